This is an optimization exercise on Yosys and OpenROAD, whose aim is small area, a short achievable clock period and few clock cycles per item, not a production implementation. Where RTL was checked, it was by simulation tests only, not by an equivalence proof against the original. Runs are listed by start time; runs that overlapped did not see each other's results, and the first one shown may already differ from the original design. The series may have gaps, and a smaller design here may also do less where the tests do not look. Only the layout flow was run in runs 2, 5 to 7, 9, 10, 20, 25 and 26; the RTL was not checked for function there. Power and IR drop assume default switching activity.

<file path="flow/config.mk">
export PLATFORM = sky130hd
export DESIGN_NAME = ex_mdu
export DESIGN_NICKNAME = ex_mdu
export VERILOG_FILES = /design/flow/design.v
export SDC_FILE = /design/flow/constraint.sdc
export NUM_CORES = 4
export LEC_CHECK = 0
export CAP_MARGIN = 20
export CORE_MARGIN = 2
export CORE_UTILIZATION = 40
export SLEW_MARGIN = 20
</file>
<file path="flow/design.v">
`default_nettype none
module ex_mdu #(
   parameter int MULT_CYCLES = 5,
   parameter int DIV_CYCLES  = 10
) (
   input  logic        clk,
   input  logic        reset,
   input  logic        start,
   input  logic [2:0]  md_op,
   input  logic [31:0] rs,
   input  logic [31:0] rt,
   output logic        busy,
   output logic [31:0] hi,
   output logic [31:0] lo
);
   localparam int MAX_CYCLES = (MULT_CYCLES > DIV_CYCLES) ? MULT_CYCLES : DIV_CYCLES;
   localparam int CNT_W      = $clog2(MAX_CYCLES) + 1;
   localparam logic [2:0] OP_MULT  = 3'd1;
   localparam logic [2:0] OP_MULTU = 3'd2;
   localparam logic [2:0] OP_DIV   = 3'd3;
   localparam logic [2:0] OP_DIVU  = 3'd4;
   localparam logic [2:0] OP_MTHI  = 3'd5;
   localparam logic [2:0] OP_MTLO  = 3'd6;
   typedef enum logic [0:0] {S_IDLE = 1'b0, S_BUSY = 1'b1} state_t;
   state_t             state_q;
   logic [CNT_W-1:0]   cnt_q;
   logic [2:0]         op_q;
   logic [31:0]        a_q, b_q;
   logic [31:0]        hi_q, lo_q;
   logic [31:0]        hi_d, lo_d;
   logic               is_mult, sext, a_neg, b_neg;
   logic [63:0]        a_ext, b_ext, prod;
   logic [31:0]        a_mag, b_mag, b_safe, q_mag, r_mag;
   always_comb begin
      is_mult = (op_q == OP_MULT) || (op_q == OP_MULTU);
      sext    = (op_q == OP_MULT);
      a_ext   = {{32{sext & a_q[31]}}, a_q};
      b_ext   = {{32{sext & b_q[31]}}, b_q};
      prod    = a_ext * b_ext;
      a_neg   = (op_q == OP_DIV) && a_q[31];
      b_neg   = (op_q == OP_DIV) && b_q[31];
      a_mag   = a_neg ? (32'd0 - a_q) : a_q;
      b_mag   = b_neg ? (32'd0 - b_q) : b_q;
      b_safe  = (b_mag == 32'd0) ? 32'd1 : b_mag;
      q_mag   = a_mag / b_safe;
      r_mag   = a_mag % b_safe;
      hi_d = hi_q;
      lo_d = lo_q;
      if (is_mult) begin
         hi_d = prod[63:32];
         lo_d = prod[31:0];
      end else if (b_q != 32'd0) begin
         lo_d = (a_neg ^ b_neg) ? (32'd0 - q_mag) : q_mag;
         hi_d = a_neg ? (32'd0 - r_mag) : r_mag;
      end
   end
   always_ff @(posedge clk) begin
      if (reset) begin
         state_q <= S_IDLE;
         cnt_q   <= '0;
         op_q    <= 3'd0;
         a_q     <= 32'd0;
         b_q     <= 32'd0;
         hi_q    <= 32'd0;
         lo_q    <= 32'd0;
      end else if (state_q == S_IDLE) begin
         if (start) begin
            case (md_op)
               OP_MULT, OP_MULTU: begin
                  op_q    <= md_op;
                  a_q     <= rs;
                  b_q     <= rt;
                  cnt_q   <= CNT_W'(MULT_CYCLES - 1);
                  state_q <= S_BUSY;
               end
               OP_DIV, OP_DIVU: begin
                  op_q    <= md_op;
                  a_q     <= rs;
                  b_q     <= rt;
                  cnt_q   <= CNT_W'(DIV_CYCLES - 1);
                  state_q <= S_BUSY;
               end
               OP_MTHI: hi_q <= rs;
               OP_MTLO: lo_q <= rs;
               default: ;
            endcase
         end
      end else begin
         if (cnt_q == '0) begin
            hi_q    <= hi_d;
            lo_q    <= lo_d;
            state_q <= S_IDLE;
         end else begin
            cnt_q <= cnt_q - 1'b1;
         end
      end
   end
   assign busy = (state_q == S_BUSY);
   assign hi   = hi_q;
   assign lo   = lo_q;
endmodule
`default_nettype wire
</file>
<file path="flow/run.sh">
#!/bin/bash
# synth_recipe.tcl (not shown) runs the flow's synth.tcl, then flattens the netlist and writes it again
# the make line also repeats each setting of config.mk as NAME=value (left out here)
make -C /OpenROAD-flow-scripts/flow DESIGN_CONFIG=/design/flow/config.mk WORK_HOME=/design/flow/orfs CLKGATE_MAP_FILE= SYNTH_SCRIPT=/design/flow/synth_recipe.tcl finish
</file>
<file path="flow/constraint.sdc">
create_clock -name core_clock -period 110.0 [get_ports {clk}]
set_input_delay 22.0000 -clock core_clock [delete_from_list [all_inputs] [get_ports {clk}]]
set_output_delay 22.0000 -clock core_clock [all_outputs]
set_load 0.01 [all_outputs]
</file>
==> results of run 1 <==
[cell usage after synthesis (31+ instances only)]
library cell	n	share of area [%]
a211o_1	31	0.35
a211oi_1	90	0.86
a21o_1	158	1.5
a21oi_1	708	4.5
a31oi_1	97	0.77
and2_1	285	2.3
and3_1	72	0.57
buf_1	113	0.54
buf_2	46	0.29
clkbuf_1	352	1.7
dfxtp_1	137	3.5
fa_1	1126	29
ha_1	748	12
inv_1	1301	6.2
mux2_2	43	0.62
mux2i_1	41	0.52
nand2_1	1590	7.6
nand2b_1	94	0.75
nand3_1	194	1.2
nand4_1	78	0.62
nor2_1	670	3.2
nor2b_1	68	0.54
nor3_1	188	1.2
nor4_1	55	0.44
o211ai_1	115	1.1
o21a_1	116	1.1
o21ai_0	383	2.4
o21bai_1	50	0.48
o31ai_1	51	0.49
or2_2	47	0.37
or3_1	66	0.52
xnor2_1	334	3.7
xor2_1	240	2.7
[cell type report]
type	count	area (sq um)
sequential	137	2805
timing repair buffer	365	3074
fill	19930	111200
multi-input combinational	8325	69310
tap	2624	3283
clock inverter	15	173.9
inverter	1303	4891
antenna	14	35.03
clock buffer	17	425.4
[flip-flops by register name, summed over array words and instances (netlist names)]
name / count
lo_q: 32
cnt_q: 5
state_q: 1
a_q: 32
hi_q: 32
b_q: 32
op_q: 3
[stage by stage]
step | cell area [sq um] | utilization (%) | worst slack, ps | instances
global route | 83970 | 43.02 | 4133 | 12790
global placement | 83310 | 42.68 | 10750 | 12750
finish | 84000 | 43.03 | 7811 | 12800
floorplan | 78690 | - | 31110 | 10290
CTS | 83930 | 43.00 | 11730 | 12790
detailed placement | 83330 | 42.69 | 12140 | 12750
[cell families (layout without fill, tap and decap cells)]
| kind of cell | count (synthesis) | after routing | synth area share, % |
|---|---|---|---|
| DFF | 137 | 137 | 3.486 |
| muxes | 84 | 84 | 1.137 |
| and+or+nand+nor | 3551 | 3551 | 20.99 |
| AOI/OAI and AO/OA | 2242 | 2242 | 18.63 |
| xor gates and xnor gates | 574 | 574 | 6.389 |
| buffers and inverters | 1823 | 1700 | 8.832 |
| adders and majority gates | 1874 | 1874 | 40.54 |
| other | 0 | 14 | 0 |
[routing by layer]
metal	vias up	GRT usage [%]
li1	34140	-
met1	39300	47.77
met2	4111	59.55
met3	1074	7.737
met4	22	24.75
met5	-	0
[cell usage in the layout (no fill, tap or decap), drive strengths merged, types with 94 or more instances in the layout]
master | Yosys | layout
nand2 | 1592 | 1592
a21o | 158 | 158
clkdlybuf4s50 | 0 | 133
ha | 748 | 748
and2 | 286 | 286
o21ai | 409 | 409
o211ai | 118 | 118
nor2 | 675 | 675
nand2b | 94 | 94
nor3 | 202 | 202
a21oi | 714 | 714
fa | 1126 | 1126
xnor2 | 334 | 334
a31oi | 98 | 98
buf | 168 | 232
o21a | 116 | 116
xor2 | 240 | 240
nand3 | 194 | 194
inv | 1303 | 1312
dfxtp | 137 | 137
a211oi | 97 | 97
[worst paths after layout]
kind                                 to  depth (start not counted)                   from
hold / removal    hi_q[22]$_SDFFE_PP0P_                          2  hi_q[22]$_SDFFE_PP0P_
setup reg to reg  lo_q[29]$_SDFFE_PP0P_                        332    b_q[3]$_SDFFE_PP0P_
hold reg to reg   hi_q[22]$_SDFFE_PP0P_                          2  hi_q[22]$_SDFFE_PP0P_
setup / recovery  lo_q[29]$_SDFFE_PP0P_                        332    b_q[3]$_SDFFE_PP0P_
[critical path: cells and delay by family, from the launching register on]
kind / cells / cell delay, ps
AOI/OAI and AO/OA: 160 / 49910
and+or+nand+nor: 102 / 30570
DFF: 1 / 470
muxes: 5 / 2080
buffers and inverters: 32 / 7990
adders and majority gates: 32 / 10440
xor gates and xnor gates: 1 / 190
==> results.py, run 1 <==
metrics = {
    "global_routing": {
        "grt_pass1_wl_microns": 555400,
        "track_usage_pct": 38.12,
        "grt_pass1_vias": 78880,
        "antenna_found_initial": 16,
        "grt_max_degree": 77,
        "grt_overflow": 0,
    },
    "logic_synthesis": {
        "synth_top_flop_cell": "dfxtp_1",
        "yosysWarnings": 1,
        "synth_edf_count": 0,
        "postSynth.asyncResetShare_pct": 0,
        "synth-seq-cells": 137,
        "avgSynthCellArea_sq_um": 7.651,
        "synthesis.area_sq_um": 78690,
        "ys_seq_area_share_pct": 3.486,
        "synth_cell_types": 119,
        "synth_cells": 10290,
        "syn_nets": 12230,
    },
    "timing": {
        "hold_viol_final": 0,
        "worst_pin_slew_ps": 1207,
        "slew_violations": 0,
        "slew_headroom_pct": 19.56,
        "setup_violations": 0,
        "fin_crit_ps": 102190,
        "max_freq_mhz": 9.786,
        "rsz0062_at_grt": "false",
        "finalSetupTns_ps": 0,
        "whs_ps": 453.9,
        "skew_ps": 21.14,
        "finalCritPeriodShare_pct": 92.90,
    },
    "die": {
        "start_util_pct": 40.31,
        "fp.dieH_microns": 447.5,
        "io_pins": 135,
        "die_area_sq_um": 200300,
        "coreArea_sq_um": 195200,
        "die_w_microns": 447.5,
        "std_cell_rows": 162,
    },
    "setup_path": {
        "crit_path_max_incr_delay_ps": 950,
        "cp_slowest_cell": "a21oi_1",
        "startpoint_type": "register",
        "crit_fanout": 37,
        "r2r_slack_ps": 7810,
        "worstSetupEndpointType": "register",
        "crit_top_cell": "ha_1",
        "crit_arrival_ps": 102580,
        "path_class": "register to register",
        "required_ps": 110390,
    },
    "detailed_routing": {
        "via_per_inst": 6.144,
        "drtAntennaViolNets": 0,
        "wire_per_inst_microns": 30.03,
        "dr.first_iter.drc_count": 8077,
        "wl_met3_microns": 33930,
        "firstDrtPassIters": 9,
        "met1_length_microns": 150200,
        "num_vias": 78650,
        "routed_wl_microns": 384400,
        "drc": 0,
        "highest_layer": "met5",
        "met2WireLength_microns": 169400,
    },
    "cts": {
        "insertion_delay_ps": 500,
        "cts.reportedPaths.clkPinSlew_ps": 70,
        "cts_resized": 0,
        "clock-sinks": 137,
        "numCtsBuffers": 17,
        "postCtsSetupRepairBufs": 0,
        "htreeDepth": 4,
        "cts_root_buffer": "clkbuf_16",
        "cts_tree": "built",
        "holdBufCountCts": 0,
        "ctsLongestPathBuffers": 2,
    },
    "run_status": {
        "outcome": "no timing/DRC/antenna violations",
    },
    "placed_design": {
        "dp_hpwl_microns": 304400,
        "port_buffers": 134,
        "place_congestion": 1.091,
    },
    "finish": {
        "layout-drive-gt1-share_pct": 5.540,
        "area_growth_syn_to_layout_pct": 6.752,
        "nets": 12090,
    },
    "run": {
        "drv_cap": 0,
    },
    "min_path": {
        "hold_path_class": "register to register",
    },
}
Testbench counts, summed over its fixed seeds: cycles 89,565, ops 12,000.
Power of run 1 is left out: the tool's default activity adds up to more than one toggle a clock period on the data nets, which glitch-free logic cannot reach.
==> run 2: changes to the inputs <==
==> flow/design.v (replaced) <==
`default_nettype none
module ex_mdu (
   input  logic        clk,
   input  logic        reset,
   input  logic        start,
   input  logic [2:0]  md_op,
   input  logic [31:0] rs,
   input  logic [31:0] rt,
   output logic        busy,
   output logic [31:0] hi,
   output logic [31:0] lo
);
   localparam int KM = 8;              
   localparam int KD = 1;              
   localparam int W  = 32 + KM;        
   localparam logic [2:0] OP_MULT  = 3'd1;
   localparam logic [2:0] OP_MULTU = 3'd2;
   localparam logic [2:0] OP_DIV   = 3'd3;
   localparam logic [2:0] OP_DIVU  = 3'd4;
   localparam logic [2:0] OP_MTHI  = 3'd5;
   localparam logic [2:0] OP_MTLO  = 3'd6;
   logic        busy_q;
   logic [31:0] hi_q, lo_q;
   logic [31:0] b_q;                   
   logic [5:0]  rem_q;                 
   logic        mul_q, sgn_q, aneg_q, dneg_q, post_q, inc_q;
   logic          mlast;
   logic          mneg;
   logic [W-1:0]  bx, hx;
   logic [W-1:0]  cs_s, cs_c, row, s_n, c_n;
   logic [W-1:0]  msum;
   logic          mc;
   always_comb begin
      mlast = (rem_q == 6'(KM));
      mneg  = mlast & sgn_q & lo_q[KM-1];
      bx    = {{(W-32){sgn_q & b_q[31]}}, b_q};
      hx    = {{(W-32){sgn_q & hi_q[31]}}, hi_q};
      cs_s  = hx;
      cs_c  = '0;
      for (int i = 0; i < KM; i++) begin
         if (i == KM - 1)
            row = (lo_q[i] ? (mneg ? ~bx : bx) : '0) << i;
         else
            row = (lo_q[i] ? bx : '0) << i;
         if (i == KM - 1 && mneg)
            row = row | W'((1 << (KM - 1)) - 1);
         s_n  = cs_s ^ cs_c ^ row;
         c_n  = ((cs_s & cs_c) | (cs_s & row) | (cs_c & row)) << 1;
         cs_s = s_n;
         cs_c = c_n;
      end
      mc = mneg;
      for (int i = 0; i < W; i++) begin
         msum[i] = cs_s[i] ^ cs_c[i] ^ mc;
         mc      = (cs_s[i] & cs_c[i]) | (cs_s[i] & mc) | (cs_c[i] & mc);
      end
   end
   logic [31:0] lo_e;
   logic        ic;
   always_comb begin
      ic = inc_q;
      for (int i = 0; i < 32; i++) begin
         lo_e[i] = lo_q[i] ^ ic;
         ic      = lo_q[i] & ic;
      end
   end
   logic [31:0] hi_n;
   logic        hc;
   always_comb begin
      hc = 1'b1;
      for (int i = 0; i < 32; i++) begin
         hi_n[i] = ~hi_q[i] ^ hc;
         hc      = ~hi_q[i] & hc;
      end
   end
   localparam int NSK = 4;
   localparam logic [4*6-1:0] SKV = {6'd2, 6'd4, 6'd8, 6'd16};
   logic        qn;                    
   logic [32:0] dx, dy, dt;
   logic        dc;
   logic [31:0] dr, dl;
   logic [31:0] dm;
   logic [31:0] zt;                    
   logic [NSK-1:0] sk;
   logic [31:0] shi, slo;
   logic [5:0]  sdec;
   logic        skip;
   always_comb begin
      qn = aneg_q ^ dneg_q;
      dy = {1'b1, b_q};
      dr = hi_q;
      dl = lo_e;
      for (int s = 0; s < KD; s++) begin
         dx = {dr, dl[31]};
         dc = ~dneg_q;
         for (int i = 0; i < 33; i++) begin
            dt[i] = dx[i] ^ dy[i] ^ dc;
            dc    = (dx[i] & dy[i]) | (dx[i] & dc) | (dy[i] & dc);
         end
         dr = dc ? dt[31:0] : dx[31:0];
         dl = {dl[30:0], dc ^ qn};
      end
      dm = ~b_q;
      zt[31] = 1'b1;
      for (int p = 30; p >= 0; p--) zt[p] = zt[p+1] & ~dm[p+1];
      for (int k = 0; k < NSK; k++) begin
         sk[k] = (rem_q >= 6'(SKV[k*6 +: 6]));
         for (int p = 0; p < 32; p++)
            if (zt[p]) begin
               if (p >= SKV[k*6 +: 6]) sk[k] = sk[k] & ~hi_q[p - SKV[k*6 +: 6]];
               else             sk[k] = sk[k] & ~lo_e[32 - SKV[k*6 +: 6] + p];
            end
         for (int p = 32 - SKV[k*6 +: 6]; p < 32; p++) sk[k] = sk[k] & ~hi_q[p];
      end
      skip = |sk;
      shi  = dr;
      slo  = dl;
      sdec = 6'(KD);
      for (int k = NSK - 1; k >= 0; k--)
         if (sk[k]) begin
            shi  = (SKV[k*6 +: 6] == 32) ? lo_e : ((hi_q << SKV[k*6 +: 6]) | (lo_e >> (32 - SKV[k*6 +: 6])));
            slo  = (SKV[k*6 +: 6] == 32) ? {32{qn}} : ((lo_e << SKV[k*6 +: 6]) | ({32{qn}} >> (32 - SKV[k*6 +: 6])));
            sdec = 6'(SKV[k*6 +: 6]);
         end
   end
   logic        dlast;
   assign dlast = (rem_q == sdec);
   logic        op_div, op_dsg, op_md;
   assign op_div = (md_op == OP_DIV) | (md_op == OP_DIVU);
   assign op_dsg = (md_op == OP_DIV);
   assign op_md  = (md_op == OP_MULT) | (md_op == OP_MULTU) | (op_div & (rt != 32'd0));
   always_ff @(posedge clk) begin
      if (reset) begin
         busy_q <= 1'b0;
         hi_q   <= 32'd0;
         lo_q   <= 32'd0;
      end else if (!busy_q) begin
         if (start) begin
            if (op_md) begin
               busy_q <= 1'b1;
               mul_q  <= ~op_div;
               sgn_q  <= (md_op == OP_MULT);
               aneg_q <= op_dsg & rs[31];
               dneg_q <= op_dsg & rt[31];
               inc_q  <= op_dsg & rs[31];
               post_q <= 1'b0;
               b_q    <= rt ^ {32{op_div & ~(op_dsg & rt[31])}};
               lo_q   <= rs ^ {32{op_dsg & rs[31]}};
               hi_q   <= 32'd0;
               rem_q  <= 6'd32;
            end
            if (md_op == OP_MTHI) hi_q <= rs;
            if (md_op == OP_MTLO) lo_q <= rs;
         end
      end else if (mul_q) begin
         hi_q  <= msum[W-1:KM];
         lo_q  <= {msum[KM-1:0], lo_q[31:KM]};
         rem_q <= rem_q - 6'(KM);
         if (mlast) busy_q <= 1'b0;
      end else if (!post_q) begin
         inc_q <= 1'b0;
         hi_q  <= shi;
         lo_q  <= slo;
         rem_q <= rem_q - sdec;
         if (dlast) begin
            if (aneg_q | dneg_q) begin
               post_q <= 1'b1;
               inc_q  <= qn;
            end else begin
               busy_q <= 1'b0;
            end
         end
      end else begin
         lo_q   <= lo_e;
         if (aneg_q) hi_q <= hi_n;
         busy_q <= 1'b0;
      end
   end
   assign busy = busy_q;
   assign hi   = hi_q;
   assign lo   = lo_q;
endmodule
`default_nettype wire
==> run 2 against run 1 <==
  * Cell count decreased by 78%
  * Routed wire length decreased by 81%
  * Hold slack improved by 180 ps
  * Non-clock buffer count decreased by 201
  * Sequential share of layout area increased by 9.0 points
  * Global-route usage decreased by 9.1 points
  * Largest cell class unchanged
  * Design area decreased by 75%
  * Clock skew increased by 1.6 ps
  * Synthesized cell count decreased by 78%
  * First-iteration DRC count decreased by 75%
  * Die area decreased by 75%
  * Core utilization increased by 1.4 points
  * Critical path type is now primary input to register
  * Highest routed layer is now met4
==> results.py, run 2 <==
metrics = {
    "run_status": {
        "outcome": "no timing/DRC/antenna violations",
    },
    "finish": {
        "top_regs": "b_q x32, hi_q x32, lo_q x32",
        "final_common_cell": "nand2_1",
        "layout_common_cells": "nand2_1, fa_1, inv_1",
        "layout-drive-gt1-share_pct": 3.312,
        "nets": 2675,
        "area_growth_syn_to_layout_pct": 9.918,
        "diodes": 0,
    },
    "global_routing": {
        "grt_overflow": 0,
        "grt_pass1_wl_microns": 110300,
        "grt_max_degree": 60,
        "track_usage_pct": 29.00,
        "grt_pass1_vias": 17910,
        "antenna_found_initial": 0,
    },
    "setup_path": {
        "path_buf_inv": 1,
        "path_class": "primary input to register",
        "startpoint_type": "primary input",
        "crit_arrival_ps": 25740,
        "cp_slowest_cell": "nor4_1",
        "cp-startpoint": "rt[14]",
        "r2r-start": "lo_q[0]$_SDFFE_PP0P_",
        "path_cells": "clkdlybuf4s50_1 -> nor4_1 -> nand4_1 -> or2_2 -> a21o_1 -> nor2_1 -> o31ai_1 -> a211o_1 -> a31oi_1",
        "cpLargestDelayFamily": "simple AND/OR/NAND/NOR gates",
        "crit_path_max_incr_delay_ps": 780,
        "crit_fanout": 19,
        "required_ps": 110350,
        "worstSetupEndpointType": "register",
    },
    "detailed_routing": {
        "drtAntennaViolNets": 0,
        "wire_per_inst_microns": 25.44,
        "firstDrtPassIters": 10,
        "drc": 0,
        "via_per_inst": 6.286,
        "num_vias": 17720,
        "dr.first_iter.drc_count": 2041,
        "routed_wl_microns": 71720,
    },
    "die": {
        "die_w_microns": 223.7,
        "die_area_sq_um": 50060,
        "io_pins": 135,
        "std_cell_rows": 80,
        "fp.dieH_microns": 223.7,
        "start_util_pct": 40.45,
        "coreArea_sq_um": 47750,
    },
    "cts": {
        "clock-sinks": 109,
        "numCtsBuffers": 9,
        "ctsLongestPathBuffers": 2,
        "insertion_delay_ps": 420,
        "holdBufCountCts": 0,
        "cts.reportedPaths.clkPinSlew_ps": 100,
        "cts_root_buffer": "clkbuf_16",
        "cts_resized": 0,
        "htreeDepth": 3,
        "cts_tree": "built",
        "postCtsSetupRepairBufs": 0,
    },
    "timing": {
        "rsz0062_at_grt": "false",
        "whs_ps": 631.6,
        "skew_ps": 22.72,
        "hold_viol_final": 0,
        "finalCritPeriodShare_pct": 23.09,
        "max_freq_mhz": 39.38,
        "worst_pin_slew_ps": 1193,
        "slew_violations": 0,
        "finalSetupTns_ps": 0,
        "fin_crit_ps": 25390,
        "slew_headroom_pct": 20.16,
        "setup_violations": 0,
        "fin_ws_ps": 84610,
    },
    "pwr": {
        "p_leak_nw": 7.837,
        "power_density_nw_per_um2": 16.75,
        "fin_total_pwr_w": 0.0003557,
        "ir_drop_v": 0.000008356,
    },
    "logic_synthesis": {
        "synth_area_leader_cell": "fa_1",
        "avgSynthCellArea_sq_um": 8.696,
        "synth_top_cells_by_area": "fa_1, ha_1, edfxtp_1",
        "synthesis.area_sq_um": 19310,
        "ys_seq_area_share_pct": 13.58,
        "synth_cell_types": 74,
        "yosysTopAreaCellShare_pct": 30.78,
        "synth-seq-cells": 109,
        "yosysWarnings": 1,
        "syn_nets": 2697,
        "synth_top_flop_cell": "dfxtp_1",
        "synth_most_common_cell": "nand2_1",
        "postSynth.asyncResetShare_pct": 0,
        "synth_cells": 2221,
        "synthTopCellsByCount": "nand2_1, fa_1, inv_1, clkbuf_1, a21oi_1",
        "synth_edf_count": 44,
    },
    "placed_design": {
        "place_congestion": 0.9840,
        "port_buffers": 134,
        "place_ws_ps": 84220,
        "dp_hpwl_microns": 52830,
    },
    "min_path": {
        "hold_path_class": "register to register",
        "hold_start": "lo_q[21]$_SDFFE_PP0P_",
    },
    "run": {
        "drv_cap": 0,
    },
}
==> run 2: tightest hold or removal path, stage by stage (launching register included) <==
cell and delay, ps:
dfxtp_1 370, o221ai_1 170, a31oi_1 50
==> run 2: report_power, final <==
part	leakage, nW	switching [W]	total (W)	internal, W
registers	0.938	0.0000140	0.0000607	0.0000467
clock network	0.143	0.0000199	0.0000369	0.0000169
logic	6.76	0.000151	0.000258	0.000107
==> run 2: stage by stage <==
step,cell area [sq um],utilization (%),instances
2_1_floorplan,19310,-,2221
3_3_place_gp,20930,43.84,2803
3_5_place_dp,20930,43.84,2803
4_1_cts,21220,44.44,2819
5_1_grt,21230,44.47,2819
6_report,21230,44.47,2819
==> run 2: path summary, 6_finish.rpt <==
kind | endpoint | slack (ps) | depth (start not counted)
setup / recovery | lo_q[7]$_SDFFE_PP0P_ | 84610 | 9
hold / removal | lo_q[21]$_SDFFE_PP0P_ | 630 | 2
setup reg to reg | hi_q[31]$_SDFFE_PP0P_ | 88890 | 73
hold reg to reg | lo_q[21]$_SDFFE_PP0P_ | 630 | 2
==> run 2: layer usage <==
metal	GRT usage [%]	part of all wire, %	vias up
li1	-	-	7632
met1	38.68	41	8941
met2	45.70	46	960
met3	5.588	8.8	186
met4	13.29	4.6	0
met5	0	0	-
==> run 2: cells by family (layout without fill, tap and decap cells) <==
family / Yosys count / count (layout) / share of synthesized area [%]
simple gates: 620 / 620 / 14.96
buf+inv: 414 / 397 / 8.214
flops: 109 / 109 / 13.58
xor+xnor: 108 / 108 / 4.897
mux: 5 / 5 / 0.2785
fa+ha+maj: 406 / 406 / 37.84
compound gates: 559 / 559 / 20.23
==> run 2: area by class of cell <==
cell class,instances,area (sq um)
Clock inverter,4,27.53
Multi-Input combinational cell,1698,15180
Fill cell,4679,26520
Inverter,217,814.5
Timing Repair Buffer,164,1562
Tap cell,615,769.5
Clock buffer,12,257.7
Sequential cell,109,2623
==> run 3: changes to the inputs <==
--- a/flow/design.v
+++ b/flow/design.v
@@ -26,33 +26,33 @@
    logic        mul_q, sgn_q, aneg_q, dneg_q, post_q, inc_q;
    logic          mlast;
    logic          mneg;
-   logic [W-1:0]  bx, hx;
+   logic [32:0]   bx, nx;
    logic [W-1:0]  cs_s, cs_c, row, s_n, c_n;
    logic [W-1:0]  msum;
    logic          mc;
    always_comb begin
       mlast = (rem_q == 6'(KM));
       mneg  = mlast & sgn_q & lo_q[KM-1];
-      bx    = {{(W-32){sgn_q & b_q[31]}}, b_q};
-      hx    = {{(W-32){sgn_q & hi_q[31]}}, hi_q};
-      cs_s  = hx;
-      cs_c  = '0;
-      for (int i = 0; i < KM; i++) begin
-         if (i == KM - 1)
-            row = (lo_q[i] ? (mneg ? ~bx : bx) : '0) << i;
-         else
-            row = (lo_q[i] ? bx : '0) << i;
-         if (i == KM - 1 && mneg)
-            row = row | W'((1 << (KM - 1)) - 1);
+      bx    = {sgn_q & b_q[31], b_q};
+      cs_s  = W'({~(sgn_q & hi_q[31]), hi_q});
+      cs_c  = W'({~(lo_q[0] & bx[32]), lo_q[0] ? bx[31:0] : 32'd0});
+      for (int i = 1; i < KM; i++) begin
+         if (i == KM - 1) begin
+            nx  = mneg ? ~bx : bx;
+            row = (W'({~(lo_q[i] & nx[32]), lo_q[i] ? nx[31:0] : 32'd0}) << i)
+                | W'({(KM-1){mneg}});
+         end else begin
+            row = W'({~(lo_q[i] & bx[32]), lo_q[i] ? bx[31:0] : 32'd0}) << i;
+         end
          s_n  = cs_s ^ cs_c ^ row;
-         c_n  = ((cs_s & cs_c) | (cs_s & row) | (cs_c & row)) << 1;
+         c_n  = ((cs_s & cs_c) | ((cs_s ^ cs_c) & row)) << 1;
          cs_s = s_n;
          cs_c = c_n;
       end
       mc = mneg;
       for (int i = 0; i < W; i++) begin
          msum[i] = cs_s[i] ^ cs_c[i] ^ mc;
-         mc      = (cs_s[i] & cs_c[i]) | (cs_s[i] & mc) | (cs_c[i] & mc);
+         mc      = (cs_s[i] & cs_c[i]) | ((cs_s[i] ^ cs_c[i]) & mc);
       end
    end
    logic [31:0] lo_e;
@@ -95,7 +95,7 @@
          dc = ~dneg_q;
          for (int i = 0; i < 33; i++) begin
             dt[i] = dx[i] ^ dy[i] ^ dc;
-            dc    = (dx[i] & dy[i]) | (dx[i] & dc) | (dy[i] & dc);
+            dc    = (dx[i] & dy[i]) | ((dx[i] ^ dy[i]) & dc);
          end
          dr = dc ? dt[31:0] : dx[31:0];
          dl = {dl[30:0], dc ^ qn};
==> run 3 against run 2 <==
  * Still clean on timing, DRC and antenna
  * Cell count fell by 6.7%
  * Sequential share of layout area rose by 0.23 points
  * Synthesized cell count fell by 8.8%
  * Largest cell class unchanged
  * Largest power group unchanged
==> results.py, run 3 <==
metrics = {
    "run_status": {
        "outcome": "no timing/DRC/antenna violations",
    },
    "timing": {
        "skew_ps": 21.73,
        "max_freq_mhz": 39.23,
        "rsz0062_at_grt": "false",
        "finalSetupTns_ps": 0,
        "fin_ws_ps": 84510,
        "slew_headroom_pct": 25.32,
        "worst_pin_slew_ps": 1120,
        "setup_violations": 0,
        "finalCritPeriodShare_pct": 23.17,
        "fin_crit_ps": 25490,
        "hold_viol_final": 0,
        "slew_violations": 0,
    },
    "logic_synthesis": {
        "avgSynthCellArea_sq_um": 9.319,
        "synth-seq-cells": 109,
        "synthesis.area_sq_um": 18880,
        "yosysWarnings": 1,
        "synth_top_cells_by_area": "fa_1, and2_1, edfxtp_1",
        "synthTopCellsByCount": "fa_1, and2_1, clkbuf_1, o21ai_0, a21oi_1",
        "synth_top_flop_cell": "dfxtp_1",
        "syn_nets": 2470,
        "synth_area_leader_cell": "fa_1",
        "postSynth.asyncResetShare_pct": 0,
        "synth_cell_types": 77,
        "ys_seq_area_share_pct": 13.89,
        "synth_most_common_cell": "fa_1",
        "synth_cells": 2026,
        "yosysTopAreaCellShare_pct": 31.07,
        "synth_edf_count": 44,
    },
    "setup_path": {
        "required_ps": 110120,
        "worstSetupEndpointType": "register",
        "cpLargestDelayFamily": "simple AND/OR/NAND/NOR gates",
        "path_buf_inv": 2,
        "startpoint_type": "primary input",
        "crit_path_max_incr_delay_ps": 700,
        "crit_fanout": 21,
        "path_class": "primary input to register",
        "cp_slowest_cell": "nor4_1",
        "path_depth": 10,
        "crit_arrival_ps": 25600,
        "path_cells": "clkdlybuf4s50_1 -> nor4_1 -> nand2_1 -> or4_1 -> o21ai_0 -> a21oi_1 -> o21ai_0 -> nand2b_1 -> nor2_4 -> buf_4",
        "ff2ff_path_depth": 74,
        "crit_top_cell": "o21ai_0",
    },
    "die": {
        "start_util_pct": 40.55,
        "std_cell_rows": 79,
        "io_pins": 135,
        "coreArea_sq_um": 46560,
        "die_w_microns": 221.3,
        "die_area_sq_um": 48950,
        "fp.dieH_microns": 221.3,
    },
    "pwr": {
        "p_leak_nw": 8.261,
        "power_density_nw_per_um2": 14.18,
        "ir_drop_v": 0.000008775,
    },
    "finish": {
        "fin_util_pct": 44.91,
        "top_regs": "b_q x32, hi_q x32, lo_q x32",
        "final_cells": 2631,
        "final_common_cell": "fa_1",
        "layout-drive-gt1-share_pct": 5.385,
        "nets": 2463,
        "layout_common_cells": "fa_1, and2_1, clkdlybuf4s50_1",
        "area_growth_syn_to_layout_pct": 10.74,
        "finalInstanceArea_sq_um": 20910,
        "diodes": 0,
    },
    "global_routing": {
        "grt_overflow": 0,
        "track_usage_pct": 29.79,
        "grt.busiest_layer": "met2",
        "use_met3_pct": 7.715,
        "grt_pass1_vias": 17330,
        "grt.met2_usage_pct": 44.98,
        "use_met1_pct": 40.27,
        "antenna_found_initial": 0,
        "grt_pass1_wl_microns": 111100,
        "grt_max_degree": 67,
    },
    "cts": {
        "insertion_delay_ps": 410,
        "cts.reportedPaths.clkPinSlew_ps": 80,
        "numCtsBuffers": 9,
        "cts_tree": "built",
        "clock-sinks": 109,
        "holdBufCountCts": 0,
        "postCtsSetupRepairBufs": 0,
        "ctsLongestPathBuffers": 2,
        "cts_root_buffer": "clkbuf_16",
        "cts_resized": 0,
        "htreeDepth": 3,
    },
    "placed_design": {
        "place_congestion": 1.004,
        "place_ws_ps": 84300,
        "dp_hpwl_microns": 54970,
        "place_area_sq_um": 20620,
        "dp.cells": 2614,
        "port_buffers": 134,
    },
    "detailed_routing": {
        "wire_per_inst_microns": 27.62,
        "num_vias": 17160,
        "via_per_inst": 6.523,
        "dr.first_iter.drc_count": 2398,
        "firstDrtPassIters": 7,
        "drc": 0,
        "routed_wl_microns": 72670,
        "drtAntennaViolNets": 0,
    },
    "run": {
        "drv_cap": 0,
    },
    "min_path": {
        "hold_path_class": "register to register",
        "hold_depth": 2,
    },
}
-- run 3: power breakdown --
part,leakage [nW],switching (W),internal (W)
clock network,0.129,0.0000182,0.0000156
logic,7.19,0.000116,0.0000895
registers,0.939,0.0000108,0.0000460
total,8.26,0.000145,0.000151
-- run 3: layout make-up --
cell class,count,area (sq um)
Fill cell,4481,25650
Multi-Input combinational cell,1655,15300
Tap cell,607,759.5
Timing Repair Buffer,182,1725
Clock inverter,3,22.52
Sequential cell,109,2630
Clock buffer,13,240.2
Inverter,62,232.7
-- run 3: tightest hold or removal path, delay by kind of cell (launching register included) --
| kind | cells | cell delay (ps) |
|---|---|---|
| flops | 1 | 350 |
| compound gates | 2 | 230 |
-- run 3: through the flow --
stage	total power [W]	hold WS (ps)
2_1_floorplan	0.0001896	565.2
4_1_cts	0.0002962	636.8
6_report	0.0002964	633.8
3_5_place_dp	0.0002613	623.0
3_3_place_gp	0.0002584	622.5
5_1_grt	0.0003207	661.4
-- run 3: path summary, 6_finish.rpt --
check,startpoint,to,slack (ps)
worst max-delay path,rt[16],b_q[18]$_DFFE_PP_,84510
worst min-delay path,lo_q[10]$_SDFFE_PP0P_,lo_q[10]$_SDFFE_PP0P_,630
worst max register to register,lo_q[0]$_SDFFE_PP0P_,hi_q[4]$_SDFFE_PP0P_,89000
worst min register to register,lo_q[10]$_SDFFE_PP0P_,lo_q[10]$_SDFFE_PP0P_,630
-- run 3: metal layers --
metal | part of all wire, % | routed length [microns]
met2 | 44 | 32270
met5 | 0 | 0
met3 | 10 | 7617
met1 | 41 | 29490
met4 | 4.5 | 3286
-- run 3: kinds of logic after synthesis --
| group | after synthesis | share of synthesized area (%) |
|---|---|---|
| compound gates | 611 | 22.42 |
| fa+ha+maj | 374 | 36.44 |
| simple gates | 557 | 16.41 |
| xor+xnor | 103 | 4.818 |
| buf+inv | 262 | 5.468 |
| flops | 109 | 13.89 |
| mux | 10 | 0.5567 |
Testbench counts for the RTL of run 3, summed over its fixed seeds: cycles 72,286, ops 12,000.
==> run 4: changes to the inputs <==
==> flow/flow/run.sh (new file) <==
#!/bin/bash
# Own layout flow: the standard layout (standard.sh: standard synthesis,
# floorplan, place, CTS, route, finish) with one change: the buffers ORFS puts
# on every input and output port are sky130_fd_sc_hd__buf_1 cells instead of
# the default choice (clkdlybuf4s50_1, a slow and large delay buffer).
# Full make output goes to flow_standard.log in the work folder.
set -euo pipefail
cd "$(dirname "${BASH_SOURCE[0]}")/.."
export BUFFER_PORTS_ARGS="-buffer_cell sky130_fd_sc_hd__buf_1"
status=0
bash standard.sh > flow_standard.log 2>&1 || status=$?
tail -n 20 flow_standard.log
exit $status
==> flow/standard.sh (new file) <==
#!/bin/bash
# synth_recipe.tcl (not shown) runs the flow's synth.tcl, then flattens the netlist and writes it again
# the make line also repeats each setting of config.mk as NAME=value (left out here)
make -C /OpenROAD-flow-scripts/flow DESIGN_CONFIG=/design/flow/config.mk WORK_HOME=/design/flow/orfs CLKGATE_MAP_FILE= SYNTH_SCRIPT=/design/flow/synth_recipe.tcl "${@:-finish}"
removed: flow/run.sh
==> run 4 against run 3 <==
  * Still clean
  * Non-clock buffer count is 9 lower
  * Clock power increased by 5%
  * Core utilization shrank 1.9 points
  * Combinational power fell by 5%
  * Sequential cell count is the same
  * Clock skew fell by 8.0 ps
  * Critical path depth stayed put
  * Sequential share of layout area up 0.56 points
  * Cell count is 0.34% lower
  * Synthesized cell count unchanged
  * Critical endpoint is now lo_q[31]$_SDFFE_PP0P_
  * Highest routed layer unchanged
==> results.py, run 4 <==
metrics = {
    "run_status": {
        "outcome": "no timing/DRC/antenna violations",
    },
    "setup_path": {
        "worstSetupEndpointType": "register",
        "crit_fanout": 50,
        "required_ps": 110310,
        "startpoint_type": "primary input",
        "path_class": "primary input to register",
        "r2r_slack_ps": 88900,
        "crit_arrival_ps": 25320,
    },
    "logic_synthesis": {
        "ys_seq_area_share_pct": 13.89,
        "syn_nets": 2470,
        "synth_area_leader_cell": "fa_1",
        "synth-xor-area-share_pct": 4.818,
        "synth_most_common_cell": "fa_1",
        "synth_compound_area_share_pct": 22.42,
        "synth-seq-cells": 109,
        "synth_edf_count": 44,
        "synth_comb_area_leader": "adder cells",
        "postSynth.asyncResetShare_pct": 0,
        "synth_cells": 2026,
        "synthMuxAreaShare_pct": 0.5567,
        "synthTopCellsByCount": "fa_1, and2_1, clkbuf_1, o21ai_0, a21oi_1",
        "yosysWarnings": 1,
        "synth_top_cells_by_area": "fa_1, and2_1, edfxtp_1",
        "avgSynthCellArea_sq_um": 9.319,
        "synth-simple-area-share_pct": 16.41,
        "synthesis.area_sq_um": 18880,
        "synth-adder-area-share_pct": 36.44,
        "synth_top_flop_cell": "dfxtp_1",
        "synth_cell_types": 77,
        "yosysTopAreaCellShare_pct": 31.07,
    },
    "min_path": {
        "hold_path_class": "register to register",
    },
    "detailed_routing": {
        "drc": 0,
        "num_vias": 17200,
        "via_per_inst": 6.560,
        "drtAntennaViolNets": 0,
        "dr.first_iter.drc_count": 2286,
        "routed_wl_microns": 71890,
        "wire_per_inst_microns": 27.42,
        "firstDrtPassIters": 8,
    },
    "timing": {
        "setup_violations": 0,
        "max_freq_mhz": 39.99,
        "worst_pin_slew_ps": 1225,
        "slew_violations": 0,
        "slew_headroom_pct": 18.23,
        "fin_crit_ps": 25010,
        "finalSetupTns_ps": 0,
        "hold_viol_final": 0,
        "rsz0062_at_grt": "false",
        "skew_ps": 13.73,
        "finalCritPeriodShare_pct": 22.73,
        "whs_ps": 643.7,
    },
    "cts": {
        "htreeDepth": 3,
        "ctsLongestPathBuffers": 2,
        "cts_resized": 0,
        "clock-sinks": 109,
        "postCtsSetupRepairBufs": 0,
        "insertion_delay_ps": 410,
        "cts_root_buffer": "clkbuf_16",
        "holdBufCountCts": 0,
        "cts_tree": "built",
        "numCtsBuffers": 9,
        "cts.reportedPaths.clkPinSlew_ps": 90,
    },
    "finish": {
        "diodes": 0,
        "top_regs": "b_q x32, hi_q x32, lo_q x32",
        "area_growth_syn_to_layout_pct": 5.951,
        "layout-drive-gt1-share_pct": 5.012,
        "nets": 2454,
        "layout_common_cells": "fa_1, and2_1, buf_1",
        "final_common_cell": "fa_1",
    },
    "die": {
        "coreArea_sq_um": 46560,
        "io_pins": 135,
        "die_area_sq_um": 48950,
        "start_util_pct": 40.55,
        "std_cell_rows": 79,
        "fp.dieH_microns": 221.3,
        "die_w_microns": 221.3,
    },
    "global_routing": {
        "grt_max_degree": 67,
        "grt_pass1_wl_microns": 110400,
        "grt_overflow": 0,
        "antenna_found_initial": 2,
        "grt_pass1_vias": 17120,
        "track_usage_pct": 29.44,
    },
    "pwr": {
        "power_density_nw_per_um2": 14.44,
        "p_leak_nw": 7.873,
        "ir_drop_v": 0.000007705,
    },
    "placed_design": {
        "port_buffers": 134,
        "dp_hpwl_microns": 53710,
        "place_congestion": 0.9706,
    },
    "run": {
        "drv_cap": 0,
    },
}
==> run 4: cell counts after synthesis <==
Identical to the previous run, type by type.
==> run 4: kinds of logic (layout without fill, tap and decap cells) <==
| logic type | count (synthesis) | after routing |
|---|---|---|
| and+or+nand+nor | 557 | 557 |
| buffers and inverters | 262 | 251 |
| muxes | 10 | 10 |
| adders and majority gates | 374 | 374 |
| AOI/OAI and AO/OA | 611 | 611 |
| xor gates and xnor gates | 103 | 103 |
| DFF | 109 | 109 |
==> run 4: critical path: stages <==
cell	delay, ps
buf_1	190
nor4_1	640
nand2_1	300
or4_1	620
o211ai_1	330
nand3_1	150
buf_4	330
o311a_1	220
and4_1	200
a2111oi_2	320
==> run 4: final cells by class <==
class | instances | area [sq um]
clock buffers | 11 | 242.7
clock inverters | 5 | 45.04
fillers | 4607 | 26550
inverters | 62 | 232.7
multi-input cells | 1655 | 15300
flip-flops and latches | 109 | 2628
well taps | 607 | 759.5
repair buffers | 173 | 797.0
==> run 4: final timing paths <==
path / to / start / cells past startpoint
worst min register to register: lo_q[25]$_SDFFE_PP0P_ / lo_q[25]$_SDFFE_PP0P_ / 2
worst max-delay path: lo_q[31]$_SDFFE_PP0P_ / rt[16] / 10
worst max register to register: hi_q[17]$_SDFFE_PP0P_ / lo_q[0]$_SDFFE_PP0P_ / 73
worst min-delay path: lo_q[25]$_SDFFE_PP0P_ / lo_q[25]$_SDFFE_PP0P_ / 2
==> run 4: power breakdown <==
group / switching, W / leakage (nW) / internal (W)
sequential: 0.0000117 / 0.939 / 0.0000460
combinational: 0.000113 / 6.80 / 0.0000828
clock: 0.0000190 / 0.138 / 0.0000163
==> run 4: metal layers <==
metal	wire length [microns]	part of all wire, %	up-vias	track usage, %
met5	0	0	-	0
met2	32150	45	1011	44.91
li1	-	-	7262	-
met1	29660	41	8769	40.47
met3	7383	10	158	7.131
met4	2692	3.7	0	11.00
==> run 4: per-stage QoR <==
| step | worst slack [ps] | std cells | power, W | utilization [%] | instance area (sq um) |
|---|---|---|---|---|---|
| final | 84990 | 2622 | 0.0002887 | 42.97 | 20000 |
| after global routing | 84900 | 2622 | 0.0003132 | 42.97 | 20000 |
| after CTS | 85150 | 2622 | 0.0002883 | 42.97 | 20000 |
| after detailed placement | 84730 | 2606 | 0.0002515 | 42.35 | 19720 |
| after global placement | 84790 | 2606 | 0.0002497 | 42.35 | 19720 |
| after floorplan | 85270 | 2026 | 0.0001896 | - | 18880 |
==> run 5: changes to the inputs <==
--- a/flow/design.v
+++ b/flow/design.v
@@ -23,7 +23,8 @@
    logic [31:0] hi_q, lo_q;
    logic [31:0] b_q;                   
    logic [5:0]  rem_q;                 
-   logic        mul_q, sgn_q, aneg_q, dneg_q, post_q, inc_q;
+   logic        mul_q, sgn_q, aneg_q, dneg_q, post_q, inc_q, first_q, zero_q;
+   logic [31:0] hi_v;                  
    logic          mlast;
    logic          mneg;
    logic [32:0]   bx, nx;
@@ -86,9 +87,10 @@
    logic [5:0]  sdec;
    logic        skip;
    always_comb begin
+      hi_v = hi_q & {32{~first_q}};
       qn = aneg_q ^ dneg_q;
       dy = {1'b1, b_q};
-      dr = hi_q;
+      dr = hi_v;
       dl = lo_e;
       for (int s = 0; s < KD; s++) begin
          dx = {dr, dl[31]};
@@ -107,10 +109,10 @@
          sk[k] = (rem_q >= 6'(SKV[k*6 +: 6]));
          for (int p = 0; p < 32; p++)
             if (zt[p]) begin
-               if (p >= SKV[k*6 +: 6]) sk[k] = sk[k] & ~hi_q[p - SKV[k*6 +: 6]];
+               if (p >= SKV[k*6 +: 6]) sk[k] = sk[k] & ~hi_v[p - SKV[k*6 +: 6]];
                else             sk[k] = sk[k] & ~lo_e[32 - SKV[k*6 +: 6] + p];
             end
-         for (int p = 32 - SKV[k*6 +: 6]; p < 32; p++) sk[k] = sk[k] & ~hi_q[p];
+         for (int p = 32 - SKV[k*6 +: 6]; p < 32; p++) sk[k] = sk[k] & ~hi_v[p];
       end
       skip = |sk;
       shi  = dr;
@@ -118,37 +120,42 @@
       sdec = 6'(KD);
       for (int k = NSK - 1; k >= 0; k--)
          if (sk[k]) begin
-            shi  = (SKV[k*6 +: 6] == 32) ? lo_e : ((hi_q << SKV[k*6 +: 6]) | (lo_e >> (32 - SKV[k*6 +: 6])));
+            shi  = (SKV[k*6 +: 6] == 32) ? lo_e : ((hi_v << SKV[k*6 +: 6]) | (lo_e >> (32 - SKV[k*6 +: 6])));
             slo  = (SKV[k*6 +: 6] == 32) ? {32{qn}} : ((lo_e << SKV[k*6 +: 6]) | ({32{qn}} >> (32 - SKV[k*6 +: 6])));
             sdec = 6'(SKV[k*6 +: 6]);
          end
    end
    logic        dlast;
    assign dlast = (rem_q == sdec);
-   logic        op_div, op_dsg, op_md;
+   logic        op_mul, op_div, op_dsg, zero;
+   assign op_mul = (md_op == OP_MULT) | (md_op == OP_MULTU);
    assign op_div = (md_op == OP_DIV) | (md_op == OP_DIVU);
    assign op_dsg = (md_op == OP_DIV);
-   assign op_md  = (md_op == OP_MULT) | (md_op == OP_MULTU) | (op_div & (rt != 32'd0));
+   assign zero   = (rt == 32'd0);
    always_ff @(posedge clk) begin
+      if (!busy_q) begin
+         mul_q   <= ~op_div;
+         sgn_q   <= (md_op == OP_MULT);
+         aneg_q  <= op_dsg & rs[31];
+         dneg_q  <= op_dsg & rt[31];
+         inc_q   <= op_dsg & rs[31];
+         post_q  <= 1'b0;
+         first_q <= 1'b1;
+         zero_q  <= zero;
+         rem_q   <= 6'd32;
+         b_q     <= (zero & op_div) ? lo_q : (rt ^ {32{op_div & ~(op_dsg & rt[31])}});
+      end
       if (reset) begin
          busy_q <= 1'b0;
          hi_q   <= 32'd0;
          lo_q   <= 32'd0;
       end else if (!busy_q) begin
          if (start) begin
-            if (op_md) begin
+            if (op_mul | op_div) begin
                busy_q <= 1'b1;
-               mul_q  <= ~op_div;
-               sgn_q  <= (md_op == OP_MULT);
-               aneg_q <= op_dsg & rs[31];
-               dneg_q <= op_dsg & rt[31];
-               inc_q  <= op_dsg & rs[31];
-               post_q <= 1'b0;
-               b_q    <= rt ^ {32{op_div & ~(op_dsg & rt[31])}};
                lo_q   <= rs ^ {32{op_dsg & rs[31]}};
-               hi_q   <= 32'd0;
-               rem_q  <= 6'd32;
             end
+            if (op_mul) hi_q <= 32'd0;
             if (md_op == OP_MTHI) hi_q <= rs;
             if (md_op == OP_MTLO) lo_q <= rs;
          end
@@ -157,11 +164,15 @@
          lo_q  <= {msum[KM-1:0], lo_q[31:KM]};
          rem_q <= rem_q - 6'(KM);
          if (mlast) busy_q <= 1'b0;
+      end else if (first_q & zero_q) begin
+         lo_q   <= b_q;
+         busy_q <= 1'b0;
       end else if (!post_q) begin
-         inc_q <= 1'b0;
-         hi_q  <= shi;
-         lo_q  <= slo;
-         rem_q <= rem_q - sdec;
+         inc_q   <= 1'b0;
+         first_q <= 1'b0;
+         hi_q    <= shi;
+         lo_q    <= slo;
+         rem_q   <= rem_q - sdec;
          if (dlast) begin
             if (aneg_q | dneg_q) begin
                post_q <= 1'b1;
==> run 5 against run 4 <==
  * Still clean on timing, DRC and antenna
  * Largest cell class unchanged
  * Register-to-register slack worse by 1300 ps
  * Via count grew 13%
  * Hold slack got worse by 38 ps
  * Synthesized cell count is 11% higher
  * Clock skew is essentially flat
  * Largest power group unchanged
  * Combinational power rose by 17%
==> results.py, run 5 <==
metrics = {
    "run_status": {
        "outcome": "no timing/DRC/antenna violations",
    },
    "logic_synthesis": {
        "synth_area_leader_cell": "fa_1",
        "syn_nets": 2685,
        "yosysTopAreaCellShare_pct": 29.49,
        "synth-seq-cells": 111,
        "avgSynthCellArea_sq_um": 8.875,
        "synth_most_common_cell": "fa_1",
        "postSynth.asyncResetShare_pct": 0,
        "synthesis.area_sq_um": 19890,
        "synth_top_cells_by_area": "fa_1, and2_1, dfxtp_1",
        "synthTopCellsByCount": "fa_1, and2_1, nor2_1, clkbuf_1, a21oi_1",
        "synth_cells": 2241,
        "yosysWarnings": 1,
        "synth_edf_count": 40,
        "ys_seq_area_share_pct": 13.19,
        "synth_top_flop_cell": "dfxtp_1",
        "synth_cell_types": 77,
    },
    "die": {
        "die_w_microns": 227.0,
        "std_cell_rows": 81,
        "start_util_pct": 40.55,
        "die_area_sq_um": 51520,
        "fp.dieH_microns": 227.0,
        "coreArea_sq_um": 49050,
        "io_pins": 135,
    },
    "global_routing": {
        "grt_max_degree": 67,
        "grt_pass1_vias": 19340,
        "grt.busiest_layer": "met2",
        "antenna_found_initial": 4,
        "track_usage_pct": 33.71,
        "grt.met2_usage_pct": 49.31,
        "grt_pass1_wl_microns": 127900,
        "use_met3_pct": 10.76,
        "grt_overflow": 0,
        "use_met1_pct": 45.17,
    },
    "timing": {
        "finalCritPeriodShare_pct": 22.26,
        "slew_violations": 0,
        "max_freq_mhz": 40.84,
        "slew_headroom_pct": 21.64,
        "hold_viol_final": 0,
        "fin_crit_ps": 24490,
        "setup_violations": 0,
        "worst_pin_slew_ps": 1160,
        "skew_ps": 13.73,
        "rsz0062_at_grt": "false",
        "finalSetupTns_ps": 0,
    },
    "placed_design": {
        "place_congestion": 0.9898,
        "dp_hpwl_microns": 63470,
        "port_buffers": 134,
        "dp.cells": 2921,
    },
    "cts": {
        "postCtsSetupRepairBufs": 0,
        "cts_tree": "built",
        "cts.reportedPaths.clkPinSlew_ps": 100,
        "numCtsBuffers": 9,
        "ctsLongestPathBuffers": 2,
        "cts_resized": 0,
        "insertion_delay_ps": 400,
        "holdBufCountCts": 0,
        "cts_root_buffer": "clkbuf_16",
        "clock-sinks": 111,
        "htreeDepth": 3,
    },
    "setup_path": {
        "path_cells": "buf_1 -> or3_1 -> and3_1 -> buf_4 -> nor2_1 -> a221oi_1 -> a21boi_0 -> o2111a_1 -> a2111oi_2",
        "cp_slowest_cell": "nor2_1",
        "crit_arrival_ps": 24780,
        "crit_fanout": 23,
        "crit_path_max_incr_delay_ps": 850,
        "startpoint_type": "primary input",
        "path_class": "primary input to register",
        "worstSetupEndpointType": "register",
        "required_ps": 110300,
    },
    "finish": {
        "layout_common_cells": "fa_1, and2_1, nor2_1",
        "fillers": 4879,
        "diodes": 0,
        "multi_input_area_sq_um": 16220,
        "final_cells": 2937,
        "area_growth_syn_to_layout_pct": 7.524,
        "nets": 2712,
        "layout.area.seq_sq_um": 2625,
        "top_regs": "b_q x32, hi_q x32, lo_q x32",
        "final_common_cell": "fa_1",
        "layout-drive-gt1-share_pct": 5.411,
    },
    "min_path": {
        "hold_path_class": "register to register",
    },
    "detailed_routing": {
        "wire_per_inst_microns": 29.28,
        "via_per_inst": 6.617,
        "drc": 0,
        "dr.first_iter.drc_count": 2452,
        "routed_wl_microns": 85980,
        "num_vias": 19430,
        "drtAntennaViolNets": 0,
        "firstDrtPassIters": 8,
    },
    "pwr": {
        "p_leak_nw": 8.566,
        "power_density_nw_per_um2": 15.43,
        "ir_drop_v": 0.000009023,
    },
    "run": {
        "drv_cap": 0,
    },
}
run 5: cell families after synthesis:
group,share of synthesized area [%]
muxes,1.258
adders and majority gates,34.59
buffers and inverters,5.630
DFF,13.19
AOI/OAI and AO/OA,21.25
xor gates and xnor gates,4.492
and+or+nand+nor,19.60
run 5: area by class of cell:
| cell class | instances | area share (%) |
|---|---|---|
| multi-input cells | 1850 | 75.85 |
| flip-flops and latches | 111 | 12.27 |
| well taps | 664 | 3.885 |
| clock inverters | 7 | 0.4505 |
| clock buffers | 9 | 1.053 |
| repair buffers | 207 | 4.920 |
| inverters | 89 | 1.562 |
run 5: stage by stage:
step	setup WS (ps)	total power [W]	hold slack (ps)	instance area (sq um)	util [%]
after floorplan	85900	0.0002071	452.7	19890	-
after global placement	85280	0.0002842	537.1	21060	42.94
after detailed placement	85200	0.0002867	555.4	21060	42.94
after CTS	85600	0.0003268	568.9	21390	43.60
after global routing	85290	0.0003545	594.2	21390	43.60
final	85510	0.0003299	605.5	21390	43.60
run 5: path summary, 6_finish.rpt:
kind	from	end	slack, ps	cells after the start
worst max register to register	lo_q[0]$_SDFFE_PP0P_	hi_q[15]$_SDFFE_PP0P_	87610	73
worst max-delay path	md_op[2]	lo_q[6]$_SDFFE_PP0P_	85510	9
worst min-delay path	rem_q[4]$_DFF_P_	rem_q[4]$_DFF_P_	610	2
worst min register to register	rem_q[4]$_DFF_P_	rem_q[4]$_DFF_P_	610	2
run 5: power breakdown:
part | internal [W] | leakage [nW] | switching, W
sequential | 0.0000484 | 1.01 | 0.0000124
clock | 0.0000169 | 0.156 | 0.0000222
combinational | 0.0000945 | 7.40 | 0.000135
total | 0.000160 | 8.57 | 0.000170
run 5: worst max-delay path, delay by kind of cell:
family	cells	cell delay, ps
simple gates	3	1490
compound gates	4	890
buf+inv	2	400
run 5: layer usage:
layer  vias up  share of wire, %  routed length [microns]
li1       8028                 -                        -
met1      9758                39                    33880
met2      1349                42                    35940
met3       294                13                    11200
met4         4               5.7                     4943
met5         -             0.024                       21
==> run 6: changes to the inputs <==
--- a/flow/design.v
+++ b/flow/design.v
@@ -11,7 +11,6 @@
    output logic [31:0] lo
 );
    localparam int KM = 8;              
-   localparam int KD = 1;              
    localparam int W  = 32 + KM;        
    localparam logic [2:0] OP_MULT  = 3'd1;
    localparam logic [2:0] OP_MULTU = 3'd2;
@@ -24,7 +23,6 @@
    logic [31:0] b_q;                   
    logic [5:0]  rem_q;                 
    logic        mul_q, sgn_q, aneg_q, dneg_q, post_q, inc_q, first_q, zero_q;
-   logic [31:0] hi_v;                  
    logic          mlast;
    logic          mneg;
    logic [32:0]   bx, nx;
@@ -74,59 +72,32 @@
          hc      = ~hi_q[i] & hc;
       end
    end
-   localparam int NSK = 4;
-   localparam logic [4*6-1:0] SKV = {6'd2, 6'd4, 6'd8, 6'd16};
    logic        qn;                    
    logic [32:0] dx, dy, dt;
    logic        dc;
-   logic [31:0] dr, dl;
-   logic [31:0] dm;
-   logic [31:0] zt;                    
-   logic [NSK-1:0] sk;
-   logic [31:0] shi, slo;
-   logic [5:0]  sdec;
-   logic        skip;
+   logic [31:0] dm;                    
+   logic [4:0]  ma, mdv;               
+   logic [5:0]  sh;
+   logic [31:0] bsh;
    always_comb begin
-      hi_v = hi_q & {32{~first_q}};
       qn = aneg_q ^ dneg_q;
+      dx = {1'b0, hi_q};
       dy = {1'b1, b_q};
-      dr = hi_v;
-      dl = lo_e;
-      for (int s = 0; s < KD; s++) begin
-         dx = {dr, dl[31]};
-         dc = ~dneg_q;
-         for (int i = 0; i < 33; i++) begin
-            dt[i] = dx[i] ^ dy[i] ^ dc;
-            dc    = (dx[i] & dy[i]) | ((dx[i] ^ dy[i]) & dc);
-         end
-         dr = dc ? dt[31:0] : dx[31:0];
-         dl = {dl[30:0], dc ^ qn};
+      dc = ~dneg_q;
+      for (int i = 0; i < 33; i++) begin
+         dt[i] = dx[i] ^ dy[i] ^ dc;
+         dc    = (dx[i] & dy[i]) | ((dx[i] ^ dy[i]) & dc);
       end
-      dm = ~b_q;
-      zt[31] = 1'b1;
-      for (int p = 30; p >= 0; p--) zt[p] = zt[p+1] & ~dm[p+1];
-      for (int k = 0; k < NSK; k++) begin
-         sk[k] = (rem_q >= 6'(SKV[k*6 +: 6]));
-         for (int p = 0; p < 32; p++)
-            if (zt[p]) begin
-               if (p >= SKV[k*6 +: 6]) sk[k] = sk[k] & ~hi_v[p - SKV[k*6 +: 6]];
-               else             sk[k] = sk[k] & ~lo_e[32 - SKV[k*6 +: 6] + p];
-            end
-         for (int p = 32 - SKV[k*6 +: 6]; p < 32; p++) sk[k] = sk[k] & ~hi_v[p];
+      dm  = ~b_q;
+      ma  = 5'd0;
+      mdv = 5'd0;
+      for (int i = 0; i < 32; i++) begin
+         if (lo_e[i]) ma  = 5'(i);
+         if (dm[i])   mdv = 5'(i);
       end
-      skip = |sk;
-      shi  = dr;
-      slo  = dl;
-      sdec = 6'(KD);
-      for (int k = NSK - 1; k >= 0; k--)
-         if (sk[k]) begin
-            shi  = (SKV[k*6 +: 6] == 32) ? lo_e : ((hi_v << SKV[k*6 +: 6]) | (lo_e >> (32 - SKV[k*6 +: 6])));
-            slo  = (SKV[k*6 +: 6] == 32) ? {32{qn}} : ((lo_e << SKV[k*6 +: 6]) | ({32{qn}} >> (32 - SKV[k*6 +: 6])));
-            sdec = 6'(SKV[k*6 +: 6]);
-         end
+      sh  = {1'b0, ma} - {1'b0, mdv};
+      bsh = (b_q << sh[4:0]) | (~(32'hFFFF_FFFF << sh[4:0]) & {32{~dneg_q}});
    end
-   logic        dlast;
-   assign dlast = (rem_q == sdec);
    logic        op_mul, op_div, op_dsg, zero;
    assign op_mul = (md_op == OP_MULT) | (md_op == OP_MULTU);
    assign op_div = (md_op == OP_DIV) | (md_op == OP_DIVU);
@@ -164,16 +135,32 @@
          lo_q  <= {msum[KM-1:0], lo_q[31:KM]};
          rem_q <= rem_q - 6'(KM);
          if (mlast) busy_q <= 1'b0;
-      end else if (first_q & zero_q) begin
-         lo_q   <= b_q;
-         busy_q <= 1'b0;
+      end else if (first_q) begin
+         first_q <= 1'b0;
+         if (zero_q) begin
+            lo_q   <= b_q;
+            busy_q <= 1'b0;
+         end else begin
+            inc_q <= 1'b0;
+            hi_q  <= lo_e;
+            lo_q  <= {32{qn}};
+            b_q   <= bsh;
+            rem_q <= {1'b0, sh[4:0]};
+            if (sh[5]) begin
+               if (aneg_q | dneg_q) begin
+                  post_q <= 1'b1;
+                  inc_q  <= qn;
+               end else begin
+                  busy_q <= 1'b0;
+               end
+            end
+         end
       end else if (!post_q) begin
-         inc_q   <= 1'b0;
-         first_q <= 1'b0;
-         hi_q    <= shi;
-         lo_q    <= slo;
-         rem_q   <= rem_q - sdec;
-         if (dlast) begin
+         if (dc) hi_q <= dt[31:0];
+         lo_q  <= {lo_q[30:0], dc ^ qn};
+         b_q   <= {1'b1, b_q[31:1]};
+         rem_q <= rem_q - 6'd1;
+         if (rem_q == 6'd0) begin
             if (aneg_q | dneg_q) begin
                post_q <= 1'b1;
                inc_q  <= qn;
==> run 6 against run 5 <==
  * Combinational power is 83% higher
  * Die area hardly changed
  * Core utilization is 0.32 points lower
  * Clock skew down 0.68 ps
  * Via count decreased by 7.9%
  * Register-to-register slack improved by 1600 ps
  * Area after synthesis about the same
  * Total power up 58%
  * Still clean on timing, DRC and antenna
  * Hold slack worse by 97 ps
  * Synthesized cell count shrank 0.18%
  * Sequential cell count is the same
  * Sequential share of layout area shrank 1.3 points
==> results.py, run 6 <==
metrics = {
    "finish": {
        "diodes": 0,
        "area_growth_syn_to_layout_pct": 6.705,
        "layout_common_cells": "fa_1, and2_1, nor2_1",
        "top_regs": "b_q x32, hi_q x32, lo_q x32",
        "layout-drive-gt1-share_pct": 6.058,
        "fin_util_pct": 43.28,
        "final_common_cell": "fa_1",
        "nets": 2683,
    },
    "global_routing": {
        "grt_pass1_wl_microns": 112000,
        "grt.met2_usage_pct": 44.78,
        "use_met1_pct": 39.97,
        "use_met3_pct": 3.743,
        "grt_pass1_vias": 18080,
        "grt.busiest_layer": "met2",
        "grt_max_degree": 100,
        "antenna_found_initial": 1,
        "track_usage_pct": 28.68,
        "grt_overflow": 0,
    },
    "logic_synthesis": {
        "ys_seq_area_share_pct": 11.62,
        "synth_top_cells_by_area": "fa_1, dfxtp_1, and2_1",
        "synthTopCellsByCount": "fa_1, and2_1, nor2_1, o21ai_0, clkbuf_1",
        "synthesis.area_sq_um": 19890,
        "yosysTopAreaCellShare_pct": 29.48,
        "postSynth.asyncResetShare_pct": 0,
        "synth-seq-cells": 111,
        "synth_most_common_cell": "fa_1",
        "synth_edf_count": 9,
        "synth_cell_types": 81,
        "yosysWarnings": 1,
        "avgSynthCellArea_sq_um": 8.893,
        "synth_top_flop_cell": "dfxtp_1",
        "synth_cells": 2237,
        "syn_nets": 2680,
        "synth_area_leader_cell": "fa_1",
    },
    "cts": {
        "holdBufCountCts": 0,
        "insertion_delay_ps": 400,
        "cts_root_buffer": "clkbuf_16",
        "postCtsSetupRepairBufs": 0,
        "clock-sinks": 111,
        "numCtsBuffers": 9,
        "cts_resized": 0,
        "htreeDepth": 3,
        "cts_tree": "built",
        "ctsLongestPathBuffers": 2,
        "cts.reportedPaths.clkPinSlew_ps": 90,
    },
    "setup_path": {
        "cp_slowest_cell": "nor2_1",
        "required_ps": 110330,
        "path_buf_inv": 1,
        "startpoint_type": "primary input",
        "crit_arrival_ps": 25140,
        "cp-startpoint": "reset",
        "path_class": "primary input to register",
        "worstSetupEndpointType": "register",
        "crit_fanout": 79,
        "path_cells": "clkbuf_4 -> nor2_1 -> nand2_1 -> nor2_1 -> nand2_1 -> or4_1 -> nand4b_1",
        "r2r-start": "lo_q[0]$_SDFFE_PP0P_",
        "cpLargestDelayFamily": "simple AND/OR/NAND/NOR gates",
        "crit_path_max_incr_delay_ps": 800,
    },
    "die": {
        "start_util_pct": 40.56,
        "std_cell_rows": 81,
        "die_area_sq_um": 51540,
        "fp.dieH_microns": 227.0,
        "die_w_microns": 227.0,
        "io_pins": 135,
        "coreArea_sq_um": 49050,
    },
    "pwr": {
        "fin_total_pwr_w": 0.0005212,
        "clock_power_share_pct": 7.3,
        "power_density_nw_per_um2": 24.55,
        "p_sw_share_pct": 55.23,
        "ir_drop_v": 0.00002018,
        "intPower_w": 0.0002333,
        "p_sw_w": 0.0002878,
        "seqPwrFrac_pct": 11.8,
        "combPwrFrac_pct": 80.9,
        "p_leak_nw": 8.603,
    },
    "timing": {
        "fin_ws_ps": 85190,
        "skew_ps": 13.05,
        "worst_pin_slew_ps": 1128,
        "setup_violations": 0,
        "hold_viol_final": 0,
        "slew_headroom_pct": 24.80,
        "max_freq_mhz": 40.31,
        "rsz0062_at_grt": "false",
        "finalCritPeriodShare_pct": 22.55,
        "slew_violations": 0,
        "finalSetupTns_ps": 0,
        "fin_crit_ps": 24810,
    },
    "detailed_routing": {
        "dr.first_iter.drc_count": 1958,
        "num_vias": 17900,
        "drc": 0,
        "drtAntennaViolNets": 0,
        "via_per_inst": 6.155,
        "routed_wl_microns": 72510,
        "firstDrtPassIters": 5,
        "wire_per_inst_microns": 24.93,
    },
    "placed_design": {
        "dp_hpwl_microns": 53140,
        "place_congestion": 0.9512,
        "port_buffers": 134,
        "place_ws_ps": 84850,
    },
    "min_path": {
        "hold_path_class": "register to register",
        "hold_start": "b_q[27]$_DFF_P_",
    },
    "run": {
        "drv_cap": 0,
    },
    "run_status": {
        "outcome": "no timing/DRC/antenna violations",
    },
}
[run 6: cell type report]
| type | instances | area, sq um |
|---|---|---|
| timing repair buffer | 201 | 1013 |
| fill | 4962 | 27820 |
| multi-input combinational | 1839 | 16450 |
| tap | 664 | 830.8 |
| clock inverter | 7 | 87.58 |
| sequential | 111 | 2323 |
| clock buffer | 9 | 225.2 |
| inverter | 78 | 292.8 |
[run 6: worst reg2reg max path, delay by kind of cell (launching register included)]
| kind | cells | cell delay [ps] |
|---|---|---|
| adders and majority gates | 41 | 18890 |
| AOI/OAI and AO/OA | 2 | 410 |
| buffers and inverters | 1 | 410 |
| xor gates and xnor gates | 2 | 390 |
| DFF | 1 | 330 |
| and+or+nand+nor | 1 | 230 |
[run 6: worst paths after layout]
path / cells past startpoint / slack (ps) / endpoint
max: 7 / 85190 / b_q[22]$_DFF_P_
min: 2 / 510 / b_q[26]$_DFF_P_
max reg2reg: 47 / 89220 / hi_q[31]$_SDFFE_PP0P_
min reg2reg: 2 / 510 / b_q[26]$_DFF_P_
[run 6: cells by family after synthesis]
| logic type | after synthesis | share of synthesized area, % |
|---|---|---|
| simple gates | 714 | 18.31 |
| compound gates | 514 | 17.27 |
| fa+ha+maj | 373 | 34.52 |
| buf+inv | 287 | 5.962 |
| mux | 135 | 7.780 |
| flops | 111 | 11.62 |
| xor+xnor | 103 | 4.535 |
[run 6: layer usage]
layer	part of all wire, %	vias to the layer above
met5	0	-
met1	42	9028
met2	45	931
met3	8.1	154
met4	4.5	0
li1	-	7791
[run 6: per-stage QoR]
| step | hold slack [ps] | std cells | area (sq um) |
|---|---|---|---|
| floorplan | 459.0 | 2237 | 19890 |
| global placement | 493.2 | 2893 | 20910 |
| global route | 546.4 | 2909 | 21230 |
| CTS | 508.0 | 2909 | 21220 |
| detailed placement | 486.8 | 2893 | 20910 |
| finish | 508.0 | 2909 | 21230 |
[run 6: power groups by stage]
stage	registers [W]	clock network [W]	logic, W
finish	0.0000617	0.0000379	0.000421
floorplan	0.0000597	0	0.000298
CTS	0.0000616	0.0000383	0.000418
global placement	0.0000624	0	0.000412
detailed placement	0.0000624	0	0.000416
global route	0.0000624	0.0000394	0.000470
==> run 7: changes to the inputs <==
==> flow/design.v (replaced) <==
`default_nettype none
module ex_mdu (
   input  logic        clk,
   input  logic        reset,
   input  logic        start,
   input  logic [2:0]  md_op,
   input  logic [31:0] rs,
   input  logic [31:0] rt,
   output logic        busy,
   output logic [31:0] hi,
   output logic [31:0] lo
);
   localparam int KM = 8;              
   localparam int W  = 32 + KM;        
   localparam logic [2:0] OP_MULT  = 3'd1;
   localparam logic [2:0] OP_MULTU = 3'd2;
   localparam logic [2:0] OP_DIV   = 3'd3;
   localparam logic [2:0] OP_DIVU  = 3'd4;
   localparam logic [2:0] OP_MTHI  = 3'd5;
   localparam logic [2:0] OP_MTLO  = 3'd6;
   logic        busy_q;
   logic [31:0] hi_q, lo_q;
   logic [31:0] b_q;                   
   logic [5:0]  rem_q;                 
   logic        mul_q, sgn_q, aneg_q, dneg_q, post_q, inc_q, first_q;
   logic          mlast;
   logic          mneg;
   logic [32:0]   bx, nx;
   logic [W-1:0]  cs_s, cs_c, row, s_n, c_n;
   logic [W-1:0]  msum;
   logic          mc;
   always_comb begin
      mlast = (rem_q == 6'(KM));
      mneg  = mlast & sgn_q & lo_q[KM-1];
      bx    = {sgn_q & b_q[31], b_q};
      cs_s  = W'({~(sgn_q & hi_q[31]), hi_q});
      cs_c  = W'({~(lo_q[0] & bx[32]), lo_q[0] ? bx[31:0] : 32'd0});
      for (int i = 1; i < KM; i++) begin
         if (i == KM - 1) begin
            nx  = mneg ? ~bx : bx;
            row = (W'({~(lo_q[i] & nx[32]), lo_q[i] ? nx[31:0] : 32'd0}) << i)
                | W'({(KM-1){mneg}});
         end else begin
            row = W'({~(lo_q[i] & bx[32]), lo_q[i] ? bx[31:0] : 32'd0}) << i;
         end
         s_n  = cs_s ^ cs_c ^ row;
         c_n  = ((cs_s & cs_c) | ((cs_s ^ cs_c) & row)) << 1;
         cs_s = s_n;
         cs_c = c_n;
      end
      mc = mneg;
      for (int i = 0; i < W; i++) begin
         msum[i] = cs_s[i] ^ cs_c[i] ^ mc;
         mc      = (cs_s[i] & cs_c[i]) | ((cs_s[i] ^ cs_c[i]) & mc);
      end
   end
   logic [31:0] lo_e;
   logic        ic;
   always_comb begin
      ic = inc_q;
      for (int i = 0; i < 32; i++) begin
         lo_e[i] = lo_q[i] ^ ic;
         ic      = lo_q[i] & ic;
      end
   end
   logic        qn;                    
   logic [32:0] dx, dy, dt;
   logic        dc, dq;
   logic [31:0] dm, am;                
   logic [4:0]  ma, mdv;               
   logic [5:0]  sh;
   logic [4:0]  se;
   logic [31:0] bsh;
   always_comb begin
      qn  = aneg_q ^ dneg_q;
      dm  = b_q ^ {32{dneg_q}};
      am  = hi_q ^ {32{aneg_q}};
      ma  = 5'd0;
      mdv = 5'd0;
      for (int i = 0; i < 32; i++) begin
         if (am[i]) ma  = 5'(i);
         if (dm[i]) mdv = 5'(i);
      end
      sh  = {1'b0, ma} - {1'b0, mdv} + {5'd0, aneg_q};
      se  = first_q ? sh[4:0] : 5'd0;
      bsh = b_q << se;
      dx = {aneg_q & hi_q[31], hi_q};
      dy = {~aneg_q, bsh ^ {32{aneg_q ^ ~dneg_q}}};    
      dc = ~qn;
      for (int i = 0; i < 33; i++) begin
         dt[i] = dx[i] ^ dy[i] ^ dc;
         dc    = (dx[i] & dy[i]) | ((dx[i] ^ dy[i]) & dc);
      end
      dq = aneg_q ? (dt[32] | (dt == 33'd0)) : dc;
   end
   logic        dlast;
   assign dlast = first_q ? (sh[5] | (sh[4:0] == 5'd0)) : (rem_q == 6'd0);
   logic        op_mul, op_div, op_dsg, zero;
   assign op_mul = (md_op == OP_MULT) | (md_op == OP_MULTU);
   assign op_div = (md_op == OP_DIV) | (md_op == OP_DIVU);
   assign op_dsg = (md_op == OP_DIV);
   assign zero   = (rt == 32'd0);
   always_ff @(posedge clk) begin
      if (!busy_q) begin
         mul_q   <= ~op_div;
         sgn_q   <= (md_op == OP_MULT);
         aneg_q  <= op_dsg & rs[31];
         dneg_q  <= op_dsg & rt[31];
         inc_q   <= 1'b0;
         post_q  <= 1'b0;
         first_q <= 1'b1;
         rem_q   <= 6'd32;
         b_q     <= rt;
      end
      if (reset) begin
         busy_q <= 1'b0;
         hi_q   <= 32'd0;
         lo_q   <= 32'd0;
      end else if (!busy_q) begin
         if (start) begin
            if (op_mul | (op_div & ~zero)) busy_q <= 1'b1;
            if (op_mul) begin
               lo_q <= rs;
               hi_q <= 32'd0;
            end
            if (op_div & ~zero) hi_q <= rs;
            if (md_op == OP_MTHI) hi_q <= rs;
            if (md_op == OP_MTLO) lo_q <= rs;
         end
      end else if (mul_q) begin
         hi_q  <= msum[W-1:KM];
         lo_q  <= {msum[KM-1:0], lo_q[31:KM]};
         rem_q <= rem_q - 6'(KM);
         if (mlast) busy_q <= 1'b0;
      end else if (!post_q) begin
         first_q <= 1'b0;
         if (dq & ~(first_q & sh[5])) hi_q <= dt[31:0];
         lo_q  <= {(first_q ? {31{qn}} : lo_q[30:0]), dq & ~(first_q & sh[5]) ^ qn};
         b_q   <= {dneg_q, bsh[31:1]};
         rem_q <= first_q ? {1'b0, sh[4:0]} - 6'd1 : rem_q - 6'd1;
         if (dlast) begin
            if (qn) begin
               post_q <= 1'b1;
               inc_q  <= 1'b1;
            end else begin
               busy_q <= 1'b0;
            end
         end
      end else begin
         lo_q   <= lo_e;
         busy_q <= 1'b0;
      end
   end
   assign busy = busy_q;
   assign hi   = hi_q;
   assign lo   = lo_q;
endmodule
`default_nettype wire
==> run 7 against run 6 <==
  * Design area is 6.4% lower
  * Die area is 6.1% lower
  * First-iteration DRC count is 23% lower
  * Critical endpoint is now hi_q[21]$_SDFFE_PP0P_
  * Routed wire length is 13% lower
  * Worst setup slack better by 760 ps
  * Via count is 9.0% lower
  * Still clean on timing, DRC and antenna
  * Cell count is 7.4% lower
==> results.py, run 7 <==
metrics = {
    "setup_path": {
        "crit_arrival_ps": 24330,
        "cp_slowest_cell": "buf_4",
        "startpoint_type": "primary input",
        "path_buf_inv": 2,
        "crit_path_max_incr_delay_ps": 530,
        "path_class": "primary input to register",
        "crit_fanout": 62,
        "required_ps": 110280,
        "cpLargestDelayFamily": "simple AND/OR/NAND/NOR gates",
        "path_cells": "buf_1 -> nor4_1 -> nand4_1 -> o211ai_1 -> nand2_1 -> nor2_4 -> buf_4 -> a221oi_1 -> a211oi_1",
        "worstSetupEndpointType": "register",
    },
    "logic_synthesis": {
        "synth_cells": 2076,
        "synth_top_cells_by_area": "fa_1, dfxtp_1, and2_1",
        "avgSynthCellArea_sq_um": 8.986,
        "synth_most_common_cell": "fa_1",
        "synthesis.area_sq_um": 18660,
        "ys_seq_area_share_pct": 12.18,
        "synthTopCellsByCount": "fa_1, and2_1, nand2_1, clkbuf_1",
        "yosysTopAreaCellShare_pct": 31.44,
        "postSynth.asyncResetShare_pct": 0,
        "synth-seq-cells": 110,
        "synth_cell_types": 76,
        "synth_area_leader_cell": "fa_1",
        "synth_top_flop_cell": "dfxtp_1",
        "yosysWarnings": 1,
        "synth_edf_count": 7,
        "syn_nets": 2495,
    },
    "min_path": {
        "hold_path_class": "register to register",
    },
    "timing": {
        "slew_headroom_pct": 36.10,
        "max_freq_mhz": 41.58,
        "whs_ps": 476.9,
        "fin_crit_ps": 24050,
        "skew_ps": 18.87,
        "hold_viol_final": 0,
        "worst_pin_slew_ps": 956.1,
        "rsz0062_at_grt": "false",
        "finalCritPeriodShare_pct": 21.86,
        "setup_violations": 0,
        "finalSetupTns_ps": 0,
        "fin_ws_ps": 85950,
        "slew_violations": 0,
    },
    "finish": {
        "layout-drive-gt1-share_pct": 6.322,
        "multi_input_area_sq_um": 15440,
        "diodes": 0,
        "nets": 2502,
        "fillers": 4643,
        "layout_common_cells": "fa_1, and2_1, nand2_1",
        "layout.area.seq_sq_um": 2277,
        "top_regs": "b_q x32, hi_q x32, lo_q x32",
        "final_common_cell": "fa_1",
        "area_growth_syn_to_layout_pct": 6.472,
    },
    "detailed_routing": {
        "num_vias": 16290,
        "via_per_inst": 6.043,
        "drc": 0,
        "drtAntennaViolNets": 0,
        "firstDrtPassIters": 7,
        "dr.first_iter.drc_count": 1505,
        "wire_per_inst_microns": 23.41,
        "routed_wl_microns": 63100,
    },
    "die": {
        "die_w_microns": 220.0,
        "coreArea_sq_um": 46260,
        "die_area_sq_um": 48380,
        "start_util_pct": 40.33,
        "std_cell_rows": 79,
        "io_pins": 135,
        "fp.dieH_microns": 220.0,
    },
    "global_routing": {
        "grt_max_degree": 78,
        "track_usage_pct": 26.53,
        "grt_overflow": 0,
        "grt_pass1_vias": 15890,
        "antenna_found_initial": 0,
        "grt_pass1_wl_microns": 97500,
    },
    "cts": {
        "ctsLongestPathBuffers": 2,
        "clock-sinks": 110,
        "postCtsSetupRepairBufs": 0,
        "cts.reportedPaths.clkPinSlew_ps": 80,
        "holdBufCountCts": 0,
        "numCtsBuffers": 9,
        "cts_root_buffer": "clkbuf_16",
        "htreeDepth": 3,
        "cts_resized": 0,
        "insertion_delay_ps": 400,
        "cts_tree": "built",
    },
    "placed_design": {
        "place_ws_ps": 85690,
        "port_buffers": 134,
        "place_congestion": 0.9224,
        "dp_hpwl_microns": 48520,
    },
    "run_status": {
        "outcome": "no timing/DRC/antenna violations",
    },
    "run": {
        "drv_cap": 0,
    },
}
run 7: cell types whose count changed in the layout (fill, tap and decap cells not counted), sizes merged, moves of 24 or more:
cell    delta
mux2i     -69
xor2      -52
a22oi     -46
nor2      -41
a21oi     +33
o211ai    -33
o221ai    -31
a221oi    +27
nor2b     +27
xnor2     +26
a211oi    +25
nand3     -25
ha        -24
run 7: path summary, 6_finish.rpt:
kind	start	endpoint	slack, ps	cells past startpoint
setup / recovery	rt[15]	hi_q[21]$_SDFFE_PP0P_	85950	9
hold reg to reg	inc_q$_DFF_P_	inc_q$_DFF_P_	480	1
hold / removal	inc_q$_DFF_P_	inc_q$_DFF_P_	480	1
setup reg to reg	aneg_q$_DFFE_PN_	hi_q[27]$_SDFFE_PP0P_	88270	59
run 7: layout make-up:
cell class                 instances  share of cell area, %
clock buffer                      10                  1.153
tap                              607                  3.824
timing repair buffer             178                  4.202
inverter                          65                  1.228
sequential                       110                  11.46
clock inverter                     6                 0.3969
multi-input combinational       1719                  77.73
run 7: per-stage QoR:
stage / cells / util [%] / area, sq um
2_1_floorplan: 2076 / - / 18660
3_3_place_gp: 2679 / 42.26 / 19550
3_5_place_dp: 2679 / 42.26 / 19550
4_1_cts: 2695 / 42.92 / 19860
5_1_grt: 2695 / 42.94 / 19860
6_report: 2695 / 42.94 / 19860
run 7: cell families (layout without fill, tap and decap cells):
logic type | Yosys count | count (layout) | share of synthesized area [%]
xor+xnor | 77 | 77 | 3.716
buf+inv | 247 | 259 | 5.198
compound gates | 460 | 460 | 15.90
mux | 92 | 92 | 7.116
fa+ha+maj | 349 | 349 | 35.20
simple gates | 741 | 741 | 20.70
flops | 110 | 110 | 12.18
run 7: per-layer routing:
metal  vias to the layer above  GRT usage (%)  share of wire, %
met3                        72          4.651               7.8
met2                       662          42.74                46
li1                       7195              -                 -
met1                      8358          36.93                44
met5                         -              0                 0
met4                         0          6.711               2.4
Power of run 7 is not shown: the default activity estimate is doubtful for this run.
==> run 8: changes to the inputs <==
--- a/flow/design.v
+++ b/flow/design.v
@@ -73,7 +73,7 @@
    logic [31:0] bsh;
    always_comb begin
       qn  = aneg_q ^ dneg_q;
-      dm  = b_q ^ {32{dneg_q}};
+      dm  = ~b_q;
       am  = hi_q ^ {32{aneg_q}};
       ma  = 5'd0;
       mdv = 5'd0;
@@ -83,9 +83,9 @@
       end
       sh  = {1'b0, ma} - {1'b0, mdv} + {5'd0, aneg_q};
       se  = first_q ? sh[4:0] : 5'd0;
-      bsh = b_q << se;
+      bsh = (b_q << se) | (~(32'hFFFF_FFFF << se) & {32{~dneg_q}});
       dx = {aneg_q & hi_q[31], hi_q};
-      dy = {~aneg_q, bsh ^ {32{aneg_q ^ ~dneg_q}}};    
+      dy = {1'b1, bsh} ^ {33{aneg_q}};
       dc = ~qn;
       for (int i = 0; i < 33; i++) begin
          dt[i] = dx[i] ^ dy[i] ^ dc;
@@ -110,7 +110,7 @@
          post_q  <= 1'b0;
          first_q <= 1'b1;
          rem_q   <= 6'd32;
-         b_q     <= rt;
+         b_q     <= rt ^ {32{op_div & ~(op_dsg & rt[31])}};
       end
       if (reset) begin
          busy_q <= 1'b0;
@@ -136,7 +136,7 @@
          first_q <= 1'b0;
          if (dq & ~(first_q & sh[5])) hi_q <= dt[31:0];
          lo_q  <= {(first_q ? {31{qn}} : lo_q[30:0]), dq & ~(first_q & sh[5]) ^ qn};
-         b_q   <= {dneg_q, bsh[31:1]};
+         b_q   <= {1'b1, bsh[31:1]};
          rem_q <= first_q ? {1'b0, sh[4:0]} - 6'd1 : rem_q - 6'd1;
          if (dlast) begin
             if (qn) begin
==> run 8 against run 7 <==
  * Non-clock buffer count grew 4
  * Hold slack got worse by 7.6 ps
  * Cell count grew 3.1%
  * Sequential cell count did not move
  * Register-to-register slack lost 510 ps
  * Routed wire length fell by 4.3%
  * Via count shrank 0.62%
  * Worst setup slack got worse by 450 ps
  * Critical path type unchanged
  * Critical endpoint is now hi_q[24]$_SDFFE_PP0P_
==> results.py, run 8 <==
metrics = {
    "timing": {
        "skew_ps": 17.08,
        "setup_violations": 0,
        "finalSetupTns_ps": 0,
        "fin_crit_ps": 24500,
        "fin_ws_ps": 85500,
        "slew_violations": 0,
        "whs_ps": 469.3,
        "hold_viol_final": 0,
        "finalCritPeriodShare_pct": 22.27,
        "worst_pin_slew_ps": 1160,
        "slew_headroom_pct": 22.68,
        "max_freq_mhz": 40.81,
        "rsz0062_at_grt": "false",
    },
    "detailed_routing": {
        "via_per_inst": 5.826,
        "drtAntennaViolNets": 0,
        "routed_wl_microns": 60390,
        "drc": 0,
        "firstDrtPassIters": 8,
        "num_vias": 16190,
        "wire_per_inst_microns": 21.74,
        "dr.first_iter.drc_count": 1842,
    },
    "die": {
        "coreArea_sq_um": 46460,
        "die_w_microns": 220.5,
        "io_pins": 135,
        "start_util_pct": 40.37,
        "die_area_sq_um": 48630,
        "std_cell_rows": 79,
        "fp.dieH_microns": 220.5,
    },
    "cts": {
        "cts.reportedPaths.clkPinSlew_ps": 90,
        "numCtsBuffers": 9,
        "cts_resized": 0,
        "insertion_delay_ps": 400,
        "postCtsSetupRepairBufs": 0,
        "cts_tree": "built",
        "ctsLongestPathBuffers": 2,
        "cts_root_buffer": "clkbuf_16",
        "htreeDepth": 3,
        "holdBufCountCts": 0,
        "clock-sinks": 110,
    },
    "placed_design": {
        "place_congestion": 0.9287,
        "place_ws_ps": 85120,
        "dp_hpwl_microns": 47320,
        "port_buffers": 134,
    },
    "logic_synthesis": {
        "synth_edf_count": 7,
        "synth_top_cells_by_area": "fa_1, dfxtp_1, and2_1",
        "ys_seq_area_share_pct": 12.12,
        "synth-seq-cells": 110,
        "postSynth.asyncResetShare_pct": 0,
        "synth_cell_types": 76,
        "synth_top_flop_cell": "dfxtp_1",
        "avgSynthCellArea_sq_um": 8.691,
        "synthesis.area_sq_um": 18750,
        "synth_compound_area_share_pct": 16.58,
        "synth_comb_area_leader": "adder cells",
        "synthMuxAreaShare_pct": 4.096,
        "syn_nets": 2577,
        "synth_most_common_cell": "fa_1",
        "synthTopCellsByCount": "fa_1, and2_1, nand2_1, o21ai_0, clkbuf_1",
        "synth_cells": 2158,
        "synth-adder-area-share_pct": 35.01,
        "synth_area_leader_cell": "fa_1",
        "yosysTopAreaCellShare_pct": 31.28,
        "synth-xor-area-share_pct": 5.231,
        "yosysWarnings": 1,
        "synth-simple-area-share_pct": 21.40,
    },
    "finish": {
        "nets": 2585,
        "diodes": 0,
        "layout-drive-gt1-share_pct": 5.573,
        "area_growth_syn_to_layout_pct": 6.298,
        "layout.area.seq_sq_um": 2278,
        "layout_common_cells": "fa_1, and2_1, nand2_1",
        "final_common_cell": "fa_1",
        "top_regs": "b_q x32, hi_q x32, lo_q x32",
        "fillers": 4657,
        "fin_util_pct": 42.91,
        "multi_input_area_sq_um": 15460,
    },
    "setup_path": {
        "crit_fanout": 64,
        "path_class": "primary input to register",
        "startpoint_type": "primary input",
        "r2r-end": "hi_q[29]$_SDFFE_PP0P_",
        "ff2ff_path_depth": 60,
        "cp-startpoint": "rt[31]",
        "r2r-start": "aneg_q$_DFFE_PN_",
        "worstSetupEndpointType": "register",
        "r2r_slack_ps": 87760,
        "required_ps": 110230,
        "crit_arrival_ps": 24730,
    },
    "global_routing": {
        "grt_max_degree": 78,
        "grt_pass1_wl_microns": 93940,
        "grt_overflow": 0,
        "grt_pass1_vias": 15820,
        "antenna_found_initial": 0,
        "track_usage_pct": 25.31,
    },
    "min_path": {
        "hold_start": "inc_q$_DFF_P_",
        "hold_path_class": "register to register",
        "hold_depth": 2,
        "min_to": "inc_q$_DFF_P_",
    },
    "run": {
        "drv_cap": 0,
    },
    "run_status": {
        "outcome": "no timing/DRC/antenna violations",
    },
}
run 8: area by class of cell:
type	instances	area share, %
clock buffer	10	1.199
clock inverter	6	0.3829
inverter	68	1.280
multi-input combinational	1795	77.55
sequential	110	11.43
tap	607	3.810
timing repair buffer	182	4.349
run 8: critical path, stage by stage:
cell and delay (ps):
buf_1 210, nor4_1 510, nand4_1 300, o21ai_0 360, nand2_1 100, buf_4 270
o221a_2 290, buf_4 340, nor2_1 240, a211oi_2 60
run 8: kinds of logic after synthesis:
family | Yosys count
compound gates | 468
xor+xnor | 112
fa+ha+maj | 349
buf+inv | 253
flops | 110
mux | 74
simple gates | 792
run 8: how the worst max path moves through the flow:
stage / depth (start not counted) / end
after global placement: 10 / hi_q[14]$_SDFFE_PP0P_
after floorplan: 10 / b_q[10]$_DFF_P_
after global routing: 10 / hi_q[28]$_SDFFE_PP0P_
final: 10 / hi_q[24]$_SDFFE_PP0P_
after detailed placement: 10 / hi_q[0]$_SDFFE_PP0P_
after CTS: 10 / hi_q[24]$_SDFFE_PP0P_
run 8: routing by layer:
| metal | track usage (%) | vias to the layer above | wire length, microns |
|---|---|---|---|
| li1 | - | 7314 | - |
| met1 | 34.97 | 8064 | 25980 |
| met2 | 41.21 | 721 | 28010 |
| met3 | 3.766 | 87 | 4814 |
| met4 | 7.400 | 0 | 1590 |
| met5 | 0 | - | 0 |
run 8: metrics by stage:
| stage | cell area (sq um) | instances |
|---|---|---|
| after floorplan | 18750 | 2158 |
| after global routing | 19940 | 2778 |
| after detailed placement | 19620 | 2762 |
| after CTS | 19930 | 2778 |
| after global placement | 19620 | 2762 |
| final | 19940 | 2778 |
Testbench counts for the RTL of run 8, summed over its fixed seeds: cycles 64,325, ops 12,000.
Power of run 8 is not shown: the default activity estimate is doubtful for this run.
==> run 9: changes to the inputs <==
--- a/flow/design.v
+++ b/flow/design.v
@@ -23,37 +23,6 @@
    logic [31:0] b_q;                   
    logic [5:0]  rem_q;                 
    logic        mul_q, sgn_q, aneg_q, dneg_q, post_q, inc_q, first_q;
-   logic          mlast;
-   logic          mneg;
-   logic [32:0]   bx, nx;
-   logic [W-1:0]  cs_s, cs_c, row, s_n, c_n;
-   logic [W-1:0]  msum;
-   logic          mc;
-   always_comb begin
-      mlast = (rem_q == 6'(KM));
-      mneg  = mlast & sgn_q & lo_q[KM-1];
-      bx    = {sgn_q & b_q[31], b_q};
-      cs_s  = W'({~(sgn_q & hi_q[31]), hi_q});
-      cs_c  = W'({~(lo_q[0] & bx[32]), lo_q[0] ? bx[31:0] : 32'd0});
-      for (int i = 1; i < KM; i++) begin
-         if (i == KM - 1) begin
-            nx  = mneg ? ~bx : bx;
-            row = (W'({~(lo_q[i] & nx[32]), lo_q[i] ? nx[31:0] : 32'd0}) << i)
-                | W'({(KM-1){mneg}});
-         end else begin
-            row = W'({~(lo_q[i] & bx[32]), lo_q[i] ? bx[31:0] : 32'd0}) << i;
-         end
-         s_n  = cs_s ^ cs_c ^ row;
-         c_n  = ((cs_s & cs_c) | ((cs_s ^ cs_c) & row)) << 1;
-         cs_s = s_n;
-         cs_c = c_n;
-      end
-      mc = mneg;
-      for (int i = 0; i < W; i++) begin
-         msum[i] = cs_s[i] ^ cs_c[i] ^ mc;
-         mc      = (cs_s[i] & cs_c[i]) | ((cs_s[i] ^ cs_c[i]) & mc);
-      end
-   end
    logic [31:0] lo_e;
    logic        ic;
    always_comb begin
@@ -64,8 +33,6 @@
       end
    end
    logic        qn;                    
-   logic [32:0] dx, dy, dt;
-   logic        dc, dq;
    logic [31:0] dm, am;                
    logic [4:0]  ma, mdv;               
    logic [5:0]  sh;
@@ -73,7 +40,7 @@
    logic [31:0] bsh;
    always_comb begin
       qn  = aneg_q ^ dneg_q;
-      dm  = ~b_q;
+      dm  = b_q ^ {32{dneg_q}};
       am  = hi_q ^ {32{aneg_q}};
       ma  = 5'd0;
       mdv = 5'd0;
@@ -82,16 +49,49 @@
          if (dm[i]) mdv = 5'(i);
       end
       sh  = {1'b0, ma} - {1'b0, mdv} + {5'd0, aneg_q};
-      se  = first_q ? sh[4:0] : 5'd0;
-      bsh = (b_q << se) | (~(32'hFFFF_FFFF << se) & {32{~dneg_q}});
-      dx = {aneg_q & hi_q[31], hi_q};
-      dy = {1'b1, bsh} ^ {33{aneg_q}};
-      dc = ~qn;
-      for (int i = 0; i < 33; i++) begin
-         dt[i] = dx[i] ^ dy[i] ^ dc;
-         dc    = (dx[i] & dy[i]) | ((dx[i] ^ dy[i]) & dc);
+      se  = (first_q & ~mul_q) ? sh[4:0] : 5'd0;
+      bsh = b_q << se;
+   end
+   logic          mlast;
+   logic          mneg;
+   logic [KM-1:0] dg;
+   logic [32:0]   bx, bm, nx;
+   logic [W-1:0]  cs_s, cs_c, row, s_n, c_n;
+   logic [W-1:0]  msum;
+   logic          mc;
+   logic [31:0]   dt;
+   logic          dq;
+   always_comb begin
+      mlast = (rem_q == 6'(KM));
+      mneg  = mul_q & mlast & sgn_q & lo_q[KM-1];
+      dg    = mul_q ? lo_q[KM-1:0] : KM'(1);
+      bx    = {mul_q ? (sgn_q & b_q[31]) : ~aneg_q,
+               bsh ^ {32{~mul_q & (aneg_q ^ ~dneg_q)}}};
+      bm    = {sgn_q & b_q[31], b_q};
+      cs_s  = W'({~((mul_q ? sgn_q : aneg_q) & hi_q[31]), hi_q});
+      cs_c  = W'({~(dg[1] & bm[32]), dg[1] ? bm[31:0] : 32'd0}) << 1;
+      for (int i = 2; i <= KM; i++) begin
+         if (i == KM) begin
+            row = W'({~(dg[0] & bx[32]), dg[0] ? bx[31:0] : 32'd0});
+         end else if (i == KM - 1) begin
+            nx  = mneg ? ~bm : bm;
+            row = (W'({~(dg[i] & nx[32]), dg[i] ? nx[31:0] : 32'd0}) << i)
+                | W'({(KM-1){mneg}});
+         end else begin
+            row = W'({~(dg[i] & bm[32]), dg[i] ? bm[31:0] : 32'd0}) << i;
+         end
+         s_n  = cs_s ^ cs_c ^ row;
+         c_n  = ((cs_s & cs_c) | ((cs_s ^ cs_c) & row)) << 1;
+         cs_s = s_n;
+         cs_c = c_n;
       end
-      dq = aneg_q ? (dt[32] | (dt == 33'd0)) : dc;
+      mc = mneg | (~mul_q & ~qn);
+      for (int i = 0; i < W; i++) begin
+         msum[i] = cs_s[i] ^ cs_c[i] ^ mc;
+         mc      = (cs_s[i] & cs_c[i]) | ((cs_s[i] ^ cs_c[i]) & mc);
+      end
+      dt = msum[31:0];
+      dq = aneg_q ? (msum[32] | (msum[32:0] == 33'd0)) : ~msum[32];
    end
    logic        dlast;
    assign dlast = first_q ? (sh[5] | (sh[4:0] == 5'd0)) : (rem_q == 6'd0);
@@ -110,7 +110,7 @@
          post_q  <= 1'b0;
          first_q <= 1'b1;
          rem_q   <= 6'd32;
-         b_q     <= rt ^ {32{op_div & ~(op_dsg & rt[31])}};
+         b_q     <= rt;
       end
       if (reset) begin
          busy_q <= 1'b0;
@@ -136,7 +136,7 @@
          first_q <= 1'b0;
          if (dq & ~(first_q & sh[5])) hi_q <= dt[31:0];
          lo_q  <= {(first_q ? {31{qn}} : lo_q[30:0]), dq & ~(first_q & sh[5]) ^ qn};
-         b_q   <= {1'b1, bsh[31:1]};
+         b_q   <= {dneg_q, bsh[31:1]};
          rem_q <= first_q ? {1'b0, sh[4:0]} - 6'd1 : rem_q - 6'd1;
          if (dlast) begin
             if (qn) begin
==> run 9 against run 8 <==
  * Cell count fell by 4.1%
  * Hold slack got worse by 8.2 ps
  * Routed wire length rose by 3.7%
  * Core utilization fell by 0.24 points
  * First-iteration DRC count rose by 6.6%
  * Critical path type unchanged
==> results.py, run 9 <==
metrics = {
    "die": {
        "std_cell_rows": 78,
        "coreArea_sq_um": 45090,
        "io_pins": 135,
        "start_util_pct": 40.24,
        "die_w_microns": 217.0,
        "die_area_sq_um": 47080,
        "fp.dieH_microns": 217.0,
    },
    "timing": {
        "skew_ps": 20.54,
        "max_freq_mhz": 41.29,
        "setup_violations": 0,
        "rsz0062_at_grt": "false",
        "finalCritPeriodShare_pct": 22.02,
        "worst_pin_slew_ps": 1091,
        "finalSetupTns_ps": 0,
        "slew_headroom_pct": 26.62,
        "slew_violations": 0,
        "hold_viol_final": 0,
        "fin_crit_ps": 24220,
    },
    "finish": {
        "fillers": 4525,
        "top_regs": "b_q x32, hi_q x32, lo_q x32",
        "nets": 2455,
        "finalInstanceArea_sq_um": 19240,
        "diodes": 0,
        "layout_common_cells": "fa_1, and3_1, nor2_1",
        "final_cells": 2664,
        "area_growth_syn_to_layout_pct": 6.055,
        "final_common_cell": "fa_1",
        "fin_util_pct": 42.67,
        "layout-drive-gt1-share_pct": 6.783,
    },
    "setup_path": {
        "cp-startpoint": "md_op[2]",
        "required_ps": 110310,
        "path_class": "primary input to register",
        "r2r-start": "hi_q[4]$_SDFFE_PP0P_",
        "crit_arrival_ps": 24530,
        "worstSetupEndpointType": "register",
        "crit_fanout": 64,
        "startpoint_type": "primary input",
    },
    "logic_synthesis": {
        "synth-seq-cells": 110,
        "synth_cell_types": 70,
        "yosysTopAreaCellShare_pct": 29.02,
        "synth_area_leader_cell": "fa_1",
        "synthesis.area_sq_um": 18140,
        "synthTopCellsByCount": "fa_1, and3_1, nor2_1, clkbuf_1, nand2_1",
        "yosysWarnings": 1,
        "synth_edf_count": 7,
        "synth_cells": 2064,
        "postSynth.asyncResetShare_pct": 0,
        "syn_nets": 2460,
        "ys_seq_area_share_pct": 12.52,
        "avgSynthCellArea_sq_um": 8.790,
        "synth_top_flop_cell": "dfxtp_1",
        "synth_top_cells_by_area": "fa_1, dfxtp_1, and3_1",
        "synth_most_common_cell": "fa_1",
    },
    "min_path": {
        "hold_start": "inc_q$_DFF_P_",
        "hold_path_class": "register to register",
    },
    "detailed_routing": {
        "drc": 0,
        "routed_wl_microns": 62600,
        "via_per_inst": 6.052,
        "firstDrtPassIters": 6,
        "wire_per_inst_microns": 23.50,
        "drtAntennaViolNets": 0,
        "num_vias": 16120,
        "dr.first_iter.drc_count": 1964,
    },
    "placed_design": {
        "place_area_sq_um": 18950,
        "place_congestion": 0.9012,
        "dp_hpwl_microns": 47940,
        "dp.cells": 2648,
        "port_buffers": 134,
    },
    "pwr": {
        "p_leak_nw": 8.958,
        "power_density_nw_per_um2": 22.30,
        "ir_drop_v": 0.00001098,
    },
    "global_routing": {
        "grt_overflow": 0,
        "antenna_found_initial": 0,
        "grt_max_degree": 114,
        "track_usage_pct": 26.67,
        "grt_pass1_wl_microns": 95970,
        "grt_pass1_vias": 15780,
    },
    "cts": {
        "clock-sinks": 110,
        "holdBufCountCts": 0,
        "cts_tree": "built",
        "cts_root_buffer": "clkbuf_16",
        "numCtsBuffers": 9,
        "htreeDepth": 3,
        "cts_resized": 0,
        "cts.reportedPaths.clkPinSlew_ps": 90,
        "postCtsSetupRepairBufs": 0,
        "insertion_delay_ps": 400,
        "ctsLongestPathBuffers": 2,
    },
    "run_status": {
        "outcome": "no timing/DRC/antenna violations",
    },
    "run": {
        "drv_cap": 0,
    },
}
[run 9: changes by cell type after synthesis, moves of 18 or more]
cell and change:
xnor2_1 -32, fa_1 -30, a21oi_1 +18, and2_1 -253
nand2_1 -79, xor2_1 -29, a211oi_1 +18, and3_1 +198
o21ai_0 -31, nor2b_1 +22, nor2_1 +63, mux2i_1 +51
[run 9: area by class of cell]
type	count	area [sq um]	share of cell area (%)
multi-input combinational	1684	14790	76.88
sequential	110	2277	11.84
timing repair buffer	180	852.1	4.428
tap	600	750.7	3.902
inverter	74	277.8	1.444
clock buffer	9	225.2	1.171
clock inverter	7	65.06	0.3381
[run 9: critical path, stage by stage]
cell and delay (ps):
buf_1 120, inv_1 90, and3_1 180, a21oi_1 60
o21bai_1 200, o21ai_2 80, buf_4 360, inv_1 130
a221oi_4 220, buf_4 650, nor2_1 110, a211oi_1 270
[run 9: metal layers]
| layer | share of wire [%] | vias up | track usage, % |
|---|---|---|---|
| met2 | 45 | 735 | 41.79 |
| met3 | 7.9 | 136 | 3.564 |
| li1 | - | 7227 | - |
| met5 | 0 | - | 0 |
| met4 | 4.0 | 0 | 10.30 |
| met1 | 43 | 8025 | 37.45 |
[run 9: final timing paths]
path	endpoint	slack, ps	depth (start not counted)
hold reg to reg	inc_q$_DFF_P_	460	2
setup / recovery	hi_q[18]$_SDFFE_PP0P_	85780	12
setup reg to reg	hi_q[31]$_SDFFE_PP0P_	86500	71
hold / removal	inc_q$_DFF_P_	460	2
[run 9: power by group]
part	internal, W	switching, W
sequential	0.0000450	0.0000150
clock	0.0000159	0.0000190
combinational	0.000134	0.000200
total	0.000195	0.000234
[run 9: logic make-up (layout without fill, tap and decap cells)]
| logic type | Yosys count | in the layout | share of synthesized area (%) |
|---|---|---|---|
| xor+xnor | 51 | 51 | 2.462 |
| fa+ha+maj | 326 | 326 | 33.37 |
| flops | 110 | 110 | 12.52 |
| simple gates | 729 | 729 | 20.26 |
| compound gates | 425 | 425 | 15.55 |
| buf+inv | 270 | 270 | 6.007 |
| mux | 153 | 153 | 9.841 |
[run 9: stage by stage]
step                hold slack (ps)  power (W)  worst slack, ps
floorplan                     431.1  0.0002800            86390
global placement              447.7  0.0003840            85530
detailed placement            451.2  0.0003891            85440
CTS                           465.5  0.0004250            85840
global route                  482.5  0.0004583            85560
finish                        461.1  0.0004291            85780
==> run 10: changes to the inputs <==
==> flow/flow/run.sh (replaced) <==
#!/bin/bash
# Own layout flow: the standard layout (standard.sh: standard synthesis,
# floorplan, place, CTS, route, finish) with two changes:
#  - the buffers ORFS puts on every input and output port are
#    sky130_fd_sc_hd__buf_1 cells instead of the default choice
#    (clkdlybuf4s50_1, a slow and large delay buffer);
#  - ORFS's setup repair after CTS works on every
#    path with less than SETUP_SLACK_MARGIN ns of slack, so it also speeds up
#    the paths from the inputs, which set the period this design achieves.
#    The clock period and all constraints stay the design's.
# Full make output goes to flow_standard.log in the work folder.
set -euo pipefail
cd "$(dirname "${BASH_SOURCE[0]}")/.."
export BUFFER_PORTS_ARGS="-buffer_cell sky130_fd_sc_hd__buf_1"
export SETUP_SLACK_MARGIN=86.2
export SKIP_INCREMENTAL_REPAIR=1
status=0
bash standard.sh > flow_standard.log 2>&1 || status=$?
tail -n 20 flow_standard.log
exit $status
==> run 10 against run 9 <==
  * Area after synthesis did not move
  * First-iteration DRC count shrank 6.6%
  * Die area stayed put
  * Non-clock buffer count is 5 higher
  * Global-route usage rose by 0.21 points
  * Critical path type unchanged
  * Clock power about the same
  * Still clean on timing, DRC and antenna
  * Design area is 0.79% higher
  * Largest power group unchanged
==> results.py, run 10 <==
metrics = {
    "logic_synthesis": {
        "postSynth.asyncResetShare_pct": 0,
        "avgSynthCellArea_sq_um": 8.790,
        "synth_cells": 2064,
        "yosysWarnings": 1,
        "synthesis.area_sq_um": 18140,
        "synth_top_cells_by_area": "fa_1, dfxtp_1, and3_1",
        "synth_cell_types": 70,
        "ys_seq_area_share_pct": 12.52,
        "synth_area_leader_cell": "fa_1",
        "synth_top_flop_cell": "dfxtp_1",
        "synth_edf_count": 7,
        "yosysTopAreaCellShare_pct": 29.02,
        "syn_nets": 2460,
        "synthTopCellsByCount": "fa_1, and3_1, nor2_1, clkbuf_1, nand2_1",
        "synth_most_common_cell": "fa_1",
        "synth-seq-cells": 110,
    },
    "detailed_routing": {
        "num_vias": 16130,
        "firstDrtPassIters": 6,
        "routed_wl_microns": 63150,
        "wire_per_inst_microns": 23.66,
        "drtAntennaViolNets": 0,
        "dr.first_iter.drc_count": 1834,
        "drc": 0,
        "via_per_inst": 6.043,
    },
    "setup_path": {
        "crit_fanout": 79,
        "path_class": "primary input to register",
        "required_ps": 110260,
        "r2r-end": "hi_q[31]$_SDFFE_PP0P_",
        "r2r-start": "hi_q[4]$_SDFFE_PP0P_",
        "ff2ff_path_depth": 71,
        "r2r_slack_ps": 86500,
        "crit_arrival_ps": 24030,
        "worstSetupEndpointType": "register",
        "startpoint_type": "primary input",
        "crit_end": "b_q[18]$_DFF_P_",
        "cp-startpoint": "reset",
    },
    "cts": {
        "postCtsSetupRepairBufs": 3,
        "cts.reportedPaths.clkPinSlew_ps": 80,
        "clock-sinks": 110,
        "ctsLongestPathBuffers": 2,
        "insertion_delay_ps": 410,
        "holdBufCountCts": 0,
        "cts_resized": 15,
        "htreeDepth": 3,
        "numCtsBuffers": 9,
        "cts_root_buffer": "clkbuf_16",
        "cts_tree": "built",
    },
    "pwr": {
        "p_leak_nw": 9.018,
        "power_density_nw_per_um2": 22.25,
        "p_sw_w": 0.0002354,
        "combPwrFrac_pct": 78.0,
        "ir_drop_v": 0.00001110,
        "intPower_w": 0.0001961,
        "p_sw_share_pct": 54.56,
        "seqPwrFrac_pct": 13.9,
        "clock_power_share_pct": 8.1,
    },
    "placed_design": {
        "place_congestion": 0.9012,
        "dp_hpwl_microns": 47940,
        "port_buffers": 134,
        "dp.cells": 2648,
    },
    "global_routing": {
        "grt_pass1_wl_microns": 96680,
        "antenna_found_initial": 0,
        "grt_max_degree": 114,
        "track_usage_pct": 26.89,
        "grt_pass1_vias": 15910,
        "grt_overflow": 0,
    },
    "timing": {
        "finalSetupTns_ps": 0,
        "finalCritPeriodShare_pct": 21.60,
        "skew_ps": 19.06,
        "fin_crit_ps": 23760,
        "hold_viol_final": 0,
        "worst_pin_slew_ps": 1104,
        "slew_headroom_pct": 26.38,
        "max_freq_mhz": 42.08,
        "setup_violations": 0,
        "slew_violations": 0,
    },
    "finish": {
        "diodes": 0,
        "top_regs": "b_q x32, hi_q x32, lo_q x32",
        "nets": 2460,
        "layout_common_cells": "fa_1, and3_1, nor2_1",
        "layout-drive-gt1-share_pct": 7.395,
        "final_common_cell": "fa_1",
        "area_growth_syn_to_layout_pct": 6.889,
        "fillers": 4515,
        "final_cells": 2669,
    },
    "die": {
        "fp.dieH_microns": 217.0,
        "coreArea_sq_um": 45090,
        "die_area_sq_um": 47080,
        "start_util_pct": 40.24,
        "io_pins": 135,
        "die_w_microns": 217.0,
        "std_cell_rows": 78,
    },
    "run_status": {
        "outcome": "no timing/DRC/antenna violations",
    },
    "min_path": {
        "hold_start": "inc_q$_DFF_P_",
        "hold_path_class": "register to register",
    },
    "run": {
        "drv_cap": 0,
    },
}
run 10: critical path: stages:
cell and delay (ps):
clkbuf_4 100, buf_4 760, nor2_1 210, and3_1 300, buf_4 270, a211oi_1 290
a21oi_1 60
run 10: routing by layer:
metal  track usage [%]  up-vias  routed length, microns
li1                  -     7237                       -
met1             37.32     8037                   27190
met2             41.77      694                   28360
met3             4.458      162                    4961
met4             10.80        0                    2633
met5                 0        -                       0
run 10: area by class of cell:
class                      instances  area [sq um]  area share [%]
clock inverter                     7         65.06          0.3355
multi-input combinational       1684         14820           76.44
timing repair buffer             185         972.2           5.013
sequential                       110          2277           11.74
clock buffer                       9         225.2           1.161
inverter                          74         277.8           1.432
tap                              600         750.7           3.871
run 10: cell families (layout without fill, tap and decap cells):
logic type               Yosys count  count (layout)  synth area share, %
AND/OR/NAND/NOR                  729             729                20.26
AO/OA/AOI/OAI                    425             425                15.55
adder cells (fa/ha/maj)          326             326                33.37
buffers and inverters            270             275                6.007
multiplexers                     153             153                9.841
flip-flops                       110             110                12.52
XOR/XNOR                          51              51                2.462
run 10: worst min path at each step:
stage / end / slack (ps) / cells after the start
floorplan: inc_q$_DFF_P_ / 430 / 2
global placement: inc_q$_DFF_P_ / 450 / 2
detailed placement: inc_q$_DFF_P_ / 450 / 2
CTS: inc_q$_DFF_P_ / 470 / 2
global route: inc_q$_DFF_P_ / 480 / 2
finish: inc_q$_DFF_P_ / 460 / 2
run 10: per-stage QoR:
stage	setup WS (ps)	hold slack [ps]	power (W)	utilization, %	instance area, sq um
floorplan	86390	431.1	0.0002800	-	18140
global placement	85530	447.7	0.0003840	42.03	18950
detailed placement	85440	451.2	0.0003891	42.03	18950
CTS	86200	465.5	0.0004265	43.01	19390
global route	85570	482.5	0.0004600	43.01	19390
finish	86240	460.4	0.0004316	43.01	19390
run 10: power groups by stage:
stage | logic, W | registers, W | clock network, W
global placement | 0.000324 | 0.0000601 | 0
floorplan | 0.000227 | 0.0000532 | 0
finish | 0.000337 | 0.0000601 | 0.0000349
global route | 0.000363 | 0.0000607 | 0.0000365
CTS | 0.000332 | 0.0000595 | 0.0000355
detailed placement | 0.000329 | 0.0000603 | 0
==> run 11: changes to the inputs <==
--- a/flow/design.v
+++ b/flow/design.v
@@ -22,16 +22,7 @@
    logic [31:0] hi_q, lo_q;
    logic [31:0] b_q;                   
    logic [5:0]  rem_q;                 
-   logic        mul_q, sgn_q, aneg_q, dneg_q, post_q, inc_q, first_q;
-   logic [31:0] lo_e;
-   logic        ic;
-   always_comb begin
-      ic = inc_q;
-      for (int i = 0; i < 32; i++) begin
-         lo_e[i] = lo_q[i] ^ ic;
-         ic      = lo_q[i] & ic;
-      end
-   end
+   logic        mul_q, sgn_q, aneg_q, dneg_q, first_q;
    logic        qn;                    
    logic [31:0] dm, am;                
    logic [4:0]  ma, mdv;               
@@ -95,6 +86,20 @@
    end
    logic        dlast;
    assign dlast = first_q ? (sh[5] | (sh[4:0] == 5'd0)) : (rem_q == 6'd0);
+   logic [30:0] qb, qbi;
+   logic        qx, qi, qc;
+   logic [31:0] lo_dv;
+   always_comb begin
+      qb = first_q ? {31{qn}} : lo_q[30:0];
+      qx = (dq & ~(first_q & sh[5])) ^ qn;
+      qi = dlast & qn;
+      qc = 1'b1;
+      for (int i = 0; i < 31; i++) begin
+         qbi[i] = qb[i] ^ qc;
+         qc     = qb[i] & qc;
+      end
+      lo_dv = {(qx & qi) ? qbi : qb, qx ^ qi};
+   end
    logic        op_mul, op_div, op_dsg, zero;
    assign op_mul = (md_op == OP_MULT) | (md_op == OP_MULTU);
    assign op_div = (md_op == OP_DIV) | (md_op == OP_DIVU);
@@ -106,8 +111,6 @@
          sgn_q   <= (md_op == OP_MULT);
          aneg_q  <= op_dsg & rs[31];
          dneg_q  <= op_dsg & rt[31];
-         inc_q   <= 1'b0;
-         post_q  <= 1'b0;
          first_q <= 1'b1;
          rem_q   <= 6'd32;
          b_q     <= rt;
@@ -132,23 +135,13 @@
          lo_q  <= {msum[KM-1:0], lo_q[31:KM]};
          rem_q <= rem_q - 6'(KM);
          if (mlast) busy_q <= 1'b0;
-      end else if (!post_q) begin
+      end else begin
          first_q <= 1'b0;
          if (dq & ~(first_q & sh[5])) hi_q <= dt[31:0];
-         lo_q  <= {(first_q ? {31{qn}} : lo_q[30:0]), dq & ~(first_q & sh[5]) ^ qn};
+         lo_q  <= lo_dv;
          b_q   <= {dneg_q, bsh[31:1]};
          rem_q <= first_q ? {1'b0, sh[4:0]} - 6'd1 : rem_q - 6'd1;
-         if (dlast) begin
-            if (qn) begin
-               post_q <= 1'b1;
-               inc_q  <= 1'b1;
-            end else begin
-               busy_q <= 1'b0;
-            end
-         end
-      end else begin
-         lo_q   <= lo_e;
-         busy_q <= 1'b0;
+         if (dlast) busy_q <= 1'b0;
       end
    end
    assign busy = busy_q;
==> flow/flow/run.sh (replaced) <==
#!/bin/bash
# Own layout flow: the standard layout (standard.sh: standard synthesis,
# floorplan, place, CTS, route, finish) with one change: the buffers ORFS puts
# on every input and output port are sky130_fd_sc_hd__buf_1 cells instead of
# the default choice (clkdlybuf4s50_1, a slow and large delay buffer).
# Full make output goes to flow_standard.log in the work folder.
set -euo pipefail
cd "$(dirname "${BASH_SOURCE[0]}")/.."
export BUFFER_PORTS_ARGS="-buffer_cell sky130_fd_sc_hd__buf_1"
status=0
bash standard.sh > flow_standard.log 2>&1 || status=$?
tail -n 20 flow_standard.log
exit $status
==> run 11 against run 10 <==
  * Still clean on timing, DRC and antenna
  * Non-clock buffer count fell by 18
  * Design area down 0.34%
  * Cell count increased by 0.11%
  * Area after synthesis up 0.79%
  * First-iteration DRC count is 19% lower
  * Routed wire length grew 1.4%
  * Hold slack gained 120 ps
  * Critical path type unchanged
  * Critical endpoint is now hi_q[9]$_SDFFE_PP0P_
  * Largest cell class unchanged
==> results.py, run 11 <==
metrics = {
    "run_status": {
        "outcome": "no timing/DRC/antenna violations",
    },
    "setup_path": {
        "r2r-end": "lo_q[25]$_SDFFE_PP0P_",
        "required_ps": 110320,
        "r2r_slack_ps": 86210,
        "path_class": "primary input to register",
        "crit_arrival_ps": 24810,
        "crit_fanout": 38,
        "startpoint_type": "primary input",
        "r2r-start": "dneg_q$_DFFE_PN_",
        "ff2ff_path_depth": 62,
        "worstSetupEndpointType": "register",
    },
    "cts": {
        "cts_resized": 0,
        "cts_root_buffer": "clkbuf_16",
        "numCtsBuffers": 9,
        "cts_tree": "built",
        "clock-sinks": 108,
        "htreeDepth": 3,
        "postCtsSetupRepairBufs": 0,
        "insertion_delay_ps": 420,
        "holdBufCountCts": 0,
        "ctsLongestPathBuffers": 2,
        "cts.reportedPaths.clkPinSlew_ps": 100,
    },
    "die": {
        "std_cell_rows": 78,
        "io_pins": 135,
        "die_area_sq_um": 47440,
        "coreArea_sq_um": 45280,
        "start_util_pct": 40.38,
        "die_w_microns": 217.8,
        "fp.dieH_microns": 217.8,
    },
    "finish": {
        "layout_common_cells": "fa_1, and3_1, a21oi_1",
        "area_growth_syn_to_layout_pct": 5.700,
        "nets": 2462,
        "layout.area.seq_sq_um": 2237,
        "diodes": 0,
        "top_regs": "b_q x32, hi_q x32, lo_q x32",
        "final_common_cell": "fa_1",
        "multi_input_area_sq_um": 14980,
        "layout-drive-gt1-share_pct": 5.743,
        "fillers": 4521,
    },
    "timing": {
        "slew_violations": 0,
        "skew_ps": 17.61,
        "slew_headroom_pct": 24.51,
        "worst_pin_slew_ps": 1130,
        "rsz0062_at_grt": "false",
        "finalCritPeriodShare_pct": 22.26,
        "max_freq_mhz": 40.83,
        "setup_violations": 0,
        "hold_viol_final": 0,
        "finalSetupTns_ps": 0,
        "fin_crit_ps": 24490,
    },
    "detailed_routing": {
        "num_vias": 16390,
        "wire_per_inst_microns": 23.97,
        "drtAntennaViolNets": 0,
        "drc": 0,
        "routed_wl_microns": 64060,
        "dr.first_iter.drc_count": 1482,
        "firstDrtPassIters": 7,
        "via_per_inst": 6.135,
    },
    "run": {
        "drv_cap": 0,
    },
    "logic_synthesis": {
        "synth_most_common_cell": "fa_1",
        "synthTopCellsByCount": "fa_1, and3_1, clkbuf_1, a21oi_1, mux2i_1",
        "syn_nets": 2490,
        "synth_edf_count": 7,
        "synthesis.area_sq_um": 18290,
        "ys_seq_area_share_pct": 12.21,
        "synth_top_cells_by_area": "fa_1, dfxtp_1, mux2i_1",
        "avgSynthCellArea_sq_um": 8.728,
        "synth_cell_types": 69,
        "postSynth.asyncResetShare_pct": 0,
        "yosysWarnings": 1,
        "yosysTopAreaCellShare_pct": 28.79,
        "synth_top_flop_cell": "dfxtp_1",
        "synth_area_leader_cell": "fa_1",
        "synth_cells": 2095,
        "synth-seq-cells": 108,
    },
    "min_path": {
        "min_to": "lo_q[31]$_SDFFE_PP0P_",
        "hold_depth": 2,
        "hold_start": "lo_q[31]$_SDFFE_PP0P_",
        "hold_path_class": "register to register",
    },
    "global_routing": {
        "grt_max_degree": 96,
        "antenna_found_initial": 1,
        "track_usage_pct": 27.15,
        "grt_overflow": 0,
        "grt_pass1_wl_microns": 98200,
        "grt_pass1_vias": 16180,
    },
    "placed_design": {
        "dp_hpwl_microns": 48650,
        "port_buffers": 134,
        "place_congestion": 0.9444,
    },
}
-- run 11: cell count changes in the layout (fill, tap and decap cells not counted), sizes merged, moves of 19 or more --
cell and change:
nor3 +52, o21a +34, a311oi -19, a21oi +52, nand2 -38, nor2 -74
mux4 -19, a221oi +30, a31oi -27, mux2i +24, a211oi -22
-- run 11: worst max path at each step --
| stage | start | to | slack, ps | depth (start not counted) |
|---|---|---|---|---|
| detailed placement | rt[15] | hi_q[9]$_SDFFE_PP0P_ | 85150 | 9 |
| global placement | rt[15] | hi_q[17]$_SDFFE_PP0P_ | 85230 | 9 |
| finish | rt[15] | hi_q[9]$_SDFFE_PP0P_ | 85510 | 9 |
| floorplan | rt[7] | hi_q[8]$_SDFFE_PP0P_ | 86340 | 8 |
| global route | dneg_q$_DFFE_PN_ | lo_q[31]$_SDFFE_PP0P_ | 85290 | 63 |
| CTS | rt[15] | hi_q[9]$_SDFFE_PP0P_ | 85590 | 9 |
-- run 11: final cells by class --
cell class	count	area share, %
Sequential cell	108	11.58
Clock inverter	7	0.4337
Clock buffer	9	1.165
Inverter	75	1.457
Timing Repair Buffer	167	3.994
Tap cell	600	3.884
Multi-Input combinational cell	1706	77.49
-- run 11: stage by stage --
stage / instances / utilization [%] / instance area, sq um / hold slack, ps / worst slack [ps]
after floorplan: 2095 / - / 18290 / 516.4 / 86340
after global placement: 2655 / 41.94 / 18990 / 540.8 / 85230
after detailed placement: 2655 / 41.94 / 18990 / 552.1 / 85150
after CTS: 2671 / 42.62 / 19300 / 572.4 / 85590
after global routing: 2672 / 42.68 / 19330 / 603.5 / 85290
final: 2672 / 42.68 / 19330 / 576.3 / 85510
-- run 11: kinds of logic (layout without fill, tap and decap cells) --
logic type | after synthesis | count (layout) | synth area share [%]
AND/OR/NAND/NOR | 695 | 695 | 19.95
AO/OA/AOI/OAI | 459 | 459 | 16.45
adder cells (fa/ha/maj) | 325 | 325 | 33.04
buffers and inverters | 281 | 258 | 6.063
multiplexers | 175 | 175 | 9.806
flip-flops | 108 | 108 | 12.21
XOR/XNOR | 52 | 52 | 2.491
-- run 11: layer usage --
layer / vias up / track usage (%) / wire length, microns / part of all wire (%)
met1: 8189 / 36.47 / 26990 / 42
met3: 133 / 5.523 / 5353 / 8.4
met4: 2 / 10.70 / 2607 / 4.1
met2: 710 / 42.92 / 29090 / 45
li1: 7358 / - / - / -
met5: - / 0 / 14 / 0.022
-- run 11: worst max-delay path, stage by stage --
cell and delay [ps]:
buf_1 80, nor4_1 340, nand4_1 400, o22ai_1 340
a21oi_2 90, buf_4 240, nor2_4 880, a221oi_1 130
a211oi_1 260
Testbench counts for the RTL of run 11, summed over its fixed seeds: cycles 63,217, ops 12,000.
Power of run 11 is not shown: the default activity estimate is doubtful for this run.
==> run 12: changes to the inputs <==
==> flow/flow/run.sh (replaced) <==
#!/bin/bash
# Own layout flow: the standard layout (standard.sh: standard synthesis,
# floorplan, place, CTS, route, finish) with two changes:
#  - the buffers ORFS puts on every input and output port are
#    sky130_fd_sc_hd__buf_1 cells instead of the default choice
#    (clkdlybuf4s50_1, a slow and large delay buffer);
#  - ORFS's setup repair after CTS works on every
#    path with less than SETUP_SLACK_MARGIN ns of slack, so it also speeds up
#    the paths from the inputs, which set the period this design achieves.
#    The clock period and all constraints stay the design's.
# Full make output goes to flow_standard.log in the work folder.
set -euo pipefail
cd "$(dirname "${BASH_SOURCE[0]}")/.."
export BUFFER_PORTS_ARGS="-buffer_cell sky130_fd_sc_hd__buf_1"
export SETUP_SLACK_MARGIN=86.6
export SKIP_INCREMENTAL_REPAIR=1
status=0
bash standard.sh > flow_standard.log 2>&1 || status=$?
tail -n 20 flow_standard.log
exit $status
==> run 12 against run 11 <==
  * Clock skew down 0.70 ps
  * Worst setup slack better by 860 ps
  * Hold slack got worse by 13 ps
  * Non-clock buffer count is 13 higher
  * Critical path depth up 4
  * Routed wire length rose by 2.4%
  * Area after synthesis stayed put
  * Critical endpoint is now hi_q[11]$_SDFFE_PP0P_
==> results.py, run 12 <==
metrics = {
    "global_routing": {
        "track_usage_pct": 27.94,
        "grt_max_degree": 150,
        "antenna_found_initial": 0,
        "grt_overflow": 0,
        "grt_pass1_wl_microns": 100900,
        "grt_pass1_vias": 16640,
    },
    "timing": {
        "worst_pin_slew_ps": 987.2,
        "hold_viol_final": 0,
        "max_freq_mhz": 42.32,
        "slew_headroom_pct": 34.19,
        "whs_ps": 562.9,
        "skew_ps": 16.91,
        "setup_violations": 0,
        "finalCritPeriodShare_pct": 21.48,
        "slew_violations": 0,
        "fin_crit_ps": 23630,
        "finalSetupTns_ps": 0,
    },
    "placed_design": {
        "port_buffers": 134,
        "dp_hpwl_microns": 48750,
        "place_area_sq_um": 19080,
        "place_congestion": 0.9145,
    },
    "cts": {
        "insertion_delay_ps": 400,
        "numCtsBuffers": 9,
        "cts.reportedPaths.clkPinSlew_ps": 90,
        "holdBufCountCts": 0,
        "htreeDepth": 3,
        "cts_resized": 34,
        "postCtsSetupRepairBufs": 17,
        "cts_root_buffer": "clkbuf_16",
        "ctsLongestPathBuffers": 2,
        "cts_tree": "built",
        "clock-sinks": 108,
    },
    "finish": {
        "area_growth_syn_to_layout_pct": 8.396,
        "nets": 2477,
        "layout_common_cells": "fa_1, and3_1, a21oi_1",
        "fillers": 4551,
        "top_regs": "b_q x32, hi_q x32, lo_q x32",
        "final_common_cell": "fa_1",
        "fin_util_pct": 43.77,
        "layout-drive-gt1-share_pct": 7.667,
        "finalInstanceArea_sq_um": 19820,
        "diodes": 0,
    },
    "logic_synthesis": {
        "synth-adder-area-share_pct": 33.04,
        "synthTopCellsByCount": "fa_1, and3_1, clkbuf_1, a21oi_1, mux2i_1",
        "syn_nets": 2490,
        "avgSynthCellArea_sq_um": 8.728,
        "yosysTopAreaCellShare_pct": 28.79,
        "synth_edf_count": 7,
        "synth-seq-cells": 108,
        "synthesis.area_sq_um": 18290,
        "synth_cell_types": 69,
        "yosysWarnings": 1,
        "synth_area_leader_cell": "fa_1",
        "synthMuxAreaShare_pct": 9.806,
        "synth_top_flop_cell": "dfxtp_1",
        "synth-simple-area-share_pct": 19.95,
        "synth_comb_area_leader": "adder cells",
        "ys_seq_area_share_pct": 12.21,
        "postSynth.asyncResetShare_pct": 0,
        "synth_compound_area_share_pct": 16.45,
        "synth_most_common_cell": "fa_1",
        "synth_cells": 2095,
        "synth_top_cells_by_area": "fa_1, dfxtp_1, mux2i_1",
        "synth-xor-area-share_pct": 2.491,
    },
    "setup_path": {
        "startpoint_type": "primary input",
        "crit_fanout": 9,
        "worstSetupEndpointType": "register",
        "required_ps": 110310,
        "path_class": "primary input to register",
        "crit_arrival_ps": 23940,
        "crit_path_max_incr_delay_ps": 290,
        "crit_top_cell": "buf_6",
        "path_cells": "buf_6 -> nor4_4 -> nand4_1 -> buf_6 -> buf_6 -> o22ai_4 -> a21oi_4 -> buf_12 -> buf_4 -> nor2_4 -> buf_12 -> a221oi_2 -> nor3_1",
        "cp_slowest_cell": "nor4_4",
    },
    "run_status": {
        "outcome": "no timing/DRC/antenna violations",
    },
    "die": {
        "coreArea_sq_um": 45280,
        "std_cell_rows": 78,
        "io_pins": 135,
        "fp.dieH_microns": 217.8,
        "die_w_microns": 217.8,
        "start_util_pct": 40.38,
        "die_area_sq_um": 47440,
    },
    "detailed_routing": {
        "wire_per_inst_microns": 24.42,
        "via_per_inst": 6.207,
        "dr.first_iter.drc_count": 1380,
        "drc": 0,
        "routed_wl_microns": 65610,
        "num_vias": 16680,
        "firstDrtPassIters": 5,
        "drtAntennaViolNets": 0,
    },
    "min_path": {
        "hold_path_class": "register to register",
    },
    "run": {
        "drv_cap": 0,
    },
}
run 12: cell type report:
cell class	count	area [sq um]	share of cell area [%]
clock inverter	7	97.59	0.4924
sequential	108	2237	11.29
inverter	75	285.3	1.439
clock buffer	9	225.2	1.136
timing repair buffer	180	1046	5.277
tap	600	750.7	3.788
multi-input combinational	1707	15170	76.55
timing repair inverter	1	5.005	0.02525
run 12: worst paths after layout:
kind                                               to  cells after the start             startpoint  slack [ps]
worst max-delay path            hi_q[11]$_SDFFE_PP0P_                     13                  rt[1]       86370
worst min-delay path            lo_q[31]$_SDFFE_PP0P_                      2  lo_q[31]$_SDFFE_PP0P_         560
worst max register to register  hi_q[31]$_SDFFE_PP0P_                     65       dneg_q$_DFFE_PN_       86630
worst min register to register  lo_q[31]$_SDFFE_PP0P_                      2  lo_q[31]$_SDFFE_PP0P_         560
run 12: cell families (layout without fill, tap and decap cells):
| kind of cell | after synthesis | after routing |
|---|---|---|
| XOR/XNOR | 52 | 52 |
| AO/OA/AOI/OAI | 459 | 459 |
| adder cells (fa/ha/maj) | 325 | 325 |
| flip-flops | 108 | 108 |
| multiplexers | 175 | 175 |
| buffers and inverters | 281 | 272 |
| AND/OR/NAND/NOR | 695 | 696 |
run 12: stage by stage:
step | cells | setup slack, ps
2_1_floorplan | 2095 | 86530
3_3_place_gp | 2650 | 85210
3_5_place_dp | 2650 | 85160
4_1_cts | 2687 | 86510
5_1_grt | 2687 | 85710
6_report | 2687 | 86370
run 12: worst max-delay path: cells and delay by family:
family,cells,cell delay [ps]
AO/OA/AOI/OAI,3,290
AND/OR/NAND/NOR,4,790
buffers and inverters,6,850
run 12: metal layers:
layer  part of all wire [%]  wire (microns)  vias to the layer above  track usage (%)
met3                    7.2            4752                      117            4.296
met5                      0               0                        -                0
li1                       -               -                     7384                -
met4                    3.3            2195                        0            9.388
met2                     47           30820                      746            45.67
met1                     42           27840                     8430            37.76
Power of run 12 is not shown: the default activity estimate is doubtful for this run.
==> run 13: changes to the inputs <==
--- a/flow/config.mk
+++ b/flow/config.mk
@@ -7,5 +7,5 @@
 export LEC_CHECK = 0
 export CAP_MARGIN = 20
 export CORE_MARGIN = 2
-export CORE_UTILIZATION = 40
+export CORE_UTILIZATION = 55
 export SLEW_MARGIN = 20
==> run 13 against run 12 <==
  * Hold slack worse by 11 ps
  * Die area down 27%
  * Largest cell class unchanged
  * Synthesized cell count did not move
==> results.py, run 13 <==
metrics = {
    "setup_path": {
        "crit_arrival_ps": 23860,
        "ff2ff_path_depth": 65,
        "crit_path_max_incr_delay_ps": 300,
        "cpLargestDelayFamily": "buffers and inverters",
        "r2r-start": "dneg_q$_DFFE_PN_",
        "crit_fanout": 5,
        "crit_top_cell": "buf_12",
        "required_ps": 110290,
        "r2r-end": "hi_q[31]$_SDFFE_PP0P_",
        "cp_slowest_cell": "nor4_1",
        "startpoint_type": "primary input",
        "worstSetupEndpointType": "register",
        "path_class": "primary input to register",
        "path_cells": "buf_1 -> nor4_1 -> nand4_1 -> buf_4 -> o22ai_2 -> a21oi_4 -> buf_12 -> nor2_4 -> buf_6 -> buf_12 -> buf_16 -> a221oi_2 -> nor3_1",
        "path_buf_inv": 6,
        "r2r_slack_ps": 86540,
    },
    "finish": {
        "area_growth_syn_to_layout_pct": 7.096,
        "fillers": 2983,
        "layout_common_cells": "fa_1, and3_1, a21oi_1",
        "diodes": 0,
        "layout-drive-gt1-share_pct": 7.553,
        "top_regs": "b_q x32, hi_q x32, lo_q x32",
        "nets": 2482,
        "final_common_cell": "fa_1",
    },
    "cts": {
        "numCtsBuffers": 9,
        "cts.reportedPaths.clkPinSlew_ps": 80,
        "ctsLongestPathBuffers": 2,
        "postCtsSetupRepairBufs": 10,
        "cts_resized": 31,
        "cts_root_buffer": "clkbuf_16",
        "clock-sinks": 108,
        "htreeDepth": 3,
        "holdBufCountCts": 0,
        "insertion_delay_ps": 380,
        "cts_tree": "built",
    },
    "detailed_routing": {
        "firstDrtPassIters": 6,
        "drtAntennaViolNets": 0,
        "wire_per_inst_microns": 25.30,
        "drc": 0,
        "num_vias": 16710,
        "via_per_inst": 6.594,
        "dr.first_iter.drc_count": 1801,
        "routed_wl_microns": 64120,
    },
    "timing": {
        "finalCritPeriodShare_pct": 21.43,
        "max_freq_mhz": 42.42,
        "finalSetupTns_ps": 0,
        "slew_headroom_pct": 35.20,
        "hold_viol_final": 0,
        "setup_violations": 0,
        "fin_crit_ps": 23570,
        "skew_ps": 10.01,
        "worst_pin_slew_ps": 972.0,
        "slew_violations": 0,
    },
    "die": {
        "die_area_sq_um": 34720,
        "coreArea_sq_um": 32620,
        "io_pins": 135,
        "die_w_microns": 186.3,
        "std_cell_rows": 66,
        "start_util_pct": 56.06,
        "fp.dieH_microns": 186.3,
    },
    "logic_synthesis": {
        "synth_edf_count": 7,
        "synthesis.area_sq_um": 18290,
        "syn_nets": 2490,
        "synthTopCellsByCount": "fa_1, and3_1, clkbuf_1, a21oi_1, mux2i_1",
        "yosysTopAreaCellShare_pct": 28.79,
        "synth-simple-area-share_pct": 19.95,
        "synth_cells": 2095,
        "synth_compound_area_share_pct": 16.45,
        "synth_cell_types": 69,
        "ys_seq_area_share_pct": 12.21,
        "synth_comb_area_leader": "adder cells",
        "synth-xor-area-share_pct": 2.491,
        "synth_most_common_cell": "fa_1",
        "synth-adder-area-share_pct": 33.04,
        "avgSynthCellArea_sq_um": 8.728,
        "synth_top_flop_cell": "dfxtp_1",
        "synthMuxAreaShare_pct": 9.806,
        "synth-seq-cells": 108,
        "yosysWarnings": 1,
        "postSynth.asyncResetShare_pct": 0,
        "synth_area_leader_cell": "fa_1",
        "synth_top_cells_by_area": "fa_1, dfxtp_1, mux2i_1",
    },
    "min_path": {
        "min_to": "lo_q[31]$_SDFFE_PP0P_",
        "hold_depth": 2,
        "hold_path_class": "register to register",
        "hold_start": "lo_q[31]$_SDFFE_PP0P_",
    },
    "global_routing": {
        "grt_pass1_vias": 16330,
        "grt_overflow": 0,
        "track_usage_pct": 36.89,
        "grt_pass1_wl_microns": 98460,
        "antenna_found_initial": 0,
        "grt_max_degree": 77,
    },
    "placed_design": {
        "dp_hpwl_microns": 48490,
        "port_buffers": 134,
        "place_congestion": 0.9429,
    },
    "run_status": {
        "outcome": "no timing/DRC/antenna violations",
    },
    "run": {
        "drv_cap": 0,
    },
}
run 13: cell counts after synthesis:
Identical to the previous run, type by type.
run 13: worst reg2reg max path: cells and delay by family, from the launching register on:
family	cells	cell delay, ps
buffers and inverters	5	580
multiplexers	2	810
flip-flops	1	380
adder cells (fa/ha/maj)	42	17530
AO/OA/AOI/OAI	9	2340
XOR/XNOR	3	600
AND/OR/NAND/NOR	4	1170
run 13: cell type report:
cell class	instances	area (sq um)	share of cell area [%]
clock buffer	12	257.7	1.316
clock inverter	4	40.04	0.2045
timing repair inverter	1	5.005	0.02556
inverter	75	285.3	1.457
timing repair buffer	186	1080	5.514
multi-input combinational	1706	15120	77.23
sequential	108	2237	11.42
tap	442	553.0	2.824
run 13: cells by family (layout without fill, tap and decap cells):
group | count (synthesis) | after routing
AOI/OAI and AO/OA | 459 | 459
xor gates and xnor gates | 52 | 52
adders and majority gates | 325 | 325
buffers and inverters | 281 | 278
DFF | 108 | 108
muxes | 175 | 175
and+or+nand+nor | 695 | 695
run 13: worst max path at each step:
stage,depth (start not counted),slack [ps],endpoint,from
floorplan,8,86530,hi_q[4]$_SDFFE_PP0P_,rt[22]
global placement,6,85620,rem_q[5]$_DFF_P_,reset
detailed placement,6,85580,rem_q[5]$_DFF_P_,reset
CTS,12,86530,hi_q[7]$_SDFFE_PP0P_,rt[16]
global route,63,85650,lo_q[31]$_SDFFE_PP0P_,dneg_q$_DFFE_PN_
finish,13,86430,hi_q[13]$_SDFFE_PP0P_,rt[1]
run 13: layer usage:
layer  part of all wire (%)  GRT usage, %  up-vias  routed length (microns)
met3                    8.6         6.075      187                     5543
met1                     39         47.95     8296                    24830
met2                     46         59.23      825                    29770
li1                       -             -     7400                        -
met5                      0             0        -                        0
met4                    6.2         19.78        0                     3976
run 13: through the flow:
step | setup slack, ps | cell area (sq um) | instances | hold slack, ps | util, %
global route | 85650 | 19580 | 2534 | 588.8 | 60.03
global placement | 85620 | 18940 | 2502 | 534.8 | 58.07
floorplan | 86530 | 18440 | 2095 | 516.4 | -
detailed placement | 85580 | 18940 | 2502 | 528.8 | 58.07
finish | 86430 | 19580 | 2534 | 551.8 | 60.03
CTS | 86530 | 19580 | 2534 | 542.7 | 60.03
Power of run 13 is not shown: the default activity estimate is doubtful for this run.
==> run 14: changes to the inputs <==
--- a/flow/config.mk
+++ b/flow/config.mk
@@ -8,4 +8,5 @@
 export CAP_MARGIN = 20
 export CORE_MARGIN = 2
 export CORE_UTILIZATION = 55
+export CTS_BUF_LIST = sky130_fd_sc_hd__clkbuf_8
 export SLEW_MARGIN = 20
==> run 14 against run 13 <==
  * First-iteration DRC count decreased by 4.3%
  * Hold slack improved by 7.7 ps
  * Critical path type unchanged
  * Register-to-register slack improved by 80 ps
  * Critical endpoint is now rem_q[5]$_DFF_P_
  * Still clean on timing, DRC and antenna
  * Core utilization down 0.66 points
  * Clock skew rose by 9.7 ps
  * Area after synthesis did not move
  * Sequential share of layout area grew 0.13 points
  * Global-route usage decreased by 0.20 points
  * Die area stayed put
==> results.py, run 14 <==
metrics = {
    "setup_path": {
        "cp_slowest_cell": "clkinvlp_4",
        "r2r-end": "lo_q[31]$_SDFFE_PP0P_",
        "cpLargestDelayFamily": "buffers and inverters",
        "ff2ff_path_depth": 63,
        "crit_fanout": 45,
        "path_class": "primary input to register",
        "path_cells": "clkbuf_4 -> clkinvlp_4 -> and3_1 -> o21ai_0 -> o21ai_0 -> a22oi_1",
        "required_ps": 110340,
        "worstSetupEndpointType": "register",
        "crit_arrival_ps": 23830,
        "r2r_slack_ps": 86620,
        "r2r-start": "dneg_q$_DFFE_PN_",
        "path_buf_inv": 2,
        "crit_top_cell": "o21ai_0",
        "crit_path_max_incr_delay_ps": 550,
        "startpoint_type": "primary input",
    },
    "die": {
        "die_area_sq_um": 34720,
        "die_w_microns": 186.3,
        "std_cell_rows": 66,
        "start_util_pct": 56.06,
        "fp.dieH_microns": 186.3,
        "coreArea_sq_um": 32620,
        "io_pins": 135,
    },
    "timing": {
        "whs_ps": 559.5,
        "finalCritPeriodShare_pct": 21.36,
        "hold_viol_final": 0,
        "slew_violations": 0,
        "worst_pin_slew_ps": 966.4,
        "max_freq_mhz": 42.57,
        "finalSetupTns_ps": 0,
        "fin_crit_ps": 23490,
        "skew_ps": 19.69,
        "setup_violations": 0,
        "slew_headroom_pct": 35.57,
    },
    "min_path": {
        "min_to": "lo_q[31]$_SDFFE_PP0P_",
        "hold_start": "lo_q[31]$_SDFFE_PP0P_",
        "hold_depth": 2,
        "hold_path_class": "register to register",
    },
    "finish": {
        "diodes": 0,
        "nets": 2476,
        "top_regs": "b_q x32, hi_q x32, lo_q x32",
        "final_common_cell": "fa_1",
        "fin_util_pct": 59.37,
        "area_growth_syn_to_layout_pct": 5.912,
        "layout-drive-gt1-share_pct": 7.191,
        "final_cells": 2528,
        "layout_common_cells": "fa_1, and3_1, a21oi_1",
    },
    "logic_synthesis": {
        "yosysTopAreaCellShare_pct": 28.79,
        "synth_most_common_cell": "fa_1",
        "syn_nets": 2490,
        "synth-seq-cells": 108,
        "synth_area_leader_cell": "fa_1",
        "synth_top_cells_by_area": "fa_1, dfxtp_1, mux2i_1",
        "synth_edf_count": 7,
        "postSynth.asyncResetShare_pct": 0,
        "synthesis.area_sq_um": 18290,
        "avgSynthCellArea_sq_um": 8.728,
        "synth_top_flop_cell": "dfxtp_1",
        "synthTopCellsByCount": "fa_1, and3_1, clkbuf_1, a21oi_1, mux2i_1",
        "ys_seq_area_share_pct": 12.21,
        "synth_cells": 2095,
        "synth_cell_types": 69,
        "yosysWarnings": 1,
    },
    "cts": {
        "insertion_delay_ps": 420,
        "numCtsBuffers": 9,
        "cts_root_buffer": "clkbuf_8",
        "htreeDepth": 3,
        "holdBufCountCts": 0,
        "ctsLongestPathBuffers": 2,
        "cts.reportedPaths.clkPinSlew_ps": 120,
        "cts_resized": 19,
        "clock-sinks": 108,
        "cts_tree": "built",
        "postCtsSetupRepairBufs": 6,
    },
    "detailed_routing": {
        "routed_wl_microns": 63690,
        "drtAntennaViolNets": 0,
        "wire_per_inst_microns": 25.19,
        "firstDrtPassIters": 6,
        "num_vias": 16610,
        "dr.first_iter.drc_count": 1723,
        "drc": 0,
        "via_per_inst": 6.570,
    },
    "global_routing": {
        "grt_pass1_vias": 16280,
        "grt_max_degree": 77,
        "grt_overflow": 0,
        "track_usage_pct": 36.69,
        "antenna_found_initial": 1,
        "grt_pass1_wl_microns": 98150,
    },
    "run": {
        "drv_cap": 0,
    },
    "placed_design": {
        "dp_hpwl_microns": 48490,
        "dp.cells": 2502,
        "place_congestion": 0.9429,
        "port_buffers": 134,
    },
    "run_status": {
        "outcome": "no timing/DRC/antenna violations",
    },
}
run 14: cell counts after synthesis:
Identical to the previous run, type by type.
run 14: stage by stage:
step	setup WS (ps)	cell area [sq um]
3_3_place_gp	85620	18940
4_1_cts	86570	19370
5_1_grt	85620	19370
2_1_floorplan	86530	18440
6_report	86510	19370
3_5_place_dp	85580	18940
run 14: logic make-up (layout without fill, tap and decap cells):
family	count (synthesis)	after routing	synth area share [%]
AO/OA/AOI/OAI	459	459	16.45
buffers and inverters	281	272	6.063
multiplexers	175	175	9.806
XOR/XNOR	52	52	2.491
adder cells (fa/ha/maj)	325	325	33.04
flip-flops	108	108	12.21
AND/OR/NAND/NOR	695	695	19.95
run 14: worst max-delay path by stage:
stage / from / end / slack (ps) / depth (start not counted)
finish: reset / rem_q[5]$_DFF_P_ / 86510 / 6
floorplan: rt[22] / hi_q[4]$_SDFFE_PP0P_ / 86530 / 8
global route: dneg_q$_DFFE_PN_ / lo_q[31]$_SDFFE_PP0P_ / 85620 / 63
global placement: reset / rem_q[5]$_DFF_P_ / 85620 / 6
CTS: rt[29] / hi_q[9]$_SDFFE_PP0P_ / 86570 / 9
detailed placement: reset / rem_q[5]$_DFF_P_ / 85580 / 6
run 14: metal layers:
layer / global-route usage, % / up-vias / part of all wire, %
li1: - / 7388 / -
met1: 48.19 / 8292 / 39
met2: 59.03 / 775 / 47
met3: 5.623 / 154 / 8.0
met4: 18.83 / 0 / 5.8
met5: 0 / - / 0
run 14: layout make-up:
cell class	count	area, sq um
clock inverters	7	77.57
clock buffers	9	123.9
flip-flops and latches	108	2238
repair buffers	180	967.2
well taps	442	553.0
fillers	3009	13250
repair inverters	1	5.005
multi-input cells	1706	15120
inverters	75	285.3
run 14: worst reg2reg max path: cells and delay by family (launching register included):
| family | cells | cell delay [ps] |
|---|---|---|
| adder cells (fa/ha/maj) | 37 | 17130 |
| multiplexers | 3 | 910 |
| AND/OR/NAND/NOR | 7 | 1630 |
| XOR/XNOR | 2 | 400 |
| flip-flops | 1 | 390 |
| AO/OA/AOI/OAI | 10 | 2360 |
| buffers and inverters | 4 | 490 |
Power of run 14 is not shown: the default activity estimate is doubtful for this run.
==> run 15: changes to the inputs <==
--- a/flow/config.mk
+++ b/flow/config.mk
@@ -9,4 +9,5 @@
 export CORE_MARGIN = 2
 export CORE_UTILIZATION = 55
 export CTS_BUF_LIST = sky130_fd_sc_hd__clkbuf_8
+export CTS_CLUSTER_SIZE = 10
 export SLEW_MARGIN = 20
==> run 15 against run 14 <==
  * Still clean on timing, DRC and antenna
  * Routed wire length stayed put
  * Hold slack stayed put
  * First-iteration DRC count stayed put
  * Largest cell class unchanged
==> results.py, run 15 <==
metrics = {
    "timing": {
        "worst_pin_slew_ps": 966.4,
        "slew_violations": 0,
        "hold_viol_final": 0,
        "finalCritPeriodShare_pct": 21.36,
        "fin_crit_ps": 23490,
        "setup_violations": 0,
        "skew_ps": 19.69,
        "max_freq_mhz": 42.57,
        "slew_headroom_pct": 35.57,
        "whs_ps": 559.5,
        "finalSetupTns_ps": 0,
    },
    "cts": {
        "postCtsSetupRepairBufs": 6,
        "cts.reportedPaths.clkPinSlew_ps": 120,
        "cts_resized": 19,
        "ctsLongestPathBuffers": 2,
        "holdBufCountCts": 0,
        "htreeDepth": 3,
        "insertion_delay_ps": 420,
        "cts_root_buffer": "clkbuf_8",
        "clock-sinks": 108,
        "cts_tree": "built",
        "numCtsBuffers": 9,
    },
    "logic_synthesis": {
        "syn_nets": 2490,
        "postSynth.asyncResetShare_pct": 0,
        "ys_seq_area_share_pct": 12.21,
        "synthesis.area_sq_um": 18290,
        "synthTopCellsByCount": "fa_1, and3_1, clkbuf_1, a21oi_1, mux2i_1",
        "synth_area_leader_cell": "fa_1",
        "yosysWarnings": 1,
        "synth_top_cells_by_area": "fa_1, dfxtp_1, mux2i_1",
        "synth_edf_count": 7,
        "synth_top_flop_cell": "dfxtp_1",
        "yosysTopAreaCellShare_pct": 28.79,
        "avgSynthCellArea_sq_um": 8.728,
        "synth_cells": 2095,
        "synth_cell_types": 69,
        "synth_most_common_cell": "fa_1",
        "synth-seq-cells": 108,
    },
    "global_routing": {
        "grt_overflow": 0,
        "track_usage_pct": 36.69,
        "grt_pass1_vias": 16280,
        "grt_max_degree": 77,
        "grt_pass1_wl_microns": 98150,
        "antenna_found_initial": 1,
    },
    "detailed_routing": {
        "wire_per_inst_microns": 25.19,
        "routed_wl_microns": 63690,
        "drc": 0,
        "firstDrtPassIters": 6,
        "via_per_inst": 6.570,
        "num_vias": 16610,
        "dr.first_iter.drc_count": 1723,
        "drtAntennaViolNets": 0,
    },
    "setup_path": {
        "path_buf_inv": 2,
        "path_class": "primary input to register",
        "cp_slowest_cell": "clkinvlp_4",
        "worstSetupEndpointType": "register",
        "crit_fanout": 45,
        "crit_end": "rem_q[5]$_DFF_P_",
        "r2r-end": "lo_q[31]$_SDFFE_PP0P_",
        "cp-startpoint": "reset",
        "ff2ff_path_depth": 63,
        "crit_top_cell": "o21ai_0",
        "crit_path_max_incr_delay_ps": 550,
        "path_cells": "clkbuf_4 -> clkinvlp_4 -> and3_1 -> o21ai_0 -> o21ai_0 -> a22oi_1",
        "startpoint_type": "primary input",
        "path_depth": 6,
        "crit_arrival_ps": 23830,
        "r2r_slack_ps": 86620,
        "required_ps": 110340,
        "cpLargestDelayFamily": "buffers and inverters",
        "r2r-start": "dneg_q$_DFFE_PN_",
    },
    "min_path": {
        "hold_path_class": "register to register",
    },
    "die": {
        "coreArea_sq_um": 32620,
        "io_pins": 135,
        "die_area_sq_um": 34720,
        "die_w_microns": 186.3,
        "start_util_pct": 56.06,
        "std_cell_rows": 66,
        "fp.dieH_microns": 186.3,
    },
    "placed_design": {
        "port_buffers": 134,
        "place_congestion": 0.9429,
        "dp_hpwl_microns": 48490,
    },
    "finish": {
        "top_regs": "b_q x32, hi_q x32, lo_q x32",
        "area_growth_syn_to_layout_pct": 5.912,
        "diodes": 0,
        "final_common_cell": "fa_1",
        "layout_common_cells": "fa_1, and3_1, a21oi_1",
        "layout-drive-gt1-share_pct": 7.191,
        "nets": 2476,
    },
    "run": {
        "drv_cap": 0,
    },
    "run_status": {
        "outcome": "no timing/DRC/antenna violations",
    },
}
-- run 15: cell counts after synthesis --
No cell type changed its count.
-- run 15: kinds of logic (layout without fill, tap and decap cells) --
family	after synthesis	count (layout)	synth area share (%)
mux	175	175	9.806
fa+ha+maj	325	325	33.04
flops	108	108	12.21
compound gates	459	459	16.45
simple gates	695	695	19.95
buf+inv	281	272	6.063
xor+xnor	52	52	2.491
-- run 15: tightest hold or removal path: cells and delay by family (launching register included) --
family | cells | cell delay, ps
DFF | 1 | 360
and+or+nand+nor | 1 | 110
AOI/OAI and AO/OA | 1 | 50
-- run 15: worst min-delay path by stage --
stage	to	cells after the start	from
floorplan	rem_q[4]$_DFF_P_	2	rem_q[4]$_DFF_P_
global placement	lo_q[31]$_SDFFE_PP0P_	2	lo_q[31]$_SDFFE_PP0P_
detailed placement	lo_q[31]$_SDFFE_PP0P_	2	lo_q[31]$_SDFFE_PP0P_
CTS	lo_q[31]$_SDFFE_PP0P_	2	lo_q[31]$_SDFFE_PP0P_
global route	lo_q[31]$_SDFFE_PP0P_	2	lo_q[31]$_SDFFE_PP0P_
finish	lo_q[31]$_SDFFE_PP0P_	2	lo_q[31]$_SDFFE_PP0P_
-- run 15: cell type report --
| type | instances | area (sq um) |
|---|---|---|
| multi-input cells | 1706 | 15120 |
| clock buffers | 9 | 123.9 |
| clock inverters | 7 | 77.57 |
| inverters | 75 | 285.3 |
| repair inverters | 1 | 5.005 |
| well taps | 442 | 553.0 |
| repair buffers | 180 | 967.2 |
| fillers | 3009 | 13250 |
| flip-flops and latches | 108 | 2238 |
-- run 15: metal layers --
layer	vias up	track usage (%)	part of all wire [%]
met5	-	0	0
met3	154	5.623	8.0
li1	7388	-	-
met4	0	18.83	5.8
met2	775	59.03	47
met1	8292	48.19	39
-- run 15: metrics by stage --
step	util [%]	cells	setup WS (ps)	instance area, sq um
floorplan	-	2095	86530	18440
global placement	58.07	2502	85620	18940
detailed placement	58.07	2502	85580	18940
CTS	59.37	2528	86570	19370
global route	59.37	2528	85620	19370
finish	59.37	2528	86510	19370
Power of run 15 is not shown: the default activity estimate is doubtful for this run.
==> run 16: changes to the inputs <==
--- a/flow/config.mk
+++ b/flow/config.mk
@@ -7,7 +7,5 @@
 export LEC_CHECK = 0
 export CAP_MARGIN = 20
 export CORE_MARGIN = 2
-export CORE_UTILIZATION = 55
-export CTS_BUF_LIST = sky130_fd_sc_hd__clkbuf_8
-export CTS_CLUSTER_SIZE = 10
+export CORE_UTILIZATION = 70
 export SLEW_MARGIN = 20
==> run 16 against run 15 <==
  * Via count grew 3.5%
  * Register-to-register slack got worse by 220 ps
  * Cell count shrank 3.9%
  * Still clean on timing, DRC and antenna
  * Maximum frequency is 0.75% lower
==> results.py, run 16 <==
metrics = {
    "run_status": {
        "outcome": "no timing/DRC/antenna violations",
    },
    "global_routing": {
        "grt_max_degree": 182,
        "track_usage_pct": 44.87,
        "grt_pass1_wl_microns": 96260,
        "grt_pass1_vias": 17070,
        "antenna_found_initial": 1,
        "grt_overflow": 0,
    },
    "logic_synthesis": {
        "synth-seq-cells": 108,
        "synthesis.area_sq_um": 18290,
        "synthTopCellsByCount": "fa_1, and3_1, clkbuf_1, a21oi_1, mux2i_1",
        "syn_nets": 2490,
        "synth_cells": 2095,
        "synth_top_flop_cell": "dfxtp_1",
        "synth_area_leader_cell": "fa_1",
        "synth_cell_types": 69,
        "ys_seq_area_share_pct": 12.21,
        "yosysWarnings": 1,
        "postSynth.asyncResetShare_pct": 0,
        "synth_top_cells_by_area": "fa_1, dfxtp_1, mux2i_1",
        "avgSynthCellArea_sq_um": 8.728,
        "yosysTopAreaCellShare_pct": 28.79,
        "synth_edf_count": 7,
        "synth_most_common_cell": "fa_1",
    },
    "cts": {
        "cts_tree": "built",
        "cts_resized": 25,
        "ctsLongestPathBuffers": 2,
        "insertion_delay_ps": 390,
        "postCtsSetupRepairBufs": 16,
        "clock-sinks": 108,
        "cts_root_buffer": "clkbuf_16",
        "holdBufCountCts": 0,
        "numCtsBuffers": 9,
        "cts.reportedPaths.clkPinSlew_ps": 90,
        "htreeDepth": 3,
    },
    "min_path": {
        "hold_path_class": "register to register",
    },
    "detailed_routing": {
        "wire_per_inst_microns": 25.30,
        "routed_wl_microns": 61490,
        "drtAntennaViolNets": 0,
        "via_per_inst": 7.071,
        "firstDrtPassIters": 6,
        "num_vias": 17180,
        "dr.first_iter.drc_count": 2273,
        "drc": 0,
    },
    "setup_path": {
        "path_cells": "buf_6 -> nor4_4 -> nand4_1 -> o22ai_2 -> a21oi_4 -> buf_12 -> buf_12 -> nor2_4 -> buf_4 -> a221oi_2 -> nor3_1",
        "crit_end": "hi_q[11]$_SDFFE_PP0P_",
        "cp_slowest_cell": "nor4_4",
        "required_ps": 110300,
        "r2r-start": "dneg_q$_DFFE_PN_",
        "cp-startpoint": "rt[16]",
        "crit_top_cell": "buf_12",
        "cpLargestDelayFamily": "simple AND/OR/NAND/NOR gates",
        "ff2ff_path_depth": 65,
        "r2r-end": "hi_q[31]$_SDFFE_PP0P_",
        "path_class": "primary input to register",
        "path_buf_inv": 4,
        "worstSetupEndpointType": "register",
        "r2r_slack_ps": 86400,
        "path_depth": 11,
        "crit_path_max_incr_delay_ps": 440,
        "startpoint_type": "primary input",
        "crit_arrival_ps": 23960,
        "crit_fanout": 7,
    },
    "finish": {
        "area_growth_syn_to_layout_pct": 6.774,
        "nets": 2485,
        "final_common_cell": "fa_1",
        "layout-drive-gt1-share_pct": 7.828,
        "final_cells": 2430,
        "top_regs": "b_q x32, hi_q x32, lo_q x32",
        "diodes": 0,
        "layout_common_cells": "fa_1, and3_1, a21oi_1",
        "fillers": 1940,
    },
    "die": {
        "std_cell_rows": 59,
        "die_area_sq_um": 27430,
        "io_pins": 135,
        "start_util_pct": 70.77,
        "fp.dieH_microns": 165.6,
        "coreArea_sq_um": 25840,
        "die_w_microns": 165.6,
    },
    "timing": {
        "finalSetupTns_ps": 0,
        "worst_pin_slew_ps": 1053,
        "fin_crit_ps": 23670,
        "skew_ps": 25.84,
        "slew_headroom_pct": 28.94,
        "slew_violations": 0,
        "max_freq_mhz": 42.25,
        "hold_viol_final": 0,
        "finalCritPeriodShare_pct": 21.52,
        "setup_violations": 0,
    },
    "run": {
        "drv_cap": 0,
    },
    "placed_design": {
        "dp_hpwl_microns": 45340,
        "place_congestion": 0.9874,
        "port_buffers": 134,
        "dp.cells": 2392,
    },
}
## run 16: cell count changes in the layout (fill, tap and decap cells not counted), moves of 3 or more
cell       change
clkbuf_16      +9
clkbuf_8       -9
buf_12         +4
buf_6          +3
## run 16: logic make-up after synthesis
kind of cell / after synthesis / synth area share (%)
AND/OR/NAND/NOR: 695 / 19.95
AO/OA/AOI/OAI: 459 / 16.45
adder cells (fa/ha/maj): 325 / 33.04
buffers and inverters: 281 / 6.063
multiplexers: 175 / 9.806
flip-flops: 108 / 12.21
XOR/XNOR: 52 / 2.491
## run 16: worst register-to-register path, delay by kind of cell (launching register included)
family / cells / cell delay (ps)
adder cells (fa/ha/maj): 42 / 17580
AO/OA/AOI/OAI: 9 / 2290
AND/OR/NAND/NOR: 4 / 1250
multiplexers: 2 / 830
XOR/XNOR: 3 / 600
buffers and inverters: 5 / 550
flip-flops: 1 / 380
## run 16: cell type report
cell class,count,area (sq um),share of cell area [%]
Multi-Input combinational cell,1707,15150,77.60
Timing Repair Buffer,188,1116,5.716
Inverter,75,285.3,1.461
Tap cell,335,419.2,2.147
Sequential cell,108,2237,11.46
Clock inverter,7,86.33,0.4422
Clock buffer,9,225.2,1.154
Timing Repair inverter,1,5.005,0.02563
## run 16: worst min-delay path by stage
stage / slack [ps] / startpoint / endpoint / cells after the start
after global placement: 530 / lo_q[31]$_SDFFE_PP0P_ / lo_q[31]$_SDFFE_PP0P_ / 2
after CTS: 550 / lo_q[31]$_SDFFE_PP0P_ / lo_q[31]$_SDFFE_PP0P_ / 2
after detailed placement: 540 / lo_q[31]$_SDFFE_PP0P_ / lo_q[31]$_SDFFE_PP0P_ / 2
final: 560 / lo_q[31]$_SDFFE_PP0P_ / lo_q[31]$_SDFFE_PP0P_ / 2
after global routing: 600 / lo_q[9]$_SDFFE_PP0P_ / lo_q[9]$_SDFFE_PP0P_ / 2
after floorplan: 520 / rem_q[4]$_DFF_P_ / rem_q[4]$_DFF_P_ / 2
## run 16: per-stage QoR
step           hold slack (ps)  setup slack (ps)  instance area (sq um)  utilization [%]
5_1_grt                  602.1             85550                  19520            75.56
3_5_place_dp             535.5             85150                  18800            72.76
6_report                 558.3             86330                  19520            75.56
2_1_floorplan            516.4             86530                  18440                -
3_3_place_gp             529.9             85300                  18800            72.76
4_1_cts                  545.8             86440                  19520            75.56
## run 16: metal layers
metal  global-route usage, %  part of all wire [%]
met3                   9.797                    11
met5                       0                 0.024
met2                   69.08                    44
met4                   31.34                   8.5
met1                   56.65                    36
Power of run 16 is not shown: the default activity estimate is doubtful for this run.
==> run 17: changes to the inputs <==
--- a/flow/design.v
+++ b/flow/design.v
@@ -59,7 +59,8 @@
       bx    = {mul_q ? (sgn_q & b_q[31]) : ~aneg_q,
                bsh ^ {32{~mul_q & (aneg_q ^ ~dneg_q)}}};
       bm    = {sgn_q & b_q[31], b_q};
-      cs_s  = W'({~((mul_q ? sgn_q : aneg_q) & hi_q[31]), hi_q});
+      cs_s  = (mul_q & first_q) ? W'(33'h1_0000_0000)
+                                : W'({~((mul_q ? sgn_q : aneg_q) & hi_q[31]), hi_q});
       cs_c  = W'({~(dg[1] & bm[32]), dg[1] ? bm[31:0] : 32'd0}) << 1;
       for (int i = 2; i <= KM; i++) begin
          if (i == KM) begin
@@ -122,15 +123,13 @@
       end else if (!busy_q) begin
          if (start) begin
             if (op_mul | (op_div & ~zero)) busy_q <= 1'b1;
-            if (op_mul) begin
-               lo_q <= rs;
-               hi_q <= 32'd0;
-            end
+            if (op_mul) lo_q <= rs;
             if (op_div & ~zero) hi_q <= rs;
             if (md_op == OP_MTHI) hi_q <= rs;
             if (md_op == OP_MTLO) lo_q <= rs;
          end
       end else if (mul_q) begin
+         first_q <= 1'b0;
          hi_q  <= msum[W-1:KM];
          lo_q  <= {msum[KM-1:0], lo_q[31:KM]};
          rem_q <= rem_q - 6'(KM);
--- a/flow/config.mk
+++ b/flow/config.mk
@@ -7,5 +7,5 @@
 export LEC_CHECK = 0
 export CAP_MARGIN = 20
 export CORE_MARGIN = 2
-export CORE_UTILIZATION = 70
+export CORE_UTILIZATION = 40
 export SLEW_MARGIN = 20
==> run 17 against run 16 <==
  * Still clean on timing, DRC and antenna
  * Global-route usage down 18 points
  * Cell count is 9.5% higher
  * Clock skew down 9.2 ps
  * First-iteration DRC count fell by 42%
  * Design area down 0.52%
==> results.py, run 17 <==
metrics = {
    "global_routing": {
        "antenna_found_initial": 0,
        "track_usage_pct": 26.90,
        "grt_max_degree": 92,
        "grt_overflow": 0,
        "grt_pass1_wl_microns": 96770,
        "grt_pass1_vias": 15580,
    },
    "timing": {
        "finalSetupTns_ps": 0,
        "max_freq_mhz": 42.41,
        "fin_ws_ps": 86420,
        "finalCritPeriodShare_pct": 21.43,
        "slew_violations": 0,
        "skew_ps": 16.62,
        "hold_viol_final": 0,
        "worst_pin_slew_ps": 992.0,
        "setup_violations": 0,
        "fin_crit_ps": 23580,
        "slew_headroom_pct": 33.87,
    },
    "detailed_routing": {
        "wire_per_inst_microns": 23.55,
        "met1_length_microns": 27130,
        "via_per_inst": 5.930,
        "highest_layer": "met4",
        "dr.first_iter.drc_count": 1327,
        "wl_met3_microns": 3921,
        "firstDrtPassIters": 6,
        "drc": 0,
        "num_vias": 15770,
        "routed_wl_microns": 62640,
        "met2WireLength_microns": 29110,
        "drtAntennaViolNets": 0,
    },
    "run_status": {
        "outcome": "no timing/DRC/antenna violations",
    },
    "die": {
        "start_util_pct": 40.37,
        "std_cell_rows": 78,
        "io_pins": 135,
        "die_area_sq_um": 47330,
        "die_w_microns": 217.6,
        "fp.dieH_microns": 217.6,
        "coreArea_sq_um": 45190,
    },
    "min_path": {
        "hold_path_class": "register to register",
    },
    "setup_path": {
        "startpoint_type": "primary input",
        "crit_fanout": 36,
        "path_class": "primary input to register",
        "required_ps": 110280,
        "worstSetupEndpointType": "register",
        "crit_arrival_ps": 23850,
    },
    "placed_design": {
        "port_buffers": 134,
        "place_ws_ps": 85250,
        "place_area_sq_um": 18990,
        "place_congestion": 0.9144,
        "dp_hpwl_microns": 47830,
    },
    "logic_synthesis": {
        "synth-seq-cells": 108,
        "yosysWarnings": 1,
        "synth_top_flop_cell": "dfxtp_1",
        "synth_cell_types": 61,
        "synth_most_common_cell": "fa_1",
        "synth_area_leader_cell": "fa_1",
        "synth_cells": 2066,
        "ys_seq_area_share_pct": 12.24,
        "yosysTopAreaCellShare_pct": 28.86,
        "avgSynthCellArea_sq_um": 8.830,
        "synthesis.area_sq_um": 18240,
        "synthTopCellsByCount": "fa_1, mux2i_1, and3_1, nor2_1, clkbuf_1",
        "synth_top_cells_by_area": "fa_1, mux2i_1, dfxtp_1",
        "synth_edf_count": 7,
        "syn_nets": 2461,
        "postSynth.asyncResetShare_pct": 0,
    },
    "cts": {
        "insertion_delay_ps": 410,
        "htreeDepth": 3,
        "ctsLongestPathBuffers": 2,
        "numCtsBuffers": 9,
        "cts_tree": "built",
        "cts.reportedPaths.clkPinSlew_ps": 100,
        "cts_resized": 22,
        "cts_root_buffer": "clkbuf_16",
        "holdBufCountCts": 0,
        "postCtsSetupRepairBufs": 1,
        "clock-sinks": 108,
    },
    "pwr": {
        "power_density_nw_per_um2": 23.53,
        "p_leak_nw": 9.367,
        "ir_drop_v": 0.00001352,
    },
    "finish": {
        "diodes": 0,
        "final_common_cell": "fa_1",
        "area_growth_syn_to_layout_pct": 6.468,
        "finalInstanceArea_sq_um": 19420,
        "layout_common_cells": "fa_1, mux2i_1, and3_1",
        "top_regs": "b_q x32, hi_q x32, lo_q x32",
        "layout-drive-gt1-share_pct": 4.709,
        "nets": 2450,
    },
    "run": {
        "drv_cap": 0,
    },
}
-- run 17: per-stage QoR --
step	utilization, %	std cells	hold slack, ps	power, W
6_report	42.98	2660	536.4	0.0004570
4_1_cts	42.98	2660	539.4	0.0004543
3_5_place_dp	42.02	2643	524.8	0.0004126
2_1_floorplan	-	2066	517.8	0.0002908
3_3_place_gp	42.02	2643	522.6	0.0004096
5_1_grt	42.98	2660	572.3	0.0004869
-- run 17: cell families (layout without fill, tap and decap cells) --
| group | count (synthesis) | in the layout | synth area share (%) |
|---|---|---|---|
| XOR/XNOR | 64 | 64 | 3.073 |
| adder cells (fa/ha/maj) | 325 | 325 | 33.11 |
| multiplexers | 251 | 251 | 14.17 |
| buffers and inverters | 261 | 255 | 5.823 |
| flip-flops | 108 | 108 | 12.24 |
| AO/OA/AOI/OAI | 340 | 340 | 11.41 |
| AND/OR/NAND/NOR | 717 | 717 | 20.18 |
-- run 17: worst max-delay path, stage by stage --
cell	delay (ps)
buf_1	270
and3b_1	310
a21oi_4	80
o21bai_4	230
o21ai_0	90
nand2_1	110
o21ai_4	170
buf_12	260
mux2i_1	240
nor2_1	50
-- run 17: layout make-up --
| cell class | instances | area, sq um |
|---|---|---|
| Clock buffer | 9 | 225.2 |
| Fill cell | 4570 | 25760 |
| Inverter | 68 | 255.2 |
| Multi-Input combinational cell | 1697 | 15040 |
| Sequential cell | 108 | 2245 |
| Timing Repair Buffer | 171 | 819.5 |
| Clock inverter | 7 | 88.84 |
| Tap cell | 600 | 750.7 |
-- run 17: power by group --
part           switching [W]   total, W  internal (W)  leakage [nW]
Sequential         0.0000158  0.0000611     0.0000453         0.918
Clock              0.0000208  0.0000374     0.0000166         0.153
Combinational       0.000218   0.000359      0.000141          8.30
-- run 17: final timing paths --
kind	to	cells after the start	from	slack, ps
setup / recovery	hi_q[28]$_SDFFE_PP0P_	10	md_op[1]	86420
hold / removal	lo_q[31]$_SDFFE_PP0P_	2	lo_q[31]$_SDFFE_PP0P_	540
setup reg to reg	hi_q[31]$_SDFFE_PP0P_	71	b_q[9]$_DFF_P_	86610
hold reg to reg	lo_q[31]$_SDFFE_PP0P_	2	lo_q[31]$_SDFFE_PP0P_	540
-- run 17: layer usage --
layer  GRT usage, %  up-vias
met2          42.88      532
met4          11.07        0
li1               -     7118
met5              0        -
met1          36.44     8014
met3          4.170      109
Testbench counts for the RTL of run 17, summed over its fixed seeds: cycles 63,217, ops 12,000.
==> run 18: changes to the inputs <==
--- a/flow/config.mk
+++ b/flow/config.mk
@@ -5,6 +5,7 @@
 export SDC_FILE = /design/flow/constraint.sdc
 export NUM_CORES = 4
 export LEC_CHECK = 0
+export ABC_AREA = 1
 export CAP_MARGIN = 20
 export CORE_MARGIN = 2
 export CORE_UTILIZATION = 40
==> run 18 against run 17 <==
  * Register-to-register slack got worse by 50 ps
  * Die area shrank 6.6%
  * Routed wire length increased by 0.25%
  * Via count increased by 3.8%
  * Design area is 4.7% lower
  * Area after synthesis down 6.7%
  * Highest routed layer unchanged
==> results.py, run 18 <==
metrics = {
    "run_status": {
        "outcome": "no timing/DRC/antenna violations",
    },
    "setup_path": {
        "r2r_slack_ps": 86560,
        "path_class": "primary input to register",
        "worstSetupEndpointType": "register",
        "crit_path_max_incr_delay_ps": 380,
        "r2r-start": "dneg_q$_DFFE_PN_",
        "cp_slowest_cell": "nor4_4",
        "crit_top_cell": "buf_4",
        "required_ps": 110330,
        "crit_fanout": 15,
        "path_buf_inv": 3,
        "r2r-end": "lo_q[28]$_SDFFE_PP0P_",
        "startpoint_type": "primary input",
        "crit_arrival_ps": 23870,
        "ff2ff_path_depth": 96,
        "cpLargestDelayFamily": "simple AND/OR/NAND/NOR gates",
        "path_cells": "buf_4 -> nor4_4 -> nand4_1 -> o21bai_1 -> a31oi_1 -> nand2_2 -> buf_4 -> buf_16 -> o21ai_0 -> a21oi_1",
    },
    "detailed_routing": {
        "wire_per_inst_microns": 21.51,
        "via_per_inst": 5.609,
        "firstDrtPassIters": 6,
        "routed_wl_microns": 62800,
        "drc": 0,
        "drtAntennaViolNets": 0,
        "dr.first_iter.drc_count": 1667,
        "num_vias": 16380,
    },
    "timing": {
        "slew_headroom_pct": 34.18,
        "setup_violations": 0,
        "fin_crit_ps": 23540,
        "finalCritPeriodShare_pct": 21.40,
        "hold_viol_final": 0,
        "finalSetupTns_ps": 0,
        "skew_ps": 20.22,
        "max_freq_mhz": 42.49,
        "worst_pin_slew_ps": 984.9,
        "whs_ps": 505.5,
        "slew_violations": 0,
    },
    "min_path": {
        "hold_start": "lo_q[12]$_SDFFE_PP0P_",
        "hold_depth": 2,
        "hold_path_class": "register to register",
        "min_to": "lo_q[12]$_SDFFE_PP0P_",
    },
    "logic_synthesis": {
        "synth_top_flop_cell": "dfxtp_1",
        "synth_most_common_cell": "nand2_1",
        "postSynth.asyncResetShare_pct": 0,
        "syn_nets": 2720,
        "synth_top_cells_by_area": "fa_1, dfxtp_1, nand2_1",
        "yosysWarnings": 1,
        "synth_area_leader_cell": "fa_1",
        "avgSynthCellArea_sq_um": 7.320,
        "synth_cell_types": 47,
        "yosysTopAreaCellShare_pct": 30.94,
        "synthesis.area_sq_um": 17020,
        "synth_edf_count": 7,
        "synth_cells": 2325,
        "synthTopCellsByCount": "nand2_1, nor2_1, o21ai_0, inv_1, fa_1",
        "ys_seq_area_share_pct": 13.12,
        "synth-seq-cells": 108,
    },
    "cts": {
        "cts.reportedPaths.clkPinSlew_ps": 80,
        "ctsLongestPathBuffers": 2,
        "insertion_delay_ps": 400,
        "htreeDepth": 3,
        "postCtsSetupRepairBufs": 8,
        "cts_tree": "built",
        "numCtsBuffers": 9,
        "clock-sinks": 108,
        "holdBufCountCts": 0,
        "cts_root_buffer": "clkbuf_16",
        "cts_resized": 46,
    },
    "global_routing": {
        "grt_pass1_wl_microns": 96420,
        "track_usage_pct": 28.86,
        "antenna_found_initial": 0,
        "grt_max_degree": 67,
        "grt_overflow": 0,
        "grt_pass1_vias": 16300,
    },
    "finish": {
        "diodes": 0,
        "nets": 2771,
        "final_common_cell": "nand2_1",
        "layout-drive-gt1-share_pct": 4.326,
        "area_growth_syn_to_layout_pct": 8.712,
        "top_regs": "b_q x32, hi_q x32, lo_q x32",
        "layout_common_cells": "nand2_1, nor2_1, o21ai_0",
    },
    "pwr": {
        "power_density_nw_per_um2": 24.27,
        "p_leak_nw": 8.802,
        "ir_drop_v": 0.00001043,
    },
    "placed_design": {
        "place_congestion": 0.9846,
        "dp_hpwl_microns": 49940,
        "port_buffers": 134,
    },
    "die": {
        "io_pins": 135,
        "start_util_pct": 40.57,
        "std_cell_rows": 75,
        "coreArea_sq_um": 41950,
        "die_area_sq_um": 44210,
        "die_w_microns": 210.3,
        "fp.dieH_microns": 210.3,
    },
    "run": {
        "drv_cap": 0,
    },
}
## run 18: changes by cell type in the layout (fill, tap and decap cells not counted), moves of 12 or more
cell	delta
inv_1	+196
nor2b_1	-35
nor2_1	+110
nor3_1	-12
o21ai_1	+18
or3_1	-22
o21a_1	-31
o21ai_0	+199
o221ai_1	+31
nand2_1	+351
xnor2_1	+12
mux2i_1	-237
and3_1	-198
and2_1	-33
## run 18: kinds of logic after synthesis
| logic type | after synthesis | synth area share, % |
|---|---|---|
| mux | 2 | 0.1250 |
| flops | 108 | 13.12 |
| compound gates | 546 | 18.25 |
| fa+ha+maj | 325 | 35.49 |
| buf+inv | 429 | 9.815 |
| xor+xnor | 71 | 3.698 |
| simple gates | 844 | 19.50 |
## run 18: worst max path at each step
stage                                start               endpoint  slack, ps  depth (start not counted)
final                               rt[26]  hi_q[10]$_SDFFE_PP0P_      86460                         10
after detailed placement            rt[23]  hi_q[31]$_SDFFE_PP0P_      85390                         10
after global routing      dneg_q$_DFFE_PN_  lo_q[28]$_SDFFE_PP0P_      85470                         97
after global placement              rt[23]  hi_q[31]$_SDFFE_PP0P_      85420                         10
after floorplan                      rt[3]   hi_q[0]$_SDFFE_PP0P_      86730                          7
after CTS                           rt[26]  hi_q[15]$_SDFFE_PP0P_      86530                          9
## run 18: tightest hold or removal path: stages, from the launching register on
cell      delay [ps]
dfxtp_1          320
inv_1             70
a211oi_1          70
## run 18: final cells by class
cell class / instances / area [sq um]
sequential: 108 / 2232
clock inverter: 6 / 70.07
inverter: 290 / 1102
timing repair inverter: 1 / 7.507
fill: 4328 / 23450
timing repair buffer: 177 / 957.2
multi-input combinational: 1789 / 13230
tap: 539 / 674.4
clock buffer: 10 / 229.0
## run 18: routing by layer
layer / vias to the layer above / global-route usage (%) / part of all wire (%)
met2: 748 / 46.31 / 46
met4: 0 / 11.30 / 4.2
met1: 7953 / 38.73 / 41
met5: - / 0 / 0
li1: 7567 / - / -
met3: 111 / 5.259 / 9.0
## run 18: through the flow
stage | area [sq um] | total power, W | util, % | std cells | setup WS, ps
floorplan | 17020 | 0.0002699 | - | 2325 | 86730
global placement | 17870 | 0.0003948 | 42.60 | 2891 | 85420
detailed placement | 17870 | 0.0003939 | 42.60 | 2891 | 85390
CTS | 18500 | 0.0004409 | 44.11 | 2920 | 86530
global route | 18500 | 0.0004839 | 44.11 | 2920 | 85470
finish | 18500 | 0.0004491 | 44.11 | 2920 | 86460
## run 18: power by group
part	switching, W	internal (W)	leakage (nW)
Clock	0.0000178	0.0000180	0.149
Combinational	0.000243	0.000116	7.73
Sequential	0.00000823	0.0000453	0.919
Total	0.000269	0.000180	8.80
==> run 19: changes to the inputs <==
--- a/flow/flow/run.sh
+++ b/flow/flow/run.sh
@@ -12,7 +12,7 @@
 set -euo pipefail
 cd "$(dirname "${BASH_SOURCE[0]}")/.."
 export BUFFER_PORTS_ARGS="-buffer_cell sky130_fd_sc_hd__buf_1"
-export SETUP_SLACK_MARGIN=86.6
+export SETUP_SLACK_MARGIN=86.9
 export SKIP_INCREMENTAL_REPAIR=1
 status=0
 bash standard.sh > flow_standard.log 2>&1 || status=$?
==> run 19 against run 18 <==
  * Combinational power about the same
  * Largest cell class unchanged
  * Routed wire length up 2.4%
  * Still clean
  * Cell count up 0.24%
  * Via count up 0.82%
  * Design area up 0.67%
  * Register-to-register slack better by 80 ps
  * Largest power group unchanged
  * Count of clock-buffer cells in the layout up 1
  * First-iteration DRC count down 11%
  * Area after synthesis unchanged
==> results.py, run 19 <==
metrics = {
    "run_status": {
        "outcome": "no timing/DRC/antenna violations",
    },
    "logic_synthesis": {
        "yosysTopAreaCellShare_pct": 30.94,
        "synth_cell_types": 47,
        "synth_edf_count": 7,
        "synth_top_flop_cell": "dfxtp_1",
        "ys_seq_area_share_pct": 13.12,
        "synth-seq-cells": 108,
        "synthesis.area_sq_um": 17020,
        "synth_cells": 2325,
        "yosysWarnings": 1,
        "synthTopCellsByCount": "nand2_1, nor2_1, o21ai_0, inv_1, fa_1",
        "synth_most_common_cell": "nand2_1",
        "syn_nets": 2720,
        "avgSynthCellArea_sq_um": 7.320,
        "synth_area_leader_cell": "fa_1",
        "postSynth.asyncResetShare_pct": 0,
        "synth_top_cells_by_area": "fa_1, dfxtp_1, nand2_1",
    },
    "setup_path": {
        "worstSetupEndpointType": "register",
        "cpLargestDelayFamily": "simple AND/OR/NAND/NOR gates",
        "path_cells": "buf_1 -> nor4_4 -> nand4_1 -> o21bai_4 -> a31oi_4 -> buf_12 -> nand2_4 -> o21ai_1 -> a21oi_1",
        "crit_fanout": 15,
        "r2r_slack_ps": 86640,
        "path_buf_inv": 2,
        "path_class": "primary input to register",
        "cp_slowest_cell": "nor4_4",
        "crit_path_max_incr_delay_ps": 410,
        "required_ps": 110320,
        "startpoint_type": "primary input",
        "crit_arrival_ps": 23830,
    },
    "placed_design": {
        "dp_hpwl_microns": 50700,
        "place_area_sq_um": 17920,
        "port_buffers": 134,
        "place_congestion": 1.014,
        "dp.cells": 2890,
    },
    "die": {
        "io_pins": 135,
        "die_w_microns": 210.3,
        "fp.dieH_microns": 210.3,
        "die_area_sq_um": 44210,
        "coreArea_sq_um": 41950,
        "std_cell_rows": 75,
        "start_util_pct": 40.57,
    },
    "global_routing": {
        "grt_pass1_vias": 16260,
        "track_usage_pct": 29.57,
        "grt_pass1_wl_microns": 97910,
        "grt_overflow": 0,
        "grt_max_degree": 88,
        "antenna_found_initial": 0,
    },
    "detailed_routing": {
        "dr.first_iter.drc_count": 1486,
        "via_per_inst": 5.642,
        "drc": 0,
        "wire_per_inst_microns": 21.97,
        "drtAntennaViolNets": 0,
        "num_vias": 16510,
        "firstDrtPassIters": 5,
        "routed_wl_microns": 64300,
    },
    "finish": {
        "layout_common_cells": "nand2_1, nor2_1, fa_1",
        "nets": 2778,
        "fillers": 4311,
        "final_cells": 2927,
        "finalInstanceArea_sq_um": 18630,
        "area_growth_syn_to_layout_pct": 9.440,
        "multi_input_area_sq_um": 13320,
        "final_common_cell": "nand2_1",
        "layout-drive-gt1-share_pct": 5.195,
        "layout.area.seq_sq_um": 2240,
        "top_regs": "b_q x32, hi_q x32, lo_q x32",
    },
    "timing": {
        "slew_violations": 0,
        "setup_violations": 0,
        "skew_ps": 18.03,
        "worst_pin_slew_ps": 1284,
        "finalCritPeriodShare_pct": 21.37,
        "finalSetupTns_ps": 0,
        "fin_crit_ps": 23510,
        "hold_viol_final": 0,
        "whs_ps": 508.9,
        "slew_headroom_pct": 14.33,
        "max_freq_mhz": 42.54,
    },
    "cts": {
        "cts.reportedPaths.clkPinSlew_ps": 80,
        "holdBufCountCts": 0,
        "cts_root_buffer": "clkbuf_16",
        "cts_tree": "built",
        "clock-sinks": 108,
        "htreeDepth": 3,
        "ctsLongestPathBuffers": 2,
        "postCtsSetupRepairBufs": 16,
        "numCtsBuffers": 9,
        "insertion_delay_ps": 400,
        "cts_resized": 55,
    },
    "pwr": {
        "ir_drop_v": 0.00001223,
        "p_leak_nw": 8.825,
        "power_density_nw_per_um2": 24.21,
        "fin_total_pwr_w": 0.0004510,
    },
    "run": {
        "drv_cap": 0,
    },
    "min_path": {
        "hold_path_class": "register to register",
    },
}
run 19: cell counts after synthesis:
No cell type changed its count.
run 19: layout make-up:
cell class                 count  area share [%]
timing repair buffer         182           5.287
clock buffer                  11           1.357
inverter                     290           5.952
multi-input combinational   1791           71.53
antenna                        1         0.01344
timing repair inverter         1         0.04031
sequential                   108           12.02
tap                          539           3.621
clock inverter                 4          0.1747
run 19: worst min-delay path, stage by stage, from the launching register on:
cell and delay [ps]:
dfxtp_1 320, inv_1 80, a211oi_1 60
run 19: stage by stage:
step,util [%],setup WS [ps]
after floorplan,-,86850
after global placement,42.73,84650
after detailed placement,42.73,84610
after CTS,44.40,86480
after global routing,44.40,85520
final,44.40,86490
run 19: cell families (layout without fill, tap and decap cells):
family                     after synthesis  in the layout  synth area share [%]
AOI/OAI and AO/OA                      546            546                 18.25
xor gates and xnor gates                71             71                 3.698
adders and majority gates              325            325                 35.49
buffers and inverters                  429            488                 9.815
DFF                                    108            108                 13.12
muxes                                    2              2                0.1250
other                                    0              1                     0
and+or+nand+nor                        844            847                 19.50
run 19: routing by layer:
| layer | wire, microns | track usage (%) | up-vias |
|---|---|---|---|
| li1 | - | - | 7581 |
| met1 | 27100 | 40.00 | 8055 |
| met2 | 29470 | 47.28 | 763 |
| met3 | 5225 | 5.408 | 114 |
| met4 | 2498 | 11.10 | 0 |
| met5 | 0 | 0 | - |
run 19: path summary, 6_finish.rpt:
path / to / cells after the start / startpoint
max reg2reg: hi_q[31]$_SDFFE_PP0P_ / 95 / dneg_q$_DFFE_PN_
max: hi_q[23]$_SDFFE_PP0P_ / 9 / rt[3]
min: lo_q[12]$_SDFFE_PP0P_ / 2 / lo_q[12]$_SDFFE_PP0P_
min reg2reg: lo_q[12]$_SDFFE_PP0P_ / 2 / lo_q[12]$_SDFFE_PP0P_
run 19: power breakdown:
group | switching [W] | internal, W
Sequential | 0.00000804 | 0.0000453
Clock | 0.0000182 | 0.0000167
Combinational | 0.000245 | 0.000117
==> run 20: changes to the inputs <==
==> flow/design.v: back to that of run 9 <==
--- a/flow/flow/run.sh
+++ b/flow/flow/run.sh
@@ -12,7 +12,7 @@
 set -euo pipefail
 cd "$(dirname "${BASH_SOURCE[0]}")/.."
 export BUFFER_PORTS_ARGS="-buffer_cell sky130_fd_sc_hd__buf_1"
-export SETUP_SLACK_MARGIN=86.9
+export SETUP_SLACK_MARGIN=86.6
 export SKIP_INCREMENTAL_REPAIR=1
 status=0
 bash standard.sh > flow_standard.log 2>&1 || status=$?
==> run 20 against run 19 <==
  * First-iteration DRC count grew 20%
  * Cell count shrank 0.75%
  * Hold slack lost 42 ps
  * Sequential cell count grew 2
  * Global-route usage shrank 1.8 points
  * Still clean
  * Combinational power shrank 9.6%
  * Routed wire length shrank 5.8%
  * Non-clock buffer count shrank 7
  * Total power shrank 7.0%
  * Worst setup slack gained 9.9 ps
  * Largest cell class unchanged
==> results.py, run 20 <==
metrics = {
    "cts": {
        "cts_root_buffer": "clkbuf_16",
        "holdBufCountCts": 0,
        "clock-sinks": 110,
        "ctsLongestPathBuffers": 2,
        "postCtsSetupRepairBufs": 10,
        "cts_resized": 27,
        "insertion_delay_ps": 370,
        "numCtsBuffers": 9,
        "cts_tree": "built",
        "cts.reportedPaths.clkPinSlew_ps": 90,
        "htreeDepth": 3,
    },
    "logic_synthesis": {
        "synth-seq-cells": 110,
        "synth_top_cells_by_area": "fa_1, dfxtp_1, nand2_1",
        "synth_edf_count": 7,
        "synth_cells": 2311,
        "syn_nets": 2707,
        "synth_most_common_cell": "nand2_1",
        "yosysTopAreaCellShare_pct": 30.82,
        "synthesis.area_sq_um": 17080,
        "synth_cell_types": 51,
        "synthTopCellsByCount": "nand2_1, nor2_1, fa_1, inv_1, o21ai_0",
        "avgSynthCellArea_sq_um": 7.392,
        "ys_seq_area_share_pct": 13.30,
        "postSynth.asyncResetShare_pct": 0,
        "synth_top_flop_cell": "dfxtp_1",
        "yosysWarnings": 1,
        "synth_area_leader_cell": "fa_1",
    },
    "timing": {
        "worst_pin_slew_ps": 1155,
        "hold_viol_final": 0,
        "fin_crit_ps": 23500,
        "finalSetupTns_ps": 0,
        "slew_headroom_pct": 22.71,
        "setup_violations": 0,
        "slew_violations": 0,
        "max_freq_mhz": 42.55,
        "finalCritPeriodShare_pct": 21.36,
        "skew_ps": 19.33,
    },
    "die": {
        "coreArea_sq_um": 42040,
        "die_area_sq_um": 44380,
        "io_pins": 135,
        "fp.dieH_microns": 210.7,
        "std_cell_rows": 75,
        "start_util_pct": 40.64,
        "die_w_microns": 210.7,
    },
    "finish": {
        "layout_common_cells": "nand2_1, nor2_1, fa_1",
        "area_growth_syn_to_layout_pct": 8.078,
        "fillers": 4366,
        "top_regs": "b_q x32, hi_q x32, lo_q x32",
        "nets": 2753,
        "finalInstanceArea_sq_um": 18460,
        "layout-drive-gt1-share_pct": 4.784,
        "final_common_cell": "nand2_1",
        "final_cells": 2905,
    },
    "setup_path": {
        "worstSetupEndpointType": "register",
        "required_ps": 110320,
        "path_class": "primary input to register",
        "startpoint_type": "primary input",
        "crit_fanout": 7,
        "crit_arrival_ps": 23820,
    },
    "detailed_routing": {
        "firstDrtPassIters": 9,
        "via_per_inst": 5.682,
        "dr.first_iter.drc_count": 1779,
        "num_vias": 16510,
        "routed_wl_microns": 60590,
        "wire_per_inst_microns": 20.86,
        "drtAntennaViolNets": 0,
        "drc": 0,
    },
    "global_routing": {
        "grt_max_degree": 76,
        "grt_pass1_wl_microns": 94030,
        "grt_overflow": 0,
        "antenna_found_initial": 5,
        "track_usage_pct": 27.81,
        "grt_pass1_vias": 16070,
    },
    "placed_design": {
        "place_area_sq_um": 17930,
        "port_buffers": 134,
        "dp.cells": 2872,
        "place_congestion": 0.9420,
        "dp_hpwl_microns": 47570,
    },
    "pwr": {
        "ir_drop_v": 0.00001215,
        "p_leak_nw": 8.621,
        "power_density_nw_per_um2": 22.70,
    },
    "run": {
        "drv_cap": 0,
    },
    "run_status": {
        "outcome": "no timing/DRC/antenna violations",
    },
    "min_path": {
        "hold_path_class": "register to register",
    },
}
-- run 20: cell types whose count changed after synthesis, moves of 5 or more --
cell | previous run | this run
o21ai_0 | 294 | 178
o21ai_1 | 17 | 109
nand2_1 | 468 | 397
a21oi_1 | 102 | 158
inv_1 | 267 | 227
nor2_1 | 304 | 333
a221oi_1 | 0 | 26
o221ai_1 | 31 | 10
a211oi_1 | 62 | 51
inv_2 | 11 | 22
o211ai_1 | 11 | 20
clkinv_1 | 12 | 20
nor4_1 | 11 | 6
-- run 20: path summary, 6_finish.rpt --
check | start | end | slack, ps | cells after the start
worst max-delay path | md_op[2] | hi_q[31]$_SDFFE_PP0P_ | 86500 | 12
worst min-delay path | inc_q$_DFF_P_ | inc_q$_DFF_P_ | 470 | 2
worst max register to register | aneg_q$_DFFE_PN_ | hi_q[31]$_SDFFE_PP0P_ | 86860 | 92
worst min register to register | inc_q$_DFF_P_ | inc_q$_DFF_P_ | 470 | 2
-- run 20: stage by stage --
| step | utilization (%) | setup slack [ps] | hold slack, ps | power, W |
|---|---|---|---|---|
| after floorplan | - | 86560 | 430.6 | 0.0002633 |
| after global placement | 42.60 | 85470 | 446.8 | 0.0003711 |
| after detailed placement | 42.64 | 85340 | 445.1 | 0.0003751 |
| after CTS | 43.90 | 86570 | 464.3 | 0.0004143 |
| after global routing | 43.90 | 85470 | 493.1 | 0.0004521 |
| final | 43.92 | 86500 | 466.8 | 0.0004192 |
-- run 20: report_power, final --
group          leakage, nW  internal [W]  total (W)  switching (W)
clock                0.150     0.0000178  0.0000354      0.0000176
combinational         7.54      0.000115   0.000328       0.000213
sequential           0.933     0.0000456  0.0000558      0.0000102
total                 8.62      0.000178   0.000419       0.000241
-- run 20: final cells by class --
class	instances	area, sq um	share of cell area, %
Antenna cell	4	10.01	0.05421
Inverter	269	1062	5.753
Timing Repair inverter	3	31.28	0.1694
Clock inverter	5	45.04	0.2440
Multi-Input combinational cell	1789	13260	71.82
Tap cell	539	674.4	3.652
Sequential cell	110	2273	12.31
Timing Repair Buffer	175	843.3	4.567
Clock buffer	11	264.0	1.430
-- run 20: cell families after synthesis --
family / synth area share, %
AOI/OAI and AO/OA: 19.65
DFF: 13.30
muxes: 0.2344
adders and majority gates: 35.43
buffers and inverters: 9.484
xor gates and xnor gates: 3.530
and+or+nand+nor: 18.37
-- run 20: critical path, stage by stage --
cell and delay [ps]:
buf_1 140, inv_2 110, nand3_1 110, o21a_1 160, a41oi_2 200, inv_2 80, o21ai_4 160, inv_6 80
buf_4 180, nor3_1 340, a221oi_1 90, a21oi_1 150
-- run 20: per-layer routing --
layer / wire length (microns) / up-vias / track usage (%) / share of wire [%]
li1: - / 7603 / - / -
met1: 25860 / 8108 / 37.79 / 43
met2: 27330 / 671 / 43.85 / 45
met3: 5305 / 122 / 6.244 / 8.8
met4: 2084 / 2 / 9.422 / 3.4
met5: 14 / - / 0 / 0.023
==> run 21: changes to the inputs <==
==> flow/design.v: back to that of run 17 <==
--- a/flow/config.mk
+++ b/flow/config.mk
@@ -8,5 +8,5 @@
 export ABC_AREA = 1
 export CAP_MARGIN = 20
 export CORE_MARGIN = 2
-export CORE_UTILIZATION = 40
+export CORE_UTILIZATION = 55
 export SLEW_MARGIN = 20
==> run 21 against run 20 <==
  * Global-route usage rose by 9.2 points
  * Clock power increased by 9.3%
  * Non-clock buffer count is 7 higher
  * Hold slack gained 42 ps
  * Synthesized cell count increased by 0.61%
  * Sequential cell count decreased by 2
  * Critical path depth down 3
  * Critical path type unchanged
==> results.py, run 21 <==
metrics = {
    "die": {
        "coreArea_sq_um": 30510,
        "std_cell_rows": 64,
        "die_area_sq_um": 32370,
        "io_pins": 135,
        "start_util_pct": 55.78,
        "fp.dieH_microns": 179.9,
        "die_w_microns": 179.9,
    },
    "logic_synthesis": {
        "synth_top_cells_by_area": "fa_1, dfxtp_1, nand2_1",
        "avgSynthCellArea_sq_um": 7.320,
        "postSynth.asyncResetShare_pct": 0,
        "synth-seq-cells": 108,
        "synth_cells": 2325,
        "synth_cell_types": 47,
        "yosysTopAreaCellShare_pct": 30.94,
        "synth_top_flop_cell": "dfxtp_1",
        "yosysWarnings": 1,
        "synth_area_leader_cell": "fa_1",
        "ys_seq_area_share_pct": 13.12,
        "synth_most_common_cell": "nand2_1",
        "syn_nets": 2720,
        "synthesis.area_sq_um": 17020,
        "synth_edf_count": 7,
        "synthTopCellsByCount": "nand2_1, nor2_1, o21ai_0, inv_1, fa_1",
    },
    "global_routing": {
        "grt_pass1_vias": 16250,
        "grt_max_degree": 60,
        "grt_overflow": 0,
        "track_usage_pct": 37.04,
        "grt_pass1_wl_microns": 92760,
        "antenna_found_initial": 0,
    },
    "detailed_routing": {
        "drc": 0,
        "firstDrtPassIters": 5,
        "highest_layer": "met4",
        "via_per_inst": 5.935,
        "dr.first_iter.drc_count": 1458,
        "wire_per_inst_microns": 21.15,
        "met2WireLength_microns": 27370,
        "drtAntennaViolNets": 0,
        "routed_wl_microns": 58830,
        "wl_met3_microns": 4273,
        "met1_length_microns": 24390,
        "num_vias": 16510,
    },
    "finish": {
        "layout-drive-gt1-share_pct": 4.235,
        "nets": 2775,
        "top_regs": "b_q x32, hi_q x32, lo_q x32",
        "fillers": 2939,
        "area_growth_syn_to_layout_pct": 7.697,
        "final_common_cell": "nand2_1",
        "finalInstanceArea_sq_um": 18330,
        "diodes": 0,
        "layout_common_cells": "nand2_1, nor2_1, o21ai_0",
    },
    "setup_path": {
        "r2r_slack_ps": 86590,
        "path_class": "primary input to register",
        "crit_end": "hi_q[30]$_SDFFE_PP0P_",
        "r2r-start": "dneg_q$_DFFE_PN_",
        "crit_arrival_ps": 23890,
        "ff2ff_path_depth": 96,
        "worstSetupEndpointType": "register",
        "cp-startpoint": "rt[0]",
        "r2r-end": "lo_q[7]$_SDFFE_PP0P_",
        "crit_fanout": 15,
        "required_ps": 110320,
        "startpoint_type": "primary input",
    },
    "cts": {
        "ctsLongestPathBuffers": 2,
        "htreeDepth": 3,
        "cts_resized": 28,
        "clock-sinks": 108,
        "cts.reportedPaths.clkPinSlew_ps": 80,
        "cts_root_buffer": "clkbuf_16",
        "holdBufCountCts": 0,
        "numCtsBuffers": 9,
        "postCtsSetupRepairBufs": 7,
        "cts_tree": "built",
        "insertion_delay_ps": 400,
    },
    "pwr": {
        "clock_power_share_pct": 8.8,
        "seqPwrFrac_pct": 11.9,
        "power_density_nw_per_um2": 23.93,
        "p_sw_share_pct": 59.55,
        "p_leak_nw": 8.835,
        "ir_drop_v": 0.00001411,
        "p_sw_w": 0.0002612,
        "intPower_w": 0.0001774,
        "combPwrFrac_pct": 79.3,
    },
    "placed_design": {
        "port_buffers": 134,
        "place_congestion": 0.9576,
        "place_area_sq_um": 17740,
        "place_ws_ps": 85640,
        "dp_hpwl_microns": 46370,
    },
    "timing": {
        "worst_pin_slew_ps": 830.4,
        "finalCritPeriodShare_pct": 21.43,
        "max_freq_mhz": 42.43,
        "hold_viol_final": 0,
        "slew_violations": 0,
        "setup_violations": 0,
        "finalSetupTns_ps": 0,
        "fin_ws_ps": 86430,
        "skew_ps": 16.51,
        "fin_crit_ps": 23570,
        "slew_headroom_pct": 44.58,
    },
    "run_status": {
        "outcome": "no timing/DRC/antenna violations",
    },
    "run": {
        "drv_cap": 0,
    },
    "min_path": {
        "hold_path_class": "register to register",
    },
}
==> run 21: kinds of logic (layout without fill, tap and decap cells) <==
kind of cell,after synthesis,after routing,synth area share (%)
flip-flops,108,108,13.12
AO/OA/AOI/OAI,546,546,18.25
adder cells (fa/ha/maj),325,325,35.49
multiplexers,2,2,0.1250
AND/OR/NAND/NOR,844,844,19.50
buffers and inverters,429,489,9.815
XOR/XNOR,71,71,3.698
==> run 21: routing by layer <==
| layer | global-route usage [%] | vias up |
|---|---|---|
| met1 | 49.80 | 8049 |
| met3 | 5.348 | 145 |
| li1 | - | 7579 |
| met5 | 0 | - |
| met4 | 16.36 | 0 |
| met2 | 59.80 | 732 |
==> run 21: power groups by stage <==
stage	sequential (W)	clock (W)	combinational [W]
2_1_floorplan	0.0000520	0	0.000218
3_3_place_gp	0.0000527	0	0.000331
3_5_place_dp	0.0000527	0	0.000333
4_1_cts	0.0000519	0.0000389	0.000341
5_1_grt	0.0000527	0.0000401	0.000383
6_report	0.0000521	0.0000387	0.000348
==> run 21: metrics by stage <==
step | cells | power [W] | util (%) | hold slack [ps]
finish | 2781 | 0.0004386 | 60.08 | 508.6
global route | 2781 | 0.0004760 | 60.08 | 531.6
CTS | 2781 | 0.0004319 | 60.08 | 509.8
floorplan | 2325 | 0.0002699 | - | 473.4
global placement | 2754 | 0.0003837 | 58.14 | 489.2
detailed placement | 2754 | 0.0003856 | 58.14 | 490.9
==> run 21: critical path, cell delays in order <==
cell and delay, ps:
buf_1 80, nor4_1 270, nand4_1 310, o21bai_2 330
a31oi_1 150, nand2_2 200, bufbuf_16 320, o21ai_0 90
a21oi_1 130
==> run 21: how the worst min path moves through the flow <==
stage / from / end / slack (ps) / depth (start not counted)
after floorplan: rem_q[4]$_DFF_P_ / rem_q[4]$_DFF_P_ / 470 / 2
after global placement: lo_q[3]$_SDFFE_PP0P_ / lo_q[3]$_SDFFE_PP0P_ / 490 / 2
after detailed placement: lo_q[3]$_SDFFE_PP0P_ / lo_q[3]$_SDFFE_PP0P_ / 490 / 2
after CTS: lo_q[8]$_SDFFE_PP0P_ / lo_q[8]$_SDFFE_PP0P_ / 510 / 2
after global routing: lo_q[3]$_SDFFE_PP0P_ / lo_q[3]$_SDFFE_PP0P_ / 530 / 2
final: lo_q[5]$_SDFFE_PP0P_ / lo_q[5]$_SDFFE_PP0P_ / 510 / 2
==> run 21: final cells by class <==
| type | instances | area, sq um | share of cell area [%] |
|---|---|---|---|
| repair buffers | 182 | 983.4 | 5.366 |
| repair inverters | 1 | 7.507 | 0.04096 |
| clock buffers | 10 | 250.2 | 1.365 |
| well taps | 396 | 495.5 | 2.703 |
| clock inverters | 6 | 83.83 | 0.4574 |
| flip-flops and latches | 108 | 2232 | 12.18 |
| inverters | 290 | 1097 | 5.987 |
| multi-input cells | 1788 | 13180 | 71.90 |
Testbench counts for the RTL of run 21, summed over its fixed seeds: cycles 63,217, ops 12,000.
==> run 22: changes to the inputs <==
--- a/flow/design.v
+++ b/flow/design.v
@@ -22,7 +22,7 @@
    logic [31:0] hi_q, lo_q;
    logic [31:0] b_q;                   
    logic [5:0]  rem_q;                 
-   logic        mul_q, sgn_q, aneg_q, dneg_q, first_q;
+   logic        mul_q, sgn_q, aneg_q, dneg_q, first_q, mb_q;
    logic        qn;                    
    logic [31:0] dm, am;                
    logic [4:0]  ma, mdv;               
@@ -44,47 +44,928 @@
       bsh = b_q << se;
    end
    logic          mlast;
-   logic          mneg;
-   logic [KM-1:0] dg;
-   logic [32:0]   bx, bm, nx;
-   logic [W-1:0]  cs_s, cs_c, row, s_n, c_n;
-   logic [W-1:0]  msum;
-   logic          mc;
+   logic          cu, cdiv;
+   logic [32:0]   hxv, bx, bm;
+   logic          one0, two0, neg0, one1, two1, neg1;
+   logic          one2, two2, neg2, one3, two3, neg3;
    logic [31:0]   dt;
    logic          dq;
    always_comb begin
       mlast = (rem_q == 6'(KM));
-      mneg  = mul_q & mlast & sgn_q & lo_q[KM-1];
-      dg    = mul_q ? lo_q[KM-1:0] : KM'(1);
       bx    = {mul_q ? (sgn_q & b_q[31]) : ~aneg_q,
                bsh ^ {32{~mul_q & (aneg_q ^ ~dneg_q)}}};
       bm    = {sgn_q & b_q[31], b_q};
-      cs_s  = (mul_q & first_q) ? W'(33'h1_0000_0000)
-                                : W'({~((mul_q ? sgn_q : aneg_q) & hi_q[31]), hi_q});
-      cs_c  = W'({~(dg[1] & bm[32]), dg[1] ? bm[31:0] : 32'd0}) << 1;
-      for (int i = 2; i <= KM; i++) begin
-         if (i == KM) begin
-            row = W'({~(dg[0] & bx[32]), dg[0] ? bx[31:0] : 32'd0});
-         end else if (i == KM - 1) begin
-            nx  = mneg ? ~bm : bm;
-            row = (W'({~(dg[i] & nx[32]), dg[i] ? nx[31:0] : 32'd0}) << i)
-                | W'({(KM-1){mneg}});
-         end else begin
-            row = W'({~(dg[i] & bm[32]), dg[i] ? bm[31:0] : 32'd0}) << i;
-         end
-         s_n  = cs_s ^ cs_c ^ row;
-         c_n  = ((cs_s & cs_c) | ((cs_s ^ cs_c) & row)) << 1;
-         cs_s = s_n;
-         cs_c = c_n;
-      end
-      mc = mneg | (~mul_q & ~qn);
-      for (int i = 0; i < W; i++) begin
-         msum[i] = cs_s[i] ^ cs_c[i] ^ mc;
-         mc      = (cs_s[i] & cs_c[i]) | ((cs_s[i] ^ cs_c[i]) & mc);
-      end
-      dt = msum[31:0];
-      dq = aneg_q ? (msum[32] | (msum[32:0] == 33'd0)) : ~msum[32];
+      hxv   = (mul_q & first_q) ? 33'h1_0000_0000
+                                : {~((mul_q | aneg_q) & hi_q[31]), hi_q};
+      cu    = mul_q & mlast & ~sgn_q & lo_q[KM-1];
+      cdiv  = ~mul_q & ~qn;
+      one0  = mul_q ? (lo_q[0] ^ mb_q) : 1'b1;
+      two0  = mul_q & (lo_q[1] ^ lo_q[0]) & ~(lo_q[0] ^ mb_q);
+      neg0  = mul_q & lo_q[1];
+      one1  = mul_q & (lo_q[2] ^ lo_q[1]);
+      two1  = mul_q & (lo_q[3] ^ lo_q[2]) & ~(lo_q[2] ^ lo_q[1]);
+      neg1  = mul_q & lo_q[3];
+      one2  = mul_q & (lo_q[4] ^ lo_q[3]);
+      two2  = mul_q & (lo_q[5] ^ lo_q[4]) & ~(lo_q[4] ^ lo_q[3]);
+      neg2  = mul_q & lo_q[5];
+      one3  = mul_q & (lo_q[6] ^ lo_q[5]);
+      two3  = mul_q & (lo_q[7] ^ lo_q[6]) & ~(lo_q[6] ^ lo_q[5]);
+      neg3  = mul_q & lo_q[7];
    end
+   logic [33:0] pp0;
+   assign pp0[0] = neg0 ^ ((one0 & bx[0]));
+   assign pp0[1] = neg0 ^ ((one0 & bx[1]) | (two0 & bx[0]));
+   assign pp0[2] = neg0 ^ ((one0 & bx[2]) | (two0 & bx[1]));
+   assign pp0[3] = neg0 ^ ((one0 & bx[3]) | (two0 & bx[2]));
+   assign pp0[4] = neg0 ^ ((one0 & bx[4]) | (two0 & bx[3]));
+   assign pp0[5] = neg0 ^ ((one0 & bx[5]) | (two0 & bx[4]));
+   assign pp0[6] = neg0 ^ ((one0 & bx[6]) | (two0 & bx[5]));
+   assign pp0[7] = neg0 ^ ((one0 & bx[7]) | (two0 & bx[6]));
+   assign pp0[8] = neg0 ^ ((one0 & bx[8]) | (two0 & bx[7]));
+   assign pp0[9] = neg0 ^ ((one0 & bx[9]) | (two0 & bx[8]));
+   assign pp0[10] = neg0 ^ ((one0 & bx[10]) | (two0 & bx[9]));
+   assign pp0[11] = neg0 ^ ((one0 & bx[11]) | (two0 & bx[10]));
+   assign pp0[12] = neg0 ^ ((one0 & bx[12]) | (two0 & bx[11]));
+   assign pp0[13] = neg0 ^ ((one0 & bx[13]) | (two0 & bx[12]));
+   assign pp0[14] = neg0 ^ ((one0 & bx[14]) | (two0 & bx[13]));
+   assign pp0[15] = neg0 ^ ((one0 & bx[15]) | (two0 & bx[14]));
+   assign pp0[16] = neg0 ^ ((one0 & bx[16]) | (two0 & bx[15]));
+   assign pp0[17] = neg0 ^ ((one0 & bx[17]) | (two0 & bx[16]));
+   assign pp0[18] = neg0 ^ ((one0 & bx[18]) | (two0 & bx[17]));
+   assign pp0[19] = neg0 ^ ((one0 & bx[19]) | (two0 & bx[18]));
+   assign pp0[20] = neg0 ^ ((one0 & bx[20]) | (two0 & bx[19]));
+   assign pp0[21] = neg0 ^ ((one0 & bx[21]) | (two0 & bx[20]));
+   assign pp0[22] = neg0 ^ ((one0 & bx[22]) | (two0 & bx[21]));
+   assign pp0[23] = neg0 ^ ((one0 & bx[23]) | (two0 & bx[22]));
+   assign pp0[24] = neg0 ^ ((one0 & bx[24]) | (two0 & bx[23]));
+   assign pp0[25] = neg0 ^ ((one0 & bx[25]) | (two0 & bx[24]));
+   assign pp0[26] = neg0 ^ ((one0 & bx[26]) | (two0 & bx[25]));
+   assign pp0[27] = neg0 ^ ((one0 & bx[27]) | (two0 & bx[26]));
+   assign pp0[28] = neg0 ^ ((one0 & bx[28]) | (two0 & bx[27]));
+   assign pp0[29] = neg0 ^ ((one0 & bx[29]) | (two0 & bx[28]));
+   assign pp0[30] = neg0 ^ ((one0 & bx[30]) | (two0 & bx[29]));
+   assign pp0[31] = neg0 ^ ((one0 & bx[31]) | (two0 & bx[30]));
+   assign pp0[32] = neg0 ^ ((one0 & bx[32]) | (two0 & bx[31]));
+   assign pp0[33] = ~(neg0 ^ ((one0 & bx[32]) | (two0 & bx[32])));    
+   logic [33:0] pp1;
+   assign pp1[0] = neg1 ^ ((one1 & bm[0]));
+   assign pp1[1] = neg1 ^ ((one1 & bm[1]) | (two1 & bm[0]));
+   assign pp1[2] = neg1 ^ ((one1 & bm[2]) | (two1 & bm[1]));
+   assign pp1[3] = neg1 ^ ((one1 & bm[3]) | (two1 & bm[2]));
+   assign pp1[4] = neg1 ^ ((one1 & bm[4]) | (two1 & bm[3]));
+   assign pp1[5] = neg1 ^ ((one1 & bm[5]) | (two1 & bm[4]));
+   assign pp1[6] = neg1 ^ ((one1 & bm[6]) | (two1 & bm[5]));
+   assign pp1[7] = neg1 ^ ((one1 & bm[7]) | (two1 & bm[6]));
+   assign pp1[8] = neg1 ^ ((one1 & bm[8]) | (two1 & bm[7]));
+   assign pp1[9] = neg1 ^ ((one1 & bm[9]) | (two1 & bm[8]));
+   assign pp1[10] = neg1 ^ ((one1 & bm[10]) | (two1 & bm[9]));
+   assign pp1[11] = neg1 ^ ((one1 & bm[11]) | (two1 & bm[10]));
+   assign pp1[12] = neg1 ^ ((one1 & bm[12]) | (two1 & bm[11]));
+   assign pp1[13] = neg1 ^ ((one1 & bm[13]) | (two1 & bm[12]));
+   assign pp1[14] = neg1 ^ ((one1 & bm[14]) | (two1 & bm[13]));
+   assign pp1[15] = neg1 ^ ((one1 & bm[15]) | (two1 & bm[14]));
+   assign pp1[16] = neg1 ^ ((one1 & bm[16]) | (two1 & bm[15]));
+   assign pp1[17] = neg1 ^ ((one1 & bm[17]) | (two1 & bm[16]));
+   assign pp1[18] = neg1 ^ ((one1 & bm[18]) | (two1 & bm[17]));
+   assign pp1[19] = neg1 ^ ((one1 & bm[19]) | (two1 & bm[18]));
+   assign pp1[20] = neg1 ^ ((one1 & bm[20]) | (two1 & bm[19]));
+   assign pp1[21] = neg1 ^ ((one1 & bm[21]) | (two1 & bm[20]));
+   assign pp1[22] = neg1 ^ ((one1 & bm[22]) | (two1 & bm[21]));
+   assign pp1[23] = neg1 ^ ((one1 & bm[23]) | (two1 & bm[22]));
+   assign pp1[24] = neg1 ^ ((one1 & bm[24]) | (two1 & bm[23]));
+   assign pp1[25] = neg1 ^ ((one1 & bm[25]) | (two1 & bm[24]));
+   assign pp1[26] = neg1 ^ ((one1 & bm[26]) | (two1 & bm[25]));
+   assign pp1[27] = neg1 ^ ((one1 & bm[27]) | (two1 & bm[26]));
+   assign pp1[28] = neg1 ^ ((one1 & bm[28]) | (two1 & bm[27]));
+   assign pp1[29] = neg1 ^ ((one1 & bm[29]) | (two1 & bm[28]));
+   assign pp1[30] = neg1 ^ ((one1 & bm[30]) | (two1 & bm[29]));
+   assign pp1[31] = neg1 ^ ((one1 & bm[31]) | (two1 & bm[30]));
+   assign pp1[32] = neg1 ^ ((one1 & bm[32]) | (two1 & bm[31]));
+   assign pp1[33] = ~(neg1 ^ ((one1 & bm[32]) | (two1 & bm[32])));    
+   logic [33:0] pp2;
+   assign pp2[0] = neg2 ^ ((one2 & bm[0]));
+   assign pp2[1] = neg2 ^ ((one2 & bm[1]) | (two2 & bm[0]));
+   assign pp2[2] = neg2 ^ ((one2 & bm[2]) | (two2 & bm[1]));
+   assign pp2[3] = neg2 ^ ((one2 & bm[3]) | (two2 & bm[2]));
+   assign pp2[4] = neg2 ^ ((one2 & bm[4]) | (two2 & bm[3]));
+   assign pp2[5] = neg2 ^ ((one2 & bm[5]) | (two2 & bm[4]));
+   assign pp2[6] = neg2 ^ ((one2 & bm[6]) | (two2 & bm[5]));
+   assign pp2[7] = neg2 ^ ((one2 & bm[7]) | (two2 & bm[6]));
+   assign pp2[8] = neg2 ^ ((one2 & bm[8]) | (two2 & bm[7]));
+   assign pp2[9] = neg2 ^ ((one2 & bm[9]) | (two2 & bm[8]));
+   assign pp2[10] = neg2 ^ ((one2 & bm[10]) | (two2 & bm[9]));
+   assign pp2[11] = neg2 ^ ((one2 & bm[11]) | (two2 & bm[10]));
+   assign pp2[12] = neg2 ^ ((one2 & bm[12]) | (two2 & bm[11]));
+   assign pp2[13] = neg2 ^ ((one2 & bm[13]) | (two2 & bm[12]));
+   assign pp2[14] = neg2 ^ ((one2 & bm[14]) | (two2 & bm[13]));
+   assign pp2[15] = neg2 ^ ((one2 & bm[15]) | (two2 & bm[14]));
+   assign pp2[16] = neg2 ^ ((one2 & bm[16]) | (two2 & bm[15]));
+   assign pp2[17] = neg2 ^ ((one2 & bm[17]) | (two2 & bm[16]));
+   assign pp2[18] = neg2 ^ ((one2 & bm[18]) | (two2 & bm[17]));
+   assign pp2[19] = neg2 ^ ((one2 & bm[19]) | (two2 & bm[18]));
+   assign pp2[20] = neg2 ^ ((one2 & bm[20]) | (two2 & bm[19]));
+   assign pp2[21] = neg2 ^ ((one2 & bm[21]) | (two2 & bm[20]));
+   assign pp2[22] = neg2 ^ ((one2 & bm[22]) | (two2 & bm[21]));
+   assign pp2[23] = neg2 ^ ((one2 & bm[23]) | (two2 & bm[22]));
+   assign pp2[24] = neg2 ^ ((one2 & bm[24]) | (two2 & bm[23]));
+   assign pp2[25] = neg2 ^ ((one2 & bm[25]) | (two2 & bm[24]));
+   assign pp2[26] = neg2 ^ ((one2 & bm[26]) | (two2 & bm[25]));
+   assign pp2[27] = neg2 ^ ((one2 & bm[27]) | (two2 & bm[26]));
+   assign pp2[28] = neg2 ^ ((one2 & bm[28]) | (two2 & bm[27]));
+   assign pp2[29] = neg2 ^ ((one2 & bm[29]) | (two2 & bm[28]));
+   assign pp2[30] = neg2 ^ ((one2 & bm[30]) | (two2 & bm[29]));
+   assign pp2[31] = neg2 ^ ((one2 & bm[31]) | (two2 & bm[30]));
+   assign pp2[32] = neg2 ^ ((one2 & bm[32]) | (two2 & bm[31]));
+   assign pp2[33] = ~(neg2 ^ ((one2 & bm[32]) | (two2 & bm[32])));    
+   logic [33:0] pp3;
+   assign pp3[0] = neg3 ^ ((one3 & bm[0]));
+   assign pp3[1] = neg3 ^ ((one3 & bm[1]) | (two3 & bm[0]));
+   assign pp3[2] = neg3 ^ ((one3 & bm[2]) | (two3 & bm[1]));
+   assign pp3[3] = neg3 ^ ((one3 & bm[3]) | (two3 & bm[2]));
+   assign pp3[4] = neg3 ^ ((one3 & bm[4]) | (two3 & bm[3]));
+   assign pp3[5] = neg3 ^ ((one3 & bm[5]) | (two3 & bm[4]));
+   assign pp3[6] = neg3 ^ ((one3 & bm[6]) | (two3 & bm[5]));
+   assign pp3[7] = neg3 ^ ((one3 & bm[7]) | (two3 & bm[6]));
+   assign pp3[8] = neg3 ^ ((one3 & bm[8]) | (two3 & bm[7]));
+   assign pp3[9] = neg3 ^ ((one3 & bm[9]) | (two3 & bm[8]));
+   assign pp3[10] = neg3 ^ ((one3 & bm[10]) | (two3 & bm[9]));
+   assign pp3[11] = neg3 ^ ((one3 & bm[11]) | (two3 & bm[10]));
+   assign pp3[12] = neg3 ^ ((one3 & bm[12]) | (two3 & bm[11]));
+   assign pp3[13] = neg3 ^ ((one3 & bm[13]) | (two3 & bm[12]));
+   assign pp3[14] = neg3 ^ ((one3 & bm[14]) | (two3 & bm[13]));
+   assign pp3[15] = neg3 ^ ((one3 & bm[15]) | (two3 & bm[14]));
+   assign pp3[16] = neg3 ^ ((one3 & bm[16]) | (two3 & bm[15]));
+   assign pp3[17] = neg3 ^ ((one3 & bm[17]) | (two3 & bm[16]));
+   assign pp3[18] = neg3 ^ ((one3 & bm[18]) | (two3 & bm[17]));
+   assign pp3[19] = neg3 ^ ((one3 & bm[19]) | (two3 & bm[18]));
+   assign pp3[20] = neg3 ^ ((one3 & bm[20]) | (two3 & bm[19]));
+   assign pp3[21] = neg3 ^ ((one3 & bm[21]) | (two3 & bm[20]));
+   assign pp3[22] = neg3 ^ ((one3 & bm[22]) | (two3 & bm[21]));
+   assign pp3[23] = neg3 ^ ((one3 & bm[23]) | (two3 & bm[22]));
+   assign pp3[24] = neg3 ^ ((one3 & bm[24]) | (two3 & bm[23]));
+   assign pp3[25] = neg3 ^ ((one3 & bm[25]) | (two3 & bm[24]));
+   assign pp3[26] = neg3 ^ ((one3 & bm[26]) | (two3 & bm[25]));
+   assign pp3[27] = neg3 ^ ((one3 & bm[27]) | (two3 & bm[26]));
+   assign pp3[28] = neg3 ^ ((one3 & bm[28]) | (two3 & bm[27]));
+   assign pp3[29] = neg3 ^ ((one3 & bm[29]) | (two3 & bm[28]));
+   assign pp3[30] = neg3 ^ ((one3 & bm[30]) | (two3 & bm[29]));
+   assign pp3[31] = neg3 ^ ((one3 & bm[31]) | (two3 & bm[30]));
+   assign pp3[32] = neg3 ^ ((one3 & bm[32]) | (two3 & bm[31]));
+   assign pp3[33] = ~(neg3 ^ ((one3 & bm[32]) | (two3 & bm[32])));    
+   logic hs1, hc2;
+   assign hs1 = hxv[32] ^ pp1[30];
+   assign hc2 = hxv[32] & pp1[30];
+   logic hs3, hc4;
+   assign hs3 = hxv[4] ^ pp1[2];
+   assign hc4 = hxv[4] & pp1[2];
+   logic hs5, hc6;
+   assign hs5 = hxv[5] ^ pp1[3];
+   assign hc6 = hxv[5] & pp1[3];
+   logic fp7, fs8, fc9;
+   assign fp7 = hxv[6] ^ pp1[4];
+   assign fs8 = fp7 ^ pp2[2];
+   assign fc9 = (hxv[6] & pp1[4]) | (fp7 & pp2[2]);
+   logic hs10, hc11;
+   assign hs10 = pp3[0] ^ neg3;
+   assign hc11 = pp3[0] & neg3;
+   logic fp12, fs13, fc14;
+   assign fp12 = hxv[7] ^ pp1[5];
+   assign fs13 = fp12 ^ pp2[3];
+   assign fc14 = (hxv[7] & pp1[5]) | (fp12 & pp2[3]);
+   logic hs15, hc16;
+   assign hs15 = pp3[1] ^ pp0[7];
+   assign hc16 = pp3[1] & pp0[7];
+   logic fp17, fs18, fc19;
+   assign fp17 = hxv[8] ^ pp1[6];
+   assign fs18 = fp17 ^ pp2[4];
+   assign fc19 = (hxv[8] & pp1[6]) | (fp17 & pp2[4]);
+   logic fp20, fs21, fc22;
+   assign fp20 = pp3[2] ^ (cu & b_q[0]);
+   assign fs21 = fp20 ^ pp0[8];
+   assign fc22 = (pp3[2] & (cu & b_q[0])) | (fp20 & pp0[8]);
+   logic fp23, fs24, fc25;
+   assign fp23 = hxv[9] ^ pp1[7];
+   assign fs24 = fp23 ^ pp2[5];
+   assign fc25 = (hxv[9] & pp1[7]) | (fp23 & pp2[5]);
+   logic fp26, fs27, fc28;
+   assign fp26 = pp3[3] ^ (cu & b_q[1]);
+   assign fs27 = fp26 ^ pp0[9];
+   assign fc28 = (pp3[3] & (cu & b_q[1])) | (fp26 & pp0[9]);
+   logic fp29, fs30, fc31;
+   assign fp29 = hxv[10] ^ pp1[8];
+   assign fs30 = fp29 ^ pp2[6];
+   assign fc31 = (hxv[10] & pp1[8]) | (fp29 & pp2[6]);
+   logic fp32, fs33, fc34;
+   assign fp32 = pp3[4] ^ (cu & b_q[2]);
+   assign fs33 = fp32 ^ pp0[10];
+   assign fc34 = (pp3[4] & (cu & b_q[2])) | (fp32 & pp0[10]);
+   logic fp35, fs36, fc37;
+   assign fp35 = hxv[11] ^ pp1[9];
+   assign fs36 = fp35 ^ pp2[7];
+   assign fc37 = (hxv[11] & pp1[9]) | (fp35 & pp2[7]);
+   logic fp38, fs39, fc40;
+   assign fp38 = pp3[5] ^ (cu & b_q[3]);
+   assign fs39 = fp38 ^ pp0[11];
+   assign fc40 = (pp3[5] & (cu & b_q[3])) | (fp38 & pp0[11]);
+   logic fp41, fs42, fc43;
+   assign fp41 = hxv[12] ^ pp1[10];
+   assign fs42 = fp41 ^ pp2[8];
+   assign fc43 = (hxv[12] & pp1[10]) | (fp41 & pp2[8]);
+   logic fp44, fs45, fc46;
+   assign fp44 = pp3[6] ^ (cu & b_q[4]);
+   assign fs45 = fp44 ^ pp0[12];
+   assign fc46 = (pp3[6] & (cu & b_q[4])) | (fp44 & pp0[12]);
+   logic fp47, fs48, fc49;
+   assign fp47 = hxv[13] ^ pp1[11];
+   assign fs48 = fp47 ^ pp2[9];
+   assign fc49 = (hxv[13] & pp1[11]) | (fp47 & pp2[9]);
+   logic fp50, fs51, fc52;
+   assign fp50 = pp3[7] ^ (cu & b_q[5]);
+   assign fs51 = fp50 ^ pp0[13];
+   assign fc52 = (pp3[7] & (cu & b_q[5])) | (fp50 & pp0[13]);
+   logic fp53, fs54, fc55;
+   assign fp53 = hxv[14] ^ pp1[12];
+   assign fs54 = fp53 ^ pp2[10];
+   assign fc55 = (hxv[14] & pp1[12]) | (fp53 & pp2[10]);
+   logic fp56, fs57, fc58;
+   assign fp56 = pp3[8] ^ (cu & b_q[6]);
+   assign fs57 = fp56 ^ pp0[14];
+   assign fc58 = (pp3[8] & (cu & b_q[6])) | (fp56 & pp0[14]);
+   logic fp59, fs60, fc61;
+   assign fp59 = hxv[15] ^ pp1[13];
+   assign fs60 = fp59 ^ pp2[11];
+   assign fc61 = (hxv[15] & pp1[13]) | (fp59 & pp2[11]);
+   logic fp62, fs63, fc64;
+   assign fp62 = pp3[9] ^ (cu & b_q[7]);
+   assign fs63 = fp62 ^ pp0[15];
+   assign fc64 = (pp3[9] & (cu & b_q[7])) | (fp62 & pp0[15]);
+   logic fp65, fs66, fc67;
+   assign fp65 = hxv[16] ^ pp1[14];
+   assign fs66 = fp65 ^ pp2[12];
+   assign fc67 = (hxv[16] & pp1[14]) | (fp65 & pp2[12]);
+   logic fp68, fs69, fc70;
+   assign fp68 = pp3[10] ^ (cu & b_q[8]);
+   assign fs69 = fp68 ^ pp0[16];
+   assign fc70 = (pp3[10] & (cu & b_q[8])) | (fp68 & pp0[16]);
+   logic fp71, fs72, fc73;
+   assign fp71 = hxv[17] ^ pp1[15];
+   assign fs72 = fp71 ^ pp2[13];
+   assign fc73 = (hxv[17] & pp1[15]) | (fp71 & pp2[13]);
+   logic fp74, fs75, fc76;
+   assign fp74 = pp3[11] ^ (cu & b_q[9]);
+   assign fs75 = fp74 ^ pp0[17];
+   assign fc76 = (pp3[11] & (cu & b_q[9])) | (fp74 & pp0[17]);
+   logic fp77, fs78, fc79;
+   assign fp77 = hxv[18] ^ pp1[16];
+   assign fs78 = fp77 ^ pp2[14];
+   assign fc79 = (hxv[18] & pp1[16]) | (fp77 & pp2[14]);
+   logic fp80, fs81, fc82;
+   assign fp80 = pp3[12] ^ (cu & b_q[10]);
+   assign fs81 = fp80 ^ pp0[18];
+   assign fc82 = (pp3[12] & (cu & b_q[10])) | (fp80 & pp0[18]);
+   logic fp83, fs84, fc85;
+   assign fp83 = hxv[19] ^ pp1[17];
+   assign fs84 = fp83 ^ pp2[15];
+   assign fc85 = (hxv[19] & pp1[17]) | (fp83 & pp2[15]);
+   logic fp86, fs87, fc88;
+   assign fp86 = pp3[13] ^ (cu & b_q[11]);
+   assign fs87 = fp86 ^ pp0[19];
+   assign fc88 = (pp3[13] & (cu & b_q[11])) | (fp86 & pp0[19]);
+   logic fp89, fs90, fc91;
+   assign fp89 = hxv[20] ^ pp1[18];
+   assign fs90 = fp89 ^ pp2[16];
+   assign fc91 = (hxv[20] & pp1[18]) | (fp89 & pp2[16]);
+   logic fp92, fs93, fc94;
+   assign fp92 = pp3[14] ^ (cu & b_q[12]);
+   assign fs93 = fp92 ^ pp0[20];
+   assign fc94 = (pp3[14] & (cu & b_q[12])) | (fp92 & pp0[20]);
+   logic fp95, fs96, fc97;
+   assign fp95 = hxv[21] ^ pp1[19];
+   assign fs96 = fp95 ^ pp2[17];
+   assign fc97 = (hxv[21] & pp1[19]) | (fp95 & pp2[17]);
+   logic fp98, fs99, fc100;
+   assign fp98 = pp3[15] ^ (cu & b_q[13]);
+   assign fs99 = fp98 ^ pp0[21];
+   assign fc100 = (pp3[15] & (cu & b_q[13])) | (fp98 & pp0[21]);
+   logic fp101, fs102, fc103;
+   assign fp101 = hxv[22] ^ pp1[20];
+   assign fs102 = fp101 ^ pp2[18];
+   assign fc103 = (hxv[22] & pp1[20]) | (fp101 & pp2[18]);
+   logic fp104, fs105, fc106;
+   assign fp104 = pp3[16] ^ (cu & b_q[14]);
+   assign fs105 = fp104 ^ pp0[22];
+   assign fc106 = (pp3[16] & (cu & b_q[14])) | (fp104 & pp0[22]);
+   logic fp107, fs108, fc109;
+   assign fp107 = hxv[23] ^ pp1[21];
+   assign fs108 = fp107 ^ pp2[19];
+   assign fc109 = (hxv[23] & pp1[21]) | (fp107 & pp2[19]);
+   logic fp110, fs111, fc112;
+   assign fp110 = pp3[17] ^ (cu & b_q[15]);
+   assign fs111 = fp110 ^ pp0[23];
+   assign fc112 = (pp3[17] & (cu & b_q[15])) | (fp110 & pp0[23]);
+   logic fp113, fs114, fc115;
+   assign fp113 = hxv[24] ^ pp1[22];
+   assign fs114 = fp113 ^ pp2[20];
+   assign fc115 = (hxv[24] & pp1[22]) | (fp113 & pp2[20]);
+   logic fp116, fs117, fc118;
+   assign fp116 = pp3[18] ^ (cu & b_q[16]);
+   assign fs117 = fp116 ^ pp0[24];
+   assign fc118 = (pp3[18] & (cu & b_q[16])) | (fp116 & pp0[24]);
+   logic fp119, fs120, fc121;
+   assign fp119 = hxv[25] ^ pp1[23];
+   assign fs120 = fp119 ^ pp2[21];
+   assign fc121 = (hxv[25] & pp1[23]) | (fp119 & pp2[21]);
+   logic fp122, fs123, fc124;
+   assign fp122 = pp3[19] ^ (cu & b_q[17]);
+   assign fs123 = fp122 ^ pp0[25];
+   assign fc124 = (pp3[19] & (cu & b_q[17])) | (fp122 & pp0[25]);
+   logic fp125, fs126, fc127;
+   assign fp125 = hxv[26] ^ pp1[24];
+   assign fs126 = fp125 ^ pp2[22];
+   assign fc127 = (hxv[26] & pp1[24]) | (fp125 & pp2[22]);
+   logic fp128, fs129, fc130;
+   assign fp128 = pp3[20] ^ (cu & b_q[18]);
+   assign fs129 = fp128 ^ pp0[26];
+   assign fc130 = (pp3[20] & (cu & b_q[18])) | (fp128 & pp0[26]);
+   logic fp131, fs132, fc133;
+   assign fp131 = hxv[27] ^ pp1[25];
+   assign fs132 = fp131 ^ pp2[23];
+   assign fc133 = (hxv[27] & pp1[25]) | (fp131 & pp2[23]);
+   logic fp134, fs135, fc136;
+   assign fp134 = pp3[21] ^ (cu & b_q[19]);
+   assign fs135 = fp134 ^ pp0[27];
+   assign fc136 = (pp3[21] & (cu & b_q[19])) | (fp134 & pp0[27]);
+   logic fp137, fs138, fc139;
+   assign fp137 = hxv[28] ^ pp1[26];
+   assign fs138 = fp137 ^ pp2[24];
+   assign fc139 = (hxv[28] & pp1[26]) | (fp137 & pp2[24]);
+   logic fp140, fs141, fc142;
+   assign fp140 = pp3[22] ^ (cu & b_q[20]);
+   assign fs141 = fp140 ^ pp0[28];
+   assign fc142 = (pp3[22] & (cu & b_q[20])) | (fp140 & pp0[28]);
+   logic fp143, fs144, fc145;
+   assign fp143 = hxv[29] ^ pp1[27];
+   assign fs144 = fp143 ^ pp2[25];
+   assign fc145 = (hxv[29] & pp1[27]) | (fp143 & pp2[25]);
+   logic fp146, fs147, fc148;
+   assign fp146 = pp3[23] ^ (cu & b_q[21]);
+   assign fs147 = fp146 ^ pp0[29];
+   assign fc148 = (pp3[23] & (cu & b_q[21])) | (fp146 & pp0[29]);
+   logic fp149, fs150, fc151;
+   assign fp149 = hxv[30] ^ pp1[28];
+   assign fs150 = fp149 ^ pp2[26];
+   assign fc151 = (hxv[30] & pp1[28]) | (fp149 & pp2[26]);
+   logic fp152, fs153, fc154;
+   assign fp152 = pp3[24] ^ (cu & b_q[22]);
+   assign fs153 = fp152 ^ pp0[30];
+   assign fc154 = (pp3[24] & (cu & b_q[22])) | (fp152 & pp0[30]);
+   logic fp155, fs156, fc157;
+   assign fp155 = hxv[31] ^ pp1[29];
+   assign fs156 = fp155 ^ pp2[27];
+   assign fc157 = (hxv[31] & pp1[29]) | (fp155 & pp2[27]);
+   logic fp158, fs159, fc160;
+   assign fp158 = pp3[25] ^ (cu & b_q[23]);
+   assign fs159 = fp158 ^ pp0[31];
+   assign fc160 = (pp3[25] & (cu & b_q[23])) | (fp158 & pp0[31]);
+   logic fp161, fs162, fc163;
+   assign fp161 = pp2[28] ^ pp3[26];
+   assign fs162 = fp161 ^ (cu & b_q[24]);
+   assign fc163 = (pp2[28] & pp3[26]) | (fp161 & (cu & b_q[24]));
+   logic fp164, fs165, fc166;
+   assign fp164 = 1'b1 ^ hs1;
+   assign fs165 = fp164 ^ pp0[32];
+   assign fc166 = (1'b1 & hs1) | (fp164 & pp0[32]);
+   logic fp167, fs168, fc169;
+   assign fp167 = pp1[31] ^ pp2[29];
+   assign fs168 = fp167 ^ pp3[27];
+   assign fc169 = (pp1[31] & pp2[29]) | (fp167 & pp3[27]);
+   logic fp170, fs171, fc172;
+   assign fp170 = (cu & b_q[25]) ^ hc2;
+   assign fs171 = fp170 ^ pp0[33];
+   assign fc172 = ((cu & b_q[25]) & hc2) | (fp170 & pp0[33]);
+   logic fp173, fs174, fc175;
+   assign fp173 = pp1[32] ^ pp2[30];
+   assign fs174 = fp173 ^ pp3[28];
+   assign fc175 = (pp1[32] & pp2[30]) | (fp173 & pp3[28]);
+   logic hs176, hc177;
+   assign hs176 = (cu & b_q[26]) ^ 1'b1;
+   assign hc177 = (cu & b_q[26]) & 1'b1;
+   logic fp178, fs179, fc180;
+   assign fp178 = pp1[33] ^ pp2[31];
+   assign fs179 = fp178 ^ pp3[29];
+   assign fc180 = (pp1[33] & pp2[31]) | (fp178 & pp3[29]);
+   logic hs181, hc182;
+   assign hs181 = pp2[32] ^ pp3[30];
+   assign hc182 = pp2[32] & pp3[30];
+   logic hs183, hc184;
+   assign hs183 = hxv[0] ^ pp0[0];
+   assign hc184 = hxv[0] & pp0[0];
+   logic hs185, hc186;
+   assign hs185 = hxv[2] ^ pp1[0];
+   assign hc186 = hxv[2] & pp1[0];
+   logic hs187, hc188;
+   assign hs187 = hxv[3] ^ pp1[1];
+   assign hc188 = hxv[3] & pp1[1];
+   logic fp189, fs190, fc191;
+   assign fp189 = pp2[0] ^ neg2;
+   assign fs190 = fp189 ^ hs3;
+   assign fc191 = (pp2[0] & neg2) | (fp189 & hs3);
+   logic fp192, fs193, fc194;
+   assign fp192 = pp2[1] ^ hc4;
+   assign fs193 = fp192 ^ hs5;
+   assign fc194 = (pp2[1] & hc4) | (fp192 & hs5);
+   logic fp195, fs196, fc197;
+   assign fp195 = hc6 ^ hs10;
+   assign fs196 = fp195 ^ fs8;
+   assign fc197 = (hc6 & hs10) | (fp195 & fs8);
+   logic fp198, fs199, fc200;
+   assign fp198 = hc11 ^ fc9;
+   assign fs199 = fp198 ^ fs13;
+   assign fc200 = (hc11 & fc9) | (fp198 & fs13);
+   logic fp201, fs202, fc203;
+   assign fp201 = fc14 ^ fs18;
+   assign fs202 = fp201 ^ hc16;
+   assign fc203 = (fc14 & fs18) | (fp201 & hc16);
+   logic fp204, fs205, fc206;
+   assign fp204 = fc19 ^ fs24;
+   assign fs205 = fp204 ^ fc22;
+   assign fc206 = (fc19 & fs24) | (fp204 & fc22);
+   logic fp207, fs208, fc209;
+   assign fp207 = fc25 ^ fs30;
+   assign fs208 = fp207 ^ fc28;
+   assign fc209 = (fc25 & fs30) | (fp207 & fc28);
+   logic fp210, fs211, fc212;
+   assign fp210 = fc31 ^ fs36;
+   assign fs211 = fp210 ^ fc34;
+   assign fc212 = (fc31 & fs36) | (fp210 & fc34);
+   logic fp213, fs214, fc215;
+   assign fp213 = fc37 ^ fs42;
+   assign fs214 = fp213 ^ fc40;
+   assign fc215 = (fc37 & fs42) | (fp213 & fc40);
+   logic fp216, fs217, fc218;
+   assign fp216 = fc43 ^ fs48;
+   assign fs217 = fp216 ^ fc46;
+   assign fc218 = (fc43 & fs48) | (fp216 & fc46);
+   logic fp219, fs220, fc221;
+   assign fp219 = fc49 ^ fs54;
+   assign fs220 = fp219 ^ fc52;
+   assign fc221 = (fc49 & fs54) | (fp219 & fc52);
+   logic fp222, fs223, fc224;
+   assign fp222 = fc55 ^ fs60;
+   assign fs223 = fp222 ^ fc58;
+   assign fc224 = (fc55 & fs60) | (fp222 & fc58);
+   logic fp225, fs226, fc227;
+   assign fp225 = fc61 ^ fs66;
+   assign fs226 = fp225 ^ fc64;
+   assign fc227 = (fc61 & fs66) | (fp225 & fc64);
+   logic fp228, fs229, fc230;
+   assign fp228 = fc67 ^ fs72;
+   assign fs229 = fp228 ^ fc70;
+   assign fc230 = (fc67 & fs72) | (fp228 & fc70);
+   logic fp231, fs232, fc233;
+   assign fp231 = fc73 ^ fs78;
+   assign fs232 = fp231 ^ fc76;
+   assign fc233 = (fc73 & fs78) | (fp231 & fc76);
+   logic fp234, fs235, fc236;
+   assign fp234 = fc79 ^ fs84;
+   assign fs235 = fp234 ^ fc82;
+   assign fc236 = (fc79 & fs84) | (fp234 & fc82);
+   logic fp237, fs238, fc239;
+   assign fp237 = fc85 ^ fs90;
+   assign fs238 = fp237 ^ fc88;
+   assign fc239 = (fc85 & fs90) | (fp237 & fc88);
+   logic fp240, fs241, fc242;
+   assign fp240 = fc91 ^ fs96;
+   assign fs241 = fp240 ^ fc94;
+   assign fc242 = (fc91 & fs96) | (fp240 & fc94);
+   logic fp243, fs244, fc245;
+   assign fp243 = fc97 ^ fs102;
+   assign fs244 = fp243 ^ fc100;
+   assign fc245 = (fc97 & fs102) | (fp243 & fc100);
+   logic fp246, fs247, fc248;
+   assign fp246 = fc103 ^ fs108;
+   assign fs247 = fp246 ^ fc106;
+   assign fc248 = (fc103 & fs108) | (fp246 & fc106);
+   logic fp249, fs250, fc251;
+   assign fp249 = fc109 ^ fs114;
+   assign fs250 = fp249 ^ fc112;
+   assign fc251 = (fc109 & fs114) | (fp249 & fc112);
+   logic fp252, fs253, fc254;
+   assign fp252 = fc115 ^ fs120;
+   assign fs253 = fp252 ^ fc118;
+   assign fc254 = (fc115 & fs120) | (fp252 & fc118);
+   logic fp255, fs256, fc257;
+   assign fp255 = fc121 ^ fs126;
+   assign fs256 = fp255 ^ fc124;
+   assign fc257 = (fc121 & fs126) | (fp255 & fc124);
+   logic fp258, fs259, fc260;
+   assign fp258 = fc127 ^ fs132;
+   assign fs259 = fp258 ^ fc130;
+   assign fc260 = (fc127 & fs132) | (fp258 & fc130);
+   logic fp261, fs262, fc263;
+   assign fp261 = fc133 ^ fs138;
+   assign fs262 = fp261 ^ fc136;
+   assign fc263 = (fc133 & fs138) | (fp261 & fc136);
+   logic fp264, fs265, fc266;
+   assign fp264 = fc139 ^ fs144;
+   assign fs265 = fp264 ^ fc142;
+   assign fc266 = (fc139 & fs144) | (fp264 & fc142);
+   logic fp267, fs268, fc269;
+   assign fp267 = fc145 ^ fs150;
+   assign fs268 = fp267 ^ fc148;
+   assign fc269 = (fc145 & fs150) | (fp267 & fc148);
+   logic fp270, fs271, fc272;
+   assign fp270 = fc151 ^ fs156;
+   assign fs271 = fp270 ^ fc154;
+   assign fc272 = (fc151 & fs156) | (fp270 & fc154);
+   logic fp273, fs274, fc275;
+   assign fp273 = fc157 ^ fs162;
+   assign fs274 = fp273 ^ fc160;
+   assign fc275 = (fc157 & fs162) | (fp273 & fc160);
+   logic fp276, fs277, fc278;
+   assign fp276 = fc163 ^ fs168;
+   assign fs277 = fp276 ^ fc166;
+   assign fc278 = (fc163 & fs168) | (fp276 & fc166);
+   logic fp279, fs280, fc281;
+   assign fp279 = hs176 ^ fc169;
+   assign fs280 = fp279 ^ fs174;
+   assign fc281 = (hs176 & fc169) | (fp279 & fs174);
+   logic fp282, fs283, fc284;
+   assign fp282 = (cu & b_q[27]) ^ hc177;
+   assign fs283 = fp282 ^ fc175;
+   assign fc284 = ((cu & b_q[27]) & hc177) | (fp282 & fc175);
+   logic fp285, fs286, fc287;
+   assign fp285 = (cu & b_q[28]) ^ 1'b1;
+   assign fs286 = fp285 ^ hs181;
+   assign fc287 = ((cu & b_q[28]) & 1'b1) | (fp285 & hs181);
+   logic fp288, fs289, fc290;
+   assign fp288 = pp2[33] ^ pp3[31];
+   assign fs289 = fp288 ^ (cu & b_q[29]);
+   assign fc290 = (pp2[33] & pp3[31]) | (fp288 & (cu & b_q[29]));
+   logic hs291, hc292;
+   assign hs291 = pp3[32] ^ (cu & b_q[30]);
+   assign hc292 = pp3[32] & (cu & b_q[30]);
+   logic hs293, hc294;
+   assign hs293 = neg0 ^ cdiv;
+   assign hc294 = neg0 & cdiv;
+   logic fp295, fs296, fc297;
+   assign fp295 = hxv[1] ^ pp0[1];
+   assign fs296 = fp295 ^ hc184;
+   assign fc297 = (hxv[1] & pp0[1]) | (fp295 & hc184);
+   logic fp298, fs299, fc300;
+   assign fp298 = neg1 ^ hs185;
+   assign fs299 = fp298 ^ pp0[2];
+   assign fc300 = (neg1 & hs185) | (fp298 & pp0[2]);
+   logic fp301, fs302, fc303;
+   assign fp301 = hc186 ^ hs187;
+   assign fs302 = fp301 ^ pp0[3];
+   assign fc303 = (hc186 & hs187) | (fp301 & pp0[3]);
+   logic fp304, fs305, fc306;
+   assign fp304 = hc188 ^ fs190;
+   assign fs305 = fp304 ^ pp0[4];
+   assign fc306 = (hc188 & fs190) | (fp304 & pp0[4]);
+   logic fp307, fs308, fc309;
+   assign fp307 = fc191 ^ fs193;
+   assign fs308 = fp307 ^ pp0[5];
+   assign fc309 = (fc191 & fs193) | (fp307 & pp0[5]);
+   logic fp310, fs311, fc312;
+   assign fp310 = fc194 ^ fs196;
+   assign fs311 = fp310 ^ pp0[6];
+   assign fc312 = (fc194 & fs196) | (fp310 & pp0[6]);
+   logic fp313, fs314, fc315;
+   assign fp313 = fc197 ^ fs199;
+   assign fs314 = fp313 ^ hs15;
+   assign fc315 = (fc197 & fs199) | (fp313 & hs15);
+   logic fp316, fs317, fc318;
+   assign fp316 = fc200 ^ fs21;
+   assign fs317 = fp316 ^ fs202;
+   assign fc318 = (fc200 & fs21) | (fp316 & fs202);
+   logic fp319, fs320, fc321;
+   assign fp319 = fs27 ^ fc203;
+   assign fs320 = fp319 ^ fs205;
+   assign fc321 = (fs27 & fc203) | (fp319 & fs205);
+   logic fp322, fs323, fc324;
+   assign fp322 = fs33 ^ fc206;
+   assign fs323 = fp322 ^ fs208;
+   assign fc324 = (fs33 & fc206) | (fp322 & fs208);
+   logic fp325, fs326, fc327;
+   assign fp325 = fs39 ^ fc209;
+   assign fs326 = fp325 ^ fs211;
+   assign fc327 = (fs39 & fc209) | (fp325 & fs211);
+   logic fp328, fs329, fc330;
+   assign fp328 = fs45 ^ fc212;
+   assign fs329 = fp328 ^ fs214;
+   assign fc330 = (fs45 & fc212) | (fp328 & fs214);
+   logic fp331, fs332, fc333;
+   assign fp331 = fs51 ^ fc215;
+   assign fs332 = fp331 ^ fs217;
+   assign fc333 = (fs51 & fc215) | (fp331 & fs217);
+   logic fp334, fs335, fc336;
+   assign fp334 = fs57 ^ fc218;
+   assign fs335 = fp334 ^ fs220;
+   assign fc336 = (fs57 & fc218) | (fp334 & fs220);
+   logic fp337, fs338, fc339;
+   assign fp337 = fs63 ^ fc221;
+   assign fs338 = fp337 ^ fs223;
+   assign fc339 = (fs63 & fc221) | (fp337 & fs223);
+   logic fp340, fs341, fc342;
+   assign fp340 = fs69 ^ fc224;
+   assign fs341 = fp340 ^ fs226;
+   assign fc342 = (fs69 & fc224) | (fp340 & fs226);
+   logic fp343, fs344, fc345;
+   assign fp343 = fs75 ^ fc227;
+   assign fs344 = fp343 ^ fs229;
+   assign fc345 = (fs75 & fc227) | (fp343 & fs229);
+   logic fp346, fs347, fc348;
+   assign fp346 = fs81 ^ fc230;
+   assign fs347 = fp346 ^ fs232;
+   assign fc348 = (fs81 & fc230) | (fp346 & fs232);
+   logic fp349, fs350, fc351;
+   assign fp349 = fs87 ^ fc233;
+   assign fs350 = fp349 ^ fs235;
+   assign fc351 = (fs87 & fc233) | (fp349 & fs235);
+   logic fp352, fs353, fc354;
+   assign fp352 = fs93 ^ fc236;
+   assign fs353 = fp352 ^ fs238;
+   assign fc354 = (fs93 & fc236) | (fp352 & fs238);
+   logic fp355, fs356, fc357;
+   assign fp355 = fs99 ^ fc239;
+   assign fs356 = fp355 ^ fs241;
+   assign fc357 = (fs99 & fc239) | (fp355 & fs241);
+   logic fp358, fs359, fc360;
+   assign fp358 = fs105 ^ fc242;
+   assign fs359 = fp358 ^ fs244;
+   assign fc360 = (fs105 & fc242) | (fp358 & fs244);
+   logic fp361, fs362, fc363;
+   assign fp361 = fs111 ^ fc245;
+   assign fs362 = fp361 ^ fs247;
+   assign fc363 = (fs111 & fc245) | (fp361 & fs247);
+   logic fp364, fs365, fc366;
+   assign fp364 = fs117 ^ fc248;
+   assign fs365 = fp364 ^ fs250;
+   assign fc366 = (fs117 & fc248) | (fp364 & fs250);
+   logic fp367, fs368, fc369;
+   assign fp367 = fs123 ^ fc251;
+   assign fs368 = fp367 ^ fs253;
+   assign fc369 = (fs123 & fc251) | (fp367 & fs253);
+   logic fp370, fs371, fc372;
+   assign fp370 = fs129 ^ fc254;
+   assign fs371 = fp370 ^ fs256;
+   assign fc372 = (fs129 & fc254) | (fp370 & fs256);
+   logic fp373, fs374, fc375;
+   assign fp373 = fs135 ^ fc257;
+   assign fs374 = fp373 ^ fs259;
+   assign fc375 = (fs135 & fc257) | (fp373 & fs259);
+   logic fp376, fs377, fc378;
+   assign fp376 = fs141 ^ fc260;
+   assign fs377 = fp376 ^ fs262;
+   assign fc378 = (fs141 & fc260) | (fp376 & fs262);
+   logic fp379, fs380, fc381;
+   assign fp379 = fs147 ^ fc263;
+   assign fs380 = fp379 ^ fs265;
+   assign fc381 = (fs147 & fc263) | (fp379 & fs265);
+   logic fp382, fs383, fc384;
+   assign fp382 = fs153 ^ fc266;
+   assign fs383 = fp382 ^ fs268;
+   assign fc384 = (fs153 & fc266) | (fp382 & fs268);
+   logic fp385, fs386, fc387;
+   assign fp385 = fs159 ^ fc269;
+   assign fs386 = fp385 ^ fs271;
+   assign fc387 = (fs159 & fc269) | (fp385 & fs271);
+   logic fp388, fs389, fc390;
+   assign fp388 = fs165 ^ fc272;
+   assign fs389 = fp388 ^ fs274;
+   assign fc390 = (fs165 & fc272) | (fp388 & fs274);
+   logic fp391, fs392, fc393;
+   assign fp391 = fs171 ^ fc275;
+   assign fs392 = fp391 ^ fs277;
+   assign fc393 = (fs171 & fc275) | (fp391 & fs277);
+   logic fp394, fs395, fc396;
+   assign fp394 = fs280 ^ fc172;
+   assign fs395 = fp394 ^ fc278;
+   assign fc396 = (fs280 & fc172) | (fp394 & fc278);
+   logic fp397, fs398, fc399;
+   assign fp397 = fs179 ^ fc281;
+   assign fs398 = fp397 ^ fs283;
+   assign fc399 = (fs179 & fc281) | (fp397 & fs283);
+   logic fp400, fs401, fc402;
+   assign fp400 = fc180 ^ fs286;
+   assign fs401 = fp400 ^ fc284;
+   assign fc402 = (fc180 & fs286) | (fp400 & fc284);
+   logic fp403, fs404, fc405;
+   assign fp403 = hc182 ^ fs289;
+   assign fs404 = fp403 ^ fc287;
+   assign fc405 = (hc182 & fs289) | (fp403 & fc287);
+   logic fp406, fs407, fc408;
+   assign fp406 = 1'b1 ^ hs291;
+   assign fs407 = fp406 ^ fc290;
+   assign fc408 = (1'b1 & hs291) | (fp406 & fc290);
+   logic fp409, fs410, fc411;
+   assign fp409 = pp3[33] ^ (cu & b_q[31]);
+   assign fs410 = fp409 ^ hc292;
+   assign fc411 = (pp3[33] & (cu & b_q[31])) | (fp409 & hc292);
+   logic [39:0] msum;
+   logic hs412, hc413;
+   assign hs412 = hs183 ^ hs293;
+   assign hc413 = hs183 & hs293;
+   assign msum[0] = hs412;
+   logic fp414, fs415, fc416;
+   assign fp414 = hc294 ^ fs296;
+   assign fs415 = fp414 ^ hc413;
+   assign fc416 = (hc294 & fs296) | (fp414 & hc413);
+   assign msum[1] = fs415;
+   logic fp417, fs418, fc419;
+   assign fp417 = fc297 ^ fs299;
+   assign fs418 = fp417 ^ fc416;
+   assign fc419 = (fc297 & fs299) | (fp417 & fc416);
+   assign msum[2] = fs418;
+   logic fp420, fs421, fc422;
+   assign fp420 = fc300 ^ fs302;
+   assign fs421 = fp420 ^ fc419;
+   assign fc422 = (fc300 & fs302) | (fp420 & fc419);
+   assign msum[3] = fs421;
+   logic fp423, fs424, fc425;
+   assign fp423 = fc303 ^ fs305;
+   assign fs424 = fp423 ^ fc422;
+   assign fc425 = (fc303 & fs305) | (fp423 & fc422);
+   assign msum[4] = fs424;
+   logic fp426, fs427, fc428;
+   assign fp426 = fc306 ^ fs308;
+   assign fs427 = fp426 ^ fc425;
+   assign fc428 = (fc306 & fs308) | (fp426 & fc425);
+   assign msum[5] = fs427;
+   logic fp429, fs430, fc431;
+   assign fp429 = fc309 ^ fs311;
+   assign fs430 = fp429 ^ fc428;
+   assign fc431 = (fc309 & fs311) | (fp429 & fc428);
+   assign msum[6] = fs430;
+   logic fp432, fs433, fc434;
+   assign fp432 = fc312 ^ fs314;
+   assign fs433 = fp432 ^ fc431;
+   assign fc434 = (fc312 & fs314) | (fp432 & fc431);
+   assign msum[7] = fs433;
+   logic fp435, fs436, fc437;
+   assign fp435 = fc315 ^ fs317;
+   assign fs436 = fp435 ^ fc434;
+   assign fc437 = (fc315 & fs317) | (fp435 & fc434);
+   assign msum[8] = fs436;
+   logic fp438, fs439, fc440;
+   assign fp438 = fc318 ^ fs320;
+   assign fs439 = fp438 ^ fc437;
+   assign fc440 = (fc318 & fs320) | (fp438 & fc437);
+   assign msum[9] = fs439;
+   logic fp441, fs442, fc443;
+   assign fp441 = fc321 ^ fs323;
+   assign fs442 = fp441 ^ fc440;
+   assign fc443 = (fc321 & fs323) | (fp441 & fc440);
+   assign msum[10] = fs442;
+   logic fp444, fs445, fc446;
+   assign fp444 = fc324 ^ fs326;
+   assign fs445 = fp444 ^ fc443;
+   assign fc446 = (fc324 & fs326) | (fp444 & fc443);
+   assign msum[11] = fs445;
+   logic fp447, fs448, fc449;
+   assign fp447 = fc327 ^ fs329;
+   assign fs448 = fp447 ^ fc446;
+   assign fc449 = (fc327 & fs329) | (fp447 & fc446);
+   assign msum[12] = fs448;
+   logic fp450, fs451, fc452;
+   assign fp450 = fc330 ^ fs332;
+   assign fs451 = fp450 ^ fc449;
+   assign fc452 = (fc330 & fs332) | (fp450 & fc449);
+   assign msum[13] = fs451;
+   logic fp453, fs454, fc455;
+   assign fp453 = fc333 ^ fs335;
+   assign fs454 = fp453 ^ fc452;
+   assign fc455 = (fc333 & fs335) | (fp453 & fc452);
+   assign msum[14] = fs454;
+   logic fp456, fs457, fc458;
+   assign fp456 = fc336 ^ fs338;
+   assign fs457 = fp456 ^ fc455;
+   assign fc458 = (fc336 & fs338) | (fp456 & fc455);
+   assign msum[15] = fs457;
+   logic fp459, fs460, fc461;
+   assign fp459 = fc339 ^ fs341;
+   assign fs460 = fp459 ^ fc458;
+   assign fc461 = (fc339 & fs341) | (fp459 & fc458);
+   assign msum[16] = fs460;
+   logic fp462, fs463, fc464;
+   assign fp462 = fc342 ^ fs344;
+   assign fs463 = fp462 ^ fc461;
+   assign fc464 = (fc342 & fs344) | (fp462 & fc461);
+   assign msum[17] = fs463;
+   logic fp465, fs466, fc467;
+   assign fp465 = fc345 ^ fs347;
+   assign fs466 = fp465 ^ fc464;
+   assign fc467 = (fc345 & fs347) | (fp465 & fc464);
+   assign msum[18] = fs466;
+   logic fp468, fs469, fc470;
+   assign fp468 = fc348 ^ fs350;
+   assign fs469 = fp468 ^ fc467;
+   assign fc470 = (fc348 & fs350) | (fp468 & fc467);
+   assign msum[19] = fs469;
+   logic fp471, fs472, fc473;
+   assign fp471 = fc351 ^ fs353;
+   assign fs472 = fp471 ^ fc470;
+   assign fc473 = (fc351 & fs353) | (fp471 & fc470);
+   assign msum[20] = fs472;
+   logic fp474, fs475, fc476;
+   assign fp474 = fc354 ^ fs356;
+   assign fs475 = fp474 ^ fc473;
+   assign fc476 = (fc354 & fs356) | (fp474 & fc473);
+   assign msum[21] = fs475;
+   logic fp477, fs478, fc479;
+   assign fp477 = fc357 ^ fs359;
+   assign fs478 = fp477 ^ fc476;
+   assign fc479 = (fc357 & fs359) | (fp477 & fc476);
+   assign msum[22] = fs478;
+   logic fp480, fs481, fc482;
+   assign fp480 = fc360 ^ fs362;
+   assign fs481 = fp480 ^ fc479;
+   assign fc482 = (fc360 & fs362) | (fp480 & fc479);
+   assign msum[23] = fs481;
+   logic fp483, fs484, fc485;
+   assign fp483 = fc363 ^ fs365;
+   assign fs484 = fp483 ^ fc482;
+   assign fc485 = (fc363 & fs365) | (fp483 & fc482);
+   assign msum[24] = fs484;
+   logic fp486, fs487, fc488;
+   assign fp486 = fc366 ^ fs368;
+   assign fs487 = fp486 ^ fc485;
+   assign fc488 = (fc366 & fs368) | (fp486 & fc485);
+   assign msum[25] = fs487;
+   logic fp489, fs490, fc491;
+   assign fp489 = fc369 ^ fs371;
+   assign fs490 = fp489 ^ fc488;
+   assign fc491 = (fc369 & fs371) | (fp489 & fc488);
+   assign msum[26] = fs490;
+   logic fp492, fs493, fc494;
+   assign fp492 = fc372 ^ fs374;
+   assign fs493 = fp492 ^ fc491;
+   assign fc494 = (fc372 & fs374) | (fp492 & fc491);
+   assign msum[27] = fs493;
+   logic fp495, fs496, fc497;
+   assign fp495 = fc375 ^ fs377;
+   assign fs496 = fp495 ^ fc494;
+   assign fc497 = (fc375 & fs377) | (fp495 & fc494);
+   assign msum[28] = fs496;
+   logic fp498, fs499, fc500;
+   assign fp498 = fc378 ^ fs380;
+   assign fs499 = fp498 ^ fc497;
+   assign fc500 = (fc378 & fs380) | (fp498 & fc497);
+   assign msum[29] = fs499;
+   logic fp501, fs502, fc503;
+   assign fp501 = fc381 ^ fs383;
+   assign fs502 = fp501 ^ fc500;
+   assign fc503 = (fc381 & fs383) | (fp501 & fc500);
+   assign msum[30] = fs502;
+   logic fp504, fs505, fc506;
+   assign fp504 = fc384 ^ fs386;
+   assign fs505 = fp504 ^ fc503;
+   assign fc506 = (fc384 & fs386) | (fp504 & fc503);
+   assign msum[31] = fs505;
+   logic fp507, fs508, fc509;
+   assign fp507 = fc387 ^ fs389;
+   assign fs508 = fp507 ^ fc506;
+   assign fc509 = (fc387 & fs389) | (fp507 & fc506);
+   assign msum[32] = fs508;
+   logic fp510, fs511, fc512;
+   assign fp510 = fc390 ^ fs392;
+   assign fs511 = fp510 ^ fc509;
+   assign fc512 = (fc390 & fs392) | (fp510 & fc509);
+   assign msum[33] = fs511;
+   logic fp513, fs514, fc515;
+   assign fp513 = fc393 ^ fs395;
+   assign fs514 = fp513 ^ fc512;
+   assign fc515 = (fc393 & fs395) | (fp513 & fc512);
+   assign msum[34] = fs514;
+   logic fp516, fs517, fc518;
+   assign fp516 = fc396 ^ fs398;
+   assign fs517 = fp516 ^ fc515;
+   assign fc518 = (fc396 & fs398) | (fp516 & fc515);
+   assign msum[35] = fs517;
+   logic fp519, fs520, fc521;
+   assign fp519 = fc399 ^ fs401;
+   assign fs520 = fp519 ^ fc518;
+   assign fc521 = (fc399 & fs401) | (fp519 & fc518);
+   assign msum[36] = fs520;
+   logic fp522, fs523, fc524;
+   assign fp522 = fc402 ^ fs404;
+   assign fs523 = fp522 ^ fc521;
+   assign fc524 = (fc402 & fs404) | (fp522 & fc521);
+   assign msum[37] = fs523;
+   logic fp525, fs526, fc527;
+   assign fp525 = fc405 ^ fs407;
+   assign fs526 = fp525 ^ fc524;
+   assign fc527 = (fc405 & fs407) | (fp525 & fc524);
+   assign msum[38] = fs526;
+   logic fp528, fs529, fc530;
+   assign fp528 = fc408 ^ fs410;
+   assign fs529 = fp528 ^ fc527;
+   assign fc530 = (fc408 & fs410) | (fp528 & fc527);
+   assign msum[39] = fs529;
+   assign dt = msum[31:0];
+   assign dq = aneg_q ? (msum[32] | (msum[32:0] == 33'd0)) : ~msum[32];
    logic        dlast;
    assign dlast = first_q ? (sh[5] | (sh[4:0] == 5'd0)) : (rem_q == 6'd0);
    logic [30:0] qb, qbi;
@@ -113,6 +994,7 @@
          aneg_q  <= op_dsg & rs[31];
          dneg_q  <= op_dsg & rt[31];
          first_q <= 1'b1;
+         mb_q    <= 1'b0;
          rem_q   <= 6'd32;
          b_q     <= rt;
       end
@@ -130,6 +1012,7 @@
          end
       end else if (mul_q) begin
          first_q <= 1'b0;
+         mb_q    <= lo_q[KM-1];
          hi_q  <= msum[W-1:KM];
          lo_q  <= {msum[KM-1:0], lo_q[31:KM]};
          rem_q <= rem_q - 6'(KM);
--- a/flow/config.mk
+++ b/flow/config.mk
@@ -8,5 +8,5 @@
 export ABC_AREA = 1
 export CAP_MARGIN = 20
 export CORE_MARGIN = 2
-export CORE_UTILIZATION = 55
+export CORE_UTILIZATION = 40
 export SLEW_MARGIN = 20
==> run 22 against run 21 <==
  * Synthesized cell count grew 1.2%
  * Critical path depth grew 1
  * Count of clock-buffer cells in the layout grew 1
  * Hold slack gained 0.76 ps
  * Maximum frequency is essentially flat
  * Register-to-register slack is essentially flat
  * Worst setup slack gained 18 ps
  * Sequential share of layout area grew 0.36 points
  * Sequential cell count grew 1
  * Cell count grew 5.5%
  * Critical endpoint is now hi_q[3]$_SDFFE_PP0P_
  * Highest routed layer unchanged
  * Critical path type unchanged
==> results.py, run 22 <==
metrics = {
    "run_status": {
        "outcome": "no timing/DRC/antenna violations",
    },
    "cts": {
        "insertion_delay_ps": 400,
        "cts_root_buffer": "clkbuf_16",
        "clock-sinks": 109,
        "ctsLongestPathBuffers": 2,
        "htreeDepth": 3,
        "cts_tree": "built",
        "cts_resized": 84,
        "postCtsSetupRepairBufs": 10,
        "holdBufCountCts": 0,
        "numCtsBuffers": 9,
        "cts.reportedPaths.clkPinSlew_ps": 80,
    },
    "finish": {
        "multi_input_area_sq_um": 12460,
        "layout_common_cells": "nand2_1, inv_1, xor2_1",
        "final_common_cell": "nand2_1",
        "top_regs": "b_q x32, hi_q x32, lo_q x32",
        "diodes": 0,
        "layout.area.seq_sq_um": 2252,
        "finalInstanceArea_sq_um": 17960,
        "nets": 2689,
        "area_growth_syn_to_layout_pct": 8.612,
        "layout-drive-gt1-share_pct": 5.077,
        "fin_util_pct": 43.98,
        "fillers": 4310,
    },
    "logic_synthesis": {
        "synthTopCellsByCount": "nand2_1, inv_1, o21ai_0, xor2_1, fa_1",
        "synth_edf_count": 7,
        "synth_cell_types": 53,
        "synth_cells": 2354,
        "synthesis.area_sq_um": 16530,
        "syn_nets": 2644,
        "synth_top_flop_cell": "dfxtp_1",
        "ys_seq_area_share_pct": 13.62,
        "yosysWarnings": 1,
        "yosysTopAreaCellShare_pct": 19.74,
        "synth-seq-cells": 109,
        "synth_top_cells_by_area": "fa_1, dfxtp_1, nand2_1",
        "avgSynthCellArea_sq_um": 7.024,
        "postSynth.asyncResetShare_pct": 0,
        "synth_area_leader_cell": "fa_1",
        "synth_most_common_cell": "nand2_1",
    },
    "die": {
        "die_area_sq_um": 42980,
        "die_w_microns": 207.3,
        "coreArea_sq_um": 40830,
        "start_util_pct": 40.49,
        "std_cell_rows": 74,
        "io_pins": 135,
        "fp.dieH_microns": 207.3,
    },
    "timing": {
        "finalSetupTns_ps": 0,
        "max_freq_mhz": 42.46,
        "skew_ps": 11.40,
        "fin_ws_ps": 86450,
        "fin_crit_ps": 23550,
        "worst_pin_slew_ps": 1176,
        "hold_viol_final": 0,
        "setup_violations": 0,
        "slew_violations": 0,
        "finalCritPeriodShare_pct": 21.41,
        "slew_headroom_pct": 21.49,
    },
    "setup_path": {
        "ff2ff_path_depth": 93,
        "worstSetupEndpointType": "register",
        "path_cells": "buf_1 -> nor4_2 -> nand4_1 -> o21bai_1 -> a31oi_2 -> nand2_4 -> buf_12 -> buf_6 -> o21ai_1 -> a21oi_1",
        "crit_arrival_ps": 23880,
        "path_class": "primary input to register",
        "cp_slowest_cell": "nor4_2",
        "crit_path_max_incr_delay_ps": 400,
        "required_ps": 110330,
        "crit_fanout": 5,
        "startpoint_type": "primary input",
    },
    "detailed_routing": {
        "routed_wl_microns": 61460,
        "drtAntennaViolNets": 0,
        "firstDrtPassIters": 6,
        "drc": 0,
        "num_vias": 16570,
        "wire_per_inst_microns": 20.94,
        "dr.first_iter.drc_count": 1668,
        "via_per_inst": 5.645,
    },
    "run": {
        "drv_cap": 0,
    },
    "global_routing": {
        "grt_max_degree": 60,
        "grt_overflow": 0,
        "grt_pass1_vias": 15940,
        "track_usage_pct": 28.08,
        "antenna_found_initial": 0,
        "grt_pass1_wl_microns": 94350,
    },
    "placed_design": {
        "port_buffers": 134,
        "dp_hpwl_microns": 47870,
        "place_congestion": 0.9621,
        "place_ws_ps": 84900,
        "place_area_sq_um": 17320,
    },
    "min_path": {
        "hold_path_class": "register to register",
        "hold_depth": 2,
    },
}
-- run 22: cell count changes after synthesis, moves of 8 or more --
cell	delta
o221ai_1	-25
a211oi_1	-8
a21oi_1	-23
o22ai_1	+112
a22o_1	+17
clkinv_1	+16
nand2_1	+18
inv_1	+55
o21ai_0	-81
o21ai_1	+63
nand3_1	-15
fa_1	-100
xor2_1	+164
nor2_1	-191
-- run 22: metal layers --
layer	GRT usage (%)	wire, microns	part of all wire [%]
met1	39.87	27190	44
met3	4.766	5389	8.8
met2	43.20	27070	44
met5	0	0	0
met4	9.384	1808	2.9
-- run 22: kinds of logic after synthesis --
family | Yosys count | synth area share (%)
adder cells (fa/ha/maj) | 220 | 24.05
flip-flops | 109 | 13.62
XOR/XNOR | 238 | 12.61
AO/OA/AOI/OAI | 617 | 21.87
AND/OR/NAND/NOR | 662 | 15.87
buffers and inverters | 508 | 11.98
-- run 22: critical path: cells and delay by family --
family                 cells  cell delay, ps
buffers and inverters      3             410
AND/OR/NAND/NOR            3             800
AO/OA/AOI/OAI              4             660
-- run 22: cell type report --
cell class              count  area share [%]
multi-input cells        1738           69.40
flip-flops and latches    109           12.54
inverters                 364           7.755
repair buffers            173           4.926
well taps                 532           3.707
clock buffers              11           1.296
repair inverters            4          0.1951
clock inverters             4          0.1812
-- run 22: stage by stage --
stage	hold WS, ps	cells
final	509.4	2935
after global routing	542.2	2935
after CTS	501.8	2935
after detailed placement	484.8	2903
after global placement	481.3	2903
after floorplan	457.9	2354
-- run 22: final timing paths --
path / slack, ps / to / start
min: 510 / lo_q[13]$_SDFFE_PP0P_ / lo_q[13]$_SDFFE_PP0P_
max: 86450 / hi_q[3]$_SDFFE_PP0P_ / rt[19]
min reg2reg: 510 / lo_q[13]$_SDFFE_PP0P_ / lo_q[13]$_SDFFE_PP0P_
max reg2reg: 86580 / hi_q[31]$_SDFFE_PP0P_ / aneg_q$_DFFE_PN_
Testbench counts for the RTL of run 22, summed over its fixed seeds: cycles 63,217, ops 12,000.
Power of run 22 is not shown: the default activity estimate is doubtful for this run.
==> run 23: changes to the inputs <==
--- a/flow/flow/run.sh
+++ b/flow/flow/run.sh
@@ -12,7 +12,7 @@
 set -euo pipefail
 cd "$(dirname "${BASH_SOURCE[0]}")/.."
 export BUFFER_PORTS_ARGS="-buffer_cell sky130_fd_sc_hd__buf_1"
-export SETUP_SLACK_MARGIN=86.6
+export SETUP_SLACK_MARGIN=86.3
 export SKIP_INCREMENTAL_REPAIR=1
 status=0
 bash standard.sh > flow_standard.log 2>&1 || status=$?
==> run 23 against run 22 <==
  * Still clean
  * Cell count fell by 0.14%
  * Core utilization fell by 0.34 points
  * Critical path depth rose by 84
  * Critical endpoint is now hi_q[31]$_SDFFE_PP0P_
  * Highest routed layer unchanged
==> results.py, run 23 <==
metrics = {
    "min_path": {
        "hold_depth": 2,
        "hold_path_class": "register to register",
        "hold_start": "rem_q[4]$_DFF_P_",
    },
    "detailed_routing": {
        "drc": 0,
        "wire_per_inst_microns": 20.76,
        "firstDrtPassIters": 6,
        "drtAntennaViolNets": 0,
        "routed_wl_microns": 60850,
        "via_per_inst": 5.600,
        "num_vias": 16420,
        "dr.first_iter.drc_count": 1546,
    },
    "logic_synthesis": {
        "synthesis.area_sq_um": 16530,
        "synth_edf_count": 7,
        "syn_nets": 2644,
        "yosysTopAreaCellShare_pct": 19.74,
        "synth_most_common_cell": "nand2_1",
        "avgSynthCellArea_sq_um": 7.024,
        "synth_top_flop_cell": "dfxtp_1",
        "postSynth.asyncResetShare_pct": 0,
        "synthTopCellsByCount": "nand2_1, inv_1, o21ai_0, xor2_1, fa_1",
        "synth_top_cells_by_area": "fa_1, dfxtp_1, nand2_1",
        "yosysWarnings": 1,
        "synth_cells": 2354,
        "synth-seq-cells": 109,
        "ys_seq_area_share_pct": 13.62,
        "synth_cell_types": 53,
        "synth_area_leader_cell": "fa_1",
    },
    "placed_design": {
        "place_area_sq_um": 17320,
        "port_buffers": 134,
        "place_ws_ps": 84900,
        "place_congestion": 0.9621,
        "dp_hpwl_microns": 47870,
    },
    "setup_path": {
        "startpoint_type": "register",
        "r2r-start": "dneg_q$_DFFE_PN_",
        "crit_path_max_incr_delay_ps": 540,
        "cpLargestDelayFamily": "adder cells",
        "r2r_slack_ps": 86190,
        "worstSetupEndpointType": "register",
        "path_buf_inv": 6,
        "required_ps": 110320,
        "ff2ff_path_depth": 94,
        "cp_slowest_cell": "fa_1",
        "path_class": "register to register",
        "cp-startpoint": "dneg_q$_DFFE_PN_",
        "crit_fanout": 26,
        "path_depth": 94,
        "crit_arrival_ps": 24140,
    },
    "run": {
        "drv_cap": 0,
    },
    "finish": {
        "fin_util_pct": 43.64,
        "final_common_cell": "nand2_1",
        "layout-drive-gt1-share_pct": 4.377,
        "finalInstanceArea_sq_um": 17820,
        "nets": 2685,
        "diodes": 0,
        "layout_common_cells": "nand2_1, inv_1, o21ai_0",
        "area_growth_syn_to_layout_pct": 7.765,
        "top_regs": "b_q x32, hi_q x32, lo_q x32",
    },
    "global_routing": {
        "grt_pass1_wl_microns": 93610,
        "grt_overflow": 0,
        "grt_max_degree": 60,
        "antenna_found_initial": 0,
        "grt_pass1_vias": 15830,
        "track_usage_pct": 27.85,
    },
    "timing": {
        "slew_violations": 0,
        "worst_pin_slew_ps": 1177,
        "finalSetupTns_ps": 0,
        "skew_ps": 12.30,
        "fin_crit_ps": 23810,
        "fin_ws_ps": 86190,
        "setup_violations": 0,
        "max_freq_mhz": 41.99,
        "slew_headroom_pct": 21.46,
        "hold_viol_final": 0,
        "finalCritPeriodShare_pct": 21.65,
    },
    "cts": {
        "cts_resized": 30,
        "cts_root_buffer": "clkbuf_16",
        "cts_tree": "built",
        "postCtsSetupRepairBufs": 9,
        "cts.reportedPaths.clkPinSlew_ps": 80,
        "insertion_delay_ps": 400,
        "ctsLongestPathBuffers": 2,
        "holdBufCountCts": 0,
        "clock-sinks": 109,
        "htreeDepth": 3,
        "numCtsBuffers": 9,
    },
    "die": {
        "coreArea_sq_um": 40830,
        "die_w_microns": 207.3,
        "start_util_pct": 40.49,
        "die_area_sq_um": 42980,
        "std_cell_rows": 74,
        "fp.dieH_microns": 207.3,
        "io_pins": 135,
    },
    "run_status": {
        "outcome": "no timing/DRC/antenna violations",
    },
}
-- run 23: worst paths after layout --
check / end
setup / recovery: hi_q[31]$_SDFFE_PP0P_
hold reg to reg: rem_q[4]$_DFF_P_
hold / removal: rem_q[4]$_DFF_P_
setup reg to reg: hi_q[31]$_SDFFE_PP0P_
-- run 23: final cells by class --
type                    instances  area [sq um]
clock buffers                  11         232.7
fillers                      4330         23010
inverters                     364          1379
multi-input cells            1738         12410
repair inverters                2         10.01
clock inverters                 4         32.53
flip-flops and latches        109          2252
well taps                     532         665.6
repair buffers                171         833.3
-- run 23: kinds of logic after synthesis --
| group | after synthesis | share of synthesized area (%) |
|---|---|---|
| XOR/XNOR | 238 | 12.61 |
| AND/OR/NAND/NOR | 662 | 15.87 |
| flip-flops | 109 | 13.62 |
| adder cells (fa/ha/maj) | 220 | 24.05 |
| AO/OA/AOI/OAI | 617 | 21.87 |
| buffers and inverters | 508 | 11.98 |
-- run 23: through the flow --
step / hold WS (ps) / cells
2_1_floorplan: 457.9 / 2354
3_3_place_gp: 481.3 / 2903
3_5_place_dp: 484.8 / 2903
4_1_cts: 501.8 / 2931
5_1_grt: 542.2 / 2931
6_report: 507.5 / 2931
-- run 23: tightest hold or removal path, cell delays in order (launching register included) --
cell and delay [ps]:
dfxtp_1 350, nand2_1 60, o221ai_1 60
-- run 23: layer usage --
layer / up-vias / track usage (%) / wire length [microns]
met1: 7889 / 39.95 / 27390
li1: 7709 / - / -
met4: 0 / 9.483 / 1826
met2: 733 / 42.57 / 26690
met3: 84 / 4.342 / 4938
met5: - / 0 / 0
Power of run 23 is not shown: the default activity estimate is doubtful for this run.
==> run 24: changes to the inputs <==
--- a/flow/flow/run.sh
+++ b/flow/flow/run.sh
@@ -12,8 +12,7 @@
 set -euo pipefail
 cd "$(dirname "${BASH_SOURCE[0]}")/.."
 export BUFFER_PORTS_ARGS="-buffer_cell sky130_fd_sc_hd__buf_1"
-export SETUP_SLACK_MARGIN=86.3
-export SKIP_INCREMENTAL_REPAIR=1
+export SETUP_SLACK_MARGIN=86.5
 status=0
 bash standard.sh > flow_standard.log 2>&1 || status=$?
 tail -n 20 flow_standard.log
==> run 24 against run 23 <==
  * Design area grew 1.7%
  * First-iteration DRC count up 9.6%
  * Die area is the same
==> results.py, run 24 <==
metrics = {
    "run_status": {
        "outcome": "no timing/DRC/antenna violations",
    },
    "logic_synthesis": {
        "synthMuxAreaShare_pct": 0,
        "synth_most_common_cell": "nand2_1",
        "yosysTopAreaCellShare_pct": 19.74,
        "synth_compound_area_share_pct": 21.87,
        "synth_cell_types": 53,
        "synth-simple-area-share_pct": 15.87,
        "synth_cells": 2354,
        "synth_top_cells_by_area": "fa_1, dfxtp_1, nand2_1",
        "synth_comb_area_leader": "adder cells",
        "synth_edf_count": 7,
        "avgSynthCellArea_sq_um": 7.024,
        "synth_area_leader_cell": "fa_1",
        "synthTopCellsByCount": "nand2_1, inv_1, o21ai_0, xor2_1, fa_1",
        "synth-adder-area-share_pct": 24.05,
        "synth_top_flop_cell": "dfxtp_1",
        "syn_nets": 2644,
        "synth-xor-area-share_pct": 12.61,
        "ys_seq_area_share_pct": 13.62,
        "synth-seq-cells": 109,
        "yosysWarnings": 1,
        "synthesis.area_sq_um": 16530,
        "postSynth.asyncResetShare_pct": 0,
    },
    "die": {
        "die_area_sq_um": 42980,
        "std_cell_rows": 74,
        "coreArea_sq_um": 40830,
        "io_pins": 135,
        "start_util_pct": 40.49,
        "die_w_microns": 207.3,
        "fp.dieH_microns": 207.3,
    },
    "timing": {
        "whs_ps": 509.0,
        "rsz0062_at_grt": "true",
        "fin_ws_ps": 86510,
        "hold_viol_final": 0,
        "slew_headroom_pct": 31.27,
        "finalCritPeriodShare_pct": 21.36,
        "max_freq_mhz": 42.57,
        "slew_violations": 0,
        "finalSetupTns_ps": 0,
        "fin_crit_ps": 23490,
        "skew_ps": 13.09,
        "worst_pin_slew_ps": 1029,
        "setup_violations": 0,
    },
    "detailed_routing": {
        "firstDrtPassIters": 5,
        "wire_per_inst_microns": 21.03,
        "via_per_inst": 5.636,
        "drc": 0,
        "num_vias": 16560,
        "drtAntennaViolNets": 0,
        "routed_wl_microns": 61780,
        "dr.first_iter.drc_count": 1694,
    },
    "setup_path": {
        "crit_fanout": 5,
        "cp_slowest_cell": "nor4_2",
        "crit_arrival_ps": 23830,
        "crit_path_max_incr_delay_ps": 410,
        "path_buf_inv": 3,
        "path_class": "primary input to register",
        "required_ps": 110330,
        "worstSetupEndpointType": "register",
        "cpLargestDelayFamily": "simple AND/OR/NAND/NOR gates",
        "path_cells": "buf_1 -> nor4_2 -> nand4_1 -> o21bai_2 -> a31oi_4 -> nand2_4 -> buf_12 -> buf_6 -> o21ai_1 -> a21oi_1",
        "startpoint_type": "primary input",
    },
    "finish": {
        "area_growth_syn_to_layout_pct": 9.588,
        "final_cells": 2938,
        "top_regs": "b_q x32, hi_q x32, lo_q x32",
        "layout_common_cells": "nand2_1, inv_1, xor2_1",
        "nets": 2692,
        "layout-drive-gt1-share_pct": 6.318,
        "diodes": 0,
        "final_common_cell": "nand2_1",
    },
    "global_routing": {
        "track_usage_pct": 28.06,
        "grt_max_degree": 60,
        "grt_overflow": 0,
        "grt_pass1_vias": 15930,
        "antenna_found_initial": 0,
        "grt_pass1_wl_microns": 94300,
    },
    "placed_design": {
        "dp_hpwl_microns": 47870,
        "place_congestion": 0.9621,
        "place_ws_ps": 84900,
        "port_buffers": 134,
        "dp.cells": 2903,
    },
    "cts": {
        "holdBufCountCts": 0,
        "numCtsBuffers": 9,
        "ctsLongestPathBuffers": 2,
        "cts.reportedPaths.clkPinSlew_ps": 80,
        "clock-sinks": 109,
        "htreeDepth": 3,
        "insertion_delay_ps": 400,
        "cts_root_buffer": "clkbuf_16",
        "cts_tree": "built",
    },
    "run": {
        "drv_cap": 0,
    },
    "min_path": {
        "hold_path_class": "register to register",
    },
}
-- run 24: cell type report --
class / count / area [sq um]
Clock buffer: 11 / 232.7
Clock inverter: 4 / 32.53
Fill cell: 4298 / 22710
Inverter: 364 / 1404
Multi-Input combinational cell: 1739 / 12570
Sequential cell: 109 / 2252
Tap cell: 532 / 665.6
Timing Repair Buffer: 175 / 929.6
Timing Repair inverter: 4 / 35.03
-- run 24: metrics by stage --
| stage | instance area (sq um) | util [%] |
|---|---|---|
| after floorplan | 16530 | - |
| after global placement | 17320 | 42.42 |
| after detailed placement | 17320 | 42.42 |
| after CTS | 17950 | 43.96 |
| after global routing | 18120 | 44.37 |
| final | 18120 | 44.37 |
-- run 24: final timing paths --
path / slack, ps / cells after the start / from / endpoint
setup / recovery: 86510 / 10 / rt[19] / hi_q[2]$_SDFFE_PP0P_
hold / removal: 510 / 2 / lo_q[14]$_SDFFE_PP0P_ / lo_q[14]$_SDFFE_PP0P_
setup reg to reg: 87410 / 94 / aneg_q$_DFFE_PN_ / hi_q[31]$_SDFFE_PP0P_
hold reg to reg: 510 / 2 / lo_q[14]$_SDFFE_PP0P_ / lo_q[14]$_SDFFE_PP0P_
-- run 24: layer usage --
metal  track usage (%)  wire length [microns]  share of wire, %  vias up
met2             43.07                  27120                44      761
met5                 0                      0                 0        -
met4             9.384                   1894               3.1        0
met1             39.88                  27370                44     7972
li1                  -                      -                 -     7730
met3             4.826                   5399               8.7       95
-- run 24: logic make-up after synthesis --
kind of cell             Yosys count
AND/OR/NAND/NOR                  662
AO/OA/AOI/OAI                    617
buffers and inverters            508
XOR/XNOR                         238
adder cells (fa/ha/maj)          220
flip-flops                       109
-- run 24: repair_timing --
action,in CTS,in global routing
setup buffers,10,1
gates cloned,7,1
pin swaps,14,7
resized for setup,82,35
endpoints found under the setup margin,65,72
-- run 24: worst reg2reg max path: cells and delay by family, from the launching register on --
kind                     cells  cell delay, ps
buffers and inverters        6             630
flip-flops                   1             420
AO/OA/AOI/OAI                4             630
XOR/XNOR                     5             850
AND/OR/NAND/NOR             36            2290
adder cells (fa/ha/maj)     43           17720
Power of run 24 is not shown: the default activity estimate is doubtful for this run.
==> run 25: changes to the inputs <==
--- a/flow/design.v
+++ b/flow/design.v
@@ -966,21 +966,42 @@
    assign msum[39] = fs529;
    assign dt = msum[31:0];
    assign dq = aneg_q ? (msum[32] | (msum[32:0] == 33'd0)) : ~msum[32];
+   logic [31:0] b2;
+   logic [32:0] ex, ey, et;
+   logic        ec, eq, dbl;
+   always_comb begin
+      b2 = {dneg_q, b_q[31:1]};
+      ex = {aneg_q & hi_q[31], hi_q};
+      ey = {~aneg_q, b2 ^ {32{aneg_q ^ ~dneg_q}}};
+      ec = ~qn;
+      for (int i = 0; i < 33; i++) begin
+         et[i] = ex[i] ^ ey[i] ^ ec;
+         ec    = (ex[i] & ey[i]) | ((ex[i] ^ ey[i]) & ec);
+      end
+      eq  = aneg_q ? (et[32] | (et == 33'd0)) : ~et[32];
+      dbl = ~first_q & ~dq & (rem_q != 6'd0);
+   end
    logic        dlast;
-   assign dlast = first_q ? (sh[5] | (sh[4:0] == 5'd0)) : (rem_q == 6'd0);
+   assign dlast = first_q ? (sh[5] | (sh[4:0] == 5'd0))
+                          : (rem_q == (dbl ? 6'd1 : 6'd0));
    logic [30:0] qb, qbi;
-   logic        qx, qi, qc;
+   logic        qx, qx2, qi, qc;
    logic [31:0] lo_dv;
    always_comb begin
-      qb = first_q ? {31{qn}} : lo_q[30:0];
-      qx = (dq & ~(first_q & sh[5])) ^ qn;
-      qi = dlast & qn;
-      qc = 1'b1;
+      qb  = first_q ? {31{qn}} : lo_q[30:0];
+      qx  = (dq & ~(first_q & sh[5])) ^ qn;
+      qx2 = eq ^ qn;
+      qi  = dlast & qn;
+      qc  = 1'b1;
       for (int i = 0; i < 31; i++) begin
          qbi[i] = qb[i] ^ qc;
          qc     = qb[i] & qc;
       end
-      lo_dv = {(qx & qi) ? qbi : qb, qx ^ qi};
+      if (dbl)
+         lo_dv = {(qi & qx & qx2) ? qbi[29:0] : qb[29:0],
+                  qx ^ (qx2 & qi), qx2 ^ qi};
+      else
+         lo_dv = {(qx & qi) ? qbi : qb, qx ^ qi};
    end
    logic        op_mul, op_div, op_dsg, zero;
    assign op_mul = (md_op == OP_MULT) | (md_op == OP_MULTU);
@@ -1020,9 +1041,10 @@
       end else begin
          first_q <= 1'b0;
          if (dq & ~(first_q & sh[5])) hi_q <= dt[31:0];
+         else if (dbl & eq)           hi_q <= et[31:0];
          lo_q  <= lo_dv;
-         b_q   <= {dneg_q, bsh[31:1]};
-         rem_q <= first_q ? {1'b0, sh[4:0]} - 6'd1 : rem_q - 6'd1;
+         b_q   <= dbl ? {dneg_q, dneg_q, b_q[31:2]} : {dneg_q, bsh[31:1]};
+         rem_q <= first_q ? {1'b0, sh[4:0]} - 6'd1 : rem_q - (dbl ? 6'd2 : 6'd1);
          if (dlast) busy_q <= 1'b0;
       end
    end
--- a/flow/flow/run.sh
+++ b/flow/flow/run.sh
@@ -12,7 +12,8 @@
 set -euo pipefail
 cd "$(dirname "${BASH_SOURCE[0]}")/.."
 export BUFFER_PORTS_ARGS="-buffer_cell sky130_fd_sc_hd__buf_1"
-export SETUP_SLACK_MARGIN=86.5
+export SETUP_SLACK_MARGIN=86.6
+export SKIP_INCREMENTAL_REPAIR=1
 status=0
 bash standard.sh > flow_standard.log 2>&1 || status=$?
 tail -n 20 flow_standard.log
==> run 25 against run 24 <==
  * First-iteration DRC count grew 33%
  * Sequential share of layout area shrank 1.4 points
  * Sequential cell count is the same
  * Still clean on timing, DRC and antenna
  * Count of clock-buffer cells in the layout shrank 1
  * Synthesized cell count grew 15%
  * Area after synthesis grew 15%
  * Via count grew 17%
  * Non-clock buffer count grew 14
  * Hold slack gained 15 ps
==> results.py, run 25 <==
metrics = {
    "run_status": {
        "outcome": "no timing/DRC/antenna violations",
    },
    "finish": {
        "final_common_cell": "nand2_1",
        "layout_common_cells": "nand2_1, inv_1, xor2_1",
        "nets": 3035,
        "fin_util_pct": 43.88,
        "layout-drive-gt1-share_pct": 5.744,
        "area_growth_syn_to_layout_pct": 7.974,
        "diodes": 0,
        "top_regs": "b_q x32, hi_q x32, lo_q x32",
    },
    "min_path": {
        "min_to": "rem_q[5]$_DFF_P_",
        "hold_depth": 2,
        "hold_start": "rem_q[5]$_DFF_P_",
        "hold_path_class": "register to register",
    },
    "timing": {
        "finalCritPeriodShare_pct": 21.44,
        "skew_ps": 12.30,
        "hold_viol_final": 0,
        "finalSetupTns_ps": 0,
        "max_freq_mhz": 42.41,
        "fin_ws_ps": 86420,
        "slew_violations": 0,
        "worst_pin_slew_ps": 960.1,
        "whs_ps": 524.1,
        "slew_headroom_pct": 35.81,
        "setup_violations": 0,
        "fin_crit_ps": 23580,
    },
    "detailed_routing": {
        "drtAntennaViolNets": 0,
        "met1_length_microns": 32790,
        "via_per_inst": 5.828,
        "wire_per_inst_microns": 23.36,
        "met2WireLength_microns": 35610,
        "drc": 0,
        "firstDrtPassIters": 5,
        "dr.first_iter.drc_count": 2245,
        "highest_layer": "met4",
        "routed_wl_microns": 77620,
        "wl_met3_microns": 5548,
        "num_vias": 19370,
    },
    "logic_synthesis": {
        "ys_seq_area_share_pct": 11.85,
        "avgSynthCellArea_sq_um": 7.030,
        "yosysTopAreaCellShare_pct": 20.65,
        "synth_cells": 2703,
        "synth_cell_types": 54,
        "yosysWarnings": 1,
        "syn_nets": 3027,
        "synthTopCellsByCount": "nand2_1, inv_1, xor2_1, fa_1, o21ai_0",
        "synthesis.area_sq_um": 19000,
        "synth-seq-cells": 109,
        "synth_most_common_cell": "nand2_1",
        "synth_edf_count": 7,
        "synth_top_cells_by_area": "fa_1, nand2_1, dfxtp_1",
        "synth_top_flop_cell": "dfxtp_1",
        "postSynth.asyncResetShare_pct": 0,
        "synth_area_leader_cell": "fa_1",
    },
    "die": {
        "io_pins": 135,
        "std_cell_rows": 79,
        "die_w_microns": 222.0,
        "die_area_sq_um": 49260,
        "start_util_pct": 40.64,
        "fp.dieH_microns": 222.0,
        "coreArea_sq_um": 46750,
    },
    "placed_design": {
        "port_buffers": 134,
        "dp_hpwl_microns": 59250,
        "place_ws_ps": 85010,
        "place_congestion": 0.9774,
    },
    "global_routing": {
        "track_usage_pct": 31.32,
        "grt_pass1_wl_microns": 117000,
        "grt_pass1_vias": 18710,
        "grt_max_degree": 76,
        "antenna_found_initial": 0,
        "grt_overflow": 0,
    },
    "setup_path": {
        "path_class": "primary input to register",
        "worstSetupEndpointType": "register",
        "required_ps": 110300,
        "crit_arrival_ps": 23880,
        "r2r-end": "hi_q[31]$_SDFFE_PP0P_",
        "r2r_slack_ps": 86600,
        "startpoint_type": "primary input",
        "r2r-start": "aneg_q$_DFFE_PN_",
        "ff2ff_path_depth": 96,
        "crit_fanout": 16,
    },
    "cts": {
        "numCtsBuffers": 9,
        "cts_root_buffer": "clkbuf_16",
        "cts_resized": 66,
        "cts.reportedPaths.clkPinSlew_ps": 80,
        "holdBufCountCts": 0,
        "insertion_delay_ps": 410,
        "htreeDepth": 3,
        "ctsLongestPathBuffers": 2,
        "cts_tree": "built",
        "clock-sinks": 109,
        "postCtsSetupRepairBufs": 8,
    },
    "run": {
        "drv_cap": 0,
    },
}
==> run 25: changes by cell type after synthesis, sizes merged, moves of 38 or more <==
cell | before | now
clkbuf | 101 | 141
nor2 | 119 | 158
nand2 | 487 | 573
nand3 | 20 | 58
a41oi | 3 | 52
o21ai | 297 | 246
o211ai | 9 | 65
==> run 25: critical path: stages <==
cell      delay [ps]
buf_1             70
inv_1             80
nand4_1          140
nor4_2           390
a41o_1           380
a31oi_4          140
nand2_2          140
buf_12           170
clkinv_8         110
o21ai_0          180
a31oi_1           60
==> run 25: worst max-delay path by stage <==
stage                startpoint               endpoint
5_1_grt        dneg_q$_DFFE_PN_  hi_q[31]$_SDFFE_PP0P_
4_1_cts                  rt[24]  hi_q[15]$_SDFFE_PP0P_
3_5_place_dp             rt[31]  hi_q[24]$_SDFFE_PP0P_
6_report                 rt[26]  hi_q[31]$_SDFFE_PP0P_
3_3_place_gp             rt[31]  hi_q[24]$_SDFFE_PP0P_
2_1_floorplan          md_op[1]  hi_q[10]$_SDFFE_PP0P_
==> run 25: area by class of cell <==
| cell class | count | area [sq um] |
|---|---|---|
| Multi-Input combinational cell | 2012 | 14610 |
| Timing Repair Buffer | 189 | 1033 |
| Inverter | 386 | 1480 |
| Tap cell | 607 | 759.5 |
| Fill cell | 4866 | 26240 |
| Clock buffer | 10 | 239.0 |
| Sequential cell | 109 | 2253 |
| Timing Repair inverter | 4 | 65.06 |
| Clock inverter | 6 | 76.32 |
==> run 25: metal layers <==
metal	up-vias	GRT usage, %
li1	8885	-
met3	146	4.612
met1	9416	41.22
met5	-	0
met2	919	50.88
met4	0	14.28
==> run 25: cell families after synthesis <==
| kind of cell | count (synthesis) | share of synthesized area, % |
|---|---|---|
| XOR/XNOR | 266 | 12.26 |
| flip-flops | 109 | 11.85 |
| other | 1 | 0.01973 |
| buffers and inverters | 582 | 11.92 |
| AO/OA/AOI/OAI | 642 | 21.37 |
| adder cells (fa/ha/maj) | 254 | 24.47 |
| AND/OR/NAND/NOR | 849 | 18.10 |
==> run 25: metrics by stage <==
stage | area (sq um) | instances
2_1_floorplan | 19010 | 2703
3_3_place_gp | 19820 | 3293
3_5_place_dp | 19820 | 3293
4_1_cts | 20520 | 3323
5_1_grt | 20520 | 3323
6_report | 20520 | 3323
Power of run 25 is not shown: the default activity estimate is doubtful for this run.
==> run 26: changes to the inputs <==
==> flow/design.v (replaced) <==
`default_nettype none
module ex_mdu (
   input  logic        clk,
   input  logic        reset,
   input  logic        start,
   input  logic [2:0]  md_op,
   input  logic [31:0] rs,
   input  logic [31:0] rt,
   output logic        busy,
   output logic [31:0] hi,
   output logic [31:0] lo
);
   localparam int KM = 8;              
   localparam int W  = 32 + KM;        
   localparam logic [2:0] OP_MULT  = 3'd1;
   localparam logic [2:0] OP_MULTU = 3'd2;
   localparam logic [2:0] OP_DIV   = 3'd3;
   localparam logic [2:0] OP_DIVU  = 3'd4;
   localparam logic [2:0] OP_MTHI  = 3'd5;
   localparam logic [2:0] OP_MTLO  = 3'd6;
   logic        busy_q;
   logic [31:0] hi_q, lo_q;
   logic [31:0] b_q;                   
   logic [5:0]  rem_q;                 
   logic        mul_q, sgn_q, aneg_q, dneg_q, first_q, mb_q, corr_q;
   logic        qn;                    
   logic [31:0] dm, am;                
   logic [4:0]  ma, mdv;               
   logic [5:0]  sh;
   logic [4:0]  se;
   logic [31:0] bsh;
   always_comb begin
      qn  = aneg_q ^ dneg_q;
      dm  = b_q ^ {32{dneg_q}};
      am  = hi_q ^ {32{aneg_q}};
      ma  = 5'd0;
      mdv = 5'd0;
      for (int i = 0; i < 32; i++) begin
         if (am[i]) ma  = 5'(i);
         if (dm[i]) mdv = 5'(i);
      end
      sh  = {1'b0, ma} - {1'b0, mdv} + {5'd0, aneg_q};
      se  = (first_q & ~mul_q) ? sh[4:0] : 5'd0;
      bsh = b_q << se;
   end
   logic          mlast;
   logic          cdiv, one;
   logic [32:0]   hxv, bx, bm;
   logic          one0, two0, neg0, one1, two1, neg1;
   logic          one2, two2, neg2, one3, two3, neg3;
   logic [31:0]   dt;
   logic          dq;
   always_comb begin
      mlast = (rem_q == 6'(KM));
      bx    = {mul_q ? (sgn_q & b_q[31]) : ~aneg_q,
               bsh ^ {32{~mul_q & (aneg_q ^ ~dneg_q)}}};
      bm    = {sgn_q & b_q[31], b_q};
      hxv   = (mul_q & first_q) ? 33'h1_0000_0000
                                : {~((mul_q | aneg_q) & hi_q[31]), hi_q};
      one   = ~mul_q | corr_q;             
      cdiv  = ~mul_q & ~qn;
      one0  = one | (lo_q[0] ^ mb_q);
      two0  = ~one & (lo_q[1] ^ lo_q[0]) & ~(lo_q[0] ^ mb_q);
      neg0  = ~one & lo_q[1];
      one1  = ~one & (lo_q[2] ^ lo_q[1]);
      two1  = ~one & (lo_q[3] ^ lo_q[2]) & ~(lo_q[2] ^ lo_q[1]);
      neg1  = ~one & lo_q[3];
      one2  = ~one & (lo_q[4] ^ lo_q[3]);
      two2  = ~one & (lo_q[5] ^ lo_q[4]) & ~(lo_q[4] ^ lo_q[3]);
      neg2  = ~one & lo_q[5];
      one3  = ~one & (lo_q[6] ^ lo_q[5]);
      two3  = ~one & (lo_q[7] ^ lo_q[6]) & ~(lo_q[6] ^ lo_q[5]);
      neg3  = ~one & lo_q[7];
   end
   logic [33:0] pp0;
   assign pp0[0] = neg0 ^ ((one0 & bx[0]));
   assign pp0[1] = neg0 ^ ((one0 & bx[1]) | (two0 & bx[0]));
   assign pp0[2] = neg0 ^ ((one0 & bx[2]) | (two0 & bx[1]));
   assign pp0[3] = neg0 ^ ((one0 & bx[3]) | (two0 & bx[2]));
   assign pp0[4] = neg0 ^ ((one0 & bx[4]) | (two0 & bx[3]));
   assign pp0[5] = neg0 ^ ((one0 & bx[5]) | (two0 & bx[4]));
   assign pp0[6] = neg0 ^ ((one0 & bx[6]) | (two0 & bx[5]));
   assign pp0[7] = neg0 ^ ((one0 & bx[7]) | (two0 & bx[6]));
   assign pp0[8] = neg0 ^ ((one0 & bx[8]) | (two0 & bx[7]));
   assign pp0[9] = neg0 ^ ((one0 & bx[9]) | (two0 & bx[8]));
   assign pp0[10] = neg0 ^ ((one0 & bx[10]) | (two0 & bx[9]));
   assign pp0[11] = neg0 ^ ((one0 & bx[11]) | (two0 & bx[10]));
   assign pp0[12] = neg0 ^ ((one0 & bx[12]) | (two0 & bx[11]));
   assign pp0[13] = neg0 ^ ((one0 & bx[13]) | (two0 & bx[12]));
   assign pp0[14] = neg0 ^ ((one0 & bx[14]) | (two0 & bx[13]));
   assign pp0[15] = neg0 ^ ((one0 & bx[15]) | (two0 & bx[14]));
   assign pp0[16] = neg0 ^ ((one0 & bx[16]) | (two0 & bx[15]));
   assign pp0[17] = neg0 ^ ((one0 & bx[17]) | (two0 & bx[16]));
   assign pp0[18] = neg0 ^ ((one0 & bx[18]) | (two0 & bx[17]));
   assign pp0[19] = neg0 ^ ((one0 & bx[19]) | (two0 & bx[18]));
   assign pp0[20] = neg0 ^ ((one0 & bx[20]) | (two0 & bx[19]));
   assign pp0[21] = neg0 ^ ((one0 & bx[21]) | (two0 & bx[20]));
   assign pp0[22] = neg0 ^ ((one0 & bx[22]) | (two0 & bx[21]));
   assign pp0[23] = neg0 ^ ((one0 & bx[23]) | (two0 & bx[22]));
   assign pp0[24] = neg0 ^ ((one0 & bx[24]) | (two0 & bx[23]));
   assign pp0[25] = neg0 ^ ((one0 & bx[25]) | (two0 & bx[24]));
   assign pp0[26] = neg0 ^ ((one0 & bx[26]) | (two0 & bx[25]));
   assign pp0[27] = neg0 ^ ((one0 & bx[27]) | (two0 & bx[26]));
   assign pp0[28] = neg0 ^ ((one0 & bx[28]) | (two0 & bx[27]));
   assign pp0[29] = neg0 ^ ((one0 & bx[29]) | (two0 & bx[28]));
   assign pp0[30] = neg0 ^ ((one0 & bx[30]) | (two0 & bx[29]));
   assign pp0[31] = neg0 ^ ((one0 & bx[31]) | (two0 & bx[30]));
   assign pp0[32] = neg0 ^ ((one0 & bx[32]) | (two0 & bx[31]));
   assign pp0[33] = ~(neg0 ^ ((one0 & bx[32]) | (two0 & bx[32])));    
   logic [33:0] pp1;
   assign pp1[0] = neg1 ^ ((one1 & bm[0]));
   assign pp1[1] = neg1 ^ ((one1 & bm[1]) | (two1 & bm[0]));
   assign pp1[2] = neg1 ^ ((one1 & bm[2]) | (two1 & bm[1]));
   assign pp1[3] = neg1 ^ ((one1 & bm[3]) | (two1 & bm[2]));
   assign pp1[4] = neg1 ^ ((one1 & bm[4]) | (two1 & bm[3]));
   assign pp1[5] = neg1 ^ ((one1 & bm[5]) | (two1 & bm[4]));
   assign pp1[6] = neg1 ^ ((one1 & bm[6]) | (two1 & bm[5]));
   assign pp1[7] = neg1 ^ ((one1 & bm[7]) | (two1 & bm[6]));
   assign pp1[8] = neg1 ^ ((one1 & bm[8]) | (two1 & bm[7]));
   assign pp1[9] = neg1 ^ ((one1 & bm[9]) | (two1 & bm[8]));
   assign pp1[10] = neg1 ^ ((one1 & bm[10]) | (two1 & bm[9]));
   assign pp1[11] = neg1 ^ ((one1 & bm[11]) | (two1 & bm[10]));
   assign pp1[12] = neg1 ^ ((one1 & bm[12]) | (two1 & bm[11]));
   assign pp1[13] = neg1 ^ ((one1 & bm[13]) | (two1 & bm[12]));
   assign pp1[14] = neg1 ^ ((one1 & bm[14]) | (two1 & bm[13]));
   assign pp1[15] = neg1 ^ ((one1 & bm[15]) | (two1 & bm[14]));
   assign pp1[16] = neg1 ^ ((one1 & bm[16]) | (two1 & bm[15]));
   assign pp1[17] = neg1 ^ ((one1 & bm[17]) | (two1 & bm[16]));
   assign pp1[18] = neg1 ^ ((one1 & bm[18]) | (two1 & bm[17]));
   assign pp1[19] = neg1 ^ ((one1 & bm[19]) | (two1 & bm[18]));
   assign pp1[20] = neg1 ^ ((one1 & bm[20]) | (two1 & bm[19]));
   assign pp1[21] = neg1 ^ ((one1 & bm[21]) | (two1 & bm[20]));
   assign pp1[22] = neg1 ^ ((one1 & bm[22]) | (two1 & bm[21]));
   assign pp1[23] = neg1 ^ ((one1 & bm[23]) | (two1 & bm[22]));
   assign pp1[24] = neg1 ^ ((one1 & bm[24]) | (two1 & bm[23]));
   assign pp1[25] = neg1 ^ ((one1 & bm[25]) | (two1 & bm[24]));
   assign pp1[26] = neg1 ^ ((one1 & bm[26]) | (two1 & bm[25]));
   assign pp1[27] = neg1 ^ ((one1 & bm[27]) | (two1 & bm[26]));
   assign pp1[28] = neg1 ^ ((one1 & bm[28]) | (two1 & bm[27]));
   assign pp1[29] = neg1 ^ ((one1 & bm[29]) | (two1 & bm[28]));
   assign pp1[30] = neg1 ^ ((one1 & bm[30]) | (two1 & bm[29]));
   assign pp1[31] = neg1 ^ ((one1 & bm[31]) | (two1 & bm[30]));
   assign pp1[32] = neg1 ^ ((one1 & bm[32]) | (two1 & bm[31]));
   assign pp1[33] = ~(neg1 ^ ((one1 & bm[32]) | (two1 & bm[32])));    
   logic [33:0] pp2;
   assign pp2[0] = neg2 ^ ((one2 & bm[0]));
   assign pp2[1] = neg2 ^ ((one2 & bm[1]) | (two2 & bm[0]));
   assign pp2[2] = neg2 ^ ((one2 & bm[2]) | (two2 & bm[1]));
   assign pp2[3] = neg2 ^ ((one2 & bm[3]) | (two2 & bm[2]));
   assign pp2[4] = neg2 ^ ((one2 & bm[4]) | (two2 & bm[3]));
   assign pp2[5] = neg2 ^ ((one2 & bm[5]) | (two2 & bm[4]));
   assign pp2[6] = neg2 ^ ((one2 & bm[6]) | (two2 & bm[5]));
   assign pp2[7] = neg2 ^ ((one2 & bm[7]) | (two2 & bm[6]));
   assign pp2[8] = neg2 ^ ((one2 & bm[8]) | (two2 & bm[7]));
   assign pp2[9] = neg2 ^ ((one2 & bm[9]) | (two2 & bm[8]));
   assign pp2[10] = neg2 ^ ((one2 & bm[10]) | (two2 & bm[9]));
   assign pp2[11] = neg2 ^ ((one2 & bm[11]) | (two2 & bm[10]));
   assign pp2[12] = neg2 ^ ((one2 & bm[12]) | (two2 & bm[11]));
   assign pp2[13] = neg2 ^ ((one2 & bm[13]) | (two2 & bm[12]));
   assign pp2[14] = neg2 ^ ((one2 & bm[14]) | (two2 & bm[13]));
   assign pp2[15] = neg2 ^ ((one2 & bm[15]) | (two2 & bm[14]));
   assign pp2[16] = neg2 ^ ((one2 & bm[16]) | (two2 & bm[15]));
   assign pp2[17] = neg2 ^ ((one2 & bm[17]) | (two2 & bm[16]));
   assign pp2[18] = neg2 ^ ((one2 & bm[18]) | (two2 & bm[17]));
   assign pp2[19] = neg2 ^ ((one2 & bm[19]) | (two2 & bm[18]));
   assign pp2[20] = neg2 ^ ((one2 & bm[20]) | (two2 & bm[19]));
   assign pp2[21] = neg2 ^ ((one2 & bm[21]) | (two2 & bm[20]));
   assign pp2[22] = neg2 ^ ((one2 & bm[22]) | (two2 & bm[21]));
   assign pp2[23] = neg2 ^ ((one2 & bm[23]) | (two2 & bm[22]));
   assign pp2[24] = neg2 ^ ((one2 & bm[24]) | (two2 & bm[23]));
   assign pp2[25] = neg2 ^ ((one2 & bm[25]) | (two2 & bm[24]));
   assign pp2[26] = neg2 ^ ((one2 & bm[26]) | (two2 & bm[25]));
   assign pp2[27] = neg2 ^ ((one2 & bm[27]) | (two2 & bm[26]));
   assign pp2[28] = neg2 ^ ((one2 & bm[28]) | (two2 & bm[27]));
   assign pp2[29] = neg2 ^ ((one2 & bm[29]) | (two2 & bm[28]));
   assign pp2[30] = neg2 ^ ((one2 & bm[30]) | (two2 & bm[29]));
   assign pp2[31] = neg2 ^ ((one2 & bm[31]) | (two2 & bm[30]));
   assign pp2[32] = neg2 ^ ((one2 & bm[32]) | (two2 & bm[31]));
   assign pp2[33] = ~(neg2 ^ ((one2 & bm[32]) | (two2 & bm[32])));    
   logic [33:0] pp3;
   assign pp3[0] = neg3 ^ ((one3 & bm[0]));
   assign pp3[1] = neg3 ^ ((one3 & bm[1]) | (two3 & bm[0]));
   assign pp3[2] = neg3 ^ ((one3 & bm[2]) | (two3 & bm[1]));
   assign pp3[3] = neg3 ^ ((one3 & bm[3]) | (two3 & bm[2]));
   assign pp3[4] = neg3 ^ ((one3 & bm[4]) | (two3 & bm[3]));
   assign pp3[5] = neg3 ^ ((one3 & bm[5]) | (two3 & bm[4]));
   assign pp3[6] = neg3 ^ ((one3 & bm[6]) | (two3 & bm[5]));
   assign pp3[7] = neg3 ^ ((one3 & bm[7]) | (two3 & bm[6]));
   assign pp3[8] = neg3 ^ ((one3 & bm[8]) | (two3 & bm[7]));
   assign pp3[9] = neg3 ^ ((one3 & bm[9]) | (two3 & bm[8]));
   assign pp3[10] = neg3 ^ ((one3 & bm[10]) | (two3 & bm[9]));
   assign pp3[11] = neg3 ^ ((one3 & bm[11]) | (two3 & bm[10]));
   assign pp3[12] = neg3 ^ ((one3 & bm[12]) | (two3 & bm[11]));
   assign pp3[13] = neg3 ^ ((one3 & bm[13]) | (two3 & bm[12]));
   assign pp3[14] = neg3 ^ ((one3 & bm[14]) | (two3 & bm[13]));
   assign pp3[15] = neg3 ^ ((one3 & bm[15]) | (two3 & bm[14]));
   assign pp3[16] = neg3 ^ ((one3 & bm[16]) | (two3 & bm[15]));
   assign pp3[17] = neg3 ^ ((one3 & bm[17]) | (two3 & bm[16]));
   assign pp3[18] = neg3 ^ ((one3 & bm[18]) | (two3 & bm[17]));
   assign pp3[19] = neg3 ^ ((one3 & bm[19]) | (two3 & bm[18]));
   assign pp3[20] = neg3 ^ ((one3 & bm[20]) | (two3 & bm[19]));
   assign pp3[21] = neg3 ^ ((one3 & bm[21]) | (two3 & bm[20]));
   assign pp3[22] = neg3 ^ ((one3 & bm[22]) | (two3 & bm[21]));
   assign pp3[23] = neg3 ^ ((one3 & bm[23]) | (two3 & bm[22]));
   assign pp3[24] = neg3 ^ ((one3 & bm[24]) | (two3 & bm[23]));
   assign pp3[25] = neg3 ^ ((one3 & bm[25]) | (two3 & bm[24]));
   assign pp3[26] = neg3 ^ ((one3 & bm[26]) | (two3 & bm[25]));
   assign pp3[27] = neg3 ^ ((one3 & bm[27]) | (two3 & bm[26]));
   assign pp3[28] = neg3 ^ ((one3 & bm[28]) | (two3 & bm[27]));
   assign pp3[29] = neg3 ^ ((one3 & bm[29]) | (two3 & bm[28]));
   assign pp3[30] = neg3 ^ ((one3 & bm[30]) | (two3 & bm[29]));
   assign pp3[31] = neg3 ^ ((one3 & bm[31]) | (two3 & bm[30]));
   assign pp3[32] = neg3 ^ ((one3 & bm[32]) | (two3 & bm[31]));
   assign pp3[33] = ~(neg3 ^ ((one3 & bm[32]) | (two3 & bm[32])));    
   logic hs1, hc2;
   assign hs1 = hxv[4] ^ pp1[2];
   assign hc2 = hxv[4] & pp1[2];
   logic hs3, hc4;
   assign hs3 = hxv[5] ^ pp1[3];
   assign hc4 = hxv[5] & pp1[3];
   logic fp5, fs6, fc7;
   assign fp5 = hxv[6] ^ pp1[4];
   assign fs6 = fp5 ^ pp2[2];
   assign fc7 = (hxv[6] & pp1[4]) | (fp5 & pp2[2]);
   logic hs8, hc9;
   assign hs8 = pp3[0] ^ neg3;
   assign hc9 = pp3[0] & neg3;
   logic fp10, fs11, fc12;
   assign fp10 = hxv[7] ^ pp1[5];
   assign fs11 = fp10 ^ pp2[3];
   assign fc12 = (hxv[7] & pp1[5]) | (fp10 & pp2[3]);
   logic hs13, hc14;
   assign hs13 = pp3[1] ^ pp0[7];
   assign hc14 = pp3[1] & pp0[7];
   logic fp15, fs16, fc17;
   assign fp15 = hxv[8] ^ pp1[6];
   assign fs16 = fp15 ^ pp2[4];
   assign fc17 = (hxv[8] & pp1[6]) | (fp15 & pp2[4]);
   logic hs18, hc19;
   assign hs18 = pp3[2] ^ pp0[8];
   assign hc19 = pp3[2] & pp0[8];
   logic fp20, fs21, fc22;
   assign fp20 = hxv[9] ^ pp1[7];
   assign fs21 = fp20 ^ pp2[5];
   assign fc22 = (hxv[9] & pp1[7]) | (fp20 & pp2[5]);
   logic hs23, hc24;
   assign hs23 = pp3[3] ^ pp0[9];
   assign hc24 = pp3[3] & pp0[9];
   logic fp25, fs26, fc27;
   assign fp25 = hxv[10] ^ pp1[8];
   assign fs26 = fp25 ^ pp2[6];
   assign fc27 = (hxv[10] & pp1[8]) | (fp25 & pp2[6]);
   logic hs28, hc29;
   assign hs28 = pp3[4] ^ pp0[10];
   assign hc29 = pp3[4] & pp0[10];
   logic fp30, fs31, fc32;
   assign fp30 = hxv[11] ^ pp1[9];
   assign fs31 = fp30 ^ pp2[7];
   assign fc32 = (hxv[11] & pp1[9]) | (fp30 & pp2[7]);
   logic hs33, hc34;
   assign hs33 = pp3[5] ^ pp0[11];
   assign hc34 = pp3[5] & pp0[11];
   logic fp35, fs36, fc37;
   assign fp35 = hxv[12] ^ pp1[10];
   assign fs36 = fp35 ^ pp2[8];
   assign fc37 = (hxv[12] & pp1[10]) | (fp35 & pp2[8]);
   logic hs38, hc39;
   assign hs38 = pp3[6] ^ pp0[12];
   assign hc39 = pp3[6] & pp0[12];
   logic fp40, fs41, fc42;
   assign fp40 = hxv[13] ^ pp1[11];
   assign fs41 = fp40 ^ pp2[9];
   assign fc42 = (hxv[13] & pp1[11]) | (fp40 & pp2[9]);
   logic hs43, hc44;
   assign hs43 = pp3[7] ^ pp0[13];
   assign hc44 = pp3[7] & pp0[13];
   logic fp45, fs46, fc47;
   assign fp45 = hxv[14] ^ pp1[12];
   assign fs46 = fp45 ^ pp2[10];
   assign fc47 = (hxv[14] & pp1[12]) | (fp45 & pp2[10]);
   logic hs48, hc49;
   assign hs48 = pp3[8] ^ pp0[14];
   assign hc49 = pp3[8] & pp0[14];
   logic fp50, fs51, fc52;
   assign fp50 = hxv[15] ^ pp1[13];
   assign fs51 = fp50 ^ pp2[11];
   assign fc52 = (hxv[15] & pp1[13]) | (fp50 & pp2[11]);
   logic hs53, hc54;
   assign hs53 = pp3[9] ^ pp0[15];
   assign hc54 = pp3[9] & pp0[15];
   logic fp55, fs56, fc57;
   assign fp55 = hxv[16] ^ pp1[14];
   assign fs56 = fp55 ^ pp2[12];
   assign fc57 = (hxv[16] & pp1[14]) | (fp55 & pp2[12]);
   logic hs58, hc59;
   assign hs58 = pp3[10] ^ pp0[16];
   assign hc59 = pp3[10] & pp0[16];
   logic fp60, fs61, fc62;
   assign fp60 = hxv[17] ^ pp1[15];
   assign fs61 = fp60 ^ pp2[13];
   assign fc62 = (hxv[17] & pp1[15]) | (fp60 & pp2[13]);
   logic hs63, hc64;
   assign hs63 = pp3[11] ^ pp0[17];
   assign hc64 = pp3[11] & pp0[17];
   logic fp65, fs66, fc67;
   assign fp65 = hxv[18] ^ pp1[16];
   assign fs66 = fp65 ^ pp2[14];
   assign fc67 = (hxv[18] & pp1[16]) | (fp65 & pp2[14]);
   logic hs68, hc69;
   assign hs68 = pp3[12] ^ pp0[18];
   assign hc69 = pp3[12] & pp0[18];
   logic fp70, fs71, fc72;
   assign fp70 = hxv[19] ^ pp1[17];
   assign fs71 = fp70 ^ pp2[15];
   assign fc72 = (hxv[19] & pp1[17]) | (fp70 & pp2[15]);
   logic hs73, hc74;
   assign hs73 = pp3[13] ^ pp0[19];
   assign hc74 = pp3[13] & pp0[19];
   logic fp75, fs76, fc77;
   assign fp75 = hxv[20] ^ pp1[18];
   assign fs76 = fp75 ^ pp2[16];
   assign fc77 = (hxv[20] & pp1[18]) | (fp75 & pp2[16]);
   logic hs78, hc79;
   assign hs78 = pp3[14] ^ pp0[20];
   assign hc79 = pp3[14] & pp0[20];
   logic fp80, fs81, fc82;
   assign fp80 = hxv[21] ^ pp1[19];
   assign fs81 = fp80 ^ pp2[17];
   assign fc82 = (hxv[21] & pp1[19]) | (fp80 & pp2[17]);
   logic hs83, hc84;
   assign hs83 = pp3[15] ^ pp0[21];
   assign hc84 = pp3[15] & pp0[21];
   logic fp85, fs86, fc87;
   assign fp85 = hxv[22] ^ pp1[20];
   assign fs86 = fp85 ^ pp2[18];
   assign fc87 = (hxv[22] & pp1[20]) | (fp85 & pp2[18]);
   logic hs88, hc89;
   assign hs88 = pp3[16] ^ pp0[22];
   assign hc89 = pp3[16] & pp0[22];
   logic fp90, fs91, fc92;
   assign fp90 = hxv[23] ^ pp1[21];
   assign fs91 = fp90 ^ pp2[19];
   assign fc92 = (hxv[23] & pp1[21]) | (fp90 & pp2[19]);
   logic hs93, hc94;
   assign hs93 = pp3[17] ^ pp0[23];
   assign hc94 = pp3[17] & pp0[23];
   logic fp95, fs96, fc97;
   assign fp95 = hxv[24] ^ pp1[22];
   assign fs96 = fp95 ^ pp2[20];
   assign fc97 = (hxv[24] & pp1[22]) | (fp95 & pp2[20]);
   logic hs98, hc99;
   assign hs98 = pp3[18] ^ pp0[24];
   assign hc99 = pp3[18] & pp0[24];
   logic fp100, fs101, fc102;
   assign fp100 = hxv[25] ^ pp1[23];
   assign fs101 = fp100 ^ pp2[21];
   assign fc102 = (hxv[25] & pp1[23]) | (fp100 & pp2[21]);
   logic hs103, hc104;
   assign hs103 = pp3[19] ^ pp0[25];
   assign hc104 = pp3[19] & pp0[25];
   logic fp105, fs106, fc107;
   assign fp105 = hxv[26] ^ pp1[24];
   assign fs106 = fp105 ^ pp2[22];
   assign fc107 = (hxv[26] & pp1[24]) | (fp105 & pp2[22]);
   logic hs108, hc109;
   assign hs108 = pp3[20] ^ pp0[26];
   assign hc109 = pp3[20] & pp0[26];
   logic fp110, fs111, fc112;
   assign fp110 = hxv[27] ^ pp1[25];
   assign fs111 = fp110 ^ pp2[23];
   assign fc112 = (hxv[27] & pp1[25]) | (fp110 & pp2[23]);
   logic hs113, hc114;
   assign hs113 = pp3[21] ^ pp0[27];
   assign hc114 = pp3[21] & pp0[27];
   logic fp115, fs116, fc117;
   assign fp115 = hxv[28] ^ pp1[26];
   assign fs116 = fp115 ^ pp2[24];
   assign fc117 = (hxv[28] & pp1[26]) | (fp115 & pp2[24]);
   logic hs118, hc119;
   assign hs118 = pp3[22] ^ pp0[28];
   assign hc119 = pp3[22] & pp0[28];
   logic fp120, fs121, fc122;
   assign fp120 = hxv[29] ^ pp1[27];
   assign fs121 = fp120 ^ pp2[25];
   assign fc122 = (hxv[29] & pp1[27]) | (fp120 & pp2[25]);
   logic hs123, hc124;
   assign hs123 = pp3[23] ^ pp0[29];
   assign hc124 = pp3[23] & pp0[29];
   logic fp125, fs126, fc127;
   assign fp125 = hxv[30] ^ pp1[28];
   assign fs126 = fp125 ^ pp2[26];
   assign fc127 = (hxv[30] & pp1[28]) | (fp125 & pp2[26]);
   logic hs128, hc129;
   assign hs128 = pp3[24] ^ pp0[30];
   assign hc129 = pp3[24] & pp0[30];
   logic fp130, fs131, fc132;
   assign fp130 = hxv[31] ^ pp1[29];
   assign fs131 = fp130 ^ pp2[27];
   assign fc132 = (hxv[31] & pp1[29]) | (fp130 & pp2[27]);
   logic hs133, hc134;
   assign hs133 = pp3[25] ^ pp0[31];
   assign hc134 = pp3[25] & pp0[31];
   logic fp135, fs136, fc137;
   assign fp135 = hxv[32] ^ pp1[30];
   assign fs136 = fp135 ^ pp2[28];
   assign fc137 = (hxv[32] & pp1[30]) | (fp135 & pp2[28]);
   logic fp138, fs139, fc140;
   assign fp138 = pp3[26] ^ 1'b1;
   assign fs139 = fp138 ^ pp0[32];
   assign fc140 = (pp3[26] & 1'b1) | (fp138 & pp0[32]);
   logic fp141, fs142, fc143;
   assign fp141 = pp1[31] ^ pp2[29];
   assign fs142 = fp141 ^ pp3[27];
   assign fc143 = (pp1[31] & pp2[29]) | (fp141 & pp3[27]);
   logic hs144, hc145;
   assign hs144 = pp1[32] ^ pp2[30];
   assign hc145 = pp1[32] & pp2[30];
   logic hs146, hc147;
   assign hs146 = hxv[0] ^ pp0[0];
   assign hc147 = hxv[0] & pp0[0];
   logic hs148, hc149;
   assign hs148 = hxv[2] ^ pp1[0];
   assign hc149 = hxv[2] & pp1[0];
   logic hs150, hc151;
   assign hs150 = hxv[3] ^ pp1[1];
   assign hc151 = hxv[3] & pp1[1];
   logic fp152, fs153, fc154;
   assign fp152 = pp2[0] ^ neg2;
   assign fs153 = fp152 ^ hs1;
   assign fc154 = (pp2[0] & neg2) | (fp152 & hs1);
   logic fp155, fs156, fc157;
   assign fp155 = pp2[1] ^ hc2;
   assign fs156 = fp155 ^ hs3;
   assign fc157 = (pp2[1] & hc2) | (fp155 & hs3);
   logic fp158, fs159, fc160;
   assign fp158 = hc4 ^ hs8;
   assign fs159 = fp158 ^ fs6;
   assign fc160 = (hc4 & hs8) | (fp158 & fs6);
   logic fp161, fs162, fc163;
   assign fp161 = hc9 ^ fc7;
   assign fs162 = fp161 ^ fs11;
   assign fc163 = (hc9 & fc7) | (fp161 & fs11);
   logic fp164, fs165, fc166;
   assign fp164 = fc12 ^ fs16;
   assign fs165 = fp164 ^ hc14;
   assign fc166 = (fc12 & fs16) | (fp164 & hc14);
   logic fp167, fs168, fc169;
   assign fp167 = fc17 ^ fs21;
   assign fs168 = fp167 ^ hc19;
   assign fc169 = (fc17 & fs21) | (fp167 & hc19);
   logic fp170, fs171, fc172;
   assign fp170 = fc22 ^ fs26;
   assign fs171 = fp170 ^ hc24;
   assign fc172 = (fc22 & fs26) | (fp170 & hc24);
   logic fp173, fs174, fc175;
   assign fp173 = fc27 ^ fs31;
   assign fs174 = fp173 ^ hc29;
   assign fc175 = (fc27 & fs31) | (fp173 & hc29);
   logic fp176, fs177, fc178;
   assign fp176 = fc32 ^ fs36;
   assign fs177 = fp176 ^ hc34;
   assign fc178 = (fc32 & fs36) | (fp176 & hc34);
   logic fp179, fs180, fc181;
   assign fp179 = fc37 ^ fs41;
   assign fs180 = fp179 ^ hc39;
   assign fc181 = (fc37 & fs41) | (fp179 & hc39);
   logic fp182, fs183, fc184;
   assign fp182 = fc42 ^ fs46;
   assign fs183 = fp182 ^ hc44;
   assign fc184 = (fc42 & fs46) | (fp182 & hc44);
   logic fp185, fs186, fc187;
   assign fp185 = fc47 ^ fs51;
   assign fs186 = fp185 ^ hc49;
   assign fc187 = (fc47 & fs51) | (fp185 & hc49);
   logic fp188, fs189, fc190;
   assign fp188 = fc52 ^ fs56;
   assign fs189 = fp188 ^ hc54;
   assign fc190 = (fc52 & fs56) | (fp188 & hc54);
   logic fp191, fs192, fc193;
   assign fp191 = fc57 ^ fs61;
   assign fs192 = fp191 ^ hc59;
   assign fc193 = (fc57 & fs61) | (fp191 & hc59);
   logic fp194, fs195, fc196;
   assign fp194 = fc62 ^ fs66;
   assign fs195 = fp194 ^ hc64;
   assign fc196 = (fc62 & fs66) | (fp194 & hc64);
   logic fp197, fs198, fc199;
   assign fp197 = fc67 ^ fs71;
   assign fs198 = fp197 ^ hc69;
   assign fc199 = (fc67 & fs71) | (fp197 & hc69);
   logic fp200, fs201, fc202;
   assign fp200 = fc72 ^ fs76;
   assign fs201 = fp200 ^ hc74;
   assign fc202 = (fc72 & fs76) | (fp200 & hc74);
   logic fp203, fs204, fc205;
   assign fp203 = fc77 ^ fs81;
   assign fs204 = fp203 ^ hc79;
   assign fc205 = (fc77 & fs81) | (fp203 & hc79);
   logic fp206, fs207, fc208;
   assign fp206 = fc82 ^ fs86;
   assign fs207 = fp206 ^ hc84;
   assign fc208 = (fc82 & fs86) | (fp206 & hc84);
   logic fp209, fs210, fc211;
   assign fp209 = fc87 ^ fs91;
   assign fs210 = fp209 ^ hc89;
   assign fc211 = (fc87 & fs91) | (fp209 & hc89);
   logic fp212, fs213, fc214;
   assign fp212 = fc92 ^ fs96;
   assign fs213 = fp212 ^ hc94;
   assign fc214 = (fc92 & fs96) | (fp212 & hc94);
   logic fp215, fs216, fc217;
   assign fp215 = fc97 ^ fs101;
   assign fs216 = fp215 ^ hc99;
   assign fc217 = (fc97 & fs101) | (fp215 & hc99);
   logic fp218, fs219, fc220;
   assign fp218 = fc102 ^ fs106;
   assign fs219 = fp218 ^ hc104;
   assign fc220 = (fc102 & fs106) | (fp218 & hc104);
   logic fp221, fs222, fc223;
   assign fp221 = fc107 ^ fs111;
   assign fs222 = fp221 ^ hc109;
   assign fc223 = (fc107 & fs111) | (fp221 & hc109);
   logic fp224, fs225, fc226;
   assign fp224 = fc112 ^ fs116;
   assign fs225 = fp224 ^ hc114;
   assign fc226 = (fc112 & fs116) | (fp224 & hc114);
   logic fp227, fs228, fc229;
   assign fp227 = fc117 ^ fs121;
   assign fs228 = fp227 ^ hc119;
   assign fc229 = (fc117 & fs121) | (fp227 & hc119);
   logic fp230, fs231, fc232;
   assign fp230 = fc122 ^ fs126;
   assign fs231 = fp230 ^ hc124;
   assign fc232 = (fc122 & fs126) | (fp230 & hc124);
   logic fp233, fs234, fc235;
   assign fp233 = fc127 ^ fs131;
   assign fs234 = fp233 ^ hc129;
   assign fc235 = (fc127 & fs131) | (fp233 & hc129);
   logic fp236, fs237, fc238;
   assign fp236 = fc132 ^ fs136;
   assign fs237 = fp236 ^ hc134;
   assign fc238 = (fc132 & fs136) | (fp236 & hc134);
   logic fp239, fs240, fc241;
   assign fp239 = fc137 ^ fs142;
   assign fs240 = fp239 ^ pp0[33];
   assign fc241 = (fc137 & fs142) | (fp239 & pp0[33]);
   logic fp242, fs243, fc244;
   assign fp242 = pp3[28] ^ 1'b1;
   assign fs243 = fp242 ^ hs144;
   assign fc244 = (pp3[28] & 1'b1) | (fp242 & hs144);
   logic fp245, fs246, fc247;
   assign fp245 = pp1[33] ^ pp2[31];
   assign fs246 = fp245 ^ pp3[29];
   assign fc247 = (pp1[33] & pp2[31]) | (fp245 & pp3[29]);
   logic hs248, hc249;
   assign hs248 = pp2[32] ^ pp3[30];
   assign hc249 = pp2[32] & pp3[30];
   logic hs250, hc251;
   assign hs250 = neg0 ^ cdiv;
   assign hc251 = neg0 & cdiv;
   logic fp252, fs253, fc254;
   assign fp252 = hxv[1] ^ pp0[1];
   assign fs253 = fp252 ^ hc147;
   assign fc254 = (hxv[1] & pp0[1]) | (fp252 & hc147);
   logic fp255, fs256, fc257;
   assign fp255 = neg1 ^ hs148;
   assign fs256 = fp255 ^ pp0[2];
   assign fc257 = (neg1 & hs148) | (fp255 & pp0[2]);
   logic fp258, fs259, fc260;
   assign fp258 = hc149 ^ hs150;
   assign fs259 = fp258 ^ pp0[3];
   assign fc260 = (hc149 & hs150) | (fp258 & pp0[3]);
   logic fp261, fs262, fc263;
   assign fp261 = hc151 ^ fs153;
   assign fs262 = fp261 ^ pp0[4];
   assign fc263 = (hc151 & fs153) | (fp261 & pp0[4]);
   logic fp264, fs265, fc266;
   assign fp264 = fc154 ^ fs156;
   assign fs265 = fp264 ^ pp0[5];
   assign fc266 = (fc154 & fs156) | (fp264 & pp0[5]);
   logic fp267, fs268, fc269;
   assign fp267 = fc157 ^ fs159;
   assign fs268 = fp267 ^ pp0[6];
   assign fc269 = (fc157 & fs159) | (fp267 & pp0[6]);
   logic fp270, fs271, fc272;
   assign fp270 = fc160 ^ fs162;
   assign fs271 = fp270 ^ hs13;
   assign fc272 = (fc160 & fs162) | (fp270 & hs13);
   logic fp273, fs274, fc275;
   assign fp273 = fc163 ^ hs18;
   assign fs274 = fp273 ^ fs165;
   assign fc275 = (fc163 & hs18) | (fp273 & fs165);
   logic fp276, fs277, fc278;
   assign fp276 = hs23 ^ fc166;
   assign fs277 = fp276 ^ fs168;
   assign fc278 = (hs23 & fc166) | (fp276 & fs168);
   logic fp279, fs280, fc281;
   assign fp279 = hs28 ^ fc169;
   assign fs280 = fp279 ^ fs171;
   assign fc281 = (hs28 & fc169) | (fp279 & fs171);
   logic fp282, fs283, fc284;
   assign fp282 = hs33 ^ fc172;
   assign fs283 = fp282 ^ fs174;
   assign fc284 = (hs33 & fc172) | (fp282 & fs174);
   logic fp285, fs286, fc287;
   assign fp285 = hs38 ^ fc175;
   assign fs286 = fp285 ^ fs177;
   assign fc287 = (hs38 & fc175) | (fp285 & fs177);
   logic fp288, fs289, fc290;
   assign fp288 = hs43 ^ fc178;
   assign fs289 = fp288 ^ fs180;
   assign fc290 = (hs43 & fc178) | (fp288 & fs180);
   logic fp291, fs292, fc293;
   assign fp291 = hs48 ^ fc181;
   assign fs292 = fp291 ^ fs183;
   assign fc293 = (hs48 & fc181) | (fp291 & fs183);
   logic fp294, fs295, fc296;
   assign fp294 = hs53 ^ fc184;
   assign fs295 = fp294 ^ fs186;
   assign fc296 = (hs53 & fc184) | (fp294 & fs186);
   logic fp297, fs298, fc299;
   assign fp297 = hs58 ^ fc187;
   assign fs298 = fp297 ^ fs189;
   assign fc299 = (hs58 & fc187) | (fp297 & fs189);
   logic fp300, fs301, fc302;
   assign fp300 = hs63 ^ fc190;
   assign fs301 = fp300 ^ fs192;
   assign fc302 = (hs63 & fc190) | (fp300 & fs192);
   logic fp303, fs304, fc305;
   assign fp303 = hs68 ^ fc193;
   assign fs304 = fp303 ^ fs195;
   assign fc305 = (hs68 & fc193) | (fp303 & fs195);
   logic fp306, fs307, fc308;
   assign fp306 = hs73 ^ fc196;
   assign fs307 = fp306 ^ fs198;
   assign fc308 = (hs73 & fc196) | (fp306 & fs198);
   logic fp309, fs310, fc311;
   assign fp309 = hs78 ^ fc199;
   assign fs310 = fp309 ^ fs201;
   assign fc311 = (hs78 & fc199) | (fp309 & fs201);
   logic fp312, fs313, fc314;
   assign fp312 = hs83 ^ fc202;
   assign fs313 = fp312 ^ fs204;
   assign fc314 = (hs83 & fc202) | (fp312 & fs204);
   logic fp315, fs316, fc317;
   assign fp315 = hs88 ^ fc205;
   assign fs316 = fp315 ^ fs207;
   assign fc317 = (hs88 & fc205) | (fp315 & fs207);
   logic fp318, fs319, fc320;
   assign fp318 = hs93 ^ fc208;
   assign fs319 = fp318 ^ fs210;
   assign fc320 = (hs93 & fc208) | (fp318 & fs210);
   logic fp321, fs322, fc323;
   assign fp321 = hs98 ^ fc211;
   assign fs322 = fp321 ^ fs213;
   assign fc323 = (hs98 & fc211) | (fp321 & fs213);
   logic fp324, fs325, fc326;
   assign fp324 = hs103 ^ fc214;
   assign fs325 = fp324 ^ fs216;
   assign fc326 = (hs103 & fc214) | (fp324 & fs216);
   logic fp327, fs328, fc329;
   assign fp327 = hs108 ^ fc217;
   assign fs328 = fp327 ^ fs219;
   assign fc329 = (hs108 & fc217) | (fp327 & fs219);
   logic fp330, fs331, fc332;
   assign fp330 = hs113 ^ fc220;
   assign fs331 = fp330 ^ fs222;
   assign fc332 = (hs113 & fc220) | (fp330 & fs222);
   logic fp333, fs334, fc335;
   assign fp333 = hs118 ^ fc223;
   assign fs334 = fp333 ^ fs225;
   assign fc335 = (hs118 & fc223) | (fp333 & fs225);
   logic fp336, fs337, fc338;
   assign fp336 = hs123 ^ fc226;
   assign fs337 = fp336 ^ fs228;
   assign fc338 = (hs123 & fc226) | (fp336 & fs228);
   logic fp339, fs340, fc341;
   assign fp339 = hs128 ^ fc229;
   assign fs340 = fp339 ^ fs231;
   assign fc341 = (hs128 & fc229) | (fp339 & fs231);
   logic fp342, fs343, fc344;
   assign fp342 = hs133 ^ fc232;
   assign fs343 = fp342 ^ fs234;
   assign fc344 = (hs133 & fc232) | (fp342 & fs234);
   logic fp345, fs346, fc347;
   assign fp345 = fs139 ^ fc235;
   assign fs346 = fp345 ^ fs237;
   assign fc347 = (fs139 & fc235) | (fp345 & fs237);
   logic fp348, fs349, fc350;
   assign fp348 = fc140 ^ fs240;
   assign fs349 = fp348 ^ fc238;
   assign fc350 = (fc140 & fs240) | (fp348 & fc238);
   logic fp351, fs352, fc353;
   assign fp351 = fc143 ^ fs243;
   assign fs352 = fp351 ^ fc241;
   assign fc353 = (fc143 & fs243) | (fp351 & fc241);
   logic fp354, fs355, fc356;
   assign fp354 = hc145 ^ fs246;
   assign fs355 = fp354 ^ fc244;
   assign fc356 = (hc145 & fs246) | (fp354 & fc244);
   logic fp357, fs358, fc359;
   assign fp357 = 1'b1 ^ hs248;
   assign fs358 = fp357 ^ fc247;
   assign fc359 = (1'b1 & hs248) | (fp357 & fc247);
   logic fp360, fs361, fc362;
   assign fp360 = pp2[33] ^ pp3[31];
   assign fs361 = fp360 ^ hc249;
   assign fc362 = (pp2[33] & pp3[31]) | (fp360 & hc249);
   logic hs363, hc364;
   assign hs363 = pp3[32] ^ 1'b1;
   assign hc364 = pp3[32] & 1'b1;
   logic [39:0] msum;
   logic hs365, hc366;
   assign hs365 = hs146 ^ hs250;
   assign hc366 = hs146 & hs250;
   assign msum[0] = hs365;
   logic fp367, fs368, fc369;
   assign fp367 = hc251 ^ fs253;
   assign fs368 = fp367 ^ hc366;
   assign fc369 = (hc251 & fs253) | (fp367 & hc366);
   assign msum[1] = fs368;
   logic fp370, fs371, fc372;
   assign fp370 = fc254 ^ fs256;
   assign fs371 = fp370 ^ fc369;
   assign fc372 = (fc254 & fs256) | (fp370 & fc369);
   assign msum[2] = fs371;
   logic fp373, fs374, fc375;
   assign fp373 = fc257 ^ fs259;
   assign fs374 = fp373 ^ fc372;
   assign fc375 = (fc257 & fs259) | (fp373 & fc372);
   assign msum[3] = fs374;
   logic fp376, fs377, fc378;
   assign fp376 = fc260 ^ fs262;
   assign fs377 = fp376 ^ fc375;
   assign fc378 = (fc260 & fs262) | (fp376 & fc375);
   assign msum[4] = fs377;
   logic fp379, fs380, fc381;
   assign fp379 = fc263 ^ fs265;
   assign fs380 = fp379 ^ fc378;
   assign fc381 = (fc263 & fs265) | (fp379 & fc378);
   assign msum[5] = fs380;
   logic fp382, fs383, fc384;
   assign fp382 = fc266 ^ fs268;
   assign fs383 = fp382 ^ fc381;
   assign fc384 = (fc266 & fs268) | (fp382 & fc381);
   assign msum[6] = fs383;
   logic fp385, fs386, fc387;
   assign fp385 = fc269 ^ fs271;
   assign fs386 = fp385 ^ fc384;
   assign fc387 = (fc269 & fs271) | (fp385 & fc384);
   assign msum[7] = fs386;
   logic fp388, fs389, fc390;
   assign fp388 = fc272 ^ fs274;
   assign fs389 = fp388 ^ fc387;
   assign fc390 = (fc272 & fs274) | (fp388 & fc387);
   assign msum[8] = fs389;
   logic fp391, fs392, fc393;
   assign fp391 = fc275 ^ fs277;
   assign fs392 = fp391 ^ fc390;
   assign fc393 = (fc275 & fs277) | (fp391 & fc390);
   assign msum[9] = fs392;
   logic fp394, fs395, fc396;
   assign fp394 = fc278 ^ fs280;
   assign fs395 = fp394 ^ fc393;
   assign fc396 = (fc278 & fs280) | (fp394 & fc393);
   assign msum[10] = fs395;
   logic fp397, fs398, fc399;
   assign fp397 = fc281 ^ fs283;
   assign fs398 = fp397 ^ fc396;
   assign fc399 = (fc281 & fs283) | (fp397 & fc396);
   assign msum[11] = fs398;
   logic fp400, fs401, fc402;
   assign fp400 = fc284 ^ fs286;
   assign fs401 = fp400 ^ fc399;
   assign fc402 = (fc284 & fs286) | (fp400 & fc399);
   assign msum[12] = fs401;
   logic fp403, fs404, fc405;
   assign fp403 = fc287 ^ fs289;
   assign fs404 = fp403 ^ fc402;
   assign fc405 = (fc287 & fs289) | (fp403 & fc402);
   assign msum[13] = fs404;
   logic fp406, fs407, fc408;
   assign fp406 = fc290 ^ fs292;
   assign fs407 = fp406 ^ fc405;
   assign fc408 = (fc290 & fs292) | (fp406 & fc405);
   assign msum[14] = fs407;
   logic fp409, fs410, fc411;
   assign fp409 = fc293 ^ fs295;
   assign fs410 = fp409 ^ fc408;
   assign fc411 = (fc293 & fs295) | (fp409 & fc408);
   assign msum[15] = fs410;
   logic fp412, fs413, fc414;
   assign fp412 = fc296 ^ fs298;
   assign fs413 = fp412 ^ fc411;
   assign fc414 = (fc296 & fs298) | (fp412 & fc411);
   assign msum[16] = fs413;
   logic fp415, fs416, fc417;
   assign fp415 = fc299 ^ fs301;
   assign fs416 = fp415 ^ fc414;
   assign fc417 = (fc299 & fs301) | (fp415 & fc414);
   assign msum[17] = fs416;
   logic fp418, fs419, fc420;
   assign fp418 = fc302 ^ fs304;
   assign fs419 = fp418 ^ fc417;
   assign fc420 = (fc302 & fs304) | (fp418 & fc417);
   assign msum[18] = fs419;
   logic fp421, fs422, fc423;
   assign fp421 = fc305 ^ fs307;
   assign fs422 = fp421 ^ fc420;
   assign fc423 = (fc305 & fs307) | (fp421 & fc420);
   assign msum[19] = fs422;
   logic fp424, fs425, fc426;
   assign fp424 = fc308 ^ fs310;
   assign fs425 = fp424 ^ fc423;
   assign fc426 = (fc308 & fs310) | (fp424 & fc423);
   assign msum[20] = fs425;
   logic fp427, fs428, fc429;
   assign fp427 = fc311 ^ fs313;
   assign fs428 = fp427 ^ fc426;
   assign fc429 = (fc311 & fs313) | (fp427 & fc426);
   assign msum[21] = fs428;
   logic fp430, fs431, fc432;
   assign fp430 = fc314 ^ fs316;
   assign fs431 = fp430 ^ fc429;
   assign fc432 = (fc314 & fs316) | (fp430 & fc429);
   assign msum[22] = fs431;
   logic fp433, fs434, fc435;
   assign fp433 = fc317 ^ fs319;
   assign fs434 = fp433 ^ fc432;
   assign fc435 = (fc317 & fs319) | (fp433 & fc432);
   assign msum[23] = fs434;
   logic fp436, fs437, fc438;
   assign fp436 = fc320 ^ fs322;
   assign fs437 = fp436 ^ fc435;
   assign fc438 = (fc320 & fs322) | (fp436 & fc435);
   assign msum[24] = fs437;
   logic fp439, fs440, fc441;
   assign fp439 = fc323 ^ fs325;
   assign fs440 = fp439 ^ fc438;
   assign fc441 = (fc323 & fs325) | (fp439 & fc438);
   assign msum[25] = fs440;
   logic fp442, fs443, fc444;
   assign fp442 = fc326 ^ fs328;
   assign fs443 = fp442 ^ fc441;
   assign fc444 = (fc326 & fs328) | (fp442 & fc441);
   assign msum[26] = fs443;
   logic fp445, fs446, fc447;
   assign fp445 = fc329 ^ fs331;
   assign fs446 = fp445 ^ fc444;
   assign fc447 = (fc329 & fs331) | (fp445 & fc444);
   assign msum[27] = fs446;
   logic fp448, fs449, fc450;
   assign fp448 = fc332 ^ fs334;
   assign fs449 = fp448 ^ fc447;
   assign fc450 = (fc332 & fs334) | (fp448 & fc447);
   assign msum[28] = fs449;
   logic fp451, fs452, fc453;
   assign fp451 = fc335 ^ fs337;
   assign fs452 = fp451 ^ fc450;
   assign fc453 = (fc335 & fs337) | (fp451 & fc450);
   assign msum[29] = fs452;
   logic fp454, fs455, fc456;
   assign fp454 = fc338 ^ fs340;
   assign fs455 = fp454 ^ fc453;
   assign fc456 = (fc338 & fs340) | (fp454 & fc453);
   assign msum[30] = fs455;
   logic fp457, fs458, fc459;
   assign fp457 = fc341 ^ fs343;
   assign fs458 = fp457 ^ fc456;
   assign fc459 = (fc341 & fs343) | (fp457 & fc456);
   assign msum[31] = fs458;
   logic fp460, fs461, fc462;
   assign fp460 = fc344 ^ fs346;
   assign fs461 = fp460 ^ fc459;
   assign fc462 = (fc344 & fs346) | (fp460 & fc459);
   assign msum[32] = fs461;
   logic fp463, fs464, fc465;
   assign fp463 = fc347 ^ fs349;
   assign fs464 = fp463 ^ fc462;
   assign fc465 = (fc347 & fs349) | (fp463 & fc462);
   assign msum[33] = fs464;
   logic fp466, fs467, fc468;
   assign fp466 = fc350 ^ fs352;
   assign fs467 = fp466 ^ fc465;
   assign fc468 = (fc350 & fs352) | (fp466 & fc465);
   assign msum[34] = fs467;
   logic fp469, fs470, fc471;
   assign fp469 = fc353 ^ fs355;
   assign fs470 = fp469 ^ fc468;
   assign fc471 = (fc353 & fs355) | (fp469 & fc468);
   assign msum[35] = fs470;
   logic fp472, fs473, fc474;
   assign fp472 = fc356 ^ fs358;
   assign fs473 = fp472 ^ fc471;
   assign fc474 = (fc356 & fs358) | (fp472 & fc471);
   assign msum[36] = fs473;
   logic fp475, fs476, fc477;
   assign fp475 = fc359 ^ fs361;
   assign fs476 = fp475 ^ fc474;
   assign fc477 = (fc359 & fs361) | (fp475 & fc474);
   assign msum[37] = fs476;
   logic fp478, fs479, fc480;
   assign fp478 = fc362 ^ hs363;
   assign fs479 = fp478 ^ fc477;
   assign fc480 = (fc362 & hs363) | (fp478 & fc477);
   assign msum[38] = fs479;
   logic fp481, fs482, fc483;
   assign fp481 = pp3[33] ^ hc364;
   assign fs482 = fp481 ^ fc480;
   assign fc483 = (pp3[33] & hc364) | (fp481 & fc480);
   assign msum[39] = fs482;
   assign dt = msum[31:0];
   assign dq = aneg_q ? (msum[32] | (msum[32:0] == 33'd0)) : ~msum[32];
   logic        dlast;
   assign dlast = first_q ? (sh[5] | (sh[4:0] == 5'd0)) : (rem_q == 6'd0);
   logic [30:0] qb, qbi;
   logic        qx, qi, qc;
   logic [31:0] lo_dv;
   always_comb begin
      qb = first_q ? {31{qn}} : lo_q[30:0];
      qx = (dq & ~(first_q & sh[5])) ^ qn;
      qi = dlast & qn;
      qc = 1'b1;
      for (int i = 0; i < 31; i++) begin
         qbi[i] = qb[i] ^ qc;
         qc     = qb[i] & qc;
      end
      lo_dv = {(qx & qi) ? qbi : qb, qx ^ qi};
   end
   logic        op_mul, op_div, op_dsg, zero;
   assign op_mul = (md_op == OP_MULT) | (md_op == OP_MULTU);
   assign op_div = (md_op == OP_DIV) | (md_op == OP_DIVU);
   assign op_dsg = (md_op == OP_DIV);
   assign zero   = (rt == 32'd0);
   always_ff @(posedge clk) begin
      if (!busy_q) begin
         mul_q   <= ~op_div;
         sgn_q   <= (md_op == OP_MULT);
         aneg_q  <= op_dsg & rs[31];
         dneg_q  <= op_dsg & rt[31];
         first_q <= 1'b1;
         mb_q    <= 1'b0;
         corr_q  <= 1'b0;
         rem_q   <= 6'd32;
         b_q     <= rt;
      end
      if (reset) begin
         busy_q <= 1'b0;
         hi_q   <= 32'd0;
         lo_q   <= 32'd0;
      end else if (!busy_q) begin
         if (start) begin
            if (op_mul | (op_div & ~zero)) busy_q <= 1'b1;
            if (op_mul) lo_q <= rs;
            if (op_div & ~zero) hi_q <= rs;
            if (md_op == OP_MTHI) hi_q <= rs;
            if (md_op == OP_MTLO) lo_q <= rs;
         end
      end else if (corr_q) begin
         hi_q   <= msum[31:0];
         busy_q <= 1'b0;
      end else if (mul_q) begin
         first_q <= 1'b0;
         mb_q    <= lo_q[KM-1];
         hi_q  <= msum[W-1:KM];
         lo_q  <= {msum[KM-1:0], lo_q[31:KM]};
         rem_q <= rem_q - 6'(KM);
         if (mlast) begin
            if (~sgn_q & lo_q[KM-1]) corr_q <= 1'b1;
            else                     busy_q <= 1'b0;
         end
      end else begin
         first_q <= 1'b0;
         if (dq & ~(first_q & sh[5])) hi_q <= dt[31:0];
         lo_q  <= lo_dv;
         b_q   <= {dneg_q, bsh[31:1]};
         rem_q <= first_q ? {1'b0, sh[4:0]} - 6'd1 : rem_q - 6'd1;
         if (dlast) busy_q <= 1'b0;
      end
   end
   assign busy = busy_q;
   assign hi   = hi_q;
   assign lo   = lo_q;
endmodule
`default_nettype wire
==> run 26 against run 25 <==
  * Register-to-register slack worse by 270 ps
  * Non-clock buffer count down 17
  * Worst setup slack worse by 240 ps
  * Critical path depth unchanged
  * Maximum frequency down 1.0%
  * Clock skew up 6.0 ps
  * Critical endpoint is now hi_q[12]$_SDFFE_PP0P_
==> results.py, run 26 <==
metrics = {
    "detailed_routing": {
        "firstDrtPassIters": 9,
        "num_vias": 17040,
        "via_per_inst": 5.659,
        "drc": 0,
        "dr.first_iter.drc_count": 1904,
        "drtAntennaViolNets": 0,
        "routed_wl_microns": 60970,
        "wire_per_inst_microns": 20.24,
    },
    "logic_synthesis": {
        "synth_cells": 2436,
        "synth-xor-area-share_pct": 12.42,
        "synth-seq-cells": 110,
        "synth_comb_area_leader": "adder cells",
        "synth_cell_types": 54,
        "synthTopCellsByCount": "nand2_1, inv_1, o21ai_0, xor2_1, nor2_1",
        "synthesis.area_sq_um": 16580,
        "ys_seq_area_share_pct": 13.71,
        "synth_area_leader_cell": "fa_1",
        "synth_most_common_cell": "nand2_1",
        "yosysTopAreaCellShare_pct": 16.06,
        "synth_compound_area_share_pct": 21.70,
        "synth_edf_count": 7,
        "synth_top_flop_cell": "dfxtp_1",
        "yosysWarnings": 1,
        "synthMuxAreaShare_pct": 0.1208,
        "synth-adder-area-share_pct": 22.10,
        "avgSynthCellArea_sq_um": 6.806,
        "postSynth.asyncResetShare_pct": 0,
        "syn_nets": 2719,
        "synth_top_cells_by_area": "fa_1, dfxtp_1, xor2_1",
        "synth-simple-area-share_pct": 17.20,
    },
    "setup_path": {
        "startpoint_type": "primary input",
        "path_cells": "buf_1 -> or4_4 -> nor4_4 -> nand4_1 -> o21a_1 -> nor2_2 -> a21oi_4 -> nand2_8 -> buf_8 -> o21ai_0 -> nor2_1",
        "path_buf_inv": 2,
        "path_class": "primary input to register",
        "worstSetupEndpointType": "register",
        "required_ps": 110340,
        "crit_arrival_ps": 24170,
        "crit_fanout": 12,
        "cpLargestDelayFamily": "simple AND/OR/NAND/NOR gates",
        "cp_slowest_cell": "or4_4",
        "crit_path_max_incr_delay_ps": 540,
    },
    "timing": {
        "setup_violations": 0,
        "fin_crit_ps": 23830,
        "max_freq_mhz": 41.97,
        "skew_ps": 18.25,
        "hold_viol_final": 0,
        "worst_pin_slew_ps": 994.1,
        "finalCritPeriodShare_pct": 21.66,
        "slew_violations": 0,
        "finalSetupTns_ps": 0,
        "slew_headroom_pct": 33.66,
    },
    "global_routing": {
        "use_met1_pct": 38.82,
        "grt.met2_usage_pct": 43.40,
        "use_met3_pct": 3.540,
        "grt.busiest_layer": "met2",
        "grt_pass1_vias": 15890,
        "antenna_found_initial": 1,
        "grt_overflow": 0,
        "grt_pass1_wl_microns": 94700,
        "track_usage_pct": 28.12,
        "grt_max_degree": 81,
    },
    "cts": {
        "postCtsSetupRepairBufs": 6,
        "clock-sinks": 110,
        "cts_resized": 66,
        "htreeDepth": 3,
        "cts_tree": "built",
        "numCtsBuffers": 9,
        "holdBufCountCts": 0,
        "ctsLongestPathBuffers": 2,
        "cts.reportedPaths.clkPinSlew_ps": 90,
        "insertion_delay_ps": 410,
        "cts_root_buffer": "clkbuf_16",
    },
    "run": {
        "drv_cap": 0,
    },
    "die": {
        "die_w_microns": 207.6,
        "io_pins": 135,
        "start_util_pct": 40.60,
        "fp.dieH_microns": 207.6,
        "std_cell_rows": 74,
        "coreArea_sq_um": 40830,
        "die_area_sq_um": 43090,
    },
    "finish": {
        "nets": 2758,
        "layout_common_cells": "nand2_1, inv_1, o21ai_0",
        "top_regs": "b_q x32, hi_q x32, lo_q x32",
        "final_common_cell": "nand2_1",
        "layout-drive-gt1-share_pct": 5.000,
        "finalInstanceArea_sq_um": 18060,
        "area_growth_syn_to_layout_pct": 8.921,
        "diodes": 0,
    },
    "placed_design": {
        "place_congestion": 0.9675,
        "port_buffers": 134,
        "place_area_sq_um": 17370,
        "dp_hpwl_microns": 46470,
    },
    "run_status": {
        "outcome": "no timing/DRC/antenna violations",
    },
    "min_path": {
        "hold_path_class": "register to register",
    },
}
## run 26: changes by cell type after synthesis, sizes merged, moves of 25 or more
cell / change
clkbuf: -47
fa: -63
nand2: -131
o21ai: +56
a41oi: -52
nand3: -25
a21oi: +46
o211ai: -49
## run 26: worst paths after layout
| check | from | to | slack (ps) | depth (start not counted) |
|---|---|---|---|---|
| worst max-delay path | rt[10] | hi_q[12]$_SDFFE_PP0P_ | 86170 | 11 |
| worst min-delay path | rem_q[4]$_DFF_P_ | rem_q[4]$_DFF_P_ | 520 | 2 |
| worst max register to register | dneg_q$_DFFE_PN_ | hi_q[30]$_SDFFE_PP0P_ | 86330 | 96 |
| worst min register to register | rem_q[4]$_DFF_P_ | rem_q[4]$_DFF_P_ | 520 | 2 |
## run 26: layer usage
metal  up-vias  share of wire, %  wire length, microns
met5         -             0.025                    15
met4         2               5.0                  3073
met3       139               8.3                  5078
met2       878                44                 26790
met1      8052                43                 26010
li1       7973                 -                     -
## run 26: layout make-up
| cell class | instances | area, sq um |
|---|---|---|
| clock buffers | 9 | 225.2 |
| clock inverters | 7 | 82.58 |
| flip-flops and latches | 110 | 2273 |
| well taps | 532 | 665.6 |
| repair inverters | 1 | 16.27 |
| fillers | 4249 | 22770 |
| repair buffers | 172 | 890.9 |
| multi-input cells | 1786 | 12400 |
| inverters | 395 | 1504 |
## run 26: logic make-up after synthesis
group / count (synthesis)
buffers and inverters: 543
AND/OR/NAND/NOR: 703
XOR/XNOR: 235
flip-flops: 110
AO/OA/AOI/OAI: 630
adder cells (fa/ha/maj): 213
multiplexers: 2
## run 26: worst register-to-register path, delay by kind of cell, from the launching register on
kind / cells / cell delay [ps]
adder cells (fa/ha/maj): 43 / 18470
AND/OR/NAND/NOR: 37 / 2560
buffers and inverters: 9 / 920
XOR/XNOR: 3 / 670
AO/OA/AOI/OAI: 4 / 620
flip-flops: 1 / 430
## run 26: stage by stage
step           hold WS [ps]  setup WS, ps  utilization, %  std cells
3_3_place_gp          478.0         84940           42.55       2985
2_1_floorplan         457.9         86330               -       2436
4_1_cts               513.5         86200           44.22       3012
5_1_grt               548.2         85050           44.22       3012
6_report              519.5         86170           44.22       3012
3_5_place_dp          495.5         84870           42.55       2985
Power of run 26 is not shown: the default activity estimate is doubtful for this run.

==> afterwards: timing with drivers on the ports <==
How much do the figures lean on ideal ports? The routed layouts below were timed once more, with nothing changed but the port constraints.
Step 1 assumes that a clkbuf_16 drives the clock port and a buf_2 every other input.
Step 2 also shifts input and output timing later by t, the mid clock arrival at the registers, as if the neighbouring blocks saw the same clock.
Three values: ideal ports, drivers, drivers and shift; two values: the first two.
| run | t (ns) | setup WS [ns] | clock arrival spread, ns | worst slew at a driven data input, ns |
|---|---|---|---|---|
| run 1 | 0.556 | 7.811 / 7.811 / 7.811 | 0.022 / 0.022 | 0.15 |
| run 2 | 0.467 | 84.606 / 84.636 / 84.170 | 0.023 / 0.023 | 0.05 |
| run 3 | 0.455 | 84.511 / 84.541 / 84.086 | 0.021 / 0.022 | 0.04 |
| run 4 | 0.460 | 84.995 / 85.030 / 84.570 | 0.014 / 0.013 | 0.04 |
| run 5 | 0.444 | 85.512 / 85.539 / 85.096 | 0.014 / 0.013 | 0.08 |
| run 6 | 0.441 | 85.193 / 85.197 / 84.756 | 0.013 / 0.014 | 0.06 |
| run 7 | 0.445 | 85.953 / 85.982 / 85.538 | 0.019 / 0.019 | 0.08 |
| run 8 | 0.448 | 85.499 / 85.531 / 85.083 | 0.017 / 0.017 | 0.06 |
| run 9 | 0.450 | 85.781 / 85.812 / 85.363 | 0.021 / 0.021 | 0.06 |
| run 10 | 0.451 | 86.235 / 86.265 / 85.814 | 0.020 / 0.020 | 0.06 |
| run 11 | 0.462 | 85.511 / 85.545 / 85.083 | 0.017 / 0.018 | 0.05 |
| run 12 | 0.446 | 86.370 / 86.397 / 85.951 | 0.017 / 0.017 | 0.09 |
| run 13 | 0.427 | 86.429 / 86.427 / 86.000 | 0.010 / 0.010 | 0.08 |
| run 14 | 0.457 | 86.507 / 86.525 / 86.068 | 0.020 / 0.020 | 0.09 |
| run 15 | 0.457 | 86.507 / 86.525 / 86.068 | 0.020 / 0.020 | 0.09 |
| run 16 | 0.430 | 86.331 / 86.353 / 85.922 | 0.026 / 0.025 | 0.05 |
| run 17 | 0.459 | 86.423 / 86.452 / 85.993 | 0.016 / 0.017 | 0.04 |
| run 18 | 0.447 | 86.463 / 86.494 / 86.047 | 0.020 / 0.020 | 0.05 |
| run 19 | 0.451 | 86.490 / 86.528 / 86.077 | 0.018 / 0.018 | 0.04 |
| run 20 | 0.414 | 86.500 / 86.492 / 86.078 | 0.019 / 0.020 | 0.07 |
| run 21 | 0.442 | 86.430 / 86.457 / 86.015 | 0.017 / 0.016 | 0.04 |
| run 22 | 0.448 | 86.448 / 86.480 / 86.032 | 0.012 / 0.012 | 0.05 |
| run 23 | 0.450 | 86.185 / 86.185 / 85.923 | 0.012 / 0.013 | 0.05 |
| run 24 | 0.449 | 86.507 / 86.539 / 86.090 | 0.013 / 0.013 | 0.05 |
| run 25 | 0.463 | 86.418 / 86.454 / 85.991 | 0.013 / 0.012 | 0.06 |
| run 26 | 0.450 | 86.174 / 86.205 / 85.755 | 0.018 / 0.018 | 0.04 |
After both steps every run listed still meets setup and hold.
